What follows belongs to an exercise in optimizing a design on an open flow for small area, a short achievable clock period and few clock cycles per item; a production flow would make more cautious choices.
RTL that was checked went through simulation tests only; none was proved equivalent to the original.
Runs are listed by start time; runs that overlapped did not see each other's results, and the first one shown may already differ from the original design.
Not every run is shown, and edits may drop behaviour that the tests do not exercise.
The RTL of runs 1 to 3, 7, 8, 12 to 17 and 25 was laid out without a check of its function.
Power figures rest on the tool's default switching activity, not on a simulated workload.

## design.v

```verilog
package hhs_pkg;
  localparam int unsigned CfgIdxW  = 3;
  localparam int unsigned CfgDataW = 16;
  localparam int unsigned InW      = 38;
  localparam int unsigned OutW     = 12;
  localparam logic [1:0] FAULT_OK       = 2'd0;
  localparam logic [1:0] FAULT_OVER_TMP = 2'd1;
  localparam logic [1:0] FAULT_LOW_TMP  = 2'd2;
  localparam logic [1:0] FAULT_FAN      = 2'd3;
  localparam logic [1:0] ModeCold  = 2'd1;
  localparam logic [1:0] ModePower = 2'd2;
  localparam logic [9:0] TempFanHigh   = 10'd250;
  localparam logic [9:0] TempFanLow    = 10'd70;
  localparam logic [9:0] TempSleepCool = 10'd70;
  localparam logic [9:0] TempFanOff    = 10'd40;
  localparam logic [7:0] SleepDuty     = 8'd50;
  localparam logic [15:0] RstSleepTicks  = 16'd100;
  localparam logic [14:0] RstErrorTicks  = 15'd5;
  localparam logic [9:0]  RstMaxTemp     = 10'd520;
  localparam logic [9:0]  RstMinTemp     = 10'd10;
  localparam logic [7:0]  RstMinAir      = 8'd10;
  localparam logic [8:0]  RstCoolLim     = 9'd120;   
  localparam logic [7:0]  RstMaxAirDuty  = 8'd86;    
  localparam logic [7:0]  RstSleepFanDuty = 8'd58;   
  function automatic logic [7:0] scaled_air(input logic [7:0] level);
    logic [18:0] p;
    p = ({11'd0, level} << 10) + ({11'd0, level} << 7)
      - ({11'd0, level} << 2) - {11'd0, level} + 19'd61440;
    scaled_air = p[18:11];
  endfunction
  function automatic logic [6:0] temp_duty(input logic [9:0] temp);
    temp_duty = 7'bx;
    case (temp)
      10'd70: temp_duty = 7'd28;
      10'd71: temp_duty = 7'd28;
      10'd72: temp_duty = 7'd28;
      10'd73: temp_duty = 7'd29;
      10'd74: temp_duty = 7'd29;
      10'd75: temp_duty = 7'd30;
      10'd76: temp_duty = 7'd30;
      10'd77: temp_duty = 7'd30;
      10'd78: temp_duty = 7'd31;
      10'd79: temp_duty = 7'd31;
      10'd80: temp_duty = 7'd32;
      10'd81: temp_duty = 7'd32;
      10'd82: temp_duty = 7'd32;
      10'd83: temp_duty = 7'd33;
      10'd84: temp_duty = 7'd33;
      10'd85: temp_duty = 7'd34;
      10'd86: temp_duty = 7'd34;
      10'd87: temp_duty = 7'd34;
      10'd88: temp_duty = 7'd35;
      10'd89: temp_duty = 7'd35;
      10'd90: temp_duty = 7'd36;
      10'd91: temp_duty = 7'd36;
      10'd92: temp_duty = 7'd36;
      10'd93: temp_duty = 7'd37;
      10'd94: temp_duty = 7'd37;
      10'd95: temp_duty = 7'd38;
      10'd96: temp_duty = 7'd38;
      10'd97: temp_duty = 7'd38;
      10'd98: temp_duty = 7'd39;
      10'd99: temp_duty = 7'd39;
      10'd100: temp_duty = 7'd40;
      10'd101: temp_duty = 7'd40;
      10'd102: temp_duty = 7'd40;
      10'd103: temp_duty = 7'd41;
      10'd104: temp_duty = 7'd41;
      10'd105: temp_duty = 7'd42;
      10'd106: temp_duty = 7'd42;
      10'd107: temp_duty = 7'd42;
      10'd108: temp_duty = 7'd43;
      10'd109: temp_duty = 7'd43;
      10'd110: temp_duty = 7'd44;
      10'd111: temp_duty = 7'd44;
      10'd112: temp_duty = 7'd44;
      10'd113: temp_duty = 7'd45;
      10'd114: temp_duty = 7'd45;
      10'd115: temp_duty = 7'd46;
      10'd116: temp_duty = 7'd46;
      10'd117: temp_duty = 7'd46;
      10'd118: temp_duty = 7'd47;
      10'd119: temp_duty = 7'd47;
      10'd120: temp_duty = 7'd48;
      10'd121: temp_duty = 7'd48;
      10'd122: temp_duty = 7'd48;
      10'd123: temp_duty = 7'd49;
      10'd124: temp_duty = 7'd49;
      10'd125: temp_duty = 7'd50;
      10'd126: temp_duty = 7'd50;
      10'd127: temp_duty = 7'd50;
      10'd128: temp_duty = 7'd51;
      10'd129: temp_duty = 7'd51;
      10'd130: temp_duty = 7'd52;
      10'd131: temp_duty = 7'd52;
      10'd132: temp_duty = 7'd52;
      10'd133: temp_duty = 7'd53;
      10'd134: temp_duty = 7'd53;
      10'd135: temp_duty = 7'd54;
      10'd136: temp_duty = 7'd54;
      10'd137: temp_duty = 7'd54;
      10'd138: temp_duty = 7'd55;
      10'd139: temp_duty = 7'd55;
      10'd140: temp_duty = 7'd56;
      10'd141: temp_duty = 7'd56;
      10'd142: temp_duty = 7'd56;
      10'd143: temp_duty = 7'd57;
      10'd144: temp_duty = 7'd57;
      10'd145: temp_duty = 7'd58;
      10'd146: temp_duty = 7'd58;
      10'd147: temp_duty = 7'd58;
      10'd148: temp_duty = 7'd59;
      10'd149: temp_duty = 7'd59;
      10'd150: temp_duty = 7'd60;
      10'd151: temp_duty = 7'd60;
      10'd152: temp_duty = 7'd60;
      10'd153: temp_duty = 7'd61;
      10'd154: temp_duty = 7'd61;
      10'd155: temp_duty = 7'd62;
      10'd156: temp_duty = 7'd62;
      10'd157: temp_duty = 7'd62;
      10'd158: temp_duty = 7'd63;
      10'd159: temp_duty = 7'd63;
      10'd160: temp_duty = 7'd64;
      10'd161: temp_duty = 7'd64;
      10'd162: temp_duty = 7'd64;
      10'd163: temp_duty = 7'd65;
      10'd164: temp_duty = 7'd65;
      10'd165: temp_duty = 7'd66;
      10'd166: temp_duty = 7'd66;
      10'd167: temp_duty = 7'd66;
      10'd168: temp_duty = 7'd67;
      10'd169: temp_duty = 7'd67;
      10'd170: temp_duty = 7'd68;
      10'd171: temp_duty = 7'd68;
      10'd172: temp_duty = 7'd68;
      10'd173: temp_duty = 7'd69;
      10'd174: temp_duty = 7'd69;
      10'd175: temp_duty = 7'd70;
      10'd176: temp_duty = 7'd70;
      10'd177: temp_duty = 7'd70;
      10'd178: temp_duty = 7'd71;
      10'd179: temp_duty = 7'd71;
      10'd180: temp_duty = 7'd72;
      10'd181: temp_duty = 7'd72;
      10'd182: temp_duty = 7'd72;
      10'd183: temp_duty = 7'd73;
      10'd184: temp_duty = 7'd73;
      10'd185: temp_duty = 7'd74;
      10'd186: temp_duty = 7'd74;
      10'd187: temp_duty = 7'd74;
      10'd188: temp_duty = 7'd75;
      10'd189: temp_duty = 7'd75;
      10'd190: temp_duty = 7'd76;
      10'd191: temp_duty = 7'd76;
      10'd192: temp_duty = 7'd76;
      10'd193: temp_duty = 7'd77;
      10'd194: temp_duty = 7'd77;
      10'd195: temp_duty = 7'd78;
      10'd196: temp_duty = 7'd78;
      10'd197: temp_duty = 7'd78;
      10'd198: temp_duty = 7'd79;
      10'd199: temp_duty = 7'd79;
      10'd200: temp_duty = 7'd80;
      10'd201: temp_duty = 7'd80;
      10'd202: temp_duty = 7'd80;
      10'd203: temp_duty = 7'd81;
      10'd204: temp_duty = 7'd81;
      10'd205: temp_duty = 7'd82;
      10'd206: temp_duty = 7'd82;
      10'd207: temp_duty = 7'd82;
      10'd208: temp_duty = 7'd83;
      10'd209: temp_duty = 7'd83;
      10'd210: temp_duty = 7'd84;
      10'd211: temp_duty = 7'd84;
      10'd212: temp_duty = 7'd84;
      10'd213: temp_duty = 7'd85;
      10'd214: temp_duty = 7'd85;
      10'd215: temp_duty = 7'd86;
      10'd216: temp_duty = 7'd86;
      10'd217: temp_duty = 7'd86;
      10'd218: temp_duty = 7'd87;
      10'd219: temp_duty = 7'd87;
      10'd220: temp_duty = 7'd88;
      10'd221: temp_duty = 7'd88;
      10'd222: temp_duty = 7'd88;
      10'd223: temp_duty = 7'd89;
      10'd224: temp_duty = 7'd89;
      10'd225: temp_duty = 7'd90;
      10'd226: temp_duty = 7'd90;
      10'd227: temp_duty = 7'd90;
      10'd228: temp_duty = 7'd91;
      10'd229: temp_duty = 7'd91;
      10'd230: temp_duty = 7'd92;
      10'd231: temp_duty = 7'd92;
      10'd232: temp_duty = 7'd92;
      10'd233: temp_duty = 7'd93;
      10'd234: temp_duty = 7'd93;
      10'd235: temp_duty = 7'd94;
      10'd236: temp_duty = 7'd94;
      10'd237: temp_duty = 7'd94;
      10'd238: temp_duty = 7'd95;
      10'd239: temp_duty = 7'd95;
      10'd240: temp_duty = 7'd96;
      10'd241: temp_duty = 7'd96;
      10'd242: temp_duty = 7'd96;
      10'd243: temp_duty = 7'd97;
      10'd244: temp_duty = 7'd97;
      10'd245: temp_duty = 7'd98;
      10'd246: temp_duty = 7'd98;
      10'd247: temp_duty = 7'd98;
      10'd248: temp_duty = 7'd99;
      10'd249: temp_duty = 7'd99;
      default: temp_duty = 7'bx;
    endcase
  endfunction
endpackage
module hhs_cfg_regs (
  input  logic                         clk_i,
  input  logic                         rst_ni,
  input  logic                         we_i,
  input  logic [hhs_pkg::CfgIdxW-1:0]  idx_i,
  input  logic [hhs_pkg::CfgDataW-1:0] data_i,
  input  logic [7:0]                   air_duty_i,
  output logic [15:0]                  sleep_ticks_o,
  output logic [14:0]                  error_ticks_o,
  output logic [9:0]                   max_temp_o,
  output logic [9:0]                   min_temp_o,
  output logic [7:0]                   min_air_o,
  output logic [8:0]                   cool_lim_o,
  output logic [7:0]                   max_air_duty_o,
  output logic [7:0]                   sleep_fan_duty_o
);
  always_ff @(posedge clk_i or negedge rst_ni) begin
    if (!rst_ni) begin
      sleep_ticks_o    <= hhs_pkg::RstSleepTicks;
      error_ticks_o    <= hhs_pkg::RstErrorTicks;
      max_temp_o       <= hhs_pkg::RstMaxTemp;
      min_temp_o       <= hhs_pkg::RstMinTemp;
      min_air_o        <= hhs_pkg::RstMinAir;
      cool_lim_o       <= hhs_pkg::RstCoolLim;
      max_air_duty_o   <= hhs_pkg::RstMaxAirDuty;
      sleep_fan_duty_o <= hhs_pkg::RstSleepFanDuty;
    end else if (we_i) begin
      case (idx_i)
        3'd0: sleep_ticks_o    <= data_i;
        3'd1: error_ticks_o    <= data_i[14:0];
        3'd2: max_temp_o       <= data_i[9:0];
        3'd3: min_temp_o       <= data_i[9:0];
        3'd4: min_air_o        <= data_i[7:0];
        3'd5: cool_lim_o       <= {1'b0, data_i[7:0]} + 9'd70;
        3'd6: max_air_duty_o   <= air_duty_i;
        default: sleep_fan_duty_o <= air_duty_i;
      endcase
    end
  end
endmodule
module hhs_step (
  input  logic [hhs_pkg::InW-1:0] item_i,
  input  logic [15:0] sleep_ticks_i,
  input  logic [14:0] error_ticks_i,
  input  logic [9:0]  max_temp_i,
  input  logic [9:0]  min_temp_i,
  input  logic [7:0]  min_air_i,
  input  logic [8:0]  cool_lim_i,
  input  logic [7:0]  max_air_duty_i,
  input  logic [7:0]  sleep_fan_duty_i,
  input  logic [7:0]  air_duty_i,
  input  logic        work_i,
  input  logic [15:0] sleep_cnt_i,
  input  logic [15:0] fault_cnt_i,
  input  logic [1:0]  fault_i,
  input  logic        fan_fault_i,
  input  logic        fan_hold_i,
  input  logic [7:0]  duty_i,
  output logic        work_o,
  output logic [15:0] sleep_cnt_o,
  output logic [15:0] fault_cnt_o,
  output logic [1:0]  fault_o,
  output logic        fan_fault_o,
  output logic        fan_hold_o,
  output logic [7:0]  duty_o,
  output logic        beep_o
);
  logic       lifted, sleep_en, cold, power, docked;
  logic [9:0] temp;
  logic [7:0] air;
  logic       sleep_cool, air_low, hot, cool;
  logic       sleep_hit, dbl_hit, half_hit;
  logic [15:0] fault_base;
  logic [7:0] duty_sel;
  assign lifted   = item_i[37];
  assign sleep_en = item_i[36];
  assign temp     = item_i[33:24];
  assign air      = item_i[23:16];
  assign cold     = (item_i[35:34] == hhs_pkg::ModeCold);
  assign power    = (item_i[35:34] == hhs_pkg::ModePower);
  assign docked   = !lifted && sleep_en;
  assign sleep_cool = power ? ({1'b0, temp} <= {2'b0, cool_lim_i}) : (temp <= hhs_pkg::TempSleepCool);
  assign air_low    = air < min_air_i;
  assign hot        = temp >= max_temp_i;
  assign cool       = temp <= min_temp_i;
  assign sleep_hit = (sleep_cnt_i != 16'hffff) && (sleep_cnt_i >= sleep_ticks_i);
  assign fault_base = work_i ? fault_cnt_i : 16'd0;
  assign dbl_hit  = work_i ? (fault_cnt_i >= {error_ticks_i, 1'b0})
                           : (error_ticks_i == 15'd0);
  assign half_hit = work_i ? (fault_cnt_i >= {2'b0, error_ticks_i[14:1]})
                           : (error_ticks_i[14:1] == 14'd0);
  always_comb begin
    if (cold || !docked) begin
      duty_sel = air_duty_i;
    end else if (temp >= hhs_pkg::TempFanHigh) begin
      duty_sel = sleep_fan_duty_i;
    end else if (temp >= hhs_pkg::TempFanLow) begin
      duty_sel = {1'b0, hhs_pkg::temp_duty(temp)};
    end else begin
      duty_sel = 8'd0;
    end
  end
  always_comb begin
    work_o      = work_i;
    sleep_cnt_o = sleep_cnt_i;
    beep_o      = 1'b0;
    if (!work_i) begin
      if (!docked || cold) work_o = 1'b1;
    end else if (docked && !cold && sleep_cool) begin
      if (sleep_hit) begin
        work_o      = 1'b0;
        sleep_cnt_o = 16'd0;
        beep_o      = 1'b1;
      end else begin
        sleep_cnt_o = sleep_cnt_i + 16'd1;
      end
    end
    fault_o     = fault_i;
    fault_cnt_o = fault_base;
    if (fault_i == hhs_pkg::FAULT_OK) begin
      if (cold) begin
        if (air_low) begin
          if (dbl_hit) begin
            fault_o     = hhs_pkg::FAULT_FAN;
            fault_cnt_o = 16'd0;
          end else begin
            fault_cnt_o = fault_base + 16'd1;
          end
        end
      end else if (!docked && (hot || cool || air_low)) begin
        if (half_hit && hot) begin
          fault_o     = hhs_pkg::FAULT_OVER_TMP;
          fault_cnt_o = 16'd0;
        end else if (dbl_hit && air_low) begin
          fault_o     = hhs_pkg::FAULT_FAN;
          fault_cnt_o = 16'd0;
        end else if (dbl_hit && cool) begin
          fault_o     = hhs_pkg::FAULT_LOW_TMP;
          fault_cnt_o = 16'd0;
        end else begin
          fault_cnt_o = fault_base + 16'd1;
        end
      end else begin
        fault_cnt_o = 16'd0;
      end
    end else if (docked) begin
      fault_o     = hhs_pkg::FAULT_OK;
      fault_cnt_o = 16'd0;
    end
    fan_fault_o = fan_fault_i;
    fan_hold_o  = fan_hold_i;
    duty_o      = duty_i;
    if (!fan_fault_i) begin
      if (fault_o != hhs_pkg::FAULT_OK) begin
        fan_fault_o = 1'b1;
      end else if (work_o) begin
        fan_hold_o = cold || !docked;
        duty_o     = duty_sel;
      end else if (temp >= hhs_pkg::TempFanOff) begin
        if (!fan_hold_i) duty_o = hhs_pkg::SleepDuty;
      end else if (!fan_hold_i) begin
        fan_hold_o = 1'b1;
        duty_o     = 8'd0;
      end
    end else begin
      duty_o = max_air_duty_i;
      if (fault_o == hhs_pkg::FAULT_OK) fan_fault_o = 1'b0;
    end
  end
endmodule
module heater_handle_supervisor (
  input  logic                         clk_i,
  input  logic                         rst_ni,
  input  logic                         in_valid_i,
  output logic                         in_ready_o,
  input  logic [hhs_pkg::InW-1:0]      in_data_i,
  output logic                         out_valid_o,
  input  logic                         out_ready_i,
  output logic [hhs_pkg::OutW-1:0]     out_data_o,
  input  logic                         cfg_valid_i,
  output logic                         cfg_ready_o,
  input  logic [hhs_pkg::CfgIdxW-1:0]  cfg_index_i,
  input  logic [hhs_pkg::CfgDataW-1:0] cfg_data_i
);
  logic [15:0] sleep_ticks;
  logic [14:0] error_ticks;
  logic [9:0]  max_temp;
  logic [9:0]  min_temp;
  logic [7:0]  min_air;
  logic [8:0]  cool_lim;
  logic [7:0]  max_air_duty;
  logic [7:0]  sleep_fan_duty;
  logic        work_q, work_d;
  logic [15:0] sleep_cnt_q, sleep_cnt_d;
  logic [15:0] fault_cnt_q, fault_cnt_d;
  logic [1:0]  fault_q, fault_d;
  logic        fan_fault_q, fan_fault_d;
  logic        fan_hold_q, fan_hold_d;
  logic [7:0]  duty_q, duty_d;
  logic        beep_q, beep_d;
  logic        out_valid_q;
  logic [7:0]  air_level;
  logic [7:0]  air_duty;
  logic        accept;
  assign cfg_ready_o = 1'b1;
  always_comb begin
    if (cfg_valid_i) begin
      air_level = cfg_data_i[7:0];
    end else if (in_data_i[35:34] == hhs_pkg::ModeCold) begin
      air_level = in_data_i[7:0];
    end else begin
      air_level = in_data_i[15:8];
    end
  end
  assign air_duty = hhs_pkg::scaled_air(air_level);
  hhs_cfg_regs u_cfg (
    .clk_i            (clk_i),
    .rst_ni           (rst_ni),
    .we_i             (cfg_valid_i),
    .idx_i            (cfg_index_i),
    .data_i           (cfg_data_i),
    .air_duty_i       (air_duty),
    .sleep_ticks_o    (sleep_ticks),
    .error_ticks_o    (error_ticks),
    .max_temp_o       (max_temp),
    .min_temp_o       (min_temp),
    .min_air_o        (min_air),
    .cool_lim_o       (cool_lim),
    .max_air_duty_o   (max_air_duty),
    .sleep_fan_duty_o (sleep_fan_duty)
  );
  hhs_step u_step (
    .item_i           (in_data_i),
    .sleep_ticks_i    (sleep_ticks),
    .error_ticks_i    (error_ticks),
    .max_temp_i       (max_temp),
    .min_temp_i       (min_temp),
    .min_air_i        (min_air),
    .cool_lim_i       (cool_lim),
    .max_air_duty_i   (max_air_duty),
    .sleep_fan_duty_i (sleep_fan_duty),
    .air_duty_i       (air_duty),
    .work_i           (work_q),
    .sleep_cnt_i      (sleep_cnt_q),
    .fault_cnt_i      (fault_cnt_q),
    .fault_i          (fault_q),
    .fan_fault_i      (fan_fault_q),
    .fan_hold_i       (fan_hold_q),
    .duty_i           (duty_q),
    .work_o           (work_d),
    .sleep_cnt_o      (sleep_cnt_d),
    .fault_cnt_o      (fault_cnt_d),
    .fault_o          (fault_d),
    .fan_fault_o      (fan_fault_d),
    .fan_hold_o       (fan_hold_d),
    .duty_o           (duty_d),
    .beep_o           (beep_d)
  );
  assign in_ready_o = !out_valid_q || out_ready_i;
  assign accept     = in_valid_i && in_ready_o;
  always_ff @(posedge clk_i or negedge rst_ni) begin
    if (!rst_ni) begin
      work_q      <= 1'b0;
      sleep_cnt_q <= 16'd0;
      fault_cnt_q <= 16'd0;
      fault_q     <= hhs_pkg::FAULT_OK;
      fan_fault_q <= 1'b0;
      fan_hold_q  <= 1'b0;
      duty_q      <= 8'd0;
      beep_q      <= 1'b0;
    end else if (accept) begin
      work_q      <= work_d;
      sleep_cnt_q <= sleep_cnt_d;
      fault_cnt_q <= fault_cnt_d;
      fault_q     <= fault_d;
      fan_fault_q <= fan_fault_d;
      fan_hold_q  <= fan_hold_d;
      duty_q      <= duty_d;
      beep_q      <= beep_d;
    end
  end
  always_ff @(posedge clk_i or negedge rst_ni) begin
    if (!rst_ni) begin
      out_valid_q <= 1'b0;
    end else if (accept) begin
      out_valid_q <= 1'b1;
    end else if (out_ready_i) begin
      out_valid_q <= 1'b0;
    end
  end
  assign out_valid_o = out_valid_q;
  assign out_data_o  = {work_q, fault_q, duty_q, beep_q};
endmodule
```

## run.sh

```bash
#!/bin/bash
# synth_recipe.tcl (not shown) runs the flow's synth.tcl, then flattens the netlist and writes it again
# the make line also repeats each setting of config.mk as NAME=value (left out here)
make -C /OpenROAD-flow-scripts/flow DESIGN_CONFIG=/design/flow/config.mk WORK_HOME=/design/flow/orfs CLKGATE_MAP_FILE= SYNTH_SCRIPT=/design/flow/synth_recipe.tcl finish
```

## config.mk

```make
export PLATFORM = sky130hd
export DESIGN_NAME = heater_handle_supervisor
export DESIGN_NICKNAME = heater_handle_supervisor
export VERILOG_FILES = /design/flow/design.v
export SDC_FILE = /design/flow/constraint.sdc
export NUM_CORES = 4
export LEC_CHECK = 0
export CAP_MARGIN = 20
export CORE_MARGIN = 2
export CORE_UTILIZATION = 40
export SLEW_MARGIN = 20
```

## constraint.sdc

```tcl
create_clock -name core_clock -period 9.0 [get_ports {clk_i}]
set_input_delay 1.8000 -clock core_clock [delete_from_list [all_inputs] [get_ports {clk_i}]]
set_output_delay 1.8000 -clock core_clock [all_outputs]
set_load 0.01 [all_outputs]
```

==> qor.yml, run 1 <==
outcome: "timing/DRC/antenna clean"
wl_per_cell_um: 17.2
synth_top_area_frac: 0.265
synth_edf_count: 0
grt_pass1_wl_um: 44700
cts_htree_levels: 4
ys_types: 96
crit_path_end_kind: "flip-flop"
wl_um: 27400
pwr-share-comb: 0.350
final_common_cell: "nand2_1"
placementRows: 58
p_leak_nw: 5.33
critical_path_class: "in -> reg"
hold_depth: 2
synth.area.top_cells: "dfrtp_1 27%, ha_1 15%, o21ai_0 6.2%"
crit_path_frequent_cell: "ha_1"
grt_pass1_vias: 8418
worstMarginPinSlew_ns: 0.939
cts_buffers: 17
grt_overflow: 0
synth_area_leader_cell: "dfrtp_1"
crit_chain: "clkdlybuf4s50_1 > nor2b_1 > mux2i_1 > o21a_1 > inv_1 > xnor2_1 > ha_1 > a21o_1 > ha_1 > ha_1 > ha_1 > a21oi_1 > o211a_1 > a21bo_2 > a21o_1 > a31oi_1 > xnor2_1 > nor2_1 > o32a_1 > mux2_4"
reg2reg_depth: 10
core_area_mm2: 0.0251
place_congestion: 0.914
dpl.hpwl_um: 20100
cts_root_buf: "clkbuf_16"
clk_latency_ns: 0.43
setup_tns_ns: 0
postCtsSetupRepairBufs: 0
reg2reg_to: "sleep_cnt_q[13]$_DFFE_PN0P_"
cp_max_fo: 11
path_delay_family: "compound AO/OA/AOI/OAI gates"
start_kind: "input port"
antenna_found_initial: 0
r2r-start: "u_cfg.cool_lim_o[4]$_DFFE_PN1P_"
mostFrequentLayoutCells: "164 x nand2_1, 126 x o21ai_0, 125 x ha_1"
ys_seq_area_frac: 0.324
synthArstFlopShare: 1.00
viasPerCell: 5.52
holdPathEnd: "u_cfg.sleep_fan_duty_o[3]$_DFFE_PN1P_"
critical-path-max-stage-delay_ns: 0.78
nNetsFinal: 1442
grt_max_degree: 79
ys_seq_elements: 131
io_buffers: 75
synth_nets: 1385
postCtsHoldBufs: 0
cp_data_arrival_time_ns: 6.96
finalClockSkew_ns: 0.0139
report.final.hold_viol_count: 0
hp-start: "u_cfg.sleep_fan_duty_o[3]$_DFFE_PN1P_"
fin_crit_ns: 6.65
clock.fmax_mhz: 150
hold_path_class: "reg -> reg"
seq_area_mm2: 0.00331
drtAntennaViolNets: 0
via_count: 8816
area_growth_pct: 16.0
yosysWarnings: 3
clkPwrFrac: 0.298
finalCritPeriodShare: 0.739
synth_flop_cell: "dfrtp_1"
start_util: 0.406
track_usage: 0.212
p_per_area_mw_per_mm2: 196
path_clk_slew_ns: 0.06
die_y_um: 164
die-area_mm2: 0.0268
rsz0062_at_grt: "false"
cts_resized: 0
setup_violations: 0
power_switching_w: 0.000830
drcViolationCount: 0
clk_path_buf_depth: 2
io_pins: 77
hold_ws_ns: 0.480
required_ns: 9.31
p_sw_frac: 0.358
fillCellCount: 2454
diodes: 0
crit_path_top_delay_cell: "nor2b_1"
cap_violations: 0
multiInputGateArea_mm2: 0.00627
drive_gt1_frac: 0.0940
drt_iter0_drc: 646
seq_power_share: 0.352
rrSetupSlack_ns: 5.38
cts_tree: "done"
die_w_um: 164
relSlewSlack: 0.373
ir_worst_vdd_v: 0.000102
crit_buf_inv: 2
dr.pass1.iters: 5
syn_avg_cell_area_um2: 8.52
synthCells: 1196
intPower_w: 0.00149
syn_area_mm2: 0.0102
cts.sinks: 131
drv_slew: 0
-- state kept, by name (all words and copies together), names as in the netlist --
signal and flops:
fault_cnt_q 16, sleep_cnt_q 16, u_cfg.sleep_ticks_o 16, u_cfg.error_ticks_o 15, u_cfg.max_temp_o 10, u_cfg.min_temp_o 10, u_cfg.cool_lim_o 9, duty_q 8
u_cfg.max_air_duty_o 8, u_cfg.min_air_o 8, u_cfg.sleep_fan_duty_o 8, fault_q 2, beep_q 1, fan_fault_q 1, fan_hold_q 1, out_valid_q 1
work_q 1
-- per-layer routing --
layer	wire length [um]	vias up	global-route usage
li1	-	4402	-
met1	13500	4175	0.304
met2	12200	214	0.332
met3	1430	25	0.0378
met4	296	0	0.0459
met5	0	-	0
-- cells by family (layout without fill, tap and decap cells) --
family | after synthesis | after routing | share of synthesized area
AND/OR/NAND/NOR | 375 | 375 | 0.179
AO/OA/AOI/OAI | 351 | 351 | 0.224
buffers and inverters | 161 | 231 | 0.0617
flip-flops | 131 | 131 | 0.324
adder cells (fa/ha/maj) | 127 | 127 | 0.157
multiplexers | 29 | 29 | 0.0349
XOR/XNOR | 21 | 21 | 0.0180
other | 1 | 1 | 0.000368
-- tightest hold or removal path, delay by kind of cell (launching register included) --
kind / cells / cell delay, ns
DFF: 1 / 0.37
and+or+nand+nor: 1 / 0.04
AOI/OAI and AO/OA: 1 / 0.07
-- power groups by stage --
stage / registers (W) / logic, W / clock network (W)
global placement: 0.000823 / 0.000793 / 0
finish: 0.000815 / 0.000812 / 0.000690
CTS: 0.000815 / 0.000814 / 0.000701
global route: 0.000832 / 0.000921 / 0.000730
floorplan: 0.000807 / 0.000561 / 0
detailed placement: 0.000824 / 0.000808 / 0
-- metrics by stage --
stage	total power [W]	instances	setup slack [ns]	utilization	cell area, um^2
after CTS	0.00233	1596	2.43	0.471	11800
after detailed placement	0.00163	1564	1.99	0.448	11300
after global placement	0.00162	1564	2.14	0.448	11300
after floorplan	0.00137	1196	3.36	-	10200
after global routing	0.00248	1596	2.01	0.471	11800
final	0.00232	1596	2.35	0.471	11800
-- cell usage after synthesis, types with 6 or more instances --
| cell | number |
|---|---|
| nand2_1 | 164 |
| o21ai_0 | 126 |
| ha_1 | 125 |
| inv_1 | 109 |
| dfrtp_1 | 108 |
| nor2_1 | 64 |
| a21oi_1 | 63 |
| clkbuf_1 | 36 |
| nand3_1 | 28 |
| dfstp_2 | 23 |
| nand2b_1 | 19 |
| a31oi_1 | 18 |
| nand4_1 | 18 |
| a21o_1 | 17 |
| xnor2_1 | 15 |
| mux2_2 | 14 |
| nor3_1 | 14 |
| o21a_1 | 13 |
| a22o_1 | 11 |
| and2_1 | 11 |
| o211ai_1 | 10 |
| a211oi_1 | 9 |
| and3_1 | 8 |
| nor2b_1 | 8 |
| mux2_4 | 7 |
| mux2i_1 | 7 |
| a21boi_0 | 6 |
| buf_1 | 6 |
| o31ai_1 | 6 |
| xor2_1 | 6 |
-- worst max path at each step --
| stage | from | end | cells past startpoint |
|---|---|---|---|
| floorplan | cfg_valid_i | duty_q[5]$_DFFE_PN0P_ | 19 |
| global placement | in_data_i[34] | duty_q[5]$_DFFE_PN0P_ | 20 |
| detailed placement | in_data_i[34] | duty_q[5]$_DFFE_PN0P_ | 20 |
| CTS | in_data_i[34] | duty_q[5]$_DFFE_PN0P_ | 20 |
| global route | in_data_i[34] | duty_q[1]$_DFFE_PN0P_ | 20 |
| finish | in_data_i[34] | duty_q[5]$_DFFE_PN0P_ | 20 |
-- layout make-up --
class                      instances  area share
tap                              330      0.0349
sequential                       131       0.280
multi-input combinational        904       0.530
timing repair buffer              89      0.0728
inverter                         110      0.0349
clock buffer                      17      0.0360
clock inverter                    15      0.0121
==> run 2: changes to the inputs <==
--- a/design.v
+++ b/design.v
@@ -214,6 +214,20 @@
       default: temp_duty = 7'bx;
     endcase
   endfunction
+  function automatic logic ge16(input logic [15:0] a, input logic [15:0] b);
+    logic r;
+    r = 1'b1;
+    for (int i = 0; i < 16; i++) r = (a[i] & ~b[i]) | (~(a[i] ^ b[i]) & r);
+    ge16 = r;
+  endfunction
+  function automatic logic [15:0] inc16(input logic [15:0] a);
+    logic c;
+    c = 1'b1;
+    for (int i = 0; i < 16; i++) begin
+      inc16[i] = a[i] ^ c;
+      c = c & a[i];
+    end
+  endfunction
 endpackage
 module hhs_cfg_regs (
   input  logic                         clk_i,
@@ -296,15 +310,15 @@
   assign cold     = (item_i[35:34] == hhs_pkg::ModeCold);
   assign power    = (item_i[35:34] == hhs_pkg::ModePower);
   assign docked   = !lifted && sleep_en;
-  assign sleep_cool = power ? ({1'b0, temp} <= {2'b0, cool_lim_i}) : (temp <= hhs_pkg::TempSleepCool);
-  assign air_low    = air < min_air_i;
-  assign hot        = temp >= max_temp_i;
-  assign cool       = temp <= min_temp_i;
-  assign sleep_hit = (sleep_cnt_i != 16'hffff) && (sleep_cnt_i >= sleep_ticks_i);
+  assign sleep_cool = power ? hhs_pkg::ge16({7'd0, cool_lim_i}, {6'd0, temp}) : hhs_pkg::ge16({6'd0, hhs_pkg::TempSleepCool}, {6'd0, temp});
+  assign air_low    = !hhs_pkg::ge16({8'd0, air}, {8'd0, min_air_i});
+  assign hot        = hhs_pkg::ge16({6'd0, temp}, {6'd0, max_temp_i});
+  assign cool       = hhs_pkg::ge16({6'd0, min_temp_i}, {6'd0, temp});
+  assign sleep_hit = (sleep_cnt_i != 16'hffff) && hhs_pkg::ge16(sleep_cnt_i, sleep_ticks_i);
   assign fault_base = work_i ? fault_cnt_i : 16'd0;
-  assign dbl_hit  = work_i ? (fault_cnt_i >= {error_ticks_i, 1'b0})
+  assign dbl_hit  = work_i ? hhs_pkg::ge16(fault_cnt_i, {error_ticks_i, 1'b0})
                            : (error_ticks_i == 15'd0);
-  assign half_hit = work_i ? (fault_cnt_i >= {2'b0, error_ticks_i[14:1]})
+  assign half_hit = work_i ? hhs_pkg::ge16(fault_cnt_i, {2'b0, error_ticks_i[14:1]})
                            : (error_ticks_i[14:1] == 14'd0);
   always_comb begin
     if (cold || !docked) begin
@@ -329,7 +343,7 @@
         sleep_cnt_o = 16'd0;
         beep_o      = 1'b1;
       end else begin
-        sleep_cnt_o = sleep_cnt_i + 16'd1;
+        sleep_cnt_o = hhs_pkg::inc16(sleep_cnt_i);
       end
     end
     fault_o     = fault_i;
@@ -341,7 +355,7 @@
             fault_o     = hhs_pkg::FAULT_FAN;
             fault_cnt_o = 16'd0;
           end else begin
-            fault_cnt_o = fault_base + 16'd1;
+            fault_cnt_o = hhs_pkg::inc16(fault_base);
           end
         end
       end else if (!docked && (hot || cool || air_low)) begin
@@ -355,7 +369,7 @@
           fault_o     = hhs_pkg::FAULT_LOW_TMP;
           fault_cnt_o = 16'd0;
         end else begin
-          fault_cnt_o = fault_base + 16'd1;
+          fault_cnt_o = hhs_pkg::inc16(fault_base);
         end
       end else begin
         fault_cnt_o = 16'd0;
--- a/config.mk
+++ b/config.mk
@@ -8,4 +8,5 @@
 export CAP_MARGIN = 20
 export CORE_MARGIN = 2
 export CORE_UTILIZATION = 40
+export SETUP_SLACK_MARGIN = 4.5
 export SLEW_MARGIN = 20
==> run 2 against run 1 <==
Compared with the run above:
- final cell count shrank 2.6%
- hold slack worse by 0.020 ns
- sequential cell count unchanged
- synthesized cell count down 7.7%
- clock-buffer cell count rose by 1
- final area is 8.4% higher
- first-iteration DRC count fell by 21%
- non-clock buffer count grew 60
- critical path depth is 4 lower
- global-route usage rose by 1.2 points
==> qor.yml, run 2 <==
final_util: 0.526  # +0.0545
synthCells: 1104  # -7.7%
area_growth_pct: 28.5
clk_path_buf_depth: 2  # unchanged
yosysWarnings: 3  # unchanged
outcome: "timing/DRC/antenna clean"
synthArstFlopShare: 1.00  # unchanged
clk_latency_ns: 0.44  # about the same
critical-path-max-stage-delay_ns: 0.50  # -0.28 ns
wl_met3_um: 1450  # +1.9%
place_congestion: 0.891  # -2.5%
drcViolationCount: 0  # unchanged
die-area_mm2: 0.0262  # -2.1%
ys_seq_elements: 131  # unchanged
cts_buffers: 17  # unchanged
crit_path_top_delay_cell: "fa_2"
grt_pass1_wl_um: 46600  # +4.2%
drt_iter0_drc: 510  # -21%
synth_fa_ha_area_frac: 0.192  # +0.0343
wl_um: 28600  # +4.4%
synth_area_leader_cell: "dfrtp_1"
wl_per_cell_um: 18.4  # +7.1%
syn_avg_cell_area_um2: 9.04  # +6.0%
synth.most_common_cell: "ha_1"
hold_path_class: "reg -> reg"
placementRows: 57  # -1.7%
antenna_found_initial: 0  # unchanged
grt_pass1_vias: 8624  # +2.4%
crit_path_end_kind: "flip-flop"
use_met3: 0.0419  # +0.00404
core_area_mm2: 0.0244  # -2.9%
synthXorXnorAreaFrac: 0.0105  # -0.00751
synth_comb_area_leader: "compound AO/OA/AOI/OAI gates"
start_kind: "input port"
ys_top_cells_by_count: "148 x ha_1, 134 x nand2_1, 116 x o21ai_0"
drive_gt1_frac: 0.208  # +0.114
critical_path_class: "in -> reg"
setup_ws_ns: 3.74  # +1.39 ns
cap_violations: 0  # unchanged
track_usage: 0.223  # +0.0119
dr.pass1.iters: 5  # unchanged
syn_area_mm2: 0.00998  # -2.1%
clock.fmax_mhz: 190  # +26%
cts_tree: "done"
p_per_area_mw_per_mm2: 194  # -1.1%
grt_overflow: 0  # unchanged
reg_top3: "fault_cnt_q (16), sleep_cnt_q (16), u_cfg.sleep_ticks_o (16)"
ir_worst_vdd_v: 0.000133  # +30%
ys_types: 75  # -22%
nNetsFinal: 1431  # -0.76%
die_w_um: 162  # -1.0%
grt_max_degree: 72  # -8.9%
ys_seq_area_frac: 0.331  # +0.00704
setup_tns_ns: 0  # unchanged
path_delay_family: "compound AO/OA/AOI/OAI gates"
p_leak_nw: 5.92  # +11%
cts_htree_levels: 4  # unchanged
viasPerCell: 5.60  # +1.3%
report.final.hold_viol_count: 0  # unchanged
finalClockSkew_ns: 0.00970  # -0.00423 ns
cts_root_buf: "clkbuf_16"
cp_data_arrival_time_ns: 5.58  # -1.38 ns
synth_edf_count: 0  # unchanged
crit_path_frequent_cell: "ha_4"
io_pins: 77  # unchanged
finalCritPeriodShare: 0.585  # -0.154
final_common_cell: "ha_1"
postCtsHoldBufs: 0  # unchanged
mostFrequentLayoutCells: "134 x ha_1, 132 x nand2_1, 107 x dfrtp_1"
synth_flop_cell: "dfrtp_1"
use_met2: 0.351  # +0.0195
drv_slew: 0  # unchanged
cts.sinks: 131  # unchanged
synth_compound_area_frac: 0.228  # +0.00436
rsz0062_at_grt: "true"
worstMarginPinSlew_ns: 1.00  # +0.0617 ns
met2_length_um: 13000  # +6.8%
met1Wirelength_um: 13800  # +2.3%
synth_nets: 1317  # -4.9%
top_layer: "met4"
crit_chain: "buf_8 > nor2b_4 > mux2_4 > mux2i_4 > fa_2 > ha_4 > ha_4 > ha_4 > a2111oi_4 > o21ai_2 > a211oi_2 > a21o_2 > a211oi_4 > or2_4 > o311a_1 > mux2_4"
synth.area.top_cells: "dfrtp_1 27%, ha_1 19%, dfstp_2 6.1%"
drtAntennaViolNets: 0  # unchanged
diodes: 0  # unchanged
synth_top_area_frac: 0.271  # +0.00575
crit_buf_inv: 1  # -1
required_ns: 9.31  # about the same
path_clk_slew_ns: 0.06  # about the same
cp_max_fo: 5  # -6
dp_slack_ns: 1.91  # -0.0768 ns
die_y_um: 162  # -1.0%
start_util: 0.409  # +0.00308
relSlewSlack: 0.331  # -0.0423
io_buffers: 75  # unchanged
synth_simple_gate_area_share: 0.143  # -0.0364
dpl.hpwl_um: 19500  # -3.0%
grtUsageMet1: 0.321  # +0.0171
grt.busiest_layer: "met2"
synth.area.mux_share: 0.0396  # +0.00477
fin_crit_ns: 5.26  # -1.39 ns
setup_violations: 0  # unchanged
via_count: 8701  # -1.3%
-- run 2: changes by cell type in the layout (fill, tap and decap cells not counted), moves of 20 or more --
cell             change
clkdlybuf4s50_1     -22
o21ai_0             -24
a22o_1              +20
inv_1               -29
nor2_1              -21
buf_4               +44
nand2_1             -32
a21oi_1             -38
-- run 2: cells by family (layout without fill, tap and decap cells) --
logic type,Yosys count,in the layout
DFF,131,131
muxes,36,36
AOI/OAI and AO/OA,329,329
xor gates and xnor gates,12,12
other,1,1
buffers and inverters,143,270
and+or+nand+nor,301,301
adders and majority gates,151,151
-- run 2: path summary, 6_finish.rpt --
| kind | from | to | slack, ns | cells past startpoint |
|---|---|---|---|---|
| min in group asynchronous | rst_ni | duty_q[2]$_DFFE_PN0P_ | 1.35 | 1 |
| worst min-delay path | u_cfg.sleep_fan_duty_o[5]$_DFFE_PN1P_ | u_cfg.sleep_fan_duty_o[5]$_DFFE_PN1P_ | 0.46 | 2 |
| max in group asynchronous | rst_ni | work_q$_DFFE_PN0P_ | 6.17 | 2 |
| worst max-delay path | in_data_i[35] | u_cfg.sleep_fan_duty_o[6]$_DFFE_PN0P_ | 3.74 | 16 |
| worst max register to register | work_q$_DFFE_PN0P_ | fault_cnt_q[15]$_DFFE_PN0P_ | 4.77 | 19 |
| worst min register to register | u_cfg.sleep_fan_duty_o[5]$_DFFE_PN1P_ | u_cfg.sleep_fan_duty_o[5]$_DFFE_PN1P_ | 0.46 | 2 |
-- run 2: final cells by class --
cell class              count  area, um^2
clock buffers              18         429
repair buffers            149        1470
multi-input cells         830        6670
flip-flops and latches    131        3310
well taps                 324         405
fillers                  2261       11600
inverters                  89         353
clock inverters            14         179
-- run 2: report_power, final --
group | internal, W | total [W] | switching [W]
Sequential | 0.000737 | 0.000815 | 0.0000780
Clock | 0.000439 | 0.000730 | 0.000291
Combinational | 0.000453 | 0.000937 | 0.000485
-- run 2: repair_timing --
item                                    in CTS  in global routing
setup buffers                               39                 17
gates cloned                                 3                  0
pin swaps                                   25                 23
endpoints found under the setup margin      63                 59
gates resized for setup                    118                 44
-- run 2: per-stage QoR --
| step | hold slack, ns | power [W] | cells | cell area, um^2 |
|---|---|---|---|---|
| 6_report | 0.460 | 0.00248 | 1555 | 12800 |
| 4_1_cts | 0.462 | 0.00242 | 1538 | 12500 |
| 2_1_floorplan | 0.443 | 0.00135 | 1104 | 10100 |
| 5_1_grt | 0.486 | 0.00264 | 1555 | 12800 |
| 3_3_place_gp | 0.455 | 0.00158 | 1464 | 11200 |
| 3_5_place_dp | 0.456 | 0.00160 | 1464 | 11200 |
==> run 3: changes to the inputs <==
--- a/config.mk
+++ b/config.mk
@@ -8,5 +8,4 @@
 export CAP_MARGIN = 20
 export CORE_MARGIN = 2
 export CORE_UTILIZATION = 40
-export SETUP_SLACK_MARGIN = 4.5
 export SLEW_MARGIN = 20
==> run 3 against run 2 <==
Compared with the run above:
- still clean
- total power shrank 8.5%
- hold slack improved by 0.019 ns
- final cell count shrank 3.7%
- non-clock buffer count decreased by 58
- clock-buffer cell count grew 1
- fmax is 27% lower
- clock skew is 0.0020 ns higher
- setup slack got worse by 2.0 ns
- synthesized cell count unchanged
- largest power group is now sequential cells
- highest routed layer unchanged
==> qor.yml, run 3 <==
outcome: "timing/DRC/antenna clean"
start_util: 0.409  # unchanged
cp_max_fo: 15  # +10
intPower_w: 0.00150  # -8.1%
syn_area_mm2: 0.00998  # unchanged
postCtsSetupRepairBufs: 0  # -100%
crit_path_end_kind: "flip-flop"
path_clk_slew_ns: 0.06  # about the same
wl_um: 26700  # -6.8%
dpl_cell_area_mm2: 0.0111  # -1.3%
cts_buffers: 17  # unchanged
postCtsHoldBufs: 0  # unchanged
crit_buf_inv: 3  # +2
mostFrequentLayoutCells: "148 x ha_1, 134 x nand2_1, 116 x o21ai_0"
ys_seq_elements: 131  # unchanged
place_congestion: 0.874  # -1.9%
wl_per_cell_um: 17.8  # -3.2%
fin_crit_ns: 7.23  # +1.97 ns
core_area_mm2: 0.0244  # unchanged
p_per_area_mw_per_mm2: 195  # +0.66%
total_power_w: 0.00227  # -8.5%
cp_num_cells: 18  # +2
drcViolationCount: 0  # unchanged
worstMarginPinSlew_ns: 1.09  # +0.0860 ns
cts_tree: "done"
setup_tns_ns: 0  # unchanged
pg_comb_w: 0.000745  # -20%
ir_worst_vdd_v: 0.000127  # -4.4%
r2r-start: "work_q$_DFFE_PN0P_"
cts.sinks: 131  # unchanged
drt_iter0_drc: 513  # +0.59%
syn_avg_cell_area_um2: 9.04  # unchanged
synth_area_leader_cell: "dfrtp_1"
die_y_um: 162  # unchanged
crit_start: "in_data_i[34]"
rsz0062_at_grt: "false"
setup_violations: 0  # unchanged
cts_htree_levels: 4  # unchanged
synthArstFlopShare: 1.00  # unchanged
clock.fmax_mhz: 138  # -27%
crit_end: "u_cfg.sleep_fan_duty_o[6]$_DFFE_PN0P_"
synth_top_area_frac: 0.271  # unchanged
crit_path_top_delay_cell: "nor2b_1"
report.final.hold_viol_count: 0  # unchanged
io_buffers: 75  # unchanged
viasPerCell: 5.63  # +0.54%
clk-power_w: 0.000708  # -3.0%
p_leak_nw: 5.45  # -8.0%
stdcell_area_mm2: 0.0117  # -9.1%
ys_top_cells_by_count: "148 x ha_1, 134 x nand2_1, 116 x o21ai_0"
area_growth_pct: 16.8
clk_path_buf_depth: 2  # unchanged
cts_resized: 0  # -100%
synthCells: 1104  # unchanged
critical_path_class: "in -> reg"
drive_gt1_frac: 0.0989  # -0.109
rrSetupSlack_ns: 4.50  # -0.27 ns
required_ns: 9.31  # about the same
reg2reg_to: "fault_cnt_q[15]$_DFFE_PN0P_"
cp_data_arrival_time_ns: 7.54  # +1.96 ns
placementRows: 57  # unchanged
hold_ws_ns: 0.479  # +0.0193 ns
synth_flop_cell: "dfrtp_1"
grt_overflow: 0  # unchanged
sequentialPower_w: 0.000819  # +0.5%
io_pins: 77  # unchanged
reg_top3: "fault_cnt_q (16), sleep_cnt_q (16), u_cfg.sleep_ticks_o (16)"
pwr-share-comb: 0.328  # -0.050
die_w_um: 162  # unchanged
track_usage: 0.209  # -0.0149
hold_path_class: "reg -> reg"
grt_max_degree: 68  # -5.6%
finalCritPeriodShare: 0.803  # +0.218
relSlewSlack: 0.274  # -0.0563
crit_path_frequent_cell: "ha_1"
cap_violations: 0  # unchanged
clk_latency_ns: 0.43  # about the same
nNetsFinal: 1373  # -4.1%
die-area_mm2: 0.0262  # unchanged
start_kind: "input port"
grt_pass1_vias: 8182  # -5.1%
drtAntennaViolNets: 0  # unchanged
ys_seq_area_frac: 0.331  # unchanged
via_count: 8422  # -3.2%
path_delay_family: "compound AO/OA/AOI/OAI gates"
power-top-group: "sequential cells"
cts_root_buf: "clkbuf_16"
yosysWarnings: 3  # unchanged
power_switching_w: 0.000774  # -9.3%
synth_edf_count: 0  # unchanged
ys_types: 75  # unchanged
p_sw_frac: 0.341  # -0.00299
dpl.hpwl_um: 19500  # -0.13%
synth.area.top_cells: "dfrtp_1 27%, ha_1 19%, dfstp_2 6.1%"
final_common_cell: "ha_1"
diodes: 0  # unchanged
crit_chain: "clkdlybuf4s50_1 > nor2b_1 > mux2_2 > mux2i_1 > inv_1 > ha_1 > inv_1 > ha_1 > ha_1 > ha_1 > a2111oi_0 > o21ai_0 > a211oi_1 > a21o_1 > a211oi_1 > or2_2 > o311a_1 > mux2_2"
dr.pass1.iters: 5  # unchanged
critical-path-max-stage-delay_ns: 0.87  # +0.37 ns
seq_power_share: 0.360  # +0.032
synth.most_common_cell: "ha_1"
synth_nets: 1317  # unchanged
reg2reg_depth: 19  # unchanged
grt_pass1_wl_um: 43400  # -6.8%
drv_slew: 0  # unchanged
antenna_found_initial: 1  # +1
finalClockSkew_ns: 0.0117  # +0.00197 ns
clkPwrFrac: 0.312  # +0.018
## run 3: layout make-up
| type | instances | area [um^2] |
|---|---|---|
| clock buffers | 19 | 453 |
| inverters | 89 | 334 |
| multi-input cells | 830 | 6130 |
| repair buffers | 91 | 872 |
| fillers | 2345 | 12700 |
| flip-flops and latches | 131 | 3310 |
| clock inverters | 13 | 146 |
| well taps | 324 | 405 |
## run 3: kinds of logic (layout without fill, tap and decap cells)
group / after synthesis / count (layout) / share of synthesized area
AOI/OAI and AO/OA: 329 / 329 / 0.228
xor gates and xnor gates: 12 / 12 / 0.0105
adders and majority gates: 151 / 151 / 0.192
buffers and inverters: 143 / 212 / 0.0552
DFF: 131 / 131 / 0.331
muxes: 36 / 36 / 0.0396
other: 1 / 1 / 0.000376
and+or+nand+nor: 301 / 301 / 0.143
## run 3: how the worst min path moves through the flow
stage | startpoint | endpoint | slack [ns] | cells past startpoint
6_report | u_cfg.cool_lim_o[5]$_DFFE_PN1P_ | u_cfg.cool_lim_o[5]$_DFFE_PN1P_ | 0.48 | 2
5_1_grt | u_cfg.min_temp_o[1]$_DFFE_PN1P_ | u_cfg.min_temp_o[1]$_DFFE_PN1P_ | 0.50 | 2
4_1_cts | u_cfg.max_air_duty_o[4]$_DFFE_PN1P_ | u_cfg.max_air_duty_o[4]$_DFFE_PN1P_ | 0.48 | 2
3_5_place_dp | u_cfg.sleep_fan_duty_o[7]$_DFFE_PN0P_ | u_cfg.sleep_fan_duty_o[7]$_DFFE_PN0P_ | 0.47 | 2
3_3_place_gp | u_cfg.max_air_duty_o[1]$_DFFE_PN1P_ | u_cfg.max_air_duty_o[1]$_DFFE_PN1P_ | 0.47 | 2
2_1_floorplan | u_cfg.sleep_fan_duty_o[7]$_DFFE_PN0P_ | u_cfg.sleep_fan_duty_o[7]$_DFFE_PN0P_ | 0.45 | 2
## run 3: routing by layer
layer / track usage / vias to the layer above / routed length, um
met1: 0.300 / 4058 / 13100
met3: 0.0347 / 34 / 1290
met2: 0.323 / 201 / 11800
li1: - / 4129 / -
met4: 0.0599 / 0 / 499
met5: 0 / - / 0
## run 3: stage by stage
stage / cells / util / setup slack (ns)
2_1_floorplan: 1104 / - / 2.88
3_3_place_gp: 1465 / 0.453 / 1.55
3_5_place_dp: 1465 / 0.453 / 1.43
4_1_cts: 1497 / 0.478 / 1.83
5_1_grt: 1497 / 0.478 / 1.39
6_report: 1497 / 0.478 / 1.77
--- run 4: outline of the changes from run 3 ---
design.v: 524 -> 529 lines; modules unchanged: 2
  hhs_step: edited, 130 -> 130 lines
  code outside the modules changed too, not shown
==> module hhs_step, changes in run 4 <==
@@ -39,15 +39,15 @@
   assign cold     = (item_i[35:34] == hhs_pkg::ModeCold);
   assign power    = (item_i[35:34] == hhs_pkg::ModePower);
   assign docked   = !lifted && sleep_en;
-  assign sleep_cool = power ? hhs_pkg::ge16({7'd0, cool_lim_i}, {6'd0, temp}) : hhs_pkg::ge16({6'd0, hhs_pkg::TempSleepCool}, {6'd0, temp});
-  assign air_low    = !hhs_pkg::ge16({8'd0, air}, {8'd0, min_air_i});
-  assign hot        = hhs_pkg::ge16({6'd0, temp}, {6'd0, max_temp_i});
-  assign cool       = hhs_pkg::ge16({6'd0, min_temp_i}, {6'd0, temp});
-  assign sleep_hit = (sleep_cnt_i != 16'hffff) && hhs_pkg::ge16(sleep_cnt_i, sleep_ticks_i);
+  assign sleep_cool = power ? ({1'b0, temp} <= {2'b0, cool_lim_i}) : (temp <= hhs_pkg::TempSleepCool);
+  assign air_low    = air < min_air_i;
+  assign hot        = temp >= max_temp_i;
+  assign cool       = temp <= min_temp_i;
+  assign sleep_hit = (sleep_cnt_i != 16'hffff) && (sleep_cnt_i >= sleep_ticks_i);
   assign fault_base = work_i ? fault_cnt_i : 16'd0;
-  assign dbl_hit  = work_i ? hhs_pkg::ge16(fault_cnt_i, {error_ticks_i, 1'b0})
+  assign dbl_hit  = work_i ? (fault_cnt_i >= {error_ticks_i, 1'b0})
                            : (error_ticks_i == 15'd0);
-  assign half_hit = work_i ? hhs_pkg::ge16(fault_cnt_i, {2'b0, error_ticks_i[14:1]})
+  assign half_hit = work_i ? (fault_cnt_i >= {2'b0, error_ticks_i[14:1]})
                            : (error_ticks_i[14:1] == 14'd0);
   always_comb begin
     if (cold || !docked) begin
@@ -72,7 +72,7 @@
         sleep_cnt_o = 16'd0;
         beep_o      = 1'b1;
       end else begin
-        sleep_cnt_o = hhs_pkg::inc16(sleep_cnt_i);
+        sleep_cnt_o = sleep_cnt_i + 16'd1;
       end
     end
     fault_o     = fault_i;
@@ -84,7 +84,7 @@
             fault_o     = hhs_pkg::FAULT_FAN;
             fault_cnt_o = 16'd0;
           end else begin
-            fault_cnt_o = hhs_pkg::inc16(fault_base);
+            fault_cnt_o = fault_base + 16'd1;
           end
         end
       end else if (!docked && (hot || cool || air_low)) begin
@@ -98,7 +98,7 @@
           fault_o     = hhs_pkg::FAULT_LOW_TMP;
           fault_cnt_o = 16'd0;
         end else begin
-          fault_cnt_o = hhs_pkg::inc16(fault_base);
+          fault_cnt_o = fault_base + 16'd1;
         end
       end else begin
         fault_cnt_o = 16'd0;
--- a/config.mk
+++ b/config.mk
@@ -5,7 +5,9 @@
 export SDC_FILE = /design/flow/constraint.sdc
 export NUM_CORES = 4
 export LEC_CHECK = 0
+export ABC_CLOCK_PERIOD_IN_PS = 3500
 export CAP_MARGIN = 20
 export CORE_MARGIN = 2
 export CORE_UTILIZATION = 40
+export SETUP_SLACK_MARGIN = 5
 export SLEW_MARGIN = 20
==> run 4 against run 3 <==
Compared with the run above:
- final area is 6.8% higher
- final cell count is 7.5% higher
- fmax is 32% higher
- clock skew is 0.0033 ns higher
- hold slack worse by 0.016 ns
- critical path depth is 7 higher
- synthesized area is 0.19% lower
- largest power group is now combinational cells
- core utilization is 3.2 points higher
- non-clock buffer count is 45 higher
- first-iteration DRC count is 20% higher
- largest cell class unchanged
- critical endpoint is now duty_q[7]$_DFFE_PN0P_
==> qor.yml, run 4 <==
ir_worst_vdd_v: 0.000110  # -13%
grt_overflow: 0  # unchanged
synth_flop_cell: "dfrtp_1"
hold_depth: 2  # unchanged
yosysWarnings: 3  # unchanged
required_ns: 9.37  # +0.06 ns
synth_area_leader_cell: "dfrtp_1"
die_w_um: 162  # about the same
rrSetupSlack_ns: 5.51  # +1.01 ns
syn_area_mm2: 0.00996  # -0.19%
synth_simple_gate_area_share: 0.192  # +0.0490
synth.area.top_cells: "dfrtp_1 27%, ha_1 12%, nand2_1 6.6%"
cap_violations: 0  # unchanged
drive_gt1_frac: 0.211  # +0.112
die-area_mm2: 0.0262  # -0.18%
synth_edf_count: 0  # unchanged
critical_path_class: "in -> reg"
drtAntennaViolNets: 0  # unchanged
drt_iter0_drc: 618  # +20%
synthCells: 1178  # +6.7%
report.final.hold_viol_count: 0  # unchanged
holdPathEnd: "u_cfg.max_air_duty_o[6]$_DFFE_PN1P_"
synth_comb_area_leader: "compound AO/OA/AOI/OAI gates"
nNetsFinal: 1433  # +4.4%
reg2reg_depth: 9  # -10
viasPerCell: 5.68  # +0.92%
drv_slew: 0  # unchanged
place_congestion: 0.838  # -4.1%
rsz0062_at_grt: "true"
fin_crit_ns: 5.48  # -1.75 ns
cts_buffers: 17  # unchanged
antenna_found_initial: 0  # -1
critical-path-max-stage-delay_ns: 0.36  # -0.51 ns
synth.most_common_cell: "nand2_1"
hp-start: "u_cfg.max_air_duty_o[6]$_DFFE_PN1P_"
final_common_cell: "nand2_1"
area_growth_pct: 24.9
die_y_um: 162  # about the same
ys_top_cells_by_count: "174 x nand2_1, 130 x o21ai_0, 108 x dfrtp_1"
cp_data_arrival_time_ns: 5.85  # -1.69 ns
grt_pass1_vias: 8607  # +5.2%
hold_path_class: "reg -> reg"
p_per_area_mw_per_mm2: 194  # -0.27%
synth_top_area_frac: 0.271  # +0.000511
stdcell_area_mm2: 0.0124  # +6.8%
via_count: 9135  # +8.5%
synth_compound_area_frac: 0.224  # -0.00434
finalCritPeriodShare: 0.609  # -0.194
dpl.hpwl_um: 19900  # +1.9%
reg2reg_to: "sleep_cnt_q[13]$_DFFE_PN0P_"
grt_max_degree: 80  # +18%
track_usage: 0.226  # +0.0175
synth_nets: 1339  # +1.7%
mostFrequentLayoutCells: "170 x nand2_1, 108 x dfrtp_1, 107 x o21ai_0"
grt_pass1_wl_um: 46900  # +8.2%
start_kind: "input port"
dr.pass1.iters: 5  # unchanged
relSlewSlack: 0.376  # +0.102
wl_um: 29400  # +10%
setup_tns_ns: 0  # unchanged
cp_max_fo: 4  # -11
clock.fmax_mhz: 183  # +32%
setup_violations: 0  # unchanged
crit_path_top_delay_cell: "fa_2"
io_buffers: 75  # unchanged
diodes: 0  # unchanged
start_util: 0.408  # -0.000769
clk_latency_ns: 0.42  # about the same
core_area_mm2: 0.0244  # unchanged
path_clk_slew_ns: 0.06  # about the same
syn_avg_cell_area_um2: 8.45  # -6.5%
clk_path_buf_depth: 2  # unchanged
reg_top3: "fault_cnt_q (16), sleep_cnt_q (16), u_cfg.sleep_ticks_o (16)"
dp_slack_ns: 1.80  # +0.372 ns
cts_root_buf: "clkbuf_16"
ys_seq_area_frac: 0.332  # +0.000625
ys_types: 96  # +28%
hold_ws_ns: 0.463  # -0.0165 ns
r2r-start: "u_cfg.cool_lim_o[6]$_DFFE_PN1P_"
cts_tree: "done"
cts.sinks: 131  # unchanged
setup_ws_ns: 3.52  # +1.75 ns
synth_fa_ha_area_frac: 0.128  # -0.0637
outcome: "timing/DRC/antenna clean"
postCtsHoldBufs: 0  # unchanged
finalClockSkew_ns: 0.0149  # +0.00325 ns
placementRows: 57  # unchanged
p_leak_nw: 5.48  # +0.58%
synthArstFlopShare: 1.00  # unchanged
synthXorXnorAreaFrac: 0.0190  # +0.00844
dpl_cell_area_mm2: 0.0110  # -0.45%
crit_path_end_kind: "flip-flop"
cts_htree_levels: 4  # unchanged
worstMarginPinSlew_ns: 0.930  # -0.156 ns
drcViolationCount: 0  # unchanged
ys_seq_elements: 131  # unchanged
wl_per_cell_um: 18.3  # +2.6%
io_pins: 77  # unchanged
synth.area.mux_share: 0.0393  # -0.000302
[run 4: logic make-up after synthesis]
kind of cell             count (synthesis)
multiplexers                            34
AO/OA/AOI/OAI                          343
flip-flops                             131
other                                    1
AND/OR/NAND/NOR                        392
buffers and inverters                  156
XOR/XNOR                                20
adder cells (fa/ha/maj)                101
[run 4: layer usage]
metal  track usage  part of all wire  vias up  wire (um)
met5             0                 0        -          0
met4        0.0527             0.016        0        485
met3        0.0314             0.043       42       1270
met2         0.370              0.48      245      14000
met1         0.318              0.46     4431      13600
li1              -                 -     4417          -
[run 4: how the worst max path moves through the flow]
stage	endpoint	cells after the start	startpoint
floorplan	duty_q[6]$_DFFE_PN0P_	21	in_data_i[35]
global route	duty_q[5]$_DFFE_PN0P_	24	in_data_i[35]
global placement	duty_q[6]$_DFFE_PN0P_	22	in_data_i[34]
finish	duty_q[7]$_DFFE_PN0P_	25	in_data_i[35]
CTS	duty_q[5]$_DFFE_PN0P_	24	in_data_i[35]
detailed placement	duty_q[5]$_DFFE_PN0P_	25	in_data_i[34]
[run 4: where the power goes]
| part | internal (W) | switching, W |
|---|---|---|
| combinational | 0.000444 | 0.000476 |
| sequential | 0.000732 | 0.0000829 |
| clock | 0.000394 | 0.000291 |
| total | 0.00157 | 0.000849 |
[run 4: layout make-up]
cell class                      count  area (um^2)
Fill cell                        2304        11900
Clock buffer                       20          447
Tap cell                          324          405
Sequential cell                   131         3310
Timing Repair Buffer              136         1320
Multi-Input combinational cell    892         6490
Inverter                           94          357
Clock inverter                     12          123
[run 4: worst max-delay path: cells and delay by family]
family / cells / cell delay (ns)
mux: 3 / 0.67
compound gates: 5 / 0.80
simple gates: 6 / 0.87
fa+ha+maj: 6 / 1.32
buf+inv: 5 / 0.40
[run 4: timing repair]
item / CTS / global route
gates cloned: 3 / 0
gates resized for setup: 125 / 80
setup buffers: 28 / 22
endpoints found under the setup margin: 63 / 58
pin swaps: 28 / 47
[run 4: stage by stage]
| step | cells | util | total power (W) |
|---|---|---|---|
| detailed placement | 1524 | 0.451 | 0.00158 |
| floorplan | 1178 | - | 0.00135 |
| global placement | 1524 | 0.451 | 0.00157 |
| finish | 1609 | 0.510 | 0.00242 |
| CTS | 1587 | 0.494 | 0.00233 |
| global route | 1609 | 0.510 | 0.00258 |
Testbench counts for the RTL of run 4, summed over its fixed seeds: cycles 16,008, items 16,000.
==> run 5: changes to the inputs <==
--- a/config.mk
+++ b/config.mk
@@ -5,7 +5,6 @@
 export SDC_FILE = /design/flow/constraint.sdc
 export NUM_CORES = 4
 export LEC_CHECK = 0
-export ABC_CLOCK_PERIOD_IN_PS = 3500
 export CAP_MARGIN = 20
 export CORE_MARGIN = 2
 export CORE_UTILIZATION = 40
==> run 5 against run 4 <==
Compared with the run above:
- still clean
- combinational power about the same
- non-clock buffer count unchanged
- clock-buffer cell count unchanged
- final cell count unchanged
- clock skew unchanged
- die area unchanged
- clock power about the same
- largest power group unchanged
==> qor.yml, run 5 <==
wl_um: 29400  # unchanged
ys_top_cells_by_count: "174 x nand2_1, 130 x o21ai_0, 108 x dfrtp_1"
cap_violations: 0  # unchanged
final_util: 0.510  # unchanged
path_clk_slew_ns: 0.06  # about the same
die_y_um: 162  # unchanged
synth_edf_count: 0  # unchanged
synthArstFlopShare: 1.00  # unchanged
critical_path_class: "in -> reg"
ir_worst_vdd_v: 0.000110  # unchanged
grtUsageMet1: 0.318  # unchanged
outcome: "timing/DRC/antenna clean"
io_pins: 77  # unchanged
drcViolationCount: 0  # unchanged
ys_types: 96  # unchanged
synth_area_leader_cell: "dfrtp_1"
grt_overflow: 0  # unchanged
clk_path_buf_depth: 2  # unchanged
rsz0062_at_grt: "true"
synth.area.top_cells: "dfrtp_1 27%, ha_1 12%, nand2_1 6.6%"
synth.most_common_cell: "nand2_1"
power-top-group: "combinational cells"
cp_data_arrival_time_ns: 5.85  # about the same
ys_seq_area_frac: 0.332  # unchanged
drt_iter0_drc: 618  # unchanged
finalCritPeriodShare: 0.609  # unchanged
sequentialPower_w: 0.000815  # about the same
place_inst: 1524  # unchanged
grt_pass1_vias: 8607  # unchanged
diodes: 0  # unchanged
die_w_um: 162  # unchanged
cts_tree: "done"
p_per_area_mw_per_mm2: 194  # unchanged
clk-power_w: 0.000684  # about the same
p_leak_nw: 5.48  # unchanged
fin_crit_ns: 5.48  # unchanged
start_util: 0.408  # unchanged
report.final.hold_viol_count: 0  # unchanged
intPower_w: 0.00157  # unchanged
synth_nets: 1339  # unchanged
dp_slack_ns: 1.80  # unchanged
setup_violations: 0  # unchanged
crit_path_end_kind: "flip-flop"
synthCells: 1178  # unchanged
syn_area_mm2: 0.00996  # unchanged
use_met3: 0.0314  # unchanged
setup_ws_ns: 3.52  # unchanged
via_count: 9135  # unchanged
total_power_w: 0.00242  # unchanged
hold_path_class: "reg -> reg"
cts_buffers: 17  # unchanged
relSlewSlack: 0.376  # unchanged
final_cells: 1609  # unchanged
seq_power_share: 0.337  # about the same
cts_root_buf: "clkbuf_16"
cts_htree_levels: 4  # unchanged
grt_pass1_wl_um: 46900  # unchanged
start_kind: "input port"
area_growth_pct: 24.9  # unchanged
wl_per_cell_um: 18.3  # unchanged
cts.sinks: 131  # unchanged
nNetsFinal: 1433  # unchanged
setup_tns_ns: 0  # unchanged
synth_flop_cell: "dfrtp_1"
antenna_found_initial: 0  # unchanged
pg_comb_w: 0.000920  # about the same
required_ns: 9.37  # about the same
drtAntennaViolNets: 0  # unchanged
core_area_mm2: 0.0244  # unchanged
mostFrequentLayoutCells: "170 x nand2_1, 108 x dfrtp_1, 107 x o21ai_0"
place_congestion: 0.838  # unchanged
track_usage: 0.226  # unchanged
syn_avg_cell_area_um2: 8.45  # unchanged
die-area_mm2: 0.0262  # unchanged
clk_latency_ns: 0.42  # about the same
dpl.hpwl_um: 19900  # unchanged
use_met2: 0.370  # unchanged
worstMarginPinSlew_ns: 0.930  # unchanged
synth_top_area_frac: 0.271  # unchanged
power_switching_w: 0.000849  # unchanged
io_buffers: 75  # unchanged
ys_seq_elements: 131  # unchanged
dr.pass1.iters: 5  # unchanged
clock.fmax_mhz: 183  # unchanged
grt.busiest_layer: "met2"
yosysWarnings: 3  # unchanged
placementRows: 57  # unchanged
drive_gt1_frac: 0.211  # unchanged
finalClockSkew_ns: 0.0149  # unchanged
grt_max_degree: 80  # unchanged
viasPerCell: 5.68  # unchanged
pwr-share-comb: 0.380  # about the same
postCtsHoldBufs: 0  # unchanged
drv_slew: 0  # unchanged
reg_top3: "fault_cnt_q (16), sleep_cnt_q (16), u_cfg.sleep_ticks_o (16)"
p_sw_frac: 0.351  # unchanged
clkPwrFrac: 0.283  # about the same
cp_max_fo: 4  # unchanged
final_common_cell: "nand2_1"
run 5: worst max-delay path: stages:
cell      delay (ns)
buf_8           0.10
nand2b_4        0.17
mux2_4          0.32
mux2i_4         0.17
inv_2           0.07
ha_4            0.29
nand4_1         0.07
or3_1           0.34
a32oi_1         0.21
ha_1            0.26
inv_2           0.07
ha_4            0.11
a21o_1          0.11
ha_4            0.13
inv_2           0.04
fa_2            0.36
nor2b_1         0.12
o21ai_1         0.07
nand2_1         0.11
buf_4           0.12
maj3_2          0.17
nand2_2         0.06
o21a_1          0.20
o31ai_1         0.21
mux2_4          0.18
run 5: final timing paths:
kind | from | endpoint | slack, ns | cells after the start
min in group asynchronous | rst_ni | u_cfg.sleep_ticks_o[15]$_DFFE_PN0P_ | 1.41 | 1
worst min register to register | u_cfg.max_air_duty_o[6]$_DFFE_PN1P_ | u_cfg.max_air_duty_o[6]$_DFFE_PN1P_ | 0.46 | 2
worst min-delay path | u_cfg.max_air_duty_o[6]$_DFFE_PN1P_ | u_cfg.max_air_duty_o[6]$_DFFE_PN1P_ | 0.46 | 2
worst max register to register | u_cfg.cool_lim_o[6]$_DFFE_PN1P_ | sleep_cnt_q[13]$_DFFE_PN0P_ | 5.51 | 9
worst max-delay path | in_data_i[35] | duty_q[7]$_DFFE_PN0P_ | 3.52 | 25
max in group asynchronous | rst_ni | duty_q[1]$_DFFE_PN0P_ | 6.35 | 2
run 5: cell families after synthesis:
group,share of synthesized area
simple gates,0.192
compound gates,0.224
buf+inv,0.0655
flops,0.332
fa+ha+maj,0.128
mux,0.0393
xor+xnor,0.0190
other cells,0.000377
run 5: routing by layer:
metal | routed length (um) | vias up | share of wire
met3 | 1270 | 42 | 0.043
met1 | 13600 | 4431 | 0.46
met4 | 485 | 0 | 0.016
met2 | 14000 | 245 | 0.48
met5 | 0 | - | 0
li1 | - | 4417 | -
run 5: timing repair:
action,CTS,global route
resized for setup,125,80
gates cloned,3,0
setup buffers,28,22
endpoints found under the setup margin,63,58
pin swaps,28,47
run 5: area by class of cell:
type                            count  area, um^2
Clock inverter                     12         123
Timing Repair Buffer              136        1320
Clock buffer                       20         447
Inverter                           94         357
Fill cell                        2304       11900
Tap cell                          324         405
Sequential cell                   131        3310
Multi-Input combinational cell    892        6490
run 5: metrics by stage:
stage                     hold WS (ns)  area, um^2
final                            0.463       12400
after global routing             0.478       12400
after CTS                        0.468       12000
after detailed placement         0.458       11000
after global placement           0.456       11000
after floorplan                  0.442       10100
## Run 6: large edit since run 5, in outline
design.v: 529 -> 588 lines; modules unchanged: 0
  hhs_cfg_regs: edited, 40 -> 59 lines
  hhs_step: edited, 130 -> 104 lines, not shown
  heater_handle_supervisor: edited, 123 -> 189 lines, shown in part
==> module hhs_cfg_regs as of run 6 <==
module hhs_cfg_regs (
  input  logic                         clk_i,
  input  logic                         rst_ni,
  input  logic                         we_i,
  input  logic [hhs_pkg::CfgIdxW-1:0]  idx_i,
  input  logic [hhs_pkg::CfgDataW-1:0] data_i,
  input  logic [7:0]                   level_i,
  input  logic [7:0]                   air_duty_i,
  output logic [15:0]                  sleep_ticks_o,
  output logic [14:0]                  error_ticks_o,
  output logic [9:0]                   max_temp_o,
  output logic [9:0]                   min_temp_o,
  output logic [7:0]                   min_air_o,
  output logic [8:0]                   cool_lim_o,
  output logic [7:0]                   max_air_duty_o,
  output logic [7:0]                   sleep_fan_duty_o
);
  logic pend_pto_q, pend_max_air_q, pend_sfl_q;
  always_ff @(posedge clk_i or negedge rst_ni) begin
    if (!rst_ni) begin
      sleep_ticks_o <= hhs_pkg::RstSleepTicks;
      error_ticks_o <= hhs_pkg::RstErrorTicks;
      max_temp_o    <= hhs_pkg::RstMaxTemp;
      min_temp_o    <= hhs_pkg::RstMinTemp;
      min_air_o     <= hhs_pkg::RstMinAir;
    end else if (we_i) begin
      case (idx_i)
        3'd0: sleep_ticks_o <= data_i;
        3'd1: error_ticks_o <= data_i[14:0];
        3'd2: max_temp_o    <= data_i[9:0];
        3'd3: min_temp_o    <= data_i[9:0];
        3'd4: min_air_o     <= data_i[7:0];
        default: ;
      endcase
    end
  end
  always_ff @(posedge clk_i or negedge rst_ni) begin
    if (!rst_ni) begin
      pend_pto_q     <= 1'b0;
      pend_max_air_q <= 1'b0;
      pend_sfl_q     <= 1'b0;
    end else begin
      pend_pto_q     <= we_i && (idx_i == 3'd5);
      pend_max_air_q <= we_i && (idx_i == 3'd6);
      pend_sfl_q     <= we_i && (idx_i == 3'd7);
    end
  end
  always_ff @(posedge clk_i or negedge rst_ni) begin
    if (!rst_ni) begin
      cool_lim_o       <= hhs_pkg::RstCoolLim;
      max_air_duty_o   <= hhs_pkg::RstMaxAirDuty;
      sleep_fan_duty_o <= hhs_pkg::RstSleepFanDuty;
    end else begin
      if (pend_pto_q)     cool_lim_o       <= {1'b0, level_i} + 9'd70;
      if (pend_max_air_q) max_air_duty_o   <= air_duty_i;
      if (pend_sfl_q)     sleep_fan_duty_o <= air_duty_i;
    end
  end
endmodule
==> module heater_handle_supervisor, changes in run 6, first 48 of 209 lines <==
@@ -20,6 +20,18 @@
   logic [8:0]  cool_lim;
   logic [7:0]  max_air_duty;
   logic [7:0]  sleep_fan_duty;
+  logic        s0_valid_q;
+  logic        s0_docked_q, s0_cold_q, s0_power_q;
+  logic [9:0]  s0_temp_q;
+  logic [7:0]  s0_air_q;
+  logic [7:0]  s0_level_q;
+  logic        in_cold;
+  logic        s1_valid_q;
+  logic        s1_docked_q, s1_cold_q, s1_sleep_cool_q, s1_air_low_q;
+  logic        s1_hot_q, s1_cool_q, s1_fan_off_q;
+  logic [7:0]  s1_duty_sel_q;
+  logic [7:0]  air_duty, duty_sel;
+  logic        sleep_cool;
   logic        work_q, work_d;
   logic [15:0] sleep_cnt_q, sleep_cnt_d;
   logic [15:0] fault_cnt_q, fault_cnt_d;
@@ -28,27 +40,87 @@
   logic        fan_hold_q, fan_hold_d;
   logic [7:0]  duty_q, duty_d;
   logic        beep_q, beep_d;
-  logic        out_valid_q;
-  logic [7:0]  air_level;
-  logic [7:0]  air_duty;
-  logic        accept;
+  logic        res_valid_q;
+  logic [hhs_pkg::OutW-1:0] res;
+  logic        skid_valid_q;
+  logic [hhs_pkg::OutW-1:0] skid_q;
+  logic        in_ready_q;
+  logic        accept, full2, en0, en1, adv2;
+  logic        s0_valid_d, s1_valid_d, res_valid_d, skid_valid_d;
   assign cfg_ready_o = 1'b1;
-  always_comb begin
-    if (cfg_valid_i) begin
-      air_level = cfg_data_i[7:0];
-    end else if (in_data_i[35:34] == hhs_pkg::ModeCold) begin
-      air_level = in_data_i[7:0];
+  assign full2  = res_valid_q && skid_valid_q;
+  assign adv2   = s1_valid_q && !full2;
+  assign en1    = !s1_valid_q || !full2;
+  assign en0    = !s0_valid_q || en1;
+  assign accept = in_valid_i && in_ready_q;
+  assign s0_valid_d   = en0 ? accept : s0_valid_q;
+  assign s1_valid_d   = en1 ? s0_valid_q : s1_valid_q;
+  assign res_valid_d  = adv2 || (res_valid_q && !(!skid_valid_q && out_ready_i));
==> run 6 against run 5 <==
Compared with the run above:
- still clean on timing, DRC and antenna
- synthesized cell count down 0.34%
- routed wire length down 5.8%
- hold slack gained 0.014 ns
- via count shrank 3.8%
- register-to-register slack lost 0.36 ns
- critical path type is now reg -> reg
- largest power group is now sequential cells
==> qor.yml, run 6 <==
outcome: "timing/DRC/antenna clean"
synth.most_common_cell: "nand2_1"
cts.sinks: 199  # +52%
holdPathEnd: "skid_q[4]$_DFF_P_"
cp_max_fo: 4  # unchanged
largest_class: "multi-input combinational cells"
fillCellCount: 2701  # +17%
grt_pass1_vias: 8516  # -1.1%
dr.pass1.iters: 5  # unchanged
synth_flop_cell: "dfrtp_1"
cap_violations: 0  # unchanged
drive_gt1_frac: 0.132  # -0.0786
fin_crit_ns: 3.85  # -1.63 ns
clk_path_buf_depth: 2  # unchanged
ys_types: 75  # -22%
grt_pass1_wl_um: 45000  # -4.0%
synth_area_leader_cell: "dfrtp_1"
seq_area_mm2: 0.00515  # +56%
synth_simple_gate_area_share: 0.138  # -0.0539
critical_path_class: "reg -> reg"
drv_slew: 0  # unchanged
hp-start: "skid_q[4]$_DFF_P_"
path_clk_slew_ns: 0.08  # +0.02 ns
grtUsageMet1: 0.248  # -0.0700
synth_fa_ha_area_frac: 0.118  # -0.0100
sh_seq_area: 0.381  # +0.115
place_congestion: 0.856  # +2.1%
cts_htree_levels: 4  # unchanged
reg2reg_to: "s1_duty_sel_q[7]$_DFFE_PN_"
syn_area_mm2: 0.0116  # +17%
final_common_cell: "nand2_1"
clock.fmax_mhz: 259  # +42%
synth_top_area_frac: 0.246  # -0.0257
dpl.hpwl_um: 20200  # +1.4%
cts_buffers: 17  # unchanged
synth_comb_area_leader: "compound AO/OA/AOI/OAI gates"
buffers: 97  # -29%
clk_share: 0.0423  # -0.00342
start_util: 0.406  # -0.00261
drcViolationCount: 0  # unchanged
clkPwrFrac: 0.256  # -0.027
rsz0062_at_grt: "true"
tapCellCount: 384  # +19%
syn_avg_cell_area_um2: 9.89  # +17%
intPower_w: 0.00198  # +26%
wl_per_cell_um: 16.8  # -7.9%
setup_violations: 0  # unchanged
start_kind: "flip-flop"
synth.area.top_cells: "dfrtp_1 25%, edfxtp_1 11%, ha_1 11%"
crit_path_end_kind: "flip-flop"
nFlopsAndLatches: 199  # +52%
rrSetupSlack_ns: 5.15  # -0.36 ns
die_y_um: 174  # +7.8%
grt_max_degree: 85  # +6.3%
mostFrequentLayoutCells: "125 x nand2_1, 113 x dfrtp_1, 112 x o21ai_0"
hold_depth: 1  # -1
reg2reg_depth: 19  # +10
p_leak_nw: 5.90  # +7.7%
synth_nets: 1343  # +0.30%
core_area_mm2: 0.0286  # +17%
die_w_um: 174  # +7.8%
grt_overflow: 0  # unchanged
grt.busiest_layer: "met2"
ys_seq_elements: 199  # +52%
cp_data_arrival_time_ns: 4.01  # -1.84 ns
placementRows: 62  # +8.8%
crit_chain: "ha_4 > a311oi_2 > a21oi_1 > nor3_1 > o21ai_1 > o31a_1 > o22ai_2 > ha_2 > inv_1 > fa_2 > ha_2 > fa_2 > a21o_1 > a21oi_2 > nor2b_1 > nor2_1 > nor2_1 > inv_1 > o21ai_0"
ys_seq_area_frac: 0.443  # +0.111
finalClockSkew_ns: 0.0113  # -0.00366 ns
crit_path_top_delay_cell: "edfxtp_1"
clk_latency_ns: 0.44  # +0.02 ns
postCtsHoldBufs: 0  # unchanged
p_per_area_mw_per_mm2: 220  # +13%
critical-path-max-stage-delay_ns: 0.52  # +0.16 ns
worstMarginPinSlew_ns: 0.980  # +0.0491 ns
cts_root_buf: "clkbuf_16"
use_met3: 0.0278  # -0.00363
nMultiInputCombCells: 836  # -6.3%
nClkBuffers: 19  # -5.0%
die-area_mm2: 0.0304  # +16%
required_ns: 9.16  # -0.21 ns
drtAntennaViolNets: 0  # unchanged
antenna_found_initial: 0  # unchanged
relSlewSlack: 0.346  # -0.0308
bufAreaShareNonClock: 0.0685  # -0.0374
pwr-share-comb: 0.309  # -0.071
io_pins: 77  # unchanged
multi_input_area_share: 0.445  # -0.0764
synthArstFlopShare: 0.693  # -0.307
num-nonclk-inverters: 98  # +4.3%
io_buffers: 75  # unchanged
track_usage: 0.186  # -0.0401
wl_um: 27700  # -5.8%
setup_tns_ns: 0  # unchanged
drt_iter0_drc: 574  # -7.1%
area_growth_pct: 16.3
cts_tree: "done"
power_switching_w: 0.000988  # +16%
synth_compound_area_frac: 0.165  # -0.0593
use_met2: 0.312  # -0.0573
seq_power_share: 0.435  # +0.098
nNetsFinal: 1418  # -1.0%
## run 6: cell count changes after synthesis, sizes merged, moves of 10 or more
cell    before  now
nand2      174  125
edfxtp       0   44
mux2        23   53
o21ai      142  119
dfxtp        0   17
a211oi      18    4
a21o        12   26
a21oi       49   60
buf         19    9
clkbuf      42   32
o31ai       15    5
## run 6: metal layers
metal | share of wire | vias to the layer above
li1 | - | 4364
met1 | 0.47 | 4199
met2 | 0.48 | 186
met3 | 0.034 | 39
met4 | 0.022 | 0
met5 | 0 | -
## run 6: how the worst max path moves through the flow
stage	endpoint	slack, ns	from	cells past startpoint
after CTS	s1_duty_sel_q[7]$_DFFE_PN_	5.02	s0_level_q[6]$_DFFE_PP_	19
after floorplan	u_cfg.max_air_duty_o[7]$_DFFE_PN0P_	5.07	s0_level_q[2]$_DFFE_PP_	20
after global placement	s1_duty_sel_q[7]$_DFFE_PN_	4.77	s0_level_q[2]$_DFFE_PP_	20
final	s1_duty_sel_q[7]$_DFFE_PN_	5.15	s0_level_q[6]$_DFFE_PP_	19
after detailed placement	s1_duty_sel_q[7]$_DFFE_PN_	4.71	s0_level_q[2]$_DFFE_PP_	20
after global routing	s1_duty_sel_q[7]$_DFFE_PN_	4.85	s0_level_q[5]$_DFFE_PP_	20
## run 6: timing repair
item,4_1_cts,5_1_grt
setup endpoints to repair,11,9
cloned,0,0
pin swaps,0,8
setup buffers,10,7
gates resized for setup,4,18
## run 6: stage by stage
stage	setup WS (ns)	total power, W	cell area (um^2)	utilization	instances
after floorplan	5.07	0.00192	11600	-	1174
after global placement	4.77	0.00218	12700	0.445	1597
after detailed placement	4.71	0.00221	12700	0.445	1597
after CTS	5.02	0.00299	13400	0.468	1639
after global routing	4.85	0.00317	13500	0.472	1646
final	5.15	0.00297	13500	0.472	1646
## run 6: kinds of logic (layout without fill, tap and decap cells)
group	after synthesis	after routing
compound gates	299	299
flops	199	199
buf+inv	139	227
other cells	1	1
simple gates	332	332
xor+xnor	27	27
mux	70	70
fa+ha+maj	107	107
## run 6: power groups by stage
stage	Sequential [W]	Combinational, W	Clock [W]
2_1_floorplan	0.00125	0.000663	0
3_3_place_gp	0.00131	0.000868	0
3_5_place_dp	0.00132	0.000889	0
4_1_cts	0.00130	0.000910	0.000782
5_1_grt	0.00132	0.00104	0.000813
6_report	0.00129	0.000918	0.000761
## run 6: critical path, delay by kind of cell, from the launching register on
family | cells | cell delay (ns)
compound gates | 8 | 1.22
simple gates | 4 | 0.36
fa+ha+maj | 5 | 1.38
buf+inv | 2 | 0.10
flops | 1 | 0.52
Testbench counts for the RTL of run 6, summed over its fixed seeds: cycles 16,024, items 16,000.
==> run 7: changes to the inputs <==
--- a/design.v
+++ b/design.v
@@ -425,10 +425,6 @@
   logic [7:0]  s0_air_q;
   logic [7:0]  s0_level_q;
   logic        in_cold;
-  logic        s1_valid_q;
-  logic        s1_docked_q, s1_cold_q, s1_sleep_cool_q, s1_air_low_q;
-  logic        s1_hot_q, s1_cool_q, s1_fan_off_q;
-  logic [7:0]  s1_duty_sel_q;
   logic [7:0]  air_duty, duty_sel;
   logic        sleep_cool;
   logic        work_q, work_d;
@@ -444,31 +440,27 @@
   logic        skid_valid_q;
   logic [hhs_pkg::OutW-1:0] skid_q;
   logic        in_ready_q;
-  logic        accept, full2, en0, en1, adv2;
-  logic        s0_valid_d, s1_valid_d, res_valid_d, skid_valid_d;
+  logic        accept, full2, en0, adv1;
+  logic        s0_valid_d, res_valid_d, skid_valid_d;
   assign cfg_ready_o = 1'b1;
   assign full2  = res_valid_q && skid_valid_q;
-  assign adv2   = s1_valid_q && !full2;
-  assign en1    = !s1_valid_q || !full2;
-  assign en0    = !s0_valid_q || en1;
+  assign adv1   = s0_valid_q && !full2;
+  assign en0    = !s0_valid_q || !full2;
   assign accept = in_valid_i && in_ready_q;
   assign s0_valid_d   = en0 ? accept : s0_valid_q;
-  assign s1_valid_d   = en1 ? s0_valid_q : s1_valid_q;
-  assign res_valid_d  = adv2 || (res_valid_q && !(!skid_valid_q && out_ready_i));
-  assign skid_valid_d = skid_valid_q ? !out_ready_i : (res_valid_q && adv2 && !out_ready_i);
+  assign res_valid_d  = adv1 || (res_valid_q && !(!skid_valid_q && out_ready_i));
+  assign skid_valid_d = skid_valid_q ? !out_ready_i : (res_valid_q && adv1 && !out_ready_i);
   always_ff @(posedge clk_i or negedge rst_ni) begin
     if (!rst_ni) begin
       s0_valid_q   <= 1'b0;
-      s1_valid_q   <= 1'b0;
       res_valid_q  <= 1'b0;
       skid_valid_q <= 1'b0;
       in_ready_q   <= 1'b1;
     end else begin
       s0_valid_q   <= s0_valid_d;
-      s1_valid_q   <= s1_valid_d;
       res_valid_q  <= res_valid_d;
       skid_valid_q <= skid_valid_d;
-      in_ready_q   <= !(s0_valid_d && s1_valid_d && res_valid_d && skid_valid_d);
+      in_ready_q   <= !(s0_valid_d && res_valid_d && skid_valid_d);
     end
   end
   assign in_ready_o = in_ready_q;
@@ -501,18 +493,6 @@
   end
   assign sleep_cool = s0_power_q ? ({1'b0, s0_temp_q} <= {2'b0, cool_lim})
                                  : (s0_temp_q <= hhs_pkg::TempSleepCool);
-  always_ff @(posedge clk_i) begin
-    if (en1) begin
-      s1_docked_q     <= s0_docked_q;
-      s1_cold_q       <= s0_cold_q;
-      s1_sleep_cool_q <= sleep_cool;
-      s1_air_low_q    <= s0_air_q < min_air;
-      s1_hot_q        <= s0_temp_q >= max_temp;
-      s1_cool_q       <= s0_temp_q <= min_temp;
-      s1_fan_off_q    <= s0_temp_q < hhs_pkg::TempFanOff;
-      s1_duty_sel_q   <= duty_sel;
-    end
-  end
   hhs_cfg_regs u_cfg (
     .clk_i            (clk_i),
     .rst_ni           (rst_ni),
@@ -530,15 +510,15 @@
     .max_air_duty_o   (max_air_duty),
     .sleep_fan_duty_o (sleep_fan_duty)
   );
-  hhs_step u_step (
-    .cold_i         (s1_cold_q),
-    .docked_i       (s1_docked_q),
-    .sleep_cool_i   (s1_sleep_cool_q),
-    .air_low_i      (s1_air_low_q),
-    .hot_i          (s1_hot_q),
-    .cool_i         (s1_cool_q),
-    .fan_off_i      (s1_fan_off_q),
-    .duty_sel_i     (s1_duty_sel_q),
+    hhs_step u_step (
+    .cold_i         (s0_cold_q),
+    .docked_i       (s0_docked_q),
+    .sleep_cool_i   (sleep_cool),
+    .air_low_i      (s0_air_q < min_air),
+    .hot_i          (s0_temp_q >= max_temp),
+    .cool_i         (s0_temp_q <= min_temp),
+    .fan_off_i      (s0_temp_q < hhs_pkg::TempFanOff),
+    .duty_sel_i     (duty_sel),
     .sleep_ticks_i  (sleep_ticks),
     .error_ticks_i  (error_ticks),
     .max_air_duty_i (max_air_duty),
@@ -568,7 +548,7 @@
       fan_hold_q  <= 1'b0;
       duty_q      <= 8'd0;
       beep_q      <= 1'b0;
-    end else if (adv2) begin
+    end else if (adv1) begin
       work_q      <= work_d;
       sleep_cnt_q <= sleep_cnt_d;
       fault_cnt_q <= fault_cnt_d;
==> run 7 against run 6 <==
Compared with the run above:
- sequential share of layout area down 2.2 points
- critical path depth up 1
- clock power down 4.1%
- sequential power down 9%
- total power down 2.5%
- via count down 0.16%
- critical path type unchanged
- highest routed layer unchanged
==> qor.yml, run 7 <==
crit_path_top_delay_cell: "fa_1"
place_congestion: 0.821  # -4.1%
track_usage: 0.199  # +0.0132
synthCells: 1166
area_growth_pct: 16.5
yosysWarnings: 3
synth_top_area_frac: 0.253  # +0.00767
syn_avg_cell_area_um2: 9.57  # -3.2%
ys_top_cells_by_count: "132 x nand2_1, 113 x dfrtp_1, 105 x inv_1, 105 x o21ai_0, 103 x ha_1"
worstMarginPinSlew_ns: 1.08  # +0.105 ns
die-area_mm2: 0.0293  # -3.8%
total_power_w: 0.00290  # -2.5%
crit_path_end_kind: "flip-flop"
cts_htree_levels: 4  # unchanged
cp_data_arrival_time_ns: 4.43  # +0.42 ns
start_kind: "flip-flop"
antenna_found_initial: 0  # unchanged
cp_max_fo: 6  # +2
p_per_area_mw_per_mm2: 223  # +1.3%
start_util: 0.404  # -0.00168
crit_buf_inv: 2  # unchanged
finalClockSkew_ns: 0.0152  # +0.00394 ns
drive_gt1_frac: 0.127  # -0.00564
grt_max_degree: 70  # -18%
drt_iter0_drc: 571  # -0.52%
dr.pass1.iters: 5  # unchanged
critical_path_class: "reg -> reg"
ys_seq_area_frac: 0.418  # -0.0247
final_cells: 1633  # -0.79%
clock.fmax_mhz: 244  # -6.1%
rsz0062_at_grt: "true"
viasPerCell: 5.37
die_w_um: 171  # -1.9%
ys_types: 83  # +11%
synthXorXnorAreaFrac: 0.0157
core_area_mm2: 0.0276  # -3.5%
placementRows: 61  # -1.6%
synth_comb_area_leader: "compound AO/OA/AOI/OAI gates"
synth_edf_count: 29
synth.area.mux_share: 0.0682
io_pins: 77  # unchanged
setup_tns_ns: 0  # unchanged
required_ns: 9.33  # +0.17 ns
p_leak_nw: 5.68  # -3.8%
dpl.hpwl_um: 19500  # -3.3%
wl_um: 27200  # -1.9%
report.final.hold_viol_count: 0
clk_path_buf_depth: 2  # unchanged
final_common_cell: "nand2_1"
io_buffers: 75  # unchanged
wl_per_cell_um: 16.6  # -1.1%
clk_latency_ns: 0.45  # about the same
cts_tree: "done"
crit_chain: "inv_1 > ha_1 > nand2_1 > o21ai_1 > o22ai_1 > o311ai_1 > a211o_1 > o21ai_1 > ha_1 > inv_1 > fa_1 > ha_2 > fa_2 > a21o_1 > a21oi_2 > xnor2_2 > nor2_1 > a211oi_1 > o31a_1 > mux2_4"
nNetsFinal: 1411  # -0.49%
drv_slew: 0  # unchanged
path_clk_slew_ns: 0.08  # about the same
fin_crit_ns: 4.10  # +0.248 ns
final_util: 0.471  # -0.00124
synth_simple_gate_area_share: 0.147  # +0.00948
grt_pass1_wl_um: 45600  # +1.2%
grt_overflow: 0  # unchanged
dp_slack_ns: 4.68  # -0.0302 ns
synth_nets: 1335  # -0.60%
path_delay_family: "compound AO/OA/AOI/OAI gates"
place_inst: 1587  # -0.63%
syn_area_mm2: 0.0112  # -3.9%
mostFrequentLayoutCells: "132 x nand2_1, 112 x dfrtp_1, 105 x inv_1"
via_count: 8774
relSlewSlack: 0.276  # -0.0700
outcome: "timing/DRC/antenna clean"
synthArstFlopShare: 0.749  # +0.0552
cap_violations: 0  # unchanged
synth.most_common_cell: "nand2_1"
diodes: 0
grt_pass1_vias: 8766  # +2.9%
synth.area.top_cells: "dfrtp_1 25%, ha_1 12%, edfxtp_1 7.8%"
critical-path-max-stage-delay_ns: 0.44  # -0.08 ns
synth_area_leader_cell: "dfrtp_1"
hold_path_class: "reg -> reg"
synth_flop_cell: "dfrtp_1"
setup_ws_ns: 4.90  # -0.248 ns
setup_violations: 0  # unchanged
reg_top3: "fault_cnt_q (16), sleep_cnt_q (16), u_cfg.sleep_ticks_o (16)"
synth_compound_area_frac: 0.178  # +0.0127
drtAntennaViolNets: 0  # unchanged
synth_fa_ha_area_frac: 0.123  # +0.00476
cts.sinks: 183  # -8.0%
ir_worst_vdd_v: 0.000142
ys_seq_elements: 183  # -8.0%
die_y_um: 171  # -1.9%
cts_root_buf: "clkbuf_16"
drcViolationCount: 0  # unchanged
postCtsHoldBufs: 0  # unchanged
finalCritPeriodShare: 0.456
fillCellCount: 2715  # +0.52%
cts_buffers: 17  # unchanged
[run 7: cell types whose count changed after synthesis, sizes merged, moves of 9 or more]
| cell | change |
|---|---|
| a21o | -10 |
| o21ai | -9 |
| edfxtp | -15 |
| a211oi | +12 |
| xor2 | -11 |
| a31oi | +10 |
[run 7: worst paths after layout]
check,depth (start not counted),startpoint,end,slack (ns)
worst max-delay path,20,s0_level_q[1]$_DFFE_PP_,duty_q[5]$_DFFE_PN0P_,4.90
worst min-delay path,2,skid_q[5]$_DFF_P_,skid_q[5]$_DFF_P_,0.47
worst max register to register,20,s0_level_q[1]$_DFFE_PP_,duty_q[5]$_DFFE_PN0P_,4.90
worst min register to register,2,skid_q[5]$_DFF_P_,skid_q[5]$_DFF_P_,0.47
max in group asynchronous,2,rst_ni,u_cfg.sleep_fan_duty_o[6]$_DFFE_PN0P_,6.34
min in group asynchronous,1,rst_ni,u_cfg.sleep_ticks_o[10]$_DFFE_PN0P_,1.33
[run 7: repair_timing]
item / 4_1_cts / 5_1_grt
pin swaps: 1 / 9
setup endpoints to repair: 5 / 18
gates resized for setup: 4 / 7
setup buffers: 12 / 2
[run 7: cell type report]
type | count | area [um^2] | share of cell area
clock buffer | 17 | 425 | 0.0327
clock inverter | 15 | 138 | 0.0106
inverter | 105 | 394 | 0.0303
multi-input combinational | 839 | 5990 | 0.461
sequential | 183 | 4670 | 0.359
tap | 378 | 473 | 0.0364
timing repair buffer | 96 | 910 | 0.0700
[run 7: through the flow]
step	hold slack (ns)	cell area, um^2
floorplan	0.446	11200
global placement	0.452	12300
detailed placement	0.461	12300
CTS	0.478	13000
global route	0.494	13000
finish	0.471	13000
[run 7: cell families (layout without fill, tap and decap cells)]
family | after synthesis | count (layout)
other | 1 | 1
AO/OA/AOI/OAI | 304 | 304
flip-flops | 183 | 183
adder cells (fa/ha/maj) | 107 | 107
AND/OR/NAND/NOR | 339 | 339
XOR/XNOR | 20 | 20
multiplexers | 68 | 68
buffers and inverters | 144 | 233
[run 7: metal layers]
| layer | vias up | track usage | share of wire |
|---|---|---|---|
| met3 | 23 | 0.0335 | 0.037 |
| li1 | 4340 | - | - |
| met1 | 4235 | 0.274 | 0.49 |
| met2 | 176 | 0.324 | 0.46 |
| met4 | 0 | 0.0549 | 0.011 |
| met5 | - | 0 | 0 |
[run 7: where the power goes]
group          total, W  switching [W]  internal [W]
clock          0.000730       0.000365      0.000365
sequential      0.00118       0.000131       0.00105
combinational  0.000987       0.000523      0.000464
==> run 8: changes to the inputs <==
==> flow/run.sh (new file) <==
#!/bin/bash
# Layout: the standard flow (standard.sh, which runs the standard synthesis
# unchanged), with the timing repair asked to aim for 6.5 ns of setup slack at
# the design's clock period; ORFS's own logs stay under orfs/logs.
set -euo pipefail
bash standard.sh SETUP_SLACK_MARGIN=6.5 finish > standard_flow.log 2>&1
==> standard.sh (new file) <==
#!/bin/bash
# synth_recipe.tcl (not shown) runs the flow's synth.tcl, then flattens the netlist and writes it again
# the make line also repeats each setting of config.mk as NAME=value (left out here)
make -C /OpenROAD-flow-scripts/flow DESIGN_CONFIG=/design/flow/config.mk WORK_HOME=/design/flow/orfs CLKGATE_MAP_FILE= SYNTH_SCRIPT=/design/flow/synth_recipe.tcl "${@:-finish}"
--- a/config.mk
+++ b/config.mk
@@ -8,5 +8,4 @@
 export CAP_MARGIN = 20
 export CORE_MARGIN = 2
 export CORE_UTILIZATION = 40
-export SETUP_SLACK_MARGIN = 5
 export SLEW_MARGIN = 20
removed: run.sh
==> run 8 against run 7 <==
Compared with the run above:
- fmax grew 0.13%
- clock-buffer cell count is the same
- clock power hardly changed
- hold slack improved by 0.015 ns
- total power rose by 11%
- non-clock buffer count grew 102
- sequential cell count did not move
- final cell count up 6.6%
- largest power group is now combinational cells
- sequential power is essentially flat
- still clean
- core utilization rose by 7.6 points
==> qor.yml, run 8 <==
grt_max_degree: 83  # +19%
ys_types: 83  # unchanged
crit_path_top_delay_cell: "fa_2"
nNetsFinal: 1518  # +7.6%
die_y_um: 171  # unchanged
synthArstFlopShare: 0.749  # unchanged
area_growth_pct: 35.2
outcome: "timing/DRC/antenna clean"
critical_path_class: "reg -> reg"
setup_violations: 0  # unchanged
hold_depth: 1  # -1
cts_htree_levels: 4  # unchanged
die-area_mm2: 0.0293  # unchanged
grt_pass1_wl_um: 49500  # +8.6%
viasPerCell: 5.40  # +0.55%
crit_buf_inv: 2  # unchanged
setup_tns_ns: 0  # unchanged
clk_latency_ns: 0.44  # about the same
cts_root_buf: "clkbuf_16"
wl_um: 30400  # +12%
report.final.hold_viol_count: 0  # unchanged
p_leak_nw: 6.66  # +17%
cts.sinks: 183  # unchanged
syn_area_mm2: 0.0112  # unchanged
grt_pass1_vias: 9386  # +7.1%
synth.most_common_cell: "nand2_1"
ys_seq_elements: 183  # unchanged
critical-path-max-stage-delay_ns: 0.44  # about the same
place_congestion: 0.879  # +7.0%
antenna_found_initial: 0  # unchanged
core_area_mm2: 0.0276  # unchanged
yosysWarnings: 3  # unchanged
start_kind: "flip-flop"
cp_max_fo: 3  # -3
p_per_area_mw_per_mm2: 214  # -4.1%
reg_top3: "fault_cnt_q (16), sleep_cnt_q (16), u_cfg.sleep_ticks_o (16)"
drv_slew: 0  # unchanged
clk_path_buf_depth: 2  # unchanged
finalCritPeriodShare: 0.455  # -0.000592
worstMarginPinSlew_ns: 0.864  # -0.220 ns
synth_edf_count: 29  # unchanged
finalClockSkew_ns: 0.0130  # -0.00224 ns
synth.area.top_cells: "dfrtp_1 25%, ha_1 12%, edfxtp_1 7.8%"
final_common_cell: "nand2_1"
dpl_cell_area_mm2: 0.0126  # +2.7%
relSlewSlack: 0.420  # +0.144
postCtsHoldBufs: 0  # unchanged
cap_violations: 0  # unchanged
placementRows: 61  # unchanged
cts_tree: "done"
crit_chain: "buf_4 > ha_2 > and4_1 > o22ai_1 > o311ai_1 > a211o_1 > o21ai_1 > ha_2 > inv_2 > fa_2 > ha_4 > fa_2 > a21o_1 > a21oi_4 > xnor2_2 > nor2_1 > a211oi_1 > o31a_1 > mux2_4"
mostFrequentLayoutCells: "117 x nand2_1, 110 x dfrtp_1, 97 x inv_1"
die_w_um: 171  # unchanged
grt_overflow: 0  # unchanged
rsz0062_at_grt: "true"
drcViolationCount: 0  # unchanged
dr.pass1.iters: 4  # -1
drtAntennaViolNets: 0  # unchanged
path_delay_family: "compound AO/OA/AOI/OAI gates"
hold_path_class: "reg -> reg"
ir_worst_vdd_v: 0.000136  # -4.4%
ys_seq_area_frac: 0.418  # unchanged
synth_nets: 1335  # unchanged
fin_crit_ns: 4.10  # -0.00533 ns
via_count: 9400  # +7.1%
cts_buffers: 17  # unchanged
stdcell_area_mm2: 0.0151  # +16%
ys_top_cells_by_count: "132 x nand2_1, 113 x dfrtp_1, 105 x inv_1, 105 x o21ai_0, 103 x ha_1"
io_buffers: 75  # unchanged
drive_gt1_frac: 0.302  # +0.175
cp_data_arrival_time_ns: 4.42  # about the same
required_ns: 9.32  # about the same
total_power_w: 0.00323  # +11%
final_util: 0.546  # +0.0757
synth_area_leader_cell: "dfrtp_1"
track_usage: 0.215  # +0.0159
drt_iter0_drc: 603  # +5.6%
io_pins: 77  # unchanged
synth_top_area_frac: 0.253  # unchanged
diodes: 0  # unchanged
wl_per_cell_um: 17.5  # +5.1%
crit_path_end_kind: "flip-flop"
synthCells: 1166  # unchanged
syn_avg_cell_area_um2: 9.57  # unchanged
fillCellCount: 2476  # -8.8%
path_clk_slew_ns: 0.08  # about the same
setup_ws_ns: 4.90  # +0.00533 ns
final_cells: 1740  # +6.6%
place_inst: 1587  # unchanged
start_util: 0.404  # unchanged
reg2reg_depth: 19  # -5.0%
cp_num_cells: 19  # -5.0%
hold_ws_ns: 0.486  # +0.0155 ns
dp_slack_ns: 4.70  # +0.0269 ns
dpl.hpwl_um: 20100  # +3.0%
synth_flop_cell: "dfrtp_1"
clock.fmax_mhz: 244  # +0.13%
## run 8: cell types whose count changed in the layout (fill, tap and decap cells not counted), moves of 15 or more
cell	delta
buf_6	+46
o21ai_1	+43
clkdlybuf4s50_1	-31
o21ai_0	-56
mux2_4	+30
mux2_2	-30
nand2_1	-15
buf_4	+62
## run 8: report_power, final
group	switching (W)	internal, W	leakage [nW]
clock	0.000362	0.000366	0.281
sequential	0.000132	0.00105	2.13
combinational	0.000659	0.000656	4.25
## run 8: worst paths after layout
| path | slack [ns] | endpoint | startpoint |
|---|---|---|---|
| worst max-delay path | 4.90 | duty_q[5]$_DFFE_PN0P_ | s0_level_q[2]$_DFFE_PP_ |
| worst min-delay path | 0.49 | skid_q[10]$_DFF_P_ | skid_q[10]$_DFF_P_ |
| worst max register to register | 4.90 | duty_q[5]$_DFFE_PN0P_ | s0_level_q[2]$_DFFE_PP_ |
| worst min register to register | 0.49 | skid_q[10]$_DFF_P_ | skid_q[10]$_DFF_P_ |
| max in group asynchronous | 6.77 | skid_valid_q$_DFF_PN0_ | rst_ni |
| min in group asynchronous | 1.32 | sleep_cnt_q[13]$_DFFE_PN0P_ | rst_ni |
## run 8: cell families (layout without fill, tap and decap cells)
| kind of cell | count (synthesis) | in the layout | share of synthesized area |
|---|---|---|---|
| XOR/XNOR | 20 | 20 | 0.0157 |
| AND/OR/NAND/NOR | 339 | 344 | 0.147 |
| other | 1 | 1 | 0.000336 |
| adder cells (fa/ha/maj) | 107 | 107 | 0.123 |
| flip-flops | 183 | 183 | 0.418 |
| multiplexers | 68 | 68 | 0.0682 |
| AO/OA/AOI/OAI | 304 | 304 | 0.178 |
| buffers and inverters | 144 | 335 | 0.0500 |
## run 8: area by class of cell
cell class	instances	area, um^2	area share
sequential	183	4680	0.310
timing repair buffer	198	1910	0.126
inverter	105	397	0.0263
clock buffer	17	425	0.0282
clock inverter	15	140	0.00928
multi-input combinational	844	7080	0.469
tap	378	473	0.0313
## run 8: repair_timing
| item | 4_1_cts | 5_1_grt |
|---|---|---|
| pin swaps | 64 | 30 |
| setup buffers | 101 | 15 |
| endpoints found under the setup margin | 239 | 156 |
| gates cloned | 5 | 0 |
| gates resized for setup | 283 | 60 |
| hold endpoints to repair | 0 | 0 |
## run 8: layer usage
| layer | track usage | up-vias | part of all wire |
|---|---|---|---|
| li1 | - | 4586 | - |
| met1 | 0.283 | 4575 | 0.46 |
| met2 | 0.364 | 193 | 0.48 |
| met3 | 0.0331 | 46 | 0.037 |
| met4 | 0.0667 | 0 | 0.027 |
| met5 | 0 | - | 0 |
==> run 9: changes to the inputs <==
==> design.v: back to that of run 6 <==
==> run.sh (new file) <==
#!/bin/bash
# synth_recipe.tcl (not shown) runs the flow's synth.tcl, then flattens the netlist and writes it again
# the make line also repeats each setting of config.mk as NAME=value (left out here)
make -C /OpenROAD-flow-scripts/flow DESIGN_CONFIG=/design/flow/config.mk WORK_HOME=/design/flow/orfs CLKGATE_MAP_FILE= SYNTH_SCRIPT=/design/flow/synth_recipe.tcl finish
--- a/config.mk
+++ b/config.mk
@@ -8,4 +8,5 @@
 export CAP_MARGIN = 20
 export CORE_MARGIN = 2
 export CORE_UTILIZATION = 40
+export SETUP_SLACK_MARGIN = 3.0
 export SLEW_MARGIN = 20
removed: flow/run.sh
removed: standard.sh
==> run 9 against run 8 <==
Compared with the run above:
- still clean on timing, DRC and antenna
- hold slack worse by 0.013 ns
- total power is 8.7% lower
- core utilization fell by 8.1 points
- sequential cell count grew 16
- clock-buffer cell count stayed put
- largest cell class unchanged
==> qor.yml, run 9 <==
dpl.hpwl_um: 20000  # -0.59%
seq_area_mm2: 0.00514  # +10%
cts_tree: "done"
viasPerCell: 5.36  # -0.72%
synth_edf_count: 44  # +52%
place_congestion: 0.882  # +0.36%
synth_flop_cell: "dfrtp_1"
rsz0062_at_grt: "false"
die_y_um: 174  # +2.0%
clk-power_w: 0.000763  # +4.8%
track_usage: 0.186  # -0.0289
ys_seq_area_frac: 0.443  # +0.0247
pg_comb_w: 0.000887  # -33%
io_pins: 77  # unchanged
ys_seq_elements: 199  # +8.7%
cts_htree_levels: 4  # unchanged
fin_crit_ns: 4.32  # +0.219 ns
ys_top_cells_by_count: "125 x nand2_1, 114 x dfrtp_1, 114 x o21ai_0"
pwr-share-comb: 0.301  # -0.106
dr.pass1.iters: 5  # +1
relSlewSlack: 0.351  # -0.0687
nNetsFinal: 1401  # -7.7%
postCtsSetupRepairBufs: 0  # -100%
drcViolationCount: 0  # unchanged
placementRows: 62  # +1.6%
io_buffers: 75  # unchanged
power-top-group: "sequential cells"
start_util: 0.406  # +0.00168
outcome: "timing/DRC/antenna clean"
cp_max_fo: 13  # +10
cp_data_arrival_time_ns: 4.47  # +0.05 ns
synth.area.top_cells: "dfrtp_1 25%, edfxtp_1 11%, ha_1 11%"
start_kind: "flip-flop"
p_sw_frac: 0.334  # -0.0230
dp_slack_ns: 4.73  # +0.0234 ns
critical_path_class: "reg -> reg"
finalCritPeriodShare: 0.480  # +0.0243
power_switching_w: 0.000986  # -15%
wl_per_cell_um: 16.6  # -5.2%
final_common_cell: "nand2_1"
diodes: 0  # unchanged
synthCells: 1174  # +0.69%
total_power_w: 0.00295  # -8.7%
area_growth_pct: 14.7
clk_latency_ns: 0.44  # about the same
drv_slew: 0  # unchanged
antenna_found_initial: 0  # unchanged
setup_ws_ns: 4.68  # -0.219 ns
core_area_mm2: 0.0286  # +3.6%
clk_path_buf_depth: 2  # unchanged
crit_path_end_kind: "flip-flop"
ys_types: 75  # -9.6%
synth.most_common_cell: "nand2_1"
synthArstFlopShare: 0.693  # -0.0552
seq_power_share: 0.440  # +0.073
intPower_w: 0.00196  # -5.4%
clock.fmax_mhz: 232  # -5.1%
grt_max_degree: 76  # -8.4%
p_per_area_mw_per_mm2: 221  # +3.5%
cts.sinks: 199  # +8.7%
wl_um: 27000  # -11%
drive_gt1_frac: 0.108  # -0.193
die_w_um: 174  # +2.0%
cap_violations: 0  # unchanged
die-area_mm2: 0.0304  # +3.9%
fillCellCount: 2639  # +6.6%
p_leak_nw: 5.82  # -13%
yosysWarnings: 3  # unchanged
cts_buffers: 17  # unchanged
setup_violations: 0  # unchanged
synth_top_area_frac: 0.246  # -0.00767
path_clk_slew_ns: 0.08  # about the same
syn_area_mm2: 0.0116  # +4.0%
drt_iter0_drc: 655  # +8.6%
mostFrequentLayoutCells: "125 x nand2_1, 114 x o21ai_0, 114 x dfrtp_1"
grt_overflow: 0  # unchanged
finalClockSkew_ns: 0.0127  # -0.000247 ns
grt_pass1_vias: 8585  # -8.5%
reg_top3: "fault_cnt_q (16), sleep_cnt_q (16), u_cfg.sleep_ticks_o (16)"
drtAntennaViolNets: 0  # unchanged
setup_tns_ns: 0  # unchanged
synth_nets: 1343  # +0.60%
required_ns: 9.15  # -0.17 ns
multiInputGateArea_mm2: 0.00596  # -16%
worstMarginPinSlew_ns: 0.969  # +0.105 ns
hold_path_class: "reg -> reg"
cts_root_buf: "clkbuf_16"
postCtsHoldBufs: 0  # unchanged
report.final.hold_viol_count: 0  # unchanged
sequentialPower_w: 0.00130  # +10%
ir_worst_vdd_v: 0.000135  # -0.69%
clkPwrFrac: 0.259  # +0.033
synth_area_leader_cell: "dfrtp_1"
cts_resized: 0  # -100%
grt_pass1_wl_um: 45300  # -8.5%
syn_avg_cell_area_um2: 9.89  # +3.3%
via_count: 8737  # -7.1%
[run 9: stage by stage]
stage / instance area [um^2] / hold slack [ns] / cells / utilization
6_report: 13300 / 0.473 / 1629 / 0.465
5_1_grt: 13300 / 0.480 / 1629 / 0.465
4_1_cts: 13300 / 0.472 / 1629 / 0.465
3_5_place_dp: 12700 / 0.464 / 1597 / 0.445
3_3_place_gp: 12700 / 0.459 / 1597 / 0.445
2_1_floorplan: 11600 / 0.418 / 1174 / -
[run 9: cells by family after synthesis]
logic type	after synthesis	share of synthesized area
simple gates	332	0.138
compound gates	299	0.165
flops	199	0.443
buf+inv	139	0.0460
fa+ha+maj	107	0.118
mux	70	0.0697
xor+xnor	27	0.0204
other cells	1	0.000323
[run 9: final timing paths]
check	slack, ns	start	to	depth (start not counted)
max	4.68	s0_level_q[2]$_DFFE_PP_	s1_duty_sel_q[7]$_DFFE_PN_	20
min	0.47	s0_cold_q$_DFFE_PN_	s1_cold_q$_DFFE_PN_	0
max reg2reg	4.68	s0_level_q[2]$_DFFE_PP_	s1_duty_sel_q[7]$_DFFE_PN_	20
min reg2reg	0.47	s0_cold_q$_DFFE_PN_	s1_cold_q$_DFFE_PN_	0
max in group asynchronous	6.30	rst_ni	fault_q[1]$_DFFE_PN0P_	2
min in group asynchronous	1.37	rst_ni	u_cfg.sleep_ticks_o[8]$_DFFE_PN0P_	1
[run 9: critical path, stage by stage (launching register included)]
cell,delay [ns]
edfxtp_1,0.61
inv_1,0.15
ha_1,0.20
a311oi_1,0.25
a21oi_1,0.06
nor3_1,0.18
o21ai_0,0.15
o31a_1,0.27
o22ai_1,0.12
ha_1,0.16
inv_1,0.04
fa_1,0.44
ha_1,0.24
fa_1,0.41
a21o_1,0.19
a21oi_1,0.22
nor2b_1,0.07
nor2_1,0.09
nor2_1,0.06
inv_1,0.05
o21ai_0,0.06
[run 9: metal layers]
layer  vias up  global-route usage  share of wire
li1       4328                   -              -
met1      4251               0.256           0.49
met2       141               0.310           0.47
met3        17              0.0304          0.029
met4         0              0.0382         0.0089
met5         -                   0              0
[run 9: final cells by class]
class,instances,share of cell area
Multi-Input combinational cell,836,0.447
Sequential cell,199,0.386
Inverter,98,0.0276
Timing Repair Buffer,80,0.0593
Tap cell,384,0.0361
Clock buffer,17,0.0319
Clock inverter,15,0.0120
Testbench counts for the RTL of run 9, summed over its fixed seeds: cycles 16,024, items 16,000.
==> run 10: changes to the inputs <==
--- a/config.mk
+++ b/config.mk
@@ -8,5 +8,5 @@
 export CAP_MARGIN = 20
 export CORE_MARGIN = 2
 export CORE_UTILIZATION = 40
-export SETUP_SLACK_MARGIN = 3.0
+export SETUP_SLACK_MARGIN = 4.5
 export SLEW_MARGIN = 20
==> run 10 against run 9 <==
Compared with the run above:
- still clean on timing, DRC and antenna
- critical path depth unchanged
- clock-buffer cell count unchanged
- hold slack gained 0.0035 ns
- global-route usage unchanged
- register-to-register slack gained 0.14 ns
- die area is the same
- sequential cell count unchanged
- routed wire length grew 0.70%
- fmax up 3.3%
- highest routed layer unchanged
==> qor.yml, run 10 <==
synth_area_leader_cell: "dfrtp_1"
clk_latency_ns: 0.44  # about the same
critical-path-max-stage-delay_ns: 0.51  # -0.10 ns
io_pins: 77  # unchanged
drive_gt1_frac: 0.116  # +0.00790
critical_path_class: "reg -> reg"
synthArstFlopShare: 0.693  # unchanged
synth_edf_count: 44  # unchanged
cts.sinks: 199  # unchanged
area_growth_pct: 15.4
p_leak_nw: 5.87  # +0.84%
final_common_cell: "nand2_1"
drt_iter0_drc: 619  # -5.5%
ys_seq_area_frac: 0.443  # unchanged
dpl.hpwl_um: 20000  # unchanged
synth_fa_ha_area_frac: 0.118  # unchanged
finalClockSkew_ns: 0.0128  # +0.0000681 ns
postCtsHoldBufs: 0  # unchanged
track_usage: 0.186  # unchanged
core_area_mm2: 0.0286  # unchanged
multiInputGateArea_mm2: 0.00596  # about the same
placementRows: 62  # unchanged
synth_comb_area_leader: "compound AO/OA/AOI/OAI gates"
grt_pass1_wl_um: 45300  # unchanged
seq_area_mm2: 0.00514  # unchanged
relSlewSlack: 0.355  # +0.00307
fillCellCount: 2631  # -0.30%
synthXorXnorAreaFrac: 0.0204  # unchanged
grt_pass1_vias: 8585  # unchanged
cts_tree: "done"
clock.fmax_mhz: 239  # +3.3%
hold_path_class: "reg -> reg"
mostFrequentLayoutCells: "125 x nand2_1, 114 x o21ai_0, 114 x dfrtp_1"
yosysWarnings: 3  # unchanged
grt_max_degree: 76  # unchanged
setup_tns_ns: 0  # unchanged
drv_slew: 0  # unchanged
wl_um: 27200  # +0.70%
diodes: 0  # unchanged
cts_root_buf: "clkbuf_16"
synth_top_area_frac: 0.246  # unchanged
wl_per_cell_um: 16.6  # about the same
synth.most_common_cell: "nand2_1"
grt_overflow: 0  # unchanged
start_kind: "flip-flop"
crit_path_end_kind: "flip-flop"
syn_avg_cell_area_um2: 9.89  # unchanged
p_per_area_mw_per_mm2: 221  # -0.25%
cap_violations: 0  # unchanged
finalCritPeriodShare: 0.464  # -0.0153
ys_types: 75  # unchanged
synth_compound_area_frac: 0.165  # unchanged
dr.pass1.iters: 5  # unchanged
die_y_um: 174  # unchanged
synth_flop_cell: "dfrtp_1"
rsz0062_at_grt: "false"
reg_top3: "fault_cnt_q (16), sleep_cnt_q (16), u_cfg.sleep_ticks_o (16)"
via_count: 8777  # +0.46%
synth.area.top_cells: "dfrtp_1 25%, edfxtp_1 11%, ha_1 11%"
antenna_found_initial: 0  # unchanged
drtAntennaViolNets: 0  # unchanged
report.final.hold_viol_count: 0  # unchanged
cp_max_fo: 8  # -5
path_clk_slew_ns: 0.08  # about the same
worstMarginPinSlew_ns: 0.964  # -0.00458 ns
viasPerCell: 5.36  # -0.16%
cts_htree_levels: 4  # unchanged
synth_nets: 1343  # unchanged
synth.area.mux_share: 0.0697  # unchanged
cts_buffers: 17  # unchanged
crit_path_top_delay_cell: "edfxtp_1"
setup_violations: 0  # unchanged
synthCells: 1174  # unchanged
die_w_um: 174  # unchanged
hold_ws_ns: 0.476  # +0.00352 ns
required_ns: 9.15  # about the same
place_congestion: 0.882  # unchanged
drcViolationCount: 0  # unchanged
cp_data_arrival_time_ns: 4.33  # -0.14 ns
fin_crit_ns: 4.18  # -0.137 ns
ys_top_cells_by_count: "125 x nand2_1, 114 x dfrtp_1, 114 x o21ai_0"
crit_chain: "inv_1 > ha_1 > and4_1 > a311oi_1 > o21ai_0 > o21ai_0 > a32oi_1 > o22ai_1 > ha_1 > inv_1 > fa_1 > ha_1 > fa_1 > a21o_1 > a21oi_2 > nor2b_1 > nor2_1 > nor2_1 > inv_1 > o21ai_0"
crit_buf_inv: 3  # unchanged
die-area_mm2: 0.0304  # unchanged
clk_path_buf_depth: 2  # unchanged
synth_simple_gate_area_share: 0.138  # unchanged
ir_worst_vdd_v: 0.000135  # +0.25%
outcome: "timing/DRC/antenna clean"
nNetsFinal: 1411  # +0.71%
ys_seq_elements: 199  # unchanged
start_util: 0.406  # unchanged
io_buffers: 75  # unchanged
path_delay_family: "adder cells"
syn_area_mm2: 0.0116  # unchanged
run 10: changes by cell type in the layout (fill, tap and decap cells not counted):
| cell | delta |
|---|---|
| a21oi_1 | -1 |
| a21oi_2 | +1 |
| buf_4 | +10 |
run 10: path summary, 6_finish.rpt:
check / start / cells after the start / endpoint / slack (ns)
min in group asynchronous: rst_ni / 1 / u_cfg.sleep_ticks_o[8]$_DFFE_PN0P_ / 1.38
hold / removal: s0_cold_q$_DFFE_PN_ / 0 / s1_cold_q$_DFFE_PN_ / 0.48
setup reg to reg: s0_level_q[5]$_DFFE_PP_ / 20 / s1_duty_sel_q[7]$_DFFE_PN_ / 4.82
setup / recovery: s0_level_q[5]$_DFFE_PP_ / 20 / s1_duty_sel_q[7]$_DFFE_PN_ / 4.82
max in group asynchronous: rst_ni / 2 / fault_q[1]$_DFFE_PN0P_ / 6.30
hold reg to reg: s0_cold_q$_DFFE_PN_ / 0 / s1_cold_q$_DFFE_PN_ / 0.48
run 10: repair_timing:
item,in CTS,in global routing
setup buffers,0,10
hold endpoints to repair,0,0
gates resized for setup,0,1
endpoints found under the setup margin,0,5
run 10: cell type report:
class	instances	area share
Multi-Input combinational cell	836	0.445
Inverter	98	0.0274
Clock inverter	15	0.0119
Clock buffer	17	0.0317
Timing Repair Buffer	90	0.0645
Sequential cell	199	0.384
Tap cell	384	0.0358
run 10: report_power, final:
part / leakage [nW] / internal (W) / switching, W
clock: 0.287 / 0.000373 / 0.000391
sequential: 2.30 / 0.00116 / 0.000138
combinational: 3.27 / 0.000438 / 0.000460
total: 5.87 / 0.00197 / 0.000989
run 10: per-stage QoR:
stage | cells | util | setup WS (ns) | power, W | area, um^2
2_1_floorplan | 1174 | - | 4.96 | 0.00192 | 11600
3_3_place_gp | 1597 | 0.445 | 4.81 | 0.00219 | 12700
3_5_place_dp | 1597 | 0.445 | 4.73 | 0.00221 | 12700
4_1_cts | 1629 | 0.465 | 4.72 | 0.00298 | 13300
5_1_grt | 1639 | 0.468 | 4.54 | 0.00316 | 13400
6_report | 1639 | 0.468 | 4.82 | 0.00296 | 13400
run 10: routing by layer:
layer,vias up,wire length (um),global-route usage,share of wire
met5,-,0,0,0
met4,0,282,0.0382,0.010
met3,24,877,0.0304,0.032
met2,165,12800,0.310,0.47
met1,4237,13200,0.256,0.49
li1,4351,-,-,-
==> run 11: changes to the inputs <==
==> flow/run.sh (new file) <==
#!/bin/bash
# Layout: the standard flow (standard.sh, which runs the standard synthesis
# unchanged) with two settings changed: the ports are buffered with
# sky130_fd_sc_hd__buf_1 (buffer_ports' own pick is a delay buffer), and the
# timing repair aims for 6 ns of setup slack at the design's clock period.
# The make output goes to standard_flow.log; ORFS's logs stay under orfs/logs.
set -euo pipefail
bash standard.sh SETUP_SLACK_MARGIN=6 "BUFFER_PORTS_ARGS=-buffer_cell sky130_fd_sc_hd__buf_1" finish > standard_flow.log 2>&1
==> standard.sh (new file) <==
#!/bin/bash
# synth_recipe.tcl (not shown) runs the flow's synth.tcl, then flattens the netlist and writes it again
# the make line also repeats each setting of config.mk as NAME=value (left out here)
make -C /OpenROAD-flow-scripts/flow DESIGN_CONFIG=/design/flow/config.mk WORK_HOME=/design/flow/orfs CLKGATE_MAP_FILE= SYNTH_SCRIPT=/design/flow/synth_recipe.tcl "${@:-finish}"
--- a/config.mk
+++ b/config.mk
@@ -8,5 +8,4 @@
 export CAP_MARGIN = 20
 export CORE_MARGIN = 2
 export CORE_UTILIZATION = 40
-export SETUP_SLACK_MARGIN = 4.5
 export SLEW_MARGIN = 20
removed: run.sh
==> run 11 against run 10 <==
Compared with the run above:
- fmax is 6.3% higher
- largest cell class unchanged
- setup slack improved by 0.25 ns
- first-iteration DRC count is 0.48% higher
- clock-buffer cell count is 3 higher
- highest routed layer unchanged
- core utilization up 0.87 points
- critical path depth is the same
- sequential cell count unchanged
- synthesized area stayed put
- clock skew about the same
- still clean
==> qor.yml, run 11 <==
p_leak_nw: 5.97  # +1.8%
met1Wirelength_um: 13500  # +2.3%
nNetsFinal: 1446  # +2.5%
cp_max_fo: 3  # -5
required_ns: 9.14  # about the same
grt_pass1_wl_um: 46500  # +2.6%
crit_path_end_kind: "flip-flop"
place_congestion: 0.864  # -2.1%
grt_overflow: 0  # unchanged
setup_tns_ns: 0  # unchanged
placementRows: 62  # unchanged
critical-path-max-stage-delay_ns: 0.51  # about the same
diodes: 0  # unchanged
seq_area_mm2: 0.00515  # +0.12%
rsz0062_at_grt: "true"
die_y_um: 174  # unchanged
drcViolationCount: 0  # unchanged
ys_seq_elements: 199  # unchanged
report.final.hold_viol_count: 0  # unchanged
yosysWarnings: 3  # unchanged
final_util: 0.477  # +0.00865
syn_area_mm2: 0.0116  # unchanged
core_area_mm2: 0.0286  # unchanged
cts_tree: "done"
fin_crit_ns: 3.93  # -0.249 ns
clkPwrFrac: 0.246  # -0.012
crit_buf_inv: 4  # +1
setup_violations: 0  # unchanged
dr.pass1.iters: 5  # unchanged
synthArstFlopShare: 0.693  # unchanged
pwr-share-comb: 0.331  # +0.027
critical_path_class: "reg -> reg"
clk_path_buf_depth: 2  # unchanged
p_per_area_mw_per_mm2: 224  # +1.4%
ys_seq_area_frac: 0.443  # unchanged
reg_top3: "fault_cnt_q (16), sleep_cnt_q (16), u_cfg.sleep_ticks_o (16)"
path_delay_family: "adder cells"
io_pins: 77  # unchanged
multiInputGateArea_mm2: 0.00630  # +5.6%
crit_path_top_delay_cell: "edfxtp_1"
synth_edf_count: 44  # unchanged
syn_avg_cell_area_um2: 9.89  # unchanged
track_usage: 0.193  # +0.00636
path_clk_slew_ns: 0.07  # about the same
drt_iter0_drc: 622  # +0.48%
ir_worst_vdd_v: 0.000142  # +5.6%
grt_max_degree: 56  # -26%
via_count: 8974  # +2.2%
cts.sinks: 199  # unchanged
hold_path_class: "reg -> reg"
drive_gt1_frac: 0.190  # +0.0736
cp_data_arrival_time_ns: 4.07  # -0.26 ns
viasPerCell: 5.36  # +0.11%
finalCritPeriodShare: 0.437  # -0.0276
fillCellCount: 2659  # +1.1%
synth.most_common_cell: "nand2_1"
p_sw_frac: 0.334  # -0.000371
cts_htree_levels: 4  # unchanged
dpl.hpwl_um: 20200  # +1.3%
die-area_mm2: 0.0304  # unchanged
outcome: "timing/DRC/antenna clean"
crit_chain: "buf_6 > inv_2 > ha_1 > and4_1 > a311oi_1 > o21ai_0 > o21ai_0 > a32oi_1 > o22ai_2 > ha_4 > inv_2 > fa_2 > ha_4 > fa_2 > a21o_1 > a21oi_2 > buf_4 > xnor2_4 > nor2_2 > a21oi_1"
relSlewSlack: 0.312  # -0.0428
synth.area.top_cells: "dfrtp_1 25%, edfxtp_1 11%, ha_1 11%"
worstMarginPinSlew_ns: 1.03  # +0.0664 ns
final_common_cell: "nand2_1"
start_util: 0.406  # unchanged
synth_nets: 1343  # unchanged
die_w_um: 174  # unchanged
synthCells: 1174  # unchanged
wl_um: 28700  # +5.3%
grt_pass1_vias: 8676  # +1.1%
finalClockSkew_ns: 0.0130  # +0.000261 ns
cts_buffers: 17  # unchanged
ys_types: 75  # unchanged
wl_met3_um: 992  # +13%
mostFrequentLayoutCells: "123 x nand2_1, 111 x dfrtp_1, 105 x o21ai_0"
synth_flop_cell: "dfrtp_1"
start_kind: "flip-flop"
met2_length_um: 13600  # +6.1%
ys_top_cells_by_count: "125 x nand2_1, 114 x dfrtp_1, 114 x o21ai_0"
power_switching_w: 0.00102  # +3.2%
clock.fmax_mhz: 254  # +6.3%
drv_slew: 0  # unchanged
cts_root_buf: "clkbuf_16"
drtAntennaViolNets: 0  # unchanged
io_buffers: 75  # unchanged
wl_per_cell_um: 17.1  # +3.1%
clk_latency_ns: 0.44  # about the same
area_growth_pct: 17.6
seq_power_share: 0.423  # -0.015
antenna_found_initial: 0  # unchanged
synth_top_area_frac: 0.246  # unchanged
cap_violations: 0  # unchanged
intPower_w: 0.00204  # +3.4%
top_layer: "met4"
synth_area_leader_cell: "dfrtp_1"
## run 11: changes by cell type in the layout (fill, tap and decap cells not counted), moves of 9 or more
cell / change
o21ai_0: -9
buf_6: +10
buf_4: +23
mux2_2: -9
buf_1: +60
mux2_4: +9
inv_1: -9
clkdlybuf4s50_1: -74
## run 11: through the flow
step	std cells	hold WS, ns	instance area (um^2)	power, W	setup WS, ns
final	1674	0.450	13700	0.00306	5.07
after global placement	1599	0.445	12300	0.00216	4.96
after floorplan	1174	0.418	11700	0.00193	5.34
after global routing	1674	0.470	13700	0.00326	4.90
after CTS	1654	0.457	13300	0.00301	5.18
after detailed placement	1599	0.448	12300	0.00218	4.93
## run 11: final cells by class
cell class,instances,share of cell area
Sequential cell,199,0.377
Clock inverter,12,0.00788
Multi-Input combinational cell,836,0.461
Tap cell,384,0.0352
Timing Repair Buffer,125,0.0577
Clock buffer,20,0.0335
Inverter,98,0.0272
## run 11: metal layers
layer	vias up	global-route usage
met4	0	0.0497
met1	4310	0.262
met3	34	0.0322
li1	4431	-
met2	199	0.319
met5	-	0
## run 11: logic make-up (layout without fill, tap and decap cells)
logic type,count (synthesis),in the layout,synth area share
simple gates,332,332,0.138
compound gates,299,299,0.165
flops,199,199,0.443
buf+inv,139,255,0.0460
fa+ha+maj,107,107,0.118
mux,70,70,0.0697
xor+xnor,27,27,0.0204
other cells,1,1,0.000323
## run 11: what timing repair did
action                     CTS  global route
gates resized for setup     39            66
hold buffers                 0             0
cloned                       0             0
pin swaps                    5            20
setup endpoints to repair  125            82
setup buffers               23            20
## run 11: path summary, 6_finish.rpt
check	from	end	slack, ns	cells after the start
max	s0_level_q[5]$_DFFE_PP_	s1_duty_sel_q[5]$_DFFE_PN_	5.07	20
min	skid_q[0]$_DFF_P_	skid_q[0]$_DFF_P_	0.45	2
max reg2reg	s0_level_q[5]$_DFFE_PP_	s1_duty_sel_q[5]$_DFFE_PN_	5.07	20
min reg2reg	skid_q[0]$_DFF_P_	skid_q[0]$_DFF_P_	0.45	2
max in group asynchronous	rst_ni	u_cfg.cool_lim_o[6]$_DFFE_PN1P_	6.31	3
min in group asynchronous	rst_ni	u_cfg.sleep_ticks_o[10]$_DFFE_PN0P_	1.41	1
## run 11: power by group through the flow
stage | clock network, W | logic, W | registers, W
after floorplan | 0 | 0.000676 | 0.00125
after global routing | 0.000804 | 0.00114 | 0.00132
after detailed placement | 0 | 0.000859 | 0.00132
after CTS | 0.000774 | 0.000947 | 0.00129
after global placement | 0 | 0.000841 | 0.00132
final | 0.000750 | 0.00101 | 0.00129
==> run 12: changes to the inputs <==
--- a/design.v
+++ b/design.v
@@ -301,7 +301,9 @@
   input  logic        hot_i,
   input  logic        cool_i,
   input  logic        fan_off_i,      
-  input  logic [7:0]  duty_sel_i,     
+  input  logic        use_air_i,      
+  input  logic [7:0]  air_duty_i,     
+  input  logic [7:0]  ramp_duty_i,    
   input  logic [15:0] sleep_ticks_i,
   input  logic [14:0] error_ticks_i,
   input  logic [7:0]  max_air_duty_i,
@@ -322,6 +324,8 @@
   output logic        beep_o
 );
   logic        sleep_hit, dbl_hit, half_hit;
+  logic        take_air;
+  logic [7:0]  duty_other;
   logic [15:0] fault_base;
   assign sleep_hit = (sleep_cnt_i != 16'hffff) && (sleep_cnt_i >= sleep_ticks_i);
   assign fault_base = work_i ? fault_cnt_i : 16'd0;
@@ -378,23 +382,26 @@
     end
     fan_fault_o = fan_fault_i;
     fan_hold_o  = fan_hold_i;
-    duty_o      = duty_i;
+    duty_other  = duty_i;
+    take_air    = 1'b0;
     if (!fan_fault_i) begin
       if (fault_o != hhs_pkg::FAULT_OK) begin
         fan_fault_o = 1'b1;
       end else if (work_o) begin
         fan_hold_o = cold_i || !docked_i;
-        duty_o     = duty_sel_i;
+        take_air   = use_air_i;
+        duty_other = ramp_duty_i;
       end else if (!fan_off_i) begin
-        if (!fan_hold_i) duty_o = hhs_pkg::SleepDuty;
+        if (!fan_hold_i) duty_other = hhs_pkg::SleepDuty;
       end else if (!fan_hold_i) begin
         fan_hold_o = 1'b1;
-        duty_o     = 8'd0;
+        duty_other = 8'd0;
       end
     end else begin
-      duty_o = max_air_duty_i;
+      duty_other = max_air_duty_i;
       if (fault_o == hhs_pkg::FAULT_OK) fan_fault_o = 1'b0;
     end
+    duty_o = take_air ? air_duty_i : duty_other;
   end
 endmodule
 module heater_handle_supervisor (
@@ -425,11 +432,7 @@
   logic [7:0]  s0_air_q;
   logic [7:0]  s0_level_q;
   logic        in_cold;
-  logic        s1_valid_q;
-  logic        s1_docked_q, s1_cold_q, s1_sleep_cool_q, s1_air_low_q;
-  logic        s1_hot_q, s1_cool_q, s1_fan_off_q;
-  logic [7:0]  s1_duty_sel_q;
-  logic [7:0]  air_duty, duty_sel;
+  logic [7:0]  air_duty, ramp_duty;
   logic        sleep_cool;
   logic        work_q, work_d;
   logic [15:0] sleep_cnt_q, sleep_cnt_d;
@@ -444,31 +447,27 @@
   logic        skid_valid_q;
   logic [hhs_pkg::OutW-1:0] skid_q;
   logic        in_ready_q;
-  logic        accept, full2, en0, en1, adv2;
-  logic        s0_valid_d, s1_valid_d, res_valid_d, skid_valid_d;
+  logic        accept, full2, en0, adv1;
+  logic        s0_valid_d, res_valid_d, skid_valid_d;
   assign cfg_ready_o = 1'b1;
   assign full2  = res_valid_q && skid_valid_q;
-  assign adv2   = s1_valid_q && !full2;
-  assign en1    = !s1_valid_q || !full2;
-  assign en0    = !s0_valid_q || en1;
+  assign adv1   = s0_valid_q && !full2;
+  assign en0    = !s0_valid_q || !full2;
   assign accept = in_valid_i && in_ready_q;
   assign s0_valid_d   = en0 ? accept : s0_valid_q;
-  assign s1_valid_d   = en1 ? s0_valid_q : s1_valid_q;
-  assign res_valid_d  = adv2 || (res_valid_q && !(!skid_valid_q && out_ready_i));
-  assign skid_valid_d = skid_valid_q ? !out_ready_i : (res_valid_q && adv2 && !out_ready_i);
+  assign res_valid_d  = adv1 || (res_valid_q && !(!skid_valid_q && out_ready_i));
+  assign skid_valid_d = skid_valid_q ? !out_ready_i : (res_valid_q && adv1 && !out_ready_i);
   always_ff @(posedge clk_i or negedge rst_ni) begin
     if (!rst_ni) begin
       s0_valid_q   <= 1'b0;
-      s1_valid_q   <= 1'b0;
       res_valid_q  <= 1'b0;
       skid_valid_q <= 1'b0;
       in_ready_q   <= 1'b1;
     end else begin
       s0_valid_q   <= s0_valid_d;
-      s1_valid_q   <= s1_valid_d;
       res_valid_q  <= res_valid_d;
       skid_valid_q <= skid_valid_d;
-      in_ready_q   <= !(s0_valid_d && s1_valid_d && res_valid_d && skid_valid_d);
+      in_ready_q   <= !(s0_valid_d && res_valid_d && skid_valid_d);
     end
   end
   assign in_ready_o = in_ready_q;
@@ -489,30 +488,16 @@
   end
   assign air_duty = hhs_pkg::scaled_air(s0_level_q);
   always_comb begin
-    if (s0_cold_q || !s0_docked_q) begin
-      duty_sel = air_duty;
-    end else if (s0_temp_q >= hhs_pkg::TempFanHigh) begin
-      duty_sel = sleep_fan_duty;
+    if (s0_temp_q >= hhs_pkg::TempFanHigh) begin
+      ramp_duty = sleep_fan_duty;
     end else if (s0_temp_q >= hhs_pkg::TempFanLow) begin
-      duty_sel = {1'b0, hhs_pkg::temp_duty(s0_temp_q)};
+      ramp_duty = {1'b0, hhs_pkg::temp_duty(s0_temp_q)};
     end else begin
-      duty_sel = 8'd0;
+      ramp_duty = 8'd0;
     end
   end
   assign sleep_cool = s0_power_q ? ({1'b0, s0_temp_q} <= {2'b0, cool_lim})
                                  : (s0_temp_q <= hhs_pkg::TempSleepCool);
-  always_ff @(posedge clk_i) begin
-    if (en1) begin
-      s1_docked_q     <= s0_docked_q;
-      s1_cold_q       <= s0_cold_q;
-      s1_sleep_cool_q <= sleep_cool;
-      s1_air_low_q    <= s0_air_q < min_air;
-      s1_hot_q        <= s0_temp_q >= max_temp;
-      s1_cool_q       <= s0_temp_q <= min_temp;
-      s1_fan_off_q    <= s0_temp_q < hhs_pkg::TempFanOff;
-      s1_duty_sel_q   <= duty_sel;
-    end
-  end
   hhs_cfg_regs u_cfg (
     .clk_i            (clk_i),
     .rst_ni           (rst_ni),
@@ -530,15 +515,17 @@
     .max_air_duty_o   (max_air_duty),
     .sleep_fan_duty_o (sleep_fan_duty)
   );
-  hhs_step u_step (
-    .cold_i         (s1_cold_q),
-    .docked_i       (s1_docked_q),
-    .sleep_cool_i   (s1_sleep_cool_q),
-    .air_low_i      (s1_air_low_q),
-    .hot_i          (s1_hot_q),
-    .cool_i         (s1_cool_q),
-    .fan_off_i      (s1_fan_off_q),
-    .duty_sel_i     (s1_duty_sel_q),
+    hhs_step u_step (
+    .cold_i         (s0_cold_q),
+    .docked_i       (s0_docked_q),
+    .sleep_cool_i   (sleep_cool),
+    .air_low_i      (s0_air_q < min_air),
+    .hot_i          (s0_temp_q >= max_temp),
+    .cool_i         (s0_temp_q <= min_temp),
+    .fan_off_i      (s0_temp_q < hhs_pkg::TempFanOff),
+    .use_air_i      (s0_cold_q || !s0_docked_q),
+    .air_duty_i     (air_duty),
+    .ramp_duty_i    (ramp_duty),
     .sleep_ticks_i  (sleep_ticks),
     .error_ticks_i  (error_ticks),
     .max_air_duty_i (max_air_duty),
@@ -568,7 +555,7 @@
       fan_hold_q  <= 1'b0;
       duty_q      <= 8'd0;
       beep_q      <= 1'b0;
-    end else if (adv2) begin
+    end else if (adv1) begin
       work_q      <= work_d;
       sleep_cnt_q <= sleep_cnt_d;
       fault_cnt_q <= fault_cnt_d;
==> run.sh (new file) <==
#!/bin/bash
# synth_recipe.tcl (not shown) runs the flow's synth.tcl, then flattens the netlist and writes it again
# the make line also repeats each setting of config.mk as NAME=value (left out here)
make -C /OpenROAD-flow-scripts/flow DESIGN_CONFIG=/design/flow/config.mk WORK_HOME=/design/flow/orfs CLKGATE_MAP_FILE= SYNTH_SCRIPT=/design/flow/synth_recipe.tcl finish
--- a/config.mk
+++ b/config.mk
@@ -8,4 +8,5 @@
 export CAP_MARGIN = 20
 export CORE_MARGIN = 2
 export CORE_UTILIZATION = 40
+export SETUP_SLACK_MARGIN = 5
 export SLEW_MARGIN = 20
removed: flow/run.sh
removed: standard.sh
==> run 12 against run 11 <==
Compared with the run above:
- clock skew fell by 0.0040 ns
- final cell count barely moved
- clock power fell by 2%
- register-to-register slack improved by 0.03 ns
- first-iteration DRC count fell by 9.2%
- combinational power barely moved
- routed wire length fell by 0.17%
- critical path type unchanged
- largest power group unchanged
- highest routed layer unchanged
==> qor.yml, run 12 <==
outcome: "timing/DRC/antenna clean"
syn_area_mm2: 0.0113  # -2.9%
grt_max_degree: 75  # +34%
mostFrequentLayoutCells: "143 x nand2_1, 112 x dfrtp_1, 111 x o21ai_0"
yosysWarnings: 3  # unchanged
clk_path_buf_depth: 2  # unchanged
grt_pass1_wl_um: 45400  # -2.4%
die_w_um: 172  # -1.4%
cap_violations: 0  # unchanged
core_area_mm2: 0.0278  # -2.9%
nNetsFinal: 1453  # +0.48%
viasPerCell: 5.41  # +0.98%
area_growth_pct: 17.4
path_clk_slew_ns: 0.07  # about the same
synth.area.mux_share: 0.0646  # -0.00511
ys_seq_area_frac: 0.414  # -0.0288
wl_per_cell_um: 17.1  # -0.23%
power_switching_w: 0.00106  # +3.6%
synth_top_area_frac: 0.251  # +0.00520
hold_path_class: "reg -> reg"
finalCritPeriodShare: 0.433  # -0.00356
p_per_area_mw_per_mm2: 223  # -0.59%
cts_tree: "done"
rsz0062_at_grt: "false"
die_y_um: 172  # -1.4%
synth_simple_gate_area_share: 0.154  # +0.0161
synth.most_common_cell: "nand2_1"
cts_buffers: 17  # unchanged
relSlewSlack: 0.304  # -0.00752
placementRows: 61  # -1.6%
place_congestion: 0.887  # +2.7%
synth.area.top_cells: "dfrtp_1 25%, ha_1 11%, edfxtp_1 7.7%"
synthXorXnorAreaFrac: 0.0186  # -0.00172
fin_crit_ns: 3.90  # -0.0321 ns
cp_max_fo: 6  # +3
synthCells: 1204  # +2.6%
die-area_mm2: 0.0295  # -2.9%
fillCellCount: 2672  # +0.49%
cts.sinks: 183  # -8.0%
setup_tns_ns: 0  # unchanged
ys_seq_elements: 183  # -8.0%
cp_data_arrival_time_ns: 4.24  # +0.17 ns
ys_top_cells_by_count: "143 x nand2_1, 114 x o21ai_0, 113 x dfrtp_1"
report.final.hold_viol_count: 0  # unchanged
diodes: 0  # unchanged
synth_comb_area_leader: "compound AO/OA/AOI/OAI gates"
final_common_cell: "nand2_1"
grt_pass1_vias: 8471  # -2.4%
start_util: 0.406  # about the same
dpl.hpwl_um: 20600  # +2.0%
finalClockSkew_ns: 0.00902  # -0.00402 ns
cts_root_buf: "clkbuf_16"
critical-path-max-stage-delay_ns: 0.53  # +0.02 ns
seq_power_share: 0.399  # -0.024
reg_top3: "fault_cnt_q (16), sleep_cnt_q (16), u_cfg.sleep_ticks_o (16)"
synth_area_leader_cell: "dfrtp_1"
worstMarginPinSlew_ns: 1.04  # +0.0113 ns
crit_buf_inv: 3  # -1
dr.pass1.iters: 5  # unchanged
clk_latency_ns: 0.43  # about the same
crit_path_top_delay_cell: "edfxtp_1"
cts_htree_levels: 4  # unchanged
track_usage: 0.198  # +0.00507
pwr-share-comb: 0.353  # +0.022
drv_slew: 0  # unchanged
wl_um: 28600  # -0.17%
drcViolationCount: 0  # unchanged
dpl_cell_area_mm2: 0.0124  # +0.24%
drt_iter0_drc: 565  # -9.2%
io_pins: 77  # unchanged
start_kind: "flip-flop"
synth_flop_cell: "dfrtp_1"
stdcell_area_mm2: 0.0132  # -3.1%
p_leak_nw: 5.72  # -4.2%
final_util: 0.476  # -0.000656
syn_avg_cell_area_um2: 9.36  # -5.3%
ir_worst_vdd_v: 0.000109  # -24%
required_ns: 9.34  # +0.20 ns
antenna_found_initial: 0  # unchanged
via_count: 9067  # +1.0%
intPower_w: 0.00189  # -7.3%
synthArstFlopShare: 0.749  # +0.0552
synth_nets: 1373  # +2.2%
synth_edf_count: 29  # -34%
p_sw_frac: 0.359  # +0.0252
crit_chain: "buf_4 > ha_4 > a41o_1 > nor2_1 > o21ai_1 > o221ai_1 > a22o_1 > ha_2 > inv_2 > fa_1 > ha_2 > buf_4 > a21o_1 > a21oi_1 > o21bai_1 > a21oi_1 > xnor2_1 > nor4_2 > o31ai_2"
drive_gt1_frac: 0.142  # -0.0481
ys_types: 79  # +5.3%
synth_compound_area_frac: 0.178  # +0.0127
synth_fa_ha_area_frac: 0.121  # +0.00356
io_buffers: 75  # unchanged
critical_path_class: "reg -> reg"
grt_overflow: 0  # unchanged
crit_path_end_kind: "flip-flop"
setup_violations: 0  # unchanged
clock.fmax_mhz: 257  # +0.82%
drtAntennaViolNets: 0  # unchanged
path_delay_family: "compound AO/OA/AOI/OAI gates"
clkPwrFrac: 0.249  # +0.003
run 12: changes by cell type in the layout (fill, tap and decap cells not counted), sizes merged, moves of 13 or more:
cell           before  now
a21o               26   12
buf               116   31
clkdlybuf4s50       0   74
nand2             125  143
nor2               61   74
a31oi               4   22
edfxtp             44   29
run 12: layout make-up:
cell class	instances	area (um^2)	share of cell area
clock buffers	20	457	0.0345
clock inverters	12	111	0.00842
repair buffers	106	986	0.0745
multi-input cells	879	6170	0.466
well taps	378	473	0.0357
flip-flops and latches	183	4670	0.353
inverters	97	367	0.0277
run 12: stage by stage:
stage,worst slack [ns],total power [W],std cells,hold WS (ns)
2_1_floorplan,5.10,0.00186,1204,0.445
3_3_place_gp,4.80,0.00216,1619,0.458
3_5_place_dp,4.74,0.00218,1619,0.460
4_1_cts,5.01,0.00292,1657,0.480
5_1_grt,4.94,0.00315,1675,0.491
6_report,5.10,0.00294,1675,0.475
run 12: path summary, 6_finish.rpt:
check                                             endpoint  slack (ns)                     from  cells past startpoint
worst min-delay path                     skid_q[7]$_DFF_P_        0.47        skid_q[7]$_DFF_P_                      1
max in group asynchronous           skid_valid_q$_DFF_PN0_        6.23                   rst_ni                      2
worst max-delay path                 duty_q[6]$_DFFE_PN0P_        5.10  s0_level_q[2]$_DFFE_PP_                     19
min in group asynchronous       sleep_cnt_q[6]$_DFFE_PN0P_        1.38                   rst_ni                      1
worst max register to register       duty_q[6]$_DFFE_PN0P_        5.10  s0_level_q[2]$_DFFE_PP_                     19
worst min register to register           skid_q[7]$_DFF_P_        0.47        skid_q[7]$_DFF_P_                      1
run 12: what timing repair did:
item / CTS / global route
setup endpoints to repair: 6 / 19
setup buffers: 6 / 18
hold buffers: 0 / 0
pin swaps: 0 / 12
gates resized for setup: 1 / 32
run 12: metal layers:
metal	up-vias	GRT usage	share of wire	wire [um]
met5	-	0	0	0
met4	0	0.0501	0.017	483
met3	25	0.0316	0.037	1050
met2	198	0.315	0.46	13200
met1	4352	0.281	0.48	13800
li1	4492	-	-	-
run 12: power groups by stage:
stage / clock network, W / logic (W) / registers, W
6_report: 0.000732 / 0.00104 / 0.00117
5_1_grt: 0.000782 / 0.00117 / 0.00120
4_1_cts: 0.000745 / 0.00101 / 0.00117
3_5_place_dp: 0 / 0.000992 / 0.00119
3_3_place_gp: 0 / 0.000974 / 0.00118
2_1_floorplan: 0 / 0.000731 / 0.00113
==> run 13: changes to the inputs <==
--- a/design.v
+++ b/design.v
@@ -22,10 +22,9 @@
   localparam logic [8:0]  RstCoolLim     = 9'd120;   
   localparam logic [7:0]  RstMaxAirDuty  = 8'd86;    
   localparam logic [7:0]  RstSleepFanDuty = 8'd58;   
-  function automatic logic [7:0] scaled_air(input logic [7:0] level);
+  function automatic logic [4:0] air_step(input logic [7:0] level);
     logic [3:0] r;
     logic       b, c;
-    logic [1:0] s;
     r = {level[3] ^ level[0], level[2:0]};
     case (r)
       4'd0:    b = level != 8'd0;
@@ -42,8 +41,13 @@
       default: b = 1'b0;
     endcase
     c = level[3] & level[0];
-    s = {c | !b, !(c ^ !b)};
-    scaled_air = {1'b0, level[7:1]} + {4'd0, level[7:4]} + {3'b111, s};
+    air_step = {3'b111, c | !b, !(c ^ !b)};
+  endfunction
+  function automatic logic [7:0] air_sum(input logic [7:0] level, input logic [4:0] step);
+    air_sum = {1'b0, level[7:1]} + {4'd0, level[7:4]} + {3'd0, step};
+  endfunction
+  function automatic logic [7:0] scaled_air(input logic [7:0] level);
+    scaled_air = air_sum(level, air_step(level));
   endfunction
   function automatic logic [6:0] temp_duty(input logic [9:0] temp);
     logic [4:0] h;
@@ -301,9 +305,7 @@
   input  logic        hot_i,
   input  logic        cool_i,
   input  logic        fan_off_i,      
-  input  logic        use_air_i,      
-  input  logic [7:0]  air_duty_i,     
-  input  logic [7:0]  ramp_duty_i,    
+  input  logic [7:0]  duty_sel_i,     
   input  logic [15:0] sleep_ticks_i,
   input  logic [14:0] error_ticks_i,
   input  logic [7:0]  max_air_duty_i,
@@ -324,8 +326,6 @@
   output logic        beep_o
 );
   logic        sleep_hit, dbl_hit, half_hit;
-  logic        take_air;
-  logic [7:0]  duty_other;
   logic [15:0] fault_base;
   assign sleep_hit = (sleep_cnt_i != 16'hffff) && (sleep_cnt_i >= sleep_ticks_i);
   assign fault_base = work_i ? fault_cnt_i : 16'd0;
@@ -382,26 +382,23 @@
     end
     fan_fault_o = fan_fault_i;
     fan_hold_o  = fan_hold_i;
-    duty_other  = duty_i;
-    take_air    = 1'b0;
+    duty_o      = duty_i;
     if (!fan_fault_i) begin
       if (fault_o != hhs_pkg::FAULT_OK) begin
         fan_fault_o = 1'b1;
       end else if (work_o) begin
         fan_hold_o = cold_i || !docked_i;
-        take_air   = use_air_i;
-        duty_other = ramp_duty_i;
+        duty_o     = duty_sel_i;
       end else if (!fan_off_i) begin
-        if (!fan_hold_i) duty_other = hhs_pkg::SleepDuty;
+        if (!fan_hold_i) duty_o = hhs_pkg::SleepDuty;
       end else if (!fan_hold_i) begin
         fan_hold_o = 1'b1;
-        duty_other = 8'd0;
+        duty_o     = 8'd0;
       end
     end else begin
-      duty_other = max_air_duty_i;
+      duty_o = max_air_duty_i;
       if (fault_o == hhs_pkg::FAULT_OK) fan_fault_o = 1'b0;
     end
-    duty_o = take_air ? air_duty_i : duty_other;
   end
 endmodule
 module heater_handle_supervisor (
@@ -431,8 +428,14 @@
   logic [9:0]  s0_temp_q;
   logic [7:0]  s0_air_q;
   logic [7:0]  s0_level_q;
+  logic [1:0]  s0_air_step_q;
   logic        in_cold;
-  logic [7:0]  air_duty, ramp_duty;
+  logic [4:0]  cold_step, hot_step, cfg_step;
+  logic        s1_valid_q;
+  logic        s1_docked_q, s1_cold_q, s1_sleep_cool_q, s1_air_low_q;
+  logic        s1_hot_q, s1_cool_q, s1_fan_off_q;
+  logic [7:0]  s1_duty_sel_q;
+  logic [7:0]  air_duty, duty_sel;
   logic        sleep_cool;
   logic        work_q, work_d;
   logic [15:0] sleep_cnt_q, sleep_cnt_d;
@@ -444,34 +447,45 @@
   logic        beep_q, beep_d;
   logic        res_valid_q;
   logic [hhs_pkg::OutW-1:0] res;
-  logic        skid_valid_q;
-  logic [hhs_pkg::OutW-1:0] skid_q;
+  logic        old_valid_q;
+  logic        out_valid_q;
+  logic [hhs_pkg::OutW-1:0] out_q;
+  logic [hhs_pkg::OutW-1:0] res_d;
   logic        in_ready_q;
-  logic        accept, full2, en0, adv1;
-  logic        s0_valid_d, res_valid_d, skid_valid_d;
+  logic        accept, full2, en0, en1, adv2;
+  logic        s0_valid_d, s1_valid_d, res_valid_d, old_valid_d;
   assign cfg_ready_o = 1'b1;
-  assign full2  = res_valid_q && skid_valid_q;
-  assign adv1   = s0_valid_q && !full2;
-  assign en0    = !s0_valid_q || !full2;
+  assign full2  = res_valid_q && old_valid_q;
+  assign adv2   = s1_valid_q && !full2;
+  assign en1    = !s1_valid_q || !full2;
+  assign en0    = !s0_valid_q || en1;
   assign accept = in_valid_i && in_ready_q;
   assign s0_valid_d   = en0 ? accept : s0_valid_q;
-  assign res_valid_d  = adv1 || (res_valid_q && !(!skid_valid_q && out_ready_i));
-  assign skid_valid_d = skid_valid_q ? !out_ready_i : (res_valid_q && adv1 && !out_ready_i);
+  assign s1_valid_d   = en1 ? s0_valid_q : s1_valid_q;
+  assign res_valid_d  = adv2 || (res_valid_q && !(!old_valid_q && out_ready_i));
+  assign old_valid_d  = old_valid_q ? !out_ready_i : (res_valid_q && adv2 && !out_ready_i);
   always_ff @(posedge clk_i or negedge rst_ni) begin
     if (!rst_ni) begin
       s0_valid_q   <= 1'b0;
+      s1_valid_q   <= 1'b0;
       res_valid_q  <= 1'b0;
-      skid_valid_q <= 1'b0;
+      old_valid_q  <= 1'b0;
+      out_valid_q  <= 1'b0;
       in_ready_q   <= 1'b1;
     end else begin
       s0_valid_q   <= s0_valid_d;
+      s1_valid_q   <= s1_valid_d;
       res_valid_q  <= res_valid_d;
-      skid_valid_q <= skid_valid_d;
-      in_ready_q   <= !(s0_valid_d && res_valid_d && skid_valid_d);
+      old_valid_q  <= old_valid_d;
+      out_valid_q  <= res_valid_d || old_valid_d;
+      in_ready_q   <= !(s0_valid_d && s1_valid_d && res_valid_d && old_valid_d);
     end
   end
   assign in_ready_o = in_ready_q;
-  assign in_cold = (in_data_i[35:34] == hhs_pkg::ModeCold);
+  assign in_cold   = (in_data_i[35:34] == hhs_pkg::ModeCold);
+  assign cold_step = hhs_pkg::air_step(in_data_i[7:0]);
+  assign hot_step  = hhs_pkg::air_step(in_data_i[15:8]);
+  assign cfg_step  = hhs_pkg::air_step(cfg_data_i[7:0]);
   always_ff @(posedge clk_i) begin
     if (en0) begin
       s0_docked_q <= !in_data_i[37] && in_data_i[36];
@@ -481,23 +495,39 @@
       s0_air_q    <= in_data_i[23:16];
     end
     if (cfg_valid_i) begin
-      s0_level_q  <= cfg_data_i[7:0];
+      s0_level_q    <= cfg_data_i[7:0];
+      s0_air_step_q <= cfg_step[1:0];
     end else if (en0) begin
-      s0_level_q  <= in_cold ? in_data_i[7:0] : in_data_i[15:8];
+      s0_level_q    <= in_cold ? in_data_i[7:0] : in_data_i[15:8];
+      s0_air_step_q <= in_cold ? cold_step[1:0] : hot_step[1:0];
     end
   end
-  assign air_duty = hhs_pkg::scaled_air(s0_level_q);
+  assign air_duty = hhs_pkg::air_sum(s0_level_q, {3'b111, s0_air_step_q});
   always_comb begin
-    if (s0_temp_q >= hhs_pkg::TempFanHigh) begin
-      ramp_duty = sleep_fan_duty;
+    if (s0_cold_q || !s0_docked_q) begin
+      duty_sel = air_duty;
+    end else if (s0_temp_q >= hhs_pkg::TempFanHigh) begin
+      duty_sel = sleep_fan_duty;
     end else if (s0_temp_q >= hhs_pkg::TempFanLow) begin
-      ramp_duty = {1'b0, hhs_pkg::temp_duty(s0_temp_q)};
+      duty_sel = {1'b0, hhs_pkg::temp_duty(s0_temp_q)};
     end else begin
-      ramp_duty = 8'd0;
+      duty_sel = 8'd0;
     end
   end
   assign sleep_cool = s0_power_q ? ({1'b0, s0_temp_q} <= {2'b0, cool_lim})
                                  : (s0_temp_q <= hhs_pkg::TempSleepCool);
+  always_ff @(posedge clk_i) begin
+    if (en1) begin
+      s1_docked_q     <= s0_docked_q;
+      s1_cold_q       <= s0_cold_q;
+      s1_sleep_cool_q <= sleep_cool;
+      s1_air_low_q    <= s0_air_q < min_air;
+      s1_hot_q        <= s0_temp_q >= max_temp;
+      s1_cool_q       <= s0_temp_q <= min_temp;
+      s1_fan_off_q    <= s0_temp_q < hhs_pkg::TempFanOff;
+      s1_duty_sel_q   <= duty_sel;
+    end
+  end
   hhs_cfg_regs u_cfg (
     .clk_i            (clk_i),
     .rst_ni           (rst_ni),
@@ -515,17 +545,15 @@
     .max_air_duty_o   (max_air_duty),
     .sleep_fan_duty_o (sleep_fan_duty)
   );
-    hhs_step u_step (
-    .cold_i         (s0_cold_q),
-    .docked_i       (s0_docked_q),
-    .sleep_cool_i   (sleep_cool),
-    .air_low_i      (s0_air_q < min_air),
-    .hot_i          (s0_temp_q >= max_temp),
-    .cool_i         (s0_temp_q <= min_temp),
-    .fan_off_i      (s0_temp_q < hhs_pkg::TempFanOff),
-    .use_air_i      (s0_cold_q || !s0_docked_q),
-    .air_duty_i     (air_duty),
-    .ramp_duty_i    (ramp_duty),
+  hhs_step u_step (
+    .cold_i         (s1_cold_q),
+    .docked_i       (s1_docked_q),
+    .sleep_cool_i   (s1_sleep_cool_q),
+    .air_low_i      (s1_air_low_q),
+    .hot_i          (s1_hot_q),
+    .cool_i         (s1_cool_q),
+    .fan_off_i      (s1_fan_off_q),
+    .duty_sel_i     (s1_duty_sel_q),
     .sleep_ticks_i  (sleep_ticks),
     .error_ticks_i  (error_ticks),
     .max_air_duty_i (max_air_duty),
@@ -555,7 +583,7 @@
       fan_hold_q  <= 1'b0;
       duty_q      <= 8'd0;
       beep_q      <= 1'b0;
-    end else if (adv1) begin
+    end else if (adv2) begin
       work_q      <= work_d;
       sleep_cnt_q <= sleep_cnt_d;
       fault_cnt_q <= fault_cnt_d;
@@ -566,10 +594,11 @@
       beep_q      <= beep_d;
     end
   end
-  assign res = {work_q, fault_q, duty_q, beep_q};
+  assign res   = {work_q, fault_q, duty_q, beep_q};
+  assign res_d = adv2 ? {work_d, fault_d, duty_d, beep_d} : res;
   always_ff @(posedge clk_i) begin
-    if (!skid_valid_q) skid_q <= res;
+    if (!old_valid_d) out_q <= res_d;
   end
-  assign out_valid_o = res_valid_q || skid_valid_q;
-  assign out_data_o  = skid_valid_q ? skid_q : res;
+  assign out_valid_o = out_valid_q;
+  assign out_data_o  = out_q;
 endmodule
==> flow/run.sh (new file) <==
#!/bin/bash
# Layout: the standard flow (standard.sh, which runs the standard synthesis
# unchanged) with two settings changed: the ports are buffered with
# sky130_fd_sc_hd__buf_1 (buffer_ports' own pick is a delay buffer), and the
# timing repair aims for 6 ns of setup slack at the design's clock period.
# The make output goes to standard_flow.log; ORFS's logs stay under orfs/logs.
set -euo pipefail
bash standard.sh SETUP_SLACK_MARGIN=6 "BUFFER_PORTS_ARGS=-buffer_cell sky130_fd_sc_hd__buf_1" finish > standard_flow.log 2>&1
==> standard.sh (new file) <==
#!/bin/bash
# synth_recipe.tcl (not shown) runs the flow's synth.tcl, then flattens the netlist and writes it again
# the make line also repeats each setting of config.mk as NAME=value (left out here)
make -C /OpenROAD-flow-scripts/flow DESIGN_CONFIG=/design/flow/config.mk WORK_HOME=/design/flow/orfs CLKGATE_MAP_FILE= SYNTH_SCRIPT=/design/flow/synth_recipe.tcl "${@:-finish}"
--- a/config.mk
+++ b/config.mk
@@ -8,5 +8,4 @@
 export CAP_MARGIN = 20
 export CORE_MARGIN = 2
 export CORE_UTILIZATION = 40
-export SETUP_SLACK_MARGIN = 5
 export SLEW_MARGIN = 20
removed: run.sh
==> run 13 against run 12 <==
Compared with the run above:
- still clean on timing, DRC and antenna
- first-iteration DRC count up 27%
- global-route usage is 0.98 points lower
- critical path depth fell by 6
- largest cell class unchanged
==> qor.yml, run 13 <==
diodes: 0  # unchanged
rrSetupSlack_ns: 6.01  # +0.91 ns
postCtsHoldBufs: 0  # unchanged
synth_compound_area_frac: 0.178  # about the same
crit_path_end_kind: "flip-flop"
core_area_mm2: 0.0298  # +7.3%
clk_latency_ns: 0.53  # +0.10 ns
drtAntennaViolNets: 0  # unchanged
viasPerCell: 5.36  # -0.98%
synthCells: 1286  # +6.8%
io_pins: 77  # unchanged
clk_path_buf_depth: 3  # +1
clock.fmax_mhz: 311  # +21%
cap_violations: 0  # unchanged
synth_top_area_frac: 0.237  # -0.0141
syn_area_mm2: 0.0122  # +7.8%
rsz0062_at_grt: "true"
synth_edf_count: 58  # +100%
reg2reg_to: "out_q[2]$_DFFE_PN_"
final_cells: 1786  # +6.6%
ys_types: 75  # -5.1%
die-area_mm2: 0.0318  # +7.6%
critical_path_class: "in -> reg"
place_inst: 1715  # +5.9%
relSlewSlack: 0.391  # +0.0868
setup_tns_ns: 0  # unchanged
crit_end: "s0_air_step_q[0]$_DFFE_PP_"
setup_violations: 0  # unchanged
hold_path_class: "reg -> reg"
p_leak_nw: 6.04  # +5.5%
ys_seq_area_frac: 0.440  # +0.0259
io_buffers: 75  # unchanged
placementRows: 63  # +3.3%
hold_depth: 0  # -1
nNetsFinal: 1547  # +6.5%
track_usage: 0.188  # -0.00979
synth.most_common_cell: "nand2_1"
total_power_w: 0.00337  # +15%
p_per_area_mw_per_mm2: 236  # +6.0%
hp-start: "s0_cold_q$_DFFE_PN_"
drive_gt1_frac: 0.156  # +0.0143
synth_fa_ha_area_frac: 0.113  # -0.00881
grt_max_degree: 62  # -17%
dr.pass1.iters: 5  # unchanged
grt_pass1_wl_um: 48300  # +6.3%
area_growth_pct: 17.6
place_congestion: 0.854  # -3.8%
synth_flop_cell: "dfrtp_1"
cts_root_buf: "clkbuf_16"
ys_top_cells_by_count: "159 x nand2_1, 131 x o21ai_0, 124 x inv_1"
finalClockSkew_ns: 0.0194  # +0.0104 ns
reg2reg_depth: 10  # -9
fin_crit_ns: 3.22  # -0.679 ns
finalCritPeriodShare: 0.358  # -0.0755
worstMarginPinSlew_ns: 0.912  # -0.130 ns
synth.area.mux_share: 0.0546  # -0.0100
dpl.hpwl_um: 21300  # +3.2%
crit_start: "in_data_i[3]"
cts.sinks: 202  # +10%
grt_pass1_vias: 9311  # +9.9%
die_w_um: 178  # +3.7%
grt_overflow: 0  # unchanged
required_ns: 9.37  # +0.03 ns
synth_comb_area_leader: "compound AO/OA/AOI/OAI gates"
cts_htree_levels: 1  # -3
synth_nets: 1455  # +6.0%
synth_area_leader_cell: "dfrtp_1"
synthArstFlopShare: 0.688  # -0.0605
cts_tree: "done"
reg_top3: "fault_cnt_q (16), sleep_cnt_q (16), u_cfg.sleep_ticks_o (16)"
synth_simple_gate_area_share: 0.144  # -0.0100
cp_data_arrival_time_ns: 3.59  # -0.65 ns
synth.area.top_cells: "dfrtp_1 24%, edfxtp_1 14%, ha_1 11%"
drt_iter0_drc: 715  # +27%
antenna_found_initial: 0  # unchanged
ir_worst_vdd_v: 0.000129  # +19%
final_common_cell: "nand2_1"
via_count: 9573  # +5.6%
cts_buffers: 24  # +7
wl_per_cell_um: 16.5  # -3.3%
synthXorXnorAreaFrac: 0.0180  # -0.000633
path_clk_slew_ns: 0.06  # about the same
start_util: 0.408  # +0.00217
die_y_um: 178  # +3.7%
yosysWarnings: 3  # unchanged
mostFrequentLayoutCells: "158 x nand2_1, 127 x o21ai_0, 122 x inv_1"
r2r-start: "fault_cnt_q[15]$_DFFE_PN0P_"
syn_avg_cell_area_um2: 9.45  # +0.95%
outcome: "timing/DRC/antenna clean"
cp_max_fo: 7  # +1
drv_slew: 0  # unchanged
wl_um: 29500  # +3.1%
report.final.hold_viol_count: 0  # unchanged
start_kind: "input port"
drcViolationCount: 0  # unchanged
ys_seq_elements: 202  # +10%
[run 13: area by class of cell]
cell class,instances,area (um^2)
fillers,2846,15500
multi-input cells,915,6550
flip-flops and latches,202,5360
repair buffers,111,636
clock buffers,27,612
well taps,390,488
inverters,124,465
clock inverters,17,178
[run 13: repair_timing]
action | CTS | global route
setup buffers | 6 | 20
cloned | 0 | 1
pin swaps | 14 | 17
endpoints found under the setup margin | 37 | 44
gates resized for setup | 51 | 59
endpoints found under the hold margin | 0 | 0
[run 13: worst max-delay path: stages]
cell	delay [ns]
buf_6	0.11
ha_4	0.24
o22ai_2	0.09
o211ai_1	0.14
o211a_1	0.15
nor2_1	0.09
nor2_1	0.04
o22a_1	0.23
a21oi_2	0.13
ha_1	0.24
mux2i_1	0.14
nor2_1	0.05
a21oi_1	0.13
[run 13: metrics by stage]
| stage | area, um^2 | util | setup WS [ns] | hold WS (ns) |
|---|---|---|---|---|
| 5_1_grt | 14300 | 0.480 | 5.70 | 0.477 |
| 4_1_cts | 13900 | 0.466 | 5.82 | 0.462 |
| 3_3_place_gp | 12900 | 0.432 | 4.88 | 0.432 |
| 2_1_floorplan | 12200 | - | 5.49 | 0.417 |
| 3_5_place_dp | 12900 | 0.432 | 4.79 | 0.447 |
| 6_report | 14300 | 0.480 | 5.78 | 0.456 |
[run 13: worst min-delay path by stage]
stage / to / slack [ns]
2_1_floorplan: s1_cold_q$_DFFE_PN_ / 0.42
3_3_place_gp: s1_cold_q$_DFFE_PN_ / 0.43
3_5_place_dp: s1_cold_q$_DFFE_PN_ / 0.45
4_1_cts: s1_cold_q$_DFFE_PN_ / 0.46
5_1_grt: s1_cold_q$_DFFE_PN_ / 0.48
6_report: s1_cold_q$_DFFE_PN_ / 0.46
[run 13: cells by family (layout without fill, tap and decap cells)]
logic type                 Yosys count  after routing
AOI/OAI and AO/OA                  340            340
xor gates and xnor gates            25             25
adders and majority gates          107            107
buffers and inverters              169            279
DFF                                202            202
muxes                               63             63
other                                1              1
and+or+nand+nor                    379            379
[run 13: metal layers]
metal  GRT usage  part of all wire
met1       0.261              0.47
met4      0.0545             0.024
met3      0.0256             0.045
met2       0.307              0.46
met5           0                 0
[run 13: report_power, final]
| part | leakage [nW] | switching [W] | internal [W] | total [W] |
|---|---|---|---|---|
| sequential | 2.34 | 0.000149 | 0.00121 | 0.00136 |
| combinational | 3.31 | 0.000610 | 0.000439 | 0.00105 |
| clock | 0.387 | 0.000388 | 0.000577 | 0.000965 |
| total | 6.04 | 0.00115 | 0.00223 | 0.00337 |
==> run 14: changes to the inputs <==
==> run.sh (new file) <==
#!/bin/bash
# synth_recipe.tcl (not shown) runs the flow's synth.tcl, then flattens the netlist and writes it again
# the make line also repeats each setting of config.mk as NAME=value (left out here)
make -C /OpenROAD-flow-scripts/flow DESIGN_CONFIG=/design/flow/config.mk WORK_HOME=/design/flow/orfs CLKGATE_MAP_FILE= SYNTH_SCRIPT=/design/flow/synth_recipe.tcl finish
--- a/config.mk
+++ b/config.mk
@@ -8,4 +8,5 @@
 export CAP_MARGIN = 20
 export CORE_MARGIN = 2
 export CORE_UTILIZATION = 40
+export SETUP_SLACK_MARGIN = 5
 export SLEW_MARGIN = 20
removed: flow/run.sh
removed: standard.sh
==> run 14 against run 13 <==
Compared with the run above:
- still clean on timing, DRC and antenna
- core utilization shrank 0.27 points
- total power rose by 0.92%
- synthesized cell count stayed put
- critical path type unchanged
- largest power group unchanged
==> qor.yml, run 14 <==
placementRows: 63  # unchanged
synthArstFlopShare: 0.688  # unchanged
yosysWarnings: 3  # unchanged
drt_iter0_drc: 632  # -12%
required_ns: 9.37  # about the same
cts_tree: "done"
postCtsHoldBufs: 0  # unchanged
viasPerCell: 5.41  # +0.86%
io_pins: 77  # unchanged
core_area_mm2: 0.0298  # unchanged
start_util: 0.408  # unchanged
hold_depth: 0  # unchanged
nNetsFinal: 1518  # -1.9%
io_buffers: 75  # unchanged
place_congestion: 0.859  # +0.68%
syn_area_mm2: 0.0122  # unchanged
grt_overflow: 0  # unchanged
clk_path_buf_depth: 3  # unchanged
rsz0062_at_grt: "true"
reg_top3: "fault_cnt_q (16), sleep_cnt_q (16), u_cfg.sleep_ticks_o (16)"
drcViolationCount: 0  # unchanged
ir_worst_vdd_v: 0.000128  # -1.0%
hold_ws_ns: 0.448  # -0.00786 ns
diodes: 0  # unchanged
synthCells: 1286  # unchanged
grt_max_degree: 81  # +31%
stdcell_area_mm2: 0.0142  # -0.56%
crit_path_end_kind: "flip-flop"
finalClockSkew_ns: 0.0173  # -0.00211 ns
r2r-start: "fault_cnt_q[14]$_DFFE_PN0P_"
relSlewSlack: 0.318  # -0.0729
track_usage: 0.186  # -0.00204
drtAntennaViolNets: 0  # unchanged
outcome: "timing/DRC/antenna clean"
cts_buffers: 24  # unchanged
report.final.hold_viol_count: 0  # unchanged
setup_tns_ns: 0  # unchanged
dr.pass1.iters: 7  # +2
synth_flop_cell: "dfrtp_1"
critical_path_class: "in -> reg"
ys_top_cells_by_count: "159 x nand2_1, 131 x o21ai_0, 124 x inv_1"
hp-start: "s0_cold_q$_DFFE_PN_"
cts_resized: 0  # -100%
synth.most_common_cell: "nand2_1"
wl_per_cell_um: 16.3  # -1.0%
drv_slew: 0  # unchanged
reg2reg_to: "out_q[8]$_DFFE_PN_"
die-area_mm2: 0.0318  # unchanged
die_y_um: 178  # unchanged
syn_avg_cell_area_um2: 9.45  # unchanged
synth_area_leader_cell: "dfrtp_1"
hold_path_class: "reg -> reg"
mostFrequentLayoutCells: "159 x nand2_1, 131 x o21ai_0, 124 x inv_1"
final_common_cell: "nand2_1"
synth_top_area_frac: 0.237  # unchanged
cp_max_fo: 8  # +1
clk_latency_ns: 0.52  # about the same
area_growth_pct: 16.9
grt_pass1_wl_um: 47600  # -1.4%
ys_seq_area_frac: 0.440  # unchanged
cts.sinks: 202  # unchanged
ys_types: 75  # unchanged
synth_nets: 1455  # unchanged
worstMarginPinSlew_ns: 0.994  # +0.0828 ns
cts_htree_levels: 1  # unchanged
dpl.hpwl_um: 21100  # -0.73%
die_w_um: 178  # unchanged
clock.fmax_mhz: 259  # -17%
synth.area.top_cells: "dfrtp_1 24%, edfxtp_1 14%, ha_1 11%"
antenna_found_initial: 0  # unchanged
dpl_cell_area_mm2: 0.0133  # +3.3%
rrSetupSlack_ns: 5.37  # -0.64 ns
finalCritPeriodShare: 0.429  # +0.0715
cp_data_arrival_time_ns: 4.23  # +0.64 ns
cap_violations: 0  # unchanged
p_per_area_mw_per_mm2: 239  # +1.5%
drive_gt1_frac: 0.0841  # -0.0720
postCtsSetupRepairBufs: 0  # -6
synth_edf_count: 58  # unchanged
reg2reg_depth: 9  # -1
setup_violations: 0  # unchanged
fin_crit_ns: 3.86  # +0.643 ns
wl_um: 28700  # -2.7%
holdPathEnd: "s1_cold_q$_DFFE_PN_"
grt_pass1_vias: 9176  # -1.4%
cts_root_buf: "clkbuf_16"
via_count: 9499  # -0.77%
start_kind: "input port"
ys_seq_elements: 202  # unchanged
p_leak_nw: 6.10  # +1.1%
path_clk_slew_ns: 0.06  # about the same
## run 14: area by class of cell
| class | instances | area (um^2) |
|---|---|---|
| Tap cell | 390 | 488 |
| Fill cell | 2813 | 15600 |
| Sequential cell | 202 | 5350 |
| Clock buffer | 32 | 692 |
| Multi-Input combinational cell | 915 | 6190 |
| Clock inverter | 12 | 220 |
| Inverter | 124 | 465 |
| Timing Repair Buffer | 82 | 810 |
## run 14: metrics by stage
| step | setup slack [ns] | cells | utilization | power [W] |
|---|---|---|---|---|
| 2_1_floorplan | 5.40 | 1286 | - | 0.00198 |
| 3_3_place_gp | 4.55 | 1713 | 0.446 | 0.00230 |
| 4_1_cts | 5.04 | 1757 | 0.476 | 0.00344 |
| 3_5_place_dp | 4.49 | 1713 | 0.446 | 0.00232 |
| 5_1_grt | 4.95 | 1757 | 0.477 | 0.00363 |
| 6_report | 5.14 | 1757 | 0.477 | 0.00340 |
## run 14: layer usage
metal,wire [um],part of all wire,track usage,up-vias
met3,1140,0.040,0.0211,47
met2,13100,0.46,0.302,194
met4,663,0.023,0.0522,0
met5,0,0,0,-
li1,-,-,-,4724
met1,13800,0.48,0.262,4534
## run 14: critical path, cell delays in order
cell,delay [ns]
clkdlybuf4s50_1,0.61
ha_1,0.31
o22ai_1,0.13
o211ai_1,0.13
o211a_1,0.17
nor2_1,0.10
nor2_1,0.04
o22a_1,0.19
a21oi_1,0.15
ha_1,0.25
mux2i_1,0.15
nor2_1,0.06
a21oi_1,0.13
## run 14: how the worst max path moves through the flow
stage / to / from / cells past startpoint
2_1_floorplan: s0_air_step_q[0]$_DFFE_PP_ / in_data_i[5] / 13
3_3_place_gp: s0_air_step_q[0]$_DFFE_PP_ / cfg_data_i[3] / 11
3_5_place_dp: s0_air_step_q[0]$_DFFE_PP_ / cfg_data_i[3] / 11
4_1_cts: s0_air_step_q[0]$_DFFE_PP_ / cfg_data_i[3] / 11
5_1_grt: s0_air_step_q[0]$_DFFE_PP_ / in_data_i[0] / 13
6_report: s0_air_step_q[0]$_DFFE_PP_ / in_data_i[0] / 13
## run 14: kinds of logic after synthesis
family,count (synthesis),share of synthesized area
buf+inv,169,0.0528
simple gates,379,0.144
flops,202,0.440
fa+ha+maj,107,0.113
mux,63,0.0546
xor+xnor,25,0.0180
compound gates,340,0.178
other cells,1,0.000309
## run 14: where the power goes
group | total [W] | internal (W) | switching, W | leakage, nW
sequential | 0.00136 | 0.00121 | 0.000151 | 2.35
clock | 0.00110 | 0.000712 | 0.000386 | 0.445
combinational | 0.000946 | 0.000413 | 0.000533 | 3.31
==> run 15: changes to the inputs <==
==> flow/run.sh (new file) <==
#!/bin/bash
# Layout: the standard flow (standard.sh, which runs the standard synthesis
# unchanged) with two settings changed: the ports are buffered with
# sky130_fd_sc_hd__buf_1 (buffer_ports' own pick is a delay buffer), and the
# timing repair aims for 6 ns of setup slack at the design's clock period.
# The make output goes to standard_flow.log; ORFS's logs stay under orfs/logs.
set -euo pipefail
bash standard.sh SETUP_SLACK_MARGIN=6 "BUFFER_PORTS_ARGS=-buffer_cell sky130_fd_sc_hd__buf_1" finish > standard_flow.log 2>&1
==> standard.sh (new file) <==
#!/bin/bash
# synth_recipe.tcl (not shown) runs the flow's synth.tcl, then flattens the netlist and writes it again
# the make line also repeats each setting of config.mk as NAME=value (left out here)
make -C /OpenROAD-flow-scripts/flow DESIGN_CONFIG=/design/flow/config.mk WORK_HOME=/design/flow/orfs CLKGATE_MAP_FILE= SYNTH_SCRIPT=/design/flow/synth_recipe.tcl "${@:-finish}"
--- a/config.mk
+++ b/config.mk
@@ -8,5 +8,5 @@
 export CAP_MARGIN = 20
 export CORE_MARGIN = 2
 export CORE_UTILIZATION = 40
-export SETUP_SLACK_MARGIN = 5
+export CTS_BUF_LIST = sky130_fd_sc_hd__clkbuf_8
 export SLEW_MARGIN = 20
removed: run.sh
==> run 15 against run 14 <==
Compared with the run above:
- routed wire length is 4.3% higher
- synthesized area stayed put
- sequential share of layout area is 0.17 points higher
- synthesized cell count stayed put
- first-iteration DRC count is 17% higher
- clock-buffer cell count is 15 higher
- hold slack better by 0.0054 ns
- via count is 2.2% higher
- critical path depth stayed put
- clock skew is 0.0087 ns higher
- non-clock buffer count is 24 higher
- final cell count is 2.7% higher
==> qor.yml, run 15 <==
wl_um: 30000  # +4.3%
via_count: 9710  # +2.2%
placementRows: 63  # unchanged
area_growth_pct: 16.8
cp_data_arrival_time_ns: 3.58  # -0.65 ns
grt_overflow: 0  # unchanged
drv_slew: 0  # unchanged
wl_per_cell_um: 16.6  # +1.6%
reg_top3: "fault_cnt_q (16), sleep_cnt_q (16), u_cfg.sleep_ticks_o (16)"
mostFrequentLayoutCells: "158 x nand2_1, 136 x inv_1, 128 x o21ai_0"
synth_nets: 1455  # unchanged
start_kind: "input port"
worstMarginPinSlew_ns: 0.908  # -0.0861 ns
synth_edf_count: 58  # unchanged
final_util: 0.476  # -0.000756
antenna_found_initial: 0  # unchanged
final_cells: 1804  # +2.7%
die_w_um: 178  # unchanged
setup_ws_ns: 5.80  # +0.659 ns
clk_latency_ns: 0.53  # about the same
io_buffers: 75  # unchanged
fillCellCount: 2883  # +2.5%
cts_htree_levels: 2  # +1
cts_buffers: 37  # +54%
r2r-start: "fault_cnt_q[6]$_DFFE_PN0P_"
cts.sinks: 202  # unchanged
hold_ws_ns: 0.454  # +0.00539 ns
synthArstFlopShare: 0.688  # unchanged
nNetsFinal: 1555  # +2.4%
track_usage: 0.192  # +0.00579
hold_path_class: "reg -> reg"
p_per_area_mw_per_mm2: 229  # -4.2%
synth_top_area_frac: 0.237  # unchanged
setup_violations: 0  # unchanged
dr.pass1.iters: 5  # -2
synth.most_common_cell: "nand2_1"
hp-start: "s0_cold_q$_DFFE_PN_"
relSlewSlack: 0.393  # +0.0751
viasPerCell: 5.38  # -0.44%
synth_flop_cell: "dfrtp_1"
ys_seq_area_frac: 0.440  # unchanged
fin_crit_ns: 3.20  # -0.659 ns
dp_slack_ns: 4.79  # +0.300 ns
syn_avg_cell_area_um2: 9.45  # unchanged
place_congestion: 0.854  # -0.67%
crit_path_end_kind: "flip-flop"
grt_max_degree: 62  # -23%
die_y_um: 178  # unchanged
die-area_mm2: 0.0318  # unchanged
dpl.hpwl_um: 21300  # +0.74%
p_leak_nw: 6.06  # -0.68%
place_inst: 1715  # +0.12%
report.final.hold_viol_count: 0  # unchanged
yosysWarnings: 3  # unchanged
drt_iter0_drc: 741  # +17%
critical_path_class: "in -> reg"
required_ns: 9.38  # about the same
setup_tns_ns: 0  # unchanged
cts_root_buf: "clkbuf_8"
synth_area_leader_cell: "dfrtp_1"
stdcell_area_mm2: 0.0142  # -0.16%
drive_gt1_frac: 0.160  # +0.0757
synth.area.top_cells: "dfrtp_1 24%, edfxtp_1 14%, ha_1 11%"
crit_start: "in_data_i[3]"
finalClockSkew_ns: 0.0260  # +0.00865 ns
ys_seq_elements: 202  # unchanged
ys_types: 75  # unchanged
io_pins: 77  # unchanged
ir_worst_vdd_v: 0.0000782  # -39%
synthCells: 1286  # unchanged
rsz0062_at_grt: "true"
start_util: 0.408  # unchanged
drcViolationCount: 0  # unchanged
outcome: "timing/DRC/antenna clean"
grt_pass1_wl_um: 48700  # +2.3%
postCtsHoldBufs: 0  # unchanged
drtAntennaViolNets: 0  # unchanged
finalCritPeriodShare: 0.356  # -0.0732
core_area_mm2: 0.0298  # unchanged
dpl_cell_area_mm2: 0.0129  # -3.2%
final_common_cell: "nand2_1"
cap_violations: 0  # unchanged
grt_pass1_vias: 9432  # +2.8%
clock.fmax_mhz: 312  # +21%
total_power_w: 0.00326  # -4.3%
diodes: 0  # unchanged
ys_top_cells_by_count: "159 x nand2_1, 131 x o21ai_0, 124 x inv_1"
cp_max_fo: 7  # -1
path_clk_slew_ns: 0.06  # about the same
cts_tree: "done"
syn_area_mm2: 0.0122  # unchanged
clk_path_buf_depth: 3  # unchanged
## run 15: cell counts after synthesis
Identical to the previous run, type by type.
## run 15: timing repair
item,CTS,global route
pin swaps,14,19
cloned,0,1
setup buffers,6,15
gates resized for setup,52,60
setup endpoints to repair,38,47
## run 15: power breakdown
part	switching (W)	leakage, nW	internal [W]	total [W]
logic	0.000603	3.29	0.000432	0.00104
clock network	0.000390	0.431	0.000469	0.000859
registers	0.000153	2.34	0.00121	0.00136
## run 15: final cells by class
| cell class | instances | area [um^2] | share of cell area |
|---|---|---|---|
| Clock inverter | 20 | 81.3 | 0.00573 |
| Timing Repair Buffer | 106 | 604 | 0.0426 |
| Inverter | 124 | 465 | 0.0328 |
| Tap cell | 390 | 488 | 0.0344 |
| Multi-Input combinational cell | 915 | 6540 | 0.461 |
| Clock buffer | 47 | 647 | 0.0456 |
| Sequential cell | 202 | 5370 | 0.378 |
## run 15: critical path: stages
cell,delay (ns)
buf_6,0.11
ha_4,0.24
o22ai_2,0.09
o211ai_1,0.14
o211a_1,0.15
nor2_1,0.09
nor2_1,0.04
o22a_1,0.23
a21oi_2,0.13
ha_1,0.24
mux2i_1,0.13
nor2_1,0.05
a21oi_1,0.13
## run 15: final timing paths
kind,endpoint,slack (ns),cells past startpoint
worst max register to register,out_q[2]$_DFFE_PN_,6.02,10
worst min-delay path,s1_cold_q$_DFFE_PN_,0.45,0
worst max-delay path,s0_air_step_q[0]$_DFFE_PP_,5.80,13
min in group asynchronous,u_cfg.error_ticks_o[13]$_DFFE_PN0P_,1.19,1
worst min register to register,s1_cold_q$_DFFE_PN_,0.45,0
max in group asynchronous,work_q$_DFFE_PN0P_,6.63,2
## run 15: metal layers
layer,GRT usage,part of all wire,vias to the layer above
li1,-,-,4810
met1,0.262,0.46,4577
met5,0,0,-
met2,0.300,0.45,241
met3,0.0309,0.046,82
met4,0.0867,0.041,0
## run 15: kinds of logic (layout without fill, tap and decap cells)
family | after synthesis | after routing | synth area share
AOI/OAI and AO/OA | 340 | 340 | 0.178
xor gates and xnor gates | 25 | 25 | 0.0180
buffers and inverters | 169 | 297 | 0.0528
and+or+nand+nor | 379 | 379 | 0.144
adders and majority gates | 107 | 107 | 0.113
muxes | 63 | 63 | 0.0546
other | 1 | 1 | 0.000309
DFF | 202 | 202 | 0.440
==> run 16: changes to the inputs <==
--- a/config.mk
+++ b/config.mk
@@ -7,6 +7,5 @@
 export LEC_CHECK = 0
 export CAP_MARGIN = 20
 export CORE_MARGIN = 2
-export CORE_UTILIZATION = 40
-export CTS_BUF_LIST = sky130_fd_sc_hd__clkbuf_8
+export CORE_UTILIZATION = 65
 export SLEW_MARGIN = 20
==> run 16 against run 15 <==
Compared with the run above:
- total power up 0.65%
- clock skew fell by 0.015 ns
- clock power about the same
- hold slack got worse by 0.0032 ns
==> qor.yml, run 16 <==
outcome: "timing/DRC/antenna clean"
synth_flop_cell: "dfrtp_1"
io_buffers: 75  # unchanged
ys_types: 75  # unchanged
wl_met3_um: 1530  # +10%
wl_per_cell_um: 17.9  # +7.8%
drv_slew: 0  # unchanged
grt_pass1_wl_um: 47200  # -3.2%
crit_buf_inv: 1  # unchanged
critical-path-max-stage-delay_ns: 0.29  # +0.05 ns
relSlewSlack: 0.328  # -0.0652
place_inst: 1558  # -9.2%
ys_seq_area_frac: 0.440  # unchanged
clk_latency_ns: 0.51  # -0.02 ns
io_pins: 77  # unchanged
grt_overflow: 0  # unchanged
place_congestion: 0.878  # +2.8%
drtAntennaViolNets: 0  # unchanged
reg_top3: "fault_cnt_q (16), sleep_cnt_q (16), u_cfg.sleep_ticks_o (16)"
cts_htree_levels: 1  # -1
grt_max_degree: 56  # -9.7%
clock.fmax_mhz: 303  # -3.1%
via_count: 9919  # +2.2%
use_met2: 0.480  # +0.180
grt_pass1_vias: 9455  # +0.24%
setup_violations: 0  # unchanged
core_area_mm2: 0.0185  # -38%
clkPwrFrac: 0.262  # -0.002
required_ns: 9.24  # -0.14 ns
grtUsageMet1: 0.408  # +0.147
finalClockSkew_ns: 0.0110  # -0.0150 ns
area_growth_pct: 15.0
synth_area_leader_cell: "dfrtp_1"
p_per_area_mw_per_mm2: 234  # +2.2%
cp_data_arrival_time_ns: 3.55  # -0.03 ns
antenna_found_initial: 0  # unchanged
grt.busiest_layer: "met2"
p_sw_frac: 0.344  # -0.00745
yosysWarnings: 3  # unchanged
synthArstFlopShare: 0.688  # unchanged
intPower_w: 0.00215  # +1.8%
power_switching_w: 0.00113  # -1.5%
p_leak_nw: 6.01  # -0.83%
clk_path_buf_depth: 3  # unchanged
synth_nets: 1455  # unchanged
use_met3: 0.0374  # +0.00646
finalCritPeriodShare: 0.367  # +0.0113
cts_buffers: 23  # -38%
seq_power_share: 0.417  # about the same
nNetsFinal: 1552  # -0.19%
ys_seq_elements: 202  # unchanged
path_clk_slew_ns: 0.06  # about the same
worstMarginPinSlew_ns: 1.01  # +0.0975 ns
synthCells: 1286  # unchanged
diodes: 0  # unchanged
syn_avg_cell_area_um2: 9.45  # unchanged
synth_edf_count: 58  # unchanged
ir_worst_vdd_v: 0.000131  # +68%
cts.sinks: 202  # unchanged
rsz0062_at_grt: "true"
cp_max_fo: 6  # -1
placementRows: 50  # -21%
die-area_mm2: 0.0198  # -38%
synth_top_area_frac: 0.237  # unchanged
crit_chain: "buf_1 > a21boi_1 > o211ai_1 > o211a_1 > nor2_1 > nor2_1 > o22a_1 > a21oi_2 > ha_4 > mux2i_1 > nor2_1 > a21oi_1"
crit_path_frequent_cell: "nor2_1"
ys_top_cells_by_count: "159 x nand2_1, 131 x o21ai_0, 124 x inv_1"
final_common_cell: "nand2_1"
dr.pass1.iters: 8  # +3
synth.area.top_cells: "dfrtp_1 24%, edfxtp_1 14%, ha_1 11%"
track_usage: 0.294  # +0.102
crit_path_end_kind: "flip-flop"
report.final.hold_viol_count: 0  # unchanged
met1Wirelength_um: 13000  # -6.6%
fin_crit_ns: 3.30  # +0.101 ns
drt_iter0_drc: 600  # -19%
dpl.hpwl_um: 20100  # -5.6%
setup_tns_ns: 0  # unchanged
final_cells: 1632  # -9.5%
crit_path_top_delay_cell: "buf_1"
viasPerCell: 6.08  # +13%
drive_gt1_frac: 0.149  # -0.0110
cap_violations: 0  # unchanged
total_power_w: 0.00328  # +0.65%
wl_um: 29200  # -2.5%
critical_path_class: "in -> reg"
drcViolationCount: 0  # unchanged
path_delay_family: "compound AO/OA/AOI/OAI gates"
top_layer: "met4"
hold_path_class: "reg -> reg"
cts_tree: "done"
pwr-share-comb: 0.321  # +0.003
die_w_um: 141  # -21%
synth.most_common_cell: "nand2_1"
start_kind: "input port"
mostFrequentLayoutCells: "158 x nand2_1, 128 x o21ai_0, 122 x inv_1"
syn_area_mm2: 0.0122  # unchanged
met2_length_um: 13700  # +2.4%
die_y_um: 141  # -21%
cts_root_buf: "clkbuf_16"
postCtsHoldBufs: 0  # unchanged
start_util: 0.656  # +0.248
==> run 16: cell counts after synthesis <==
Identical to the previous run, type by type.
==> run 16: power by group through the flow <==
stage / Combinational [W] / Sequential, W / Clock [W]
floorplan: 0.000669 / 0.00132 / 0
global placement: 0.000859 / 0.00137 / 0
detailed placement: 0.000891 / 0.00138 / 0
CTS: 0.000947 / 0.00136 / 0.000869
global route: 0.00118 / 0.00139 / 0.000905
finish: 0.00105 / 0.00137 / 0.000857
==> run 16: final timing paths <==
check | startpoint | end | slack (ns) | cells past startpoint
max | in_data_i[2] | s0_air_step_q[0]$_DFFE_PP_ | 5.70 | 12
min | s0_cold_q$_DFFE_PN_ | s1_cold_q$_DFFE_PN_ | 0.45 | 0
max reg2reg | u_cfg.error_ticks_o[2]$_DFFE_PN1P_ | fault_cnt_q[15]$_DFFE_PN0P_ | 6.04 | 10
min reg2reg | s0_cold_q$_DFFE_PN_ | s1_cold_q$_DFFE_PN_ | 0.45 | 0
max in group asynchronous | rst_ni | u_cfg.max_temp_o[1]$_DFFE_PN0P_ | 6.55 | 2
min in group asynchronous | rst_ni | u_cfg.sleep_ticks_o[10]$_DFFE_PN0P_ | 1.31 | 1
==> run 16: logic make-up after synthesis <==
kind of cell | after synthesis | share of synthesized area
AOI/OAI and AO/OA | 340 | 0.178
xor gates and xnor gates | 25 | 0.0180
adders and majority gates | 107 | 0.113
buffers and inverters | 169 | 0.0528
DFF | 202 | 0.440
muxes | 63 | 0.0546
other | 1 | 0.000309
and+or+nand+nor | 379 | 0.144
==> run 16: final cells by class <==
class | count | area [um^2]
tap | 234 | 293
timing repair buffer | 117 | 694
multi-input combinational | 915 | 6490
clock buffer | 34 | 637
inverter | 124 | 465
sequential | 202 | 5360
fill | 1346 | 4540
clock inverter | 6 | 40.0
==> run 16: repair_timing <==
item / CTS / global route
setup buffers: 10 / 23
gates resized for setup: 48 / 54
endpoints found under the setup margin: 54 / 47
gates cloned: 0 / 1
pin swaps: 12 / 17
endpoints found under the hold margin: 0 / 0
==> run 16: per-stage QoR <==
step                      area, um^2  utilization  hold slack [ns]  setup slack (ns)
after floorplan                12200            -            0.417              5.49
after global placement         12700        0.684            0.432              4.99
after detailed placement       12700        0.684            0.439              4.86
after CTS                      13600        0.732            0.457              5.82
after global routing           14000        0.755            0.472              5.66
final                          14000        0.755            0.450              5.70
==> run 17: changes to the inputs <==
--- a/design.v
+++ b/design.v
@@ -305,7 +305,9 @@
   input  logic        hot_i,
   input  logic        cool_i,
   input  logic        fan_off_i,      
-  input  logic [7:0]  duty_sel_i,     
+  input  logic        use_air_i,      
+  input  logic [7:0]  air_duty_i,     
+  input  logic [7:0]  ramp_duty_i,    
   input  logic [15:0] sleep_ticks_i,
   input  logic [14:0] error_ticks_i,
   input  logic [7:0]  max_air_duty_i,
@@ -326,6 +328,8 @@
   output logic        beep_o
 );
   logic        sleep_hit, dbl_hit, half_hit;
+  logic        take_air;
+  logic [7:0]  duty_other;
   logic [15:0] fault_base;
   assign sleep_hit = (sleep_cnt_i != 16'hffff) && (sleep_cnt_i >= sleep_ticks_i);
   assign fault_base = work_i ? fault_cnt_i : 16'd0;
@@ -382,23 +386,26 @@
     end
     fan_fault_o = fan_fault_i;
     fan_hold_o  = fan_hold_i;
-    duty_o      = duty_i;
+    duty_other  = duty_i;
+    take_air    = 1'b0;
     if (!fan_fault_i) begin
       if (fault_o != hhs_pkg::FAULT_OK) begin
         fan_fault_o = 1'b1;
       end else if (work_o) begin
         fan_hold_o = cold_i || !docked_i;
-        duty_o     = duty_sel_i;
+        take_air   = use_air_i;
+        duty_other = ramp_duty_i;
       end else if (!fan_off_i) begin
-        if (!fan_hold_i) duty_o = hhs_pkg::SleepDuty;
+        if (!fan_hold_i) duty_other = hhs_pkg::SleepDuty;
       end else if (!fan_hold_i) begin
         fan_hold_o = 1'b1;
-        duty_o     = 8'd0;
+        duty_other = 8'd0;
       end
     end else begin
-      duty_o = max_air_duty_i;
+      duty_other = max_air_duty_i;
       if (fault_o == hhs_pkg::FAULT_OK) fan_fault_o = 1'b0;
     end
+    duty_o = take_air ? air_duty_i : duty_other;
   end
 endmodule
 module heater_handle_supervisor (
@@ -424,18 +431,13 @@
   logic [7:0]  max_air_duty;
   logic [7:0]  sleep_fan_duty;
   logic        s0_valid_q;
-  logic        s0_docked_q, s0_cold_q, s0_power_q;
+  logic        s0_docked_q, s0_cold_q, s0_power_q, s0_air_low_q;
   logic [9:0]  s0_temp_q;
-  logic [7:0]  s0_air_q;
   logic [7:0]  s0_level_q;
   logic [1:0]  s0_air_step_q;
   logic        in_cold;
   logic [4:0]  cold_step, hot_step, cfg_step;
-  logic        s1_valid_q;
-  logic        s1_docked_q, s1_cold_q, s1_sleep_cool_q, s1_air_low_q;
-  logic        s1_hot_q, s1_cool_q, s1_fan_off_q;
-  logic [7:0]  s1_duty_sel_q;
-  logic [7:0]  air_duty, duty_sel;
+  logic [7:0]  air_duty, ramp_duty;
   logic        sleep_cool;
   logic        work_q, work_d;
   logic [15:0] sleep_cnt_q, sleep_cnt_d;
@@ -446,39 +448,34 @@
   logic [7:0]  duty_q, duty_d;
   logic        beep_q, beep_d;
   logic        res_valid_q;
-  logic [hhs_pkg::OutW-1:0] res;
+  logic [hhs_pkg::OutW-1:0] res, res_d;
   logic        old_valid_q;
   logic        out_valid_q;
   logic [hhs_pkg::OutW-1:0] out_q;
-  logic [hhs_pkg::OutW-1:0] res_d;
   logic        in_ready_q;
-  logic        accept, full2, en0, en1, adv2;
-  logic        s0_valid_d, s1_valid_d, res_valid_d, old_valid_d;
+  logic        accept, full, en0, adv1;
+  logic        s0_valid_d, res_valid_d, old_valid_d;
   assign cfg_ready_o = 1'b1;
-  assign full2  = res_valid_q && old_valid_q;
-  assign adv2   = s1_valid_q && !full2;
-  assign en1    = !s1_valid_q || !full2;
-  assign en0    = !s0_valid_q || en1;
+  assign full   = res_valid_q && old_valid_q;
+  assign adv1   = s0_valid_q && !full;
+  assign en0    = !s0_valid_q || !full;
   assign accept = in_valid_i && in_ready_q;
-  assign s0_valid_d   = en0 ? accept : s0_valid_q;
-  assign s1_valid_d   = en1 ? s0_valid_q : s1_valid_q;
-  assign res_valid_d  = adv2 || (res_valid_q && !(!old_valid_q && out_ready_i));
-  assign old_valid_d  = old_valid_q ? !out_ready_i : (res_valid_q && adv2 && !out_ready_i);
+  assign s0_valid_d  = en0 ? accept : s0_valid_q;
+  assign res_valid_d = adv1 || (res_valid_q && !(!old_valid_q && out_ready_i));
+  assign old_valid_d = old_valid_q ? !out_ready_i : (res_valid_q && adv1 && !out_ready_i);
   always_ff @(posedge clk_i or negedge rst_ni) begin
     if (!rst_ni) begin
-      s0_valid_q   <= 1'b0;
-      s1_valid_q   <= 1'b0;
-      res_valid_q  <= 1'b0;
-      old_valid_q  <= 1'b0;
-      out_valid_q  <= 1'b0;
-      in_ready_q   <= 1'b1;
+      s0_valid_q  <= 1'b0;
+      res_valid_q <= 1'b0;
+      old_valid_q <= 1'b0;
+      out_valid_q <= 1'b0;
+      in_ready_q  <= 1'b1;
     end else begin
-      s0_valid_q   <= s0_valid_d;
-      s1_valid_q   <= s1_valid_d;
-      res_valid_q  <= res_valid_d;
-      old_valid_q  <= old_valid_d;
-      out_valid_q  <= res_valid_d || old_valid_d;
-      in_ready_q   <= !(s0_valid_d && s1_valid_d && res_valid_d && old_valid_d);
+      s0_valid_q  <= s0_valid_d;
+      res_valid_q <= res_valid_d;
+      old_valid_q <= old_valid_d;
+      out_valid_q <= res_valid_d || old_valid_d;
+      in_ready_q  <= !(s0_valid_d && res_valid_d && old_valid_d);
     end
   end
   assign in_ready_o = in_ready_q;
@@ -488,11 +485,11 @@
   assign cfg_step  = hhs_pkg::air_step(cfg_data_i[7:0]);
   always_ff @(posedge clk_i) begin
     if (en0) begin
-      s0_docked_q <= !in_data_i[37] && in_data_i[36];
-      s0_cold_q   <= in_cold;
-      s0_power_q  <= (in_data_i[35:34] == hhs_pkg::ModePower);
-      s0_temp_q   <= in_data_i[33:24];
-      s0_air_q    <= in_data_i[23:16];
+      s0_docked_q  <= !in_data_i[37] && in_data_i[36];
+      s0_cold_q    <= in_cold;
+      s0_power_q   <= (in_data_i[35:34] == hhs_pkg::ModePower);
+      s0_temp_q    <= in_data_i[33:24];
+      s0_air_low_q <= in_data_i[23:16] < min_air;
     end
     if (cfg_valid_i) begin
       s0_level_q    <= cfg_data_i[7:0];
@@ -504,30 +501,16 @@
   end
   assign air_duty = hhs_pkg::air_sum(s0_level_q, {3'b111, s0_air_step_q});
   always_comb begin
-    if (s0_cold_q || !s0_docked_q) begin
-      duty_sel = air_duty;
-    end else if (s0_temp_q >= hhs_pkg::TempFanHigh) begin
-      duty_sel = sleep_fan_duty;
+    if (s0_temp_q >= hhs_pkg::TempFanHigh) begin
+      ramp_duty = sleep_fan_duty;
     end else if (s0_temp_q >= hhs_pkg::TempFanLow) begin
-      duty_sel = {1'b0, hhs_pkg::temp_duty(s0_temp_q)};
+      ramp_duty = {1'b0, hhs_pkg::temp_duty(s0_temp_q)};
     end else begin
-      duty_sel = 8'd0;
+      ramp_duty = 8'd0;
     end
   end
   assign sleep_cool = s0_power_q ? ({1'b0, s0_temp_q} <= {2'b0, cool_lim})
                                  : (s0_temp_q <= hhs_pkg::TempSleepCool);
-  always_ff @(posedge clk_i) begin
-    if (en1) begin
-      s1_docked_q     <= s0_docked_q;
-      s1_cold_q       <= s0_cold_q;
-      s1_sleep_cool_q <= sleep_cool;
-      s1_air_low_q    <= s0_air_q < min_air;
-      s1_hot_q        <= s0_temp_q >= max_temp;
-      s1_cool_q       <= s0_temp_q <= min_temp;
-      s1_fan_off_q    <= s0_temp_q < hhs_pkg::TempFanOff;
-      s1_duty_sel_q   <= duty_sel;
-    end
-  end
   hhs_cfg_regs u_cfg (
     .clk_i            (clk_i),
     .rst_ni           (rst_ni),
@@ -546,14 +529,16 @@
     .sleep_fan_duty_o (sleep_fan_duty)
   );
   hhs_step u_step (
-    .cold_i         (s1_cold_q),
-    .docked_i       (s1_docked_q),
-    .sleep_cool_i   (s1_sleep_cool_q),
-    .air_low_i      (s1_air_low_q),
-    .hot_i          (s1_hot_q),
-    .cool_i         (s1_cool_q),
-    .fan_off_i      (s1_fan_off_q),
-    .duty_sel_i     (s1_duty_sel_q),
+    .cold_i         (s0_cold_q),
+    .docked_i       (s0_docked_q),
+    .sleep_cool_i   (sleep_cool),
+    .air_low_i      (s0_air_low_q),
+    .hot_i          (s0_temp_q >= max_temp),
+    .cool_i         (s0_temp_q <= min_temp),
+    .fan_off_i      (s0_temp_q < hhs_pkg::TempFanOff),
+    .use_air_i      (s0_cold_q || !s0_docked_q),
+    .air_duty_i     (air_duty),
+    .ramp_duty_i    (ramp_duty),
     .sleep_ticks_i  (sleep_ticks),
     .error_ticks_i  (error_ticks),
     .max_air_duty_i (max_air_duty),
@@ -583,7 +568,7 @@
       fan_hold_q  <= 1'b0;
       duty_q      <= 8'd0;
       beep_q      <= 1'b0;
-    end else if (adv2) begin
+    end else if (adv1) begin
       work_q      <= work_d;
       sleep_cnt_q <= sleep_cnt_d;
       fault_cnt_q <= fault_cnt_d;
@@ -595,7 +580,7 @@
     end
   end
   assign res   = {work_q, fault_q, duty_q, beep_q};
-  assign res_d = adv2 ? {work_d, fault_d, duty_d, beep_d} : res;
+  assign res_d = adv1 ? {work_d, fault_d, duty_d, beep_d} : res;
   always_ff @(posedge clk_i) begin
     if (!old_valid_d) out_q <= res_d;
   end
--- a/config.mk
+++ b/config.mk
@@ -7,5 +7,6 @@
 export LEC_CHECK = 0
 export CAP_MARGIN = 20
 export CORE_MARGIN = 2
-export CORE_UTILIZATION = 65
+export CORE_UTILIZATION = 40
+export CTS_BUF_LIST = sky130_fd_sc_hd__clkbuf_8
 export SLEW_MARGIN = 20
==> run 17 against run 16 <==
Compared with the run above:
- sequential share of layout area decreased by 4.4 points
- total power fell by 13%
- largest power group unchanged
- hold slack improved by 0.035 ns
- final cell count is 7.5% higher
- global-route usage down 8.9 points
- critical endpoint unchanged
- still clean on timing, DRC and antenna
==> qor.yml, run 17 <==
outcome: "timing/DRC/antenna clean"
clkPwrFrac: 0.213  # -0.049
setup_tns_ns: 0  # unchanged
final_common_cell: "nand2_1"
crit_path_frequent_cell: "a21oi_1"
cts_htree_levels: 4  # +3
finalCritPeriodShare: 0.384  # +0.0167
synth.most_common_cell: "nand2_1"
reg_top3: "fault_cnt_q (16), sleep_cnt_q (16), u_cfg.sleep_ticks_o (16)"
ys_seq_area_frac: 0.408  # -0.0323
cts.sinks: 179  # -11%
drv_slew: 0  # unchanged
pwr-share-comb: 0.379  # +0.058
cp_max_fo: 2  # -4
holdPathEnd: "beep_q$_DFFE_PN0P_"
rrSetupSlack_ns: 5.67  # -0.37 ns
p_leak_nw: 5.78  # -3.9%
cts_tree: "done"
area_growth_pct: 20.3
fin_crit_ns: 3.45  # +0.150 ns
grt_pass1_wl_um: 49500  # +4.9%
cap_violations: 0  # unchanged
antenna_found_initial: 0  # unchanged
dpl.hpwl_um: 21700  # +7.9%
intPower_w: 0.00177  # -18%
synth_nets: 1420  # -2.4%
ys_seq_elements: 179  # -11%
report.final.hold_viol_count: 0  # unchanged
critical_path_class: "in -> reg"
die-area_mm2: 0.0300  # +51%
ir_worst_vdd_v: 0.0000925  # -30%
mostFrequentLayoutCells: "139 x nand2_1, 114 x inv_1, 109 x dfrtp_1"
path_delay_family: "simple AND/OR/NAND/NOR gates"
relSlewSlack: 0.313  # -0.0152
clk_latency_ns: 0.49  # -0.02 ns
seq_power_share: 0.408  # -0.009
syn_area_mm2: 0.0114  # -5.9%
grt_overflow: 0  # unchanged
ys_top_cells_by_count: "141 x nand2_1, 119 x inv_1, 114 x dfrtp_1"
final_cells: 1755  # +7.5%
reg2reg_to: "fan_hold_q$_DFFE_PN0P_"
drt_iter0_drc: 784  # +31%
ys_types: 75  # unchanged
postCtsSetupRepairBufs: 36  # +26
nNetsFinal: 1533  # -1.2%
postCtsHoldBufs: 0  # unchanged
die_w_um: 173  # +23%
core_area_mm2: 0.0279  # +51%
crit_start: "in_data_i[11]"
clk_path_buf_depth: 2  # -1
via_count: 9758  # -1.6%
p_per_area_mw_per_mm2: 208  # -11%
r2r-start: "s0_temp_q[7]$_DFFE_PN_"
diodes: 0  # unchanged
cts_buffers: 17  # -26%
power_switching_w: 0.00109  # -3.4%
drive_gt1_frac: 0.195  # +0.0458
cts_root_buf: "clkbuf_8"
crit_path_end_kind: "flip-flop"
hold_depth: 1  # +1
worstMarginPinSlew_ns: 1.03  # +0.0193 ns
start_util: 0.409  # -0.247
crit_path_top_delay_cell: "nor4_2"
critical-path-max-stage-delay_ns: 0.33  # +0.04 ns
hold_path_class: "reg -> reg"
required_ns: 9.25  # about the same
place_congestion: 0.869  # -0.93%
crit_buf_inv: 1  # unchanged
rsz0062_at_grt: "true"
io_buffers: 75  # unchanged
die_y_um: 173  # +23%
synth_area_leader_cell: "dfrtp_1"
placementRows: 61  # +22%
finalClockSkew_ns: 0.0210  # +0.00993 ns
dr.pass1.iters: 7  # -1
synthCells: 1251  # -2.7%
cp_data_arrival_time_ns: 3.70  # +0.15 ns
path_clk_slew_ns: 0.12  # +0.06 ns
synth_flop_cell: "dfrtp_1"
drtAntennaViolNets: 0  # unchanged
viasPerCell: 5.56  # -8.5%
syn_avg_cell_area_um2: 9.14  # -3.3%
reg2reg_depth: 11  # +1
cts_resized: 81  # +69%
track_usage: 0.205  # -0.0890
grt_max_degree: 70  # +25%
io_pins: 77  # unchanged
setup_violations: 0  # unchanged
hp-start: "beep_q$_DFFE_PN0P_"
wl_per_cell_um: 17.8  # -0.75%
synth.area.top_cells: "dfrtp_1 25%, ha_1 11%, edfxtp_1 9.5%"
yosysWarnings: 3  # unchanged
setup_ws_ns: 5.55  # -0.150 ns
crit_chain: "buf_8 > ha_4 > nor2_2 > o21ai_1 > a31oi_1 > a21oi_1 > nor4_2 > o22ai_1 > nor2_1 > a21oi_1 > ha_2 > mux2i_1 > nor2_1 > a21oi_1"
synthArstFlopShare: 0.771  # +0.0828
place_inst: 1666  # +6.9%
p_sw_frac: 0.382  # +0.0371
synth_top_area_frac: 0.249  # +0.0127
dp_slack_ns: 4.74  # -0.127 ns
wl_um: 31200  # +6.7%
clock.fmax_mhz: 289  # -4.3%
drcViolationCount: 0  # unchanged
grt_pass1_vias: 9385  # -0.74%
start_kind: "input port"
synth_edf_count: 36  # -38%
==> run 17: cell types whose count changed after synthesis, moves of 8 or more <==
cell / delta
nand2b_1: -14
mux2_2: +8
o21ai_0: -25
a31oi_1: +16
a211oi_1: +8
mux2i_1: -16
nor2_1: +9
nand2_1: -18
edfxtp_1: -22
==> run 17: cells by family (layout without fill, tap and decap cells) <==
group | after synthesis | in the layout | synth area share
AO/OA/AOI/OAI | 343 | 345 | 0.188
XOR/XNOR | 28 | 28 | 0.0214
adder cells (fa/ha/maj) | 108 | 108 | 0.121
buffers and inverters | 167 | 291 | 0.0574
flip-flops | 179 | 179 | 0.408
multiplexers | 56 | 56 | 0.0528
other | 1 | 1 | 0.000328
AND/OR/NAND/NOR | 369 | 369 | 0.151
==> run 17: worst max path at each step <==
stage                                 end  slack, ns  cells past startpoint
2_1_floorplan  s0_air_step_q[0]$_DFFE_PP_       5.32                     13
3_3_place_gp   s0_air_step_q[0]$_DFFE_PP_       4.78                     14
3_5_place_dp   s0_air_step_q[0]$_DFFE_PP_       4.74                     14
4_1_cts        s0_air_step_q[0]$_DFFE_PP_       5.60                     14
5_1_grt        s0_air_step_q[0]$_DFFE_PP_       5.35                     14
6_report       s0_air_step_q[0]$_DFFE_PP_       5.55                     14
==> run 17: power by group through the flow <==
| stage | Clock (W) | Sequential (W) | Combinational (W) |
|---|---|---|---|
| 2_1_floorplan | 0 | 0.00114 | 0.000597 |
| 3_3_place_gp | 0 | 0.00117 | 0.000795 |
| 3_5_place_dp | 0 | 0.00117 | 0.000818 |
| 4_1_cts | 0.000622 | 0.00116 | 0.000976 |
| 5_1_grt | 0.000654 | 0.00119 | 0.00120 |
| 6_report | 0.000608 | 0.00117 | 0.00108 |
==> run 17: stage by stage <==
stage	util	cell area, um^2	total power [W]	hold WS, ns
global route	0.493	13800	0.00304	0.521
finish	0.493	13800	0.00286	0.486
CTS	0.475	13300	0.00276	0.488
detailed placement	0.435	12100	0.00199	0.463
global placement	0.435	12100	0.00197	0.461
floorplan	-	11500	0.00173	0.442
==> run 17: metal layers <==
layer  GRT usage  wire (um)  up-vias
met4      0.0643        591        0
met3      0.0295       1120       49
li1            -          -     4745
met5           0          0        -
met1       0.287      14900     4742
met2       0.327      14500      222
==> run 17: cell type report <==
class	instances	area [um^2]
Timing Repair Buffer	140	860
Sequential cell	179	4670
Multi-Input combinational cell	907	6890
Inverter	119	447
Tap cell	378	473
Fill cell	2667	14200
Clock inverter	15	189
Clock buffer	17	234
==> run 18: changes to the inputs <==
--- a/design.v
+++ b/design.v
@@ -305,9 +305,7 @@
   input  logic        hot_i,
   input  logic        cool_i,
   input  logic        fan_off_i,      
-  input  logic        use_air_i,      
-  input  logic [7:0]  air_duty_i,     
-  input  logic [7:0]  ramp_duty_i,    
+  input  logic [7:0]  duty_sel_i,     
   input  logic [15:0] sleep_ticks_i,
   input  logic [14:0] error_ticks_i,
   input  logic [7:0]  max_air_duty_i,
@@ -328,8 +326,6 @@
   output logic        beep_o
 );
   logic        sleep_hit, dbl_hit, half_hit;
-  logic        take_air;
-  logic [7:0]  duty_other;
   logic [15:0] fault_base;
   assign sleep_hit = (sleep_cnt_i != 16'hffff) && (sleep_cnt_i >= sleep_ticks_i);
   assign fault_base = work_i ? fault_cnt_i : 16'd0;
@@ -386,26 +382,23 @@
     end
     fan_fault_o = fan_fault_i;
     fan_hold_o  = fan_hold_i;
-    duty_other  = duty_i;
-    take_air    = 1'b0;
+    duty_o      = duty_i;
     if (!fan_fault_i) begin
       if (fault_o != hhs_pkg::FAULT_OK) begin
         fan_fault_o = 1'b1;
       end else if (work_o) begin
         fan_hold_o = cold_i || !docked_i;
-        take_air   = use_air_i;
-        duty_other = ramp_duty_i;
+        duty_o     = duty_sel_i;
       end else if (!fan_off_i) begin
-        if (!fan_hold_i) duty_other = hhs_pkg::SleepDuty;
+        if (!fan_hold_i) duty_o = hhs_pkg::SleepDuty;
       end else if (!fan_hold_i) begin
         fan_hold_o = 1'b1;
-        duty_other = 8'd0;
+        duty_o     = 8'd0;
       end
     end else begin
-      duty_other = max_air_duty_i;
+      duty_o = max_air_duty_i;
       if (fault_o == hhs_pkg::FAULT_OK) fan_fault_o = 1'b0;
     end
-    duty_o = take_air ? air_duty_i : duty_other;
   end
 endmodule
 module heater_handle_supervisor (
@@ -431,13 +424,18 @@
   logic [7:0]  max_air_duty;
   logic [7:0]  sleep_fan_duty;
   logic        s0_valid_q;
-  logic        s0_docked_q, s0_cold_q, s0_power_q, s0_air_low_q;
+  logic        s0_docked_q, s0_cold_q, s0_power_q;
   logic [9:0]  s0_temp_q;
+  logic        s0_air_low_q;
   logic [7:0]  s0_level_q;
   logic [1:0]  s0_air_step_q;
   logic        in_cold;
   logic [4:0]  cold_step, hot_step, cfg_step;
-  logic [7:0]  air_duty, ramp_duty;
+  logic        s1_valid_q;
+  logic        s1_docked_q, s1_cold_q, s1_sleep_cool_q, s1_air_low_q;
+  logic        s1_hot_q, s1_cool_q, s1_fan_off_q;
+  logic [7:0]  s1_duty_sel_q;
+  logic [7:0]  air_duty, duty_sel;
   logic        sleep_cool;
   logic        work_q, work_d;
   logic [15:0] sleep_cnt_q, sleep_cnt_d;
@@ -448,34 +446,39 @@
   logic [7:0]  duty_q, duty_d;
   logic        beep_q, beep_d;
   logic        res_valid_q;
-  logic [hhs_pkg::OutW-1:0] res, res_d;
+  logic [hhs_pkg::OutW-1:0] res;
   logic        old_valid_q;
   logic        out_valid_q;
   logic [hhs_pkg::OutW-1:0] out_q;
+  logic [hhs_pkg::OutW-1:0] res_d;
   logic        in_ready_q;
-  logic        accept, full, en0, adv1;
-  logic        s0_valid_d, res_valid_d, old_valid_d;
+  logic        accept, full2, en0, en1, adv2;
+  logic        s0_valid_d, s1_valid_d, res_valid_d, old_valid_d;
   assign cfg_ready_o = 1'b1;
-  assign full   = res_valid_q && old_valid_q;
-  assign adv1   = s0_valid_q && !full;
-  assign en0    = !s0_valid_q || !full;
+  assign full2  = res_valid_q && old_valid_q;
+  assign adv2   = s1_valid_q && !full2;
+  assign en1    = !s1_valid_q || !full2;
+  assign en0    = !s0_valid_q || en1;
   assign accept = in_valid_i && in_ready_q;
-  assign s0_valid_d  = en0 ? accept : s0_valid_q;
-  assign res_valid_d = adv1 || (res_valid_q && !(!old_valid_q && out_ready_i));
-  assign old_valid_d = old_valid_q ? !out_ready_i : (res_valid_q && adv1 && !out_ready_i);
+  assign s0_valid_d   = en0 ? accept : s0_valid_q;
+  assign s1_valid_d   = en1 ? s0_valid_q : s1_valid_q;
+  assign res_valid_d  = adv2 || (res_valid_q && !(!old_valid_q && out_ready_i));
+  assign old_valid_d  = old_valid_q ? !out_ready_i : (res_valid_q && adv2 && !out_ready_i);
   always_ff @(posedge clk_i or negedge rst_ni) begin
     if (!rst_ni) begin
-      s0_valid_q  <= 1'b0;
-      res_valid_q <= 1'b0;
-      old_valid_q <= 1'b0;
-      out_valid_q <= 1'b0;
-      in_ready_q  <= 1'b1;
+      s0_valid_q   <= 1'b0;
+      s1_valid_q   <= 1'b0;
+      res_valid_q  <= 1'b0;
+      old_valid_q  <= 1'b0;
+      out_valid_q  <= 1'b0;
+      in_ready_q   <= 1'b1;
     end else begin
-      s0_valid_q  <= s0_valid_d;
-      res_valid_q <= res_valid_d;
-      old_valid_q <= old_valid_d;
-      out_valid_q <= res_valid_d || old_valid_d;
-      in_ready_q  <= !(s0_valid_d && res_valid_d && old_valid_d);
+      s0_valid_q   <= s0_valid_d;
+      s1_valid_q   <= s1_valid_d;
+      res_valid_q  <= res_valid_d;
+      old_valid_q  <= old_valid_d;
+      out_valid_q  <= res_valid_d || old_valid_d;
+      in_ready_q   <= !(s0_valid_d && s1_valid_d && res_valid_d && old_valid_d);
     end
   end
   assign in_ready_o = in_ready_q;
@@ -485,10 +488,10 @@
   assign cfg_step  = hhs_pkg::air_step(cfg_data_i[7:0]);
   always_ff @(posedge clk_i) begin
     if (en0) begin
-      s0_docked_q  <= !in_data_i[37] && in_data_i[36];
-      s0_cold_q    <= in_cold;
-      s0_power_q   <= (in_data_i[35:34] == hhs_pkg::ModePower);
-      s0_temp_q    <= in_data_i[33:24];
+      s0_docked_q <= !in_data_i[37] && in_data_i[36];
+      s0_cold_q   <= in_cold;
+      s0_power_q  <= (in_data_i[35:34] == hhs_pkg::ModePower);
+      s0_temp_q   <= in_data_i[33:24];
       s0_air_low_q <= in_data_i[23:16] < min_air;
     end
     if (cfg_valid_i) begin
@@ -501,16 +504,30 @@
   end
   assign air_duty = hhs_pkg::air_sum(s0_level_q, {3'b111, s0_air_step_q});
   always_comb begin
-    if (s0_temp_q >= hhs_pkg::TempFanHigh) begin
-      ramp_duty = sleep_fan_duty;
+    if (s0_cold_q || !s0_docked_q) begin
+      duty_sel = air_duty;
+    end else if (s0_temp_q >= hhs_pkg::TempFanHigh) begin
+      duty_sel = sleep_fan_duty;
     end else if (s0_temp_q >= hhs_pkg::TempFanLow) begin
-      ramp_duty = {1'b0, hhs_pkg::temp_duty(s0_temp_q)};
+      duty_sel = {1'b0, hhs_pkg::temp_duty(s0_temp_q)};
     end else begin
-      ramp_duty = 8'd0;
+      duty_sel = 8'd0;
     end
   end
   assign sleep_cool = s0_power_q ? ({1'b0, s0_temp_q} <= {2'b0, cool_lim})
                                  : (s0_temp_q <= hhs_pkg::TempSleepCool);
+  always_ff @(posedge clk_i) begin
+    if (en1) begin
+      s1_docked_q     <= s0_docked_q;
+      s1_cold_q       <= s0_cold_q;
+      s1_sleep_cool_q <= sleep_cool;
+      s1_air_low_q    <= s0_air_low_q;
+      s1_hot_q        <= s0_temp_q >= max_temp;
+      s1_cool_q       <= s0_temp_q <= min_temp;
+      s1_fan_off_q    <= s0_temp_q < hhs_pkg::TempFanOff;
+      s1_duty_sel_q   <= duty_sel;
+    end
+  end
   hhs_cfg_regs u_cfg (
     .clk_i            (clk_i),
     .rst_ni           (rst_ni),
@@ -529,16 +546,14 @@
     .sleep_fan_duty_o (sleep_fan_duty)
   );
   hhs_step u_step (
-    .cold_i         (s0_cold_q),
-    .docked_i       (s0_docked_q),
-    .sleep_cool_i   (sleep_cool),
-    .air_low_i      (s0_air_low_q),
-    .hot_i          (s0_temp_q >= max_temp),
-    .cool_i         (s0_temp_q <= min_temp),
-    .fan_off_i      (s0_temp_q < hhs_pkg::TempFanOff),
-    .use_air_i      (s0_cold_q || !s0_docked_q),
-    .air_duty_i     (air_duty),
-    .ramp_duty_i    (ramp_duty),
+    .cold_i         (s1_cold_q),
+    .docked_i       (s1_docked_q),
+    .sleep_cool_i   (s1_sleep_cool_q),
+    .air_low_i      (s1_air_low_q),
+    .hot_i          (s1_hot_q),
+    .cool_i         (s1_cool_q),
+    .fan_off_i      (s1_fan_off_q),
+    .duty_sel_i     (s1_duty_sel_q),
     .sleep_ticks_i  (sleep_ticks),
     .error_ticks_i  (error_ticks),
     .max_air_duty_i (max_air_duty),
@@ -568,7 +583,7 @@
       fan_hold_q  <= 1'b0;
       duty_q      <= 8'd0;
       beep_q      <= 1'b0;
-    end else if (adv1) begin
+    end else if (adv2) begin
       work_q      <= work_d;
       sleep_cnt_q <= sleep_cnt_d;
       fault_cnt_q <= fault_cnt_d;
@@ -580,7 +595,7 @@
     end
   end
   assign res   = {work_q, fault_q, duty_q, beep_q};
-  assign res_d = adv1 ? {work_d, fault_d, duty_d, beep_d} : res;
+  assign res_d = adv2 ? {work_d, fault_d, duty_d, beep_d} : res;
   always_ff @(posedge clk_i) begin
     if (!old_valid_d) out_q <= res_d;
   end
==> run 18 against run 17 <==
Compared with the run above:
- clock skew is 0.0080 ns lower
- first-iteration DRC count is 26% lower
- core utilization shrank 3.9 points
- total power fell by 4.2%
- final cell count is 0.11% lower
- sequential power grew 11%
- clock-buffer cell count unchanged
- synthesized area grew 4.6%
- largest power group unchanged
- highest routed layer unchanged
==> qor.yml, run 18 <==
outcome: "timing/DRC/antenna clean"
drv_slew: 0  # unchanged
grt_overflow: 0  # unchanged
required_ns: 9.24  # about the same
finalClockSkew_ns: 0.0129  # -0.00805 ns
r2r-start: "fault_cnt_q[9]$_DFFE_PN0P_"
area_growth_pct: 12.0
wl_um: 28500  # -8.5%
fin_crit_ns: 3.35  # -0.101 ns
setup_violations: 0  # unchanged
reg2reg_depth: 9  # -2
yosysWarnings: 3  # unchanged
path_clk_slew_ns: 0.10  # -0.02 ns
place_congestion: 0.860  # -1.1%
synthCells: 1280  # +2.3%
rsz0062_at_grt: "true"
cts_htree_levels: 4  # unchanged
pwr-share-comb: 0.316  # -0.063
syn_area_mm2: 0.0120  # +4.6%
final_cells: 1753  # -0.11%
drcViolationCount: 0  # unchanged
drtAntennaViolNets: 0  # unchanged
cts_tree: "done"
grt_pass1_vias: 9142  # -2.6%
via_count: 9386  # -3.8%
io_pins: 77  # unchanged
rrSetupSlack_ns: 6.12  # +0.45 ns
hold_depth: 0  # -1
start_util: 0.405  # -0.00465
p_per_area_mw_per_mm2: 204  # -1.6%
reg_top3: "fault_cnt_q (16), sleep_cnt_q (16), u_cfg.sleep_ticks_o (16)"
ir_worst_vdd_v: 0.0000910  # -1.7%
synth_flop_cell: "dfrtp_1"
crit_path_frequent_cell: "a21oi_1"
cts_root_buf: "clkbuf_8"
finalCritPeriodShare: 0.373  # -0.0112
dp_slack_ns: 4.83  # +0.0985 ns
hp-start: "s0_air_low_q$_DFFE_PN_"
track_usage: 0.188  # -0.0172
crit_buf_inv: 1  # unchanged
die-area_mm2: 0.0313  # +4.5%
die_y_um: 177  # +2.2%
synth.most_common_cell: "nand2_1"
ys_seq_area_frac: 0.430  # +0.0217
intPower_w: 0.00176  # -0.17%
io_buffers: 75  # unchanged
syn_avg_cell_area_um2: 9.35  # +2.2%
die_w_um: 177  # +2.2%
grt_pass1_wl_um: 47000  # -5.0%
cp_data_arrival_time_ns: 3.59  # -0.11 ns
wl_per_cell_um: 16.3  # -8.4%
clkPwrFrac: 0.211  # -0.002
crit_path_end_kind: "flip-flop"
dr.pass1.iters: 5  # -2
cap_violations: 0  # unchanged
ys_types: 77  # +2.7%
worstMarginPinSlew_ns: 0.782  # -0.243 ns
viasPerCell: 5.35  # -3.7%
drive_gt1_frac: 0.125  # -0.0699
synth_edf_count: 51  # +42%
cp_max_fo: 3  # +1
crit_chain: "buf_8 > ha_4 > or3_4 > a211oi_2 > o221ai_2 > a21oi_1 > a22oi_2 > ha_1 > mux2i_1 > nor2_1 > a21oi_1"
p_leak_nw: 5.85  # +1.2%
path_delay_family: "compound AO/OA/AOI/OAI gates"
setup_tns_ns: 0  # unchanged
relSlewSlack: 0.464  # +0.151
nNetsFinal: 1519  # -0.91%
reg2reg_to: "out_q[7]$_DFFE_PN_"
antenna_found_initial: 0  # unchanged
crit_start: "in_data_i[3]"
diodes: 0  # unchanged
setup_ws_ns: 5.65  # +0.101 ns
clk_latency_ns: 0.48  # about the same
report.final.hold_viol_count: 0  # unchanged
hold_path_class: "reg -> reg"
clk_path_buf_depth: 2  # unchanged
start_kind: "input port"
synth_area_leader_cell: "dfrtp_1"
synth_top_area_frac: 0.241  # -0.00892
dpl.hpwl_um: 20800  # -3.9%
critical-path-max-stage-delay_ns: 0.33  # about the same
synth.area.top_cells: "dfrtp_1 24%, edfxtp_1 13%, ha_1 11%"
p_sw_frac: 0.355  # -0.0261
dpl_cell_area_mm2: 0.0127  # +4.5%
total_power_w: 0.00274  # -4.2%
critical_path_class: "in -> reg"
final_common_cell: "nand2_1"
grt_max_degree: 52  # -26%
stdcell_area_mm2: 0.0134  # -2.6%
core_area_mm2: 0.0296  # +5.8%
crit_path_top_delay_cell: "or3_4"
placementRows: 63  # +3.3%
mostFrequentLayoutCells: "138 x nand2_1, 120 x inv_1, 116 x o21ai_0"
synth_nets: 1449  # +2.0%
ys_top_cells_by_count: "139 x nand2_1, 121 x o21ai_0, 119 x inv_1"
drt_iter0_drc: 577  # -26%
seq_power_share: 0.473  # +0.065
holdPathEnd: "s1_air_low_q$_DFFE_PN_"
power_switching_w: 0.000973  # -11%
cts.sinks: 195  # +8.9%
ys_seq_elements: 195  # +8.9%
clock.fmax_mhz: 298  # +3.0%
postCtsHoldBufs: 0  # unchanged
cts_buffers: 17  # unchanged
place_inst: 1707  # +2.5%
synthArstFlopShare: 0.713  # -0.0581
[run 18: power groups by stage]
stage               Clock (W)  Combinational (W)  Sequential (W)
floorplan                   0           0.000626         0.00127
global placement            0           0.000817         0.00131
detailed placement          0           0.000840         0.00131
CTS                  0.000594           0.000850         0.00129
global route         0.000627           0.000987         0.00132
finish               0.000576           0.000866         0.00130
[run 18: worst max path at each step]
stage / end / slack, ns / cells past startpoint
5_1_grt: s0_air_step_q[0]$_DFFE_PP_ / 5.56 / 11
4_1_cts: s0_air_step_q[0]$_DFFE_PP_ / 5.66 / 11
3_5_place_dp: s0_air_step_q[0]$_DFFE_PP_ / 4.83 / 11
6_report: s0_air_step_q[0]$_DFFE_PP_ / 5.65 / 11
3_3_place_gp: s0_air_step_q[0]$_DFFE_PP_ / 4.86 / 11
2_1_floorplan: s0_air_step_q[0]$_DFFE_PP_ / 5.39 / 10
[run 18: cell type report]
class                      instances  area [um^2]
fill                            2880        16200
clock inverter                    15          158
sequential                       195         5140
multi-input combinational        922         6440
clock buffer                      17          234
tap                              390          488
timing repair buffer              95          483
inverter                         119          450
[run 18: what timing repair did]
item                                    CTS  global route
endpoints found under the setup margin   75            84
resized for setup                        20            41
pin swaps                                 9            13
gates cloned                              0             1
setup buffers                             1            12
[run 18: cell families after synthesis]
| family | count (synthesis) | share of synthesized area |
|---|---|---|
| other | 1 | 0.000313 |
| adder cells (fa/ha/maj) | 107 | 0.114 |
| AND/OR/NAND/NOR | 389 | 0.157 |
| buffers and inverters | 164 | 0.0548 |
| flip-flops | 195 | 0.430 |
| AO/OA/AOI/OAI | 339 | 0.173 |
| multiplexers | 60 | 0.0529 |
| XOR/XNOR | 25 | 0.0183 |
[run 18: metal layers]
layer / track usage / share of wire / vias to the layer above
met5: 0 / 0 / -
met4: 0.0430 / 0.012 / 0
met3: 0.0288 / 0.035 / 25
met2: 0.310 / 0.47 / 162
met1: 0.259 / 0.49 / 4488
li1: - / - / 4711
[run 18: metrics by stage]
stage	hold slack, ns	utilization
after floorplan	0.400	-
after global placement	0.401	0.429
after detailed placement	0.406	0.429
after CTS	0.431	0.445
after global routing	0.436	0.453
final	0.432	0.453
Testbench counts for the RTL of run 18, summed over its fixed seeds: cycles 16,024, items 16,000.
==> run 19: changes to the inputs <==
--- a/design.v
+++ b/design.v
@@ -428,7 +428,7 @@
   logic [9:0]  s0_temp_q;
   logic        s0_air_low_q;
   logic [7:0]  s0_level_q;
-  logic [1:0]  s0_air_step_q;
+  logic [1:0]  s0_cold_step_q, s0_hot_step_q;
   logic        in_cold;
   logic [4:0]  cold_step, hot_step, cfg_step;
   logic        s1_valid_q;
@@ -495,14 +495,16 @@
       s0_air_low_q <= in_data_i[23:16] < min_air;
     end
     if (cfg_valid_i) begin
-      s0_level_q    <= cfg_data_i[7:0];
-      s0_air_step_q <= cfg_step[1:0];
+      s0_level_q     <= cfg_data_i[7:0];
+      s0_cold_step_q <= cfg_step[1:0];
+      s0_hot_step_q  <= cfg_step[1:0];
     end else if (en0) begin
-      s0_level_q    <= in_cold ? in_data_i[7:0] : in_data_i[15:8];
-      s0_air_step_q <= in_cold ? cold_step[1:0] : hot_step[1:0];
+      s0_level_q     <= in_cold ? in_data_i[7:0] : in_data_i[15:8];
+      s0_cold_step_q <= cold_step[1:0];
+      s0_hot_step_q  <= hot_step[1:0];
     end
   end
-  assign air_duty = hhs_pkg::air_sum(s0_level_q, {3'b111, s0_air_step_q});
+  assign air_duty = hhs_pkg::air_sum(s0_level_q, {3'b111, s0_cold_q ? s0_cold_step_q : s0_hot_step_q});
   always_comb begin
     if (s0_cold_q || !s0_docked_q) begin
       duty_sel = air_duty;
==> run 19 against run 18 <==
Compared with the run above:
- still clean on timing, DRC and antenna
- synthesized area increased by 0.14%
- clock skew increased by 0.0062 ns
- clock power decreased by 3%
- final area increased by 3.8%
- synthesized cell count decreased by 0.63%
- first-iteration DRC count increased by 1.4%
- global-route usage increased by 0.26 points
- register-to-register slack got worse by 0.18 ns
- clock-buffer cell count unchanged
- largest cell class unchanged
==> qor.yml, run 19 <==
outcome: "timing/DRC/antenna clean"
cp_data_arrival_time_ns: 3.31  # -0.28 ns
ys_types: 77  # unchanged
area_growth_pct: 16.1
wl_met3_um: 1160  # +15%
final_cells: 1772  # +1.1%
fin_crit_ns: 3.09  # -0.268 ns
synth_nets: 1441  # -0.55%
crit_chain: "buf_1 > a21boi_0 > o211ai_1 > o211a_1 > nor2_1 > nor2_1 > o22a_1 > a21oi_2 > ha_1 > mux2i_1"
hold_path_class: "reg -> reg"
critical_path_class: "in -> reg"
antenna_found_initial: 0  # unchanged
synthArstFlopShare: 0.706  # -0.00724
drive_gt1_frac: 0.173  # +0.0482
syn_avg_cell_area_um2: 9.42  # +0.77%
reg_top3: "fault_cnt_q (16), sleep_cnt_q (16), u_cfg.sleep_ticks_o (16)"
synth_area_leader_cell: "dfrtp_1"
mostFrequentLayoutCells: "148 x nand2_1, 112 x inv_1, 111 x dfrtp_1"
die-area_mm2: 0.0314  # +0.13%
cts_root_buf: "clkbuf_8"
crit_path_frequent_cell: "nor2_1"
die_y_um: 177  # about the same
wl_per_cell_um: 16.6  # +2.2%
cp_max_fo: 6  # +3
grt_pass1_wl_um: 47900  # +1.9%
die_w_um: 177  # about the same
finalCritPeriodShare: 0.343  # -0.0298
start_kind: "input port"
path_clk_slew_ns: 0.10  # about the same
path_delay_family: "compound AO/OA/AOI/OAI gates"
cts.sinks: 197  # +1.0%
cap_violations: 0  # unchanged
drv_slew: 0  # unchanged
ys_seq_area_frac: 0.434  # +0.00443
viasPerCell: 5.44  # +1.6%
core_area_mm2: 0.0296  # unchanged
crit_buf_inv: 1  # unchanged
required_ns: 9.23  # about the same
synthCells: 1272  # -0.63%
io_pins: 77  # unchanged
yosysWarnings: 3  # unchanged
finalClockSkew_ns: 0.0191  # +0.00620 ns
dp_slack_ns: 5.17  # +0.335 ns
multiInputGateArea_mm2: 0.00663  # +3.0%
ir_worst_vdd_v: 0.0000987  # +8.5%
dpl.hpwl_um: 20900  # +0.51%
synth_top_area_frac: 0.240  # -0.000327
wl_um: 29500  # +3.3%
relSlewSlack: 0.385  # -0.0783
syn_area_mm2: 0.0120  # +0.14%
synth.most_common_cell: "nand2_1"
place_congestion: 0.858  # -0.23%
synth_edf_count: 53  # +3.9%
clk_path_buf_depth: 2  # unchanged
grt_overflow: 0  # unchanged
start_util: 0.405  # +0.000550
grt_pass1_vias: 9392  # +2.7%
dpl_cell_area_mm2: 0.0127  # +0.33%
report.final.hold_viol_count: 0  # unchanged
critical-path-max-stage-delay_ns: 0.27  # -0.06 ns
track_usage: 0.190  # +0.00263
seq_area_mm2: 0.00520  # +1.2%
rsz0062_at_grt: "true"
place_inst: 1698  # -0.53%
synth.area.top_cells: "dfrtp_1 24%, edfxtp_1 13%, ha_1 11%"
grt_max_degree: 74  # +42%
cts_htree_levels: 4  # unchanged
drt_iter0_drc: 585  # +1.4%
p_leak_nw: 6.03  # +3.1%
cts_tree: "done"
cts_buffers: 17  # unchanged
via_count: 9636  # +2.7%
setup_ws_ns: 5.91  # +0.268 ns
postCtsHoldBufs: 0  # unchanged
setup_tns_ns: 0  # unchanged
top_layer: "met4"
met2_length_um: 14000  # +5.1%
final_util: 0.471  # +0.0173
io_buffers: 75  # unchanged
ys_top_cells_by_count: "148 x nand2_1, 117 x inv_1, 115 x dfrtp_1"
worstMarginPinSlew_ns: 0.920  # +0.138 ns
drcViolationCount: 0  # unchanged
stdcell_area_mm2: 0.0139  # +3.8%
nNetsFinal: 1538  # +1.3%
clock.fmax_mhz: 324  # +8.7%
placementRows: 63  # unchanged
total_power_w: 0.00298  # +9.0%
p_per_area_mw_per_mm2: 214  # +5.0%
drtAntennaViolNets: 0  # unchanged
hold_ws_ns: 0.485  # +0.0526 ns
diodes: 0  # unchanged
clk_latency_ns: 0.48  # about the same
crit_path_top_delay_cell: "ha_1"
fillCellCount: 2827  # -1.8%
synth_flop_cell: "dfrtp_1"
met1Wirelength_um: 13900  # +0.29%
crit_path_end_kind: "flip-flop"
setup_violations: 0  # unchanged
dr.pass1.iters: 6  # +1
final_common_cell: "nand2_1"
ys_seq_elements: 197  # +1.0%
==> run 19: repair_timing <==
item,4_1_cts,5_1_grt
setup buffers,20,19
setup endpoints to repair,99,36
cloned,3,0
resized for setup,67,52
pin swaps,19,21
==> run 19: power by group <==
group | switching [W] | total (W) | internal [W]
registers | 0.000163 | 0.00134 | 0.00118
clock network | 0.000353 | 0.000557 | 0.000204
logic | 0.000615 | 0.00109 | 0.000470
total | 0.00113 | 0.00298 | 0.00185
==> run 19: path summary, 6_finish.rpt <==
| path | end | startpoint | slack, ns | cells past startpoint |
|---|---|---|---|---|
| worst max-delay path | s0_hot_step_q[0]$_DFFE_PP_ | in_data_i[10] | 5.91 | 10 |
| worst max register to register | out_q[4]$_DFFE_PN_ | u_cfg.sleep_ticks_o[2]$_DFFE_PN1P_ | 5.94 | 12 |
| min in group asynchronous | fault_cnt_q[11]$_DFFE_PN0P_ | rst_ni | 1.54 | 2 |
| worst min-delay path | u_cfg.max_air_duty_o[2]$_DFFE_PN1P_ | u_cfg.max_air_duty_o[2]$_DFFE_PN1P_ | 0.49 | 2 |
| worst min register to register | u_cfg.max_air_duty_o[2]$_DFFE_PN1P_ | u_cfg.max_air_duty_o[2]$_DFFE_PN1P_ | 0.49 | 2 |
| max in group asynchronous | u_cfg.min_temp_o[8]$_DFFE_PN0P_ | rst_ni | 6.30 | 3 |
==> run 19: logic make-up after synthesis <==
group / after synthesis / share of synthesized area
other: 1 / 0.000313
AO/OA/AOI/OAI: 328 / 0.174
adder cells (fa/ha/maj): 108 / 0.115
flip-flops: 197 / 0.434
buffers and inverters: 166 / 0.0534
multiplexers: 62 / 0.0546
AND/OR/NAND/NOR: 383 / 0.149
XOR/XNOR: 27 / 0.0197
==> run 19: worst register-to-register path: stages, from the launching register on <==
cell and delay [ns]:
dfstp_2 0.53, inv_1 0.08, ha_4 0.26, a211oi_2 0.20, o21ai_1 0.12, a211oi_2 0.27
o41ai_2 0.10, buf_4 0.18, a41oi_4 0.30, nor2_1 0.13, a2111oi_2 0.38, o31ai_1 0.12
buf_4 0.16
==> run 19: final cells by class <==
class	count	share of cell area
Multi-Input combinational cell	911	0.477
Clock buffer	17	0.0168
Timing Repair Buffer	125	0.0551
Sequential cell	197	0.374
Inverter	117	0.0316
Clock inverter	15	0.0104
Tap cell	390	0.0351
==> run 19: metal layers <==
layer  vias to the layer above  GRT usage
li1                       4737          -
met1                      4639      0.261
met2                       225      0.312
met3                        35     0.0318
met4                         0     0.0475
met5                         -          0
Testbench counts for the RTL of run 19, summed over its fixed seeds: cycles 16,024, items 16,000.
==> run 20: changes to the inputs <==
--- a/flow/run.sh
+++ b/flow/run.sh
@@ -5,4 +5,4 @@
 # timing repair aims for 6 ns of setup slack at the design's clock period.
 # The make output goes to standard_flow.log; ORFS's logs stay under orfs/logs.
 set -euo pipefail
-bash standard.sh SETUP_SLACK_MARGIN=6 "BUFFER_PORTS_ARGS=-buffer_cell sky130_fd_sc_hd__buf_1" finish > standard_flow.log 2>&1
+bash standard.sh SETUP_SLACK_MARGIN=5.8 "BUFFER_PORTS_ARGS=-buffer_cell sky130_fd_sc_hd__buf_1" finish > standard_flow.log 2>&1
==> run 20 against run 19 <==
Compared with the run above:
- sequential power about the same
- hold slack improved by 0.010 ns
- routed wire length decreased by 2.9%
- clock skew increased by 0.0036 ns
==> qor.yml, run 20 <==
outcome: "timing/DRC/antenna clean"
synth.area.top_cells: "dfrtp_1 24%, edfxtp_1 13%, ha_1 11%"
wl_per_cell_um: 16.4  # -1.2%
die_y_um: 177  # unchanged
cp_num_cells: 11  # +1
setup_violations: 0  # unchanged
track_usage: 0.187  # -0.00289
ys_seq_area_frac: 0.434  # unchanged
hold_ws_ns: 0.496  # +0.0104 ns
via_count: 9365  # -2.8%
ys_types: 77  # unchanged
reg2reg_to: "out_q[1]$_DFFE_PN_"
hold_path_class: "reg -> reg"
start_kind: "input port"
synth_area_leader_cell: "dfrtp_1"
clk_path_buf_depth: 2  # unchanged
core_area_mm2: 0.0296  # unchanged
final_common_cell: "nand2_1"
dpl_cell_area_mm2: 0.0127  # -0.40%
yosysWarnings: 3  # unchanged
ys_top_cells_by_count: "148 x nand2_1, 117 x inv_1, 115 x dfrtp_1"
drive_gt1_frac: 0.116  # -0.0567
p_leak_nw: 5.84  # -3.1%
cts.sinks: 197  # unchanged
cp_data_arrival_time_ns: 3.35  # +0.04 ns
grt_pass1_vias: 8917  # -5.1%
r2r-start: "fault_cnt_q[9]$_DFFE_PN0P_"
setup_ws_ns: 5.90  # -0.0158 ns
p_per_area_mw_per_mm2: 219  # +2.3%
clk_latency_ns: 0.50  # +0.02 ns
crit_buf_inv: 1  # unchanged
finalCritPeriodShare: 0.345  # +0.00175
crit_start: "in_data_i[15]"
synthArstFlopShare: 0.706  # unchanged
final_cells: 1741  # -1.7%
stdcell_area_mm2: 0.0134  # -3.8%
synthCells: 1272  # unchanged
diodes: 0  # unchanged
place_congestion: 0.853  # -0.62%
io_buffers: 75  # unchanged
path_delay_family: "compound AO/OA/AOI/OAI gates"
postCtsHoldBufs: 0  # unchanged
synth_flop_cell: "dfrtp_1"
reg_top3: "fault_cnt_q (16), sleep_cnt_q (16), u_cfg.sleep_ticks_o (16)"
reg2reg_depth: 10  # -2
drv_slew: 0  # unchanged
worstMarginPinSlew_ns: 0.952  # +0.0321 ns
relSlewSlack: 0.347  # -0.0383
die_w_um: 177  # unchanged
final_util: 0.453  # -0.0179
cts_root_buf: "clkbuf_8"
crit_path_top_delay_cell: "a222oi_1"
syn_area_mm2: 0.0120  # unchanged
placementRows: 63  # unchanged
dpl.hpwl_um: 21100  # +0.75%
cts_buffers: 17  # unchanged
ir_worst_vdd_v: 0.000106  # +7.3%
die-area_mm2: 0.0314  # unchanged
fillCellCount: 2847  # +0.71%
total_power_w: 0.00293  # -1.6%
clock.fmax_mhz: 322  # -0.51%
cap_violations: 0  # unchanged
drt_iter0_drc: 602  # +2.9%
start_util: 0.405  # unchanged
grt_pass1_wl_um: 46900  # -2.0%
viasPerCell: 5.38  # -1.1%
crit_chain: "buf_1 > nand2_1 > o21ai_0 > a222oi_1 > o211a_1 > nor2_1 > nor2_1 > o22a_1 > a21oi_2 > ha_1 > mux2i_1"
antenna_found_initial: 0  # unchanged
syn_avg_cell_area_um2: 9.42  # unchanged
drcViolationCount: 0  # unchanged
wl_um: 28600  # -2.9%
synth.most_common_cell: "nand2_1"
cts_tree: "done"
nNetsFinal: 1507  # -2.0%
cp_max_fo: 7  # +1
crit_path_frequent_cell: "nor2_1"
area_growth_pct: 11.7
synth_nets: 1441  # unchanged
setup_tns_ns: 0  # unchanged
critical_path_class: "in -> reg"
synth_edf_count: 53  # unchanged
critical-path-max-stage-delay_ns: 0.36  # +0.09 ns
required_ns: 9.25  # +0.02 ns
finalClockSkew_ns: 0.0227  # +0.00361 ns
fin_crit_ns: 3.10  # +0.0158 ns
rsz0062_at_grt: "true"
crit_path_end_kind: "flip-flop"
grt_max_degree: 78  # +5.4%
cts_htree_levels: 4  # unchanged
synth_top_area_frac: 0.240  # unchanged
dp_slack_ns: 5.17  # -0.000760 ns
report.final.hold_viol_count: 0  # unchanged
rrSetupSlack_ns: 5.92  # -0.02 ns
place_inst: 1698  # unchanged
path_clk_slew_ns: 0.11  # about the same
grt_overflow: 0  # unchanged
crit_end: "s0_hot_step_q[0]$_DFFE_PP_"
ys_seq_elements: 197  # unchanged
dr.pass1.iters: 5  # -1
drtAntennaViolNets: 0  # unchanged
io_pins: 77  # unchanged
mostFrequentLayoutCells: "148 x nand2_1, 118 x inv_1, 112 x dfrtp_1"
-- run 20: changes by cell type in the layout (fill, tap and decap cells not counted), moves of 4 or more --
cell	previous run	this run
buf_2	7	2
nor4_2	5	0
ha_4	8	1
inv_1	112	118
buf_1	55	63
ha_1	94	102
buf_6	9	5
nor4_1	7	12
inv_2	5	0
buf_4	43	15
-- run 20: worst min-delay path by stage --
stage | start | endpoint | slack (ns) | cells past startpoint
after global placement | u_cfg.max_air_duty_o[2]$_DFFE_PN1P_ | u_cfg.max_air_duty_o[2]$_DFFE_PN1P_ | 0.47 | 2
after floorplan | s0_air_low_q$_DFFE_PN_ | s1_air_low_q$_DFFE_PN_ | 0.40 | 0
after detailed placement | u_cfg.max_air_duty_o[2]$_DFFE_PN1P_ | u_cfg.max_air_duty_o[2]$_DFFE_PN1P_ | 0.47 | 2
final | u_cfg.max_air_duty_o[2]$_DFFE_PN1P_ | u_cfg.max_air_duty_o[2]$_DFFE_PN1P_ | 0.50 | 2
after CTS | u_cfg.max_air_duty_o[2]$_DFFE_PN1P_ | u_cfg.max_air_duty_o[2]$_DFFE_PN1P_ | 0.49 | 2
after global routing | u_cfg.max_air_duty_o[2]$_DFFE_PN1P_ | u_cfg.max_air_duty_o[2]$_DFFE_PN1P_ | 0.51 | 2
-- run 20: cell type report --
| class | count | area, um^2 | area share |
|---|---|---|---|
| Sequential cell | 197 | 5200 | 0.389 |
| Timing Repair Buffer | 95 | 470 | 0.0352 |
| Multi-Input combinational cell | 910 | 6330 | 0.473 |
| Tap cell | 390 | 488 | 0.0365 |
| Clock inverter | 15 | 216 | 0.0162 |
| Inverter | 117 | 439 | 0.0328 |
| Clock buffer | 17 | 234 | 0.0175 |
-- run 20: report_power, final --
group | switching, W | internal [W] | total (W) | leakage (nW)
clock | 0.000350 | 0.000288 | 0.000638 | 0.225
combinational | 0.000567 | 0.000398 | 0.000965 | 3.32
sequential | 0.000155 | 0.00118 | 0.00133 | 2.30
-- run 20: repair_timing --
action	in CTS	in global routing
pin swaps	1	8
cloned	0	2
setup buffers	1	8
setup endpoints to repair	21	94
resized for setup	12	37
-- run 20: cell families after synthesis --
group                      synth area share
AOI/OAI and AO/OA                     0.174
DFF                                   0.434
buffers and inverters                0.0534
and+or+nand+nor                       0.149
other                              0.000313
xor gates and xnor gates             0.0197
muxes                                0.0546
adders and majority gates             0.115
-- run 20: routing by layer --
metal | vias up | global-route usage | part of all wire
met2 | 192 | 0.304 | 0.47
met1 | 4480 | 0.264 | 0.48
met5 | - | 0 | 0
li1 | 4675 | - | -
met4 | 0 | 0.0444 | 0.0097
met3 | 18 | 0.0277 | 0.037
==> run 21: changes to the inputs <==
--- a/config.mk
+++ b/config.mk
@@ -8,5 +8,4 @@
 export CAP_MARGIN = 20
 export CORE_MARGIN = 2
 export CORE_UTILIZATION = 40
-export CTS_BUF_LIST = sky130_fd_sc_hd__clkbuf_8
 export SLEW_MARGIN = 20
==> run 21 against run 20 <==
Compared with the run above:
- synthesized cell count is the same
- combinational power grew 0.7%
- largest cell class unchanged
- sequential share of layout area shrank 0.68 points
- via count grew 0.26%
- still clean
- core utilization grew 0.83 points
- first-iteration DRC count shrank 9.1%
- critical endpoint unchanged
- hold slack lost 0.0082 ns
- non-clock buffer count grew 12
==> qor.yml, run 21 <==
clock.fmax_mhz: 311  # -3.4%
setup_ws_ns: 5.79  # -0.109 ns
io_buffers: 75  # unchanged
clk_path_buf_depth: 2  # unchanged
synth_edf_count: 53  # unchanged
dp_slack_ns: 5.17  # unchanged
mostFrequentLayoutCells: "148 x nand2_1, 114 x inv_1, 110 x dfrtp_1"
grt_max_degree: 78  # unchanged
holdPathEnd: "u_cfg.max_air_duty_o[2]$_DFFE_PN1P_"
antenna_found_initial: 0  # unchanged
ys_top_cells_by_count: "148 x nand2_1, 117 x inv_1, 115 x dfrtp_1"
required_ns: 9.19  # -0.06 ns
drcViolationCount: 0  # unchanged
synth_area_leader_cell: "dfrtp_1"
path_clk_slew_ns: 0.08  # -0.03 ns
place_congestion: 0.853  # unchanged
hold_path_class: "reg -> reg"
crit_start: "in_data_i[15]"
cts.sinks: 197  # unchanged
drv_slew: 0  # unchanged
synthCells: 1272  # unchanged
grt_pass1_vias: 8955  # +0.43%
ys_types: 77  # unchanged
synthArstFlopShare: 0.706  # unchanged
synth.most_common_cell: "nand2_1"
hp-start: "u_cfg.max_air_duty_o[2]$_DFFE_PN1P_"
viasPerCell: 5.36  # -0.37%
track_usage: 0.188  # +0.000600
crit_path_top_delay_cell: "a222oi_1"
finalClockSkew_ns: 0.0142  # -0.00858 ns
cp_data_arrival_time_ns: 3.40  # +0.05 ns
p_leak_nw: 5.98  # +2.4%
wl_per_cell_um: 16.6  # +0.65%
cts_tree: "done"
ys_seq_area_frac: 0.434  # unchanged
die_w_um: 177  # unchanged
reg2reg_to: "out_q[2]$_DFFE_PN_"
io_pins: 77  # unchanged
rsz0062_at_grt: "true"
synth_nets: 1441  # unchanged
hold_depth: 2  # unchanged
via_count: 9389  # +0.26%
drtAntennaViolNets: 0  # unchanged
cts_buffers: 17  # unchanged
setup_tns_ns: 0  # unchanged
fin_crit_ns: 3.21  # +0.109 ns
dpl.hpwl_um: 21100  # unchanged
setup_violations: 0  # unchanged
nNetsFinal: 1518  # +0.73%
finalCritPeriodShare: 0.357  # +0.0121
start_kind: "input port"
synth_top_area_frac: 0.240  # unchanged
syn_area_mm2: 0.0120  # unchanged
die_y_um: 177  # unchanged
dr.pass1.iters: 5  # unchanged
grt_overflow: 0  # unchanged
crit_path_frequent_cell: "nor2_1"
reg2reg_depth: 9  # -1
report.final.hold_viol_count: 0  # unchanged
final_common_cell: "nand2_1"
critical-path-max-stage-delay_ns: 0.38  # +0.02 ns
outcome: "timing/DRC/antenna clean"
drive_gt1_frac: 0.128  # +0.0123
cap_violations: 0  # unchanged
cts_htree_levels: 4  # unchanged
synth_flop_cell: "dfrtp_1"
syn_avg_cell_area_um2: 9.42  # unchanged
crit_chain: "clkbuf_2 > nand2_1 > o21ai_0 > a222oi_1 > o211a_1 > nor2_1 > nor2_1 > o22a_1 > a21oi_2 > ha_1 > mux2i_1"
area_growth_pct: 13.7
placementRows: 63  # unchanged
postCtsHoldBufs: 0  # unchanged
grt_pass1_wl_um: 47100  # +0.31%
synth.area.top_cells: "dfrtp_1 24%, edfxtp_1 13%, ha_1 11%"
ys_seq_elements: 197  # unchanged
worstMarginPinSlew_ns: 0.931  # -0.0208 ns
relSlewSlack: 0.361  # +0.0142
critical_path_class: "in -> reg"
diodes: 0  # unchanged
p_per_area_mw_per_mm2: 229  # +4.2%
cts_root_buf: "clkbuf_16"
start_util: 0.405  # unchanged
crit_path_end_kind: "flip-flop"
r2r-start: "fault_cnt_q[11]$_DFFE_PN0P_"
core_area_mm2: 0.0296  # unchanged
ir_worst_vdd_v: 0.000122  # +15%
clk_latency_ns: 0.45  # -0.05 ns
rrSetupSlack_ns: 5.88  # -0.04 ns
wl_um: 29000  # +1.3%
reg_top3: "fault_cnt_q (16), sleep_cnt_q (16), u_cfg.sleep_ticks_o (16)"
drt_iter0_drc: 547  # -9.1%
die-area_mm2: 0.0314  # unchanged
cp_max_fo: 7  # unchanged
yosysWarnings: 3  # unchanged
## run 21: cell counts after synthesis
No cell type changed its count.
## run 21: layout make-up
class	count	area, um^2
Clock buffer	19	454
Clock inverter	13	183
Fill cell	2816	15900
Inverter	117	439
Multi-Input combinational cell	909	6290
Sequential cell	197	5210
Tap cell	390	488
Timing Repair Buffer	107	561
## run 21: worst max path at each step
stage / end / slack (ns) / cells past startpoint
global placement: s0_hot_step_q[0]$_DFFE_PP_ / 5.26 / 11
finish: s0_hot_step_q[0]$_DFFE_PP_ / 5.79 / 11
CTS: u_cfg.max_temp_o[0]$_DFFE_PN0P_ / 5.80 / 5
detailed placement: s0_hot_step_q[0]$_DFFE_PP_ / 5.17 / 11
floorplan: s0_hot_step_q[0]$_DFFE_PP_ / 5.62 / 10
global route: s0_hot_step_q[0]$_DFFE_PP_ / 5.76 / 11
## run 21: timing repair
action,CTS,global route
endpoints found under the setup margin,21,97
resized for setup,13,43
setup buffers,1,19
endpoints found under the hold margin,0,0
gates cloned,0,2
pin swaps,1,12
## run 21: worst max-delay path, delay by kind of cell
| family | cells | cell delay (ns) |
|---|---|---|
| AOI/OAI and AO/OA | 5 | 0.90 |
| adders and majority gates | 1 | 0.26 |
| and+or+nand+nor | 3 | 0.23 |
| buffers and inverters | 1 | 0.15 |
| muxes | 1 | 0.05 |
## run 21: kinds of logic after synthesis
| logic type | synth area share |
|---|---|
| other | 0.000313 |
| buffers and inverters | 0.0534 |
| adder cells (fa/ha/maj) | 0.115 |
| multiplexers | 0.0546 |
| AND/OR/NAND/NOR | 0.149 |
| AO/OA/AOI/OAI | 0.174 |
| flip-flops | 0.434 |
| XOR/XNOR | 0.0197 |
## run 21: power breakdown
group	switching (W)	internal [W]	leakage (nW)
Sequential	0.000152	0.00118	2.30
Combinational	0.000568	0.000404	3.38
Clock	0.000372	0.000441	0.306
## run 21: per-layer routing
layer | global-route usage | routed length, um | vias to the layer above
met5 | 0 | 0 | -
met4 | 0.0513 | 376 | 0
met3 | 0.0286 | 1090 | 25
met2 | 0.301 | 13600 | 199
met1 | 0.264 | 13900 | 4476
li1 | - | - | 4689
## run 21: metrics by stage
stage / utilization / total power [W] / hold slack [ns] / cell area, um^2 / std cells
floorplan: - / 0.00197 / 0.400 / 12100 / 1272
global placement: 0.429 / 0.00222 / 0.468 / 12700 / 1698
detailed placement: 0.429 / 0.00224 / 0.471 / 12700 / 1698
CTS: 0.452 / 0.00308 / 0.487 / 13400 / 1731
global route: 0.461 / 0.00333 / 0.509 / 13600 / 1752
finish: 0.461 / 0.00311 / 0.487 / 13600 / 1752
==> run 22: changes to the inputs <==
--- a/config.mk
+++ b/config.mk
@@ -8,4 +8,5 @@
 export CAP_MARGIN = 20
 export CORE_MARGIN = 2
 export CORE_UTILIZATION = 40
+export CTS_BUF_LIST = sky130_fd_sc_hd__clkbuf_8 sky130_fd_sc_hd__clkbuf_16
 export SLEW_MARGIN = 20
==> run 22 against run 21 <==
Compared with the run above:
- sequential power about the same
- final area unchanged
- hold slack about the same
- register-to-register slack about the same
- largest power group unchanged
- synthesized area unchanged
- still clean
- sequential cell count unchanged
==> qor.yml, run 22 <==
r2r-start: "fault_cnt_q[11]$_DFFE_PN0P_"
synth_area_leader_cell: "dfrtp_1"
dr.pass1.iters: 5  # unchanged
grt_pass1_wl_um: 47100  # unchanged
report.final.hold_viol_count: 0  # unchanged
cts_root_buf: "clkbuf_16"
synth.most_common_cell: "nand2_1"
wl_um: 29000  # about the same
start_kind: "input port"
hold_path_class: "reg -> reg"
crit_start: "in_data_i[15]"
mostFrequentLayoutCells: "148 x nand2_1, 115 x inv_1, 110 x dfrtp_1"
setup_violations: 0  # unchanged
viasPerCell: 5.36  # about the same
synth_top_area_frac: 0.240  # unchanged
rrSetupSlack_ns: 5.88  # about the same
diodes: 0  # unchanged
die-area_mm2: 0.0314  # unchanged
hp-start: "u_cfg.max_air_duty_o[2]$_DFFE_PN1P_"
ys_seq_elements: 197  # unchanged
cts.sinks: 197  # unchanged
power_switching_w: 0.00109  # unchanged
rsz0062_at_grt: "true"
required_ns: 9.19  # about the same
yosysWarnings: 3  # unchanged
clkPwrFrac: 0.261  # about the same
final_util: 0.461  # unchanged
p_per_area_mw_per_mm2: 229  # about the same
via_count: 9387  # -0.021%
grt_max_degree: 78  # unchanged
drcViolationCount: 0  # unchanged
drv_slew: 0  # unchanged
path_clk_slew_ns: 0.08  # about the same
reg_top3: "fault_cnt_q (16), sleep_cnt_q (16), u_cfg.sleep_ticks_o (16)"
synth_flop_cell: "dfrtp_1"
drtAntennaViolNets: 0  # unchanged
p_sw_frac: 0.351  # about the same
syn_avg_cell_area_um2: 9.42  # unchanged
cp_data_arrival_time_ns: 3.40  # about the same
synth_nets: 1441  # unchanged
io_buffers: 75  # unchanged
place_congestion: 0.853  # unchanged
relSlewSlack: 0.361  # unchanged
cp_max_fo: 7  # unchanged
fin_crit_ns: 3.21  # -0.000140 ns
drive_gt1_frac: 0.128  # unchanged
dpl.hpwl_um: 21100  # unchanged
intPower_w: 0.00202  # about the same
die_w_um: 177  # unchanged
wl_per_cell_um: 16.6  # about the same
ys_types: 77  # unchanged
ys_top_cells_by_count: "148 x nand2_1, 117 x inv_1, 115 x dfrtp_1"
crit_chain: "clkbuf_2 > nand2_1 > o21ai_0 > a222oi_1 > o211a_1 > nor2_1 > nor2_1 > o22a_1 > a21oi_2 > ha_1 > mux2i_1"
setup_tns_ns: 0  # unchanged
placementRows: 63  # unchanged
antenna_found_initial: 0  # unchanged
ir_worst_vdd_v: 0.000122  # about the same
synthArstFlopShare: 0.706  # unchanged
worstMarginPinSlew_ns: 0.931  # unchanged
dp_slack_ns: 5.17  # unchanged
cts_htree_levels: 4  # unchanged
finalCritPeriodShare: 0.357  # about the same
area_growth_pct: 13.7  # unchanged
drt_iter0_drc: 546  # -0.18%
synth.area.top_cells: "dfrtp_1 24%, edfxtp_1 13%, ha_1 11%"
clk_latency_ns: 0.45  # about the same
crit_path_frequent_cell: "nor2_1"
critical_path_class: "in -> reg"
track_usage: 0.188  # unchanged
crit_path_end_kind: "flip-flop"
synthCells: 1272  # unchanged
syn_area_mm2: 0.0120  # unchanged
final_common_cell: "nand2_1"
core_area_mm2: 0.0296  # unchanged
nNetsFinal: 1518  # unchanged
seq_power_share: 0.427  # about the same
cap_violations: 0  # unchanged
critical-path-max-stage-delay_ns: 0.38  # about the same
synth_edf_count: 53  # unchanged
io_pins: 77  # unchanged
p_leak_nw: 5.99  # about the same
pwr-share-comb: 0.312  # about the same
start_util: 0.405  # unchanged
die_y_um: 177  # unchanged
crit_path_top_delay_cell: "a222oi_1"
cts_buffers: 17  # unchanged
grt_overflow: 0  # unchanged
cts_tree: "done"
finalClockSkew_ns: 0.0142  # +0.00000110 ns
clk_path_buf_depth: 2  # unchanged
ys_seq_area_frac: 0.434  # unchanged
setup_ws_ns: 5.79  # +0.000140 ns
clock.fmax_mhz: 311  # about the same
grt_pass1_vias: 8955  # unchanged
outcome: "timing/DRC/antenna clean"
==> run 22: final timing paths <==
check / to / cells past startpoint
min in group asynchronous: fault_cnt_q[11]$_DFFE_PN0P_ / 1
min reg2reg: u_cfg.max_air_duty_o[2]$_DFFE_PN1P_ / 2
max: s0_hot_step_q[0]$_DFFE_PP_ / 11
max in group asynchronous: fault_cnt_q[8]$_DFFE_PN0P_ / 2
min: u_cfg.max_air_duty_o[2]$_DFFE_PN1P_ / 2
max reg2reg: out_q[2]$_DFFE_PN_ / 9
==> run 22: power by group through the flow <==
stage          sequential [W]  clock [W]  combinational (W)
3_5_place_dp          0.00134          0           0.000903
6_report              0.00133   0.000812           0.000972
3_3_place_gp          0.00134          0           0.000880
5_1_grt               0.00136   0.000869            0.00110
4_1_cts               0.00133   0.000833           0.000919
2_1_floorplan         0.00129          0           0.000679
==> run 22: cells by family after synthesis <==
group | share of synthesized area
muxes | 0.0546
other | 0.000313
buffers and inverters | 0.0534
DFF | 0.434
xor gates and xnor gates | 0.0197
AOI/OAI and AO/OA | 0.174
and+or+nand+nor | 0.149
adders and majority gates | 0.115
==> run 22: final cells by class <==
cell class	count	area, um^2
fill	2816	15900
sequential	197	5210
multi-input combinational	909	6290
clock buffer	18	450
clock inverter	14	186
inverter	117	439
tap	390	488
timing repair buffer	107	561
==> run 22: worst max-delay path: cells and delay by family <==
family | cells | cell delay [ns]
compound gates | 5 | 0.90
fa+ha+maj | 1 | 0.26
simple gates | 3 | 0.23
buf+inv | 1 | 0.15
mux | 1 | 0.05
==> run 22: routing by layer <==
metal  global-route usage  wire, um  vias to the layer above
met1                0.264     13900                     4476
met2                0.301     13600                      197
li1                     -         -                     4689
met4               0.0513       376                        0
met3               0.0286      1080                       25
met5                    0         0                        -
==> run 22: stage by stage <==
stage	power (W)	hold WS [ns]	cell area [um^2]	std cells
2_1_floorplan	0.00197	0.400	12100	1272
5_1_grt	0.00333	0.509	13600	1752
4_1_cts	0.00308	0.487	13400	1731
6_report	0.00311	0.487	13600	1752
3_5_place_dp	0.00224	0.471	12700	1698
3_3_place_gp	0.00222	0.468	12700	1698
==> run 22: timing repair <==
item / CTS / global route
pin swaps: 1 / 12
hold buffers: 0 / 0
cloned: 0 / 2
gates resized for setup: 13 / 43
setup buffers: 1 / 19
setup endpoints to repair: 21 / 97
==> run 23: changes to the inputs <==
--- a/flow/run.sh
+++ b/flow/run.sh
@@ -5,4 +5,4 @@
 # timing repair aims for 6 ns of setup slack at the design's clock period.
 # The make output goes to standard_flow.log; ORFS's logs stay under orfs/logs.
 set -euo pipefail
-bash standard.sh SETUP_SLACK_MARGIN=5.8 "BUFFER_PORTS_ARGS=-buffer_cell sky130_fd_sc_hd__buf_1" finish > standard_flow.log 2>&1
+bash standard.sh SETUP_SLACK_MARGIN=5.5 "BUFFER_PORTS_ARGS=-buffer_cell sky130_fd_sc_hd__buf_1" finish > standard_flow.log 2>&1
--- a/config.mk
+++ b/config.mk
@@ -8,5 +8,5 @@
 export CAP_MARGIN = 20
 export CORE_MARGIN = 2
 export CORE_UTILIZATION = 40
-export CTS_BUF_LIST = sky130_fd_sc_hd__clkbuf_8 sky130_fd_sc_hd__clkbuf_16
+export CTS_BUF_LIST = sky130_fd_sc_hd__clkbuf_8
 export SLEW_MARGIN = 20
==> run 23 against run 22 <==
Compared with the run above:
- first-iteration DRC count up 26%
- register-to-register slack worse by 0.19 ns
- combinational power down 6.0%
- sequential power about the same
- fmax down 3.0%
- critical path type is now reg -> reg
- largest cell class unchanged
- largest power group unchanged
- highest routed layer unchanged
==> qor.yml, run 23 <==
hold_ws_ns: 0.496  # +0.00908 ns
synth_edf_count: 53  # unchanged
io_buffers: 75  # unchanged
yosysWarnings: 3  # unchanged
hold_path_class: "reg -> reg"
synth_fa_ha_area_frac: 0.115  # unchanged
grt_max_degree: 74  # -5.1%
cts_htree_levels: 4  # unchanged
intPower_w: 0.00177  # -12%
dp_slack_ns: 5.15  # -0.0183 ns
cts_buffers: 17  # unchanged
grt_pass1_vias: 8981  # +0.29%
start_util: 0.405  # unchanged
start_kind: "flip-flop"
drt_iter0_drc: 688  # +26%
path_clk_slew_ns: 0.11  # +0.03 ns
synthCells: 1272  # unchanged
synth_nets: 1441  # unchanged
wl_um: 28400  # -2.1%
wl_per_cell_um: 16.4  # -0.89%
drive_gt1_frac: 0.0887  # -0.0397
clk_path_buf_depth: 2  # unchanged
relSlewSlack: 0.332  # -0.0292
syn_area_mm2: 0.0120  # unchanged
crit_path_end_kind: "flip-flop"
postCtsSetupRepairBufs: 0  # -1
place_congestion: 0.851  # -0.13%
p_sw_frac: 0.373  # +0.0227
rsz0062_at_grt: "true"
cts_root_buf: "clkbuf_8"
antenna_found_initial: 0  # unchanged
ys_top_cells_by_count: "148 x nand2_1, 117 x inv_1, 115 x dfrtp_1"
synth_simple_gate_area_share: 0.149  # unchanged
diodes: 0  # unchanged
die-area_mm2: 0.0314  # unchanged
grt_overflow: 0  # unchanged
power_switching_w: 0.00106  # -3.2%
finalClockSkew_ns: 0.0194  # +0.00528 ns
reg_top3: "fault_cnt_q (16), sleep_cnt_q (16), u_cfg.sleep_ticks_o (16)"
synthArstFlopShare: 0.706  # unchanged
synth.most_common_cell: "nand2_1"
cp_max_fo: 11  # +4
clkPwrFrac: 0.209  # -0.052
outcome: "timing/DRC/antenna clean"
postCtsHoldBufs: 0  # unchanged
track_usage: 0.187  # -0.000889
p_leak_nw: 5.74  # -4.1%
dr.pass1.iters: 5  # unchanged
path_delay_family: "compound AO/OA/AOI/OAI gates"
drcViolationCount: 0  # unchanged
synth.area.mux_share: 0.0546  # unchanged
cap_violations: 0  # unchanged
worstMarginPinSlew_ns: 0.974  # +0.0426 ns
seq_power_share: 0.468  # +0.041
cts.sinks: 197  # unchanged
crit_path_top_delay_cell: "or4b_1"
drv_slew: 0  # unchanged
p_per_area_mw_per_mm2: 216  # -5.3%
setup_ws_ns: 5.69  # -0.101 ns
pwr-share-comb: 0.323  # +0.011
cts_tree: "done"
synth.area.top_cells: "dfrtp_1 24%, edfxtp_1 13%, ha_1 11%"
viasPerCell: 5.39  # +0.52%
via_count: 9323  # -0.68%
ys_types: 77  # unchanged
ir_worst_vdd_v: 0.000117  # -3.9%
die_w_um: 177  # unchanged
clock.fmax_mhz: 302  # -3.0%
io_pins: 77  # unchanged
synth_area_leader_cell: "dfrtp_1"
ys_seq_elements: 197  # unchanged
final_util: 0.443  # -0.0184
crit_chain: "ha_1 > a211oi_1 > nor2_1 > a2111o_1 > or4b_1 > a311oi_4 > nor2_4 > o21ai_1 > a221o_1"
syn_avg_cell_area_um2: 9.42  # unchanged
area_growth_pct: 9.19
finalCritPeriodShare: 0.368  # +0.0112
cts_resized: 2  # -11
nNetsFinal: 1497  # -1.4%
fin_crit_ns: 3.31  # +0.101 ns
setup_violations: 0  # unchanged
final_common_cell: "nand2_1"
report.final.hold_viol_count: 0  # unchanged
clk_latency_ns: 0.49  # +0.04 ns
mostFrequentLayoutCells: "148 x nand2_1, 118 x inv_1, 115 x dfrtp_1"
crit_buf_inv: 0  # -1
synth_flop_cell: "dfrtp_1"
placementRows: 63  # unchanged
fillCellCount: 2909  # +3.3%
cp_data_arrival_time_ns: 3.66  # +0.26 ns
stdcell_area_mm2: 0.0131  # -4.0%
grt_pass1_wl_um: 46900  # -0.44%
required_ns: 9.34  # +0.15 ns
drtAntennaViolNets: 0  # unchanged
synth_comb_area_leader: "compound AO/OA/AOI/OAI gates"
critical-path-max-stage-delay_ns: 0.60  # +0.22 ns
synth_top_area_frac: 0.240  # unchanged
dpl_cell_area_mm2: 0.0127  # -0.19%
synth_compound_area_frac: 0.174  # unchanged
synthXorXnorAreaFrac: 0.0197  # unchanged
ys_seq_area_frac: 0.434  # unchanged
core_area_mm2: 0.0296  # unchanged
dpl.hpwl_um: 21000  # -0.24%
die_y_um: 177  # unchanged
setup_tns_ns: 0  # unchanged
critical_path_class: "reg -> reg"
## run 23: per-layer routing
layer | share of wire | track usage
met2 | 0.47 | 0.299
met4 | 0.014 | 0.0506
met5 | 0 | 0
met3 | 0.033 | 0.0279
met1 | 0.48 | 0.264
## run 23: stage by stage
| step | total power (W) | std cells |
|---|---|---|
| CTS | 0.00284 | 1731 |
| global placement | 0.00222 | 1699 |
| floorplan | 0.00197 | 1272 |
| finish | 0.00283 | 1731 |
| detailed placement | 0.00224 | 1699 |
| global route | 0.00304 | 1731 |
## run 23: final timing paths
check / from / slack, ns / to / depth (start not counted)
worst max-delay path: fault_cnt_q[9]$_DFFE_PN0P_ / 5.69 / out_q[6]$_DFFE_PN_ / 9
worst min-delay path: u_cfg.max_air_duty_o[2]$_DFFE_PN1P_ / 0.50 / u_cfg.max_air_duty_o[2]$_DFFE_PN1P_ / 2
worst max register to register: fault_cnt_q[9]$_DFFE_PN0P_ / 5.69 / out_q[6]$_DFFE_PN_ / 9
worst min register to register: u_cfg.max_air_duty_o[2]$_DFFE_PN1P_ / 0.50 / u_cfg.max_air_duty_o[2]$_DFFE_PN1P_ / 2
max in group asynchronous: rst_ni / 6.02 / u_cfg.error_ticks_o[4]$_DFFE_PN0P_ / 3
min in group asynchronous: rst_ni / 1.53 / fault_cnt_q[11]$_DFFE_PN0P_ / 2
## run 23: cells by family after synthesis
| logic type | count (synthesis) |
|---|---|
| AO/OA/AOI/OAI | 328 |
| XOR/XNOR | 27 |
| adder cells (fa/ha/maj) | 108 |
| buffers and inverters | 166 |
| flip-flops | 197 |
| multiplexers | 62 |
| other | 1 |
| AND/OR/NAND/NOR | 383 |
## run 23: final cells by class
| class | count | area (um^2) | area share |
|---|---|---|---|
| multi-input combinational | 909 | 6190 | 0.473 |
| sequential | 197 | 5200 | 0.398 |
| tap | 390 | 488 | 0.0373 |
| inverter | 117 | 439 | 0.0336 |
| timing repair buffer | 86 | 372 | 0.0284 |
| clock buffer | 17 | 234 | 0.0179 |
| clock inverter | 15 | 163 | 0.0124 |
## run 23: worst min-delay path, cell delays in order (launching register included)
cell and delay [ns]:
dfstp_2 0.40, inv_1 0.05, mux2i_1 0.05
## run 23: power by group through the flow
| stage | logic, W | registers [W] | clock network (W) |
|---|---|---|---|
| 2_1_floorplan | 0.000675 | 0.00129 | 0 |
| 3_3_place_gp | 0.000880 | 0.00134 | 0 |
| 3_5_place_dp | 0.000902 | 0.00134 | 0 |
| 4_1_cts | 0.000912 | 0.00132 | 0.000608 |
| 5_1_grt | 0.00104 | 0.00135 | 0.000639 |
| 6_report | 0.000914 | 0.00133 | 0.000592 |
==> run 24: changes to the inputs <==
--- a/flow/run.sh
+++ b/flow/run.sh
@@ -5,4 +5,4 @@
 # timing repair aims for 6 ns of setup slack at the design's clock period.
 # The make output goes to standard_flow.log; ORFS's logs stay under orfs/logs.
 set -euo pipefail
-bash standard.sh SETUP_SLACK_MARGIN=5.5 "BUFFER_PORTS_ARGS=-buffer_cell sky130_fd_sc_hd__buf_1" finish > standard_flow.log 2>&1
+bash standard.sh SETUP_SLACK_MARGIN=6.3 "BUFFER_PORTS_ARGS=-buffer_cell sky130_fd_sc_hd__buf_1" finish > standard_flow.log 2>&1
==> run 24 against run 23 <==
Compared with the run above:
- setup slack improved by 0.24 ns
- hold slack got worse by 0.0073 ns
- total power increased by 14%
- critical endpoint is now s0_hot_step_q[0]$_DFFE_PP_
- still clean on timing, DRC and antenna
- sequential cell count unchanged
- synthesized area unchanged
==> qor.yml, run 24 <==
nNetsFinal: 1597  # +6.7%
grt_pass1_wl_um: 50400  # +7.6%
rsz0062_at_grt: "true"
synth_comb_area_leader: "compound AO/OA/AOI/OAI gates"
p_leak_nw: 6.60  # +15%
synth_simple_gate_area_share: 0.149  # unchanged
finalCritPeriodShare: 0.341  # -0.0270
cts_buffers: 17  # unchanged
report.final.hold_viol_count: 0  # unchanged
reg2reg_depth: 11  # +2
start_util: 0.405  # unchanged
grt_max_degree: 78  # +5.4%
rrSetupSlack_ns: 5.99  # +0.30 ns
grtUsageMet1: 0.276  # +0.0122
crit_path_end_kind: "flip-flop"
drv_slew: 0  # unchanged
ir_worst_vdd_v: 0.0000806  # -31%
area_growth_pct: 27.5
synthXorXnorAreaFrac: 0.0197  # unchanged
synthCells: 1272  # unchanged
antenna_found_initial: 0  # unchanged
wl_um: 31900  # +12%
synth.most_common_cell: "nand2_1"
setup_tns_ns: 0  # unchanged
cts.sinks: 197  # unchanged
multiInputGateArea_mm2: 0.00718  # +16%
hold_depth: 1  # -1
hold_ws_ns: 0.489  # -0.00731 ns
ys_seq_elements: 197  # unchanged
cts_tree: "done"
ys_types: 77  # unchanged
clk_path_buf_depth: 2  # unchanged
grt.busiest_layer: "met2"
start_kind: "input port"
yosysWarnings: 3  # unchanged
fin_crit_ns: 3.07  # -0.243 ns
dp_slack_ns: 5.16  # +0.0130 ns
die_y_um: 177  # unchanged
drtAntennaViolNets: 0  # unchanged
synth.area.top_cells: "dfrtp_1 24%, edfxtp_1 13%, ha_1 11%"
outcome: "timing/DRC/antenna clean"
synth_flop_cell: "dfrtp_1"
synth.area.mux_share: 0.0546  # unchanged
cap_violations: 0  # unchanged
cp_data_arrival_time_ns: 3.30  # -0.36 ns
worstMarginPinSlew_ns: 0.743  # -0.231 ns
drcViolationCount: 0  # unchanged
setup_ws_ns: 5.93  # +0.243 ns
use_met2: 0.336  # +0.0370
synth_nets: 1441  # unchanged
synth_edf_count: 53  # unchanged
drt_iter0_drc: 620  # -9.9%
final_util: 0.517  # +0.0744
dr.pass1.iters: 5  # unchanged
io_pins: 77  # unchanged
syn_area_mm2: 0.0120  # unchanged
io_buffers: 75  # unchanged
mostFrequentLayoutCells: "141 x nand2_1, 107 x dfrtp_1, 103 x inv_1"
reg_top3: "fault_cnt_q (16), sleep_cnt_q (16), u_cfg.sleep_ticks_o (16)"
fillCellCount: 2645  # -9.1%
crit_start: "in_data_i[12]"
drive_gt1_frac: 0.278  # +0.190
wl_per_cell_um: 17.4  # +6.2%
synth_compound_area_frac: 0.174  # unchanged
die_w_um: 177  # unchanged
diodes: 0  # unchanged
seq_area_mm2: 0.00521  # +0.19%
finalClockSkew_ns: 0.0182  # -0.00126 ns
hold_path_class: "reg -> reg"
synth_fa_ha_area_frac: 0.115  # unchanged
r2r-start: "fault_cnt_q[9]$_DFFE_PN0P_"
grt_overflow: 0  # unchanged
critical_path_class: "in -> reg"
cts_root_buf: "clkbuf_8"
ys_seq_area_frac: 0.434  # unchanged
ys_top_cells_by_count: "148 x nand2_1, 117 x inv_1, 115 x dfrtp_1"
core_area_mm2: 0.0296  # unchanged
synth_top_area_frac: 0.240  # unchanged
place_congestion: 0.841  # -1.2%
syn_avg_cell_area_um2: 9.42  # unchanged
viasPerCell: 5.47  # +1.6%
dpl.hpwl_um: 21100  # +0.35%
hp-start: "s0_level_q[0]$_DFFE_PP_"
track_usage: 0.201  # +0.0144
clock.fmax_mhz: 326  # +7.9%
path_clk_slew_ns: 0.11  # about the same
required_ns: 9.23  # -0.11 ns
relSlewSlack: 0.501  # +0.169
cts_htree_levels: 4  # unchanged
placementRows: 63  # unchanged
p_per_area_mw_per_mm2: 211  # -2.6%
via_count: 10016  # +7.4%
final_common_cell: "nand2_1"
synth_area_leader_cell: "dfrtp_1"
setup_violations: 0  # unchanged
synthArstFlopShare: 0.706  # unchanged
cp_max_fo: 8  # -3
clk_latency_ns: 0.47  # -0.02 ns
die-area_mm2: 0.0314  # unchanged
use_met3: 0.0251  # -0.00279
grt_pass1_vias: 9757  # +8.6%
-- run 24: path summary, 6_finish.rpt --
path | endpoint
max | s0_hot_step_q[0]$_DFFE_PP_
min | u_cfg.cool_lim_o[0]$_DFFE_PN0P_
max in group asynchronous | u_cfg.cool_lim_o[7]$_DFFE_PN0P_
min reg2reg | u_cfg.cool_lim_o[0]$_DFFE_PN0P_
min in group asynchronous | fault_cnt_q[9]$_DFFE_PN0P_
max reg2reg | fault_cnt_q[14]$_DFFE_PN0P_
-- run 24: critical path, cell delays in order --
cell      delay [ns]
buf_2           0.15
nor3_2          0.23
o22ai_2         0.10
o211ai_1        0.12
o211a_1         0.22
nor2_1          0.06
nor2_1          0.09
o22a_1          0.16
a21oi_2         0.04
ha_1            0.26
mux2i_1         0.05
-- run 24: layout make-up --
| cell class | instances | area share |
|---|---|---|
| clock buffers | 18 | 0.0162 |
| clock inverters | 14 | 0.00745 |
| inverters | 117 | 0.0289 |
| multi-input cells | 910 | 0.470 |
| flip-flops and latches | 197 | 0.341 |
| well taps | 390 | 0.0319 |
| repair buffers | 185 | 0.104 |
-- run 24: per-stage QoR --
step	area, um^2	total power [W]	std cells
2_1_floorplan	12200	0.00200	1272
3_3_place_gp	12800	0.00224	1698
3_5_place_dp	12800	0.00226	1698
4_1_cts	14300	0.00300	1795
5_1_grt	15300	0.00343	1831
6_report	15300	0.00322	1831
-- run 24: power breakdown --
part	switching [W]	leakage, nW	internal, W
combinational	0.000710	4.12	0.000617
clock	0.000342	0.188	0.000207
sequential	0.000168	2.29	0.00118
-- run 24: per-layer routing --
layer | routed length (um) | up-vias
met5 | 0 | -
met3 | 999 | 32
li1 | - | 4867
met1 | 15000 | 4900
met2 | 15500 | 217
met4 | 449 | 0
-- run 24: cell families (layout without fill, tap and decap cells) --
group | Yosys count | count (layout)
mux | 62 | 62
xor+xnor | 27 | 27
flops | 197 | 197
other cells | 1 | 1
compound gates | 328 | 328
fa+ha+maj | 108 | 108
simple gates | 383 | 384
buf+inv | 166 | 334
-- run 24: what timing repair did --
item,CTS,global route
setup endpoints to repair,190,90
hold buffers,0,0
resized for setup,162,168
pin swaps,52,88
endpoints found under the hold margin,0,0
setup buffers,62,34
gates cloned,3,2
==> run 25: changes to the inputs <==
--- a/design.v
+++ b/design.v
@@ -50,192 +50,44 @@
     scaled_air = air_sum(level, air_step(level));
   endfunction
   function automatic logic [6:0] temp_duty(input logic [9:0] temp);
-    logic [4:0] h;
-    h = 5'bx;
-    case (temp[7:0])
-      8'd70: h = 5'd7;
-      8'd71: h = 5'd7;
-      8'd72: h = 5'd8;
-      8'd73: h = 5'd7;
-      8'd74: h = 5'd8;
-      8'd75: h = 5'd7;
-      8'd76: h = 5'd8;
-      8'd77: h = 5'd8;
-      8'd78: h = 5'd8;
-      8'd79: h = 5'd8;
-      8'd80: h = 5'd8;
-      8'd81: h = 5'd8;
-      8'd82: h = 5'd9;
-      8'd83: h = 5'd8;
-      8'd84: h = 5'd9;
-      8'd85: h = 5'd8;
-      8'd86: h = 5'd9;
-      8'd87: h = 5'd9;
-      8'd88: h = 5'd9;
-      8'd89: h = 5'd9;
-      8'd90: h = 5'd9;
-      8'd91: h = 5'd9;
-      8'd92: h = 5'd10;
-      8'd93: h = 5'd9;
-      8'd94: h = 5'd10;
-      8'd95: h = 5'd9;
-      8'd96: h = 5'd10;
-      8'd97: h = 5'd10;
-      8'd98: h = 5'd10;
-      8'd99: h = 5'd10;
-      8'd100: h = 5'd10;
-      8'd101: h = 5'd10;
-      8'd102: h = 5'd11;
-      8'd103: h = 5'd10;
-      8'd104: h = 5'd11;
-      8'd105: h = 5'd10;
-      8'd106: h = 5'd11;
-      8'd107: h = 5'd11;
-      8'd108: h = 5'd11;
-      8'd109: h = 5'd11;
-      8'd110: h = 5'd11;
-      8'd111: h = 5'd11;
-      8'd112: h = 5'd12;
-      8'd113: h = 5'd11;
-      8'd114: h = 5'd12;
-      8'd115: h = 5'd11;
-      8'd116: h = 5'd12;
-      8'd117: h = 5'd12;
-      8'd118: h = 5'd12;
-      8'd119: h = 5'd12;
-      8'd120: h = 5'd12;
-      8'd121: h = 5'd12;
-      8'd122: h = 5'd13;
-      8'd123: h = 5'd12;
-      8'd124: h = 5'd13;
-      8'd125: h = 5'd12;
-      8'd126: h = 5'd13;
-      8'd127: h = 5'd13;
-      8'd128: h = 5'd13;
-      8'd129: h = 5'd13;
-      8'd130: h = 5'd13;
-      8'd131: h = 5'd13;
-      8'd132: h = 5'd14;
-      8'd133: h = 5'd13;
-      8'd134: h = 5'd14;
-      8'd135: h = 5'd13;
-      8'd136: h = 5'd14;
-      8'd137: h = 5'd14;
-      8'd138: h = 5'd14;
-      8'd139: h = 5'd14;
-      8'd140: h = 5'd14;
-      8'd141: h = 5'd14;
-      8'd142: h = 5'd15;
-      8'd143: h = 5'd14;
-      8'd144: h = 5'd15;
-      8'd145: h = 5'd14;
-      8'd146: h = 5'd15;
-      8'd147: h = 5'd15;
-      8'd148: h = 5'd15;
-      8'd149: h = 5'd15;
-      8'd150: h = 5'd15;
-      8'd151: h = 5'd15;
-      8'd152: h = 5'd16;
-      8'd153: h = 5'd15;
-      8'd154: h = 5'd16;
-      8'd155: h = 5'd15;
-      8'd156: h = 5'd16;
-      8'd157: h = 5'd16;
-      8'd158: h = 5'd16;
-      8'd159: h = 5'd16;
-      8'd160: h = 5'd16;
-      8'd161: h = 5'd16;
-      8'd162: h = 5'd17;
-      8'd163: h = 5'd16;
-      8'd164: h = 5'd17;
-      8'd165: h = 5'd16;
-      8'd166: h = 5'd17;
-      8'd167: h = 5'd17;
-      8'd168: h = 5'd17;
-      8'd169: h = 5'd17;
-      8'd170: h = 5'd17;
-      8'd171: h = 5'd17;
-      8'd172: h = 5'd18;
-      8'd173: h = 5'd17;
-      8'd174: h = 5'd18;
-      8'd175: h = 5'd17;
-      8'd176: h = 5'd18;
-      8'd177: h = 5'd18;
-      8'd178: h = 5'd18;
-      8'd179: h = 5'd18;
-      8'd180: h = 5'd18;
-      8'd181: h = 5'd18;
-      8'd182: h = 5'd19;
-      8'd183: h = 5'd18;
-      8'd184: h = 5'd19;
-      8'd185: h = 5'd18;
-      8'd186: h = 5'd19;
-      8'd187: h = 5'd19;
-      8'd188: h = 5'd19;
-      8'd189: h = 5'd19;
-      8'd190: h = 5'd19;
-      8'd191: h = 5'd19;
-      8'd192: h = 5'd20;
-      8'd193: h = 5'd19;
-      8'd194: h = 5'd20;
-      8'd195: h = 5'd19;
-      8'd196: h = 5'd20;
-      8'd197: h = 5'd20;
-      8'd198: h = 5'd20;
-      8'd199: h = 5'd20;
-      8'd200: h = 5'd20;
-      8'd201: h = 5'd20;
-      8'd202: h = 5'd21;
-      8'd203: h = 5'd20;
-      8'd204: h = 5'd21;
-      8'd205: h = 5'd20;
-      8'd206: h = 5'd21;
-      8'd207: h = 5'd21;
-      8'd208: h = 5'd21;
-      8'd209: h = 5'd21;
-      8'd210: h = 5'd21;
-      8'd211: h = 5'd21;
-      8'd212: h = 5'd22;
-      8'd213: h = 5'd21;
-      8'd214: h = 5'd22;
-      8'd215: h = 5'd21;
-      8'd216: h = 5'd22;
-      8'd217: h = 5'd22;
-      8'd218: h = 5'd22;
-      8'd219: h = 5'd22;
-      8'd220: h = 5'd22;
-      8'd221: h = 5'd22;
-      8'd222: h = 5'd23;
-      8'd223: h = 5'd22;
-      8'd224: h = 5'd23;
-      8'd225: h = 5'd22;
-      8'd226: h = 5'd23;
-      8'd227: h = 5'd23;
-      8'd228: h = 5'd23;
-      8'd229: h = 5'd23;
-      8'd230: h = 5'd23;
-      8'd231: h = 5'd23;
-      8'd232: h = 5'd24;
-      8'd233: h = 5'd23;
-      8'd234: h = 5'd24;
-      8'd235: h = 5'd23;
-      8'd236: h = 5'd24;
-      8'd237: h = 5'd24;
-      8'd238: h = 5'd24;
-      8'd239: h = 5'd24;
-      8'd240: h = 5'd24;
-      8'd241: h = 5'd24;
-      8'd242: h = 5'd25;
-      8'd243: h = 5'd24;
-      8'd244: h = 5'd25;
-      8'd245: h = 5'd24;
-      8'd246: h = 5'd25;
-      8'd247: h = 5'd25;
-      8'd248: h = 5'd25;
-      8'd249: h = 5'd25;
-      default: h = 5'bx;
+    logic [4:0] s;
+    logic [3:0] g;
+    s = {1'b0, temp[7:4]} + {1'b0, temp[3:0]};
+    case (s)
+      5'd0: g = 4'd0;
+      5'd1: g = 4'd0;
+      5'd2: g = 4'd0;
+      5'd3: g = 4'd1;
+      5'd4: g = 4'd1;
+      5'd5: g = 4'd2;
+      5'd6: g = 4'd2;
+      5'd7: g = 4'd2;
+      5'd8: g = 4'd3;
+      5'd9: g = 4'd3;
+      5'd10: g = 4'd4;
+      5'd11: g = 4'd4;
+      5'd12: g = 4'd4;
+      5'd13: g = 4'd5;
+      5'd14: g = 4'd5;
+      5'd15: g = 4'd6;
+      5'd16: g = 4'd6;
+      5'd17: g = 4'd6;
+      5'd18: g = 4'd7;
+      5'd19: g = 4'd7;
+      5'd20: g = 4'd8;
+      5'd21: g = 4'd8;
+      5'd22: g = 4'd8;
+      5'd23: g = 4'd9;
+      5'd24: g = 4'd9;
+      5'd25: g = 4'd10;
+      5'd26: g = 4'd10;
+      5'd27: g = 4'd10;
+      5'd28: g = 4'd11;
+      5'd29: g = 4'd11;
+      5'd30: g = 4'd12;
+      default: g = 4'd12;
     endcase
-    temp_duty = temp[7:1] - {2'd0, h};
+    temp_duty = {1'b0, temp[7:4], 2'b0} + {2'b0, temp[7:4], 1'b0} + {3'b0, g};
   endfunction
 endpackage
 module hhs_cfg_regs (
--- a/flow/run.sh
+++ b/flow/run.sh
@@ -5,4 +5,4 @@
 # timing repair aims for 6 ns of setup slack at the design's clock period.
 # The make output goes to standard_flow.log; ORFS's logs stay under orfs/logs.
 set -euo pipefail
-bash standard.sh SETUP_SLACK_MARGIN=6.3 "BUFFER_PORTS_ARGS=-buffer_cell sky130_fd_sc_hd__buf_1" finish > standard_flow.log 2>&1
+bash standard.sh SETUP_SLACK_MARGIN=5.8 "BUFFER_PORTS_ARGS=-buffer_cell sky130_fd_sc_hd__buf_1" finish > standard_flow.log 2>&1
==> run 25 against run 24 <==
Compared with the run above:
- via count down 9.0%
- final area down 11%
- combinational power decreased by 19%
- clock power is 11% higher
- setup slack lost 0.53 ns
- global-route usage fell by 0.88 points
- sequential share of layout area is 3.4 points higher
- final cell count fell by 6.2%
- largest power group unchanged
- non-clock buffer count fell by 70
- die area is 1.1% lower
==> qor.yml, run 25 <==
outcome: "timing/DRC/antenna clean"
p_per_area_mw_per_mm2: 219  # +3.6%
io_pins: 77  # unchanged
relSlewSlack: 0.358  # -0.143
p_leak_nw: 6.06  # -8.2%
path_delay_family: "adder cells"
synth_top_area_frac: 0.243  # +0.00287
syn_avg_cell_area_um2: 9.65  # +2.4%
mostFrequentLayoutCells: "144 x nand2_1, 117 x inv_1, 114 x dfrtp_1"
via_count: 9111  # -9.0%
drcViolationCount: 0  # unchanged
dpl_cell_area_mm2: 0.0126  # -2.0%
dpl.hpwl_um: 21100  # about the same
die-area_mm2: 0.0310  # -1.1%
synth.area.top_cells: "dfrtp_1 24%, edfxtp_1 13%, ha_1 13%"
place_congestion: 0.815  # -3.1%
fillCellCount: 2705  # +2.3%
cts_tree: "done"
yosysWarnings: 3  # unchanged
rsz0062_at_grt: "true"
wl_um: 29000  # -9.0%
setup_tns_ns: 0  # unchanged
final_common_cell: "nand2_1"
postCtsSetupRepairBufs: 18  # -71%
grt_pass1_vias: 8805  # -9.8%
crit_path_end_kind: "flip-flop"
worstMarginPinSlew_ns: 0.964  # +0.221 ns
ys_top_cells_by_count: "147 x nand2_1, 119 x ha_1, 118 x inv_1"
ys_seq_elements: 192  # -2.5%
required_ns: 9.24  # about the same
synth_nets: 1415  # -1.8%
crit_path_top_delay_cell: "fa_1"
hold_path_class: "reg -> reg"
cts_htree_levels: 4  # unchanged
clock.fmax_mhz: 278  # -15%
placementRows: 62  # -1.6%
report.final.hold_viol_count: 0  # unchanged
place_inst: 1651  # -2.8%
clk_path_buf_depth: 2  # unchanged
finalClockSkew_ns: 0.0227  # +0.00448 ns
fin_crit_ns: 3.60  # +0.527 ns
grt_max_degree: 68  # -13%
synth_edf_count: 53  # unchanged
wl_per_cell_um: 16.9  # -3.0%
critical-path-max-stage-delay_ns: 0.49  # +0.23 ns
crit_path_frequent_cell: "a21o_1"
viasPerCell: 5.31  # -3.0%
antenna_found_initial: 0  # unchanged
synth_area_leader_cell: "dfrtp_1"
clkPwrFrac: 0.205  # +0.035
track_usage: 0.193  # -0.00880
drv_slew: 0  # unchanged
reg_top3: "fault_cnt_q (16), sleep_cnt_q (16), u_cfg.sleep_ticks_o (16)"
crit_buf_inv: 1  # unchanged
ys_types: 82  # +6.5%
grt_overflow: 0  # unchanged
cts_resized: 32  # -80%
ys_seq_area_frac: 0.431  # -0.00327
finalCritPeriodShare: 0.400  # +0.0585
p_sw_frac: 0.377  # -0.00145
intPower_w: 0.00185  # -7.6%
nNetsFinal: 1508  # -5.6%
synth.most_common_cell: "nand2_1"
power_switching_w: 0.00112  # -8.1%
synthCells: 1227  # -3.5%
synth_flop_cell: "dfrtp_1"
critical_path_class: "reg -> reg"
io_buffers: 75  # unchanged
start_util: 0.409  # +0.00386
clk_latency_ns: 0.49  # +0.02 ns
crit_chain: "ha_2 > fa_2 > a21o_1 > a21oi_2 > nor2_2 > buf_4 > nand2_1 > o21ai_1 > fa_1 > ha_4 > fa_2 > a21o_1 > a21o_1 > a22oi_2 > o21ai_1"
core_area_mm2: 0.0289  # -2.1%
ir_worst_vdd_v: 0.000109  # +35%
cts_root_buf: "clkbuf_8"
total_power_w: 0.00297  # -7.8%
postCtsHoldBufs: 0  # unchanged
cts.sinks: 192  # -2.5%
final_cells: 1717  # -6.2%
pwr-share-comb: 0.365  # -0.047
cap_violations: 0  # unchanged
drt_iter0_drc: 689  # +11%
grt_pass1_wl_um: 47300  # -6.3%
dr.pass1.iters: 4  # -1
cp_data_arrival_time_ns: 3.83  # +0.53 ns
cp_max_fo: 3  # -5
synthArstFlopShare: 0.724  # +0.0184
start_kind: "flip-flop"
diodes: 0  # unchanged
seq_power_share: 0.431  # +0.013
die_w_um: 176  # -0.58%
syn_area_mm2: 0.0118  # -1.2%
area_growth_pct: 14.8
setup_violations: 0  # unchanged
cts_buffers: 17  # unchanged
drive_gt1_frac: 0.155  # -0.124
path_clk_slew_ns: 0.12  # about the same
stdcell_area_mm2: 0.0136  # -11%
die_y_um: 176  # -0.58%
drtAntennaViolNets: 0  # unchanged
-- run 25: through the flow --
stage	utilization	hold WS (ns)	worst slack, ns
finish	0.470	0.433	5.40
global route	0.470	0.440	5.25
CTS	0.457	0.436	5.42
detailed placement	0.434	0.408	4.83
global placement	0.434	0.408	4.92
floorplan	-	0.400	5.42
-- run 25: final timing paths --
| path | slack, ns | cells after the start | start | end |
|---|---|---|---|---|
| worst max-delay path | 5.40 | 15 | s0_temp_q[4]$_DFFE_PN_ | s1_duty_sel_q[6]$_DFFE_PN_ |
| worst min-delay path | 0.43 | 0 | s0_air_low_q$_DFFE_PN_ | s1_air_low_q$_DFFE_PN_ |
| worst max register to register | 5.40 | 15 | s0_temp_q[4]$_DFFE_PN_ | s1_duty_sel_q[6]$_DFFE_PN_ |
| worst min register to register | 0.43 | 0 | s0_air_low_q$_DFFE_PN_ | s1_air_low_q$_DFFE_PN_ |
| max in group asynchronous | 6.18 | 3 | rst_ni | u_cfg.cool_lim_o[1]$_DFFE_PN0P_ |
| min in group asynchronous | 1.20 | 1 | rst_ni | u_cfg.sleep_ticks_o[12]$_DFFE_PN0P_ |
-- run 25: routing by layer --
layer / global-route usage / routed length (um) / up-vias
met5: 0 / 0 / -
met4: 0.0455 / 434 / 0
met3: 0.0263 / 977 / 24
met2: 0.313 / 13700 / 177
met1: 0.273 / 13900 / 4394
li1: - / - / 4516
-- run 25: logic make-up (layout without fill, tap and decap cells) --
group | Yosys count | count (layout) | share of synthesized area
AND/OR/NAND/NOR | 365 | 365 | 0.148
flip-flops | 192 | 192 | 0.431
AO/OA/AOI/OAI | 301 | 301 | 0.159
buffers and inverters | 159 | 265 | 0.0521
multiplexers | 60 | 60 | 0.0551
adder cells (fa/ha/maj) | 126 | 126 | 0.138
XOR/XNOR | 23 | 23 | 0.0170
other | 1 | 1 | 0.000317
-- run 25: power by group through the flow --
stage	clock [W]	combinational, W	sequential (W)
after floorplan	0	0.000732	0.00126
after global placement	0	0.000949	0.00130
after detailed placement	0	0.000977	0.00130
after CTS	0.000627	0.00104	0.00128
after global routing	0.000664	0.00123	0.00131
final	0.000608	0.00108	0.00128
-- run 25: layout make-up --
| class | instances | area [um^2] | area share |
|---|---|---|---|
| Multi-Input combinational cell | 876 | 6400 | 0.471 |
| Inverter | 118 | 445 | 0.0328 |
| Tap cell | 384 | 480 | 0.0353 |
| Sequential cell | 192 | 5100 | 0.375 |
| Timing Repair Buffer | 115 | 736 | 0.0541 |
| Clock buffer | 17 | 234 | 0.0172 |
| Clock inverter | 15 | 198 | 0.0145 |
==> run 26: changes to the inputs <==
==> design.v: back to that of run 19 <==
--- a/flow/run.sh
+++ b/flow/run.sh
@@ -5,4 +5,4 @@
 # timing repair aims for 6 ns of setup slack at the design's clock period.
 # The make output goes to standard_flow.log; ORFS's logs stay under orfs/logs.
 set -euo pipefail
-bash standard.sh SETUP_SLACK_MARGIN=5.8 "BUFFER_PORTS_ARGS=-buffer_cell sky130_fd_sc_hd__buf_1" finish > standard_flow.log 2>&1
+bash standard.sh SETUP_SLACK_MARGIN=5.8 RECOVER_POWER=100 "BUFFER_PORTS_ARGS=-buffer_cell sky130_fd_sc_hd__buf_1" finish > standard_flow.log 2>&1
==> run 26 against run 25 <==
Compared with the run above:
- the layout now fails its checks (capacitance limit, slew limit)
- die area rose by 1.2%
- core utilization fell by 2.3 points
- total power fell by 2.4%
- sequential power rose by 4%
- clock power rose by 4.8%
- clock skew fell by 0.0020 ns
- combinational power fell by 13%
- synthesized cell count rose by 3.7%
- clock-buffer cell count did not move
- global-route usage fell by 0.53 points
- critical path type is now in -> async
- highest routed layer unchanged
==> qor.yml, run 26 <==
yosysWarnings: 3  # unchanged
io_pins: 77  # unchanged
path_clk_slew_ns: 0.11  # about the same
path_delay_family: "buffers and inverters"
via_count: 9380  # +3.0%
crit_path_top_delay_cell: "clkbuf_1"
postCtsHoldBufs: 0  # unchanged
synthCells: 1272  # +3.7%
p_leak_nw: 5.77  # -4.8%
cp_max_fo: 63  # +60
synth.area.top_cells: "dfrtp_1 24%, edfxtp_1 13%, ha_1 11%"
crit_path_end_kind: "asynchronous set/reset pin"
clock.fmax_mhz: 208  # -25%
critical_path_class: "in -> async"
total_power_w: 0.00290  # -2.4%
cap_violations: 3  # +3
violations: "capacitance limit, slew limit"
relSlewSlack: -1.43  # -1.78
grt_pass1_wl_um: 46900  # -0.72%
nNetsFinal: 1507  # -0.066%
synthArstFlopShare: 0.706  # -0.0184
drt_iter0_drc: 635  # -7.8%
ys_seq_elements: 197  # +2.6%
area_growth_pct: 10.3
synth_nets: 1441  # +1.8%
ys_top_cells_by_count: "148 x nand2_1, 117 x inv_1, 115 x dfrtp_1"
cts_root_buf: "clkbuf_8"
wl_met3_um: 1050  # +7.2%
cp_data_arrival_time_ns: 4.33  # +0.50 ns
syn_avg_cell_area_um2: 9.42  # -2.4%
p_per_area_mw_per_mm2: 220  # +0.44%
start_kind: "input port"
mostFrequentLayoutCells: "148 x nand2_1, 118 x inv_1, 112 x dfrtp_1"
hold_path_class: "reg -> reg"
die_y_um: 177  # +0.58%
reg2reg_depth: 9  # -6
viasPerCell: 5.39  # +1.5%
worstMarginPinSlew_ns: 3.64  # +2.67 ns
drive_gt1_frac: 0.0918  # -0.0628
synth_top_area_frac: 0.240  # -0.00287
grt_pass1_vias: 8917  # +1.3%
critical-path-max-stage-delay_ns: 2.50  # +2.01 ns
placementRows: 63  # +1.6%
rrSetupSlack_ns: 4.99  # -0.41 ns
crit_buf_inv: 1  # unchanged
hold_depth: 1  # +1
synth.most_common_cell: "nand2_1"
finalClockSkew_ns: 0.0206  # -0.00201 ns
wl_um: 28600  # -1.4%
clk_path_buf_depth: 2  # unchanged
start_util: 0.405  # -0.00386
clk_latency_ns: 0.50  # about the same
rsz0062_at_grt: "true"
setup_tns_ns: 0  # unchanged
required_ns: 8.52  # -0.72 ns
crit_chain: "clkbuf_1"
core_area_mm2: 0.0296  # +2.2%
antenna_found_initial: 0  # unchanged
dr.pass1.iters: 5  # +1
holdPathEnd: "u_cfg.cool_lim_o[0]$_DFFE_PN0P_"
r2r-start: "s1_valid_q$_DFF_PN0_"
synth_edf_count: 53  # unchanged
cts.sinks: 197  # +2.6%
setup_violations: 0  # unchanged
cts_tree: "done"
reg_top3: "fault_cnt_q (16), sleep_cnt_q (16), u_cfg.sleep_ticks_o (16)"
grt_overflow: 0  # unchanged
fin_crit_ns: 4.81  # +1.22 ns
ir_worst_vdd_v: 0.000103  # -5.9%
top_layer: "met4"
met1Wirelength_um: 13800  # -0.30%
drtAntennaViolNets: 0  # unchanged
io_buffers: 75  # unchanged
grt_max_degree: 78  # +15%
diodes: 0  # unchanged
ys_types: 77  # -6.1%
die-area_mm2: 0.0314  # +1.2%
met2_length_um: 13500  # -1.9%
drcViolationCount: 0  # unchanged
synth_area_leader_cell: "dfrtp_1"
synth_flop_cell: "dfrtp_1"
report.final.hold_viol_count: 0  # unchanged
cts_buffers: 17  # unchanged
wl_per_cell_um: 16.4  # -2.7%
finalCritPeriodShare: 0.535  # +0.135
place_congestion: 0.853  # +4.6%
syn_area_mm2: 0.0120  # +1.2%
drv_slew: 126  # +126
dpl.hpwl_um: 21100  # -0.12%
outcome: "finished with violations"
cts_htree_levels: 4  # unchanged
track_usage: 0.187  # -0.00531
ys_seq_area_frac: 0.434  # +0.00327
hp-start: "s0_level_q[0]$_DFFE_PP_"
final_common_cell: "nand2_1"
die_w_um: 177  # +0.58%
==> run 26: timing repair <==
| action | 4_1_cts | 5_1_grt |
|---|---|---|
| pin swaps | 1 | 8 |
| cloned | 0 | 2 |
| endpoints found under the setup margin | 21 | 94 |
| setup buffers | 1 | 8 |
| resized for setup | 12 | 37 |
==> run 26: stage by stage <==
stage,setup slack (ns),utilization,hold WS [ns],instances,cell area (um^2)
2_1_floorplan,5.62,-,0.400,1272,12100
3_3_place_gp,5.26,0.429,0.468,1698,12700
3_5_place_dp,5.17,0.429,0.471,1698,12700
4_1_cts,5.82,0.446,0.492,1731,13200
5_1_grt,3.36,0.447,0.515,1741,13200
6_report,4.19,0.447,0.496,1741,13200
==> run 26: worst max-delay path by stage <==
stage | endpoint | cells after the start | start | slack, ns
floorplan | s0_hot_step_q[0]$_DFFE_PP_ | 10 | in_data_i[12] | 5.62
global placement | s0_hot_step_q[0]$_DFFE_PP_ | 11 | in_data_i[8] | 5.26
detailed placement | s0_hot_step_q[0]$_DFFE_PP_ | 11 | in_data_i[8] | 5.17
CTS | out_q[1]$_DFFE_PN_ | 12 | u_cfg.sleep_ticks_o[2]$_DFFE_PN1P_ | 5.82
global route | fault_cnt_q[11]$_DFFE_PN0P_ | 1 | rst_ni | 3.36
finish | fault_cnt_q[13]$_DFFE_PN0P_ | 1 | rst_ni | 4.19
==> run 26: cells by family (layout without fill, tap and decap cells) <==
kind of cell	Yosys count	after routing	synth area share
flip-flops	197	197	0.434
other	1	1	0.000313
AND/OR/NAND/NOR	383	384	0.149
adder cells (fa/ha/maj)	108	108	0.115
buffers and inverters	166	244	0.0534
XOR/XNOR	27	27	0.0197
AO/OA/AOI/OAI	328	328	0.174
multiplexers	62	62	0.0546
==> run 26: area by class of cell <==
class,instances,area (um^2)
multi-input cells,910,6220
flip-flops and latches,197,5200
repair buffers,95,414
well taps,390,488
clock buffers,17,234
fillers,2870,16300
clock inverters,15,216
inverters,117,439
==> run 26: metal layers <==
| layer | up-vias | track usage |
|---|---|---|
| met3 | 17 | 0.0277 |
| met5 | - | 0 |
| met4 | 0 | 0.0444 |
| met1 | 4496 | 0.264 |
| li1 | 4680 | - |
| met2 | 187 | 0.304 |
==> run 26: power breakdown <==
part / leakage [nW] / switching, W / total (W) / internal, W
sequential: 2.30 / 0.000152 / 0.00133 / 0.00118
clock: 0.225 / 0.000349 / 0.000637 / 0.000288
combinational: 3.25 / 0.000557 / 0.000935 / 0.000378
Testbench counts for the RTL of run 26, summed over its fixed seeds: cycles 16,024, items 16,000.
==> run 27: changes to the inputs <==
==> flow/run.sh (replaced) <==
#!/bin/bash
# Layout: the standard flow (standard.sh, which runs the standard synthesis
# unchanged) with two settings changed: the ports are buffered with
# sky130_fd_sc_hd__buf_1 (buffer_ports' own pick is a delay buffer), and the
# timing repair aims for 5.8 ns of setup slack at the design's clock period.
# The make output goes to standard_flow.log; ORFS's logs stay under orfs/logs.
set -euo pipefail
bash standard.sh SETUP_SLACK_MARGIN=5.8 "BUFFER_PORTS_ARGS=-buffer_cell sky130_fd_sc_hd__buf_1" finish > standard_flow.log 2>&1
==> run 27 against run 26 <==
Compared with the run above:
- now clean on timing, DRC and antenna
- total power is 1.2% higher
- via count is 0.16% lower
- clock-buffer cell count stayed put
- register-to-register slack better by 0.93 ns
- non-clock buffer count stayed put
- setup slack better by 1.7 ns
- hold slack hardly changed
- clock skew is 0.0021 ns higher
==> qor.yml, run 27 <==
top_layer: "met4"
met1Wirelength_um: 13800  # -0.25%
core_area_mm2: 0.0296  # unchanged
dpl.hpwl_um: 21100  # unchanged
cts_tree: "done"
p_sw_frac: 0.365  # +0.000718
finalCritPeriodShare: 0.345  # -0.190
cap_violations: 0  # -3
crit_path_end_kind: "flip-flop"
antenna_found_initial: 0  # unchanged
start_kind: "input port"
worstMarginPinSlew_ns: 0.952  # -2.69 ns
drv_slew: 0  # -100%
relSlewSlack: 0.347  # +1.77
drtAntennaViolNets: 0  # unchanged
setup_tns_ns: 0  # unchanged
track_usage: 0.187  # unchanged
ir_worst_vdd_v: 0.000106  # +3.1%
synth_flop_cell: "dfrtp_1"
diodes: 0  # unchanged
clk_path_buf_depth: 2  # unchanged
mostFrequentLayoutCells: "148 x nand2_1, 118 x inv_1, 112 x dfrtp_1"
dr.pass1.iters: 5  # unchanged
setup_ws_ns: 5.90  # +1.71 ns
synthArstFlopShare: 0.706  # unchanged
wl_um: 28600  # about the same
via_count: 9365  # -0.16%
synth_top_area_frac: 0.240  # unchanged
grt_pass1_wl_um: 46900  # unchanged
critical_path_class: "in -> reg"
outcome: "timing/DRC/antenna clean"
area_growth_pct: 11.7
start_util: 0.405  # unchanged
finalClockSkew_ns: 0.0227  # +0.00209 ns
drive_gt1_frac: 0.116  # +0.0244
grt_max_degree: 78  # unchanged
hold_ws_ns: 0.496  # -0.000175 ns
pwr-share-comb: 0.329  # +0.007
intPower_w: 0.00186  # +1.1%
seq_power_share: 0.454  # -0.004
synth_edf_count: 53  # unchanged
dp_slack_ns: 5.17  # unchanged
synth_area_leader_cell: "dfrtp_1"
clkPwrFrac: 0.217  # -0.003
cp_max_fo: 7  # -89%
ys_seq_elements: 197  # unchanged
die-area_mm2: 0.0314  # unchanged
synth_nets: 1441  # unchanged
cts_buffers: 17  # unchanged
hold_path_class: "reg -> reg"
clk_latency_ns: 0.50  # about the same
drcViolationCount: 0  # unchanged
nNetsFinal: 1507  # unchanged
die_w_um: 177  # unchanged
final_common_cell: "nand2_1"
io_pins: 77  # unchanged
synth.area.top_cells: "dfrtp_1 24%, edfxtp_1 13%, ha_1 11%"
wl_per_cell_um: 16.4  # about the same
synth.most_common_cell: "nand2_1"
cts_htree_levels: 4  # unchanged
rsz0062_at_grt: "true"
ys_types: 77  # unchanged
syn_avg_cell_area_um2: 9.42  # unchanged
p_per_area_mw_per_mm2: 219  # about the same
path_clk_slew_ns: 0.11  # about the same
place_congestion: 0.853  # unchanged
final_util: 0.453  # +0.00559
cts_root_buf: "clkbuf_8"
ys_top_cells_by_count: "148 x nand2_1, 117 x inv_1, 115 x dfrtp_1"
setup_violations: 0  # unchanged
total_power_w: 0.00293  # +1.2%
placementRows: 63  # unchanged
reg_top3: "fault_cnt_q (16), sleep_cnt_q (16), u_cfg.sleep_ticks_o (16)"
synthCells: 1272  # unchanged
drt_iter0_drc: 602  # -5.2%
io_buffers: 75  # unchanged
required_ns: 9.25  # +0.73 ns
fin_crit_ns: 3.10  # -1.71 ns
syn_area_mm2: 0.0120  # unchanged
cts.sinks: 197  # unchanged
p_leak_nw: 5.84  # +1.3%
report.final.hold_viol_count: 0  # unchanged
clock.fmax_mhz: 322  # +55%
cp_data_arrival_time_ns: 3.35  # -0.98 ns
grt_overflow: 0  # unchanged
met2_length_um: 13500  # +0.23%
grt_pass1_vias: 8917  # unchanged
ys_seq_area_frac: 0.434  # unchanged
viasPerCell: 5.38  # -0.16%
power_switching_w: 0.00107  # +1.4%
yosysWarnings: 3  # unchanged
die_y_um: 177  # unchanged
wl_met3_um: 1060  # +0.96%
run 27: cell counts after synthesis:
No cell type changed its count.
run 27: kinds of logic after synthesis:
kind of cell / synth area share
AO/OA/AOI/OAI: 0.174
XOR/XNOR: 0.0197
adder cells (fa/ha/maj): 0.115
buffers and inverters: 0.0534
flip-flops: 0.434
multiplexers: 0.0546
other: 0.000313
AND/OR/NAND/NOR: 0.149
run 27: timing repair:
action	CTS	global route
gates resized for setup	12	37
setup buffers	1	8
pin swaps	1	8
endpoints found under the hold margin	0	0
cloned	0	2
hold buffers	0	0
setup endpoints to repair	21	94
run 27: per-stage QoR:
step / std cells / instance area [um^2]
floorplan: 1272 / 12100
global placement: 1698 / 12700
detailed placement: 1698 / 12700
CTS: 1731 / 13200
global route: 1741 / 13400
finish: 1741 / 13400
run 27: final timing paths:
check                           cells past startpoint  slack (ns)                                   to                                start
worst max-delay path                               11        5.90           s0_hot_step_q[0]$_DFFE_PP_                        in_data_i[15]
worst min-delay path                                2        0.50  u_cfg.max_air_duty_o[2]$_DFFE_PN1P_  u_cfg.max_air_duty_o[2]$_DFFE_PN1P_
worst max register to register                     10        5.92                   out_q[1]$_DFFE_PN_           fault_cnt_q[9]$_DFFE_PN0P_
worst min register to register                      2        0.50  u_cfg.max_air_duty_o[2]$_DFFE_PN1P_  u_cfg.max_air_duty_o[2]$_DFFE_PN1P_
max in group asynchronous                           2        6.36   u_cfg.sleep_ticks_o[3]$_DFFE_PN0P_                               rst_ni
min in group asynchronous                           1        1.44          fault_cnt_q[11]$_DFFE_PN0P_                               rst_ni
run 27: cell type report:
class	instances	area, um^2
Fill cell	2847	16200
Multi-Input combinational cell	910	6330
Sequential cell	197	5200
Tap cell	390	488
Timing Repair Buffer	95	470
Inverter	117	439
Clock buffer	17	234
Clock inverter	15	216
run 27: power by group through the flow:
stage / clock (W) / combinational, W / sequential (W)
global route: 0.000692 / 0.00109 / 0.00136
finish: 0.000638 / 0.000965 / 0.00133
CTS: 0.000656 / 0.000920 / 0.00133
global placement: 0 / 0.000880 / 0.00134
detailed placement: 0 / 0.000903 / 0.00134
floorplan: 0 / 0.000679 / 0.00129
run 27: per-layer routing:
layer / global-route usage / up-vias
li1: - / 4675
met3: 0.0277 / 18
met4: 0.0444 / 0
met1: 0.264 / 4480
met2: 0.304 / 192
met5: 0 / -
run 27: worst max-delay path, stage by stage:
cell and delay (ns):
buf_1 0.16, nand2_1 0.10, o21ai_0 0.08, a222oi_1 0.36, o211a_1 0.21, nor2_1 0.05, nor2_1 0.08, o22a_1 0.16
a21oi_2 0.04, ha_1 0.26, mux2i_1 0.05
==> run 28: changes to the inputs <==
--- a/config.mk
+++ b/config.mk
@@ -9,4 +9,5 @@
 export CORE_MARGIN = 2
 export CORE_UTILIZATION = 40
 export CTS_BUF_LIST = sky130_fd_sc_hd__clkbuf_8
+export PLACE_DENSITY = 0.75
 export SLEW_MARGIN = 20
==> run 28 against run 27 <==
Compared with the run above:
- still clean on timing, DRC and antenna
- combinational power rose by 2%
- sequential cell count did not move
- first-iteration DRC count rose by 4.2%
- clock power fell by 11%
- final area barely moved
- critical path depth fell by 2
- clock skew fell by 0.0064 ns
==> qor.yml, run 28 <==
synth.area.top_cells: "dfrtp_1 24%, edfxtp_1 13%, ha_1 11%"
crit_chain: "clkbuf_4 > ha_4 > o22ai_2 > o211ai_1 > buf_4 > a2111o_1 > a21oi_2 > ha_1 > mux2i_1"
cts.sinks: 197  # unchanged
rsz0062_at_grt: "true"
synth_fa_ha_area_frac: 0.115  # unchanged
crit_path_end_kind: "flip-flop"
core_area_mm2: 0.0296  # unchanged
reg_top3: "fault_cnt_q (16), sleep_cnt_q (16), u_cfg.sleep_ticks_o (16)"
synth.most_common_cell: "nand2_1"
synth.area.mux_share: 0.0546  # unchanged
diodes: 0  # unchanged
cts_buffers: 17  # unchanged
cp_data_arrival_time_ns: 3.58  # +0.23 ns
io_pins: 77  # unchanged
cts_htree_levels: 4  # unchanged
crit_path_top_delay_cell: "a2111o_1"
die_w_um: 177  # unchanged
finalCritPeriodShare: 0.361  # +0.0161
syn_area_mm2: 0.0120  # unchanged
total_power_w: 0.00288  # -1.8%
drcViolationCount: 0  # unchanged
drt_iter0_drc: 627  # +4.2%
finalClockSkew_ns: 0.0163  # -0.00643 ns
fin_crit_ns: 3.25  # +0.145 ns
report.final.hold_viol_count: 0  # unchanged
cts_root_buf: "clkbuf_8"
synth_nets: 1441  # unchanged
synthCells: 1272  # unchanged
yosysWarnings: 3  # unchanged
dr.pass1.iters: 5  # unchanged
drtAntennaViolNets: 0  # unchanged
ys_types: 77  # unchanged
postCtsHoldBufs: 0  # unchanged
required_ns: 9.33  # +0.08 ns
start_util: 0.405  # unchanged
synth_edf_count: 53  # unchanged
io_buffers: 75  # unchanged
final_util: 0.452  # about the same
track_usage: 0.180  # -0.00694
synth_area_leader_cell: "dfrtp_1"
grt_max_degree: 71  # -9.0%
place_inst: 1696  # -0.12%
place_congestion: 0.879  # +3.2%
relSlewSlack: 0.374  # +0.0271
cap_violations: 0  # unchanged
ys_seq_elements: 197  # unchanged
setup_violations: 0  # unchanged
setup_tns_ns: 0  # unchanged
hold_path_class: "reg -> reg"
critical_path_class: "in -> reg"
synth_simple_gate_area_share: 0.149  # unchanged
clk_path_buf_depth: 2  # unchanged
mostFrequentLayoutCells: "148 x nand2_1, 119 x inv_1, 114 x dfrtp_1"
cts_tree: "done"
synth_comb_area_leader: "compound AO/OA/AOI/OAI gates"
worstMarginPinSlew_ns: 0.937  # -0.0154 ns
outcome: "timing/DRC/antenna clean"
drv_slew: 0  # unchanged
wl_per_cell_um: 15.8  # -3.7%
nNetsFinal: 1514  # +0.46%
synth_top_area_frac: 0.240  # unchanged
die_y_um: 177  # unchanged
dpl.hpwl_um: 20100  # -4.8%
antenna_found_initial: 0  # unchanged
final_common_cell: "nand2_1"
syn_avg_cell_area_um2: 9.42  # unchanged
viasPerCell: 5.49  # +2.0%
critical-path-max-stage-delay_ns: 0.40  # +0.04 ns
die-area_mm2: 0.0314  # unchanged
p_leak_nw: 5.88  # +0.56%
clock.fmax_mhz: 308  # -4.5%
grt_overflow: 0  # unchanged
synth_flop_cell: "dfrtp_1"
synth_compound_area_frac: 0.174  # unchanged
placementRows: 63  # unchanged
via_count: 9590  # +2.4%
clk_latency_ns: 0.49  # about the same
cp_max_fo: 8  # +1
grt_pass1_wl_um: 45500  # -3.1%
grt_pass1_vias: 9117  # +2.2%
ir_worst_vdd_v: 0.0000965  # -8.8%
final_cells: 1748  # +0.40%
synthXorXnorAreaFrac: 0.0197  # unchanged
area_growth_pct: 11.6  # about the same
ys_top_cells_by_count: "148 x nand2_1, 117 x inv_1, 115 x dfrtp_1"
p_per_area_mw_per_mm2: 216  # -1.7%
wl_um: 27700  # -3.3%
ys_seq_area_frac: 0.434  # unchanged
start_kind: "input port"
path_clk_slew_ns: 0.10  # about the same
drive_gt1_frac: 0.122  # +0.00529
synthArstFlopShare: 0.706  # unchanged
-- run 28: cell types whose count changed in the layout (fill, tap and decap cells not counted), sizes merged --
cell           change
buf                +5
clkdlybuf4s15      +2
clkinv             +2
bufinv             -1
clkinvlp           -1
-- run 28: worst paths after layout --
kind                                                  start                               to  slack [ns]  cells after the start
worst min register to register        s0_docked_q$_DFFE_PN_            s1_docked_q$_DFFE_PN_        0.47                      0
worst max-delay path                           in_data_i[8]       s0_hot_step_q[0]$_DFFE_PP_        5.75                      9
min in group asynchronous                            rst_ni      fault_cnt_q[11]$_DFFE_PN0P_        1.45                      1
max in group asynchronous                            rst_ni  u_cfg.max_temp_o[5]$_DFFE_PN0P_        6.15                      2
worst max register to register  fault_cnt_q[13]$_DFFE_PN0P_               out_q[8]$_DFFE_PN_        5.92                     10
worst min-delay path                  s0_docked_q$_DFFE_PN_            s1_docked_q$_DFFE_PN_        0.47                      0
-- run 28: cell type report --
type                       instances  area (um^2)
fill                            2732        16200
sequential                       197         5200
tap                              390          488
timing repair buffer             102          528
inverter                         117          439
clock inverter                    15          154
clock buffer                      17          234
multi-input combinational        910         6320
-- run 28: kinds of logic after synthesis --
kind of cell	count (synthesis)
AOI/OAI and AO/OA	328
xor gates and xnor gates	27
adders and majority gates	108
buffers and inverters	166
DFF	197
muxes	62
other	1
and+or+nand+nor	383
-- run 28: timing repair --
item,4_1_cts,5_1_grt
gates resized for setup,17,31
cloned,0,3
endpoints found under the hold margin,0,0
endpoints found under the setup margin,34,27
pin swaps,2,11
setup buffers,2,15
-- run 28: power breakdown --
part	internal (W)	switching [W]
Clock	0.000249	0.000320
Combinational	0.000405	0.000579
Sequential	0.00118	0.000152
-- run 28: per-stage QoR --
stage | setup WS (ns) | cell area [um^2] | hold slack, ns
detailed placement | 4.93 | 12700 | 0.460
finish | 5.75 | 13400 | 0.474
CTS | 5.80 | 13100 | 0.475
floorplan | 5.62 | 12100 | 0.400
global route | 5.72 | 13400 | 0.493
global placement | 5.02 | 12700 | 0.444
-- run 28: layer usage --
metal | up-vias | routed length, um | share of wire | track usage
li1 | 4683 | - | - | -
met1 | 4577 | 12600 | 0.46 | 0.247
met2 | 284 | 13000 | 0.47 | 0.288
met3 | 46 | 1530 | 0.055 | 0.0320
met4 | 0 | 528 | 0.019 | 0.0606
met5 | - | 0 | 0 | 0
-- run 28: critical path: cells and delay by family --
family,cells,cell delay (ns)
buffers and inverters,2,0.33
adders and majority gates,2,0.51
muxes,1,0.12
AOI/OAI and AO/OA,4,0.80
==> run 29: changes to the inputs <==
--- a/config.mk
+++ b/config.mk
@@ -9,5 +9,5 @@
 export CORE_MARGIN = 2
 export CORE_UTILIZATION = 40
 export CTS_BUF_LIST = sky130_fd_sc_hd__clkbuf_8
-export PLACE_DENSITY = 0.75
 export SLEW_MARGIN = 20
+export TNS_END_PERCENT = 30
==> run 29 against run 28 <==
Compared with the run above:
- setup slack gained 0.050 ns
- critical path depth rose by 1
- fmax grew 1.6%
- critical path type unchanged
- critical endpoint unchanged
==> qor.yml, run 29 <==
outcome: "timing/DRC/antenna clean"
drcViolationCount: 0  # unchanged
antenna_found_initial: 0  # unchanged
path_delay_family: "compound AO/OA/AOI/OAI gates"
place_congestion: 0.865  # -1.7%
finalCritPeriodShare: 0.355  # -0.00561
syn_avg_cell_area_um2: 9.42  # unchanged
fin_crit_ns: 3.20  # -0.0505 ns
reg_top3: "fault_cnt_q (16), sleep_cnt_q (16), u_cfg.sleep_ticks_o (16)"
yosysWarnings: 3  # unchanged
cts_tree: "done"
setup_ws_ns: 5.80  # +0.0505 ns
die_w_um: 177  # unchanged
placementRows: 63  # unchanged
clock.fmax_mhz: 313  # +1.6%
synth_nets: 1441  # unchanged
power_switching_w: 0.00107  # +1.5%
track_usage: 0.185  # +0.00443
worstMarginPinSlew_ns: 0.975  # +0.0381 ns
path_clk_slew_ns: 0.11  # about the same
clk-power_w: 0.000591  # +3.7%
cts.sinks: 197  # unchanged
cts_root_buf: "clkbuf_8"
seq_power_share: 0.460  # about the same
p_per_area_mw_per_mm2: 216  # +0.40%
report.final.hold_viol_count: 0  # unchanged
setup_violations: 0  # unchanged
area_growth_pct: 11.2
finalClockSkew_ns: 0.0193  # +0.00301 ns
setup_tns_ns: 0  # unchanged
p_sw_frac: 0.370  # +0.00514
critical-path-max-stage-delay_ns: 0.37  # -0.03 ns
synth.most_common_cell: "nand2_1"
drt_iter0_drc: 639  # +1.9%
pwr-share-comb: 0.335  # -0.006
ys_top_cells_by_count: "148 x nand2_1, 117 x inv_1, 115 x dfrtp_1"
viasPerCell: 5.41  # -1.4%
crit_path_frequent_cell: "nor2_1"
nNetsFinal: 1512  # -0.13%
p_leak_nw: 5.85  # -0.53%
pg_comb_w: 0.000966  # -2%
cp_max_fo: 8  # unchanged
required_ns: 9.24  # -0.09 ns
clk_latency_ns: 0.48  # about the same
intPower_w: 0.00182  # -0.73%
mostFrequentLayoutCells: "148 x nand2_1, 117 x inv_1, 112 x dfrtp_1"
diodes: 0  # unchanged
clk_path_buf_depth: 2  # unchanged
via_count: 9449  # -1.5%
die_y_um: 177  # unchanged
ys_types: 77  # unchanged
hold_path_class: "reg -> reg"
cts_buffers: 17  # unchanged
grt_pass1_vias: 8952  # -1.8%
die-area_mm2: 0.0314  # unchanged
power-top-group: "sequential cells"
clkPwrFrac: 0.205  # +0.007
synthCells: 1272  # unchanged
dp_slack_ns: 5.17  # +0.240 ns
crit_path_end_kind: "flip-flop"
syn_area_mm2: 0.0120  # unchanged
ys_seq_area_frac: 0.434  # unchanged
rsz0062_at_grt: "true"
wl_um: 28400  # +2.5%
ir_worst_vdd_v: 0.0000819  # -15%
synthArstFlopShare: 0.706  # unchanged
start_util: 0.405  # unchanged
start_kind: "input port"
synth_flop_cell: "dfrtp_1"
grt_pass1_wl_um: 46600  # +2.4%
synth_top_area_frac: 0.240  # unchanged
wl_per_cell_um: 16.2  # +2.6%
synth.area.top_cells: "dfrtp_1 24%, edfxtp_1 13%, ha_1 11%"
drtAntennaViolNets: 0  # unchanged
dr.pass1.iters: 7  # +2
sequentialPower_w: 0.00133  # about the same
crit_buf_inv: 1  # -1
dpl.hpwl_um: 20900  # +4.3%
drive_gt1_frac: 0.116  # -0.00572
grt_overflow: 0  # unchanged
final_util: 0.451  # -0.00144
crit_path_top_delay_cell: "a222oi_1"
cap_violations: 0  # unchanged
synth_area_leader_cell: "dfrtp_1"
crit_chain: "buf_1 > o21ai_0 > a222oi_1 > o211a_1 > nor2_1 > nor2_1 > o22a_1 > a21oi_1 > ha_1 > mux2i_1"
synth_edf_count: 53  # unchanged
final_common_cell: "nand2_1"
drv_slew: 0  # unchanged
critical_path_class: "in -> reg"
relSlewSlack: 0.349  # -0.0255
core_area_mm2: 0.0296  # unchanged
io_buffers: 75  # unchanged
grt_max_degree: 79  # +11%
io_pins: 77  # unchanged
cp_data_arrival_time_ns: 3.43  # -0.15 ns
ys_seq_elements: 197  # unchanged
cts_htree_levels: 4  # unchanged
run 29: cell counts after synthesis:
No cell type changed its count.
run 29: cells by family after synthesis:
logic type	share of synthesized area
buffers and inverters	0.0534
flip-flops	0.434
adder cells (fa/ha/maj)	0.115
XOR/XNOR	0.0197
multiplexers	0.0546
AO/OA/AOI/OAI	0.174
AND/OR/NAND/NOR	0.149
other	0.000313
run 29: worst reg2reg max path: stages, from the launching register on:
cell	delay (ns)
dfstp_2	0.55
inv_1	0.09
ha_1	0.32
a21o_1	0.16
a2111oi_1	0.47
o31a_1	0.28
buf_4	0.16
o311ai_4	0.14
buf_4	0.19
o31ai_1	0.42
a21o_1	0.18
a22o_1	0.12
run 29: through the flow:
step	total power (W)	std cells	instance area (um^2)	hold WS [ns]
floorplan	0.00197	1272	12000	0.400
global placement	0.00222	1698	12700	0.462
detailed placement	0.00224	1698	12700	0.462
CTS	0.00285	1731	13100	0.492
global route	0.00309	1746	13300	0.507
finish	0.00288	1746	13300	0.490
run 29: final timing paths:
kind                            cells past startpoint                             endpoint                                 from  slack (ns)
worst max-delay path                               10           s0_hot_step_q[0]$_DFFE_PP_                         in_data_i[9]        5.80
worst min-delay path                                2  u_cfg.max_air_duty_o[2]$_DFFE_PN1P_  u_cfg.max_air_duty_o[2]$_DFFE_PN1P_        0.49
worst max register to register                     11           fault_cnt_q[4]$_DFFE_PN0P_   u_cfg.error_ticks_o[2]$_DFFE_PN1P_        5.88
worst min register to register                      2  u_cfg.max_air_duty_o[2]$_DFFE_PN1P_  u_cfg.max_air_duty_o[2]$_DFFE_PN1P_        0.49
max in group asynchronous                           3   u_cfg.error_ticks_o[2]$_DFFE_PN1P_                               rst_ni        6.31
min in group asynchronous                           1           fault_cnt_q[8]$_DFFE_PN0P_                               rst_ni        1.46
run 29: layer usage:
| metal | track usage | part of all wire |
|---|---|---|
| met4 | 0.0382 | 0.0073 |
| met1 | 0.262 | 0.48 |
| met3 | 0.0262 | 0.041 |
| met5 | 0 | 0 |
| met2 | 0.301 | 0.47 |
run 29: timing repair:
| action | 4_1_cts | 5_1_grt |
|---|---|---|
| hold buffers | 0 | 0 |
| pin swaps | 1 | 8 |
| setup endpoints to repair | 21 | 38 |
| cloned | 0 | 2 |
| gates resized for setup | 9 | 32 |
| setup buffers | 1 | 12 |
run 29: area by class of cell:
cell class,instances,area [um^2]
Fill cell,2856,16200
Tap cell,390,488
Multi-Input combinational cell,910,6260
Clock buffer,18,248
Clock inverter,14,159
Sequential cell,197,5200
Inverter,117,439
Timing Repair Buffer,100,526
==> run 30: changes to the inputs <==
--- a/config.mk
+++ b/config.mk
@@ -10,4 +10,4 @@
 export CORE_UTILIZATION = 40
 export CTS_BUF_LIST = sky130_fd_sc_hd__clkbuf_8
 export SLEW_MARGIN = 20
-export TNS_END_PERCENT = 30
+export TNS_END_PERCENT = 5
==> run 30 against run 29 <==
Compared with the run above:
- still clean
- sequential power barely moved
- hold slack gained 0.00052 ns
- final cell count down 0.57%
- critical endpoint is now out_q[3]$_DFFE_PN_
==> qor.yml, run 30 <==
worstMarginPinSlew_ns: 1.04  # +0.0622 ns
via_count: 9418  # -0.33%
die_w_um: 177  # unchanged
ys_seq_elements: 197  # unchanged
synth_nets: 1441  # unchanged
postCtsHoldBufs: 0  # unchanged
drv_slew: 0  # unchanged
path_delay_family: "compound AO/OA/AOI/OAI gates"
synth.area.top_cells: "dfrtp_1 24%, edfxtp_1 13%, ha_1 11%"
outcome: "timing/DRC/antenna clean"
seq_power_share: 0.465  # +0.005
io_buffers: 75  # unchanged
dpl.hpwl_um: 20900  # unchanged
wl_um: 28200  # -0.56%
ys_types: 77  # unchanged
p_per_area_mw_per_mm2: 216  # about the same
cp_data_arrival_time_ns: 3.50  # +0.07 ns
ys_seq_area_frac: 0.434  # unchanged
finalCritPeriodShare: 0.362  # +0.00633
ir_worst_vdd_v: 0.0000820  # +0.11%
critical_path_class: "reg -> reg"
die-area_mm2: 0.0314  # unchanged
relSlewSlack: 0.305  # -0.0432
drcViolationCount: 0  # unchanged
final_common_cell: "nand2_1"
intPower_w: 0.00180  # -1.2%
seq_area_mm2: 0.00520  # about the same
clk_latency_ns: 0.48  # about the same
core_area_mm2: 0.0296  # unchanged
crit_path_top_delay_cell: "dfstp_2"
die_y_um: 177  # unchanged
syn_area_mm2: 0.0120  # unchanged
fin_crit_ns: 3.25  # +0.0570 ns
drtAntennaViolNets: 0  # unchanged
yosysWarnings: 3  # unchanged
cts_root_buf: "clkbuf_8"
synthCells: 1272  # unchanged
nNetsFinal: 1502  # -0.66%
cp_max_fo: 8  # unchanged
crit_chain: "inv_1 > ha_1 > a21o_1 > a2111oi_0 > o31a_1 > buf_4 > a311oi_4 > buf_4 > a2111oi_1 > o31ai_1 > buf_4"
p_leak_nw: 5.77  # -1.3%
mostFrequentLayoutCells: "148 x nand2_1, 117 x inv_1, 115 x dfrtp_1"
antenna_found_initial: 0  # unchanged
p_sw_frac: 0.371  # +0.000813
viasPerCell: 5.43  # +0.25%
synth_flop_cell: "dfrtp_1"
ys_top_cells_by_count: "148 x nand2_1, 117 x inv_1, 115 x dfrtp_1"
synth_simple_gate_area_share: 0.149  # unchanged
cts_tree: "done"
grt_max_degree: 79  # unchanged
diodes: 0  # unchanged
pwr-share-comb: 0.328  # -0.007
place_congestion: 0.865  # unchanged
cts_htree_levels: 4  # unchanged
clk_path_buf_depth: 2  # unchanged
crit_path_end_kind: "flip-flop"
rsz0062_at_grt: "true"
dr.pass1.iters: 7  # unchanged
synth_fa_ha_area_frac: 0.115  # unchanged
area_growth_pct: 10.1
grt_pass1_wl_um: 46600  # about the same
clock.fmax_mhz: 307  # -1.8%
clkPwrFrac: 0.208  # +0.003
cts_buffers: 17  # unchanged
grt_pass1_vias: 8953  # +0.011%
critical-path-max-stage-delay_ns: 0.55  # +0.18 ns
synth.area.mux_share: 0.0546  # unchanged
required_ns: 9.25  # about the same
drt_iter0_drc: 705  # +10%
multiInputGateArea_mm2: 0.00623  # -0.54%
power_switching_w: 0.00106  # -0.88%
syn_avg_cell_area_um2: 9.42  # unchanged
wl_per_cell_um: 16.2  # about the same
setup_tns_ns: 0  # unchanged
drive_gt1_frac: 0.0973  # -0.0185
placementRows: 63  # unchanged
synth_comb_area_leader: "compound AO/OA/AOI/OAI gates"
cts.sinks: 197  # unchanged
track_usage: 0.185  # about the same
start_kind: "flip-flop"
synth_area_leader_cell: "dfrtp_1"
synthXorXnorAreaFrac: 0.0197  # unchanged
setup_violations: 0  # unchanged
fillCellCount: 2859  # +0.11%
synth.most_common_cell: "nand2_1"
synth_compound_area_frac: 0.174  # unchanged
finalClockSkew_ns: 0.0190  # -0.000301 ns
path_clk_slew_ns: 0.11  # about the same
report.final.hold_viol_count: 0  # unchanged
cap_violations: 0  # unchanged
synth_edf_count: 53  # unchanged
grt_overflow: 0  # unchanged
hold_path_class: "reg -> reg"
crit_path_frequent_cell: "buf_4"
dp_slack_ns: 5.17  # unchanged
start_util: 0.405  # unchanged
io_pins: 77  # unchanged
crit_buf_inv: 4  # +3
reg_top3: "fault_cnt_q (16), sleep_cnt_q (16), u_cfg.sleep_ticks_o (16)"
setup_ws_ns: 5.75  # -0.0570 ns
synthArstFlopShare: 0.706  # unchanged
synth_top_area_frac: 0.240  # unchanged
run 30: metal layers:
layer,GRT usage,share of wire,vias up
met4,0.0399,0.0079,0
met3,0.0262,0.045,15
met1,0.262,0.48,4509
met5,0,0,-
met2,0.300,0.46,232
li1,-,-,4662
run 30: per-stage QoR:
step / hold slack, ns / util / instance area (um^2) / power, W / instances
2_1_floorplan: 0.400 / - / 12000 / 0.00197 / 1272
3_3_place_gp: 0.462 / 0.428 / 12700 / 0.00222 / 1698
3_5_place_dp: 0.462 / 0.428 / 12700 / 0.00224 / 1698
4_1_cts: 0.492 / 0.443 / 13100 / 0.00285 / 1731
5_1_grt: 0.507 / 0.446 / 13200 / 0.00306 / 1736
6_report: 0.490 / 0.446 / 13200 / 0.00285 / 1736
run 30: cell type report:
type	count	share of cell area
clock buffer	18	0.0188
clock inverter	14	0.0121
timing repair buffer	90	0.0322
sequential	197	0.394
multi-input combinational	910	0.472
tap	390	0.0370
inverter	117	0.0333
run 30: worst paths after layout:
kind | start | end | slack [ns] | depth (start not counted)
worst max-delay path | u_cfg.error_ticks_o[2]$_DFFE_PN1P_ | out_q[3]$_DFFE_PN_ | 5.75 | 11
worst min-delay path | u_cfg.max_air_duty_o[2]$_DFFE_PN1P_ | u_cfg.max_air_duty_o[2]$_DFFE_PN1P_ | 0.49 | 2
worst max register to register | u_cfg.error_ticks_o[2]$_DFFE_PN1P_ | out_q[3]$_DFFE_PN_ | 5.75 | 11
worst min register to register | u_cfg.max_air_duty_o[2]$_DFFE_PN1P_ | u_cfg.max_air_duty_o[2]$_DFFE_PN1P_ | 0.49 | 2
max in group asynchronous | rst_ni | u_cfg.error_ticks_o[2]$_DFFE_PN1P_ | 6.31 | 3
min in group asynchronous | rst_ni | fault_cnt_q[14]$_DFFE_PN0P_ | 1.46 | 1
run 30: power groups by stage:
stage / registers (W) / logic [W] / clock network [W]
after floorplan: 0.00129 / 0.000677 / 0
after global placement: 0.00134 / 0.000879 / 0
after detailed placement: 0.00134 / 0.000899 / 0
after CTS: 0.00132 / 0.000915 / 0.000611
after global routing: 0.00135 / 0.00107 / 0.000644
final: 0.00133 / 0.000935 / 0.000592
run 30: what timing repair did:
action	in CTS	in global routing
pin swaps	1	3
setup endpoints to repair	21	38
cloned	0	1
resized for setup	8	7
setup buffers	1	3
run 30: tightest hold or removal path, cell delays in order, from the launching register on:
cell and delay (ns):
dfstp_2 0.39, inv_1 0.05, mux2i_1 0.06
==> run 31: changes to the inputs <==
--- a/config.mk
+++ b/config.mk
@@ -9,5 +9,5 @@
 export CORE_MARGIN = 2
 export CORE_UTILIZATION = 40
 export CTS_BUF_LIST = sky130_fd_sc_hd__clkbuf_8
+export CTS_CLUSTER_DIAMETER = 40
 export SLEW_MARGIN = 20
-export TNS_END_PERCENT = 5
==> run 31 against run 30 <==
Compared with the run above:
- global-route usage up 0.26 points
- final cell count grew 0.29%
- sequential power about the same
- clock-buffer cell count down 1
- core utilization is 0.66 points higher
- critical path depth stayed put
- critical endpoint is now s0_hot_step_q[0]$_DFFE_PP_
==> qor.yml, run 31 <==
outcome: "timing/DRC/antenna clean"
drtAntennaViolNets: 0  # unchanged
setup_tns_ns: 0  # unchanged
start_kind: "input port"
path_clk_slew_ns: 0.11  # about the same
antenna_found_initial: 0  # unchanged
die_y_um: 177  # unchanged
crit_chain: "buf_1 > nand2_1 > o21ai_0 > a222oi_1 > o211a_1 > nor2_1 > nor2_1 > o22a_1 > a21oi_2 > ha_1 > mux2i_1"
worstMarginPinSlew_ns: 0.952  # -0.0850 ns
crit_path_end_kind: "flip-flop"
start_util: 0.405  # unchanged
required_ns: 9.25  # about the same
ys_seq_area_frac: 0.434  # unchanged
rsz0062_at_grt: "true"
finalCritPeriodShare: 0.345  # -0.0168
fillCellCount: 2847  # -0.42%
grt_pass1_vias: 8917  # -0.40%
synth_edf_count: 53  # unchanged
drive_gt1_frac: 0.116  # +0.0189
synth_area_leader_cell: "dfrtp_1"
synthArstFlopShare: 0.706  # unchanged
hold_path_class: "reg -> reg"
multiInputGateArea_mm2: 0.00633  # +1.6%
p_leak_nw: 5.84  # +1.3%
syn_avg_cell_area_um2: 9.42  # unchanged
seq_area_mm2: 0.00520  # about the same
io_pins: 77  # unchanged
area_growth_pct: 11.7
ys_seq_elements: 197  # unchanged
grt_max_degree: 78  # -1.3%
diodes: 0  # unchanged
die_w_um: 177  # unchanged
ir_worst_vdd_v: 0.000106  # +29%
critical-path-max-stage-delay_ns: 0.36  # -0.19 ns
hold_ws_ns: 0.496  # +0.00511 ns
finalClockSkew_ns: 0.0227  # +0.00372 ns
total_power_w: 0.00293  # +2.9%
cts_buffers: 17  # unchanged
crit_path_frequent_cell: "nor2_1"
drcViolationCount: 0  # unchanged
die-area_mm2: 0.0314  # unchanged
postCtsHoldBufs: 0  # unchanged
wl_per_cell_um: 16.4  # +1.2%
fin_crit_ns: 3.10  # -0.152 ns
report.final.hold_viol_count: 0  # unchanged
cp_data_arrival_time_ns: 3.35  # -0.15 ns
drt_iter0_drc: 602  # -15%
postCtsSetupRepairBufs: 1  # unchanged
grt_overflow: 0  # unchanged
clk_path_buf_depth: 2  # unchanged
via_count: 9365  # -0.56%
clock.fmax_mhz: 322  # +4.9%
viasPerCell: 5.38  # -0.85%
drv_slew: 0  # unchanged
place_congestion: 0.853  # -1.4%
yosysWarnings: 3  # unchanged
core_area_mm2: 0.0296  # unchanged
cp_max_fo: 7  # -1
mostFrequentLayoutCells: "148 x nand2_1, 118 x inv_1, 112 x dfrtp_1"
synth_nets: 1441  # unchanged
synth.most_common_cell: "nand2_1"
synthCells: 1272  # unchanged
cts.sinks: 197  # unchanged
cts_resized: 12  # +4
dr.pass1.iters: 5  # -2
nNetsFinal: 1507  # +0.33%
syn_area_mm2: 0.0120  # unchanged
grt_pass1_wl_um: 46900  # +0.80%
path_delay_family: "compound AO/OA/AOI/OAI gates"
dpl.hpwl_um: 21100  # +0.75%
synth.area.top_cells: "dfrtp_1 24%, edfxtp_1 13%, ha_1 11%"
cap_violations: 0  # unchanged
io_buffers: 75  # unchanged
p_per_area_mw_per_mm2: 219  # +1.4%
cts_htree_levels: 4  # unchanged
synth_flop_cell: "dfrtp_1"
crit_buf_inv: 1  # -3
crit_path_top_delay_cell: "a222oi_1"
cts_root_buf: "clkbuf_8"
placementRows: 63  # unchanged
reg_top3: "fault_cnt_q (16), sleep_cnt_q (16), u_cfg.sleep_ticks_o (16)"
critical_path_class: "in -> reg"
cts_tree: "done"
ys_top_cells_by_count: "148 x nand2_1, 117 x inv_1, 115 x dfrtp_1"
track_usage: 0.187  # +0.00255
synth_top_area_frac: 0.240  # unchanged
clk_latency_ns: 0.50  # +0.02 ns
final_common_cell: "nand2_1"
relSlewSlack: 0.347  # +0.0415
wl_um: 28600  # +1.5%
setup_violations: 0  # unchanged
ys_types: 77  # unchanged
-- run 31: cell counts after synthesis --
No cell type changed its count.
-- run 31: area by class of cell --
| cell class | count | share of cell area |
|---|---|---|
| multi-input combinational | 910 | 0.473 |
| clock buffer | 17 | 0.0175 |
| sequential | 197 | 0.389 |
| timing repair buffer | 95 | 0.0352 |
| inverter | 117 | 0.0328 |
| clock inverter | 15 | 0.0162 |
| tap | 390 | 0.0365 |
-- run 31: worst reg2reg max path: cells and delay by family (launching register included) --
family,cells,cell delay [ns]
simple gates,4,1.00
buf+inv,2,0.34
flops,1,0.46
compound gates,3,0.77
fa+ha+maj,1,0.30
-- run 31: report_power, final --
| group | switching (W) | total, W | internal (W) |
|---|---|---|---|
| logic | 0.000567 | 0.000965 | 0.000398 |
| registers | 0.000155 | 0.00133 | 0.00118 |
| clock network | 0.000350 | 0.000638 | 0.000288 |
| total | 0.00107 | 0.00293 | 0.00186 |
-- run 31: final timing paths --
kind / from / to / slack [ns] / cells past startpoint
max reg2reg: fault_cnt_q[9]$_DFFE_PN0P_ / out_q[1]$_DFFE_PN_ / 5.92 / 10
max: in_data_i[15] / s0_hot_step_q[0]$_DFFE_PP_ / 5.90 / 11
min in group asynchronous: rst_ni / fault_cnt_q[11]$_DFFE_PN0P_ / 1.44 / 1
max in group asynchronous: rst_ni / u_cfg.sleep_ticks_o[3]$_DFFE_PN0P_ / 6.36 / 2
min: u_cfg.max_air_duty_o[2]$_DFFE_PN1P_ / u_cfg.max_air_duty_o[2]$_DFFE_PN1P_ / 0.50 / 2
min reg2reg: u_cfg.max_air_duty_o[2]$_DFFE_PN1P_ / u_cfg.max_air_duty_o[2]$_DFFE_PN1P_ / 0.50 / 2
-- run 31: metrics by stage --
stage	util	area [um^2]	worst slack (ns)	cells
after floorplan	-	12100	5.62	1272
after global placement	0.429	12700	5.26	1698
after detailed placement	0.429	12700	5.17	1698
after CTS	0.446	13200	5.82	1731
after global routing	0.453	13400	5.77	1741
final	0.453	13400	5.90	1741
-- run 31: layer usage --
layer  track usage  vias to the layer above  part of all wire
li1              -                     4675                 -
met1         0.264                     4480              0.48
met2         0.304                      192              0.47
met3        0.0277                       18             0.037
met4        0.0444                        0            0.0097
met5             0                        -                 0
-- run 31: cells by family after synthesis --
logic type / after synthesis / synth area share
AO/OA/AOI/OAI: 328 / 0.174
XOR/XNOR: 27 / 0.0197
adder cells (fa/ha/maj): 108 / 0.115
buffers and inverters: 166 / 0.0534
flip-flops: 197 / 0.434
multiplexers: 62 / 0.0546
other: 1 / 0.000313
AND/OR/NAND/NOR: 383 / 0.149
==> run 32: changes to the inputs <==
--- a/config.mk
+++ b/config.mk
@@ -9,5 +9,5 @@
 export CORE_MARGIN = 2
 export CORE_UTILIZATION = 40
 export CTS_BUF_LIST = sky130_fd_sc_hd__clkbuf_8
-export CTS_CLUSTER_DIAMETER = 40
+export CTS_CLUSTER_SIZE = 12
 export SLEW_MARGIN = 20
==> run 32 against run 31 <==
Compared with the run above:
- sequential share of layout area did not move
- final cell count did not move
- clock skew did not move
- setup slack did not move
- clock power barely moved
- critical path depth did not move
- fmax did not move
- final area did not move
- register-to-register slack barely moved
- global-route usage did not move
- total power did not move
- synthesized cell count did not move
- critical endpoint unchanged
- largest cell class unchanged
- largest power group unchanged
==> qor.yml, run 32 <==
outcome: "timing/DRC/antenna clean"
track_usage: 0.187  # unchanged
mostFrequentLayoutCells: "148 x nand2_1, 118 x inv_1, 112 x dfrtp_1"
dp_slack_ns: 5.17  # unchanged
rsz0062_at_grt: "true"
grt_pass1_wl_um: 46900  # unchanged
drv_slew: 0  # unchanged
path_clk_slew_ns: 0.11  # about the same
yosysWarnings: 3  # unchanged
ys_top_cells_by_count: "148 x nand2_1, 117 x inv_1, 115 x dfrtp_1"
postCtsHoldBufs: 0  # unchanged
critical-path-max-stage-delay_ns: 0.36  # about the same
hold_ws_ns: 0.496  # unchanged
crit_start: "in_data_i[15]"
grt_max_degree: 78  # unchanged
ys_types: 77  # unchanged
via_count: 9365  # unchanged
viasPerCell: 5.38  # unchanged
cp_data_arrival_time_ns: 3.35  # about the same
place_inst: 1698  # unchanged
crit_path_top_delay_cell: "a222oi_1"
die_w_um: 177  # unchanged
p_leak_nw: 5.84  # unchanged
cap_violations: 0  # unchanged
synthArstFlopShare: 0.706  # unchanged
drt_iter0_drc: 602  # unchanged
critical_path_class: "in -> reg"
r2r-start: "fault_cnt_q[9]$_DFFE_PN0P_"
io_buffers: 75  # unchanged
p_per_area_mw_per_mm2: 219  # unchanged
setup_violations: 0  # unchanged
reg_top3: "fault_cnt_q (16), sleep_cnt_q (16), u_cfg.sleep_ticks_o (16)"
drtAntennaViolNets: 0  # unchanged
hp-start: "u_cfg.max_air_duty_o[2]$_DFFE_PN1P_"
area_growth_pct: 11.7  # unchanged
drcViolationCount: 0  # unchanged
crit_path_frequent_cell: "nor2_1"
clk_latency_ns: 0.50  # about the same
die-area_mm2: 0.0314  # unchanged
synth.most_common_cell: "nand2_1"
worstMarginPinSlew_ns: 0.952  # unchanged
clock.fmax_mhz: 322  # unchanged
crit_path_end_kind: "flip-flop"
place_congestion: 0.853  # unchanged
io_pins: 77  # unchanged
start_util: 0.405  # unchanged
synth_area_leader_cell: "dfrtp_1"
fin_crit_ns: 3.10  # unchanged
syn_area_mm2: 0.0120  # unchanged
cts_buffers: 17  # unchanged
final_cells: 1741  # unchanged
die_y_um: 177  # unchanged
synthCells: 1272  # unchanged
synth.area.top_cells: "dfrtp_1 24%, edfxtp_1 13%, ha_1 11%"
finalCritPeriodShare: 0.345  # unchanged
ir_worst_vdd_v: 0.000106  # unchanged
synth_top_area_frac: 0.240  # unchanged
syn_avg_cell_area_um2: 9.42  # unchanged
total_power_w: 0.00293  # unchanged
cts_htree_levels: 4  # unchanged
ys_seq_area_frac: 0.434  # unchanged
ys_seq_elements: 197  # unchanged
grt_overflow: 0  # unchanged
setup_tns_ns: 0  # unchanged
core_area_mm2: 0.0296  # unchanged
nNetsFinal: 1507  # unchanged
fillCellCount: 2847  # unchanged
synth_nets: 1441  # unchanged
grt_pass1_vias: 8917  # unchanged
placementRows: 63  # unchanged
finalClockSkew_ns: 0.0227  # unchanged
synth_flop_cell: "dfrtp_1"
start_kind: "input port"
crit_chain: "buf_1 > nand2_1 > o21ai_0 > a222oi_1 > o211a_1 > nor2_1 > nor2_1 > o22a_1 > a21oi_2 > ha_1 > mux2i_1"
dr.pass1.iters: 5  # unchanged
cp_max_fo: 7  # unchanged
required_ns: 9.25  # about the same
clk_path_buf_depth: 2  # unchanged
setup_ws_ns: 5.90  # unchanged
diodes: 0  # unchanged
final_common_cell: "nand2_1"
cts_root_buf: "clkbuf_8"
cts.sinks: 197  # unchanged
drive_gt1_frac: 0.116  # unchanged
cts_tree: "done"
report.final.hold_viol_count: 0  # unchanged
relSlewSlack: 0.347  # unchanged
wl_um: 28600  # unchanged
crit_buf_inv: 1  # unchanged
path_delay_family: "compound AO/OA/AOI/OAI gates"
wl_per_cell_um: 16.4  # unchanged
hold_path_class: "reg -> reg"
synth_edf_count: 53  # unchanged
antenna_found_initial: 0  # unchanged
dpl.hpwl_um: 21100  # unchanged
## run 32: cell counts in the layout (fill, tap and decap cells not counted)
No cell type changed its count.
## run 32: final timing paths
| path | endpoint | slack (ns) | cells past startpoint |
|---|---|---|---|
| min | u_cfg.max_air_duty_o[2]$_DFFE_PN1P_ | 0.50 | 2 |
| min reg2reg | u_cfg.max_air_duty_o[2]$_DFFE_PN1P_ | 0.50 | 2 |
| max reg2reg | out_q[1]$_DFFE_PN_ | 5.92 | 10 |
| min in group asynchronous | fault_cnt_q[11]$_DFFE_PN0P_ | 1.44 | 1 |
| max in group asynchronous | u_cfg.sleep_ticks_o[3]$_DFFE_PN0P_ | 6.36 | 2 |
| max | s0_hot_step_q[0]$_DFFE_PP_ | 5.90 | 11 |
## run 32: report_power, final
part	leakage [nW]	switching [W]	total (W)	internal, W
combinational	3.32	0.000567	0.000965	0.000398
sequential	2.30	0.000155	0.00133	0.00118
clock	0.225	0.000350	0.000638	0.000288
total	5.84	0.00107	0.00293	0.00186
## run 32: layout make-up
| cell class | instances | area (um^2) | share of cell area |
|---|---|---|---|
| inverters | 117 | 439 | 0.0328 |
| flip-flops and latches | 197 | 5200 | 0.389 |
| well taps | 390 | 488 | 0.0365 |
| clock inverters | 15 | 216 | 0.0162 |
| repair buffers | 95 | 470 | 0.0352 |
| multi-input cells | 910 | 6330 | 0.473 |
| clock buffers | 17 | 234 | 0.0175 |
## run 32: cells by family (layout without fill, tap and decap cells)
logic type | Yosys count | after routing | share of synthesized area
buf+inv | 166 | 244 | 0.0534
xor+xnor | 27 | 27 | 0.0197
mux | 62 | 62 | 0.0546
fa+ha+maj | 108 | 108 | 0.115
simple gates | 383 | 384 | 0.149
other cells | 1 | 1 | 0.000313
flops | 197 | 197 | 0.434
compound gates | 328 | 328 | 0.174
## run 32: layer usage
metal | share of wire | GRT usage | vias up
li1 | - | - | 4675
met1 | 0.48 | 0.264 | 4480
met2 | 0.47 | 0.304 | 192
met3 | 0.037 | 0.0277 | 18
met4 | 0.0097 | 0.0444 | 0
met5 | 0 | 0 | -
## run 32: per-stage QoR
| stage | cell area (um^2) | util |
|---|---|---|
| final | 13400 | 0.453 |
| after global routing | 13400 | 0.453 |
| after CTS | 13200 | 0.446 |
| after detailed placement | 12700 | 0.429 |
| after global placement | 12700 | 0.429 |
| after floorplan | 12100 | - |
## run 32: what timing repair did
item                                   CTS  global route
endpoints found under the hold margin    0             0
gates resized for setup                 12            37
pin swaps                                1             8
setup endpoints to repair               21            94
setup buffers                            1             8
gates cloned                             0             2
==> run 33: changes to the inputs <==
==> flow/run.sh (replaced) <==
#!/bin/bash
# Layout: the standard flow (standard.sh, which runs the standard synthesis
# unchanged) with two settings changed: the ports are buffered with
# sky130_fd_sc_hd__buf_1 (buffer_ports' own pick is a delay buffer), and the
# timing repair aims for 5.7 ns of setup slack at the design's clock period.
# The make output goes to standard_flow.log; ORFS's logs stay under orfs/logs.
set -euo pipefail
bash standard.sh SETUP_SLACK_MARGIN=5.7 "BUFFER_PORTS_ARGS=-buffer_cell sky130_fd_sc_hd__buf_1" finish > standard_flow.log 2>&1
--- a/config.mk
+++ b/config.mk
@@ -9,5 +9,4 @@
 export CORE_MARGIN = 2
 export CORE_UTILIZATION = 40
 export CTS_BUF_LIST = sky130_fd_sc_hd__clkbuf_8
-export CTS_CLUSTER_SIZE = 12
 export SLEW_MARGIN = 20
==> run 33 against run 32 <==
Compared with the run above:
- still clean
- clock skew is 0.0010 ns lower
- register-to-register slack worse by 0.096 ns
- clock-buffer cell count is 1 higher
- sequential cell count stayed put
- total power is 2.7% lower
- global-route usage is 0.16 points higher
- die area stayed put
- final area is 1.2% lower
- core utilization is 0.54 points lower
- setup slack worse by 0.074 ns
- highest routed layer unchanged
==> qor.yml, run 33 <==
area_growth_pct: 10.4
antenna_found_initial: 0  # unchanged
fin_crit_ns: 3.18  # +0.0738 ns
p_leak_nw: 5.78  # -1.0%
cp_data_arrival_time_ns: 3.42  # +0.07 ns
crit_path_end_kind: "flip-flop"
grt.busiest_layer: "met2"
critical_path_class: "reg -> reg"
synthXorXnorAreaFrac: 0.0197  # unchanged
wl_per_cell_um: 16.4  # -0.15%
cts_htree_levels: 4  # unchanged
rrSetupSlack_ns: 5.82  # -0.10 ns
ys_top_cells_by_count: "148 x nand2_1, 117 x inv_1, 115 x dfrtp_1"
synth.area.mux_share: 0.0546  # unchanged
required_ns: 9.24  # about the same
dr.pass1.iters: 5  # unchanged
drt_iter0_drc: 567  # -5.8%
reg_top3: "fault_cnt_q (16), sleep_cnt_q (16), u_cfg.sleep_ticks_o (16)"
hold_path_class: "reg -> reg"
die_w_um: 177  # unchanged
p_per_area_mw_per_mm2: 216  # -1.5%
holdPathEnd: "u_cfg.max_air_duty_o[2]$_DFFE_PN1P_"
setup_tns_ns: 0  # unchanged
io_buffers: 75  # unchanged
grt_max_degree: 76  # -2.6%
p_sw_frac: 0.370  # +0.00500
worstMarginPinSlew_ns: 0.896  # -0.0559 ns
outcome: "timing/DRC/antenna clean"
diodes: 0  # unchanged
intPower_w: 0.00180  # -3.4%
hold_depth: 2  # unchanged
hp-start: "u_cfg.max_air_duty_o[2]$_DFFE_PN1P_"
clkPwrFrac: 0.207  # -0.010
die_y_um: 177  # unchanged
synthArstFlopShare: 0.706  # unchanged
cts_tree: "done"
synth_fa_ha_area_frac: 0.115  # unchanged
cts_buffers: 17  # unchanged
cap_violations: 0  # unchanged
start_util: 0.405  # unchanged
viasPerCell: 5.37  # -0.26%
yosysWarnings: 3  # unchanged
seq_power_share: 0.466  # +0.012
synth_comb_area_leader: "compound AO/OA/AOI/OAI gates"
clk_latency_ns: 0.49  # about the same
synth_nets: 1441  # unchanged
grt_overflow: 0  # unchanged
clock.fmax_mhz: 315  # -2.3%
synth_edf_count: 53  # unchanged
grtUsageMet1: 0.266  # +0.00211
synth_compound_area_frac: 0.174  # unchanged
cp_max_fo: 10  # +3
placementRows: 63  # unchanged
synth_flop_cell: "dfrtp_1"
cts.sinks: 197  # unchanged
relSlewSlack: 0.385  # +0.0383
r2r-start: "u_cfg.error_ticks_o[10]$_DFFE_PN0P_"
reg2reg_depth: 11  # +1
rsz0062_at_grt: "true"
fillCellCount: 2917  # +2.5%
cts_root_buf: "clkbuf_8"
setup_violations: 0  # unchanged
core_area_mm2: 0.0296  # unchanged
drcViolationCount: 0  # unchanged
synth_simple_gate_area_share: 0.149  # unchanged
final_common_cell: "nand2_1"
mostFrequentLayoutCells: "148 x nand2_1, 117 x inv_1, 113 x dfrtp_1"
finalClockSkew_ns: 0.0217  # -0.00103 ns
io_pins: 77  # unchanged
drv_slew: 0  # unchanged
ir_worst_vdd_v: 0.0000952  # -10%
dpl.hpwl_um: 21100  # +0.10%
clk_path_buf_depth: 2  # unchanged
track_usage: 0.189  # +0.00160
finalCritPeriodShare: 0.353  # +0.00820
syn_avg_cell_area_um2: 9.42  # unchanged
drive_gt1_frac: 0.106  # -0.0101
synth.area.top_cells: "dfrtp_1 24%, edfxtp_1 13%, ha_1 11%"
synthCells: 1272  # unchanged
reg2reg_to: "out_q[8]$_DFFE_PN_"
die-area_mm2: 0.0314  # unchanged
path_clk_slew_ns: 0.11  # about the same
drtAntennaViolNets: 0  # unchanged
synth_top_area_frac: 0.240  # unchanged
grt_pass1_wl_um: 47300  # +0.78%
pwr-share-comb: 0.327  # -0.002
use_met2: 0.300  # -0.00405
via_count: 9325  # -0.43%
syn_area_mm2: 0.0120  # unchanged
power_switching_w: 0.00106  # -1.3%
synth_area_leader_cell: "dfrtp_1"
ys_seq_elements: 197  # unchanged
start_kind: "flip-flop"
total_power_w: 0.00286  # -2.7%
crit_start: "u_cfg.error_ticks_o[10]$_DFFE_PN0P_"
postCtsHoldBufs: 0  # unchanged
ys_types: 77  # unchanged
nNetsFinal: 1504  # -0.20%
synth.most_common_cell: "nand2_1"
ys_seq_area_frac: 0.434  # unchanged
wl_um: 28500  # -0.32%
place_congestion: 0.869  # +1.9%
use_met3: 0.0299  # +0.00215
report.final.hold_viol_count: 0  # unchanged
grt_pass1_vias: 9101  # +2.1%
## run 33: layer usage
metal,wire length [um],part of all wire,up-vias
li1,-,-,4655
met1,14100,0.49,4450
met2,13000,0.46,184
met3,874,0.031,36
met4,550,0.019,0
met5,0,0,-
## run 33: metrics by stage
step,cell area [um^2],setup WS (ns),hold WS (ns),util,cells
global route,13200,5.66,0.521,0.447,1738
CTS,13100,5.70,0.492,0.443,1731
floorplan,12000,5.62,0.400,-,1272
finish,13200,5.82,0.492,0.447,1738
detailed placement,12700,5.18,0.461,0.429,1699
global placement,12700,5.22,0.463,0.429,1699
## run 33: cells by family after synthesis
family,count (synthesis)
mux,62
buf+inv,166
compound gates,328
other cells,1
simple gates,383
fa+ha+maj,108
xor+xnor,27
flops,197
## run 33: power by group through the flow
stage,Sequential (W),Combinational (W),Clock [W]
6_report,0.00133,0.000935,0.000591
5_1_grt,0.00136,0.00107,0.000643
4_1_cts,0.00133,0.000911,0.000608
3_5_place_dp,0.00134,0.000901,0
3_3_place_gp,0.00134,0.000879,0
2_1_floorplan,0.00129,0.000677,0
## run 33: how the worst max path moves through the flow
stage	end	slack, ns	cells past startpoint
final	out_q[8]$_DFFE_PN_	5.82	11
after global routing	out_q[5]$_DFFE_PN_	5.66	11
after CTS	out_q[5]$_DFFE_PN_	5.70	9
after detailed placement	s0_hot_step_q[0]$_DFFE_PP_	5.18	11
after global placement	s0_hot_step_q[0]$_DFFE_PP_	5.22	11
after floorplan	s0_hot_step_q[0]$_DFFE_PP_	5.62	10
## run 33: worst max-delay path, cell delays in order, from the launching register on
cell and delay [ns]:
dfrtp_1 0.39, inv_1 0.11, ha_1 0.25, a211oi_1 0.23, nor2_1 0.07, a2111o_1 0.42, or4b_4 0.57, a311oi_4 0.30
buf_6 0.18, nor2_4 0.08, a41oi_2 0.21, o21ai_1 0.12
## run 33: cell type report
| cell class | instances | area [um^2] | share of cell area |
|---|---|---|---|
| multi-input cells | 909 | 6240 | 0.472 |
| repair buffers | 93 | 440 | 0.0333 |
| flip-flops and latches | 197 | 5200 | 0.394 |
| clock buffers | 18 | 248 | 0.0187 |
| clock inverters | 14 | 158 | 0.0119 |
| well taps | 390 | 488 | 0.0369 |
| inverters | 117 | 439 | 0.0332 |
## run 33: repair_timing
| item | in CTS | in global routing |
|---|---|---|
| resized for setup | 3 | 28 |
| cloned | 0 | 1 |
| hold endpoints to repair | 0 | 0 |
| setup buffers | 0 | 6 |
| pin swaps | 1 | 5 |
| endpoints found under the setup margin | 17 | 94 |
==> run 34: changes to the inputs <==
==> flow/run.sh (replaced) <==
#!/bin/bash
# Layout: the standard flow (standard.sh, which runs the standard synthesis
# unchanged) with two settings changed: the ports are buffered with
# sky130_fd_sc_hd__buf_1 (buffer_ports' own pick is a delay buffer), and the
# timing repair aims for 5.9 ns of setup slack at the design's clock period.
# The make output goes to standard_flow.log; ORFS's logs stay under orfs/logs.
set -euo pipefail
bash standard.sh SETUP_SLACK_MARGIN=5.9 "BUFFER_PORTS_ARGS=-buffer_cell sky130_fd_sc_hd__buf_1" finish > standard_flow.log 2>&1
==> run 34 against run 33 <==
Compared with the run above:
- final cell count is 0.69% higher
- core utilization grew 0.94 points
- via count grew 0.26%
- non-clock buffer count up 11
- hold slack gained 0.0029 ns
- critical path type is now in -> reg
- setup slack worse by 0.014 ns
- critical path depth unchanged
- sequential power barely moved
- sequential cell count did not move
- fmax decreased by 0.45%
- clock skew decreased by 0.0053 ns
- register-to-register slack better by 0.12 ns
==> qor.yml, run 34 <==
outcome: "timing/DRC/antenna clean"
dpl.hpwl_um: 21100  # about the same
ys_top_cells_by_count: "148 x nand2_1, 117 x inv_1, 115 x dfrtp_1"
cts_root_buf: "clkbuf_8"
antenna_found_initial: 0  # unchanged
seq_power_share: 0.460  # -0.006
required_ns: 9.24  # about the same
placementRows: 63  # unchanged
total_power_w: 0.00289  # +1.2%
hold_path_class: "reg -> reg"
final_common_cell: "nand2_1"
crit_buf_inv: 1  # -1
pwr-share-comb: 0.347  # +0.020
syn_avg_cell_area_um2: 9.42  # unchanged
report.final.hold_viol_count: 0  # unchanged
use_met3: 0.0318  # +0.00193
grt_pass1_wl_um: 47200  # -0.26%
critical_path_class: "in -> reg"
grt_pass1_vias: 9067  # -0.37%
synth_nets: 1441  # unchanged
finalClockSkew_ns: 0.0164  # -0.00532 ns
yosysWarnings: 3  # unchanged
synth_top_area_frac: 0.240  # unchanged
core_area_mm2: 0.0296  # unchanged
cp_max_fo: 9  # -1
power_switching_w: 0.00109  # +2.9%
ys_seq_area_frac: 0.434  # unchanged
pg_comb_w: 0.00100  # +7%
finalCritPeriodShare: 0.354  # +0.00160
die-area_mm2: 0.0314  # unchanged
clk-power_w: 0.000556  # -5.9%
die_w_um: 177  # unchanged
power-top-group: "sequential cells"
dr.pass1.iters: 5  # unchanged
synthCells: 1272  # unchanged
p_sw_frac: 0.377  # +0.00616
clkPwrFrac: 0.192  # -0.015
ys_types: 77  # unchanged
drt_iter0_drc: 620  # +9.3%
syn_area_mm2: 0.0120  # unchanged
mostFrequentLayoutCells: "148 x nand2_1, 114 x inv_1, 110 x dfrtp_1"
diodes: 0  # unchanged
synth.area.top_cells: "dfrtp_1 24%, edfxtp_1 13%, ha_1 11%"
cts_htree_levels: 4  # unchanged
fin_crit_ns: 3.19  # +0.0144 ns
viasPerCell: 5.34  # -0.43%
use_met2: 0.304  # +0.00486
die_y_um: 177  # unchanged
via_count: 9349  # +0.26%
drive_gt1_frac: 0.139  # +0.0329
intPower_w: 0.00180  # +0.25%
start_kind: "input port"
grtUsageMet1: 0.266  # about the same
crit_path_end_kind: "flip-flop"
drcViolationCount: 0  # unchanged
p_per_area_mw_per_mm2: 214  # -0.83%
wl_um: 28900  # +1.1%
cts_tree: "done"
drv_slew: 0  # unchanged
sequentialPower_w: 0.00133  # about the same
dp_slack_ns: 5.16  # -0.0283 ns
grt.busiest_layer: "met2"
cts.sinks: 197  # unchanged
crit_path_top_delay_cell: "ha_2"
synth_area_leader_cell: "dfrtp_1"
area_growth_pct: 12.7
synth_flop_cell: "dfrtp_1"
grt_max_degree: 71  # -6.6%
setup_ws_ns: 5.81  # -0.0144 ns
clock.fmax_mhz: 313  # -0.45%
crit_chain: "clkbuf_4 > nor3_1 > o22ai_2 > o211ai_1 > o211a_1 > nor2_2 > nor2_1 > o22a_1 > a21oi_2 > ha_2 > mux2i_1"
ys_seq_elements: 197  # unchanged
path_delay_family: "compound AO/OA/AOI/OAI gates"
clk_latency_ns: 0.48  # about the same
synth.most_common_cell: "nand2_1"
synth_edf_count: 53  # unchanged
grt_overflow: 0  # unchanged
start_util: 0.405  # unchanged
io_buffers: 75  # unchanged
worstMarginPinSlew_ns: 0.941  # +0.0449 ns
nNetsFinal: 1516  # +0.80%
synthArstFlopShare: 0.706  # unchanged
path_clk_slew_ns: 0.11  # about the same
ir_worst_vdd_v: 0.000103  # +8.0%
rsz0062_at_grt: "true"
io_pins: 77  # unchanged
p_leak_nw: 5.89  # +1.8%
setup_tns_ns: 0  # unchanged
reg_top3: "fault_cnt_q (16), sleep_cnt_q (16), u_cfg.sleep_ticks_o (16)"
cap_violations: 0  # unchanged
clk_path_buf_depth: 2  # unchanged
track_usage: 0.189  # +0.000217
relSlewSlack: 0.354  # -0.0308
place_congestion: 0.864  # -0.48%
wl_per_cell_um: 16.5  # +0.43%
setup_violations: 0  # unchanged
cts_buffers: 17  # unchanged
drtAntennaViolNets: 0  # unchanged
critical-path-max-stage-delay_ns: 0.30  # -0.27 ns
cp_data_arrival_time_ns: 3.43  # about the same
run 34: cell counts after synthesis:
Identical to the previous run, type by type.
run 34: through the flow:
step / hold slack (ns) / instance area, um^2 / util / cells
finish: 0.495 / 13500 / 0.457 / 1750
global route: 0.514 / 13500 / 0.457 / 1750
CTS: 0.496 / 13200 / 0.448 / 1739
detailed placement: 0.470 / 12700 / 0.430 / 1699
global placement: 0.467 / 12700 / 0.430 / 1699
floorplan: 0.400 / 12100 / - / 1272
run 34: metal layers:
| metal | vias up | wire length (um) |
|---|---|---|
| met5 | - | 0 |
| met4 | 0 | 334 |
| met3 | 21 | 1050 |
| met2 | 186 | 13400 |
| met1 | 4450 | 14100 |
| li1 | 4692 | - |
run 34: path summary, 6_finish.rpt:
kind	from	end	slack [ns]	cells after the start
setup / recovery	in_data_i[13]	s0_hot_step_q[0]$_DFFE_PP_	5.81	11
hold / removal	u_cfg.max_air_duty_o[2]$_DFFE_PN1P_	u_cfg.max_air_duty_o[2]$_DFFE_PN1P_	0.49	2
setup reg to reg	u_cfg.error_ticks_o[2]$_DFFE_PN1P_	out_q[5]$_DFFE_PN_	5.94	9
hold reg to reg	u_cfg.max_air_duty_o[2]$_DFFE_PN1P_	u_cfg.max_air_duty_o[2]$_DFFE_PN1P_	0.49	2
max in group asynchronous	rst_ni	sleep_cnt_q[4]$_DFFE_PN0P_	6.70	2
min in group asynchronous	rst_ni	fault_cnt_q[11]$_DFFE_PN0P_	1.16	1
run 34: final cells by class:
| class | instances | area [um^2] |
|---|---|---|
| flip-flops and latches | 197 | 5210 |
| repair buffers | 104 | 572 |
| inverters | 117 | 439 |
| well taps | 390 | 488 |
| fillers | 2871 | 16100 |
| clock buffers | 17 | 234 |
| clock inverters | 15 | 145 |
| multi-input cells | 910 | 6410 |
run 34: logic make-up after synthesis:
kind of cell / after synthesis / share of synthesized area
and+or+nand+nor: 383 / 0.149
AOI/OAI and AO/OA: 328 / 0.174
DFF: 197 / 0.434
buffers and inverters: 166 / 0.0534
adders and majority gates: 108 / 0.115
muxes: 62 / 0.0546
xor gates and xnor gates: 27 / 0.0197
other: 1 / 0.000313
run 34: worst register-to-register path, stage by stage (launching register included):
cell	delay (ns)
dfstp_2	0.55
inv_1	0.09
ha_1	0.33
a2111oi_2	0.39
nor4_2	0.14
or4b_4	0.54
a311oi_4	0.23
buf_6	0.19
nor4_1	0.07
a221o_1	0.29
run 34: timing repair:
action,in CTS,in global routing
hold buffers,0,0
setup buffers,7,9
cloned,1,2
pin swaps,4,24
endpoints found under the setup margin,23,41
gates resized for setup,25,66
==> run 35: changes to the inputs <==
--- a/design.v
+++ b/design.v
@@ -22,9 +22,10 @@
   localparam logic [8:0]  RstCoolLim     = 9'd120;   
   localparam logic [7:0]  RstMaxAirDuty  = 8'd86;    
   localparam logic [7:0]  RstSleepFanDuty = 8'd58;   
-  function automatic logic [4:0] air_step(input logic [7:0] level);
+  function automatic logic [7:0] scaled_air(input logic [7:0] level);
     logic [3:0] r;
     logic       b, c;
+    logic [7:0] a;
     r = {level[3] ^ level[0], level[2:0]};
     case (r)
       4'd0:    b = level != 8'd0;
@@ -41,13 +42,14 @@
       default: b = 1'b0;
     endcase
     c = level[3] & level[0];
-    air_step = {3'b111, c | !b, !(c ^ !b)};
-  endfunction
-  function automatic logic [7:0] air_sum(input logic [7:0] level, input logic [4:0] step);
-    air_sum = {1'b0, level[7:1]} + {4'd0, level[7:4]} + {3'd0, step};
-  endfunction
-  function automatic logic [7:0] scaled_air(input logic [7:0] level);
-    scaled_air = air_sum(level, air_step(level));
+    a = {1'b0, level[7:1]} + {4'd0, level[7:4]};
+    if (c && !b) begin
+      scaled_air = a + 8'd31;
+    end else if (c || !b) begin
+      scaled_air = a + 8'd30;
+    end else begin
+      scaled_air = a + 8'd29;
+    end
   endfunction
   function automatic logic [6:0] temp_duty(input logic [9:0] temp);
     logic [4:0] h;
@@ -428,9 +430,7 @@
   logic [9:0]  s0_temp_q;
   logic        s0_air_low_q;
   logic [7:0]  s0_level_q;
-  logic [1:0]  s0_cold_step_q, s0_hot_step_q;
   logic        in_cold;
-  logic [4:0]  cold_step, hot_step, cfg_step;
   logic        s1_valid_q;
   logic        s1_docked_q, s1_cold_q, s1_sleep_cool_q, s1_air_low_q;
   logic        s1_hot_q, s1_cool_q, s1_fan_off_q;
@@ -483,9 +483,6 @@
   end
   assign in_ready_o = in_ready_q;
   assign in_cold   = (in_data_i[35:34] == hhs_pkg::ModeCold);
-  assign cold_step = hhs_pkg::air_step(in_data_i[7:0]);
-  assign hot_step  = hhs_pkg::air_step(in_data_i[15:8]);
-  assign cfg_step  = hhs_pkg::air_step(cfg_data_i[7:0]);
   always_ff @(posedge clk_i) begin
     if (en0) begin
       s0_docked_q <= !in_data_i[37] && in_data_i[36];
@@ -495,16 +492,12 @@
       s0_air_low_q <= in_data_i[23:16] < min_air;
     end
     if (cfg_valid_i) begin
-      s0_level_q     <= cfg_data_i[7:0];
-      s0_cold_step_q <= cfg_step[1:0];
-      s0_hot_step_q  <= cfg_step[1:0];
+      s0_level_q <= cfg_data_i[7:0];
     end else if (en0) begin
-      s0_level_q     <= in_cold ? in_data_i[7:0] : in_data_i[15:8];
-      s0_cold_step_q <= cold_step[1:0];
-      s0_hot_step_q  <= hot_step[1:0];
+      s0_level_q <= in_cold ? in_data_i[7:0] : in_data_i[15:8];
     end
   end
-  assign air_duty = hhs_pkg::air_sum(s0_level_q, {3'b111, s0_cold_q ? s0_cold_step_q : s0_hot_step_q});
+  assign air_duty = hhs_pkg::scaled_air(s0_level_q);
   always_comb begin
     if (s0_cold_q || !s0_docked_q) begin
       duty_sel = air_duty;
==> flow/run.sh (replaced) <==
#!/bin/bash
# Layout: the standard flow (standard.sh, which runs the standard synthesis
# unchanged) with two settings changed: the ports are buffered with
# sky130_fd_sc_hd__buf_1 (buffer_ports' own pick is a delay buffer), and the
# timing repair aims for 5.8 ns of setup slack at the design's clock period.
# The make output goes to standard_flow.log; ORFS's logs stay under orfs/logs.
set -euo pipefail
bash standard.sh SETUP_SLACK_MARGIN=5.8 "BUFFER_PORTS_ARGS=-buffer_cell sky130_fd_sc_hd__buf_1" finish > standard_flow.log 2>&1
==> run 35 against run 34 <==
Compared with the run above:
- clock power decreased by 3%
- sequential power fell by 4%
- clock-buffer cell count did not move
- clock skew rose by 0.0039 ns
- largest cell class unchanged
- non-clock buffer count increased by 14
- global-route usage rose by 0.31 points
- hold slack got worse by 0.016 ns
- critical endpoint is now u_cfg.sleep_fan_duty_o[6]$_DFFE_PN0P_
- core utilization is 0.29 points higher
- setup slack improved by 0.094 ns
- synthesized area is 1.6% lower
- still clean on timing, DRC and antenna
==> qor.yml, run 35 <==
outcome: "timing/DRC/antenna clean"
synthArstFlopShare: 0.720  # +0.0146
cts_root_buf: "clkbuf_8"
dr.pass1.iters: 5  # unchanged
drive_gt1_frac: 0.129  # -0.00953
grt_overflow: 0  # unchanged
cap_violations: 0  # unchanged
ir_worst_vdd_v: 0.0000972  # -5.4%
core_area_mm2: 0.0289  # -2.4%
report.final.hold_viol_count: 0  # unchanged
antenna_found_initial: 0  # unchanged
cts.sinks: 193  # -2.0%
io_buffers: 75  # unchanged
multiInputGateArea_mm2: 0.00633  # -1.3%
drtAntennaViolNets: 0  # unchanged
setup_violations: 0  # unchanged
clock.fmax_mhz: 323  # +3.0%
drv_slew: 0  # unchanged
relSlewSlack: 0.285  # -0.0696
synthCells: 1248  # -1.9%
cp_max_fo: 10  # +1
fillCellCount: 2790  # -2.8%
die-area_mm2: 0.0309  # -1.6%
syn_avg_cell_area_um2: 9.45  # +0.28%
io_pins: 77  # unchanged
start_util: 0.408  # +0.00318
yosysWarnings: 3  # unchanged
track_usage: 0.192  # +0.00307
finalClockSkew_ns: 0.0203  # +0.00390 ns
wl_per_cell_um: 16.9  # +2.4%
postCtsHoldBufs: 0  # unchanged
crit_path_top_delay_cell: "edfxtp_1"
critical_path_class: "reg -> reg"
wl_um: 29300  # +1.6%
syn_area_mm2: 0.0118  # -1.6%
setup_tns_ns: 0  # unchanged
die_w_um: 176  # -0.79%
synth_nets: 1414  # -1.9%
clk_latency_ns: 0.48  # about the same
hold_ws_ns: 0.479  # -0.0163 ns
crit_buf_inv: 1  # unchanged
grt_pass1_wl_um: 47400  # +0.51%
path_delay_family: "compound AO/OA/AOI/OAI gates"
cts_tree: "done"
area_growth_pct: 12.5
synth.most_common_cell: "nand2_1"
drt_iter0_drc: 545  # -12%
hold_path_class: "reg -> reg"
synth_edf_count: 49  # -7.5%
critical-path-max-stage-delay_ns: 0.55  # +0.25 ns
place_congestion: 0.816  # -5.6%
start_kind: "flip-flop"
seq_area_mm2: 0.00508  # -2.4%
clk_path_buf_depth: 2  # unchanged
grt_max_degree: 78  # +9.9%
viasPerCell: 5.46  # +2.3%
via_count: 9484  # +1.4%
path_clk_slew_ns: 0.10  # about the same
ys_top_cells_by_count: "141 x nand2_1, 115 x dfrtp_1, 107 x o21ai_0"
nNetsFinal: 1506  # -0.66%
cp_data_arrival_time_ns: 3.45  # +0.02 ns
final_util: 0.459  # +0.00287
synth_flop_cell: "dfrtp_1"
final_cells: 1736  # -0.80%
p_leak_nw: 5.79  # -1.7%
worstMarginPinSlew_ns: 1.06  # +0.123 ns
placementRows: 62  # -1.6%
fin_crit_ns: 3.10  # -0.0941 ns
ys_types: 76  # -1.3%
finalCritPeriodShare: 0.344  # -0.0105
mostFrequentLayoutCells: "141 x nand2_1, 115 x dfrtp_1, 106 x o21ai_0"
cts_htree_levels: 4  # unchanged
p_per_area_mw_per_mm2: 212  # -0.98%
die_y_um: 176  # -0.79%
rsz0062_at_grt: "false"
dpl.hpwl_um: 20900  # -1.1%
dp_slack_ns: 5.14  # -0.0113 ns
required_ns: 9.35  # +0.11 ns
setup_ws_ns: 5.90  # +0.0941 ns
crit_chain: "buf_4 > fa_2 > a21o_1 > a21o_1 > nand3_1 > nor3_1 > mux2_4 > a311o_2 > nand3_1 > o221ai_1 > a311o_1"
place_inst: 1671  # -1.6%
cts_buffers: 17  # unchanged
grt_pass1_vias: 8947  # -1.3%
drcViolationCount: 0  # unchanged
synth.area.top_cells: "dfrtp_1 24%, edfxtp_1 12%, ha_1 11%"
crit_path_end_kind: "flip-flop"
final_common_cell: "nand2_1"
diodes: 0  # unchanged
synth_area_leader_cell: "dfrtp_1"
ys_seq_area_frac: 0.431  # -0.00309
synth_top_area_frac: 0.244  # +0.00393
ys_seq_elements: 193  # -2.0%
reg_top3: "fault_cnt_q (16), sleep_cnt_q (16), u_cfg.sleep_ticks_o (16)"
[run 35: cell type report]
type / count / area share
multi-input combinational: 904 / 0.477
sequential: 193 / 0.383
timing repair buffer: 118 / 0.0465
tap: 384 / 0.0362
inverter: 106 / 0.0300
clock buffer: 17 / 0.0176
clock inverter: 14 / 0.00934
[run 35: cell families after synthesis]
family,after synthesis,synth area share
AOI/OAI and AO/OA,345,0.193
adders and majority gates,104,0.112
buffers and inverters,152,0.0500
xor gates and xnor gates,32,0.0244
other,1,0.000318
DFF,193,0.431
muxes,45,0.0410
and+or+nand+nor,376,0.149
[run 35: report_power, final]
part | switching [W] | total [W] | internal [W]
registers | 0.000142 | 0.00128 | 0.00114
clock network | 0.000342 | 0.000542 | 0.000200
logic | 0.000572 | 0.000988 | 0.000416
[run 35: worst reg2reg max path: cells and delay by family (launching register included)]
kind | cells | cell delay [ns]
fa+ha+maj | 1 | 0.40
simple gates | 3 | 0.27
buf+inv | 1 | 0.21
mux | 1 | 0.26
flops | 1 | 0.55
compound gates | 5 | 1.29
[run 35: path summary, 6_finish.rpt]
check | from | endpoint | slack, ns | cells after the start
min in group asynchronous | rst_ni | u_cfg.sleep_ticks_o[13]$_DFFE_PN0P_ | 1.57 | 2
worst min register to register | s0_cold_q$_DFFE_PN_ | s1_cold_q$_DFFE_PN_ | 0.48 | 0
max in group asynchronous | rst_ni | fault_cnt_q[3]$_DFFE_PN0P_ | 6.26 | 3
worst min-delay path | s0_cold_q$_DFFE_PN_ | s1_cold_q$_DFFE_PN_ | 0.48 | 0
worst max-delay path | s0_level_q[5]$_DFFE_PP_ | u_cfg.sleep_fan_duty_o[6]$_DFFE_PN0P_ | 5.90 | 11
worst max register to register | s0_level_q[5]$_DFFE_PP_ | u_cfg.sleep_fan_duty_o[6]$_DFFE_PN0P_ | 5.90 | 11
[run 35: stage by stage]
stage	instance area, um^2	total power, W
finish	13300	0.00281
global placement	12500	0.00219
floorplan	11800	0.00194
detailed placement	12500	0.00222
global route	13300	0.00302
CTS	12900	0.00278
[run 35: routing by layer]
| metal | vias up | track usage | wire (um) |
|---|---|---|---|
| met1 | 4554 | 0.276 | 14300 |
| met3 | 32 | 0.0234 | 1030 |
| met4 | 0 | 0.0489 | 576 |
| li1 | 4684 | - | - |
| met5 | - | 0 | 0 |
| met2 | 214 | 0.309 | 13400 |
[run 35: repair_timing]
| item | in CTS | in global routing |
|---|---|---|
| gates cloned | 0 | 1 |
| setup buffers | 10 | 23 |
| pin swaps | 4 | 15 |
| setup endpoints to repair | 31 | 101 |
| resized for setup | 8 | 31 |
| endpoints found under the hold margin | 0 | 0 |
Testbench counts for the RTL of run 35, summed over its fixed seeds: cycles 16,024, items 16,000.
==> run 36: changes to the inputs <==
==> flow/run.sh (replaced) <==
#!/bin/bash
# Layout: the standard flow (standard.sh, which runs the standard synthesis
# unchanged) with two settings changed: the ports are buffered with
# sky130_fd_sc_hd__buf_1 (buffer_ports' own pick is a delay buffer), and the
# timing repair aims for 5.6 ns of setup slack at the design's clock period.
# The make output goes to standard_flow.log; ORFS's logs stay under orfs/logs.
set -euo pipefail
bash standard.sh SETUP_SLACK_MARGIN=5.6 "BUFFER_PORTS_ARGS=-buffer_cell sky130_fd_sc_hd__buf_1" finish > standard_flow.log 2>&1
==> run 36 against run 35 <==
Compared with the run above:
- combinational power is 3.5% lower
- setup slack got worse by 0.13 ns
- register-to-register slack got worse by 0.13 ns
- core utilization shrank 0.76 points
- synthesized cell count stayed put
- critical path type unchanged
- critical endpoint unchanged
- largest power group unchanged
- highest routed layer unchanged
==> qor.yml, run 36 <==
outcome: "timing/DRC/antenna clean"
nNetsFinal: 1495  # -0.73%
power_switching_w: 0.00104  # -1.4%
core_area_mm2: 0.0289  # unchanged
crit_path_end_kind: "flip-flop"
grt_pass1_vias: 8851  # -1.1%
fillCellCount: 2825  # +1.3%
path_clk_slew_ns: 0.09  # about the same
grt_overflow: 0  # unchanged
dr.pass1.iters: 5  # unchanged
cp_data_arrival_time_ns: 3.57  # +0.12 ns
drv_slew: 0  # unchanged
p_per_area_mw_per_mm2: 213  # +0.46%
dpl_cell_area_mm2: 0.0125  # unchanged
worstMarginPinSlew_ns: 1.10  # +0.0342 ns
final_cells: 1725  # -0.63%
drive_gt1_frac: 0.107  # -0.0228
diodes: 0  # unchanged
finalClockSkew_ns: 0.0197  # -0.000581 ns
die_w_um: 176  # unchanged
via_count: 9356  # -1.3%
setup_ws_ns: 5.78  # -0.127 ns
synth.area.top_cells: "dfrtp_1 24%, edfxtp_1 12%, ha_1 11%"
critical_path_class: "reg -> reg"
stdcell_area_mm2: 0.0130  # -1.7%
synth_area_leader_cell: "dfrtp_1"
drtAntennaViolNets: 0  # unchanged
start_kind: "flip-flop"
pwr-share-comb: 0.343  # -0.008
antenna_found_initial: 0  # unchanged
die_y_um: 176  # unchanged
p_leak_nw: 5.71  # -1.3%
cts_htree_levels: 4  # unchanged
cts_buffers: 17  # unchanged
track_usage: 0.191  # -0.00135
synthArstFlopShare: 0.720  # unchanged
synth_top_area_frac: 0.244  # unchanged
syn_avg_cell_area_um2: 9.45  # unchanged
die-area_mm2: 0.0309  # unchanged
relSlewSlack: 0.262  # -0.0229
io_pins: 77  # unchanged
multiInputGateArea_mm2: 0.00620  # -2.0%
clk_latency_ns: 0.47  # about the same
mostFrequentLayoutCells: "141 x nand2_1, 115 x dfrtp_1, 107 x o21ai_0"
hold_path_class: "reg -> reg"
cp_max_fo: 22  # +12
dp_slack_ns: 5.14  # unchanged
final_util: 0.452  # -0.00763
r2r-start: "s0_level_q[7]$_DFFE_PP_"
reg_top3: "fault_cnt_q (16), sleep_cnt_q (16), u_cfg.sleep_ticks_o (16)"
ys_top_cells_by_count: "141 x nand2_1, 115 x dfrtp_1, 107 x o21ai_0"
ys_seq_area_frac: 0.431  # unchanged
synth.most_common_cell: "nand2_1"
setup_violations: 0  # unchanged
area_growth_pct: 10.6
cts_root_buf: "clkbuf_8"
hold_ws_ns: 0.479  # +0.000125 ns
cts_tree: "done"
seq_power_share: 0.463  # +0.007
start_util: 0.408  # unchanged
p_sw_frac: 0.375  # -0.000684
synth_nets: 1414  # unchanged
fin_crit_ns: 3.22  # +0.127 ns
final_common_cell: "nand2_1"
cts.sinks: 193  # unchanged
synth_edf_count: 49  # unchanged
cap_violations: 0  # unchanged
finalCritPeriodShare: 0.358  # +0.0141
required_ns: 9.35  # about the same
synthCells: 1248  # unchanged
crit_start: "s0_level_q[7]$_DFFE_PP_"
grt_max_degree: 78  # unchanged
rrSetupSlack_ns: 5.78  # -0.13 ns
drt_iter0_drc: 619  # +14%
crit_end: "u_cfg.sleep_fan_duty_o[6]$_DFFE_PN0P_"
setup_tns_ns: 0  # unchanged
ir_worst_vdd_v: 0.0000972  # about the same
placementRows: 62  # unchanged
intPower_w: 0.00174  # -1.1%
yosysWarnings: 3  # unchanged
synth_flop_cell: "dfrtp_1"
io_buffers: 75  # unchanged
drcViolationCount: 0  # unchanged
clkPwrFrac: 0.194  # about the same
reg2reg_depth: 8  # -3
total_power_w: 0.00278  # -1.2%
dpl.hpwl_um: 20900  # unchanged
reg2reg_to: "u_cfg.sleep_fan_duty_o[6]$_DFFE_PN0P_"
ys_types: 76  # unchanged
seq_area_mm2: 0.00508  # unchanged
ys_seq_elements: 193  # unchanged
clock.fmax_mhz: 310  # -3.9%
rsz0062_at_grt: "true"
viasPerCell: 5.42  # -0.72%
report.final.hold_viol_count: 0  # unchanged
clk_path_buf_depth: 2  # unchanged
grt_pass1_wl_um: 47100  # -0.70%
syn_area_mm2: 0.0118  # unchanged
wl_um: 28800  # -1.6%
wl_per_cell_um: 16.7  # -1.0%
place_inst: 1671  # unchanged
place_congestion: 0.816  # unchanged
## run 36: area by class of cell
type                    instances  share of cell area
well taps                     384              0.0368
repair buffers                107              0.0403
clock buffers                  17              0.0179
inverters                     106              0.0305
flip-flops and latches        193               0.390
clock inverters                14             0.00950
multi-input cells             904               0.475
## run 36: cell families (layout without fill, tap and decap cells)
logic type	after synthesis	in the layout	synth area share
muxes	45	45	0.0410
adders and majority gates	104	104	0.112
and+or+nand+nor	376	376	0.149
other	1	1	0.000318
DFF	193	193	0.431
buffers and inverters	152	244	0.0500
xor gates and xnor gates	32	32	0.0244
AOI/OAI and AO/OA	345	346	0.193
## run 36: per-layer routing
layer	wire length, um	vias up	share of wire	track usage
met5	0	-	0	0
met2	13300	188	0.46	0.307
met3	1080	24	0.037	0.0234
li1	-	4664	-	-
met4	480	0	0.017	0.0448
met1	14000	4480	0.49	0.275
## run 36: worst min-delay path by stage
| stage | start | end | slack (ns) | depth (start not counted) |
|---|---|---|---|---|
| after CTS | s0_cold_q$_DFFE_PN_ | s1_cold_q$_DFFE_PN_ | 0.48 | 0 |
| after detailed placement | s0_cold_q$_DFFE_PN_ | s1_cold_q$_DFFE_PN_ | 0.46 | 0 |
| after global routing | s0_cold_q$_DFFE_PN_ | s1_cold_q$_DFFE_PN_ | 0.50 | 0 |
| final | s0_cold_q$_DFFE_PN_ | s1_cold_q$_DFFE_PN_ | 0.48 | 0 |
| after global placement | s0_cold_q$_DFFE_PN_ | s1_cold_q$_DFFE_PN_ | 0.46 | 0 |
| after floorplan | s0_air_low_q$_DFFE_PN_ | s1_air_low_q$_DFFE_PN_ | 0.40 | 0 |
## run 36: repair_timing
action / 4_1_cts / 5_1_grt
setup buffers: 3 / 19
hold buffers: 0 / 0
gates resized for setup: 2 / 8
gates cloned: 0 / 1
pin swaps: 2 / 5
endpoints found under the setup margin: 13 / 33
## run 36: power by group through the flow
stage	combinational, W	sequential [W]	clock, W
after floorplan	0.000687	0.00125	0
after global placement	0.000891	0.00130	0
after detailed placement	0.000914	0.00130	0
after CTS	0.000930	0.00129	0.000556
after global routing	0.00109	0.00131	0.000587
final	0.000953	0.00129	0.000540
## run 36: critical path, stage by stage, from the launching register on
cell and delay [ns]:
edfxtp_1 0.89, ha_1 0.41, xnor2_1 0.52, nor4_1 0.12
mux2_1 0.30, a311o_1 0.37, nand3_1 0.11, o221ai_1 0.11
a311o_1 0.28
==> run 37: changes to the inputs <==
==> flow/run.sh (replaced) <==
#!/bin/bash
# Layout: the standard flow (standard.sh, which runs the standard synthesis
# unchanged) with two settings changed: the ports are buffered with
# sky130_fd_sc_hd__buf_1 (buffer_ports' own pick is a delay buffer), and the
# timing repair aims for 6.0 ns of setup slack at the design's clock period.
# The make output goes to standard_flow.log; ORFS's logs stay under orfs/logs.
set -euo pipefail
bash standard.sh SETUP_SLACK_MARGIN=6.0 "BUFFER_PORTS_ARGS=-buffer_cell sky130_fd_sc_hd__buf_1" finish > standard_flow.log 2>&1
==> run 37 against run 36 <==
Compared with the run above:
- die area is the same
- core utilization grew 2.5 points
- clock-buffer cell count is the same
- sequential power is essentially flat
- non-clock buffer count grew 35
- final area grew 5.6%
- clock skew shrank 0.0037 ns
- routed wire length grew 6.1%
- combinational power grew 13%
- fmax grew 5.0%
- largest power group unchanged
==> qor.yml, run 37 <==
wl_um: 30600  # +6.1%
drv_slew: 0  # unchanged
grtUsageMet1: 0.284  # +0.00909
dp_slack_ns: 5.10  # -0.0461 ns
synth_compound_area_frac: 0.193  # unchanged
dpl.hpwl_um: 21000  # +0.51%
cts_buffers: 17  # unchanged
clk_latency_ns: 0.49  # +0.02 ns
outcome: "timing/DRC/antenna clean"
required_ns: 9.25  # -0.10 ns
crit_start: "s0_level_q[3]$_DFFE_PP_"
grt_max_degree: 73  # -6.4%
synth_edf_count: 49  # unchanged
reg_top3: "fault_cnt_q (16), sleep_cnt_q (16), u_cfg.sleep_ticks_o (16)"
synth_flop_cell: "dfrtp_1"
grt_pass1_vias: 9223  # +4.2%
die_w_um: 176  # unchanged
synthXorXnorAreaFrac: 0.0244  # unchanged
io_pins: 77  # unchanged
hold_path_class: "reg -> reg"
mostFrequentLayoutCells: "140 x nand2_1, 109 x dfrtp_1, 104 x o21ai_0"
final_util: 0.477  # +0.0255
p_per_area_mw_per_mm2: 212  # -0.51%
yosysWarnings: 3  # unchanged
nNetsFinal: 1529  # +2.3%
cts_root_buf: "clkbuf_8"
syn_area_mm2: 0.0118  # unchanged
setup_ws_ns: 5.93  # +0.153 ns
ir_worst_vdd_v: 0.000116  # +19%
die-area_mm2: 0.0309  # unchanged
place_inst: 1668  # -0.18%
io_buffers: 75  # unchanged
cp_data_arrival_time_ns: 3.31  # -0.26 ns
p_leak_nw: 5.94  # +4.1%
viasPerCell: 5.51  # +1.6%
drtAntennaViolNets: 0  # unchanged
rsz0062_at_grt: "true"
diodes: 0  # unchanged
finalCritPeriodShare: 0.341  # -0.0170
synth_nets: 1414  # unchanged
synth_top_area_frac: 0.244  # unchanged
use_met2: 0.311  # +0.00377
synthCells: 1248  # unchanged
critical_path_class: "reg -> reg"
setup_violations: 0  # unchanged
placementRows: 62  # unchanged
ys_seq_area_frac: 0.431  # unchanged
grt_overflow: 0  # unchanged
syn_avg_cell_area_um2: 9.45  # unchanged
synth_fa_ha_area_frac: 0.112  # unchanged
cts.sinks: 193  # unchanged
cts_tree: "done"
worstMarginPinSlew_ns: 0.880  # -0.218 ns
grt.busiest_layer: "met2"
setup_tns_ns: 0  # unchanged
synth.area.mux_share: 0.0410  # unchanged
area_growth_pct: 16.9
place_congestion: 0.829  # +1.6%
drive_gt1_frac: 0.177  # +0.0700
track_usage: 0.198  # +0.00744
finalClockSkew_ns: 0.0160  # -0.00367 ns
synth.area.top_cells: "dfrtp_1 24%, edfxtp_1 12%, ha_1 11%"
use_met3: 0.0305  # +0.00714
final_cells: 1760  # +2.0%
antenna_found_initial: 0  # unchanged
clk_path_buf_depth: 2  # unchanged
synth_comb_area_leader: "compound AO/OA/AOI/OAI gates"
via_count: 9700  # +3.7%
ys_seq_elements: 193  # unchanged
synth.most_common_cell: "nand2_1"
critical-path-max-stage-delay_ns: 0.53  # -0.36 ns
hp-start: "s0_air_low_q$_DFFE_PN_"
start_kind: "flip-flop"
postCtsHoldBufs: 0  # unchanged
ys_types: 76  # unchanged
synthArstFlopShare: 0.720  # unchanged
report.final.hold_viol_count: 0  # unchanged
crit_path_end_kind: "flip-flop"
relSlewSlack: 0.413  # +0.151
final_common_cell: "nand2_1"
core_area_mm2: 0.0289  # unchanged
synth_area_leader_cell: "dfrtp_1"
cap_violations: 0  # unchanged
wl_per_cell_um: 17.4  # +4.0%
ys_top_cells_by_count: "141 x nand2_1, 115 x dfrtp_1, 107 x o21ai_0"
crit_path_top_delay_cell: "edfxtp_1"
drcViolationCount: 0  # unchanged
crit_chain: "buf_4 > ha_1 > a211o_1 > o22a_4 > o32ai_4 > a22oi_2 > o31ai_4 > nor3b_2 > nor3_2"
cts_htree_levels: 4  # unchanged
cp_max_fo: 8  # -64%
dr.pass1.iters: 7  # +2
fin_crit_ns: 3.07  # -0.153 ns
clock.fmax_mhz: 326  # +5.0%
synth_simple_gate_area_share: 0.149  # unchanged
drt_iter0_drc: 709  # +15%
die_y_um: 176  # unchanged
r2r-start: "s0_level_q[3]$_DFFE_PP_"
grt_pass1_wl_um: 48700  # +3.4%
start_util: 0.408  # unchanged
path_clk_slew_ns: 0.11  # +0.02 ns
-- run 37: worst max-delay path, delay by kind of cell (launching register included) --
family | cells | cell delay [ns]
compound gates | 5 | 1.44
buf+inv | 1 | 0.21
fa+ha+maj | 1 | 0.30
simple gates | 2 | 0.33
flops | 1 | 0.53
-- run 37: final timing paths --
kind                                                      endpoint  slack (ns)  cells past startpoint
worst min register to register              s1_air_low_q$_DFFE_PN_        0.46                      0
min in group asynchronous       u_cfg.sleep_ticks_o[8]$_DFFE_PN0P_        1.42                      2
worst max-delay path                    s1_duty_sel_q[6]$_DFFE_PN_        5.93                      9
max in group asynchronous                       work_q$_DFFE_PN0P_        6.43                      3
worst max register to register          s1_duty_sel_q[6]$_DFFE_PN_        5.93                      9
worst min-delay path                        s1_air_low_q$_DFFE_PN_        0.46                      0
-- run 37: what timing repair did --
action / 4_1_cts / 5_1_grt
setup endpoints to repair: 138 / 87
resized for setup: 28 / 73
endpoints found under the hold margin: 0 / 0
pin swaps: 16 / 24
setup buffers: 34 / 23
cloned: 0 / 2
-- run 37: routing by layer --
layer  part of all wire  routed length, um
met1               0.48              14700
met2               0.46              13900
met3              0.043               1330
met4              0.021                643
met5                  0                  0
-- run 37: final cells by class --
type                       count  area (um^2)
tap                          384          480
inverter                     106          400
multi-input combinational    903         6590
timing repair buffer         142          842
fill                        2790        15100
sequential                   193         5090
clock buffer                  17          234
clock inverter                15          139
-- run 37: through the flow --
| step | area [um^2] | hold slack [ns] | power [W] |
|---|---|---|---|
| after floorplan | 11800 | 0.400 | 0.00194 |
| after global placement | 12500 | 0.442 | 0.00219 |
| after detailed placement | 12500 | 0.434 | 0.00222 |
| after CTS | 13200 | 0.462 | 0.00283 |
| after global routing | 13800 | 0.472 | 0.00312 |
| final | 13800 | 0.458 | 0.00292 |
-- run 37: kinds of logic after synthesis --
logic type                 after synthesis
AOI/OAI and AO/OA                      345
xor gates and xnor gates                32
adders and majority gates              104
buffers and inverters                  152
DFF                                    193
muxes                                   45
other                                    1
and+or+nand+nor                        376
-- run 37: where the power goes --
part	internal, W	switching, W	total (W)
sequential	0.00114	0.000140	0.00128
clock	0.000205	0.000355	0.000559
combinational	0.000461	0.000619	0.00108
==> run 38: changes to the inputs <==
==> flow/run.sh (replaced) <==
#!/bin/bash
# Layout: the standard flow (standard.sh, which runs the standard synthesis
# unchanged) with two settings changed: the ports are buffered with
# sky130_fd_sc_hd__buf_1 (buffer_ports' own pick is a delay buffer), and the
# timing repair aims for 5.8 ns of setup slack at the design's clock period.
# The make output goes to standard_flow.log; ORFS's logs stay under orfs/logs.
set -euo pipefail
bash standard.sh SETUP_SLACK_MARGIN=5.8 "BUFFER_PORTS_ARGS=-buffer_cell sky130_fd_sc_hd__buf_1" finish > standard_flow.log 2>&1
--- a/config.mk
+++ b/config.mk
@@ -5,8 +5,8 @@
 export SDC_FILE = /design/flow/constraint.sdc
 export NUM_CORES = 4
 export LEC_CHECK = 0
-export CAP_MARGIN = 20
+export CAP_MARGIN = 5
 export CORE_MARGIN = 2
 export CORE_UTILIZATION = 40
 export CTS_BUF_LIST = sky130_fd_sc_hd__clkbuf_8
-export SLEW_MARGIN = 20
+export SLEW_MARGIN = 5
==> run 38 against run 37 <==
Compared with the run above:
- clock power is 3% lower
- core utilization fell by 1.8 points
- synthesized cell count unchanged
- setup slack worse by 0.027 ns
- synthesized area is the same
- final cell count fell by 1.4%
- clock skew is 0.0043 ns higher
- non-clock buffer count decreased by 24
- critical endpoint is now u_cfg.sleep_fan_duty_o[6]$_DFFE_PN0P_
- largest power group unchanged
- highest routed layer unchanged
==> qor.yml, run 38 <==
cts_buffers: 17  # unchanged
setup_violations: 0  # unchanged
crit_buf_inv: 1  # unchanged
crit_path_end_kind: "flip-flop"
placementRows: 62  # unchanged
grt_pass1_wl_um: 47400  # -2.6%
dp_slack_ns: 5.14  # +0.0461 ns
wl_um: 29300  # -4.2%
drtAntennaViolNets: 0  # unchanged
synth_edf_count: 49  # unchanged
cp_data_arrival_time_ns: 3.45  # +0.14 ns
hold_ws_ns: 0.479  # +0.0202 ns
nNetsFinal: 1506  # -1.5%
outcome: "timing/DRC/antenna clean"
p_leak_nw: 5.79  # -2.6%
die_w_um: 176  # unchanged
finalClockSkew_ns: 0.0203  # +0.00425 ns
path_clk_slew_ns: 0.10  # about the same
drive_gt1_frac: 0.129  # -0.0472
required_ns: 9.35  # +0.10 ns
die_y_um: 176  # unchanged
via_count: 9484  # -2.2%
dpl_cell_area_mm2: 0.0125  # about the same
syn_avg_cell_area_um2: 9.45  # unchanged
start_kind: "flip-flop"
place_congestion: 0.816  # -1.6%
cp_max_fo: 10  # +2
ys_types: 76  # unchanged
ys_seq_area_frac: 0.431  # unchanged
track_usage: 0.192  # -0.00609
place_inst: 1671  # +0.18%
drt_iter0_drc: 545  # -23%
dr.pass1.iters: 5  # -2
total_power_w: 0.00281  # -3.7%
fillCellCount: 2790  # unchanged
clock.fmax_mhz: 323  # -0.86%
synthArstFlopShare: 0.720  # unchanged
fin_crit_ns: 3.10  # +0.0267 ns
area_growth_pct: 12.5
p_per_area_mw_per_mm2: 212  # about the same
reg_top3: "fault_cnt_q (16), sleep_cnt_q (16), u_cfg.sleep_ticks_o (16)"
final_common_cell: "nand2_1"
synth_nets: 1414  # unchanged
ys_seq_elements: 193  # unchanged
clk_latency_ns: 0.48  # about the same
critical_path_class: "reg -> reg"
crit_chain: "buf_4 > fa_2 > a21o_1 > a21o_1 > nand3_1 > nor3_1 > mux2_4 > a311o_2 > nand3_1 > o221ai_1 > a311o_1"
mostFrequentLayoutCells: "141 x nand2_1, 115 x dfrtp_1, 106 x o21ai_0"
start_util: 0.408  # unchanged
synth_flop_cell: "dfrtp_1"
crit_path_top_delay_cell: "edfxtp_1"
die-area_mm2: 0.0309  # unchanged
seq_area_mm2: 0.00508  # -0.20%
grt_pass1_vias: 8947  # -3.0%
synth_top_area_frac: 0.244  # unchanged
report.final.hold_viol_count: 0  # unchanged
grt_overflow: 0  # unchanged
synth_area_leader_cell: "dfrtp_1"
hold_path_class: "reg -> reg"
final_util: 0.459  # -0.0179
relSlewSlack: 0.285  # -0.128
setup_tns_ns: 0  # unchanged
io_buffers: 75  # unchanged
setup_ws_ns: 5.90  # -0.0267 ns
cts_root_buf: "clkbuf_8"
antenna_found_initial: 0  # unchanged
syn_area_mm2: 0.0118  # unchanged
dpl.hpwl_um: 20900  # -0.51%
rsz0062_at_grt: "false"
clk_path_buf_depth: 2  # unchanged
synth.area.top_cells: "dfrtp_1 24%, edfxtp_1 12%, ha_1 11%"
diodes: 0  # unchanged
core_area_mm2: 0.0289  # unchanged
stdcell_area_mm2: 0.0133  # -3.7%
io_pins: 77  # unchanged
multiInputGateArea_mm2: 0.00633  # -4.0%
path_delay_family: "compound AO/OA/AOI/OAI gates"
final_cells: 1736  # -1.4%
cts.sinks: 193  # unchanged
drv_slew: 0  # unchanged
cts_tree: "done"
ir_worst_vdd_v: 0.0000972  # -16%
synth.most_common_cell: "nand2_1"
worstMarginPinSlew_ns: 1.06  # +0.184 ns
cap_violations: 0  # unchanged
finalCritPeriodShare: 0.344  # +0.00296
viasPerCell: 5.46  # -0.88%
drcViolationCount: 0  # unchanged
cts_htree_levels: 4  # unchanged
synthCells: 1248  # unchanged
critical-path-max-stage-delay_ns: 0.55  # +0.02 ns
ys_top_cells_by_count: "141 x nand2_1, 115 x dfrtp_1, 107 x o21ai_0"
grt_max_degree: 78  # +6.8%
yosysWarnings: 3  # unchanged
wl_per_cell_um: 16.9  # -2.9%
==> run 38: cell count changes in the layout (fill, tap and decap cells not counted), moves of 5 or more <==
cell      previous run  this run
buf_4               55        41
buf_6                8         2
dfrtp_1            109       115
a211oi_1             2         9
a21oi_1             68        73
dfrtp_2              5         0
a211oi_2            10         3
==> run 38: routing by layer <==
metal | track usage | wire length, um | vias up
li1 | - | - | 4684
met1 | 0.276 | 14300 | 4554
met3 | 0.0234 | 1030 | 32
met2 | 0.309 | 13400 | 214
met4 | 0.0489 | 576 | 0
met5 | 0 | 0 | -
==> run 38: layout make-up <==
cell class	count	share of cell area
clock buffer	17	0.0176
clock inverter	14	0.00934
inverter	106	0.0300
multi-input combinational	904	0.477
sequential	193	0.383
tap	384	0.0362
timing repair buffer	118	0.0465
==> run 38: power breakdown <==
| group | internal (W) | leakage, nW | switching [W] |
|---|---|---|---|
| Clock | 0.000200 | 0.178 | 0.000342 |
| Combinational | 0.000416 | 3.36 | 0.000572 |
| Sequential | 0.00114 | 2.25 | 0.000142 |
| Total | 0.00176 | 5.79 | 0.00106 |
==> run 38: kinds of logic (layout without fill, tap and decap cells) <==
logic type,Yosys count,in the layout,synth area share
flip-flops,193,193,0.431
AND/OR/NAND/NOR,376,376,0.149
other,1,1,0.000318
XOR/XNOR,32,32,0.0244
multiplexers,45,45,0.0410
buffers and inverters,152,255,0.0500
adder cells (fa/ha/maj),104,104,0.112
AO/OA/AOI/OAI,345,346,0.193
==> run 38: final timing paths <==
kind | slack, ns | depth (start not counted) | endpoint | from
max | 5.90 | 11 | u_cfg.sleep_fan_duty_o[6]$_DFFE_PN0P_ | s0_level_q[5]$_DFFE_PP_
min in group asynchronous | 1.57 | 2 | u_cfg.sleep_ticks_o[13]$_DFFE_PN0P_ | rst_ni
max in group asynchronous | 6.26 | 3 | fault_cnt_q[3]$_DFFE_PN0P_ | rst_ni
min | 0.48 | 0 | s1_cold_q$_DFFE_PN_ | s0_cold_q$_DFFE_PN_
max reg2reg | 5.90 | 11 | u_cfg.sleep_fan_duty_o[6]$_DFFE_PN0P_ | s0_level_q[5]$_DFFE_PP_
min reg2reg | 0.48 | 0 | s1_cold_q$_DFFE_PN_ | s0_cold_q$_DFFE_PN_
==> run 38: repair_timing <==
action                     in CTS  in global routing
setup buffers                  10                 23
gates cloned                    0                  1
pin swaps                       4                 15
setup endpoints to repair      31                101
resized for setup               8                 31
hold buffers                    0                  0
==> run 39: changes to the inputs <==
--- a/config.mk
+++ b/config.mk
@@ -5,8 +5,9 @@
 export SDC_FILE = /design/flow/constraint.sdc
 export NUM_CORES = 4
 export LEC_CHECK = 0
-export CAP_MARGIN = 5
+export CAP_MARGIN = 20
 export CORE_MARGIN = 2
 export CORE_UTILIZATION = 40
 export CTS_BUF_LIST = sky130_fd_sc_hd__clkbuf_8
-export SLEW_MARGIN = 5
+export GPL_TIMING_DRIVEN = 0
+export SLEW_MARGIN = 20
==> run 39 against run 38 <==
Compared with the run above:
- hold slack improved by 0.0020 ns
- synthesized area unchanged
- core utilization increased by 0.78 points
- clock skew increased by 0.0037 ns
- non-clock buffer count increased by 36
- largest power group unchanged
==> qor.yml, run 39 <==
outcome: "timing/DRC/antenna clean"
clkPwrFrac: 0.193  # about the same
setup_ws_ns: 5.85  # -0.0511 ns
die_w_um: 176  # unchanged
use_met2: 0.325  # +0.0161
cap_violations: 0  # unchanged
report.final.hold_viol_count: 0  # unchanged
wl_um: 30400  # +3.5%
cts_tree: "done"
place_inst: 1712  # +2.5%
setup_violations: 0  # unchanged
dpl.hpwl_um: 22100  # +6.0%
path_clk_slew_ns: 0.10  # about the same
required_ns: 9.31  # -0.04 ns
cp_max_fo: 6  # -4
synthArstFlopShare: 0.720  # unchanged
hp-start: "s0_cold_q$_DFFE_PN_"
reg_top3: "fault_cnt_q (16), sleep_cnt_q (16), u_cfg.sleep_ticks_o (16)"
reg2reg_to: "s1_duty_sel_q[6]$_DFFE_PN_"
start_kind: "flip-flop"
syn_avg_cell_area_um2: 9.45  # unchanged
drcViolationCount: 0  # unchanged
ys_seq_area_frac: 0.431  # unchanged
synth.area.top_cells: "dfrtp_1 24%, edfxtp_1 12%, ha_1 11%"
relSlewSlack: 0.364  # +0.0790
synth_flop_cell: "dfrtp_1"
p_sw_frac: 0.374  # -0.00129
antenna_found_initial: 0  # unchanged
critical_path_class: "reg -> reg"
use_met3: 0.0297  # +0.00628
cts_buffers: 17  # unchanged
ir_worst_vdd_v: 0.0000948  # -2.5%
stdcell_area_mm2: 0.0135  # +1.7%
grt_pass1_wl_um: 49300  # +4.1%
final_common_cell: "nand2_1"
viasPerCell: 5.50  # +0.60%
area_growth_pct: 14.4
holdPathEnd: "s1_cold_q$_DFFE_PN_"
rsz0062_at_grt: "true"
grt_max_degree: 33  # -58%
mostFrequentLayoutCells: "141 x nand2_1, 115 x dfrtp_1, 106 x o21ai_0"
io_buffers: 75  # unchanged
die-area_mm2: 0.0309  # unchanged
cts_root_buf: "clkbuf_8"
clock.fmax_mhz: 318  # -1.6%
final_util: 0.467  # +0.00776
synth.most_common_cell: "nand2_1"
start_util: 0.408  # unchanged
power_switching_w: 0.00106  # +0.42%
synth_nets: 1414  # unchanged
io_pins: 77  # unchanged
intPower_w: 0.00177  # +0.97%
hold_depth: 0  # unchanged
grtUsageMet1: 0.288  # +0.0124
wl_per_cell_um: 17.1  # +1.4%
crit_path_end_kind: "flip-flop"
place_congestion: 0.847  # +3.8%
synth_area_leader_cell: "dfrtp_1"
finalCritPeriodShare: 0.350  # +0.00568
nNetsFinal: 1542  # +2.4%
ys_types: 76  # unchanged
dr.pass1.iters: 7  # +2
rrSetupSlack_ns: 5.85  # -0.05 ns
die_y_um: 176  # unchanged
reg2reg_depth: 12  # +1
drv_slew: 0  # unchanged
p_per_area_mw_per_mm2: 210  # -0.91%
drive_gt1_frac: 0.131  # +0.00159
setup_tns_ns: 0  # unchanged
yosysWarnings: 3  # unchanged
hold_path_class: "reg -> reg"
fin_crit_ns: 3.15  # +0.0511 ns
track_usage: 0.201  # +0.00883
total_power_w: 0.00283  # +0.77%
final_cells: 1773  # +2.1%
core_area_mm2: 0.0289  # unchanged
worstMarginPinSlew_ns: 0.947  # -0.118 ns
diodes: 0  # unchanged
postCtsHoldBufs: 0  # unchanged
ys_top_cells_by_count: "141 x nand2_1, 115 x dfrtp_1, 107 x o21ai_0"
synthCells: 1248  # unchanged
p_leak_nw: 5.84  # +0.96%
cts_htree_levels: 4  # unchanged
grt.busiest_layer: "met2"
grt_pass1_vias: 9405  # +5.1%
dp_slack_ns: 5.11  # -0.0355 ns
pwr-share-comb: 0.363  # +0.012
cp_data_arrival_time_ns: 3.46  # about the same
placementRows: 62  # unchanged
syn_area_mm2: 0.0118  # unchanged
fillCellCount: 2779  # -0.39%
ys_seq_elements: 193  # unchanged
drtAntennaViolNets: 0  # unchanged
seq_power_share: 0.445  # -0.011
finalClockSkew_ns: 0.0240  # +0.00374 ns
synth_edf_count: 49  # unchanged
synth_top_area_frac: 0.244  # unchanged
r2r-start: "s0_level_q[5]$_DFFE_PP_"
drt_iter0_drc: 595  # +9.2%
cts.sinks: 193  # unchanged
clk_path_buf_depth: 2  # unchanged
via_count: 9744  # +2.7%
grt_overflow: 0  # unchanged
dpl_cell_area_mm2: 0.0127  # +1.7%
hold_ws_ns: 0.481  # +0.00204 ns
clk_latency_ns: 0.48  # about the same
[run 39: cell type report]
class	instances	area, um^2	share of cell area
Buffer	46	206	0.0153
Clock buffer	18	248	0.0184
Clock inverter	14	109	0.00807
Inverter	106	400	0.0297
Multi-Input combinational cell	904	6350	0.471
Sequential cell	193	5080	0.377
Tap cell	384	480	0.0356
Timing Repair Buffer	108	608	0.0451
[run 39: cell families after synthesis]
group / count (synthesis) / synth area share
other cells: 1 / 0.000318
fa+ha+maj: 104 / 0.112
flops: 193 / 0.431
compound gates: 345 / 0.193
xor+xnor: 32 / 0.0244
mux: 45 / 0.0410
simple gates: 376 / 0.149
buf+inv: 152 / 0.0500
[run 39: power groups by stage]
stage          Clock, W  Combinational [W]  Sequential [W]
6_report       0.000546            0.00103         0.00126
5_1_grt        0.000588            0.00117         0.00129
4_1_cts        0.000558           0.000972         0.00126
3_5_place_dp          0           0.000943         0.00128
3_3_place_gp          0           0.000918         0.00128
2_1_floorplan         0           0.000687         0.00125
[run 39: what timing repair did]
item                                    4_1_cts  5_1_grt
resized for setup                            10       47
gates cloned                                  0        1
setup buffers                                11       17
pin swaps                                     4       16
endpoints found under the setup margin       53       51
[run 39: critical path, cell delays in order (launching register included)]
cell and delay [ns]:
edfxtp_1 0.47, buf_4 0.17, nand2b_1 0.14, a32o_1 0.21, a222oi_1 0.34, buf_4 0.18
o22a_2 0.17, buf_4 0.12, mux2_1 0.30, a311o_2 0.39, a21oi_1 0.15, o21ai_0 0.14
nor3_2 0.23
[run 39: worst max-delay path by stage]
| stage | from | endpoint | slack, ns | cells after the start |
|---|---|---|---|---|
| finish | s0_level_q[5]$_DFFE_PP_ | s1_duty_sel_q[6]$_DFFE_PN_ | 5.85 | 12 |
| global route | s0_level_q[5]$_DFFE_PP_ | s1_duty_sel_q[5]$_DFFE_PN_ | 5.72 | 12 |
| CTS | s0_level_q[1]$_DFFE_PP_ | s1_duty_sel_q[5]$_DFFE_PN_ | 5.73 | 10 |
| detailed placement | cfg_valid_i | u_cfg.error_ticks_o[13]$_DFFE_PN0P_ | 5.11 | 8 |
| global placement | rst_ni | duty_q[7]$_DFFE_PN0P_ | -0.61 | 1 |
| floorplan | s0_level_q[1]$_DFFE_PP_ | s1_duty_sel_q[5]$_DFFE_PN_ | 5.81 | 10 |
[run 39: per-layer routing]
metal / vias up / wire [um]
met2: 253 / 14100
met4: 0 / 253
met3: 16 / 1440
met5: - / 0
met1: 4725 / 14600
li1: 4750 / -
==> run 40: changes to the inputs <==
--- a/design.v
+++ b/design.v
@@ -258,20 +258,28 @@
   output logic [7:0]                   sleep_fan_duty_o
 );
   logic pend_pto_q, pend_max_air_q, pend_sfl_q;
+  logic [15:0] sleep_ticks_n_q;
+  logic [14:0] error_ticks_n_q;
+  logic [9:0]  max_temp_n_q;
+  logic [7:0]  min_air_n_q;
+  assign sleep_ticks_o = ~sleep_ticks_n_q;
+  assign error_ticks_o = ~error_ticks_n_q;
+  assign max_temp_o    = ~max_temp_n_q;
+  assign min_air_o     = ~min_air_n_q;
   always_ff @(posedge clk_i or negedge rst_ni) begin
     if (!rst_ni) begin
-      sleep_ticks_o <= hhs_pkg::RstSleepTicks;
-      error_ticks_o <= hhs_pkg::RstErrorTicks;
-      max_temp_o    <= hhs_pkg::RstMaxTemp;
-      min_temp_o    <= hhs_pkg::RstMinTemp;
-      min_air_o     <= hhs_pkg::RstMinAir;
+      sleep_ticks_n_q <= ~hhs_pkg::RstSleepTicks;
+      error_ticks_n_q <= ~hhs_pkg::RstErrorTicks;
+      max_temp_n_q    <= ~hhs_pkg::RstMaxTemp;
+      min_temp_o      <= hhs_pkg::RstMinTemp;
+      min_air_n_q     <= ~hhs_pkg::RstMinAir;
     end else if (we_i) begin
       case (idx_i)
-        3'd0: sleep_ticks_o <= data_i;
-        3'd1: error_ticks_o <= data_i[14:0];
-        3'd2: max_temp_o    <= data_i[9:0];
-        3'd3: min_temp_o    <= data_i[9:0];
-        3'd4: min_air_o     <= data_i[7:0];
+        3'd0: sleep_ticks_n_q <= ~data_i;
+        3'd1: error_ticks_n_q <= ~data_i[14:0];
+        3'd2: max_temp_n_q    <= ~data_i[9:0];
+        3'd3: min_temp_o      <= data_i[9:0];
+        3'd4: min_air_n_q     <= ~data_i[7:0];
         default: ;
       endcase
     end
--- a/config.mk
+++ b/config.mk
@@ -9,5 +9,4 @@
 export CORE_MARGIN = 2
 export CORE_UTILIZATION = 40
 export CTS_BUF_LIST = sky130_fd_sc_hd__clkbuf_8
-export GPL_TIMING_DRIVEN = 0
 export SLEW_MARGIN = 20
==> run 40 against run 39 <==
Compared with the run above:
- still clean
- critical path depth is the same
- clock skew down 0.0030 ns
- core utilization decreased by 1.9 points
- non-clock buffer count down 61
- fmax is 2.8% higher
- sequential share of layout area increased by 2.2 points
- routed wire length down 6.9%
- setup slack improved by 0.086 ns
- first-iteration DRC count grew 19%
- clock-buffer cell count shrank 1
- total power is 3.1% lower
- highest routed layer unchanged
==> qor.yml, run 40 <==
cts_root_buf: "clkbuf_8"
dr.pass1.iters: 6  # -1
crit_path_end_kind: "flip-flop"
dpl.hpwl_um: 20300  # -8.3%
relSlewSlack: 0.273  # -0.0904
ys_types: 80  # +5.3%
synth.most_common_cell: "nand2_1"
cap_violations: 0  # unchanged
clk_path_buf_depth: 2  # unchanged
syn_avg_cell_area_um2: 9.55  # +1.1%
wl_um: 28300  # -6.9%
hold_ws_ns: 0.450  # -0.0310 ns
dp_slack_ns: 5.16  # +0.0555 ns
fin_crit_ns: 3.06  # -0.0858 ns
grt_max_degree: 73  # +120%
yosysWarnings: 3  # unchanged
place_inst: 1634  # -4.6%
grt_overflow: 0  # unchanged
synthCells: 1216  # -2.6%
reg_top3: "fault_cnt_q (16), sleep_cnt_q (16), u_cfg.sleep_ticks_n_q (16)"
final_common_cell: "nand2_1"
setup_ws_ns: 5.94  # +0.0858 ns
postCtsHoldBufs: 0  # unchanged
place_congestion: 0.871  # +2.8%
setup_violations: 0  # unchanged
viasPerCell: 5.47  # -0.51%
final_util: 0.448  # -0.0192
synth_nets: 1382  # -2.3%
syn_area_mm2: 0.0116  # -1.5%
die_w_um: 174  # -0.73%
stdcell_area_mm2: 0.0128  # -4.9%
cts_htree_levels: 4  # unchanged
synth.area.top_cells: "dfrtp_1 18%, edfxtp_1 13%, dfstp_2 12%"
synth_edf_count: 49  # unchanged
path_clk_slew_ns: 0.10  # about the same
drcViolationCount: 0  # unchanged
cp_max_fo: 4  # -2
nNetsFinal: 1448  # -6.1%
dpl_cell_area_mm2: 0.0122  # -3.5%
cts.sinks: 193  # unchanged
total_power_w: 0.00275  # -3.1%
placementRows: 62  # unchanged
area_growth_pct: 10.5
ys_top_cells_by_count: "142 x nand2_1, 107 x a21oi_1, 102 x ha_1, 102 x o21ai_0, 89 x nor2_1"
p_leak_nw: 5.56  # -4.9%
grt_pass1_wl_um: 46600  # -5.6%
die-area_mm2: 0.0304  # -1.5%
ys_seq_elements: 193  # unchanged
antenna_found_initial: 0  # unchanged
start_kind: "flip-flop"
drv_slew: 0  # unchanged
clock.fmax_mhz: 327  # +2.8%
drtAntennaViolNets: 0  # unchanged
start_util: 0.406  # -0.00284
cp_data_arrival_time_ns: 3.25  # -0.21 ns
synth_flop_cell: "dfrtp_1"
worstMarginPinSlew_ns: 1.09  # +0.141 ns
hold_path_class: "reg -> reg"
synth_top_area_frac: 0.181  # -0.0631
required_ns: 9.19  # -0.12 ns
wl_per_cell_um: 16.8  # -1.7%
synthArstFlopShare: 0.720  # unchanged
core_area_mm2: 0.0286  # -0.81%
final_cells: 1679  # -5.3%
diodes: 0  # unchanged
track_usage: 0.191  # -0.00952
rsz0062_at_grt: "true"
setup_tns_ns: 0  # unchanged
cts_buffers: 17  # unchanged
via_count: 9180  # -5.8%
io_pins: 77  # unchanged
die_y_um: 174  # -0.73%
cts_tree: "done"
synth_area_leader_cell: "dfrtp_1"
mostFrequentLayoutCells: "139 x nand2_1, 106 x a21oi_1, 102 x ha_1"
finalClockSkew_ns: 0.0210  # -0.00298 ns
critical_path_class: "reg -> reg"
clk_latency_ns: 0.50  # +0.02 ns
finalCritPeriodShare: 0.340  # -0.00953
io_buffers: 75  # unchanged
ys_seq_area_frac: 0.441  # +0.00989
ir_worst_vdd_v: 0.0000812  # -14%
drt_iter0_drc: 709  # +19%
outcome: "timing/DRC/antenna clean"
grt_pass1_vias: 8845  # -6.0%
report.final.hold_viol_count: 0  # unchanged
drive_gt1_frac: 0.123  # -0.00825
p_per_area_mw_per_mm2: 214  # +1.8%
[run 40: kinds of logic after synthesis]
| kind of cell | Yosys count | synth area share |
|---|---|---|
| xor+xnor | 33 | 0.0249 |
| mux | 38 | 0.0347 |
| simple gates | 390 | 0.161 |
| other cells | 1 | 0.000323 |
| compound gates | 357 | 0.191 |
| fa+ha+maj | 104 | 0.113 |
| flops | 193 | 0.441 |
| buf+inv | 100 | 0.0342 |
[run 40: layout make-up]
class | count | area, um^2
fillers | 2796 | 15800
inverters | 54 | 203
well taps | 384 | 480
flip-flops and latches | 193 | 5120
clock inverters | 15 | 166
clock buffers | 17 | 234
repair buffers | 93 | 429
multi-input cells | 923 | 6190
[run 40: metal layers]
layer / global-route usage / routed length [um]
met1: 0.261 / 13500
met2: 0.309 / 13300
met3: 0.0280 / 848
met4: 0.0700 / 652
met5: 0 / 0
[run 40: critical path, cell delays in order, from the launching register on]
cell and delay, ns:
dfstp_2 0.54, inv_1 0.04, ha_1 0.25, nand2b_1 0.14
a21o_1 0.17, a21o_1 0.19, a2111oi_2 0.38, o311a_1 0.22
nand3b_1 0.30, buf_4 0.18, a21oi_1 0.05, a31oi_1 0.15
o221ai_1 0.15
[run 40: worst paths after layout]
kind,start,endpoint,slack (ns),cells after the start
min in group asynchronous,rst_ni,sleep_cnt_q[8]$_DFFE_PN0P_,1.43,1
worst max register to register,u_cfg.sleep_ticks_n_q[0]$_DFFE_PN1P_,out_q[7]$_DFFE_PN_,5.94,12
worst min register to register,s0_air_low_q$_DFFE_PN_,s1_air_low_q$_DFFE_PN_,0.45,0
worst max-delay path,u_cfg.sleep_ticks_n_q[0]$_DFFE_PN1P_,out_q[7]$_DFFE_PN_,5.94,12
worst min-delay path,s0_air_low_q$_DFFE_PN_,s1_air_low_q$_DFFE_PN_,0.45,0
max in group asynchronous,rst_ni,u_cfg.sleep_fan_duty_o[6]$_DFFE_PN0P_,6.09,2
[run 40: power breakdown]
part | leakage (nW) | switching, W | internal (W)
Combinational | 3.17 | 0.000491 | 0.000359
Sequential | 2.19 | 0.000160 | 0.00116
Clock | 0.201 | 0.000348 | 0.000233
Total | 5.56 | 0.000999 | 0.00175
[run 40: timing repair]
item | CTS | global route
gates resized for setup | 9 | 19
setup endpoints to repair | 56 | 55
setup buffers | 3 | 10
pin swaps | 0 | 2
Testbench counts for the RTL of run 40, summed over its fixed seeds: cycles 16,024, items 16,000.
==> run 41: changes to the inputs <==
--- a/config.mk
+++ b/config.mk
@@ -8,5 +8,4 @@
 export CAP_MARGIN = 20
 export CORE_MARGIN = 2
 export CORE_UTILIZATION = 40
-export CTS_BUF_LIST = sky130_fd_sc_hd__clkbuf_8
 export SLEW_MARGIN = 20
==> run 41 against run 40 <==
Compared with the run above:
- sequential power about the same
- still clean
- setup slack lost 0.018 ns
- sequential cell count stayed put
- hold slack lost 0.0089 ns
- synthesized area did not move
- clock-buffer cell count up 1
- critical endpoint is now s1_duty_sel_q[6]$_DFFE_PN_
==> qor.yml, run 41 <==
drcViolationCount: 0  # unchanged
intPower_w: 0.00190  # +9.0%
viasPerCell: 5.47  # about the same
seq_area_mm2: 0.00512  # unchanged
die-area_mm2: 0.0304  # unchanged
place_inst: 1634  # unchanged
grt_max_degree: 73  # unchanged
rsz0062_at_grt: "true"
p_leak_nw: 5.67  # +2.0%
required_ns: 9.15  # -0.04 ns
cts_buffers: 17  # unchanged
cap_violations: 0  # unchanged
seq_power_share: 0.451  # -0.028
io_buffers: 75  # unchanged
finalCritPeriodShare: 0.342  # +0.00198
area_growth_pct: 12.5
outcome: "timing/DRC/antenna clean"
hold_ws_ns: 0.441  # -0.00891 ns
synthCells: 1216  # unchanged
finalClockSkew_ns: 0.0136  # -0.00745 ns
report.final.hold_viol_count: 0  # unchanged
cts.sinks: 193  # unchanged
via_count: 9205  # +0.27%
nNetsFinal: 1453  # +0.35%
setup_tns_ns: 0  # unchanged
ys_seq_elements: 193  # unchanged
relSlewSlack: 0.278  # +0.00500
antenna_found_initial: 0  # unchanged
wl_um: 28300  # +0.22%
drive_gt1_frac: 0.125  # +0.00260
clk_path_buf_depth: 2  # unchanged
diodes: 0  # unchanged
reg2reg_depth: 11  # -1
critical_path_class: "reg -> reg"
wl_per_cell_um: 16.8  # about the same
fin_crit_ns: 3.08  # +0.0178 ns
drtAntennaViolNets: 0  # unchanged
mostFrequentLayoutCells: "139 x nand2_1, 106 x a21oi_1, 102 x ha_1"
synth.area.top_cells: "dfrtp_1 18%, edfxtp_1 13%, dfstp_2 12%"
drt_iter0_drc: 673  # -5.1%
final_common_cell: "nand2_1"
p_sw_frac: 0.348  # -0.0153
clkPwrFrac: 0.257  # +0.045
cts_root_buf: "clkbuf_16"
cp_data_arrival_time_ns: 3.23  # -0.02 ns
reg_top3: "fault_cnt_q (16), sleep_cnt_q (16), u_cfg.sleep_ticks_n_q (16)"
postCtsHoldBufs: 0  # unchanged
dpl.hpwl_um: 20300  # unchanged
cts_htree_levels: 4  # unchanged
grt_pass1_wl_um: 46700  # +0.32%
synth_top_area_frac: 0.181  # unchanged
die_y_um: 174  # unchanged
synth.most_common_cell: "nand2_1"
start_kind: "flip-flop"
multiInputGateArea_mm2: 0.00620  # +0.14%
ys_types: 80  # unchanged
grt_overflow: 0  # unchanged
start_util: 0.406  # unchanged
io_pins: 77  # unchanged
setup_violations: 0  # unchanged
total_power_w: 0.00292  # +6.4%
fillCellCount: 2754  # -1.5%
crit_path_end_kind: "flip-flop"
synth_nets: 1382  # unchanged
pwr-share-comb: 0.292  # -0.017
ys_seq_area_frac: 0.441  # unchanged
track_usage: 0.192  # +0.000273
clk_latency_ns: 0.44  # -0.06 ns
core_area_mm2: 0.0286  # unchanged
stdcell_area_mm2: 0.0131  # +1.8%
dpl_cell_area_mm2: 0.0122  # unchanged
syn_area_mm2: 0.0116  # unchanged
dr.pass1.iters: 5  # -1
cp_max_fo: 6  # +2
ir_worst_vdd_v: 0.000133  # +64%
ys_top_cells_by_count: "142 x nand2_1, 107 x a21oi_1, 102 x ha_1, 102 x o21ai_0, 89 x nor2_1"
placementRows: 62  # unchanged
postCtsSetupRepairBufs: 2  # -1
cts_resized: 8  # -1
syn_avg_cell_area_um2: 9.55  # unchanged
power_switching_w: 0.00102  # +1.9%
synth_area_leader_cell: "dfrtp_1"
drv_slew: 0  # unchanged
place_congestion: 0.871  # unchanged
p_per_area_mw_per_mm2: 224  # +4.5%
final_cells: 1684  # +0.30%
path_clk_slew_ns: 0.07  # -0.03 ns
synth_edf_count: 49  # unchanged
grt_pass1_vias: 8906  # +0.69%
clock.fmax_mhz: 325  # -0.58%
worstMarginPinSlew_ns: 1.08  # -0.00749 ns
yosysWarnings: 3  # unchanged
hold_depth: 0  # unchanged
synth_flop_cell: "dfrtp_1"
die_w_um: 174  # unchanged
cts_tree: "done"
hold_path_class: "reg -> reg"
synthArstFlopShare: 0.720  # unchanged
## run 41: cell counts after synthesis
No cell type changed its count.
## run 41: area by class of cell
| class | instances | area share |
|---|---|---|
| Multi-Input combinational cell | 923 | 0.475 |
| Sequential cell | 193 | 0.392 |
| Tap cell | 384 | 0.0368 |
| Timing Repair Buffer | 98 | 0.0360 |
| Clock buffer | 18 | 0.0345 |
| Inverter | 54 | 0.0155 |
| Clock inverter | 14 | 0.0104 |
## run 41: cells by family (layout without fill, tap and decap cells)
kind of cell / count (synthesis) / after routing / synth area share
compound gates: 357 / 357 / 0.191
xor+xnor: 33 / 33 / 0.0249
fa+ha+maj: 104 / 104 / 0.113
buf+inv: 100 / 184 / 0.0342
flops: 193 / 193 / 0.441
mux: 38 / 38 / 0.0347
other cells: 1 / 1 / 0.000323
simple gates: 390 / 390 / 0.161
## run 41: power by group through the flow
stage               clock network (W)  logic, W  registers (W)
CTS                          0.000775  0.000826        0.00132
global placement                    0  0.000791        0.00133
finish                       0.000752  0.000853        0.00132
detailed placement                  0  0.000811        0.00134
global route                 0.000815  0.000982        0.00135
floorplan                           0  0.000618        0.00128
## run 41: per-layer routing
layer,global-route usage,routed length (um),up-vias
met4,0.0697,652,0
met1,0.261,13500,4412
li1,-,-,4565
met3,0.0273,869,32
met2,0.312,13300,196
met5,0,0,-
## run 41: final timing paths
kind                       slack [ns]               startpoint                               endpoint
max                              5.92  s0_level_q[4]$_DFFE_PP_             s1_duty_sel_q[6]$_DFFE_PN_
min                              0.44   s0_air_low_q$_DFFE_PN_                 s1_air_low_q$_DFFE_PN_
max reg2reg                      5.92  s0_level_q[4]$_DFFE_PP_             s1_duty_sel_q[6]$_DFFE_PN_
min reg2reg                      0.44   s0_air_low_q$_DFFE_PN_                 s1_air_low_q$_DFFE_PN_
max in group asynchronous        6.33                   rst_ni  u_cfg.sleep_fan_duty_o[6]$_DFFE_PN0P_
min in group asynchronous        1.49                   rst_ni             sleep_cnt_q[8]$_DFFE_PN0P_
## run 41: through the flow
stage | utilization | setup slack, ns
2_1_floorplan | - | 5.87
3_3_place_gp | 0.427 | 5.27
3_5_place_dp | 0.427 | 5.16
4_1_cts | 0.450 | 5.78
5_1_grt | 0.456 | 5.67
6_report | 0.456 | 5.92
## run 41: worst max-delay path: stages, from the launching register on
cell and delay (ns):
edfxtp_1 0.46, ha_1 0.25, fa_1 0.62, inv_1 0.13
ha_1 0.25, nand2_1 0.07, nor3_1 0.05, nand3_1 0.11
nand3_2 0.10, a31o_1 0.24, o21ai_0 0.34, a31oi_1 0.16
==> run 42: changes to the inputs <==
==> flow/run.sh (replaced) <==
#!/bin/bash
# Layout: the standard flow (standard.sh, which runs the standard synthesis
# unchanged) with two settings changed: the ports are buffered with
# sky130_fd_sc_hd__buf_1 (buffer_ports' own pick is a delay buffer), and the
# timing repair aims for 5.7 ns of setup slack at the design's clock period.
# The make output goes to standard_flow.log; ORFS's logs stay under orfs/logs.
set -euo pipefail
bash standard.sh SETUP_SLACK_MARGIN=5.7 "BUFFER_PORTS_ARGS=-buffer_cell sky130_fd_sc_hd__buf_1" finish > standard_flow.log 2>&1
--- a/config.mk
+++ b/config.mk
@@ -8,4 +8,5 @@
 export CAP_MARGIN = 20
 export CORE_MARGIN = 2
 export CORE_UTILIZATION = 40
+export CTS_BUF_LIST = sky130_fd_sc_hd__clkbuf_8
 export SLEW_MARGIN = 20
==> run 42 against run 41 <==
Compared with the run above:
- global-route usage shrank 0.099 points
- die area stayed put
- still clean on timing, DRC and antenna
- via count down 0.96%
- sequential share of layout area increased by 0.82 points
- routed wire length down 0.38%
- largest power group unchanged
- register-to-register slack worse by 0.05 ns
==> qor.yml, run 42 <==
ir_worst_vdd_v: 0.0000811  # -39%
area_growth_pct: 10.2
outcome: "timing/DRC/antenna clean"
dpl.hpwl_um: 20300  # unchanged
critical-path-max-stage-delay_ns: 0.54  # -0.08 ns
syn_avg_cell_area_um2: 9.55  # unchanged
grt_pass1_vias: 8830  # -0.85%
syn_area_mm2: 0.0116  # unchanged
core_area_mm2: 0.0286  # unchanged
grt_max_degree: 73  # unchanged
drv_slew: 0  # unchanged
nNetsFinal: 1448  # -0.34%
antenna_found_initial: 0  # unchanged
synth_area_leader_cell: "dfrtp_1"
cap_violations: 0  # unchanged
dr.pass1.iters: 5  # unchanged
wl_per_cell_um: 16.8  # about the same
setup_tns_ns: 0  # unchanged
synth_flop_cell: "dfrtp_1"
critical_path_class: "reg -> reg"
synth_nets: 1382  # unchanged
dpl_cell_area_mm2: 0.0122  # unchanged
cts_htree_levels: 4  # unchanged
wl_um: 28200  # -0.38%
place_inst: 1634  # unchanged
synthCells: 1216  # unchanged
report.final.hold_viol_count: 0  # unchanged
cts.sinks: 193  # unchanged
relSlewSlack: 0.274  # -0.00450
via_count: 9117  # -0.96%
path_clk_slew_ns: 0.11  # +0.04 ns
cts_tree: "done"
fillCellCount: 2797  # +1.6%
setup_violations: 0  # unchanged
reg_top3: "fault_cnt_q (16), sleep_cnt_q (16), u_cfg.sleep_ticks_n_q (16)"
synth_top_area_frac: 0.181  # unchanged
synth_edf_count: 49  # unchanged
synthArstFlopShare: 0.720  # unchanged
finalCritPeriodShare: 0.347  # +0.00507
die-area_mm2: 0.0304  # unchanged
placementRows: 62  # unchanged
p_per_area_mw_per_mm2: 214  # -4.4%
drcViolationCount: 0  # unchanged
hold_path_class: "reg -> reg"
crit_buf_inv: 1  # unchanged
cts_buffers: 17  # unchanged
yosysWarnings: 3  # unchanged
place_congestion: 0.871  # unchanged
diodes: 0  # unchanged
ys_types: 80  # unchanged
ys_top_cells_by_count: "142 x nand2_1, 107 x a21oi_1, 102 x ha_1, 102 x o21ai_0, 89 x nor2_1"
clk_latency_ns: 0.49  # +0.05 ns
ys_seq_elements: 193  # unchanged
crit_chain: "ha_1 > fa_1 > xor2_4 > inv_1 > ha_1 > nand2_1 > a21oi_1 > o21ai_0 > o221ai_2 > nor3_2 > xnor2_1 > a21oi_1"
final_util: 0.447  # -0.00935
drtAntennaViolNets: 0  # unchanged
track_usage: 0.191  # -0.000988
start_util: 0.406  # unchanged
crit_path_top_delay_cell: "edfxtp_1"
grt_pass1_wl_um: 46400  # -0.65%
start_kind: "flip-flop"
viasPerCell: 5.43  # -0.66%
io_pins: 77  # unchanged
path_delay_family: "adder cells"
synth.area.top_cells: "dfrtp_1 18%, edfxtp_1 13%, dfstp_2 12%"
cts_root_buf: "clkbuf_8"
die_y_um: 174  # unchanged
cp_max_fo: 9  # +3
io_buffers: 75  # unchanged
grt_overflow: 0  # unchanged
required_ns: 9.21  # +0.06 ns
worstMarginPinSlew_ns: 1.09  # +0.00673 ns
postCtsHoldBufs: 0  # unchanged
cp_data_arrival_time_ns: 3.33  # +0.10 ns
die_w_um: 174  # unchanged
finalClockSkew_ns: 0.0209  # +0.00732 ns
ys_seq_area_frac: 0.441  # unchanged
clock.fmax_mhz: 320  # -1.5%
crit_path_end_kind: "flip-flop"
stdcell_area_mm2: 0.0128  # -2.0%
drt_iter0_drc: 659  # -2.1%
synth.most_common_cell: "nand2_1"
fin_crit_ns: 3.12  # +0.0456 ns
drive_gt1_frac: 0.118  # -0.00724
mostFrequentLayoutCells: "140 x nand2_1, 107 x a21oi_1, 102 x ha_1"
p_leak_nw: 5.56  # -1.9%
final_cells: 1679  # -0.30%
rsz0062_at_grt: "false"
clk_path_buf_depth: 2  # unchanged
final_common_cell: "nand2_1"
[run 42: path summary, 6_finish.rpt]
path | start | endpoint | slack (ns) | depth (start not counted)
max reg2reg | s0_level_q[1]$_DFFE_PP_ | s1_duty_sel_q[5]$_DFFE_PN_ | 5.88 | 12
max | s0_level_q[1]$_DFFE_PP_ | s1_duty_sel_q[5]$_DFFE_PN_ | 5.88 | 12
min | s0_air_low_q$_DFFE_PN_ | s1_air_low_q$_DFFE_PN_ | 0.45 | 0
max in group asynchronous | rst_ni | duty_q[3]$_DFFE_PN0P_ | 6.10 | 2
min in group asynchronous | rst_ni | sleep_cnt_q[10]$_DFFE_PN0P_ | 1.43 | 1
min reg2reg | s0_air_low_q$_DFFE_PN_ | s1_air_low_q$_DFFE_PN_ | 0.45 | 0
[run 42: worst reg2reg max path: cells and delay by family (launching register included)]
kind	cells	cell delay, ns
AO/OA/AOI/OAI	4	0.46
XOR/XNOR	2	0.45
adder cells (fa/ha/maj)	3	0.99
buffers and inverters	1	0.15
flip-flops	1	0.54
AND/OR/NAND/NOR	2	0.25
[run 42: cell families after synthesis]
kind of cell               Yosys count  share of synthesized area
AOI/OAI and AO/OA                  357                      0.191
xor gates and xnor gates            33                     0.0249
adders and majority gates          104                      0.113
buffers and inverters              100                     0.0342
DFF                                193                      0.441
muxes                               38                     0.0347
other                                1                   0.000323
and+or+nand+nor                    390                      0.161
[run 42: final cells by class]
class	instances	area, um^2	area share
multi-input cells	923	6170	0.482
well taps	384	480	0.0376
flip-flops and latches	193	5120	0.400
inverters	54	203	0.0158
clock buffers	17	234	0.0183
repair buffers	93	420	0.0329
clock inverters	15	166	0.0130
[run 42: per-stage QoR]
stage	setup WS (ns)	power, W	hold WS [ns]
2_1_floorplan	5.87	0.00189	0.400
3_3_place_gp	5.27	0.00212	0.426
3_5_place_dp	5.16	0.00215	0.435
4_1_cts	5.74	0.00274	0.463
5_1_grt	5.71	0.00295	0.468
6_report	5.88	0.00274	0.447
[run 42: power by group]
part           total [W]  switching [W]  internal (W)
clock           0.000581       0.000348      0.000233
sequential       0.00132       0.000162       0.00116
combinational   0.000837       0.000484      0.000353
total            0.00274       0.000993       0.00174
[run 42: per-layer routing]
layer / GRT usage / vias to the layer above / wire [um]
li1: - / 4565 / -
met1: 0.259 / 4362 / 13600
met2: 0.309 / 150 / 13300
met3: 0.0280 / 40 / 691
met4: 0.0700 / 0 / 725
met5: 0 / - / 0
[run 42: what timing repair did]
| action | 4_1_cts | 5_1_grt |
|---|---|---|
| pin swaps | 0 | 1 |
| resized for setup | 5 | 10 |
| setup endpoints to repair | 34 | 33 |
| setup buffers | 1 | 12 |
==> run 43: changes to the inputs <==
==> flow/run.sh (replaced) <==
#!/bin/bash
# Layout: the standard flow (standard.sh, which runs the standard synthesis
# unchanged) with two settings changed: the ports are buffered with
# sky130_fd_sc_hd__buf_1 (buffer_ports' own pick is a delay buffer), and the
# timing repair aims for 6.2 ns of setup slack at the design's clock period.
# The make output goes to standard_flow.log; ORFS's logs stay under orfs/logs.
set -euo pipefail
bash standard.sh SETUP_SLACK_MARGIN=6.2 "BUFFER_PORTS_ARGS=-buffer_cell sky130_fd_sc_hd__buf_1" finish > standard_flow.log 2>&1
==> run 43 against run 42 <==
Compared with the run above:
- fmax increased by 6.2%
- clock skew increased by 0.0050 ns
- clock power increased by 4.6%
- first-iteration DRC count decreased by 20%
- die area unchanged
- clock-buffer cell count unchanged
- via count increased by 4.6%
- sequential power about the same
- synthesized cell count unchanged
- critical path type unchanged
- largest power group unchanged
- highest routed layer unchanged
==> qor.yml, run 43 <==
fin_crit_ns: 2.94  # -0.182 ns
synth_area_leader_cell: "dfrtp_1"
p_per_area_mw_per_mm2: 214  # +0.15%
cts.sinks: 193  # unchanged
nNetsFinal: 1504  # +3.9%
area_growth_pct: 21.3
synth.most_common_cell: "nand2_1"
synth_edf_count: 49  # unchanged
syn_area_mm2: 0.0116  # unchanged
cts_htree_levels: 4  # unchanged
clk_path_buf_depth: 2  # unchanged
p_leak_nw: 6.08  # +9.3%
wl_um: 30900  # +9.5%
reg_top3: "fault_cnt_q (16), sleep_cnt_q (16), u_cfg.sleep_ticks_n_q (16)"
synth_nets: 1382  # unchanged
dpl.hpwl_um: 21000  # +3.5%
setup_tns_ns: 0  # unchanged
critical-path-max-stage-delay_ns: 0.54  # about the same
cts_root_buf: "clkbuf_8"
io_pins: 77  # unchanged
grt_pass1_wl_um: 48800  # +5.2%
drtAntennaViolNets: 0  # unchanged
antenna_found_initial: 0  # unchanged
via_count: 9539  # +4.6%
ys_seq_area_frac: 0.441  # unchanged
critical_path_class: "reg -> reg"
finalClockSkew_ns: 0.0260  # +0.00504 ns
crit_start: "s0_level_q[2]$_DFFE_PP_"
crit_path_end_kind: "flip-flop"
synthCells: 1216  # unchanged
clock.fmax_mhz: 340  # +6.2%
place_inst: 1634  # unchanged
hold_path_class: "reg -> reg"
die-area_mm2: 0.0304  # unchanged
placementRows: 62  # unchanged
grt_pass1_vias: 9156  # +3.7%
start_kind: "flip-flop"
ys_seq_elements: 193  # unchanged
start_util: 0.406  # unchanged
hp-start: "s0_air_low_q$_DFFE_PN_"
ir_worst_vdd_v: 0.0000922  # +14%
relSlewSlack: 0.397  # +0.123
crit_path_top_delay_cell: "edfxtp_1"
yosysWarnings: 3  # unchanged
cts_tree: "done"
mostFrequentLayoutCells: "134 x nand2_1, 93 x ha_1, 86 x a21oi_1, 86 x o21ai_0, 82 x nor2_1"
core_area_mm2: 0.0286  # unchanged
ys_top_cells_by_count: "142 x nand2_1, 107 x a21oi_1, 102 x ha_1, 102 x o21ai_0, 89 x nor2_1"
die_w_um: 174  # unchanged
drv_slew: 0  # unchanged
path_clk_slew_ns: 0.12  # about the same
drt_iter0_drc: 527  # -20%
synth_top_area_frac: 0.181  # unchanged
report.final.hold_viol_count: 0  # unchanged
drive_gt1_frac: 0.241  # +0.122
io_buffers: 75  # unchanged
cp_data_arrival_time_ns: 3.16  # -0.17 ns
wl_per_cell_um: 17.8  # +5.9%
dpl_cell_area_mm2: 0.0124  # +1.1%
cp_max_fo: 5  # -4
reg2reg_depth: 11  # -1
rsz0062_at_grt: "true"
die_y_um: 174  # unchanged
track_usage: 0.201  # +0.00983
outcome: "timing/DRC/antenna clean"
grt_max_degree: 71  # -2.7%
setup_violations: 0  # unchanged
viasPerCell: 5.50  # +1.3%
diodes: 0  # unchanged
cap_violations: 0  # unchanged
synth.area.top_cells: "dfrtp_1 18%, edfxtp_1 13%, dfstp_2 12%"
hold_depth: 0  # unchanged
required_ns: 9.22  # about the same
worstMarginPinSlew_ns: 0.901  # -0.186 ns
final_common_cell: "nand2_1"
postCtsHoldBufs: 0  # unchanged
place_congestion: 0.862  # -1.0%
drcViolationCount: 0  # unchanged
synthArstFlopShare: 0.720  # unchanged
grt_overflow: 0  # unchanged
final_cells: 1735  # +3.3%
crit_chain: "buf_6 > ha_4 > nor2b_1 > o21ai_1 > a31oi_2 > o32a_4 > a21oi_4 > o221ai_4 > nor3_2 > xnor2_2 > a21oi_2"
cts_buffers: 17  # unchanged
final_util: 0.492  # +0.0451
syn_avg_cell_area_um2: 9.55  # unchanged
synth_flop_cell: "dfrtp_1"
r2r-start: "s0_level_q[2]$_DFFE_PP_"
ys_types: 80  # unchanged
stdcell_area_mm2: 0.0141  # +10%
finalCritPeriodShare: 0.327  # -0.0202
dr.pass1.iters: 5  # unchanged
clk_latency_ns: 0.49  # about the same
## run 43: layout make-up
class                           count  area (um^2)
Sequential cell                   193         5120
Fill cell                        2648        14500
Timing Repair Buffer              148          946
Clock buffer                       17          234
Tap cell                          384          480
Clock inverter                     15          178
Multi-Input combinational cell    924         6920
Inverter                           54          205
## run 43: kinds of logic after synthesis
logic type,Yosys count,share of synthesized area
XOR/XNOR,33,0.0249
buffers and inverters,100,0.0342
multiplexers,38,0.0347
flip-flops,193,0.441
AND/OR/NAND/NOR,390,0.161
other,1,0.000323
adder cells (fa/ha/maj),104,0.113
AO/OA/AOI/OAI,357,0.191
## run 43: worst max-delay path: cells and delay by family (launching register included)
family                   cells  cell delay [ns]
flip-flops                   1             0.54
XOR/XNOR                     1             0.17
buffers and inverters        1             0.18
adder cells (fa/ha/maj)      1             0.14
AND/OR/NAND/NOR              2             0.35
AO/OA/AOI/OAI                6             1.28
## run 43: final timing paths
kind | to | slack, ns
worst min register to register | s1_air_low_q$_DFFE_PN_ | 0.46
min in group asynchronous | duty_q[2]$_DFFE_PN0P_ | 1.30
worst max-delay path | s1_duty_sel_q[5]$_DFFE_PN_ | 6.06
worst min-delay path | s1_air_low_q$_DFFE_PN_ | 0.46
max in group asynchronous | work_q$_DFFE_PN0P_ | 6.64
worst max register to register | s1_duty_sel_q[5]$_DFFE_PN_ | 6.06
## run 43: routing by layer
metal  share of wire  GRT usage
met4           0.017     0.0515
met3           0.041     0.0271
met5               0          0
met2            0.49      0.333
met1            0.46      0.276
## run 43: metrics by stage
step / power [W] / hold WS, ns / setup slack (ns)
6_report: 0.00302 / 0.456 / 6.06
2_1_floorplan: 0.00191 / 0.400 / 6.00
3_3_place_gp: 0.00216 / 0.425 / 5.37
4_1_cts: 0.00289 / 0.461 / 6.05
5_1_grt: 0.00321 / 0.467 / 5.95
3_5_place_dp: 0.00218 / 0.434 / 5.37
## run 43: power by group
group	total, W	internal (W)	leakage, nW	switching (W)
registers	0.00133	0.00116	2.19	0.000171
logic	0.00108	0.000487	3.69	0.000593
clock network	0.000608	0.000278	0.205	0.000330
total	0.00302	0.00192	6.08	0.00109
## run 43: what timing repair did
| action | in CTS | in global routing |
|---|---|---|
| setup endpoints to repair | 168 | 104 |
| cloned | 2 | 1 |
| resized for setup | 63 | 114 |
| endpoints found under the hold margin | 0 | 0 |
| pin swaps | 24 | 50 |
| setup buffers | 29 | 37 |
==> run 44: changes to the inputs <==
==> flow/run.sh (replaced) <==
#!/bin/bash
# Layout: the standard flow (standard.sh, which runs the standard synthesis
# unchanged) with two settings changed: the ports are buffered with
# sky130_fd_sc_hd__buf_1 (buffer_ports' own pick is a delay buffer), and the
# timing repair aims for 6.1 ns of setup slack at the design's clock period.
# The make output goes to standard_flow.log; ORFS's logs stay under orfs/logs.
set -euo pipefail
bash standard.sh SETUP_SLACK_MARGIN=6.1 "BUFFER_PORTS_ARGS=-buffer_cell sky130_fd_sc_hd__buf_1" finish > standard_flow.log 2>&1
==> run 44 against run 43 <==
Compared with the run above:
- still clean on timing, DRC and antenna
- non-clock buffer count fell by 20
- sequential share of layout area rose by 1.5 points
- synthesized area did not move
- final cell count fell by 1.2%
- fmax barely moved
==> qor.yml, run 44 <==
dr.pass1.iters: 5  # unchanged
ys_top_cells_by_count: "142 x nand2_1, 107 x a21oi_1, 102 x ha_1, 102 x o21ai_0, 89 x nor2_1"
cp_num_cells: 1  # -10
crit_start: "in_ready_q$_DFF_PN1_"
io_buffers: 75  # unchanged
critical_path_class: "reg -> out"
mostFrequentLayoutCells: "136 x nand2_1, 96 x a21oi_1, 93 x ha_1"
die_y_um: 174  # unchanged
wl_um: 30600  # -0.89%
p_per_area_mw_per_mm2: 211  # -1.7%
r2r-start: "u_cfg.sleep_ticks_n_q[0]$_DFFE_PN1P_"
ys_seq_area_frac: 0.441  # unchanged
drv_slew: 0  # unchanged
fillCellCount: 2689  # +1.5%
relSlewSlack: 0.471  # +0.0736
io_pins: 77  # unchanged
core_area_mm2: 0.0286  # unchanged
grt_pass1_vias: 8887  # -2.9%
hold_path_class: "reg -> reg"
ir_worst_vdd_v: 0.000130  # +41%
synth.area.top_cells: "dfrtp_1 18%, edfxtp_1 13%, dfstp_2 12%"
nNetsFinal: 1483  # -1.4%
synth_top_area_frac: 0.181  # unchanged
antenna_found_initial: 1  # +1
grt_max_degree: 73  # +2.8%
setup_violations: 0  # unchanged
die_w_um: 174  # unchanged
rrSetupSlack_ns: 6.09  # +0.03 ns
drcViolationCount: 0  # unchanged
synthCells: 1216  # unchanged
hold_ws_ns: 0.453  # -0.00359 ns
reg2reg_to: "out_q[4]$_DFFE_PN_"
drt_iter0_drc: 654  # +24%
cp_data_arrival_time_ns: 1.15  # -2.01 ns
fin_crit_ns: 2.95  # +0.00294 ns
cts_resized: 30  # -52%
synth_flop_cell: "dfrtp_1"
place_congestion: 0.898  # +4.2%
setup_tns_ns: 0  # unchanged
crit_end: "in_ready_o"
placementRows: 62  # unchanged
postCtsHoldBufs: 0  # unchanged
synth_edf_count: 49  # unchanged
clk_path_buf_depth: 2  # unchanged
crit_buf_inv: 1  # unchanged
crit_chain: "buf_6"
synth_area_leader_cell: "dfrtp_1"
cts_buffers: 17  # unchanged
drtAntennaViolNets: 0  # unchanged
synth_nets: 1382  # unchanged
finalCritPeriodShare: 0.327  # about the same
postCtsSetupRepairBufs: 11  # -62%
drive_gt1_frac: 0.189  # -0.0511
path_clk_slew_ns: 0.11  # about the same
cts_htree_levels: 4  # unchanged
clk_latency_ns: 0.49  # about the same
ys_types: 80  # unchanged
dpl.hpwl_um: 21500  # +2.2%
path_delay_family: "flip-flops"
start_kind: "flip-flop"
crit_path_end_kind: "output pin"
wl_per_cell_um: 17.9  # +0.27%
synth.most_common_cell: "nand2_1"
die-area_mm2: 0.0304  # unchanged
viasPerCell: 5.56  # +1.1%
clock.fmax_mhz: 339  # about the same
cp_max_fo: 2  # -3
finalClockSkew_ns: 0.0211  # -0.00486 ns
report.final.hold_viol_count: 0  # unchanged
track_usage: 0.201  # +0.000471
area_growth_pct: 16.6
cap_violations: 0  # unchanged
outcome: "timing/DRC/antenna clean"
yosysWarnings: 3  # unchanged
cts_tree: "done"
p_leak_nw: 5.82  # -4.3%
cts_root_buf: "clkbuf_8"
via_count: 9534  # -0.052%
final_common_cell: "nand2_1"
ys_seq_elements: 193  # unchanged
worstMarginPinSlew_ns: 0.791  # -0.110 ns
syn_avg_cell_area_um2: 9.55  # unchanged
grt_pass1_wl_um: 48300  # -1.1%
grt_overflow: 0  # unchanged
reg_top3: "fault_cnt_q (16), sleep_cnt_q (16), u_cfg.sleep_ticks_n_q (16)"
cts.sinks: 193  # unchanged
reg2reg_depth: 12  # +1
rsz0062_at_grt: "true"
crit_path_top_delay_cell: "dfstp_2"
required_ns: 7.20  # -2.02 ns
critical-path-max-stage-delay_ns: 0.56  # +0.02 ns
synthArstFlopShare: 0.720  # unchanged
syn_area_mm2: 0.0116  # unchanged
start_util: 0.406  # unchanged
run 44: cell counts after synthesis:
Identical to the previous run, type by type.
run 44: report_power, final:
part | internal, W | switching (W) | leakage [nW] | total (W)
Sequential | 0.00116 | 0.000164 | 2.19 | 0.00132
Clock | 0.000200 | 0.000339 | 0.188 | 0.000539
Combinational | 0.000435 | 0.000556 | 3.44 | 0.000991
Total | 0.00179 | 0.00106 | 5.82 | 0.00285
run 44: stage by stage:
stage          std cells   util  power [W]  area (um^2)  setup WS [ns]
2_1_floorplan       1216      -    0.00191        11700           6.00
3_3_place_gp        1634  0.431    0.00215        12300           5.14
3_5_place_dp        1634  0.431    0.00217        12300           5.07
4_1_cts             1677  0.451    0.00276        12900           6.02
5_1_grt             1714  0.473    0.00305        13500           5.94
6_report            1715  0.473    0.00285        13500           6.05
run 44: cell families (layout without fill, tap and decap cells):
group,count (synthesis),in the layout,share of synthesized area
simple gates,390,390,0.161
compound gates,357,357,0.191
flops,193,193,0.441
fa+ha+maj,104,104,0.113
buf+inv,100,214,0.0342
mux,38,38,0.0347
xor+xnor,33,33,0.0249
other cells,1,2,0.000323
run 44: layout make-up:
type,count,area (um^2),share of cell area
multi-input cells,923,6620,0.489
clock inverters,15,120,0.00887
inverters,54,203,0.0150
repair buffers,128,753,0.0556
flip-flops and latches,193,5120,0.378
well taps,384,480,0.0355
clock buffers,17,234,0.0173
diodes,1,2.50,0.000185
run 44: how the worst min path moves through the flow:
| stage | endpoint | depth (start not counted) | slack, ns | from |
|---|---|---|---|---|
| final | s1_cold_q$_DFFE_PN_ | 0 | 0.45 | s0_cold_q$_DFFE_PN_ |
| after floorplan | s1_air_low_q$_DFFE_PN_ | 0 | 0.40 | s0_air_low_q$_DFFE_PN_ |
| after global routing | s1_cold_q$_DFFE_PN_ | 0 | 0.46 | s0_cold_q$_DFFE_PN_ |
| after global placement | s1_cold_q$_DFFE_PN_ | 0 | 0.42 | s0_cold_q$_DFFE_PN_ |
| after detailed placement | s1_cold_q$_DFFE_PN_ | 0 | 0.43 | s0_cold_q$_DFFE_PN_ |
| after CTS | s1_cold_q$_DFFE_PN_ | 0 | 0.45 | s0_cold_q$_DFFE_PN_ |
run 44: per-layer routing:
layer / part of all wire / global-route usage / up-vias / routed length [um]
li1: - / - / 4626 / -
met1: 0.48 / 0.279 / 4669 / 14600
met2: 0.46 / 0.321 / 196 / 14100
met3: 0.040 / 0.0396 / 43 / 1220
met4: 0.023 / 0.0550 / 0 / 692
met5: 0 / 0 / - / 0
==> run 45: changes to the inputs <==
==> flow/run.sh (replaced) <==
#!/bin/bash
# Layout: the standard flow (standard.sh, which runs the standard synthesis
# unchanged) with two settings changed: the ports are buffered with
# sky130_fd_sc_hd__buf_1 (buffer_ports' own pick is a delay buffer), and the
# timing repair aims for 6.0 ns of setup slack at the design's clock period.
# The make output goes to standard_flow.log; ORFS's logs stay under orfs/logs.
set -euo pipefail
bash standard.sh SETUP_SLACK_MARGIN=6.0 "BUFFER_PORTS_ARGS=-buffer_cell sky130_fd_sc_hd__buf_1" finish > standard_flow.log 2>&1
==> run 45 against run 44 <==
Compared with the run above:
- global-route usage down 0.95 points
- largest power group unchanged
- final cell count down 1.7%
- fmax down 0.14%
- still clean
- largest cell class unchanged
- total power up 0.82%
==> qor.yml, run 45 <==
p_leak_nw: 5.67  # -2.6%
seq_area_mm2: 0.00512  # about the same
total_power_w: 0.00287  # +0.82%
die_w_um: 174  # unchanged
crit_path_frequent_cell: "a21o_1"
crit_chain: "inv_2 > ha_4 > nand2b_4 > a21o_1 > a21o_1 > a2111oi_4 > o311a_1 > nand3b_1 > buf_6 > a21oi_1 > a31oi_1 > o221ai_2"
place_congestion: 0.865  # -3.6%
finalCritPeriodShare: 0.328  # +0.000472
die-area_mm2: 0.0304  # unchanged
synth.area.top_cells: "dfrtp_1 18%, edfxtp_1 13%, dfstp_2 12%"
ys_seq_area_frac: 0.441  # unchanged
reg2reg_to: "out_q[1]$_DFFE_PN_"
yosysWarnings: 3  # unchanged
antenna_found_initial: 0  # -1
ys_top_cells_by_count: "142 x nand2_1, 107 x a21oi_1, 102 x ha_1, 102 x o21ai_0, 89 x nor2_1"
io_buffers: 75  # unchanged
path_clk_slew_ns: 0.10  # about the same
cap_violations: 0  # unchanged
required_ns: 9.19  # +1.99 ns
final_common_cell: "nand2_1"
final_cells: 1686  # -1.7%
syn_avg_cell_area_um2: 9.55  # unchanged
crit_path_top_delay_cell: "dfstp_2"
cp_data_arrival_time_ns: 3.14  # +1.99 ns
top_layer: "met4"
cts.sinks: 193  # unchanged
hold_path_class: "reg -> reg"
path_delay_family: "compound AO/OA/AOI/OAI gates"
cp_max_fo: 6  # +4
syn_area_mm2: 0.0116  # unchanged
mostFrequentLayoutCells: "138 x nand2_1, 102 x a21oi_1, 99 x ha_1"
drtAntennaViolNets: 0  # unchanged
nNetsFinal: 1455  # -1.9%
start_kind: "flip-flop"
relSlewSlack: 0.360  # -0.110
fillCellCount: 2677  # -0.45%
clk_path_buf_depth: 2  # unchanged
reg_top3: "fault_cnt_q (16), sleep_cnt_q (16), u_cfg.sleep_ticks_n_q (16)"
finalClockSkew_ns: 0.0200  # -0.00111 ns
placementRows: 62  # unchanged
synth_nets: 1382  # unchanged
outcome: "timing/DRC/antenna clean"
cts_tree: "done"
clk_latency_ns: 0.49  # about the same
crit_path_end_kind: "flip-flop"
drv_slew: 0  # unchanged
drt_iter0_drc: 739  # +13%
synthArstFlopShare: 0.720  # unchanged
hp-start: "s0_air_low_q$_DFFE_PN_"
wl_per_cell_um: 16.8  # -6.0%
postCtsHoldBufs: 0  # unchanged
diodes: 0  # -1
report.final.hold_viol_count: 0  # unchanged
met1Wirelength_um: 13500  # -7.4%
ys_seq_elements: 193  # unchanged
rrSetupSlack_ns: 6.05  # -0.04 ns
crit_buf_inv: 2  # +1
cts_buffers: 17  # unchanged
drcViolationCount: 0  # unchanged
reg2reg_depth: 12  # unchanged
r2r-start: "u_cfg.sleep_ticks_n_q[0]$_DFFE_PN1P_"
die_y_um: 174  # unchanged
synth_flop_cell: "dfrtp_1"
critical_path_class: "reg -> reg"
drive_gt1_frac: 0.151  # -0.0382
grt_overflow: 0  # unchanged
synth.most_common_cell: "nand2_1"
synthCells: 1216  # unchanged
critical-path-max-stage-delay_ns: 0.55  # about the same
ir_worst_vdd_v: 0.000108  # -17%
rsz0062_at_grt: "true"
start_util: 0.406  # unchanged
wl_um: 28300  # -7.6%
stdcell_area_mm2: 0.0132  # -2.6%
setup_tns_ns: 0  # unchanged
io_pins: 77  # unchanged
grt_max_degree: 74  # +1.4%
via_count: 9190  # -3.6%
grt_pass1_vias: 8990  # +1.2%
cts_root_buf: "clkbuf_8"
ys_types: 80  # unchanged
setup_violations: 0  # unchanged
hold_depth: 0  # unchanged
clock.fmax_mhz: 339  # -0.14%
p_per_area_mw_per_mm2: 218  # +3.5%
dpl_cell_area_mm2: 0.0122  # -0.72%
synth_top_area_frac: 0.181  # unchanged
cts_htree_levels: 4  # unchanged
worstMarginPinSlew_ns: 0.959  # +0.168 ns
area_growth_pct: 13.5
core_area_mm2: 0.0286  # unchanged
fin_crit_ns: 2.95  # +0.00425 ns
place_inst: 1633  # -0.061%
viasPerCell: 5.45  # -2.0%
synth_edf_count: 49  # unchanged
track_usage: 0.192  # -0.00950
wl_met3_um: 917  # -25%
dr.pass1.iters: 5  # unchanged
synth_area_leader_cell: "dfrtp_1"
holdPathEnd: "s1_air_low_q$_DFFE_PN_"
grt_pass1_wl_um: 46800  # -3.1%
dpl.hpwl_um: 20200  # -5.8%
met2_length_um: 13400  # -4.9%
multiInputGateArea_mm2: 0.00643  # -2.9%
## run 45: changes by cell type in the layout (fill, tap and decap cells not counted), moves of 5 or more
cell     change
ha_4         -5
a21oi_2      -6
buf_6        -6
buf_4       -20
ha_1         +6
a21oi_1      +6
## run 45: through the flow
stage,hold WS [ns],setup slack [ns],util
floorplan,0.400,6.00,-
global placement,0.452,5.32,0.428
detailed placement,0.454,5.24,0.428
CTS,0.473,5.98,0.451
global route,0.477,5.87,0.461
finish,0.469,6.05,0.461
## run 45: logic make-up (layout without fill, tap and decap cells)
| family | after synthesis | count (layout) | share of synthesized area |
|---|---|---|---|
| AO/OA/AOI/OAI | 357 | 357 | 0.191 |
| XOR/XNOR | 33 | 33 | 0.0249 |
| adder cells (fa/ha/maj) | 104 | 104 | 0.113 |
| buffers and inverters | 100 | 186 | 0.0342 |
| flip-flops | 193 | 193 | 0.441 |
| multiplexers | 38 | 38 | 0.0347 |
| other | 1 | 1 | 0.000323 |
| AND/OR/NAND/NOR | 390 | 390 | 0.161 |
## run 45: worst max path at each step
stage | startpoint | endpoint | slack, ns | depth (start not counted)
final | u_cfg.sleep_ticks_n_q[0]$_DFFE_PN1P_ | out_q[1]$_DFFE_PN_ | 6.05 | 12
after global routing | sleep_cnt_q[1]$_DFFE_PN0P_ | out_q[1]$_DFFE_PN_ | 5.87 | 11
after CTS | u_cfg.sleep_ticks_n_q[0]$_DFFE_PN1P_ | out_q[1]$_DFFE_PN_ | 5.98 | 12
after detailed placement | cfg_valid_i | u_cfg.sleep_ticks_n_q[13]$_DFFE_PN1P_ | 5.24 | 4
after global placement | cfg_valid_i | u_cfg.sleep_ticks_n_q[5]$_DFFE_PN0P_ | 5.32 | 5
after floorplan | in_data_i[17] | s0_air_low_q$_DFFE_PN_ | 6.00 | 10
## run 45: area by class of cell
cell class | count | area share
multi-input cells | 923 | 0.488
flip-flops and latches | 193 | 0.388
repair buffers | 100 | 0.0378
well taps | 384 | 0.0364
clock buffers | 18 | 0.0188
clock inverters | 14 | 0.0155
inverters | 54 | 0.0154
## run 45: timing repair
action | 4_1_cts | 5_1_grt
pin swaps | 9 | 13
setup endpoints to repair | 138 | 61
setup buffers | 12 | 9
gates resized for setup | 22 | 50
gates cloned | 0 | 0
## run 45: metal layers
layer | up-vias | global-route usage
li1 | 4560 | -
met1 | 4445 | 0.260
met2 | 162 | 0.315
met3 | 23 | 0.0289
met4 | 0 | 0.0623
met5 | - | 0
## run 45: power breakdown
part | total (W) | switching, W | internal (W)
clock network | 0.000648 | 0.000332 | 0.000317
registers | 0.00132 | 0.000159 | 0.00116
logic | 0.000909 | 0.000516 | 0.000393
==> run 46: changes to the inputs <==
--- a/flow/run.sh
+++ b/flow/run.sh
@@ -5,4 +5,4 @@
 # timing repair aims for 6.0 ns of setup slack at the design's clock period.
 # The make output goes to standard_flow.log; ORFS's logs stay under orfs/logs.
 set -euo pipefail
-bash standard.sh SETUP_SLACK_MARGIN=6.0 "BUFFER_PORTS_ARGS=-buffer_cell sky130_fd_sc_hd__buf_1" finish > standard_flow.log 2>&1
+bash standard.sh SETUP_SLACK_MARGIN=6.0 SKIP_GATE_CLONING=1 "BUFFER_PORTS_ARGS=-buffer_cell sky130_fd_sc_hd__buf_1" finish > standard_flow.log 2>&1
==> run 46 against run 45 <==
Compared with the run above:
- still clean on timing, DRC and antenna
- core utilization did not move
- global-route usage did not move
- routed wire length unchanged
- first-iteration DRC count unchanged
- hold slack unchanged
==> qor.yml, run 46 <==
cts.sinks: 193  # unchanged
core_area_mm2: 0.0286  # unchanged
placementRows: 62  # unchanged
stdcell_area_mm2: 0.0132  # unchanged
grt_overflow: 0  # unchanged
io_pins: 77  # unchanged
area_growth_pct: 13.5  # unchanged
synthXorXnorAreaFrac: 0.0249  # unchanged
hold_ws_ns: 0.469  # unchanged
crit_path_end_kind: "flip-flop"
synthCells: 1216  # unchanged
critical_path_class: "reg -> reg"
setup_violations: 0  # unchanged
ir_worst_vdd_v: 0.000108  # unchanged
cap_violations: 0  # unchanged
drcViolationCount: 0  # unchanged
start_util: 0.406  # unchanged
dpl_cell_area_mm2: 0.0122  # unchanged
p_per_area_mw_per_mm2: 218  # unchanged
synth_simple_gate_area_share: 0.161  # unchanged
postCtsHoldBufs: 0  # unchanged
ys_seq_area_frac: 0.441  # unchanged
required_ns: 9.19  # about the same
synth.most_common_cell: "nand2_1"
via_count: 9190  # unchanged
setup_tns_ns: 0  # unchanged
total_power_w: 0.00287  # unchanged
nNetsFinal: 1455  # unchanged
cts_htree_levels: 4  # unchanged
finalCritPeriodShare: 0.328  # unchanged
final_common_cell: "nand2_1"
clk_path_buf_depth: 2  # unchanged
ys_top_cells_by_count: "142 x nand2_1, 107 x a21oi_1, 102 x ha_1, 102 x o21ai_0, 89 x nor2_1"
rsz0062_at_grt: "true"
ys_seq_elements: 193  # unchanged
die_y_um: 174  # unchanged
relSlewSlack: 0.360  # unchanged
die-area_mm2: 0.0304  # unchanged
mostFrequentLayoutCells: "138 x nand2_1, 102 x a21oi_1, 99 x ha_1"
path_clk_slew_ns: 0.10  # about the same
synth_compound_area_frac: 0.191  # unchanged
die_w_um: 174  # unchanged
synth_edf_count: 49  # unchanged
synth.area.top_cells: "dfrtp_1 18%, edfxtp_1 13%, dfstp_2 12%"
p_leak_nw: 5.67  # unchanged
cts_tree: "done"
reg2reg_depth: 12  # unchanged
wl_um: 28300  # unchanged
final_util: 0.461  # unchanged
yosysWarnings: 3  # unchanged
cp_max_fo: 6  # unchanged
finalClockSkew_ns: 0.0200  # unchanged
cp_data_arrival_time_ns: 3.14  # about the same
diodes: 0  # unchanged
hold_path_class: "reg -> reg"
crit_start: "u_cfg.sleep_ticks_n_q[0]$_DFFE_PN1P_"
grt_max_degree: 74  # unchanged
fin_crit_ns: 2.95  # unchanged
drtAntennaViolNets: 0  # unchanged
cts_root_buf: "clkbuf_8"
clk_latency_ns: 0.49  # about the same
drive_gt1_frac: 0.151  # unchanged
outcome: "timing/DRC/antenna clean"
grt_pass1_vias: 8990  # unchanged
io_buffers: 75  # unchanged
viasPerCell: 5.45  # unchanged
wl_per_cell_um: 16.8  # unchanged
synth_area_leader_cell: "dfrtp_1"
synthArstFlopShare: 0.720  # unchanged
crit_end: "out_q[1]$_DFFE_PN_"
final_cells: 1686  # unchanged
rrSetupSlack_ns: 6.05  # about the same
synth.area.mux_share: 0.0347  # unchanged
worstMarginPinSlew_ns: 0.959  # unchanged
start_kind: "flip-flop"
syn_area_mm2: 0.0116  # unchanged
synth_comb_area_leader: "compound AO/OA/AOI/OAI gates"
dp_slack_ns: 5.24  # unchanged
ys_types: 80  # unchanged
syn_avg_cell_area_um2: 9.55  # unchanged
synth_nets: 1382  # unchanged
track_usage: 0.192  # unchanged
reg_top3: "fault_cnt_q (16), sleep_cnt_q (16), u_cfg.sleep_ticks_n_q (16)"
synth_fa_ha_area_frac: 0.113  # unchanged
reg2reg_to: "out_q[1]$_DFFE_PN_"
setup_ws_ns: 6.05  # unchanged
clock.fmax_mhz: 339  # unchanged
drv_slew: 0  # unchanged
dpl.hpwl_um: 20200  # unchanged
report.final.hold_viol_count: 0  # unchanged
place_inst: 1633  # unchanged
dr.pass1.iters: 5  # unchanged
synth_flop_cell: "dfrtp_1"
synth_top_area_frac: 0.181  # unchanged
place_congestion: 0.865  # unchanged
antenna_found_initial: 0  # unchanged
grt_pass1_wl_um: 46800  # unchanged
drt_iter0_drc: 739  # unchanged
r2r-start: "u_cfg.sleep_ticks_n_q[0]$_DFFE_PN1P_"
cts_buffers: 17  # unchanged
-- run 46: cell counts in the layout (fill, tap and decap cells not counted) --
No cell type changed its count.
-- run 46: how the worst min path moves through the flow --
stage / startpoint / endpoint / slack, ns / cells after the start
6_report: s0_air_low_q$_DFFE_PN_ / s1_air_low_q$_DFFE_PN_ / 0.47 / 0
5_1_grt: s0_air_low_q$_DFFE_PN_ / s1_air_low_q$_DFFE_PN_ / 0.48 / 0
4_1_cts: s0_air_low_q$_DFFE_PN_ / s1_air_low_q$_DFFE_PN_ / 0.47 / 0
3_5_place_dp: s0_air_low_q$_DFFE_PN_ / s1_air_low_q$_DFFE_PN_ / 0.45 / 0
3_3_place_gp: s0_air_low_q$_DFFE_PN_ / s1_air_low_q$_DFFE_PN_ / 0.45 / 0
2_1_floorplan: s0_air_low_q$_DFFE_PN_ / s1_air_low_q$_DFFE_PN_ / 0.40 / 0
-- run 46: timing repair --
action / 4_1_cts / 5_1_grt
pin swaps: 9 / 13
endpoints found under the hold margin: 0 / 0
endpoints found under the setup margin: 138 / 61
gates resized for setup: 22 / 50
setup buffers: 12 / 9
-- run 46: routing by layer --
metal,GRT usage,part of all wire,vias up
li1,-,-,4560
met1,0.260,0.48,4445
met2,0.315,0.48,162
met3,0.0289,0.032,23
met4,0.0623,0.015,0
met5,0,0,-
-- run 46: area by class of cell --
cell class                      count  area (um^2)
Sequential cell                   193         5120
Tap cell                          384          480
Multi-Input combinational cell    923         6430
Fill cell                        2677        15400
Clock buffer                       18          248
Inverter                           54          203
Timing Repair Buffer              100          498
Clock inverter                     14          204
-- run 46: logic make-up (layout without fill, tap and decap cells) --
family                     Yosys count  count (layout)
other                                1               1
adders and majority gates          104             104
DFF                                193             193
AOI/OAI and AO/OA                  357             357
xor gates and xnor gates            33              33
buffers and inverters              100             186
muxes                               38              38
and+or+nand+nor                    390             390
-- run 46: where the power goes --
| group | switching, W | leakage, nW | internal, W |
|---|---|---|---|
| logic | 0.000516 | 3.25 | 0.000393 |
| clock network | 0.000332 | 0.227 | 0.000317 |
| registers | 0.000159 | 2.19 | 0.00116 |
-- run 46: worst max-delay path: stages, from the launching register on --
cell       delay (ns)
dfstp_2          0.55
inv_2            0.05
ha_4             0.22
nand2b_4         0.12
a21o_1           0.15
a21o_1           0.18
a2111oi_4        0.28
o311a_1          0.26
nand3b_1         0.27
buf_6            0.17
a21oi_1          0.07
a31oi_1          0.21
o221ai_2         0.14
==> run 47: changes to the inputs <==
--- a/flow/run.sh
+++ b/flow/run.sh
@@ -5,4 +5,4 @@
 # timing repair aims for 6.0 ns of setup slack at the design's clock period.
 # The make output goes to standard_flow.log; ORFS's logs stay under orfs/logs.
 set -euo pipefail
-bash standard.sh SETUP_SLACK_MARGIN=6.0 SKIP_GATE_CLONING=1 "BUFFER_PORTS_ARGS=-buffer_cell sky130_fd_sc_hd__buf_1" finish > standard_flow.log 2>&1
+bash standard.sh SETUP_SLACK_MARGIN=6.0 "BUFFER_PORTS_ARGS=-buffer_cell sky130_fd_sc_hd__buf_1" finish > standard_flow.log 2>&1
--- a/config.mk
+++ b/config.mk
@@ -9,4 +9,5 @@
 export CORE_MARGIN = 2
 export CORE_UTILIZATION = 40
 export CTS_BUF_LIST = sky130_fd_sc_hd__clkbuf_8
+export GPL_ROUTABILITY_DRIVEN = 0
 export SLEW_MARGIN = 20
==> run 47 against run 46 <==
Compared with the run above:
- final cell count unchanged
- synthesized area unchanged
- clock power about the same
- clock skew did not move
- non-clock buffer count unchanged
- clock-buffer cell count stayed put
- first-iteration DRC count unchanged
- synthesized cell count did not move
- combinational power is essentially flat
- largest cell class unchanged
==> qor.yml, run 47 <==
cts_root_buf: "clkbuf_8"
cts.sinks: 193  # unchanged
cts_buffers: 17  # unchanged
total_power_w: 0.00287  # unchanged
clk_path_buf_depth: 2  # unchanged
drv_slew: 0  # unchanged
hp-start: "s0_air_low_q$_DFFE_PN_"
start_util: 0.406  # unchanged
cts_htree_levels: 4  # unchanged
die_w_um: 174  # unchanged
outcome: "timing/DRC/antenna clean"
antenna_found_initial: 0  # unchanged
rrSetupSlack_ns: 6.05  # about the same
nNetsFinal: 1455  # unchanged
synth_flop_cell: "dfrtp_1"
crit_path_top_delay_cell: "dfstp_2"
clk_latency_ns: 0.49  # about the same
clock.fmax_mhz: 339  # unchanged
relSlewSlack: 0.360  # unchanged
fin_crit_ns: 2.95  # unchanged
die_y_um: 174  # unchanged
required_ns: 9.19  # about the same
viasPerCell: 5.45  # unchanged
synth_nets: 1382  # unchanged
crit_path_end_kind: "flip-flop"
crit_buf_inv: 2  # unchanged
ys_top_cells_by_count: "142 x nand2_1, 107 x a21oi_1, 102 x ha_1, 102 x o21ai_0, 89 x nor2_1"
worstMarginPinSlew_ns: 0.959  # unchanged
reg2reg_to: "out_q[1]$_DFFE_PN_"
cp_num_cells: 12  # unchanged
final_common_cell: "nand2_1"
rsz0062_at_grt: "true"
die-area_mm2: 0.0304  # unchanged
grt_max_degree: 74  # unchanged
reg2reg_depth: 12  # unchanged
synth.most_common_cell: "nand2_1"
via_count: 9190  # unchanged
crit_chain: "inv_2 > ha_4 > nand2b_4 > a21o_1 > a21o_1 > a2111oi_4 > o311a_1 > nand3b_1 > buf_6 > a21oi_1 > a31oi_1 > o221ai_2"
syn_area_mm2: 0.0116  # unchanged
yosysWarnings: 3  # unchanged
synth_edf_count: 49  # unchanged
area_growth_pct: 13.5  # unchanged
cp_data_arrival_time_ns: 3.14  # about the same
syn_avg_cell_area_um2: 9.55  # unchanged
ys_seq_area_frac: 0.441  # unchanged
ir_worst_vdd_v: 0.000108  # unchanged
dpl.hpwl_um: 20200  # unchanged
holdPathEnd: "s1_air_low_q$_DFFE_PN_"
setup_violations: 0  # unchanged
wl_per_cell_um: 16.8  # unchanged
grt_pass1_wl_um: 46800  # unchanged
grt_overflow: 0  # unchanged
start_kind: "flip-flop"
synth.area.top_cells: "dfrtp_1 18%, edfxtp_1 13%, dfstp_2 12%"
hold_depth: 0  # unchanged
core_area_mm2: 0.0286  # unchanged
synthArstFlopShare: 0.720  # unchanged
diodes: 0  # unchanged
io_buffers: 75  # unchanged
reg_top3: "fault_cnt_q (16), sleep_cnt_q (16), u_cfg.sleep_ticks_n_q (16)"
postCtsHoldBufs: 0  # unchanged
grt_pass1_vias: 8990  # unchanged
ys_seq_elements: 193  # unchanged
setup_tns_ns: 0  # unchanged
cap_violations: 0  # unchanged
drtAntennaViolNets: 0  # unchanged
drcViolationCount: 0  # unchanged
path_clk_slew_ns: 0.10  # about the same
drt_iter0_drc: 739  # unchanged
cp_max_fo: 6  # unchanged
p_leak_nw: 5.67  # unchanged
crit_path_frequent_cell: "a21o_1"
path_delay_family: "compound AO/OA/AOI/OAI gates"
r2r-start: "u_cfg.sleep_ticks_n_q[0]$_DFFE_PN1P_"
mostFrequentLayoutCells: "138 x nand2_1, 102 x a21oi_1, 99 x ha_1"
placementRows: 62  # unchanged
track_usage: 0.192  # unchanged
finalCritPeriodShare: 0.328  # unchanged
ys_types: 80  # unchanged
synthCells: 1216  # unchanged
dr.pass1.iters: 5  # unchanged
finalClockSkew_ns: 0.0200  # unchanged
wl_um: 28300  # unchanged
critical_path_class: "reg -> reg"
synth_area_leader_cell: "dfrtp_1"
cts_tree: "done"
drive_gt1_frac: 0.151  # unchanged
io_pins: 77  # unchanged
hold_path_class: "reg -> reg"
report.final.hold_viol_count: 0  # unchanged
synth_top_area_frac: 0.181  # unchanged
critical-path-max-stage-delay_ns: 0.55  # about the same
p_per_area_mw_per_mm2: 218  # unchanged
run 47: cell counts in the layout (fill, tap and decap cells not counted):
Identical to the previous run, type by type.
run 47: metal layers:
layer / vias up / global-route usage / share of wire
li1: 4560 / - / -
met1: 4445 / 0.260 / 0.48
met2: 162 / 0.315 / 0.48
met3: 23 / 0.0289 / 0.032
met4: 0 / 0.0623 / 0.015
met5: - / 0 / 0
run 47: cells by family after synthesis:
| logic type | Yosys count | share of synthesized area |
|---|---|---|
| compound gates | 357 | 0.191 |
| xor+xnor | 33 | 0.0249 |
| fa+ha+maj | 104 | 0.113 |
| buf+inv | 100 | 0.0342 |
| flops | 193 | 0.441 |
| mux | 38 | 0.0347 |
| other cells | 1 | 0.000323 |
| simple gates | 390 | 0.161 |
run 47: power breakdown:
part / switching, W / internal (W) / total [W] / leakage [nW]
combinational: 0.000516 / 0.000393 / 0.000909 / 3.25
sequential: 0.000159 / 0.00116 / 0.00132 / 2.19
clock: 0.000332 / 0.000317 / 0.000648 / 0.227
run 47: timing repair:
action,CTS,global route
hold endpoints to repair,0,0
resized for setup,22,50
pin swaps,9,13
setup buffers,12,9
endpoints found under the setup margin,138,61
run 47: final cells by class:
class,count,area (um^2)
Fill cell,2677,15400
Clock inverter,14,204
Sequential cell,193,5120
Timing Repair Buffer,100,498
Inverter,54,203
Clock buffer,18,248
Multi-Input combinational cell,923,6430
Tap cell,384,480
run 47: worst max-delay path by stage:
stage	from	endpoint	slack [ns]
floorplan	in_data_i[17]	s0_air_low_q$_DFFE_PN_	6.00
global placement	cfg_valid_i	u_cfg.sleep_ticks_n_q[5]$_DFFE_PN0P_	5.32
detailed placement	cfg_valid_i	u_cfg.sleep_ticks_n_q[13]$_DFFE_PN1P_	5.24
CTS	u_cfg.sleep_ticks_n_q[0]$_DFFE_PN1P_	out_q[1]$_DFFE_PN_	5.98
global route	sleep_cnt_q[1]$_DFFE_PN0P_	out_q[1]$_DFFE_PN_	5.87
finish	u_cfg.sleep_ticks_n_q[0]$_DFFE_PN1P_	out_q[1]$_DFFE_PN_	6.05
run 47: per-stage QoR:
stage                     cells  hold slack [ns]  worst slack, ns  utilization  area, um^2
final                      1686            0.469             6.05        0.461       13200
after global routing       1686            0.477             5.87        0.461       13200
after CTS                  1677            0.473             5.98        0.451       12900
after detailed placement   1633            0.454             5.24        0.428       12200
after global placement     1633            0.452             5.32        0.428       12200
after floorplan            1216            0.400             6.00            -       11600
==> run 48: changes to the inputs <==
--- a/config.mk
+++ b/config.mk
@@ -7,7 +7,6 @@
 export LEC_CHECK = 0
 export CAP_MARGIN = 20
 export CORE_MARGIN = 2
-export CORE_UTILIZATION = 40
+export CORE_UTILIZATION = 50
 export CTS_BUF_LIST = sky130_fd_sc_hd__clkbuf_8
-export GPL_ROUTABILITY_DRIVEN = 0
 export SLEW_MARGIN = 20
==> run 48 against run 47 <==
Compared with the run above:
- sequential power about the same
- setup slack worse by 0.017 ns
- die area decreased by 20%
- combinational power is 2% higher
- fmax decreased by 0.58%
- global-route usage is 5.1 points higher
- core utilization up 12 points
- routed wire length is 3.5% higher
- still clean on timing, DRC and antenna
- clock-buffer cell count shrank 1
==> qor.yml, run 48 <==
viasPerCell: 5.79  # +6.2%
cts_buffers: 17  # unchanged
rrSetupSlack_ns: 6.03  # -0.02 ns
core_area_mm2: 0.0227  # -21%
die_y_um: 156  # -10%
start_kind: "flip-flop"
path_clk_slew_ns: 0.11  # about the same
outcome: "timing/DRC/antenna clean"
fillCellCount: 2070  # -23%
synthArstFlopShare: 0.720  # unchanged
dr.pass1.iters: 5  # unchanged
cap_violations: 0  # unchanged
finalClockSkew_ns: 0.0157  # -0.00430 ns
hold_path_class: "reg -> reg"
synth_flop_cell: "dfrtp_1"
grt_pass1_vias: 9008  # +0.20%
ys_types: 80  # unchanged
area_growth_pct: 12.7
synthCells: 1216  # unchanged
cp_max_fo: 4  # -2
wl_per_cell_um: 18.3  # +9.2%
reg_top3: "fault_cnt_q (16), sleep_cnt_q (16), u_cfg.sleep_ticks_n_q (16)"
drive_gt1_frac: 0.153  # +0.00178
required_ns: 9.20  # about the same
synth_area_leader_cell: "dfrtp_1"
synth.area.top_cells: "dfrtp_1 18%, edfxtp_1 13%, dfstp_2 12%"
drt_iter0_drc: 493  # -33%
rsz0062_at_grt: "true"
cts_htree_levels: 4  # unchanged
final_cells: 1598  # -5.2%
clk_latency_ns: 0.47  # -0.02 ns
postCtsHoldBufs: 0  # unchanged
ys_seq_area_frac: 0.441  # unchanged
report.final.hold_viol_count: 0  # unchanged
syn_area_mm2: 0.0116  # unchanged
grt_overflow: 0  # unchanged
track_usage: 0.243  # +0.0511
mostFrequentLayoutCells: "138 x nand2_1, 104 x a21oi_1, 97 x ha_1"
syn_avg_cell_area_um2: 9.55  # unchanged
clk_path_buf_depth: 2  # unchanged
die_w_um: 156  # -10%
cts_tree: "done"
ir_worst_vdd_v: 0.000121  # +12%
cp_data_arrival_time_ns: 3.17  # +0.03 ns
cts_root_buf: "clkbuf_8"
start_util: 0.511  # +0.106
drcViolationCount: 0  # unchanged
antenna_found_initial: 0  # unchanged
dpl.hpwl_um: 20300  # +0.46%
place_inst: 1534  # -6.1%
via_count: 9248  # +0.63%
p_per_area_mw_per_mm2: 219  # +0.56%
worstMarginPinSlew_ns: 0.839  # -0.120 ns
drv_slew: 0  # unchanged
setup_violations: 0  # unchanged
fin_crit_ns: 2.97  # +0.0172 ns
ys_seq_elements: 193  # unchanged
finalCritPeriodShare: 0.330  # +0.00191
crit_path_end_kind: "flip-flop"
synth_top_area_frac: 0.181  # unchanged
p_leak_nw: 5.71  # +0.79%
grt_max_degree: 73  # -1.4%
synth.most_common_cell: "nand2_1"
die-area_mm2: 0.0245  # -20%
ys_top_cells_by_count: "142 x nand2_1, 107 x a21oi_1, 102 x ha_1, 102 x o21ai_0, 89 x nor2_1"
total_power_w: 0.00287  # -0.17%
io_buffers: 75  # unchanged
setup_tns_ns: 0  # unchanged
synth_edf_count: 49  # unchanged
placementRows: 55  # -11%
cts_resized: 23  # +4.5%
yosysWarnings: 3  # unchanged
critical_path_class: "reg -> reg"
place_congestion: 0.873
diodes: 0  # unchanged
postCtsSetupRepairBufs: 12  # unchanged
synth_nets: 1382  # unchanged
cts.sinks: 193  # unchanged
final_common_cell: "nand2_1"
drtAntennaViolNets: 0  # unchanged
wl_um: 29300  # +3.5%
grt_pass1_wl_um: 46900  # +0.25%
io_pins: 77  # unchanged
nNetsFinal: 1466  # +0.76%
clock.fmax_mhz: 337  # -0.58%
relSlewSlack: 0.438  # +0.0780
## run 48: cell type report
cell class                      count  area [um^2]  share of cell area
Multi-Input combinational cell    924         6400               0.489
Sequential cell                   193         5120               0.391
Timing Repair Buffer              110          587              0.0448
Tap cell                          285          357              0.0272
Clock buffer                       17          234              0.0179
Inverter                           54          203              0.0155
Clock inverter                     15          191              0.0146
## run 48: through the flow
stage          setup slack (ns)  instance area, um^2  hold slack, ns  utilization
2_1_floorplan              6.00                11600           0.400            -
3_3_place_gp               5.37                12100           0.457        0.534
3_5_place_dp               5.25                12100           0.468        0.534
4_1_cts                    5.97                12700           0.492        0.561
5_1_grt                    5.92                13100           0.498        0.576
6_report                   6.03                13100           0.485        0.576
## run 48: kinds of logic (layout without fill, tap and decap cells)
logic type               after synthesis  after routing  synth area share
AND/OR/NAND/NOR                      390            391             0.161
AO/OA/AOI/OAI                        357            357             0.191
flip-flops                           193            193             0.441
adder cells (fa/ha/maj)              104            104             0.113
buffers and inverters                100            196            0.0342
multiplexers                          38             38            0.0347
XOR/XNOR                              33             33            0.0249
other                                  1              1          0.000323
## run 48: final timing paths
check                                                      from                                  end  cells past startpoint
hold reg to reg                              beep_q$_DFFE_PN0P_                   beep_q$_DFFE_PN0P_                      1
max in group asynchronous                                rst_ni  u_cfg.max_air_duty_o[5]$_DFFE_PN0P_                      2
hold / removal                               beep_q$_DFFE_PN0P_                   beep_q$_DFFE_PN0P_                      1
min in group asynchronous                                rst_ni          sleep_cnt_q[14]$_DFFE_PN0P_                      1
setup / recovery           u_cfg.sleep_ticks_n_q[0]$_DFFE_PN1P_                   out_q[6]$_DFFE_PN_                     12
setup reg to reg           u_cfg.sleep_ticks_n_q[0]$_DFFE_PN1P_                   out_q[6]$_DFFE_PN_                     12
## run 48: report_power, final
part | leakage [nW] | switching (W) | internal [W]
Clock | 0.218 | 0.000337 | 0.000284
Combinational | 3.30 | 0.000515 | 0.000410
Sequential | 2.19 | 0.000167 | 0.00116
## run 48: layer usage
| metal | global-route usage | vias to the layer above | wire length, um |
|---|---|---|---|
| met5 | 0 | - | 0 |
| met4 | 0.0699 | 0 | 614 |
| met3 | 0.0332 | 46 | 807 |
| met2 | 0.424 | 174 | 14600 |
| met1 | 0.315 | 4444 | 13300 |
| li1 | - | 4584 | - |
## run 48: worst max-delay path, stage by stage (launching register included)
cell       delay (ns)
dfstp_2          0.55
inv_2            0.05
ha_4             0.20
nand2b_4         0.13
a21o_1           0.15
a21o_1           0.21
a2111oi_4        0.35
o311a_1          0.21
nand3b_1         0.22
buf_4            0.15
nand2_2          0.08
mux2i_1          0.25
o21ai_0          0.15
==> run 49: changes to the inputs <==
--- a/config.mk
+++ b/config.mk
@@ -7,6 +7,5 @@
 export LEC_CHECK = 0
 export CAP_MARGIN = 20
 export CORE_MARGIN = 2
-export CORE_UTILIZATION = 50
-export CTS_BUF_LIST = sky130_fd_sc_hd__clkbuf_8
+export CORE_UTILIZATION = 40
 export SLEW_MARGIN = 20
==> run 49 against run 48 <==
Compared with the run above:
- still clean
- clock skew shrank 0.0023 ns
- total power grew 6.4%
- clock-buffer cell count grew 2
- final cell count grew 5.4%
- first-iteration DRC count grew 35%
- final area grew 1.9%
- core utilization shrank 11 points
- largest cell class unchanged
==> qor.yml, run 49 <==
outcome: "timing/DRC/antenna clean"
place_inst: 1633  # +6.5%
cts_htree_levels: 4  # unchanged
drv_slew: 0  # unchanged
synth_top_area_frac: 0.181  # unchanged
area_growth_pct: 14.8
crit_buf_inv: 1  # -1
nNetsFinal: 1453  # -0.89%
fin_crit_ns: 2.93  # -0.0363 ns
clkPwrFrac: 0.275  # +0.059
clk_path_buf_depth: 2  # unchanged
syn_area_mm2: 0.0116  # unchanged
finalCritPeriodShare: 0.326  # -0.00404
final_common_cell: "nand2_1"
power_switching_w: 0.00103  # +0.78%
critical-path-max-stage-delay_ns: 0.51  # -0.04 ns
grt_overflow: 0  # unchanged
critical_path_class: "reg -> reg"
io_buffers: 75  # unchanged
synthXorXnorAreaFrac: 0.0249  # unchanged
wl_um: 28300  # -3.3%
grt_pass1_vias: 9026  # +0.20%
synth_comb_area_leader: "compound AO/OA/AOI/OAI gates"
drive_gt1_frac: 0.151  # -0.00232
syn_avg_cell_area_um2: 9.55  # unchanged
r2r-start: "s0_level_q[2]$_DFFE_PP_"
drt_iter0_drc: 664  # +35%
diodes: 0  # unchanged
setup_tns_ns: 0  # unchanged
hold_ws_ns: 0.473  # -0.0122 ns
ys_seq_area_frac: 0.441  # unchanged
crit_path_top_delay_cell: "edfxtp_1"
crit_chain: "inv_1 > ha_1 > or3b_1 > o32ai_1 > a21oi_1 > o32a_2 > a21oi_2 > o221ai_2 > nor3_2 > xnor2_2 > a21oi_1"
cap_violations: 0  # unchanged
ys_top_cells_by_count: "142 x nand2_1, 107 x a21oi_1, 102 x ha_1, 102 x o21ai_0, 89 x nor2_1"
grt_pass1_wl_um: 46800  # -0.21%
dr.pass1.iters: 6  # +1
ys_seq_elements: 193  # unchanged
report.final.hold_viol_count: 0  # unchanged
drtAntennaViolNets: 0  # unchanged
synth_edf_count: 49  # unchanged
io_pins: 77  # unchanged
clock.fmax_mhz: 341  # +1.2%
cts_tree: "done"
synth_simple_gate_area_share: 0.161  # unchanged
hold_path_class: "reg -> reg"
die-area_mm2: 0.0304  # +24%
crit_path_frequent_cell: "a21oi_1"
drcViolationCount: 0  # unchanged
grt_max_degree: 74  # +1.4%
intPower_w: 0.00202  # +9.4%
seq_power_share: 0.432  # -0.029
yosysWarnings: 3  # unchanged
multiInputGateArea_mm2: 0.00641  # +0.18%
rsz0062_at_grt: "true"
die_w_um: 174  # +12%
crit_path_end_kind: "flip-flop"
path_clk_slew_ns: 0.08  # -0.03 ns
hp-start: "s0_air_low_q$_DFFE_PN_"
synth_area_leader_cell: "dfrtp_1"
setup_violations: 0  # unchanged
finalClockSkew_ns: 0.0134  # -0.00226 ns
placementRows: 62  # +13%
clk_latency_ns: 0.45  # -0.02 ns
worstMarginPinSlew_ns: 0.963  # +0.123 ns
die_y_um: 174  # +12%
crit_start: "s0_level_q[2]$_DFFE_PP_"
synthArstFlopShare: 0.720  # unchanged
ir_worst_vdd_v: 0.000157  # +30%
cts_buffers: 17  # unchanged
fillCellCount: 2660  # +29%
p_leak_nw: 5.72  # +0.20%
antenna_found_initial: 0  # unchanged
place_congestion: 0.865  # -0.88%
synth_flop_cell: "dfrtp_1"
dpl.hpwl_um: 20200  # -0.46%
synthCells: 1216  # unchanged
track_usage: 0.192  # -0.0503
synth.area.top_cells: "dfrtp_1 18%, edfxtp_1 13%, dfstp_2 12%"
reg_top3: "fault_cnt_q (16), sleep_cnt_q (16), u_cfg.sleep_ticks_n_q (16)"
start_util: 0.406  # -0.106
synth_nets: 1382  # unchanged
core_area_mm2: 0.0286  # +26%
cts_root_buf: "clkbuf_16"
mostFrequentLayoutCells: "138 x nand2_1, 101 x a21oi_1, 99 x ha_1"
final_cells: 1684  # +5.4%
ys_types: 80  # unchanged
start_kind: "flip-flop"
cp_max_fo: 6  # +2
wl_per_cell_um: 16.8  # -8.2%
cp_data_arrival_time_ns: 3.09  # -0.08 ns
synth.area.mux_share: 0.0347  # unchanged
required_ns: 9.16  # -0.04 ns
cts.sinks: 193  # unchanged
relSlewSlack: 0.358  # -0.0801
p_per_area_mw_per_mm2: 229  # +4.4%
synth.most_common_cell: "nand2_1"
synth_compound_area_frac: 0.191  # unchanged
synth_fa_ha_area_frac: 0.113  # unchanged
path_delay_family: "compound AO/OA/AOI/OAI gates"
viasPerCell: 5.46  # -5.6%
via_count: 9198  # -0.54%
seq_area_mm2: 0.00512  # about the same
pwr-share-comb: 0.293  # -0.029
p_sw_frac: 0.336  # -0.0187
## run 49: cell count changes in the layout (fill, tap and decap cells not counted), sizes merged
| cell | delta |
|---|---|
| clkinv | -3 |
| nor2b | -1 |
| buf | -9 |
| clkbuf | -1 |
| clkinvlp | +2 |
| inv | -2 |
| bufinv | +1 |
## run 49: final timing paths
kind,endpoint,slack [ns],cells after the start
hold reg to reg,s1_air_low_q$_DFFE_PN_,0.47,0
setup reg to reg,s1_duty_sel_q[5]$_DFFE_PN_,6.07,11
min in group asynchronous,fault_cnt_q[12]$_DFFE_PN0P_,1.50,1
hold / removal,s1_air_low_q$_DFFE_PN_,0.47,0
max in group asynchronous,sleep_cnt_q[12]$_DFFE_PN0P_,6.30,2
setup / recovery,s1_duty_sel_q[5]$_DFFE_PN_,6.07,11
## run 49: repair_timing
action,CTS,global route
setup endpoints to repair,176,60
cloned,0,0
setup buffers,12,7
pin swaps,10,7
hold buffers,0,0
gates resized for setup,26,40
## run 49: power groups by stage
stage                     clock network [W]  registers, W  logic [W]
final                              0.000839       0.00132   0.000894
after global routing               0.000890       0.00135    0.00103
after CTS                          0.000856       0.00132   0.000861
after detailed placement                  0       0.00133   0.000812
after global placement                    0       0.00133   0.000788
after floorplan                           0       0.00128   0.000621
## run 49: kinds of logic (layout without fill, tap and decap cells)
kind of cell | after synthesis | after routing
simple gates | 390 | 390
compound gates | 357 | 357
flops | 193 | 193
fa+ha+maj | 104 | 104
buf+inv | 100 | 184
mux | 38 | 38
xor+xnor | 33 | 33
other cells | 1 | 1
## run 49: routing by layer
layer / share of wire / global-route usage / vias to the layer above
met3: 0.040 / 0.0313 / 30
met2: 0.47 / 0.314 / 198
met5: 0 / 0 / -
met4: 0.020 / 0.0693 / 0
met1: 0.47 / 0.258 / 4409
li1: - / - / 4561
## run 49: layout make-up
class,instances,share of cell area
Clock buffer,19,0.0332
Clock inverter,13,0.0150
Inverter,54,0.0152
Multi-Input combinational cell,923,0.480
Sequential cell,193,0.384
Tap cell,384,0.0360
Timing Repair Buffer,98,0.0361
## run 49: stage by stage
stage | instance area, um^2 | worst slack [ns] | utilization | total power [W]
6_report | 13300 | 6.07 | 0.466 | 0.00305
5_1_grt | 13300 | 5.91 | 0.466 | 0.00327
4_1_cts | 13100 | 6.00 | 0.458 | 0.00303
3_5_place_dp | 12200 | 5.24 | 0.428 | 0.00215
3_3_place_gp | 12200 | 5.32 | 0.428 | 0.00212
2_1_floorplan | 11600 | 6.00 | - | 0.00190

## re-timing with driven ports
Ports are ideal in the flow. The routed layouts listed here were re-timed in OpenROAD. Step 1, drivers: a clkbuf_16 drives clk_i and a buf_2 each remaining input, both assumed. Step 2 moves the port delays by t, midway between the first and last clock arrival at a register: inputs arrive t later, outputs are due t later. That takes back most of the time a late clock gives input paths. Three values: ideal, step 1, step 2; two values: the first two.
run	t (ns)	setup slack, ns	worst setup path after step 2	pins driven straight from the clock port
run 1	0.477	2.349 / 2.375 / 1.898	input to register	1
run 2	0.477	3.736 / 3.738 / 3.261	input to register	1
run 3	0.468	1.770 / 1.792 / 1.324	input to register	1
run 4	0.465	3.521 / 3.527 / 3.063	input to register	1
run 5	0.465	3.521 / 3.527 / 3.063	input to register	1
run 6	0.486	5.146 / 5.146 / 4.766	input to register	1
run 7	0.488	4.897 / 4.897 / 4.830	input to register	1
run 8	0.478	4.903 / 4.903 / 4.903	register to register	1
run 9	0.484	4.684 / 4.684 / 4.684	register to register	1
run 10	0.484	4.821 / 4.821 / 4.805	input to register	1
run 11	0.481	5.070 / 5.070 / 5.070	register to register	1
run 12	0.475	5.102 / 5.102 / 4.740	input to register	1
run 13	0.561	5.781 / 5.796 / 5.235	input to register	1
run 14	0.556	5.138 / 5.157 / 4.601	input to register	1
run 15	0.561	5.797 / 5.806 / 5.245	input to register	1
run 16	0.552	5.695 / 5.723 / 5.170	input to register	1
run 17	0.522	5.545 / 5.550 / 5.028	input to register	1
run 18	0.518	5.646 / 5.650 / 5.133	input to register	1
run 19	0.510	5.914 / 5.926 / 5.416	input to register	1
run 20	0.530	5.898 / 5.919 / 5.390	input to register	1
run 21	0.487	5.789 / 5.815 / 5.328	input to register	1
run 22	0.487	5.789 / 5.815 / 5.328	input to register	1
run 23	0.522	5.688 / 5.688 / 5.221	input to register	1
run 24	0.506	5.931 / 5.931 / 5.425	input to register	1
run 25	0.518	5.404 / 5.404 / 5.239	input to register	1
run 26	0.528	4.188 / 4.166 / 3.637	input, reset recovery	1
run 27	0.530	5.898 / 5.919 / 5.390	input to register	1
run 28	0.522	5.753 / 5.777 / 5.254	input to register	1
run 29	0.512	5.803 / 5.820 / 5.308	input to register	1
run 30	0.512	5.746 / 5.746 / 5.281	input to register	1
run 31	0.530	5.898 / 5.919 / 5.390	input to register	1
run 32	0.530	5.898 / 5.919 / 5.390	input to register	1
run 33	0.524	5.824 / 5.824 / 5.328	input to register	1
run 34	0.520	5.810 / 5.834 / 5.314	input to register	1
run 35	0.506	5.904 / 5.904 / 5.546	input to register	1
run 36	0.504	5.777 / 5.777 / 5.362	input to register	1
run 37	0.518	5.931 / 5.931 / 5.629	input to register	1
run 38	0.506	5.904 / 5.904 / 5.546	input to register	1
run 39	0.513	5.853 / 5.853 / 5.446	input to register	1
run 40	0.534	5.939 / 5.939 / 5.558	input to register	1
run 41	0.487	5.921 / 5.921 / 5.549	input to register	1
run 42	0.532	5.875 / 5.875 / 5.407	input to register	1
run 43	0.520	6.057 / 6.026 / 5.779	input to register	1
run 44	0.525	6.054 / 6.006 / 5.710	input to register	1
run 45	0.527	6.050 / 6.027 / 5.629	input to register	1
run 46	0.527	6.050 / 6.027 / 5.629	input to register	1
run 47	0.527	6.050 / 6.027 / 5.629	input to register	1
run 48	0.506	6.033 / 6.029 / 5.652	input to register	1
run 49	0.494	6.069 / 6.045 / 5.638	input to register	1
For run 15, which loses most, drivers alone change the setup slack by +0.009 ns; drivers and shift together by -0.552 ns. Setup slack includes reset recovery checks.
